This is an optimization exercise on Yosys and OpenROAD, whose aim is small area, a short achievable clock period and few clock cycles per item, not a production implementation. The RTL was checked by simulation tests, not by an equivalence proof against the original design. Runs are listed by start time; runs that overlapped did not see each other's results, and the first one shown may already differ from the original design. Some runs may be left out. An edit can pass the tests and still lose a function that they never use.

[flow/config.mk]
export PLATFORM = sky130hd
export DESIGN_NAME = rbm_recon
export DESIGN_NICKNAME = rbm_recon
export VERILOG_FILES = /design/flow/design.v
export SDC_FILE = /design/flow/constraint.sdc
export NUM_CORES = 4
export LEC_CHECK = 0
export CAP_MARGIN = 20
export CORE_MARGIN = 2
export CORE_UTILIZATION = 40
export SLEW_MARGIN = 20
[flow/constraint.sdc]
create_clock -name core_clock -period 7.0 [get_ports {clk}]
set_input_delay 1.4000 -clock core_clock [delete_from_list [all_inputs] [get_ports {clk}]]
set_output_delay 1.4000 -clock core_clock [all_outputs]
set_load 0.01 [all_outputs]
[flow/design.v]
`default_nettype none
package rbm_pkg;
    localparam int NUM_VISIBLE = 16;
    localparam int NUM_HIDDEN  = 16;
    localparam int DATA_W = 8;
    localparam int ACC_W  = 16;
    localparam int PROB_W = 16;
    localparam int ROW_W = 4;
    localparam int COL_W = 4;
    localparam logic [PROB_W-1:0] LFSR_SEED_BASE = 16'hACE1;
    typedef enum logic [1:0] {
        IDLE   = 2'd0,
        ACCUM  = 2'd1,
        FINISH = 2'd2
    } seq_state_e;
    typedef enum logic {
        WEIGHT = 1'b0,
        BIAS   = 1'b1
    } param_target_e;
    typedef struct packed {
        param_target_e            target;
        logic [ROW_W-1:0]         row;
        logic [COL_W-1:0]         col;
        logic signed [DATA_W-1:0] data;
    } param_write_t;
    typedef struct packed {
        logic clear;
        logic accumulate;
        logic hidden_bit;
        logic finish;
    } unit_ctrl_t;
    typedef struct packed {
        logic signed [DATA_W-1:0] weight;
        logic signed [DATA_W-1:0] bias;
    } unit_feed_t;
endpackage
`default_nettype wire
`timescale 1ns/100ps
`default_nettype none
module rbm_sequencer (
    input  wire                                             clk,
    input  wire                                             reset_n,
    input  wire                                             start,
    input  wire  [rbm_pkg::NUM_HIDDEN-1:0]                  hidden,
    input  wire                                             param_we,
    input  var   rbm_pkg::param_write_t                     param,
    output logic                                            busy,
    output rbm_pkg::unit_ctrl_t                             ctrl,
    output logic [rbm_pkg::NUM_VISIBLE*16-1:0]             feed
);
    localparam logic [rbm_pkg::COL_W-1:0] LAST_COL =
        rbm_pkg::COL_W'(rbm_pkg::NUM_HIDDEN - 1);
    localparam logic [rbm_pkg::COL_W-1:0] FINISH_END = rbm_pkg::COL_W'(1);
    rbm_pkg::seq_state_e state;
    logic [rbm_pkg::COL_W-1:0] col;
    logic [rbm_pkg::NUM_HIDDEN-1:0] hidden_r;
    logic [rbm_pkg::NUM_HIDDEN*rbm_pkg::DATA_W-1:0] weights [rbm_pkg::NUM_VISIBLE];
    logic signed [rbm_pkg::DATA_W-1:0] biases [rbm_pkg::NUM_VISIBLE];
    logic write_ok;
    assign write_ok = param_we && (state == rbm_pkg::IDLE);
    for (genvar r = 0; r < rbm_pkg::NUM_VISIBLE; r++) begin : g_row
        always_ff @(posedge clk or negedge reset_n) begin
            if (!reset_n) begin
                biases[r] <= '0;
            end else if (write_ok && param.target == rbm_pkg::BIAS &&
                         param.row == rbm_pkg::ROW_W'(r)) begin
                biases[r] <= param.data;
            end
        end
        for (genvar c = 0; c < rbm_pkg::NUM_HIDDEN; c++) begin : g_col
            always_ff @(posedge clk or negedge reset_n) begin
                if (!reset_n) begin
                    weights[r][c*rbm_pkg::DATA_W +: rbm_pkg::DATA_W] <= '0;
                end else if (write_ok && param.target == rbm_pkg::WEIGHT &&
                             param.row == rbm_pkg::ROW_W'(r) &&
                             param.col == rbm_pkg::COL_W'(c)) begin
                    weights[r][c*rbm_pkg::DATA_W +: rbm_pkg::DATA_W] <= param.data;
                end
            end
        end
    end
    always_ff @(posedge clk or negedge reset_n) begin
        if (!reset_n) begin
            state <= rbm_pkg::IDLE;
            col   <= '0;
        end else begin
            case (state)
                rbm_pkg::IDLE: begin
                    col <= '0;
                    if (start) begin
                        state <= rbm_pkg::ACCUM;
                    end
                end
                rbm_pkg::ACCUM: begin
                    col <= col + 1'b1;
                    if (col == LAST_COL) begin
                        state <= rbm_pkg::FINISH;
                    end
                end
                rbm_pkg::FINISH: begin
                    if (col == FINISH_END) begin
                        state <= rbm_pkg::IDLE;
                        col   <= '0;
                    end else begin
                        col <= col + 1'b1;
                    end
                end
                default: begin
                    state <= rbm_pkg::IDLE;
                    col   <= '0;
                end
            endcase
        end
    end
    always_ff @(posedge clk) begin
        if (state == rbm_pkg::IDLE && start) begin
            hidden_r <= hidden;
        end
    end
    assign busy = (state != rbm_pkg::IDLE);
    always_comb begin
        ctrl.clear      = (state == rbm_pkg::IDLE) && start;
        ctrl.accumulate = (state == rbm_pkg::ACCUM);
        ctrl.hidden_bit = hidden_r[col];
        ctrl.finish     = (state == rbm_pkg::FINISH) && (col == '0);
    end
    always_comb begin
        for (int k = 0; k < rbm_pkg::NUM_VISIBLE; k++) begin
            feed[k*16 +: 16] = {weights[k][col*rbm_pkg::DATA_W +: rbm_pkg::DATA_W], biases[k]};
        end
    end
endmodule
`default_nettype wire
`timescale 1ns/100ps
`default_nettype none
module visible_unit #(
    parameter int UNIT_INDEX = 0
) (
    input  wire                        clk,
    input  wire                        reset_n,
    input  var   rbm_pkg::unit_ctrl_t  ctrl,
    input  var   rbm_pkg::unit_feed_t  feed,
    output logic                       sample,
    output logic                       sample_valid
);
    localparam logic [rbm_pkg::PROB_W-1:0] SEED =
        rbm_pkg::LFSR_SEED_BASE ^ rbm_pkg::PROB_W'(UNIT_INDEX);
    localparam int EXT_W = rbm_pkg::ACC_W - rbm_pkg::DATA_W;
    logic signed [rbm_pkg::ACC_W-1:0]  acc;
    logic signed [rbm_pkg::ACC_W-1:0]  pre;
    logic signed [rbm_pkg::ACC_W-1:0]  weight_ext;
    logic signed [rbm_pkg::ACC_W-1:0]  bias_ext;
    logic signed [rbm_pkg::DATA_W-1:0] clamped;
    logic [rbm_pkg::DATA_W-1:0]        mag;
    logic [rbm_pkg::PROB_W-1:0]        f_pos;
    logic [rbm_pkg::PROB_W-1:0]        prob;
    logic [rbm_pkg::PROB_W-1:0]        sig;
    logic [rbm_pkg::PROB_W-1:0]        lfsr;
    logic                              lfsr_fb;
    logic                              pre_valid;
    logic                              sig_valid;
    assign weight_ext = {{EXT_W{feed.weight[rbm_pkg::DATA_W-1]}}, feed.weight};
    assign bias_ext   = {{EXT_W{feed.bias[rbm_pkg::DATA_W-1]}}, feed.bias};
    always_ff @(posedge clk) begin
        if (ctrl.clear) begin
            acc <= '0;
        end else if (ctrl.accumulate && ctrl.hidden_bit) begin
            acc <= acc + weight_ext;
        end
    end
    always_ff @(posedge clk) begin
        if (ctrl.finish) begin
            pre <= acc + bias_ext;
        end
    end
    always_comb begin
        if (pre > 16'sd127) begin
            clamped = 8'sh7f;
        end else if (pre < -16'sd128) begin
            clamped = 8'sh80;
        end else begin
            clamped = pre[rbm_pkg::DATA_W-1:0];
        end
    end
    assign mag = clamped[rbm_pkg::DATA_W-1] ? rbm_pkg::DATA_W'(-clamped)
                                            : rbm_pkg::DATA_W'(clamped);
    always_comb begin
        if (mag >= 8'd80) begin
            f_pos = 16'hffff;
        end else if (mag >= 8'd38) begin
            f_pos = {1'b0, mag, 7'b0} + 16'd55296;
        end else if (mag >= 8'd16) begin
            f_pos = {mag[6:0], 9'b0} + 16'd40960;
        end else begin
            f_pos = {mag[5:0], 10'b0} + 16'd32768;
        end
    end
    assign prob = clamped[rbm_pkg::DATA_W-1] ? (~f_pos + 16'd1) : f_pos;
    always_ff @(posedge clk) begin
        if (pre_valid) begin
            sig <= prob;
        end
    end
    assign lfsr_fb = lfsr[15] ^ lfsr[13] ^ lfsr[12] ^ lfsr[10];
    always_ff @(posedge clk or negedge reset_n) begin
        if (!reset_n) begin
            pre_valid    <= 1'b0;
            sig_valid    <= 1'b0;
            sample_valid <= 1'b0;
            sample       <= 1'b0;
            lfsr         <= SEED;
        end else begin
            pre_valid    <= ctrl.finish;
            sig_valid    <= pre_valid;
            sample_valid <= sig_valid;
            if (sig_valid) begin
                sample <= (sig > lfsr);
                lfsr   <= {lfsr[14:0], lfsr_fb};
            end
        end
    end
endmodule
`default_nettype wire
`timescale 1ns/100ps
`default_nettype none
module sample_collector (
    input  wire                               clk,
    input  wire                               reset_n,
    input  wire  [rbm_pkg::NUM_VISIBLE-1:0]   sample,
    input  wire  [rbm_pkg::NUM_VISIBLE-1:0]   sample_valid,
    output logic [rbm_pkg::NUM_VISIBLE-1:0]   visible,
    output logic                              done
);
    logic all_valid;
    assign all_valid = &sample_valid;
    always_ff @(posedge clk or negedge reset_n) begin
        if (!reset_n) begin
            visible <= '0;
            done    <= 1'b0;
        end else begin
            done <= all_valid;
            if (all_valid) begin
                visible <= sample;
            end
        end
    end
endmodule
`default_nettype wire
`timescale 1ns/100ps
`default_nettype none
module rbm_recon (
    input  wire                                clk,
    input  wire                                reset_n,
    input  wire                                start,
    input  wire  [rbm_pkg::NUM_HIDDEN-1:0]     hidden,
    input  wire                                param_we,
    input  wire  [16:0]                       param,
    output logic                               busy,
    output logic                               done,
    output logic [rbm_pkg::NUM_VISIBLE-1:0]    visible
);
    rbm_pkg::unit_ctrl_t                            ctrl;
    logic [rbm_pkg::NUM_VISIBLE*16-1:0] feed;
    logic [rbm_pkg::NUM_VISIBLE-1:0]                sample;
    logic [rbm_pkg::NUM_VISIBLE-1:0]                sample_valid;
    rbm_sequencer u_sequencer (
        .clk      (clk),
        .reset_n  (reset_n),
        .start    (start),
        .hidden   (hidden),
        .param_we (param_we),
        .param    (param),
        .busy     (busy),
        .ctrl     (ctrl),
        .feed     (feed)
    );
    for (genvar i = 0; i < rbm_pkg::NUM_VISIBLE; i++) begin : g_unit
        visible_unit #(
            .UNIT_INDEX (i)
        ) u_unit (
            .clk          (clk),
            .reset_n      (reset_n),
            .ctrl         (ctrl),
            .feed         (feed[i*16 +: 16]),
            .sample       (sample[i]),
            .sample_valid (sample_valid[i])
        );
    end
    sample_collector u_collector (
        .clk          (clk),
        .reset_n      (reset_n),
        .sample       (sample),
        .sample_valid (sample_valid),
        .visible      (visible),
        .done         (done)
    );
endmodule
`default_nettype wire
[flow/run.sh]
#!/bin/bash
# synth_recipe.tcl (not shown) runs the flow's synth.tcl, then flattens the netlist and writes it again
# the make line also repeats each setting of config.mk as NAME=value (left out here)
make -C /OpenROAD-flow-scripts/flow DESIGN_CONFIG=/design/flow/config.mk WORK_HOME=/design/flow/orfs CLKGATE_MAP_FILE= SYNTH_SCRIPT=/design/flow/synth_recipe.tcl finish
==> results.toml, run 1 <==
[synthesis]
synth_comb_area_leader = "multiplexers"
syn_area_per_cell_um2 = 12.0
syn_inst = 14100
synth_top_area_cell = "dfrtp_1"
ys.warnings.count = 20
synth_common_cells = "dfrtp_1 (2330), mux2_2 (2210), nand2_1 (1025)"
synth.area.mux_share_pct = 23.6
synthXorXnorAreaFrac_pct = 2.46
synth_edf_count = 448
yosys.cell_types.count = 111
ys_seq_elements = 3178
syn-cell-area_mm2 = 0.169
synth_async_sr_flop_share_pct = 77.8
yosys.cell_count.top_type = "dfrtp_1"
yosysSeqAreaShare_pct = 47.6
synthSimpleGateAreaFrac_pct = 8.41
synth_compound_area_share_pct = 8.92
syn-num-nets = 14900
yosys-top-cells-area = "dfrtp_1 (34%), mux2_2 (15%), mux4_2 (8.5%)"
synthAdderAreaFrac_pct = 6.11
synth_top_area_share_pct = 34.4
synthFlopType = "dfrtp_1"

[clock_network]
numCtsBuffers = 345
cts_resized = 0
cts_hold_buffers = 0
cts.clk_slew.worst_paths_ps = 70
numClockSinks = 3178
cts_root_buf = "clkbuf_16"
clk_latency_ps = 960
clk_path_buf_depth = 4
cts_tree = "done"
cts_setup_buffers = 0
cts_max_level = 5

[place]
placedCellCount = 19300
gp_congestion = 0.834
port_buffers = 54
hpwl_mm = 276

[outcome]
status = "no timing/DRC/antenna violations"

[floorplanning]
die-area_mm2 = 0.429
io_pins = 55
die_h_um = 655
die_width_um = 655
start_util_pct = 40.1
core_area_mm2 = 0.423
row_count = 239

[global_routing]
grtUsageTotal_pct = 19.3
grt_first_pass_wirelength_mm = 659
antenna_found_initial = 16
grt.overflow.total = 0
grt_pass1_vias = 109000
grt_max_degree = 237

[finish]
syn_to_final_growth_pct = 11.3
fin_util_pct = 44.6
fin_cells = 20000
fin_nets = 14900
fill_cells = 38600
drive_gt1_share_pct = 27.3
multi_input_area_mm2 = 0.0839
register_area_mm2 = 0.0807

[worst_setup_path]
critPathKind = "flop to flop"
r2r-end = "g_unit[3].u_unit.acc[15]"
worstSetupStartpointType = "flop"
path_cells = "buf_12 -> mux4_2 -> mux4_2 -> ha_1 -> a21o_1 -> a21o_1 -> a2111oi_0 -> o31ai_1 -> o41ai_1 -> o2111ai_1 -> a21o_1 -> xnor2_1 -> o211ai_1 -> o31ai_1"
crit_arrival_ps = 6990
cp_slowest_cell = "dfrtp_4"
end_kind = "flop"
regToRegSetupSlack_ps = 800
path_common_cell = "a21o_1"
reg2reg_from = "u_sequencer.col[0]"
crit_path_max_fanout = 38
r2r_cells = 14
worst_path_largest_cell_delay_ps = 1080
crit_required_ps = 7780

[run]
cap_violations = 0

[sta]
hold_viol = 0
rsz0062_at_grt = "no"
fin_skew_ps = 50.2
setup_violations = 0
fin_tns_setup_ps = 0
tightest_slew_ps = 1170
drv_slew = 0
clock.fmax_ghz = 0.161
fin_crit_ps = 6200
fin_crit_sh_pct = 88.6
relSlewSlack_pct = 21.6

[routing]
drc = 0
dr.pass1.iters = 6
top_layer_used = "met5"
wl_met3_mm = 17.1
final_antenna_net_count = 0
routed-wl-met2_mm = 192
first_iter_violations = 7581
wl_mm = 419
vias = 111000
drt-vias-per-instance = 5.54
wl_met1_mm = 200
routedWlPerCell_um = 21.0

[worst_hold_path]
hold_class = "input pin to asynchronous set/reset pin"
## cell families after synthesis
kind of cell | count (synthesis)
DFF | 3178
AOI/OAI and AO/OA | 2375
and+or+nand+nor | 3000
buffers and inverters | 1321
muxes | 2915
adders and majority gates | 808
xor gates and xnor gates | 475
## per-stage QoR
stage               worst slack, ps  hold WS, ps  cell area, µm²
floorplan                      1040          352          169000
global placement                852          457          177000
detailed placement              960          464          177000
CTS                             873          375          189000
global route                    378          371          189000
finish                          796          358          189000
## layout by cell type, fill, tap and decap left out, types with 256 or more instances in the layout
| cell | Yosys | layout |
|---|---|---|
| dfrtp_1 | 2330 | 2323 |
| a21oi_1 | 629 | 629 |
| mux4_2 | 638 | 638 |
| ha_1 | 775 | 775 |
| clkbuf_16 | 0 | 359 |
| inv_1 | 632 | 632 |
| xnor2_1 | 384 | 384 |
| nor2_1 | 739 | 736 |
| mux2_2 | 2210 | 2210 |
| nand2_1 | 1025 | 1023 |
| o21ai_0 | 659 | 659 |
| edfxtp_1 | 448 | 448 |
| dfxtp_1 | 256 | 256 |
## registers in the layout, indices dropped and copies added (netlist names)
signal,cells
g_unit.u_unit.sample,16
g_unit.u_unit.sig,176
g_unit.u_unit.acc,256
u_sequencer.biases,128
g_unit.u_unit.lfsr,256
u_sequencer.col,4
u_collector.visible,16
g_unit.u_unit.pre_valid,1
g_unit.u_unit.sample_valid,1
g_unit.u_unit.pre,256
g_unit.u_unit.sig_valid,1
u_collector.done,1
u_sequencer.weights,2048
u_sequencer.hidden_r,16
u_sequencer.state,2
## metal layers
layer,up-vias,GRT usage [%]
met5,-,0
met4,2,4.61
met3,487,2.27
met2,2003,30.8
met1,56200,28.1
li1,51800,-
## worst max-delay path: cells and delay by family, from the launching register on
kind                     cells  cell delay [ps]
AO/OA/AOI/OAI                9             2890
multiplexers                 2             1110
flip-flops                   1             1080
buffers and inverters        1              340
adder cells (fa/ha/maj)      1              300
XOR/XNOR                     1              140
## layout make-up
type | count | share of cell area [%]
antenna | 8 | 0.0106
clock buffer | 492 | 5.39
clock inverter | 137 | 0.815
inverter | 645 | 1.29
multi-input combinational | 9573 | 44.5
sequential | 3178 | 42.8
tap | 5663 | 3.76
timing repair buffer | 265 | 1.47
## how the worst max path moves through the flow
stage / start / end
6_report: u_sequencer.col[0] / g_unit[3].u_unit.acc[15]
5_1_grt: u_sequencer.col[0] / g_unit[3].u_unit.acc[15]
4_1_cts: u_sequencer.col[0] / g_unit[3].u_unit.acc[15]
3_5_place_dp: u_sequencer.col[0] / g_unit[3].u_unit.acc[15]
3_3_place_gp: u_sequencer.col[0] / g_unit[3].u_unit.acc[15]
2_1_floorplan: u_sequencer.col[0] / g_unit[15].u_unit.acc[15]
Testbench counts, summed over its fixed seeds: cycles 19,488, items 1,024.
Power of run 1 is not shown: the default activity estimate is doubtful for this run.
==> run 2: changes to the inputs <==
==> flow/design.v (replaced) <==
`default_nettype none
package rbm_pkg;
    localparam int NUM_VISIBLE = 16;
    localparam int NUM_HIDDEN  = 16;
    localparam logic [15:0] LFSR_SEED_BASE = 16'hACE1;
    function automatic logic [7:0] thr_offset(input logic [15:0] l);
        logic [9:0] r7;
        logic [9:0] r9;
        logic [9:0] r10;
        logic [9:0] t;
        r7  = {1'b0, l[15:7]};
        r9  = {3'b0, l[15:9]};
        r10 = {4'b0, l[15:10]};
        if (l[15:8] < 8'd21) begin           
            t = 10'd207 - r7;
        end else if (l[15:8] < 8'd64) begin  
            t = 10'd175 - r9;
        end else if (l[15:8] < 8'd188) begin  
            t = 10'd159 - r10;
        end else if (l[15:8] < 8'd234) begin  
            t = 10'd207 - r9;
            if (t > 10'd112) t = 10'd112;
        end else begin                        
            t = 10'd559 - r7;
            if (t > 10'd90) t = 10'd90;
        end
        thr_offset = t[7:0];
    endfunction
endpackage
`default_nettype wire
`timescale 1ns/100ps
`default_nettype none
module rbm_sequencer (
    input  wire            clk,
    input  wire            reset_n,
    input  wire            start,
    input  wire  [15:0]    hidden,
    input  wire            param_we,
    input  wire  [16:0]    param,
    output logic           busy,
    output logic [2047:0]  ring_q,
    output logic [15:0]    gate,
    output logic [127:0]   bias_q,
    output logic           v2
);
    logic [3:0]   pos;
    logic         clr;
    logic         pend;
    logic         wb;
    logic [3:0]   p_row;
    logic [3:0]   p_col;
    logic [7:0]   p_data;
    logic         v1;
    logic accept;
    logic wacc;
    logic hit;
    logic pend_next;
    logic clr_next;
    assign accept = start & ~busy;
    assign wacc   = param_we & ~busy;
    assign hit       = pend & (p_col == ~pos);
    assign pend_next = pend ? ~hit : (wacc & ~param[16]);
    assign clr_next  = clr & ~(pos == 4'd15);
    always_ff @(posedge clk or negedge reset_n) begin
        if (!reset_n) begin
            pos  <= '0;
            clr  <= 1'b1;
            busy <= 1'b1;
            pend <= 1'b0;
            wb   <= 1'b0;
            v1   <= 1'b0;
            v2   <= 1'b0;
        end else begin
            pos  <= pos + 4'd1;
            clr  <= clr_next;
            busy <= clr_next | pend_next;
            pend <= pend_next;
            wb   <= wacc & param[16];
            v1   <= accept;
            v2   <= v1;
        end
    end
    always_ff @(posedge clk) begin
        if (!pend) begin
            p_row  <= param[15:12];
            p_col  <= param[11:8];
            p_data <= param[7:0];
        end
    end
    for (genvar k = 0; k < 16; k++) begin : g_bias
        always_ff @(posedge clk or negedge reset_n) begin
            if (!reset_n) begin
                bias_q[8*k +: 8] <= '0;
            end else if (wb && p_row == 4'(k)) begin
                bias_q[8*k +: 8] <= p_data;
            end
        end
    end
    for (genvar k = 0; k < 16; k++) begin : g_lane
        logic sel;
        assign sel = clr | (hit & (p_row == 4'(k)));
        always_ff @(posedge clk) begin
            ring_q[8*k +: 8] <= sel ? (clr ? 8'd0 : p_data) : ring_q[128*15 + 8*k +: 8];
        end
    end
    always_ff @(posedge clk) begin
        ring_q[2047:128] <= ring_q[1919:0];
    end
    always_ff @(posedge clk) begin
        for (int s = 0; s < 16; s++) begin
            gate[s] <= hidden[4'(s) + ~pos];
        end
    end
endmodule
`default_nettype wire
`timescale 1ns/100ps
`default_nettype none
module rbm_csa17 (
    input  wire [135:0] op,
    output wire [12:0] sum_a,
    output wire [12:0] sum_b
);
    wire fa0_s, fa0_c;
    assign fa0_s = op[0] ^ op[8] ^ op[16];
    assign fa0_c = (op[0] & op[8]) | (op[0] & op[16]) | (op[8] & op[16]);
    wire fa1_s, fa1_c;
    assign fa1_s = op[24] ^ op[32] ^ op[40];
    assign fa1_c = (op[24] & op[32]) | (op[24] & op[40]) | (op[32] & op[40]);
    wire fa2_s, fa2_c;
    assign fa2_s = op[1] ^ op[9] ^ op[17];
    assign fa2_c = (op[1] & op[9]) | (op[1] & op[17]) | (op[9] & op[17]);
    wire fa3_s, fa3_c;
    assign fa3_s = op[25] ^ op[33] ^ op[41];
    assign fa3_c = (op[25] & op[33]) | (op[25] & op[41]) | (op[33] & op[41]);
    wire fa4_s, fa4_c;
    assign fa4_s = op[49] ^ op[57] ^ op[65];
    assign fa4_c = (op[49] & op[57]) | (op[49] & op[65]) | (op[57] & op[65]);
    wire fa5_s, fa5_c;
    assign fa5_s = op[2] ^ op[10] ^ op[18];
    assign fa5_c = (op[2] & op[10]) | (op[2] & op[18]) | (op[10] & op[18]);
    wire fa6_s, fa6_c;
    assign fa6_s = op[26] ^ op[34] ^ op[42];
    assign fa6_c = (op[26] & op[34]) | (op[26] & op[42]) | (op[34] & op[42]);
    wire fa7_s, fa7_c;
    assign fa7_s = op[50] ^ op[58] ^ op[66];
    assign fa7_c = (op[50] & op[58]) | (op[50] & op[66]) | (op[58] & op[66]);
    wire ha0_s, ha0_c;
    assign ha0_s = op[74] ^ op[82];
    assign ha0_c = op[74] & op[82];
    wire fa8_s, fa8_c;
    assign fa8_s = op[3] ^ op[11] ^ op[19];
    assign fa8_c = (op[3] & op[11]) | (op[3] & op[19]) | (op[11] & op[19]);
    wire fa9_s, fa9_c;
    assign fa9_s = op[27] ^ op[35] ^ op[43];
    assign fa9_c = (op[27] & op[35]) | (op[27] & op[43]) | (op[35] & op[43]);
    wire fa10_s, fa10_c;
    assign fa10_s = op[51] ^ op[59] ^ op[67];
    assign fa10_c = (op[51] & op[59]) | (op[51] & op[67]) | (op[59] & op[67]);
    wire fa11_s, fa11_c;
    assign fa11_s = op[75] ^ op[83] ^ op[91];
    assign fa11_c = (op[75] & op[83]) | (op[75] & op[91]) | (op[83] & op[91]);
    wire fa12_s, fa12_c;
    assign fa12_s = op[4] ^ op[12] ^ op[20];
    assign fa12_c = (op[4] & op[12]) | (op[4] & op[20]) | (op[12] & op[20]);
    wire fa13_s, fa13_c;
    assign fa13_s = op[28] ^ op[36] ^ op[44];
    assign fa13_c = (op[28] & op[36]) | (op[28] & op[44]) | (op[36] & op[44]);
    wire fa14_s, fa14_c;
    assign fa14_s = op[52] ^ op[60] ^ op[68];
    assign fa14_c = (op[52] & op[60]) | (op[52] & op[68]) | (op[60] & op[68]);
    wire fa15_s, fa15_c;
    assign fa15_s = op[76] ^ op[84] ^ op[92];
    assign fa15_c = (op[76] & op[84]) | (op[76] & op[92]) | (op[84] & op[92]);
    wire fa16_s, fa16_c;
    assign fa16_s = op[5] ^ op[13] ^ op[21];
    assign fa16_c = (op[5] & op[13]) | (op[5] & op[21]) | (op[13] & op[21]);
    wire fa17_s, fa17_c;
    assign fa17_s = op[29] ^ op[37] ^ op[45];
    assign fa17_c = (op[29] & op[37]) | (op[29] & op[45]) | (op[37] & op[45]);
    wire fa18_s, fa18_c;
    assign fa18_s = op[53] ^ op[61] ^ op[69];
    assign fa18_c = (op[53] & op[61]) | (op[53] & op[69]) | (op[61] & op[69]);
    wire fa19_s, fa19_c;
    assign fa19_s = op[77] ^ op[85] ^ op[93];
    assign fa19_c = (op[77] & op[85]) | (op[77] & op[93]) | (op[85] & op[93]);
    wire fa20_s, fa20_c;
    assign fa20_s = op[6] ^ op[14] ^ op[22];
    assign fa20_c = (op[6] & op[14]) | (op[6] & op[22]) | (op[14] & op[22]);
    wire fa21_s, fa21_c;
    assign fa21_s = op[30] ^ op[38] ^ op[46];
    assign fa21_c = (op[30] & op[38]) | (op[30] & op[46]) | (op[38] & op[46]);
    wire fa22_s, fa22_c;
    assign fa22_s = op[54] ^ op[62] ^ op[70];
    assign fa22_c = (op[54] & op[62]) | (op[54] & op[70]) | (op[62] & op[70]);
    wire fa23_s, fa23_c;
    assign fa23_s = op[78] ^ op[86] ^ op[94];
    assign fa23_c = (op[78] & op[86]) | (op[78] & op[94]) | (op[86] & op[94]);
    wire fa24_s, fa24_c;
    assign fa24_s = op[7] ^ op[15] ^ op[23];
    assign fa24_c = (op[7] & op[15]) | (op[7] & op[23]) | (op[15] & op[23]);
    wire fa25_s, fa25_c;
    assign fa25_s = op[31] ^ op[39] ^ op[47];
    assign fa25_c = (op[31] & op[39]) | (op[31] & op[47]) | (op[39] & op[47]);
    wire fa26_s, fa26_c;
    assign fa26_s = op[55] ^ op[63] ^ op[71];
    assign fa26_c = (op[55] & op[63]) | (op[55] & op[71]) | (op[63] & op[71]);
    wire fa27_s, fa27_c;
    assign fa27_s = op[79] ^ op[87] ^ op[95];
    assign fa27_c = (op[79] & op[87]) | (op[79] & op[95]) | (op[87] & op[95]);
    wire fa28_s, fa28_c;
    assign fa28_s = fa0_s ^ fa1_s ^ op[48];
    assign fa28_c = (fa0_s & fa1_s) | (fa0_s & op[48]) | (fa1_s & op[48]);
    wire fa29_s, fa29_c;
    assign fa29_s = op[56] ^ op[64] ^ op[72];
    assign fa29_c = (op[56] & op[64]) | (op[56] & op[72]) | (op[64] & op[72]);
    wire fa30_s, fa30_c;
    assign fa30_s = fa0_c ^ fa1_c ^ fa2_s;
    assign fa30_c = (fa0_c & fa1_c) | (fa0_c & fa2_s) | (fa1_c & fa2_s);
    wire fa31_s, fa31_c;
    assign fa31_s = fa3_s ^ fa4_s ^ op[73];
    assign fa31_c = (fa3_s & fa4_s) | (fa3_s & op[73]) | (fa4_s & op[73]);
    wire fa32_s, fa32_c;
    assign fa32_s = op[81] ^ op[89] ^ op[97];
    assign fa32_c = (op[81] & op[89]) | (op[81] & op[97]) | (op[89] & op[97]);
    wire fa33_s, fa33_c;
    assign fa33_s = fa2_c ^ fa3_c ^ fa4_c;
    assign fa33_c = (fa2_c & fa3_c) | (fa2_c & fa4_c) | (fa3_c & fa4_c);
    wire fa34_s, fa34_c;
    assign fa34_s = fa5_s ^ fa6_s ^ fa7_s;
    assign fa34_c = (fa5_s & fa6_s) | (fa5_s & fa7_s) | (fa6_s & fa7_s);
    wire fa35_s, fa35_c;
    assign fa35_s = ha0_s ^ op[90] ^ op[98];
    assign fa35_c = (ha0_s & op[90]) | (ha0_s & op[98]) | (op[90] & op[98]);
    wire ha1_s, ha1_c;
    assign ha1_s = op[106] ^ op[114];
    assign ha1_c = op[106] & op[114];
    wire fa36_s, fa36_c;
    assign fa36_s = fa5_c ^ fa6_c ^ fa7_c;
    assign fa36_c = (fa5_c & fa6_c) | (fa5_c & fa7_c) | (fa6_c & fa7_c);
    wire fa37_s, fa37_c;
    assign fa37_s = ha0_c ^ fa8_s ^ fa9_s;
    assign fa37_c = (ha0_c & fa8_s) | (ha0_c & fa9_s) | (fa8_s & fa9_s);
    wire fa38_s, fa38_c;
    assign fa38_s = fa10_s ^ fa11_s ^ op[99];
    assign fa38_c = (fa10_s & fa11_s) | (fa10_s & op[99]) | (fa11_s & op[99]);
    wire fa39_s, fa39_c;
    assign fa39_s = op[107] ^ op[115] ^ op[123];
    assign fa39_c = (op[107] & op[115]) | (op[107] & op[123]) | (op[115] & op[123]);
    wire fa40_s, fa40_c;
    assign fa40_s = fa8_c ^ fa9_c ^ fa10_c;
    assign fa40_c = (fa8_c & fa9_c) | (fa8_c & fa10_c) | (fa9_c & fa10_c);
    wire fa41_s, fa41_c;
    assign fa41_s = fa11_c ^ fa12_s ^ fa13_s;
    assign fa41_c = (fa11_c & fa12_s) | (fa11_c & fa13_s) | (fa12_s & fa13_s);
    wire fa42_s, fa42_c;
    assign fa42_s = fa14_s ^ fa15_s ^ op[100];
    assign fa42_c = (fa14_s & fa15_s) | (fa14_s & op[100]) | (fa15_s & op[100]);
    wire fa43_s, fa43_c;
    assign fa43_s = op[108] ^ op[116] ^ op[124];
    assign fa43_c = (op[108] & op[116]) | (op[108] & op[124]) | (op[116] & op[124]);
    wire fa44_s, fa44_c;
    assign fa44_s = fa12_c ^ fa13_c ^ fa14_c;
    assign fa44_c = (fa12_c & fa13_c) | (fa12_c & fa14_c) | (fa13_c & fa14_c);
    wire fa45_s, fa45_c;
    assign fa45_s = fa15_c ^ fa16_s ^ fa17_s;
    assign fa45_c = (fa15_c & fa16_s) | (fa15_c & fa17_s) | (fa16_s & fa17_s);
    wire fa46_s, fa46_c;
    assign fa46_s = fa18_s ^ fa19_s ^ op[101];
    assign fa46_c = (fa18_s & fa19_s) | (fa18_s & op[101]) | (fa19_s & op[101]);
    wire fa47_s, fa47_c;
    assign fa47_s = op[109] ^ op[117] ^ op[125];
    assign fa47_c = (op[109] & op[117]) | (op[109] & op[125]) | (op[117] & op[125]);
    wire fa48_s, fa48_c;
    assign fa48_s = fa16_c ^ fa17_c ^ fa18_c;
    assign fa48_c = (fa16_c & fa17_c) | (fa16_c & fa18_c) | (fa17_c & fa18_c);
    wire fa49_s, fa49_c;
    assign fa49_s = fa19_c ^ fa20_s ^ fa21_s;
    assign fa49_c = (fa19_c & fa20_s) | (fa19_c & fa21_s) | (fa20_s & fa21_s);
    wire fa50_s, fa50_c;
    assign fa50_s = fa22_s ^ fa23_s ^ op[102];
    assign fa50_c = (fa22_s & fa23_s) | (fa22_s & op[102]) | (fa23_s & op[102]);
    wire fa51_s, fa51_c;
    assign fa51_s = op[110] ^ op[118] ^ op[126];
    assign fa51_c = (op[110] & op[118]) | (op[110] & op[126]) | (op[118] & op[126]);
    wire fa52_s, fa52_c;
    assign fa52_s = fa20_c ^ fa21_c ^ fa22_c;
    assign fa52_c = (fa20_c & fa21_c) | (fa20_c & fa22_c) | (fa21_c & fa22_c);
    wire fa53_s, fa53_c;
    assign fa53_s = fa23_c ^ fa24_s ^ fa25_s;
    assign fa53_c = (fa23_c & fa24_s) | (fa23_c & fa25_s) | (fa24_s & fa25_s);
    wire fa54_s, fa54_c;
    assign fa54_s = fa26_s ^ fa27_s ^ op[103];
    assign fa54_c = (fa26_s & fa27_s) | (fa26_s & op[103]) | (fa27_s & op[103]);
    wire fa55_s, fa55_c;
    assign fa55_s = op[111] ^ op[119] ^ op[127];
    assign fa55_c = (op[111] & op[119]) | (op[111] & op[127]) | (op[119] & op[127]);
    wire fa56_s, fa56_c;
    assign fa56_s = fa28_s ^ fa29_s ^ op[80];
    assign fa56_c = (fa28_s & fa29_s) | (fa28_s & op[80]) | (fa29_s & op[80]);
    wire ha2_s, ha2_c;
    assign ha2_s = op[88] ^ op[96];
    assign ha2_c = op[88] & op[96];
    wire fa57_s, fa57_c;
    assign fa57_s = fa28_c ^ fa29_c ^ fa30_s;
    assign fa57_c = (fa28_c & fa29_c) | (fa28_c & fa30_s) | (fa29_c & fa30_s);
    wire fa58_s, fa58_c;
    assign fa58_s = fa31_s ^ fa32_s ^ op[105];
    assign fa58_c = (fa31_s & fa32_s) | (fa31_s & op[105]) | (fa32_s & op[105]);
    wire ha3_s, ha3_c;
    assign ha3_s = op[113] ^ op[121];
    assign ha3_c = op[113] & op[121];
    wire fa59_s, fa59_c;
    assign fa59_s = fa30_c ^ fa31_c ^ fa32_c;
    assign fa59_c = (fa30_c & fa31_c) | (fa30_c & fa32_c) | (fa31_c & fa32_c);
    wire fa60_s, fa60_c;
    assign fa60_s = fa33_s ^ fa34_s ^ fa35_s;
    assign fa60_c = (fa33_s & fa34_s) | (fa33_s & fa35_s) | (fa34_s & fa35_s);
    wire fa61_s, fa61_c;
    assign fa61_s = ha1_s ^ op[122] ^ op[130];
    assign fa61_c = (ha1_s & op[122]) | (ha1_s & op[130]) | (op[122] & op[130]);
    wire fa62_s, fa62_c;
    assign fa62_s = fa33_c ^ fa34_c ^ fa35_c;
    assign fa62_c = (fa33_c & fa34_c) | (fa33_c & fa35_c) | (fa34_c & fa35_c);
    wire fa63_s, fa63_c;
    assign fa63_s = ha1_c ^ fa36_s ^ fa37_s;
    assign fa63_c = (ha1_c & fa36_s) | (ha1_c & fa37_s) | (fa36_s & fa37_s);
    wire fa64_s, fa64_c;
    assign fa64_s = fa38_s ^ fa39_s ^ op[131];
    assign fa64_c = (fa38_s & fa39_s) | (fa38_s & op[131]) | (fa39_s & op[131]);
    wire fa65_s, fa65_c;
    assign fa65_s = fa36_c ^ fa37_c ^ fa38_c;
    assign fa65_c = (fa36_c & fa37_c) | (fa36_c & fa38_c) | (fa37_c & fa38_c);
    wire fa66_s, fa66_c;
    assign fa66_s = fa39_c ^ fa40_s ^ fa41_s;
    assign fa66_c = (fa39_c & fa40_s) | (fa39_c & fa41_s) | (fa40_s & fa41_s);
    wire fa67_s, fa67_c;
    assign fa67_s = fa42_s ^ fa43_s ^ op[132];
    assign fa67_c = (fa42_s & fa43_s) | (fa42_s & op[132]) | (fa43_s & op[132]);
    wire fa68_s, fa68_c;
    assign fa68_s = fa40_c ^ fa41_c ^ fa42_c;
    assign fa68_c = (fa40_c & fa41_c) | (fa40_c & fa42_c) | (fa41_c & fa42_c);
    wire fa69_s, fa69_c;
    assign fa69_s = fa43_c ^ fa44_s ^ fa45_s;
    assign fa69_c = (fa43_c & fa44_s) | (fa43_c & fa45_s) | (fa44_s & fa45_s);
    wire fa70_s, fa70_c;
    assign fa70_s = fa46_s ^ fa47_s ^ op[133];
    assign fa70_c = (fa46_s & fa47_s) | (fa46_s & op[133]) | (fa47_s & op[133]);
    wire fa71_s, fa71_c;
    assign fa71_s = fa44_c ^ fa45_c ^ fa46_c;
    assign fa71_c = (fa44_c & fa45_c) | (fa44_c & fa46_c) | (fa45_c & fa46_c);
    wire fa72_s, fa72_c;
    assign fa72_s = fa47_c ^ fa48_s ^ fa49_s;
    assign fa72_c = (fa47_c & fa48_s) | (fa47_c & fa49_s) | (fa48_s & fa49_s);
    wire fa73_s, fa73_c;
    assign fa73_s = fa50_s ^ fa51_s ^ op[134];
    assign fa73_c = (fa50_s & fa51_s) | (fa50_s & op[134]) | (fa51_s & op[134]);
    wire fa74_s, fa74_c;
    assign fa74_s = fa48_c ^ fa49_c ^ fa50_c;
    assign fa74_c = (fa48_c & fa49_c) | (fa48_c & fa50_c) | (fa49_c & fa50_c);
    wire fa75_s, fa75_c;
    assign fa75_s = fa51_c ^ fa52_s ^ fa53_s;
    assign fa75_c = (fa51_c & fa52_s) | (fa51_c & fa53_s) | (fa52_s & fa53_s);
    wire fa76_s, fa76_c;
    assign fa76_s = fa54_s ^ fa55_s ^ op[135];
    assign fa76_c = (fa54_s & fa55_s) | (fa54_s & op[135]) | (fa55_s & op[135]);
    wire fa77_s, fa77_c;
    assign fa77_s = fa52_c ^ fa53_c ^ fa54_c;
    assign fa77_c = (fa52_c & fa53_c) | (fa52_c & fa54_c) | (fa53_c & fa54_c);
    wire fa78_s, fa78_c;
    assign fa78_s = fa55_c ^ fa24_c ^ fa25_c;
    assign fa78_c = (fa55_c & fa24_c) | (fa55_c & fa25_c) | (fa24_c & fa25_c);
    wire ha4_s, ha4_c;
    assign ha4_s = fa26_c ^ fa27_c;
    assign ha4_c = fa26_c & fa27_c;
    wire fa79_s, fa79_c;
    assign fa79_s = fa56_s ^ ha2_s ^ op[104];
    assign fa79_c = (fa56_s & ha2_s) | (fa56_s & op[104]) | (ha2_s & op[104]);
    wire fa80_s, fa80_c;
    assign fa80_s = fa56_c ^ ha2_c ^ fa57_s;
    assign fa80_c = (fa56_c & ha2_c) | (fa56_c & fa57_s) | (ha2_c & fa57_s);
    wire ha5_s, ha5_c;
    assign ha5_s = fa58_s ^ ha3_s;
    assign ha5_c = fa58_s & ha3_s;
    wire fa81_s, fa81_c;
    assign fa81_s = fa57_c ^ fa58_c ^ ha3_c;
    assign fa81_c = (fa57_c & fa58_c) | (fa57_c & ha3_c) | (fa58_c & ha3_c);
    wire fa82_s, fa82_c;
    assign fa82_s = fa59_s ^ fa60_s ^ fa61_s;
    assign fa82_c = (fa59_s & fa60_s) | (fa59_s & fa61_s) | (fa60_s & fa61_s);
    wire fa83_s, fa83_c;
    assign fa83_s = fa59_c ^ fa60_c ^ fa61_c;
    assign fa83_c = (fa59_c & fa60_c) | (fa59_c & fa61_c) | (fa60_c & fa61_c);
    wire fa84_s, fa84_c;
    assign fa84_s = fa62_s ^ fa63_s ^ fa64_s;
    assign fa84_c = (fa62_s & fa63_s) | (fa62_s & fa64_s) | (fa63_s & fa64_s);
    wire fa85_s, fa85_c;
    assign fa85_s = fa62_c ^ fa63_c ^ fa64_c;
    assign fa85_c = (fa62_c & fa63_c) | (fa62_c & fa64_c) | (fa63_c & fa64_c);
    wire fa86_s, fa86_c;
    assign fa86_s = fa65_s ^ fa66_s ^ fa67_s;
    assign fa86_c = (fa65_s & fa66_s) | (fa65_s & fa67_s) | (fa66_s & fa67_s);
    wire fa87_s, fa87_c;
    assign fa87_s = fa65_c ^ fa66_c ^ fa67_c;
    assign fa87_c = (fa65_c & fa66_c) | (fa65_c & fa67_c) | (fa66_c & fa67_c);
    wire fa88_s, fa88_c;
    assign fa88_s = fa68_s ^ fa69_s ^ fa70_s;
    assign fa88_c = (fa68_s & fa69_s) | (fa68_s & fa70_s) | (fa69_s & fa70_s);
    wire fa89_s, fa89_c;
    assign fa89_s = fa68_c ^ fa69_c ^ fa70_c;
    assign fa89_c = (fa68_c & fa69_c) | (fa68_c & fa70_c) | (fa69_c & fa70_c);
    wire fa90_s, fa90_c;
    assign fa90_s = fa71_s ^ fa72_s ^ fa73_s;
    assign fa90_c = (fa71_s & fa72_s) | (fa71_s & fa73_s) | (fa72_s & fa73_s);
    wire fa91_s, fa91_c;
    assign fa91_s = fa71_c ^ fa72_c ^ fa73_c;
    assign fa91_c = (fa71_c & fa72_c) | (fa71_c & fa73_c) | (fa72_c & fa73_c);
    wire fa92_s, fa92_c;
    assign fa92_s = fa74_s ^ fa75_s ^ fa76_s;
    assign fa92_c = (fa74_s & fa75_s) | (fa74_s & fa76_s) | (fa75_s & fa76_s);
    wire fa93_s, fa93_c;
    assign fa93_s = fa74_c ^ fa75_c ^ fa76_c;
    assign fa93_c = (fa74_c & fa75_c) | (fa74_c & fa76_c) | (fa75_c & fa76_c);
    wire fa94_s, fa94_c;
    assign fa94_s = fa77_s ^ fa78_s ^ ha4_s;
    assign fa94_c = (fa77_s & fa78_s) | (fa77_s & ha4_s) | (fa78_s & ha4_s);
    wire ha6_s, ha6_c;
    assign ha6_s = fa77_c ^ fa78_c;
    assign ha6_c = fa77_c & fa78_c;
    wire ha7_s, ha7_c;
    assign ha7_s = fa79_s ^ op[112];
    assign ha7_c = fa79_s & op[112];
    wire fa95_s, fa95_c;
    assign fa95_s = fa79_c ^ fa80_s ^ ha5_s;
    assign fa95_c = (fa79_c & fa80_s) | (fa79_c & ha5_s) | (fa80_s & ha5_s);
    wire fa96_s, fa96_c;
    assign fa96_s = fa80_c ^ ha5_c ^ fa81_s;
    assign fa96_c = (fa80_c & ha5_c) | (fa80_c & fa81_s) | (ha5_c & fa81_s);
    wire fa97_s, fa97_c;
    assign fa97_s = fa81_c ^ fa82_c ^ fa83_s;
    assign fa97_c = (fa81_c & fa82_c) | (fa81_c & fa83_s) | (fa82_c & fa83_s);
    wire fa98_s, fa98_c;
    assign fa98_s = fa83_c ^ fa84_c ^ fa85_s;
    assign fa98_c = (fa83_c & fa84_c) | (fa83_c & fa85_s) | (fa84_c & fa85_s);
    wire fa99_s, fa99_c;
    assign fa99_s = fa85_c ^ fa86_c ^ fa87_s;
    assign fa99_c = (fa85_c & fa86_c) | (fa85_c & fa87_s) | (fa86_c & fa87_s);
    wire fa100_s, fa100_c;
    assign fa100_s = fa87_c ^ fa88_c ^ fa89_s;
    assign fa100_c = (fa87_c & fa88_c) | (fa87_c & fa89_s) | (fa88_c & fa89_s);
    wire fa101_s, fa101_c;
    assign fa101_s = fa89_c ^ fa90_c ^ fa91_s;
    assign fa101_c = (fa89_c & fa90_c) | (fa89_c & fa91_s) | (fa90_c & fa91_s);
    wire fa102_s, fa102_c;
    assign fa102_s = fa91_c ^ fa92_c ^ fa93_s;
    assign fa102_c = (fa91_c & fa92_c) | (fa91_c & fa93_s) | (fa92_c & fa93_s);
    wire fa103_s, fa103_c;
    assign fa103_s = fa93_c ^ fa94_c ^ ha6_s;
    assign fa103_c = (fa93_c & fa94_c) | (fa93_c & ha6_s) | (fa94_c & ha6_s);
    wire ha8_s, ha8_c;
    assign ha8_s = ha7_s ^ op[120];
    assign ha8_c = ha7_s & op[120];
    wire fa104_s, fa104_c;
    assign fa104_s = ha7_c ^ fa95_s ^ op[129];
    assign fa104_c = (ha7_c & fa95_s) | (ha7_c & op[129]) | (fa95_s & op[129]);
    wire fa105_s, fa105_c;
    assign fa105_s = fa95_c ^ fa96_s ^ fa82_s;
    assign fa105_c = (fa95_c & fa96_s) | (fa95_c & fa82_s) | (fa96_s & fa82_s);
    wire fa106_s, fa106_c;
    assign fa106_s = fa96_c ^ fa97_s ^ fa84_s;
    assign fa106_c = (fa96_c & fa97_s) | (fa96_c & fa84_s) | (fa97_s & fa84_s);
    wire fa107_s, fa107_c;
    assign fa107_s = fa97_c ^ fa98_s ^ fa86_s;
    assign fa107_c = (fa97_c & fa98_s) | (fa97_c & fa86_s) | (fa98_s & fa86_s);
    wire fa108_s, fa108_c;
    assign fa108_s = fa98_c ^ fa99_s ^ fa88_s;
    assign fa108_c = (fa98_c & fa99_s) | (fa98_c & fa88_s) | (fa99_s & fa88_s);
    wire fa109_s, fa109_c;
    assign fa109_s = fa99_c ^ fa100_s ^ fa90_s;
    assign fa109_c = (fa99_c & fa100_s) | (fa99_c & fa90_s) | (fa100_s & fa90_s);
    wire fa110_s, fa110_c;
    assign fa110_s = fa100_c ^ fa101_s ^ fa92_s;
    assign fa110_c = (fa100_c & fa101_s) | (fa100_c & fa92_s) | (fa101_s & fa92_s);
    wire fa111_s, fa111_c;
    assign fa111_s = fa101_c ^ fa102_s ^ fa94_s;
    assign fa111_c = (fa101_c & fa102_s) | (fa101_c & fa94_s) | (fa102_s & fa94_s);
    wire fa112_s, fa112_c;
    assign fa112_s = fa102_c ^ fa103_s ^ ha4_c;
    assign fa112_c = (fa102_c & fa103_s) | (fa102_c & ha4_c) | (fa103_s & ha4_c);
    wire ha9_s, ha9_c;
    assign ha9_s = fa103_c ^ ha6_c;
    assign ha9_c = fa103_c & ha6_c;
    assign sum_a = {1'b0, ha9_c, fa112_c, fa111_c, fa110_c, fa109_c, fa108_c, fa107_c, fa106_c, fa105_c, fa104_c, ha8_c, ha8_s};
    assign sum_b = {1'b0, 1'b0, ha9_s, fa112_s, fa111_s, fa110_s, fa109_s, fa108_s, fa107_s, fa106_s, fa105_s, fa104_s, op[128]};
endmodule
module visible_unit #(
    parameter int UNIT_INDEX = 0
) (
    input  wire         clk,
    input  wire         reset_n,
    input  wire  [127:0] wring,
    input  wire  [15:0]  gate,
    input  wire  [7:0]   bias,
    input  wire          v2,
    output logic         sample
);
    localparam logic [15:0] SEED =
        rbm_pkg::LFSR_SEED_BASE ^ 16'(UNIT_INDEX);
    logic [135:0] op;
    logic [12:0] sum_a, sum_b;
    for (genvar s = 0; s < 16; s++) begin : g_op
        assign op[8*s +: 8] = {~(gate[s] & wring[8*s+7]), wring[8*s +: 7] & {7{gate[s]}}};
    end
    assign op[128 +: 8] = {~bias[7], bias[6:0]};
    rbm_csa17 u_tree (
        .op    (op),
        .sum_a (sum_a),
        .sum_b (sum_b)
    );
    logic [12:0] cs_a, cs_b;
    always_ff @(posedge clk) begin
        cs_a <= sum_a;
        cs_b <= sum_b;
    end
    logic [15:0] lfsr;
    logic [7:0]  thr;
    logic        never;
    logic [13:0] total;
    assign thr   = rbm_pkg::thr_offset(lfsr);
    assign never = &lfsr;
    assign total = 14'(cs_a) + 14'(cs_b) + {6'b010111, thr};
    assign sample = total[13] & ~never;
    always_ff @(posedge clk or negedge reset_n) begin
        if (!reset_n) begin
            lfsr <= SEED;
        end else if (v2) begin
            lfsr <= {lfsr[14:0], lfsr[15] ^ lfsr[13] ^ lfsr[12] ^ lfsr[10]};
        end
    end
endmodule
`default_nettype wire
`timescale 1ns/100ps
`default_nettype none
module sample_collector (
    input  wire         clk,
    input  wire         reset_n,
    input  wire  [15:0] sample,
    input  wire         v2,
    output logic [15:0] visible,
    output logic        done
);
    always_ff @(posedge clk or negedge reset_n) begin
        if (!reset_n) begin
            visible <= '0;
            done    <= 1'b0;
        end else begin
            done <= v2;
            if (v2) begin
                visible <= sample;
            end
        end
    end
endmodule
`default_nettype wire
`timescale 1ns/100ps
`default_nettype none
module rbm_recon (
    input  wire          clk,
    input  wire          reset_n,
    input  wire          start,
    input  wire  [15:0]  hidden,
    input  wire          param_we,
    input  wire  [16:0]  param,
    output logic         busy,
    output logic         done,
    output logic [15:0]  visible
);
    logic [2047:0] ring_q;
    logic [15:0]   gate;
    logic [127:0]  bias_q;
    logic          v2;
    logic [15:0]   sample;
    rbm_sequencer u_sequencer (
        .clk      (clk),
        .reset_n  (reset_n),
        .start    (start),
        .hidden   (hidden),
        .param_we (param_we),
        .param    (param),
        .busy     (busy),
        .ring_q   (ring_q),
        .gate     (gate),
        .bias_q   (bias_q),
        .v2       (v2)
    );
    for (genvar k = 0; k < 16; k++) begin : g_unit
        logic [127:0] wring;
        for (genvar s = 0; s < 16; s++) begin : g_s
            assign wring[8*s +: 8] = ring_q[128*s + 8*k +: 8];
        end
        visible_unit #(
            .UNIT_INDEX (k)
        ) u_unit (
            .clk     (clk),
            .reset_n (reset_n),
            .wring   (wring),
            .gate    (gate),
            .bias    (bias_q[8*k +: 8]),
            .v2      (v2),
            .sample  (sample[k])
        );
    end
    sample_collector u_collector (
        .clk     (clk),
        .reset_n (reset_n),
        .sample  (sample),
        .v2      (v2),
        .visible (visible),
        .done    (done)
    );
endmodule
`default_nettype wire
==> results.toml, run 2 <==
[clock_network]
numCtsBuffers = 318
clk_latency_ps = 920
numClockSinks = 2859
cts_setup_buffers = 0
cts_hold_buffers = 0
cts_max_level = 5
cts_resized = 0
cts_root_buf = "clkbuf_16"
cts.clk_slew.worst_paths_ps = 60
clk_path_buf_depth = 4
cts_tree = "done"

[routing]
wl_met1_mm = 148
wl_met3_mm = 13.4
top_layer_used = "met4"
first_iter_violations = 4464
final_antenna_net_count = 0
dr.pass1.iters = 5
wl_mm = 328
drt-vias-per-instance = 4.71
vias = 85200
routed-wl-met2_mm = 158
drc = 0
routedWlPerCell_um = 18.1

[synthesis]
syn-num-nets = 15400
syn_area_per_cell_um2 = 11.1
ys_seq_elements = 2859
synth_async_sr_flop_share_pct = 14.4
synth_top_area_share_pct = 33.7
synthFlopType = "dfxtp_1"
yosysSeqAreaShare_pct = 41.3
yosys.cell_count.top_type = "dfxtp_1"
synth_top_area_cell = "dfxtp_1"
yosys-top-cells-area = "dfxtp_1 (34%), fa_1 (25%), and2_1 (6.3%)"
synth_edf_count = 16
ys.warnings.count = 18
synth_common_cells = "dfxtp_1 (2432), inv_1 (2171), fa_1 (1824)"
syn-cell-area_mm2 = 0.144
syn_inst = 13000
yosys.cell_types.count = 102

[finish]
fill_cells = 33000
fin_util_pct = 44.9
layout_common_cells = "dfxtp_1 (2416), inv_1 (2170), fa_1 (1824)"
drive_gt1_share_pct = 8.31
multi_input_area_mm2 = 0.0748
fin_nets = 15400
largest_register_ffs = 2048
top_register = "u_sequencer.ring_q"
fin_cells = 18100
register_area_mm2 = 0.0597
syn_to_final_growth_pct = 11.7
reg_top3 = "u_sequencer.ring_q (2048), g_unit.u_unit.lfsr (256), g_unit.u_unit.cs_a (192)"
mostFrequentLayoutCell = "dfxtp_1"

[global_routing]
grt_max_degree = 111
grt.overflow.total = 0
grtUsageTotal_pct = 18.4
grt_pass1_vias = 90700
antenna_found_initial = 20
grt_first_pass_wirelength_mm = 524

[sta]
fin_ws_ps = 2150
drv_slew = 0
rsz0062_at_grt = "no"
setup_violations = 0
fin_crit_sh_pct = 69.2
tightest_slew_ps = 1170
fin_crit_ps = 4850
hold_viol = 0
fin_tns_setup_ps = 0
relSlewSlack_pct = 21.7
fin_skew_ps = 42.7
clock.fmax_ghz = 0.206

[place]
hpwl_mm = 216
placedCellCount = 17500
pre_cts_ws_ps = 2080
port_buffers = 54
gp_congestion = 0.821

[worst_setup_path]
crit_required_ps = 7810
worstSetupStartpointType = "flop"
end_kind = "flop"
worst_path_largest_cell_delay_ps = 720
critPathKind = "flop to flop"
path_common_cell = "fa_1"
path_buf_inv = 5
reg2reg_from = "u_sequencer.gate[4]"
cp_top_family = "adder cells"
regToRegSetupSlack_ps = 2150
crit_arrival_ps = 5660
path_cells = "buf_4 -> and2_1 -> fa_1 -> fa_1 -> inv_1 -> fa_1 -> inv_1 -> fa_1 -> fa_1 -> inv_1 -> fa_1 -> inv_1"
r2r_cells = 12
crit_path_max_fanout = 33
cp_slowest_cell = "dfxtp_4"
r2r-end = "g_unit[3].u_unit.cs_b[1]"

[floorplanning]
row_count = 220
die_h_um = 605
core_area_mm2 = 0.359
io_pins = 55
die_width_um = 605
die-area_mm2 = 0.366
start_util_pct = 40.2

[worst_hold_path]
hold_end = "u_sequencer.ring_q[550]"
hold_class = "flop to flop"
hold_path.startpoint = "u_sequencer.ring_q[422]"
hold_path_depth = 0

[outcome]
status = "no timing/DRC/antenna violations"

[run]
cap_violations = 0
==> run 2: final cells by class <==
| class | count | area share, % |
|---|---|---|
| inverter | 2182 | 5.08 |
| antenna | 29 | 0.0450 |
| clock buffer | 444 | 5.71 |
| tap | 4773 | 3.70 |
| sequential | 2859 | 37.0 |
| timing repair buffer | 148 | 1.01 |
| multi-input combinational | 7527 | 46.4 |
| clock inverter | 133 | 1.01 |
==> run 2: how the worst max path moves through the flow <==
stage                              from                        end  slack (ps)  cells after the start
global route        u_sequencer.gate[4]  g_unit[14].u_unit.cs_b[1]        2000                     12
finish              u_sequencer.gate[4]   g_unit[3].u_unit.cs_b[1]        2150                     12
floorplan           u_sequencer.gate[2]  g_unit[11].u_unit.cs_b[1]        2770                     12
CTS                 u_sequencer.gate[4]   g_unit[3].u_unit.cs_b[1]        2090                     12
detailed placement  u_sequencer.gate[4]   g_unit[3].u_unit.cs_b[1]        2080                     12
global placement    u_sequencer.gate[3]   g_unit[2].u_unit.cs_b[1]        2140                     12
==> run 2: metrics by stage <==
| step | instance area (µm²) | hold slack [ps] |
|---|---|---|
| 2_1_floorplan | 144000 | 323 |
| 3_3_place_gp | 150000 | 325 |
| 3_5_place_dp | 150000 | 329 |
| 4_1_cts | 161000 | 315 |
| 5_1_grt | 161000 | 316 |
| 6_report | 161000 | 322 |
==> run 2: cells by family after synthesis <==
kind of cell               share of synthesized area [%]
and+or+nand+nor                                     11.9
buffers and inverters                               6.90
muxes                                               3.45
adders and majority gates                           30.1
xor gates and xnor gates                            1.10
DFF                                                 41.3
AOI/OAI and AO/OA                                   5.26
==> run 2: worst reg2reg max path: cells and delay by family (launching register included) <==
family | cells | cell delay, ps
adder cells (fa/ha/maj) | 6 | 2990
buffers and inverters | 5 | 790
flip-flops | 1 | 720
AND/OR/NAND/NOR | 1 | 260
==> run 2: layer usage <==
| metal | global-route usage (%) | vias to the layer above |
|---|---|---|
| met4 | 4.69 | 0 |
| li1 | - | 40300 |
| met3 | 2.44 | 435 |
| met5 | 0 | - |
| met1 | 24.9 | 43000 |
| met2 | 31.1 | 1449 |
Testbench counts for the RTL of run 2, summed over its fixed seeds: cycles 1,056, items 1,024.
Power of run 2 is not shown: the default activity estimate is doubtful for this run.
==> run 3: changes to the inputs <==
==> flow/design.v (replaced) <==
`default_nettype none
package rbm_pkg;
    localparam int NUM_VISIBLE = 16;
    localparam int NUM_HIDDEN  = 16;
    localparam logic [15:0] LFSR_SEED_BASE = 16'hACE1;
    function automatic logic [7:0] thr_offset(input logic [15:0] l);
        logic [9:0] r7;
        logic [9:0] r9;
        logic [9:0] r10;
        logic [9:0] t;
        r7  = {1'b0, l[15:7]};
        r9  = {3'b0, l[15:9]};
        r10 = {4'b0, l[15:10]};
        if (l[15:8] < 8'd21) begin           
            t = 10'd207 - r7;
        end else if (l[15:8] < 8'd64) begin  
            t = 10'd175 - r9;
        end else if (l[15:8] < 8'd188) begin  
            t = 10'd159 - r10;
        end else if (l[15:8] < 8'd234) begin  
            t = 10'd207 - r9;
            if (t > 10'd112) t = 10'd112;
        end else begin                        
            t = 10'd559 - r7;
            if (t > 10'd90) t = 10'd90;
        end
        thr_offset = t[7:0];
    endfunction
endpackage
`default_nettype wire
`timescale 1ns/100ps
`default_nettype none
module rbm_sequencer (
    input  wire            clk,
    input  wire            reset_n,
    input  wire            start,
    input  wire  [15:0]    hidden,
    input  wire            param_we,
    input  wire  [16:0]    param,
    output logic           busy,
    output logic [2047:0]  ring_q,
    output logic [15:0]    gate,
    output logic [127:0]   bias_q,
    output logic           v1,
    output logic           v2
);
    logic [3:0]   pos;
    logic         clr;
    logic         pend;
    logic         wb;
    logic [3:0]   p_row;
    logic [3:0]   p_col;
    logic [7:0]   p_data;
    logic accept;
    logic wacc;
    logic hit;
    logic pend_next;
    logic clr_next;
    assign accept = start & ~busy;
    assign wacc   = param_we & ~busy;
    assign hit       = pend & (p_col == ~pos);
    assign pend_next = pend ? ~hit : (wacc & ~param[16]);
    assign clr_next  = clr & ~(pos == 4'd15);
    always_ff @(posedge clk or negedge reset_n) begin
        if (!reset_n) begin
            pos  <= '0;
            clr  <= 1'b1;
            busy <= 1'b1;
            pend <= 1'b0;
            wb   <= 1'b0;
            v1   <= 1'b0;
            v2   <= 1'b0;
        end else begin
            pos  <= pos + 4'd1;
            clr  <= clr_next;
            busy <= clr_next | pend_next;
            pend <= pend_next;
            wb   <= wacc & param[16];
            v1   <= accept;
            v2   <= v1;
        end
    end
    always_ff @(posedge clk) begin
        if (!pend) begin
            p_row  <= param[15:12];
            p_col  <= param[11:8];
            p_data <= param[7:0];
        end
    end
    for (genvar k = 0; k < 16; k++) begin : g_bias
        always_ff @(posedge clk or negedge reset_n) begin
            if (!reset_n) begin
                bias_q[8*k +: 8] <= '0;
            end else if (wb && p_row == 4'(k)) begin
                bias_q[8*k +: 8] <= p_data;
            end
        end
    end
    for (genvar k = 0; k < 16; k++) begin : g_lane
        logic sel;
        assign sel = clr | (hit & (p_row == 4'(k)));
        always_ff @(posedge clk) begin
            ring_q[8*k +: 8] <= sel ? (clr ? 8'd0 : p_data) : ring_q[128*15 + 8*k +: 8];
        end
    end
    always_ff @(posedge clk) begin
        ring_q[2047:128] <= ring_q[1919:0];
    end
    always_ff @(posedge clk) begin
        for (int s = 0; s < 16; s++) begin
            gate[s] <= hidden[4'(s) + ~pos];
        end
    end
endmodule
`default_nettype wire
`timescale 1ns/100ps
`default_nettype none
module rbm_tree_s1 (
    input  wire [143:0] op,
    output wire [33:0] mid
);
    wire fa0_s, fa0_c;
    assign fa0_s = op[0] ^ op[8] ^ op[16];
    assign fa0_c = (op[0] & op[8]) | (op[0] & op[16]) | (op[8] & op[16]);
    wire fa1_s, fa1_c;
    assign fa1_s = op[24] ^ op[32] ^ op[40];
    assign fa1_c = (op[24] & op[32]) | (op[24] & op[40]) | (op[32] & op[40]);
    wire fa2_s, fa2_c;
    assign fa2_s = op[48] ^ op[56] ^ op[64];
    assign fa2_c = (op[48] & op[56]) | (op[48] & op[64]) | (op[56] & op[64]);
    wire fa3_s, fa3_c;
    assign fa3_s = op[72] ^ op[80] ^ op[88];
    assign fa3_c = (op[72] & op[80]) | (op[72] & op[88]) | (op[80] & op[88]);
    wire fa4_s, fa4_c;
    assign fa4_s = op[96] ^ op[104] ^ op[112];
    assign fa4_c = (op[96] & op[104]) | (op[96] & op[112]) | (op[104] & op[112]);
    wire fa5_s, fa5_c;
    assign fa5_s = op[120] ^ op[128] ^ op[136];
    assign fa5_c = (op[120] & op[128]) | (op[120] & op[136]) | (op[128] & op[136]);
    wire fa6_s, fa6_c;
    assign fa6_s = op[1] ^ op[9] ^ op[17];
    assign fa6_c = (op[1] & op[9]) | (op[1] & op[17]) | (op[9] & op[17]);
    wire fa7_s, fa7_c;
    assign fa7_s = op[25] ^ op[33] ^ op[41];
    assign fa7_c = (op[25] & op[33]) | (op[25] & op[41]) | (op[33] & op[41]);
    wire fa8_s, fa8_c;
    assign fa8_s = op[49] ^ op[57] ^ op[65];
    assign fa8_c = (op[49] & op[57]) | (op[49] & op[65]) | (op[57] & op[65]);
    wire fa9_s, fa9_c;
    assign fa9_s = op[73] ^ op[81] ^ op[89];
    assign fa9_c = (op[73] & op[81]) | (op[73] & op[89]) | (op[81] & op[89]);
    wire fa10_s, fa10_c;
    assign fa10_s = op[97] ^ op[105] ^ op[113];
    assign fa10_c = (op[97] & op[105]) | (op[97] & op[113]) | (op[105] & op[113]);
    wire fa11_s, fa11_c;
    assign fa11_s = op[121] ^ op[129] ^ op[137];
    assign fa11_c = (op[121] & op[129]) | (op[121] & op[137]) | (op[129] & op[137]);
    wire fa12_s, fa12_c;
    assign fa12_s = op[2] ^ op[10] ^ op[18];
    assign fa12_c = (op[2] & op[10]) | (op[2] & op[18]) | (op[10] & op[18]);
    wire fa13_s, fa13_c;
    assign fa13_s = op[26] ^ op[34] ^ op[42];
    assign fa13_c = (op[26] & op[34]) | (op[26] & op[42]) | (op[34] & op[42]);
    wire fa14_s, fa14_c;
    assign fa14_s = op[50] ^ op[58] ^ op[66];
    assign fa14_c = (op[50] & op[58]) | (op[50] & op[66]) | (op[58] & op[66]);
    wire fa15_s, fa15_c;
    assign fa15_s = op[74] ^ op[82] ^ op[90];
    assign fa15_c = (op[74] & op[82]) | (op[74] & op[90]) | (op[82] & op[90]);
    wire fa16_s, fa16_c;
    assign fa16_s = op[98] ^ op[106] ^ op[114];
    assign fa16_c = (op[98] & op[106]) | (op[98] & op[114]) | (op[106] & op[114]);
    wire fa17_s, fa17_c;
    assign fa17_s = op[122] ^ op[130] ^ op[138];
    assign fa17_c = (op[122] & op[130]) | (op[122] & op[138]) | (op[130] & op[138]);
    wire fa18_s, fa18_c;
    assign fa18_s = op[3] ^ op[11] ^ op[19];
    assign fa18_c = (op[3] & op[11]) | (op[3] & op[19]) | (op[11] & op[19]);
    wire fa19_s, fa19_c;
    assign fa19_s = op[27] ^ op[35] ^ op[43];
    assign fa19_c = (op[27] & op[35]) | (op[27] & op[43]) | (op[35] & op[43]);
    wire fa20_s, fa20_c;
    assign fa20_s = op[51] ^ op[59] ^ op[67];
    assign fa20_c = (op[51] & op[59]) | (op[51] & op[67]) | (op[59] & op[67]);
    wire fa21_s, fa21_c;
    assign fa21_s = op[75] ^ op[83] ^ op[91];
    assign fa21_c = (op[75] & op[83]) | (op[75] & op[91]) | (op[83] & op[91]);
    wire fa22_s, fa22_c;
    assign fa22_s = op[99] ^ op[107] ^ op[115];
    assign fa22_c = (op[99] & op[107]) | (op[99] & op[115]) | (op[107] & op[115]);
    wire fa23_s, fa23_c;
    assign fa23_s = op[123] ^ op[131] ^ op[139];
    assign fa23_c = (op[123] & op[131]) | (op[123] & op[139]) | (op[131] & op[139]);
    wire fa24_s, fa24_c;
    assign fa24_s = op[4] ^ op[12] ^ op[20];
    assign fa24_c = (op[4] & op[12]) | (op[4] & op[20]) | (op[12] & op[20]);
    wire fa25_s, fa25_c;
    assign fa25_s = op[28] ^ op[36] ^ op[44];
    assign fa25_c = (op[28] & op[36]) | (op[28] & op[44]) | (op[36] & op[44]);
    wire fa26_s, fa26_c;
    assign fa26_s = op[52] ^ op[60] ^ op[68];
    assign fa26_c = (op[52] & op[60]) | (op[52] & op[68]) | (op[60] & op[68]);
    wire fa27_s, fa27_c;
    assign fa27_s = op[76] ^ op[84] ^ op[92];
    assign fa27_c = (op[76] & op[84]) | (op[76] & op[92]) | (op[84] & op[92]);
    wire fa28_s, fa28_c;
    assign fa28_s = op[100] ^ op[108] ^ op[116];
    assign fa28_c = (op[100] & op[108]) | (op[100] & op[116]) | (op[108] & op[116]);
    wire fa29_s, fa29_c;
    assign fa29_s = op[124] ^ op[132] ^ op[140];
    assign fa29_c = (op[124] & op[132]) | (op[124] & op[140]) | (op[132] & op[140]);
    wire fa30_s, fa30_c;
    assign fa30_s = op[5] ^ op[13] ^ op[21];
    assign fa30_c = (op[5] & op[13]) | (op[5] & op[21]) | (op[13] & op[21]);
    wire fa31_s, fa31_c;
    assign fa31_s = op[29] ^ op[37] ^ op[45];
    assign fa31_c = (op[29] & op[37]) | (op[29] & op[45]) | (op[37] & op[45]);
    wire fa32_s, fa32_c;
    assign fa32_s = op[53] ^ op[61] ^ op[69];
    assign fa32_c = (op[53] & op[61]) | (op[53] & op[69]) | (op[61] & op[69]);
    wire fa33_s, fa33_c;
    assign fa33_s = op[77] ^ op[85] ^ op[93];
    assign fa33_c = (op[77] & op[85]) | (op[77] & op[93]) | (op[85] & op[93]);
    wire fa34_s, fa34_c;
    assign fa34_s = op[101] ^ op[109] ^ op[117];
    assign fa34_c = (op[101] & op[109]) | (op[101] & op[117]) | (op[109] & op[117]);
    wire fa35_s, fa35_c;
    assign fa35_s = op[125] ^ op[133] ^ op[141];
    assign fa35_c = (op[125] & op[133]) | (op[125] & op[141]) | (op[133] & op[141]);
    wire fa36_s, fa36_c;
    assign fa36_s = op[6] ^ op[14] ^ op[22];
    assign fa36_c = (op[6] & op[14]) | (op[6] & op[22]) | (op[14] & op[22]);
    wire fa37_s, fa37_c;
    assign fa37_s = op[30] ^ op[38] ^ op[46];
    assign fa37_c = (op[30] & op[38]) | (op[30] & op[46]) | (op[38] & op[46]);
    wire fa38_s, fa38_c;
    assign fa38_s = op[54] ^ op[62] ^ op[70];
    assign fa38_c = (op[54] & op[62]) | (op[54] & op[70]) | (op[62] & op[70]);
    wire fa39_s, fa39_c;
    assign fa39_s = op[78] ^ op[86] ^ op[94];
    assign fa39_c = (op[78] & op[86]) | (op[78] & op[94]) | (op[86] & op[94]);
    wire fa40_s, fa40_c;
    assign fa40_s = op[102] ^ op[110] ^ op[118];
    assign fa40_c = (op[102] & op[110]) | (op[102] & op[118]) | (op[110] & op[118]);
    wire fa41_s, fa41_c;
    assign fa41_s = op[126] ^ op[134] ^ op[142];
    assign fa41_c = (op[126] & op[134]) | (op[126] & op[142]) | (op[134] & op[142]);
    wire fa42_s, fa42_c;
    assign fa42_s = op[7] ^ op[15] ^ op[23];
    assign fa42_c = (op[7] & op[15]) | (op[7] & op[23]) | (op[15] & op[23]);
    wire fa43_s, fa43_c;
    assign fa43_s = op[31] ^ op[39] ^ op[47];
    assign fa43_c = (op[31] & op[39]) | (op[31] & op[47]) | (op[39] & op[47]);
    wire fa44_s, fa44_c;
    assign fa44_s = op[55] ^ op[63] ^ op[71];
    assign fa44_c = (op[55] & op[63]) | (op[55] & op[71]) | (op[63] & op[71]);
    wire fa45_s, fa45_c;
    assign fa45_s = op[79] ^ op[87] ^ op[95];
    assign fa45_c = (op[79] & op[87]) | (op[79] & op[95]) | (op[87] & op[95]);
    wire fa46_s, fa46_c;
    assign fa46_s = op[103] ^ op[111] ^ op[119];
    assign fa46_c = (op[103] & op[111]) | (op[103] & op[119]) | (op[111] & op[119]);
    wire fa47_s, fa47_c;
    assign fa47_s = op[127] ^ op[135] ^ op[143];
    assign fa47_c = (op[127] & op[135]) | (op[127] & op[143]) | (op[135] & op[143]);
    wire fa48_s, fa48_c;
    assign fa48_s = fa0_s ^ fa1_s ^ fa2_s;
    assign fa48_c = (fa0_s & fa1_s) | (fa0_s & fa2_s) | (fa1_s & fa2_s);
    wire fa49_s, fa49_c;
    assign fa49_s = fa3_s ^ fa4_s ^ fa5_s;
    assign fa49_c = (fa3_s & fa4_s) | (fa3_s & fa5_s) | (fa4_s & fa5_s);
    wire fa50_s, fa50_c;
    assign fa50_s = fa0_c ^ fa1_c ^ fa2_c;
    assign fa50_c = (fa0_c & fa1_c) | (fa0_c & fa2_c) | (fa1_c & fa2_c);
    wire fa51_s, fa51_c;
    assign fa51_s = fa3_c ^ fa4_c ^ fa5_c;
    assign fa51_c = (fa3_c & fa4_c) | (fa3_c & fa5_c) | (fa4_c & fa5_c);
    wire fa52_s, fa52_c;
    assign fa52_s = fa6_s ^ fa7_s ^ fa8_s;
    assign fa52_c = (fa6_s & fa7_s) | (fa6_s & fa8_s) | (fa7_s & fa8_s);
    wire fa53_s, fa53_c;
    assign fa53_s = fa9_s ^ fa10_s ^ fa11_s;
    assign fa53_c = (fa9_s & fa10_s) | (fa9_s & fa11_s) | (fa10_s & fa11_s);
    wire fa54_s, fa54_c;
    assign fa54_s = fa6_c ^ fa7_c ^ fa8_c;
    assign fa54_c = (fa6_c & fa7_c) | (fa6_c & fa8_c) | (fa7_c & fa8_c);
    wire fa55_s, fa55_c;
    assign fa55_s = fa9_c ^ fa10_c ^ fa11_c;
    assign fa55_c = (fa9_c & fa10_c) | (fa9_c & fa11_c) | (fa10_c & fa11_c);
    wire fa56_s, fa56_c;
    assign fa56_s = fa12_s ^ fa13_s ^ fa14_s;
    assign fa56_c = (fa12_s & fa13_s) | (fa12_s & fa14_s) | (fa13_s & fa14_s);
    wire fa57_s, fa57_c;
    assign fa57_s = fa15_s ^ fa16_s ^ fa17_s;
    assign fa57_c = (fa15_s & fa16_s) | (fa15_s & fa17_s) | (fa16_s & fa17_s);
    wire fa58_s, fa58_c;
    assign fa58_s = fa12_c ^ fa13_c ^ fa14_c;
    assign fa58_c = (fa12_c & fa13_c) | (fa12_c & fa14_c) | (fa13_c & fa14_c);
    wire fa59_s, fa59_c;
    assign fa59_s = fa15_c ^ fa16_c ^ fa17_c;
    assign fa59_c = (fa15_c & fa16_c) | (fa15_c & fa17_c) | (fa16_c & fa17_c);
    wire fa60_s, fa60_c;
    assign fa60_s = fa18_s ^ fa19_s ^ fa20_s;
    assign fa60_c = (fa18_s & fa19_s) | (fa18_s & fa20_s) | (fa19_s & fa20_s);
    wire fa61_s, fa61_c;
    assign fa61_s = fa21_s ^ fa22_s ^ fa23_s;
    assign fa61_c = (fa21_s & fa22_s) | (fa21_s & fa23_s) | (fa22_s & fa23_s);
    wire fa62_s, fa62_c;
    assign fa62_s = fa18_c ^ fa19_c ^ fa20_c;
    assign fa62_c = (fa18_c & fa19_c) | (fa18_c & fa20_c) | (fa19_c & fa20_c);
    wire fa63_s, fa63_c;
    assign fa63_s = fa21_c ^ fa22_c ^ fa23_c;
    assign fa63_c = (fa21_c & fa22_c) | (fa21_c & fa23_c) | (fa22_c & fa23_c);
    wire fa64_s, fa64_c;
    assign fa64_s = fa24_s ^ fa25_s ^ fa26_s;
    assign fa64_c = (fa24_s & fa25_s) | (fa24_s & fa26_s) | (fa25_s & fa26_s);
    wire fa65_s, fa65_c;
    assign fa65_s = fa27_s ^ fa28_s ^ fa29_s;
    assign fa65_c = (fa27_s & fa28_s) | (fa27_s & fa29_s) | (fa28_s & fa29_s);
    wire fa66_s, fa66_c;
    assign fa66_s = fa24_c ^ fa25_c ^ fa26_c;
    assign fa66_c = (fa24_c & fa25_c) | (fa24_c & fa26_c) | (fa25_c & fa26_c);
    wire fa67_s, fa67_c;
    assign fa67_s = fa27_c ^ fa28_c ^ fa29_c;
    assign fa67_c = (fa27_c & fa28_c) | (fa27_c & fa29_c) | (fa28_c & fa29_c);
    wire fa68_s, fa68_c;
    assign fa68_s = fa30_s ^ fa31_s ^ fa32_s;
    assign fa68_c = (fa30_s & fa31_s) | (fa30_s & fa32_s) | (fa31_s & fa32_s);
    wire fa69_s, fa69_c;
    assign fa69_s = fa33_s ^ fa34_s ^ fa35_s;
    assign fa69_c = (fa33_s & fa34_s) | (fa33_s & fa35_s) | (fa34_s & fa35_s);
    wire fa70_s, fa70_c;
    assign fa70_s = fa30_c ^ fa31_c ^ fa32_c;
    assign fa70_c = (fa30_c & fa31_c) | (fa30_c & fa32_c) | (fa31_c & fa32_c);
    wire fa71_s, fa71_c;
    assign fa71_s = fa33_c ^ fa34_c ^ fa35_c;
    assign fa71_c = (fa33_c & fa34_c) | (fa33_c & fa35_c) | (fa34_c & fa35_c);
    wire fa72_s, fa72_c;
    assign fa72_s = fa36_s ^ fa37_s ^ fa38_s;
    assign fa72_c = (fa36_s & fa37_s) | (fa36_s & fa38_s) | (fa37_s & fa38_s);
    wire fa73_s, fa73_c;
    assign fa73_s = fa39_s ^ fa40_s ^ fa41_s;
    assign fa73_c = (fa39_s & fa40_s) | (fa39_s & fa41_s) | (fa40_s & fa41_s);
    wire fa74_s, fa74_c;
    assign fa74_s = fa36_c ^ fa37_c ^ fa38_c;
    assign fa74_c = (fa36_c & fa37_c) | (fa36_c & fa38_c) | (fa37_c & fa38_c);
    wire fa75_s, fa75_c;
    assign fa75_s = fa39_c ^ fa40_c ^ fa41_c;
    assign fa75_c = (fa39_c & fa40_c) | (fa39_c & fa41_c) | (fa40_c & fa41_c);
    wire fa76_s, fa76_c;
    assign fa76_s = fa42_s ^ fa43_s ^ fa44_s;
    assign fa76_c = (fa42_s & fa43_s) | (fa42_s & fa44_s) | (fa43_s & fa44_s);
    wire fa77_s, fa77_c;
    assign fa77_s = fa45_s ^ fa46_s ^ fa47_s;
    assign fa77_c = (fa45_s & fa46_s) | (fa45_s & fa47_s) | (fa46_s & fa47_s);
    wire fa78_s, fa78_c;
    assign fa78_s = fa42_c ^ fa43_c ^ fa44_c;
    assign fa78_c = (fa42_c & fa43_c) | (fa42_c & fa44_c) | (fa43_c & fa44_c);
    wire fa79_s, fa79_c;
    assign fa79_s = fa45_c ^ fa46_c ^ fa47_c;
    assign fa79_c = (fa45_c & fa46_c) | (fa45_c & fa47_c) | (fa46_c & fa47_c);
    wire fa80_s, fa80_c;
    assign fa80_s = fa48_c ^ fa49_c ^ fa50_s;
    assign fa80_c = (fa48_c & fa49_c) | (fa48_c & fa50_s) | (fa49_c & fa50_s);
    wire fa81_s, fa81_c;
    assign fa81_s = fa51_s ^ fa52_s ^ fa53_s;
    assign fa81_c = (fa51_s & fa52_s) | (fa51_s & fa53_s) | (fa52_s & fa53_s);
    wire fa82_s, fa82_c;
    assign fa82_s = fa50_c ^ fa51_c ^ fa52_c;
    assign fa82_c = (fa50_c & fa51_c) | (fa50_c & fa52_c) | (fa51_c & fa52_c);
    wire fa83_s, fa83_c;
    assign fa83_s = fa53_c ^ fa54_s ^ fa55_s;
    assign fa83_c = (fa53_c & fa54_s) | (fa53_c & fa55_s) | (fa54_s & fa55_s);
    wire fa84_s, fa84_c;
    assign fa84_s = fa54_c ^ fa55_c ^ fa56_c;
    assign fa84_c = (fa54_c & fa55_c) | (fa54_c & fa56_c) | (fa55_c & fa56_c);
    wire fa85_s, fa85_c;
    assign fa85_s = fa57_c ^ fa58_s ^ fa59_s;
    assign fa85_c = (fa57_c & fa58_s) | (fa57_c & fa59_s) | (fa58_s & fa59_s);
    wire fa86_s, fa86_c;
    assign fa86_s = fa58_c ^ fa59_c ^ fa60_c;
    assign fa86_c = (fa58_c & fa59_c) | (fa58_c & fa60_c) | (fa59_c & fa60_c);
    wire fa87_s, fa87_c;
    assign fa87_s = fa61_c ^ fa62_s ^ fa63_s;
    assign fa87_c = (fa61_c & fa62_s) | (fa61_c & fa63_s) | (fa62_s & fa63_s);
    wire fa88_s, fa88_c;
    assign fa88_s = fa62_c ^ fa63_c ^ fa64_c;
    assign fa88_c = (fa62_c & fa63_c) | (fa62_c & fa64_c) | (fa63_c & fa64_c);
    wire fa89_s, fa89_c;
    assign fa89_s = fa65_c ^ fa66_s ^ fa67_s;
    assign fa89_c = (fa65_c & fa66_s) | (fa65_c & fa67_s) | (fa66_s & fa67_s);
    wire fa90_s, fa90_c;
    assign fa90_s = fa66_c ^ fa67_c ^ fa68_c;
    assign fa90_c = (fa66_c & fa67_c) | (fa66_c & fa68_c) | (fa67_c & fa68_c);
    wire fa91_s, fa91_c;
    assign fa91_s = fa69_c ^ fa70_s ^ fa71_s;
    assign fa91_c = (fa69_c & fa70_s) | (fa69_c & fa71_s) | (fa70_s & fa71_s);
    wire fa92_s, fa92_c;
    assign fa92_s = fa70_c ^ fa71_c ^ fa72_c;
    assign fa92_c = (fa70_c & fa71_c) | (fa70_c & fa72_c) | (fa71_c & fa72_c);
    wire fa93_s, fa93_c;
    assign fa93_s = fa73_c ^ fa74_s ^ fa75_s;
    assign fa93_c = (fa73_c & fa74_s) | (fa73_c & fa75_s) | (fa74_s & fa75_s);
    wire fa94_s, fa94_c;
    assign fa94_s = fa74_c ^ fa75_c ^ fa76_c;
    assign fa94_c = (fa74_c & fa75_c) | (fa74_c & fa76_c) | (fa75_c & fa76_c);
    wire fa95_s, fa95_c;
    assign fa95_s = fa77_c ^ fa78_s ^ fa79_s;
    assign fa95_c = (fa77_c & fa78_s) | (fa77_c & fa79_s) | (fa78_s & fa79_s);
    wire fa96_s, fa96_c;
    assign fa96_s = fa80_c ^ fa81_c ^ fa82_s;
    assign fa96_c = (fa80_c & fa81_c) | (fa80_c & fa82_s) | (fa81_c & fa82_s);
    wire fa97_s, fa97_c;
    assign fa97_s = fa83_s ^ fa56_s ^ fa57_s;
    assign fa97_c = (fa83_s & fa56_s) | (fa83_s & fa57_s) | (fa56_s & fa57_s);
    wire fa98_s, fa98_c;
    assign fa98_s = fa82_c ^ fa83_c ^ fa84_s;
    assign fa98_c = (fa82_c & fa83_c) | (fa82_c & fa84_s) | (fa83_c & fa84_s);
    wire fa99_s, fa99_c;
    assign fa99_s = fa85_s ^ fa60_s ^ fa61_s;
    assign fa99_c = (fa85_s & fa60_s) | (fa85_s & fa61_s) | (fa60_s & fa61_s);
    wire fa100_s, fa100_c;
    assign fa100_s = fa84_c ^ fa85_c ^ fa86_s;
    assign fa100_c = (fa84_c & fa85_c) | (fa84_c & fa86_s) | (fa85_c & fa86_s);
    wire fa101_s, fa101_c;
    assign fa101_s = fa87_s ^ fa64_s ^ fa65_s;
    assign fa101_c = (fa87_s & fa64_s) | (fa87_s & fa65_s) | (fa64_s & fa65_s);
    wire fa102_s, fa102_c;
    assign fa102_s = fa86_c ^ fa87_c ^ fa88_s;
    assign fa102_c = (fa86_c & fa87_c) | (fa86_c & fa88_s) | (fa87_c & fa88_s);
    wire fa103_s, fa103_c;
    assign fa103_s = fa89_s ^ fa68_s ^ fa69_s;
    assign fa103_c = (fa89_s & fa68_s) | (fa89_s & fa69_s) | (fa68_s & fa69_s);
    wire fa104_s, fa104_c;
    assign fa104_s = fa88_c ^ fa89_c ^ fa90_s;
    assign fa104_c = (fa88_c & fa89_c) | (fa88_c & fa90_s) | (fa89_c & fa90_s);
    wire fa105_s, fa105_c;
    assign fa105_s = fa91_s ^ fa72_s ^ fa73_s;
    assign fa105_c = (fa91_s & fa72_s) | (fa91_s & fa73_s) | (fa72_s & fa73_s);
    wire fa106_s, fa106_c;
    assign fa106_s = fa90_c ^ fa91_c ^ fa92_s;
    assign fa106_c = (fa90_c & fa91_c) | (fa90_c & fa92_s) | (fa91_c & fa92_s);
    wire fa107_s, fa107_c;
    assign fa107_s = fa93_s ^ fa76_s ^ fa77_s;
    assign fa107_c = (fa93_s & fa76_s) | (fa93_s & fa77_s) | (fa76_s & fa77_s);
    wire fa108_s, fa108_c;
    assign fa108_s = fa92_c ^ fa93_c ^ fa94_s;
    assign fa108_c = (fa92_c & fa93_c) | (fa92_c & fa94_s) | (fa93_c & fa94_s);
    wire fa109_s, fa109_c;
    assign fa109_s = fa94_c ^ fa95_c ^ fa78_c;
    assign fa109_c = (fa94_c & fa95_c) | (fa94_c & fa78_c) | (fa95_c & fa78_c);
    assign mid = {fa109_c, fa79_c, fa109_s, fa108_c, fa95_s, fa108_s, fa107_c, fa106_c, fa107_s, fa106_s, fa105_c, fa104_c, fa105_s, fa104_s, fa103_c, fa102_c, fa103_s, fa102_s, fa101_c, fa100_c, fa101_s, fa100_s, fa99_c, fa98_c, fa99_s, fa98_s, fa97_c, fa96_c, fa97_s, fa96_s, fa81_s, fa80_s, fa49_s, fa48_s};
endmodule
module rbm_tree_s2 (
    input  wire [33:0] mid_q,
    output wire [12:0] sum_a,
    output wire [12:0] sum_b
);
    wire ha0_s, ha0_c;
    assign ha0_s = mid_q[6] ^ mid_q[7];
    assign ha0_c = mid_q[6] & mid_q[7];
    wire fa110_s, fa110_c;
    assign fa110_s = mid_q[10] ^ mid_q[11] ^ mid_q[12];
    assign fa110_c = (mid_q[10] & mid_q[11]) | (mid_q[10] & mid_q[12]) | (mid_q[11] & mid_q[12]);
    wire fa111_s, fa111_c;
    assign fa111_s = mid_q[14] ^ mid_q[15] ^ mid_q[16];
    assign fa111_c = (mid_q[14] & mid_q[15]) | (mid_q[14] & mid_q[16]) | (mid_q[15] & mid_q[16]);
    wire fa112_s, fa112_c;
    assign fa112_s = mid_q[18] ^ mid_q[19] ^ mid_q[20];
    assign fa112_c = (mid_q[18] & mid_q[19]) | (mid_q[18] & mid_q[20]) | (mid_q[19] & mid_q[20]);
    wire fa113_s, fa113_c;
    assign fa113_s = mid_q[22] ^ mid_q[23] ^ mid_q[24];
    assign fa113_c = (mid_q[22] & mid_q[23]) | (mid_q[22] & mid_q[24]) | (mid_q[23] & mid_q[24]);
    wire fa114_s, fa114_c;
    assign fa114_s = mid_q[26] ^ mid_q[27] ^ mid_q[28];
    assign fa114_c = (mid_q[26] & mid_q[27]) | (mid_q[26] & mid_q[28]) | (mid_q[27] & mid_q[28]);
    wire ha1_s, ha1_c;
    assign ha1_s = mid_q[30] ^ mid_q[31];
    assign ha1_c = mid_q[30] & mid_q[31];
    wire ha2_s, ha2_c;
    assign ha2_s = ha0_s ^ mid_q[8];
    assign ha2_c = ha0_s & mid_q[8];
    wire fa115_s, fa115_c;
    assign fa115_s = ha0_c ^ fa110_s ^ mid_q[13];
    assign fa115_c = (ha0_c & fa110_s) | (ha0_c & mid_q[13]) | (fa110_s & mid_q[13]);
    wire fa116_s, fa116_c;
    assign fa116_s = fa110_c ^ fa111_s ^ mid_q[17];
    assign fa116_c = (fa110_c & fa111_s) | (fa110_c & mid_q[17]) | (fa111_s & mid_q[17]);
    wire fa117_s, fa117_c;
    assign fa117_s = fa111_c ^ fa112_s ^ mid_q[21];
    assign fa117_c = (fa111_c & fa112_s) | (fa111_c & mid_q[21]) | (fa112_s & mid_q[21]);
    wire fa118_s, fa118_c;
    assign fa118_s = fa112_c ^ fa113_s ^ mid_q[25];
    assign fa118_c = (fa112_c & fa113_s) | (fa112_c & mid_q[25]) | (fa113_s & mid_q[25]);
    wire fa119_s, fa119_c;
    assign fa119_s = fa113_c ^ fa114_s ^ mid_q[29];
    assign fa119_c = (fa113_c & fa114_s) | (fa113_c & mid_q[29]) | (fa114_s & mid_q[29]);
    wire fa120_s, fa120_c;
    assign fa120_s = fa114_c ^ ha1_s ^ mid_q[32];
    assign fa120_c = (fa114_c & ha1_s) | (fa114_c & mid_q[32]) | (ha1_s & mid_q[32]);
    wire ha3_s, ha3_c;
    assign ha3_s = ha1_c ^ mid_q[33];
    assign ha3_c = ha1_c & mid_q[33];
    assign sum_a = {1'b0, ha3_c, fa120_c, fa119_c, fa118_c, fa117_c, fa116_c, fa115_c, ha2_c, ha2_s, mid_q[4], mid_q[2], mid_q[0]};
    assign sum_b = {1'b0, 1'b0, ha3_s, fa120_s, fa119_s, fa118_s, fa117_s, fa116_s, fa115_s, mid_q[9], mid_q[5], mid_q[3], mid_q[1]};
endmodule
module visible_unit #(
    parameter int UNIT_INDEX = 0
) (
    input  wire          clk,
    input  wire          reset_n,
    input  wire  [127:0] wring,
    input  wire  [15:0]  gate,
    input  wire  [7:0]   bias,
    input  wire          v1,
    output logic         sample
);
    localparam logic [15:0] SEED =
        rbm_pkg::LFSR_SEED_BASE ^ 16'(UNIT_INDEX);
    localparam logic [7:0] SEED_THR = rbm_pkg::thr_offset(SEED);
    logic [15:0] lfsr;
    logic [15:0] lfsr_next;
    logic [7:0]  thr;
    logic        never;
    assign lfsr_next = {lfsr[14:0], lfsr[15] ^ lfsr[13] ^ lfsr[12] ^ lfsr[10]};
    always_ff @(posedge clk or negedge reset_n) begin
        if (!reset_n) begin
            lfsr  <= SEED;
            thr   <= SEED_THR;
            never <= 1'b0;
        end else if (v1) begin
            lfsr  <= lfsr_next;
            thr   <= rbm_pkg::thr_offset(lfsr_next);
            never <= &lfsr_next;
        end
    end
    logic [144-1:0] op;
    logic [34-1:0] mid;
    logic [34-1:0] mid_q;
    logic            never_q;
    for (genvar s = 0; s < 16; s++) begin : g_op
        assign op[8*s +: 8] = {~(gate[s] & wring[8*s+7]), wring[8*s +: 7] & {7{gate[s]}}};
    end
    assign op[128 +: 8] = {~bias[7], bias[6:0]};
    assign op[136 +: 8] = thr;
    rbm_tree_s1 u_s1 (
        .op  (op),
        .mid (mid)
    );
    always_ff @(posedge clk) begin
        mid_q   <= mid;
        never_q <= never;
    end
    logic [12:0] sum_a, sum_b;
    logic [13:0] total;
    rbm_tree_s2 u_s2 (
        .mid_q (mid_q),
        .sum_a (sum_a),
        .sum_b (sum_b)
    );
    assign total  = 14'(sum_a) + 14'(sum_b) + 14'h1700;
    assign sample = total[13] & ~never_q;
endmodule
`default_nettype wire
`timescale 1ns/100ps
`default_nettype none
module sample_collector (
    input  wire         clk,
    input  wire         reset_n,
    input  wire  [15:0] sample,
    input  wire         v2,
    output logic [15:0] visible,
    output logic        done
);
    always_ff @(posedge clk or negedge reset_n) begin
        if (!reset_n) begin
            visible <= '0;
            done    <= 1'b0;
        end else begin
            done <= v2;
            if (v2) begin
                visible <= sample;
            end
        end
    end
endmodule
`default_nettype wire
`timescale 1ns/100ps
`default_nettype none
module rbm_recon (
    input  wire          clk,
    input  wire          reset_n,
    input  wire          start,
    input  wire  [15:0]  hidden,
    input  wire          param_we,
    input  wire  [16:0]  param,
    output logic         busy,
    output logic         done,
    output logic [15:0]  visible
);
    logic [2047:0] ring_q;
    logic [15:0]   gate;
    logic [127:0]  bias_q;
    logic          v1;
    logic          v2;
    logic [15:0]   sample;
    rbm_sequencer u_sequencer (
        .clk      (clk),
        .reset_n  (reset_n),
        .start    (start),
        .hidden   (hidden),
        .param_we (param_we),
        .param    (param),
        .busy     (busy),
        .ring_q   (ring_q),
        .gate     (gate),
        .bias_q   (bias_q),
        .v1       (v1),
        .v2       (v2)
    );
    for (genvar k = 0; k < 16; k++) begin : g_unit
        logic [127:0] wring;
        for (genvar s = 0; s < 16; s++) begin : g_s
            assign wring[8*s +: 8] = ring_q[128*s + 8*k +: 8];
        end
        visible_unit #(
            .UNIT_INDEX (k)
        ) u_unit (
            .clk     (clk),
            .reset_n (reset_n),
            .wring   (wring),
            .gate    (gate),
            .bias    (bias_q[8*k +: 8]),
            .v1      (v1),
            .sample  (sample[k])
        );
    end
    sample_collector u_collector (
        .clk     (clk),
        .reset_n (reset_n),
        .sample  (sample),
        .v2      (v2),
        .visible (visible),
        .done    (done)
    );
endmodule
`default_nettype wire
--- a/flow/config.mk
+++ b/flow/config.mk
@@ -5,7 +5,9 @@
 export SDC_FILE = /design/flow/constraint.sdc
 export NUM_CORES = 4
 export LEC_CHECK = 0
+export ABC_CLOCK_PERIOD_IN_PS = 3000
 export CAP_MARGIN = 20
 export CORE_MARGIN = 2
-export CORE_UTILIZATION = 40
+export CORE_UTILIZATION = 55
+export SETUP_SLACK_MARGIN = 3.6
 export SLEW_MARGIN = 20
==> results.toml, run 3 <==
[floorplanning]
row_count = 191
io_pins = 55
die_width_um = 526
start_util_pct = 55.4
core_area_mm2 = 0.271
die_h_um = 526
die-area_mm2 = 0.277

[routing]
final_antenna_net_count = 0
wl_mm = 377
drt-vias-per-instance = 5.22
drc = 0
first_iter_violations = 5457
vias = 88300
routedWlPerCell_um = 22.3
dr.pass1.iters = 6

[clock_network]
numClockSinks = 3195
clk_latency_ps = 910
cts_root_buf = "clkbuf_16"
clk_path_buf_depth = 4
numCtsBuffers = 342
cts_max_level = 5
cts_hold_buffers = 0
cts.clk_slew.worst_paths_ps = 60
cts_tree = "done"

[synthesis]
synth_comb_area_leader = "adder cells"
ys_seq_elements = 3195
syn_area_per_cell_um2 = 11.6
synth.area.mux_share_pct = 3.20
syn_inst = 12900
yosys.cell_count.top_type = "dfxtp_1"
synth_common_cells = "dfxtp_1 (2624), inv_1 (2149), fa_1 (1936)"
synthXorXnorAreaFrac_pct = 0.549
syn-num-nets = 15300
synth_edf_count = 16
syn-cell-area_mm2 = 0.150
synthFlopType = "dfxtp_1"
synthSimpleGateAreaFrac_pct = 11.5
yosys-top-cells-area = "dfxtp_1 (35%), fa_1 (26%), and2_1 (6.9%)"
synth_top_area_share_pct = 35.0
synth_async_sr_flop_share_pct = 17.4
yosysSeqAreaShare_pct = 44.8
ys.warnings.count = 18
yosys.cell_types.count = 94
synth_compound_area_share_pct = 4.70
synthAdderAreaFrac_pct = 28.7
synth_top_area_cell = "dfxtp_1"

[finish]
drive_gt1_share_pct = 9.75
top_register = "u_sequencer.ring_q"
layout_common_cells = "dfxtp_1 (2608), inv_1 (2147), fa_1 (1936)"
design_area_mm2 = 0.167
fin_nets = 15300
fin_cells = 16900
reg_top3 = "u_sequencer.ring_q (2048), g_unit.u_unit.mid_q (544), g_unit.u_unit.lfsr (256)"
largest_register_ffs = 2048
syn_to_final_growth_pct = 11.6
mostFrequentLayoutCell = "dfxtp_1"

[worst_setup_path]
path_cells = "buf_12 -> and2_1 -> fa_1 -> fa_1 -> fa_1 -> inv_1 -> fa_1"
end_kind = "flop"
reg2reg_from = "u_sequencer.gate[4]"
r2r_cells = 7
worstSetupStartpointType = "flop"
r2r-end = "g_unit[10].u_unit.mid_q[28]"
path_common_cell = "fa_1"
cp_slowest_cell = "fa_1"
regToRegSetupSlack_ps = 3640
worst_path_largest_cell_delay_ps = 540
critPathKind = "flop to flop"
crit_arrival_ps = 4130
crit_required_ps = 7780
crit_path_max_fanout = 64

[sta]
tightest_slew_ps = 1200
clock.fmax_ghz = 0.298
hold_viol = 0
drv_slew = 0
fin_skew_ps = 37.5
rsz0062_at_grt = "yes"
fin_tns_setup_ps = 0
fin_crit_ps = 3360
fin_crit_sh_pct = 47.9
setup_violations = 0
relSlewSlack_pct = 20.0

[run]
cap_violations = 0

[worst_hold_path]
hold_end = "u_sequencer.ring_q[1028]"
hold_path.startpoint = "u_sequencer.ring_q[900]"
hold_class = "flop to flop"
hold_path_depth = 0

[global_routing]
antenna_found_initial = 50
grt_pass1_vias = 96400
grt_max_degree = 151
grt.overflow.total = 0
grtUsageTotal_pct = 27.8
grt_first_pass_wirelength_mm = 584

[outcome]
status = "no timing/DRC/antenna violations"

[place]
hpwl_mm = 218
gp_congestion = 0.846
placed_area_mm2 = 0.154
port_buffers = 54
placedCellCount = 16200
run 3: cell types whose count changed in the layout (fill, tap and decap cells not counted), sizes merged, moves of 49 or more:
cell / change
ha: -208
and2: +205
dfxtp: +192
nand2: -152
nor2: -135
fa: +112
clkbuf: +86
dfrtp: +80
xnor2: -72
dfstp: +64
mux2i: -56
buf: +52
o21ai: -49
run 3: worst max path at each step:
stage,from,end,cells past startpoint
after floorplan,g_unit[4].u_unit.mid_q[10],u_collector.visible[4],12
after global placement,u_sequencer.gate[0],g_unit[4].u_unit.mid_q[5],7
after detailed placement,u_sequencer.gate[9],g_unit[7].u_unit.mid_q[4],7
after CTS,u_collector.visible[13],visible[13],1
after global routing,g_unit[9].u_unit.mid_q[10],u_collector.visible[9],11
final,u_sequencer.gate[4],g_unit[10].u_unit.mid_q[28],7
run 3: cells by family (layout without fill, tap and decap cells):
logic type | Yosys count | after routing
AO/OA/AOI/OAI | 1133 | 1133
XOR/XNOR | 94 | 94
adder cells (fa/ha/maj) | 2281 | 2281
buffers and inverters | 2634 | 2994
flip-flops | 3195 | 3195
multiplexers | 420 | 420
other | 0 | 37
AND/OR/NAND/NOR | 3182 | 3182
run 3: timing repair:
action	in CTS	in global routing
setup buffers	62	3
cloned	10	5
resized for setup	55	30
endpoints found under the hold margin	0	0
pin swaps	1	7
setup endpoints to repair	561	75
run 3: metal layers:
metal / wire [µm] / global-route usage, %
met5: 27 / 0
met4: 12100 / 8.12
met3: 21300 / 3.27
met2: 184000 / 46.7
met1: 160000 / 38.0
run 3: stage by stage:
stage / utilization, % / setup WS (ps) / hold WS (ps)
2_1_floorplan: - / 3900 / 323
4_1_cts: 61.6 / 3600 / 328
3_5_place_dp: 56.9 / 2910 / 329
6_report: 61.8 / 3640 / 322
3_3_place_gp: 56.9 / 2950 / 324
5_1_grt: 61.7 / 3540 / 331
run 3: cell type report:
cell class / count / area [µm²]
inverter: 2158 / 8110
antenna: 37 / 92.6
multi-input combinational: 7110 / 73100
clock buffer: 525 / 10200
sequential: 3195 / 67200
fill: 21700 / 104000
timing repair buffer: 211 / 2950
clock inverter: 100 / 1200
tap: 3570 / 4470
run 3: worst max-delay path, delay by kind of cell, from the launching register on:
family | cells | cell delay [ps]
adder cells (fa/ha/maj) | 4 | 1900
buffers and inverters | 2 | 420
flip-flops | 1 | 460
AND/OR/NAND/NOR | 1 | 250
Testbench counts for the RTL of run 3, summed over its fixed seeds: cycles 1,056, items 1,024.
Power of run 3 is not shown: the default activity estimate is doubtful for this run.
==> run 4: changes to the inputs <==
--- a/flow/design.v
+++ b/flow/design.v
@@ -42,7 +42,8 @@
     output logic [15:0]    gate,
     output logic [127:0]   bias_q,
     output logic           v1,
-    output logic           v2
+    output logic           v2,
+    output logic           v3
 );
     logic [3:0]   pos;
     logic         clr;
@@ -70,6 +71,7 @@
             wb   <= 1'b0;
             v1   <= 1'b0;
             v2   <= 1'b0;
+            v3   <= 1'b0;
         end else begin
             pos  <= pos + 4'd1;
             clr  <= clr_next;
@@ -78,6 +80,7 @@
             wb   <= wacc & param[16];
             v1   <= accept;
             v2   <= v1;
+            v3   <= v2;
         end
     end
     always_ff @(posedge clk) begin
@@ -117,7 +120,7 @@
 `default_nettype none
 module rbm_tree_s1 (
     input  wire [143:0] op,
-    output wire [33:0] mid
+    output wire [47:0] p1
 );
     wire fa0_s, fa0_c;
     assign fa0_s = op[0] ^ op[8] ^ op[16];
@@ -407,102 +410,105 @@
     wire fa95_s, fa95_c;
     assign fa95_s = fa77_c ^ fa78_s ^ fa79_s;
     assign fa95_c = (fa77_c & fa78_s) | (fa77_c & fa79_s) | (fa78_s & fa79_s);
+    assign p1 = {fa79_c, fa78_c, fa95_c, fa94_c, fa95_s, fa94_s, fa93_c, fa92_c, fa77_s, fa76_s, fa93_s, fa92_s, fa91_c, fa90_c, fa73_s, fa72_s, fa91_s, fa90_s, fa89_c, fa88_c, fa69_s, fa68_s, fa89_s, fa88_s, fa87_c, fa86_c, fa65_s, fa64_s, fa87_s, fa86_s, fa85_c, fa84_c, fa61_s, fa60_s, fa85_s, fa84_s, fa83_c, fa82_c, fa57_s, fa56_s, fa83_s, fa82_s, fa81_c, fa80_c, fa81_s, fa80_s, fa49_s, fa48_s};
+endmodule
+module rbm_tree_s2 (
+    input  wire [47:0] p1_q,
+    output wire [21:0] p2
+);
     wire fa96_s, fa96_c;
-    assign fa96_s = fa80_c ^ fa81_c ^ fa82_s;
-    assign fa96_c = (fa80_c & fa81_c) | (fa80_c & fa82_s) | (fa81_c & fa82_s);
+    assign fa96_s = p1_q[4] ^ p1_q[5] ^ p1_q[6];
+    assign fa96_c = (p1_q[4] & p1_q[5]) | (p1_q[4] & p1_q[6]) | (p1_q[5] & p1_q[6]);
     wire fa97_s, fa97_c;
-    assign fa97_s = fa83_s ^ fa56_s ^ fa57_s;
-    assign fa97_c = (fa83_s & fa56_s) | (fa83_s & fa57_s) | (fa56_s & fa57_s);
+    assign fa97_s = p1_q[7] ^ p1_q[8] ^ p1_q[9];
+    assign fa97_c = (p1_q[7] & p1_q[8]) | (p1_q[7] & p1_q[9]) | (p1_q[8] & p1_q[9]);
     wire fa98_s, fa98_c;
-    assign fa98_s = fa82_c ^ fa83_c ^ fa84_s;
-    assign fa98_c = (fa82_c & fa83_c) | (fa82_c & fa84_s) | (fa83_c & fa84_s);
+    assign fa98_s = p1_q[10] ^ p1_q[11] ^ p1_q[12];
+    assign fa98_c = (p1_q[10] & p1_q[11]) | (p1_q[10] & p1_q[12]) | (p1_q[11] & p1_q[12]);
     wire fa99_s, fa99_c;
-    assign fa99_s = fa85_s ^ fa60_s ^ fa61_s;
-    assign fa99_c = (fa85_s & fa60_s) | (fa85_s & fa61_s) | (fa60_s & fa61_s);
+    assign fa99_s = p1_q[13] ^ p1_q[14] ^ p1_q[15];
+    assign fa99_c = (p1_q[13] & p1_q[14]) | (p1_q[13] & p1_q[15]) | (p1_q[14] & p1_q[15]);
     wire fa100_s, fa100_c;
-    assign fa100_s = fa84_c ^ fa85_c ^ fa86_s;
-    assign fa100_c = (fa84_c & fa85_c) | (fa84_c & fa86_s) | (fa85_c & fa86_s);
+    assign fa100_s = p1_q[16] ^ p1_q[17] ^ p1_q[18];
+    assign fa100_c = (p1_q[16] & p1_q[17]) | (p1_q[16] & p1_q[18]) | (p1_q[17] & p1_q[18]);
     wire fa101_s, fa101_c;
-    assign fa101_s = fa87_s ^ fa64_s ^ fa65_s;
-    assign fa101_c = (fa87_s & fa64_s) | (fa87_s & fa65_s) | (fa64_s & fa65_s);
+    assign fa101_s = p1_q[19] ^ p1_q[20] ^ p1_q[21];
+    assign fa101_c = (p1_q[19] & p1_q[20]) | (p1_q[19] & p1_q[21]) | (p1_q[20] & p1_q[21]);
     wire fa102_s, fa102_c;
-    assign fa102_s = fa86_c ^ fa87_c ^ fa88_s;
-    assign fa102_c = (fa86_c & fa87_c) | (fa86_c & fa88_s) | (fa87_c & fa88_s);
+    assign fa102_s = p1_q[22] ^ p1_q[23] ^ p1_q[24];
+    assign fa102_c = (p1_q[22] & p1_q[23]) | (p1_q[22] & p1_q[24]) | (p1_q[23] & p1_q[24]);
     wire fa103_s, fa103_c;
-    assign fa103_s = fa89_s ^ fa68_s ^ fa69_s;
-    assign fa103_c = (fa89_s & fa68_s) | (fa89_s & fa69_s) | (fa68_s & fa69_s);
+    assign fa103_s = p1_q[25] ^ p1_q[26] ^ p1_q[27];
+    assign fa103_c = (p1_q[25] & p1_q[26]) | (p1_q[25] & p1_q[27]) | (p1_q[26] & p1_q[27]);
     wire fa104_s, fa104_c;
-    assign fa104_s = fa88_c ^ fa89_c ^ fa90_s;
-    assign fa104_c = (fa88_c & fa89_c) | (fa88_c & fa90_s) | (fa89_c & fa90_s);
+    assign fa104_s = p1_q[28] ^ p1_q[29] ^ p1_q[30];
+    assign fa104_c = (p1_q[28] & p1_q[29]) | (p1_q[28] & p1_q[30]) | (p1_q[29] & p1_q[30]);
     wire fa105_s, fa105_c;
-    assign fa105_s = fa91_s ^ fa72_s ^ fa73_s;
-    assign fa105_c = (fa91_s & fa72_s) | (fa91_s & fa73_s) | (fa72_s & fa73_s);
+    assign fa105_s = p1_q[31] ^ p1_q[32] ^ p1_q[33];
+    assign fa105_c = (p1_q[31] & p1_q[32]) | (p1_q[31] & p1_q[33]) | (p1_q[32] & p1_q[33]);
     wire fa106_s, fa106_c;
-    assign fa106_s = fa90_c ^ fa91_c ^ fa92_s;
-    assign fa106_c = (fa90_c & fa91_c) | (fa90_c & fa92_s) | (fa91_c & fa92_s);
+    assign fa106_s = p1_q[34] ^ p1_q[35] ^ p1_q[36];
+    assign fa106_c = (p1_q[34] & p1_q[35]) | (p1_q[34] & p1_q[36]) | (p1_q[35] & p1_q[36]);
     wire fa107_s, fa107_c;
-    assign fa107_s = fa93_s ^ fa76_s ^ fa77_s;
-    assign fa107_c = (fa93_s & fa76_s) | (fa93_s & fa77_s) | (fa76_s & fa77_s);
+    assign fa107_s = p1_q[37] ^ p1_q[38] ^ p1_q[39];
+    assign fa107_c = (p1_q[37] & p1_q[38]) | (p1_q[37] & p1_q[39]) | (p1_q[38] & p1_q[39]);
     wire fa108_s, fa108_c;
-    assign fa108_s = fa92_c ^ fa93_c ^ fa94_s;
-    assign fa108_c = (fa92_c & fa93_c) | (fa92_c & fa94_s) | (fa93_c & fa94_s);
+    assign fa108_s = p1_q[40] ^ p1_q[41] ^ p1_q[42];
+    assign fa108_c = (p1_q[40] & p1_q[41]) | (p1_q[40] & p1_q[42]) | (p1_q[41] & p1_q[42]);
     wire fa109_s, fa109_c;
-    assign fa109_s = fa94_c ^ fa95_c ^ fa78_c;
-    assign fa109_c = (fa94_c & fa95_c) | (fa94_c & fa78_c) | (fa95_c & fa78_c);
-    assign mid = {fa109_c, fa79_c, fa109_s, fa108_c, fa95_s, fa108_s, fa107_c, fa106_c, fa107_s, fa106_s, fa105_c, fa104_c, fa105_s, fa104_s, fa103_c, fa102_c, fa103_s, fa102_s, fa101_c, fa100_c, fa101_s, fa100_s, fa99_c, fa98_c, fa99_s, fa98_s, fa97_c, fa96_c, fa97_s, fa96_s, fa81_s, fa80_s, fa49_s, fa48_s};
-endmodule
-module rbm_tree_s2 (
-    input  wire [33:0] mid_q,
-    output wire [12:0] sum_a,
-    output wire [12:0] sum_b
-);
-    wire ha0_s, ha0_c;
-    assign ha0_s = mid_q[6] ^ mid_q[7];
-    assign ha0_c = mid_q[6] & mid_q[7];
+    assign fa109_s = p1_q[44] ^ p1_q[45] ^ p1_q[46];
+    assign fa109_c = (p1_q[44] & p1_q[45]) | (p1_q[44] & p1_q[46]) | (p1_q[45] & p1_q[46]);
     wire fa110_s, fa110_c;
-    assign fa110_s = mid_q[10] ^ mid_q[11] ^ mid_q[12];
-    assign fa110_c = (mid_q[10] & mid_q[11]) | (mid_q[10] & mid_q[12]) | (mid_q[11] & mid_q[12]);
+    assign fa110_s = fa96_c ^ fa97_c ^ fa98_s;
+    assign fa110_c = (fa96_c & fa97_c) | (fa96_c & fa98_s) | (fa97_c & fa98_s);
     wire fa111_s, fa111_c;
-    assign fa111_s = mid_q[14] ^ mid_q[15] ^ mid_q[16];
-    assign fa111_c = (mid_q[14] & mid_q[15]) | (mid_q[14] & mid_q[16]) | (mid_q[15] & mid_q[16]);
+    assign fa111_s = fa98_c ^ fa99_c ^ fa100_s;
+    assign fa111_c = (fa98_c & fa99_c) | (fa98_c & fa100_s) | (fa99_c & fa100_s);
     wire fa112_s, fa112_c;
-    assign fa112_s = mid_q[18] ^ mid_q[19] ^ mid_q[20];
-    assign fa112_c = (mid_q[18] & mid_q[19]) | (mid_q[18] & mid_q[20]) | (mid_q[19] & mid_q[20]);
+    assign fa112_s = fa100_c ^ fa101_c ^ fa102_s;
+    assign fa112_c = (fa100_c & fa101_c) | (fa100_c & fa102_s) | (fa101_c & fa102_s);
     wire fa113_s, fa113_c;
-    assign fa113_s = mid_q[22] ^ mid_q[23] ^ mid_q[24];
-    assign fa113_c = (mid_q[22] & mid_q[23]) | (mid_q[22] & mid_q[24]) | (mid_q[23] & mid_q[24]);
+    assign fa113_s = fa102_c ^ fa103_c ^ fa104_s;
+    assign fa113_c = (fa102_c & fa103_c) | (fa102_c & fa104_s) | (fa103_c & fa104_s);
     wire fa114_s, fa114_c;
-    assign fa114_s = mid_q[26] ^ mid_q[27] ^ mid_q[28];
-    assign fa114_c = (mid_q[26] & mid_q[27]) | (mid_q[26] & mid_q[28]) | (mid_q[27] & mid_q[28]);
-    wire ha1_s, ha1_c;
-    assign ha1_s = mid_q[30] ^ mid_q[31];
-    assign ha1_c = mid_q[30] & mid_q[31];
-    wire ha2_s, ha2_c;
-    assign ha2_s = ha0_s ^ mid_q[8];
-    assign ha2_c = ha0_s & mid_q[8];
+    assign fa114_s = fa104_c ^ fa105_c ^ fa106_s;
+    assign fa114_c = (fa104_c & fa105_c) | (fa104_c & fa106_s) | (fa105_c & fa106_s);
     wire fa115_s, fa115_c;
-    assign fa115_s = ha0_c ^ fa110_s ^ mid_q[13];
-    assign fa115_c = (ha0_c & fa110_s) | (ha0_c & mid_q[13]) | (fa110_s & mid_q[13]);
+    assign fa115_s = fa106_c ^ fa107_c ^ fa108_s;
+    assign fa115_c = (fa106_c & fa107_c) | (fa106_c & fa108_s) | (fa107_c & fa108_s);
     wire fa116_s, fa116_c;
-    assign fa116_s = fa110_c ^ fa111_s ^ mid_q[17];
-    assign fa116_c = (fa110_c & fa111_s) | (fa110_c & mid_q[17]) | (fa111_s & mid_q[17]);
+    assign fa116_s = fa108_c ^ fa109_s ^ p1_q[47];
+    assign fa116_c = (fa108_c & fa109_s) | (fa108_c & p1_q[47]) | (fa109_s & p1_q[47]);
     wire fa117_s, fa117_c;
-    assign fa117_s = fa111_c ^ fa112_s ^ mid_q[21];
-    assign fa117_c = (fa111_c & fa112_s) | (fa111_c & mid_q[21]) | (fa112_s & mid_q[21]);
+    assign fa117_s = fa110_c ^ fa111_s ^ fa101_s;
+    assign fa117_c = (fa110_c & fa111_s) | (fa110_c & fa101_s) | (fa111_s & fa101_s);
     wire fa118_s, fa118_c;
-    assign fa118_s = fa112_c ^ fa113_s ^ mid_q[25];
-    assign fa118_c = (fa112_c & fa113_s) | (fa112_c & mid_q[25]) | (fa113_s & mid_q[25]);
+    assign fa118_s = fa111_c ^ fa112_s ^ fa103_s;
+    assign fa118_c = (fa111_c & fa112_s) | (fa111_c & fa103_s) | (fa112_s & fa103_s);
     wire fa119_s, fa119_c;
-    assign fa119_s = fa113_c ^ fa114_s ^ mid_q[29];
-    assign fa119_c = (fa113_c & fa114_s) | (fa113_c & mid_q[29]) | (fa114_s & mid_q[29]);
+    assign fa119_s = fa112_c ^ fa113_s ^ fa105_s;
+    assign fa119_c = (fa112_c & fa113_s) | (fa112_c & fa105_s) | (fa113_s & fa105_s);
     wire fa120_s, fa120_c;
-    assign fa120_s = fa114_c ^ ha1_s ^ mid_q[32];
-    assign fa120_c = (fa114_c & ha1_s) | (fa114_c & mid_q[32]) | (ha1_s & mid_q[32]);
-    wire ha3_s, ha3_c;
-    assign ha3_s = ha1_c ^ mid_q[33];
-    assign ha3_c = ha1_c & mid_q[33];
-    assign sum_a = {1'b0, ha3_c, fa120_c, fa119_c, fa118_c, fa117_c, fa116_c, fa115_c, ha2_c, ha2_s, mid_q[4], mid_q[2], mid_q[0]};
-    assign sum_b = {1'b0, 1'b0, ha3_s, fa120_s, fa119_s, fa118_s, fa117_s, fa116_s, fa115_s, mid_q[9], mid_q[5], mid_q[3], mid_q[1]};
+    assign fa120_s = fa113_c ^ fa114_s ^ fa107_s;
+    assign fa120_c = (fa113_c & fa114_s) | (fa113_c & fa107_s) | (fa114_s & fa107_s);
+    wire fa121_s, fa121_c;
+    assign fa121_s = fa114_c ^ fa115_s ^ p1_q[43];
+    assign fa121_c = (fa114_c & fa115_s) | (fa114_c & p1_q[43]) | (fa115_s & p1_q[43]);
+    assign p2 = {fa109_c, fa116_c, fa116_s, fa115_c, fa121_c, fa121_s, fa120_c, fa120_s, fa119_c, fa119_s, fa118_c, fa118_s, fa117_c, fa117_s, fa99_s, fa110_s, fa97_s, fa96_s, p1_q[3], p1_q[2], p1_q[1], p1_q[0]};
+endmodule
+module rbm_tree_s3 (
+    input  wire [21:0] p2_q,
+    output wire [12:0] sum_a,
+    output wire [12:0] sum_b
+);
+    wire ha0_s, ha0_c;
+    assign ha0_s = p2_q[17] ^ p2_q[18];
+    assign ha0_c = p2_q[17] & p2_q[18];
+    wire ha1_s, ha1_c;
+    assign ha1_s = p2_q[20] ^ p2_q[21];
+    assign ha1_c = p2_q[20] & p2_q[21];
+    assign sum_a = {1'b0, ha1_c, ha0_c, ha0_s, p2_q[15], p2_q[13], p2_q[11], p2_q[9], p2_q[8], p2_q[6], p2_q[4], p2_q[2], p2_q[0]};
+    assign sum_b = {1'b0, 1'b0, ha1_s, p2_q[19], p2_q[16], p2_q[14], p2_q[12], p2_q[10], 1'b0, p2_q[7], p2_q[5], p2_q[3], p2_q[1]};
 endmodule
 module visible_unit #(
     parameter int UNIT_INDEX = 0
@@ -535,31 +541,42 @@
         end
     end
     logic [144-1:0] op;
-    logic [34-1:0] mid;
-    logic [34-1:0] mid_q;
-    logic            never_q;
+    logic [12:0]     sum_a, sum_b;
+    logic [13:0]     total;
+    logic [47:0] p1;
+    logic [47:0] p1_q;
+    logic           never1_q;
+    logic [21:0] p2;
+    logic [21:0] p2_q;
+    logic           never2_q;
     for (genvar s = 0; s < 16; s++) begin : g_op
         assign op[8*s +: 8] = {~(gate[s] & wring[8*s+7]), wring[8*s +: 7] & {7{gate[s]}}};
     end
     assign op[128 +: 8] = {~bias[7], bias[6:0]};
     assign op[136 +: 8] = thr;
     rbm_tree_s1 u_s1 (
-        .op  (op),
-        .mid (mid)
+        .op (op),
+        .p1 (p1)
     );
     always_ff @(posedge clk) begin
-        mid_q   <= mid;
-        never_q <= never;
+        p1_q     <= p1;
+        never1_q <= never;
     end
-    logic [12:0] sum_a, sum_b;
-    logic [13:0] total;
     rbm_tree_s2 u_s2 (
-        .mid_q (mid_q),
+        .p1_q (p1_q),
+        .p2 (p2)
+    );
+    always_ff @(posedge clk) begin
+        p2_q     <= p2;
+        never2_q <= never1_q;
+    end
+    rbm_tree_s3 u_s3 (
+        .p2_q (p2_q),
         .sum_a (sum_a),
         .sum_b (sum_b)
     );
     assign total  = 14'(sum_a) + 14'(sum_b) + 14'h1700;
-    assign sample = total[13] & ~never_q;
+    assign sample = total[13] & ~never2_q;
 endmodule
 `default_nettype wire
 `timescale 1ns/100ps
@@ -603,6 +620,7 @@
     logic [127:0]  bias_q;
     logic          v1;
     logic          v2;
+    logic          v3;
     logic [15:0]   sample;
     rbm_sequencer u_sequencer (
         .clk      (clk),
@@ -616,7 +634,8 @@
         .gate     (gate),
         .bias_q   (bias_q),
         .v1       (v1),
-        .v2       (v2)
+        .v2       (v2),
+        .v3       (v3)
     );
     for (genvar k = 0; k < 16; k++) begin : g_unit
         logic [127:0] wring;
@@ -639,7 +658,7 @@
         .clk     (clk),
         .reset_n (reset_n),
         .sample  (sample),
-        .v2      (v2),
+        .v2      (v3),
         .visible (visible),
         .done    (done)
     );
==> flow/config.mk (replaced) <==
export PLATFORM = sky130hd
export DESIGN_NAME = rbm_recon
export DESIGN_NICKNAME = rbm_recon
export VERILOG_FILES = /design/flow/design.v
export SDC_FILE = /design/flow/constraint.sdc
export NUM_CORES = 4
export LEC_CHECK = 0
export ABC_CLOCK_PERIOD_IN_PS = 2700
export CAP_MARGIN = 20
export CORE_MARGIN = 2
export CORE_UTILIZATION = 55
export SETUP_SLACK_MARGIN = 4.2
export SLEW_MARGIN = 20
==> results.toml, run 4 <==
[clock_network]
cts_hold_buffers = 0
cts_tree = "done"
cts_root_buf = "clkbuf_16"
clk_path_buf_depth = 4
cts_max_level = 5
numCtsBuffers = 392
clk_latency_ps = 940
cts.clk_slew.worst_paths_ps = 70
numClockSinks = 3788

[run]
cap_violations = 0

[global_routing]
antenna_found_initial = 78
grtUsageTotal_pct = 27.9
grt_first_pass_wirelength_mm = 615
grt.overflow.total = 0
grt_max_degree = 180
grt_pass1_vias = 99800

[finish]
reg_top3 = "u_sequencer.ring_q (2048), g_unit.u_unit.p1_q (768), g_unit.u_unit.p2_q (352)"
largest_register_ffs = 2048
top_register = "u_sequencer.ring_q"
mostFrequentLayoutCell = "dfxtp_1"
drive_gt1_share_pct = 10.6
layout_common_cells = "dfxtp_1 (3200), inv_1 (2140), fa_1 (1952)"
fin_util_pct = 62.4
design_area_mm2 = 0.182
fin_nets = 15900
fill_cells = 22700
syn_to_final_growth_pct = 13.0

[synthesis]
syn_inst = 13400
yosysSeqAreaShare_pct = 49.2
synth_top_area_share_pct = 40.0
syn-cell-area_mm2 = 0.161
synth_edf_count = 16
synth_top_area_cell = "dfxtp_1"
synth_async_sr_flop_share_pct = 14.7
syn_area_per_cell_um2 = 12.0
yosys.cell_types.count = 86
yosys.cell_count.top_type = "dfxtp_1"
ys.warnings.count = 18
yosys-top-cells-area = "dfxtp_1 (40%), fa_1 (24%), dfrtp_1 (5.4%)"
synthFlopType = "dfxtp_1"
ys_seq_elements = 3788
synth_common_cells = "dfxtp_1 (3216), inv_1 (2143), fa_1 (1952)"
syn-num-nets = 15700

[sta]
drv_slew = 0
fin_crit_ps = 3000
fin_ws_ps = 4000
rsz0062_at_grt = "yes"
tightest_slew_ps = 1050
fin_skew_ps = 42.4
fin_tns_setup_ps = 0
fin_crit_sh_pct = 42.8
hold_viol = 0
clock.fmax_ghz = 0.334
setup_violations = 0
relSlewSlack_pct = 30.1

[floorplanning]
row_count = 198
die-area_mm2 = 0.297
io_pins = 55
die_width_um = 545
die_h_um = 545
start_util_pct = 55.3
core_area_mm2 = 0.291

[worst_hold_path]
hold_path_depth = 0
hold_path.startpoint = "u_sequencer.ring_q[494]"
hold_end = "u_sequencer.ring_q[622]"
hold_class = "flop to flop"

[routing]
first_iter_violations = 6648
routedWlPerCell_um = 23.0
vias = 92700
final_antenna_net_count = 0
wl_mm = 411
drt-vias-per-instance = 5.18
dr.pass1.iters = 6
drc = 0

[place]
hpwl_mm = 229
placed_area_mm2 = 0.165
gp_congestion = 0.834
pre_cts_ws_ps = 3100
port_buffers = 54

[worst_setup_path]
reg2reg_from = "u_sequencer.p_row[3]"
cp_top_family = "flip-flops"
end_kind = "output pin"
crit_arrival_ps = 1600
crit_required_ps = 5600
path_buf_inv = 1
r2r_cells = 3
worstSetupStartpointType = "flop"
crit_path_max_fanout = 2
cp_slowest_cell = "dfstp_2"
regToRegSetupSlack_ps = 4170
r2r-end = "u_sequencer.bias_q[69]"
path_cells = "buf_6"
worst_path_largest_cell_delay_ps = 560
critPathKind = "flop to output pin"

[outcome]
status = "no timing/DRC/antenna violations"
## run 4: per-layer routing
layer	part of all wire (%)	track usage (%)	vias to the layer above
li1	-	-	41700
met1	43	39.4	47700
met2	47	45.0	2731
met3	7.1	4.00	570
met4	3.1	8.18	0
met5	0	0	-
## run 4: timing repair
item | CTS | global route
resized for setup | 167 | 42
setup buffers | 92 | 13
endpoints found under the setup margin | 902 | 214
cloned | 22 | 15
pin swaps | 7 | 3
## run 4: cells by family (layout without fill, tap and decap cells)
kind of cell	after synthesis	after routing	share of synthesized area, %
fa+ha+maj	2248	2248	26.6
simple gates	3179	3179	10.3
other cells	0	50	0
mux	445	445	3.14
buf+inv	2642	3152	6.17
xor+xnor	96	96	0.523
compound gates	1014	1014	4.09
flops	3788	3788	49.2
## run 4: final cells by class
class                           instances  area, µm²  share of cell area [%]
Sequential cell                      3788      79100                    43.6
Multi-Input combinational cell       6982      71900                    39.6
Clock buffer                          602      11900                    6.55
Inverter                             2147       8070                    4.45
Tap cell                             3900       4880                    2.69
Timing Repair Buffer                  272       4110                    2.27
Clock inverter                        131       1480                   0.816
Antenna cell                           50        125                  0.0689
## run 4: stage by stage
step | hold WS [ps] | std cells
floorplan | 310 | 13400
global placement | 311 | 16900
detailed placement | 312 | 16900
CTS | 317 | 17800
global route | 325 | 17800
finish | 314 | 17900
## run 4: worst max path at each step
stage | cells past startpoint | endpoint | start
6_report | 1 | busy | u_sequencer.busy
5_1_grt | 1 | busy | u_sequencer.busy
4_1_cts | 1 | busy | u_sequencer.busy
3_5_place_dp | 6 | u_sequencer.ring_q[5] | u_sequencer.pos[0]
3_3_place_gp | 6 | u_sequencer.ring_q[125] | u_sequencer.pos[0]
2_1_floorplan | 8 | u_sequencer.gate[15] | u_sequencer.pos[0]
Testbench counts for the RTL of run 4, summed over its fixed seeds: cycles 1,072, items 1,024.
Power of run 4 is not shown: the default activity estimate is doubtful for this run.
==> run 5: changes to the inputs <==
--- a/flow/design.v
+++ b/flow/design.v
@@ -39,7 +39,7 @@
     input  wire  [16:0]    param,
     output logic           busy,
     output logic [2047:0]  ring_q,
-    output logic [15:0]    gate,
+    output logic [63:0]    gate,
     output logic [127:0]   bias_q,
     output logic           v1,
     output logic           v2,
@@ -109,9 +109,20 @@
     always_ff @(posedge clk) begin
         ring_q[2047:128] <= ring_q[1919:0];
     end
-    always_ff @(posedge clk) begin
-        for (int s = 0; s < 16; s++) begin
-            gate[s] <= hidden[4'(s) + ~pos];
+    localparam logic [31:0] ORDER = {8'b01_11_00_10, 8'b10_00_11_01, 8'b00_01_10_11, 8'b11_10_01_00};
+    logic [3:0] rot;
+    assign rot = ~pos;
+    for (genvar j = 0; j < 4; j++) begin : g_gcopy
+        logic [15:0] x [5];
+        assign x[0] = hidden;
+        for (genvar t = 0; t < 4; t++) begin : g_stage
+            localparam int B = ORDER[8*j + 2*t +: 2];
+            for (genvar s = 0; s < 16; s++) begin : g_bit
+                assign x[t+1][s] = rot[B] ? x[t][(s + (1 << B)) % 16] : x[t][s];
+            end
+        end
+        always_ff @(posedge clk) begin
+            gate[16*j +: 16] <= x[4];
         end
     end
 endmodule
@@ -616,7 +627,7 @@
     output logic [15:0]  visible
 );
     logic [2047:0] ring_q;
-    logic [15:0]   gate;
+    logic [63:0]   gate;
     logic [127:0]  bias_q;
     logic          v1;
     logic          v2;
@@ -648,7 +659,7 @@
             .clk     (clk),
             .reset_n (reset_n),
             .wring   (wring),
-            .gate    (gate),
+            .gate    (gate[16*(k/4) +: 16]),
             .bias    (bias_q[8*k +: 8]),
             .v1      (v1),
             .sample  (sample[k])
--- a/flow/config.mk
+++ b/flow/config.mk
@@ -9,5 +9,6 @@
 export CAP_MARGIN = 20
 export CORE_MARGIN = 2
 export CORE_UTILIZATION = 55
+export CTS_BUF_LIST = sky130_fd_sc_hd__clkbuf_4 sky130_fd_sc_hd__clkbuf_8
 export SETUP_SLACK_MARGIN = 4.2
 export SLEW_MARGIN = 20
==> results.toml, run 5 <==
[finish]
reg_top3 = "u_sequencer.ring_q (2048), g_unit.u_unit.p1_q (768), g_unit.u_unit.p2_q (352)"
mostFrequentLayoutCell = "dfxtp_1"
top_register = "u_sequencer.ring_q"
largest_register_ffs = 2048
drive_gt1_share_pct = 14.2
fin_nets = 16100
layout_common_cells = "dfxtp_1 (3239), inv_1 (2138), fa_1 (1952)"
syn_to_final_growth_pct = 12.0

[floorplanning]
core_area_mm2 = 0.294
io_pins = 55
start_util_pct = 55.4
die_h_um = 548
die_width_um = 548
row_count = 199
die-area_mm2 = 0.301

[synthesis]
synth_compound_area_share_pct = 4.11
syn-cell-area_mm2 = 0.163
synth_async_sr_flop_share_pct = 14.5
yosys.cell_count.top_type = "dfxtp_1"
synthFlopType = "dfxtp_1"
synthXorXnorAreaFrac_pct = 0.521
yosysSeqAreaShare_pct = 49.1
synthAdderAreaFrac_pct = 26.2
ys.warnings.count = 22
synth_edf_count = 16
synth_top_area_cell = "dfxtp_1"
synth_comb_area_leader = "adder cells"
synth.area.mux_share_pct = 4.08
syn_area_per_cell_um2 = 12.1
syn_inst = 13400
yosys.cell_types.count = 91
syn-num-nets = 15700
synth_top_area_share_pct = 40.1
yosys-top-cells-area = "dfxtp_1 (40%), fa_1 (24%), dfrtp_1 (5.3%)"
ys_seq_elements = 3836
synth_common_cells = "dfxtp_1 (3264), inv_1 (2139), fa_1 (1952)"
synthSimpleGateAreaFrac_pct = 9.92

[worst_setup_path]
reg2reg_from = "u_sequencer.p_row[1]"
crit_required_ps = 5600
endpoint = "busy"
cp_top_family = "flip-flops"
end_kind = "output pin"
worstSetupStartpointType = "flop"
cp_slowest_cell = "dfstp_2"
r2r_cells = 3
worst_path_largest_cell_delay_ps = 700
critPathKind = "flop to output pin"
crit_path_max_fanout = 2
crit_arrival_ps = 2020
r2r-end = "u_sequencer.bias_q[110]"
critPathLaunch = "u_sequencer.busy"
regToRegSetupSlack_ps = 4210
path_cells = "buf_6"
path_buf_inv = 1
crit_cells = 1

[clock_network]
cts_root_buf = "clkbuf_8"
clk_latency_ps = 1170
numCtsBuffers = 631
cts_max_level = 6
cts_hold_buffers = 0
numClockSinks = 3836
clk_path_buf_depth = 4
cts_tree = "done"
cts.clk_slew.worst_paths_ps = 60

[global_routing]
grt.overflow.total = 0
grtUsageTotal_pct = 25.8
grt_first_pass_wirelength_mm = 595
antenna_found_initial = 38
grt_pass1_vias = 103000
grt_max_degree = 144

[sta]
clock.fmax_ghz = 0.293
drv_slew = 0
fin_tns_setup_ps = 0
fin_crit_ps = 3420
setup_violations = 0
tightest_slew_ps = 1050
rsz0062_at_grt = "yes"
relSlewSlack_pct = 30.1
fin_skew_ps = 51.5
hold_viol = 0
fin_crit_sh_pct = 48.8

[place]
hpwl_mm = 232
port_buffers = 54
gp_congestion = 0.841

[run]
cap_violations = 0

[routing]
dr.pass1.iters = 6
first_iter_violations = 5163
wl_mm = 376
final_antenna_net_count = 0
routedWlPerCell_um = 20.6
drc = 0
vias = 93000
drt-vias-per-instance = 5.09

[worst_hold_path]
hold_class = "input pin to asynchronous set/reset pin"

[outcome]
status = "no timing/DRC/antenna violations"
[run 5: how the worst min path moves through the flow]
stage	startpoint	endpoint	slack, ps	cells past startpoint
floorplan	g_unit[0].u_unit.never1_q	g_unit[0].u_unit.never2_q	310	0
global placement	g_unit[4].u_unit.p1_q[1]	g_unit[4].u_unit.p2_q[1]	310	0
detailed placement	g_unit[11].u_unit.p1_q[2]	g_unit[11].u_unit.p2_q[2]	310	0
CTS	reset_n	g_unit[0].u_unit.thr[7]	150	1
global route	reset_n	g_unit[0].u_unit.thr[7]	210	1
finish	reset_n	g_unit[8].u_unit.thr[3]	270	1
[run 5: metal layers]
| metal | track usage, % | share of wire [%] |
|---|---|---|
| met3 | 3.69 | 4.7 |
| met5 | 0 | 0 |
| met2 | 41.9 | 48 |
| met1 | 35.7 | 45 |
| met4 | 8.65 | 3.1 |
[run 5: logic make-up after synthesis]
family / Yosys count
xor+xnor: 97
compound gates: 1012
simple gates: 3094
buf+inv: 2638
fa+ha+maj: 2242
flops: 3836
mux: 528
[run 5: area by class of cell]
class | instances | area (µm²)
fillers | 23400 | 112000
flip-flops and latches | 3836 | 80100
multi-input cells | 6973 | 73300
clock buffers | 1048 | 12900
inverters | 2151 | 8100
well taps | 3919 | 4900
repair buffers | 211 | 2210
clock inverters | 110 | 1010
diodes | 35 | 87.6
[run 5: what timing repair did]
item	4_1_cts	5_1_grt
pin swaps	8	7
resized for setup	151	56
endpoints found under the setup margin	420	219
cloned	0	1
setup buffers	21	30
[run 5: through the flow]
stage               utilization, %  setup WS, ps  hold WS [ps]  area (µm²)  instances
finish                        62.0          3580           266      183000      18300
CTS                           61.8          3480           152      182000      18200
floorplan                        -          4280           310      163000      13400
global route                  62.0          3520           210      183000      18300
global placement              56.9          2890           310      167000      17000
detailed placement            56.9          2850           312      168000      17000
[run 5: worst register-to-register path: stages, from the launching register on]
cell and delay [ps]:
edfxtp_1 520, nand3b_1 860, nor2_2 830, mux2_2 420
Testbench counts for the RTL of run 5, summed over its fixed seeds: cycles 1,072, items 1,024.
Power of run 5 is not shown: the default activity estimate is doubtful for this run.
==> run 6: changes to the inputs <==
--- a/flow/design.v
+++ b/flow/design.v
@@ -39,7 +39,7 @@
     input  wire  [16:0]    param,
     output logic           busy,
     output logic [2047:0]  ring_q,
-    output logic [63:0]    gate,
+    output logic [15:0]    gate,
     output logic [127:0]   bias_q,
     output logic           v1,
     output logic           v2,
@@ -109,20 +109,9 @@
     always_ff @(posedge clk) begin
         ring_q[2047:128] <= ring_q[1919:0];
     end
-    localparam logic [31:0] ORDER = {8'b01_11_00_10, 8'b10_00_11_01, 8'b00_01_10_11, 8'b11_10_01_00};
-    logic [3:0] rot;
-    assign rot = ~pos;
-    for (genvar j = 0; j < 4; j++) begin : g_gcopy
-        logic [15:0] x [5];
-        assign x[0] = hidden;
-        for (genvar t = 0; t < 4; t++) begin : g_stage
-            localparam int B = ORDER[8*j + 2*t +: 2];
-            for (genvar s = 0; s < 16; s++) begin : g_bit
-                assign x[t+1][s] = rot[B] ? x[t][(s + (1 << B)) % 16] : x[t][s];
-            end
-        end
-        always_ff @(posedge clk) begin
-            gate[16*j +: 16] <= x[4];
+    always_ff @(posedge clk) begin
+        for (int s = 0; s < 16; s++) begin
+            gate[s] <= hidden[4'(s) + ~pos];
         end
     end
 endmodule
@@ -627,7 +616,7 @@
     output logic [15:0]  visible
 );
     logic [2047:0] ring_q;
-    logic [63:0]   gate;
+    logic [15:0]   gate;
     logic [127:0]  bias_q;
     logic          v1;
     logic          v2;
@@ -659,7 +648,7 @@
             .clk     (clk),
             .reset_n (reset_n),
             .wring   (wring),
-            .gate    (gate[16*(k/4) +: 16]),
+            .gate    (gate),
             .bias    (bias_q[8*k +: 8]),
             .v1      (v1),
             .sample  (sample[k])
==> flow/flow/run.sh (new file) <==
#!/bin/bash
# The standard layout, with one netlist pass between synthesis and
# floorplan: flow/fapol_opt.py re-chooses the polarity of each full adder
# (a full adder is self-dual) and of and2/nand2-type gates so that fewer
# inverters are needed. Registers, ports and all other cells are unchanged.
set -euo pipefail
R=orfs/results/sky130hd/rbm_recon/base
bash standard.sh synth > synth.log 2>&1
cp "$R/1_2_yosys.v" "$R/1_2_yosys_std.v"
python3 flow/fapol_opt.py "$R/1_2_yosys_std.v" "$R/1_2_yosys.v" > fapol.log 2>&1
rm -f "$R/1_synth.odb" "$R/1_synth.sdc"
bash standard.sh finish > layout.log 2>&1
==> flow/flow/fapol_opt.py (new file) <==
#!/usr/bin/env python3
"""Re-choose full-adder polarities in a flat sky130 gate netlist.

A full adder is self-dual: FA(~a, ~b, ~c) = (~sum, ~cout). Yosys's adder
extraction picks each adder's polarity on its own, leaving inverters between
adders. This removes every logic inverter, chooses for each adder whether it
works on true or complemented signals (and for each and2/nand2, or2/nor2,
xor2/xnor2 which of the pair it is), and puts back one inverter per signal
that some load still needs complemented. Registers, ports and every other
cell keep their function.

Usage: fapol_opt.py IN.v OUT.v
"""
import re
import sys
import random
from collections import defaultdict

FA_TYPES = {"sky130_fd_sc_hd__fa_1", "sky130_fd_sc_hd__fa_2", "sky130_fd_sc_hd__fa_4"}
INV_RE = re.compile(r"^sky130_fd_sc_hd__inv_\d+$")
OUT_PINS = {"X", "Y", "Q", "Q_N", "SUM", "COUT", "HI", "LO"}
# swappable 2-input gates: type -> (complement type, out pin, complement out pin, area delta)
AREA = {
    "and2_1": 6.256, "nand2_1": 3.7536, "or2_1": 6.256, "nor2_1": 3.7536,
    "xor2_1": 8.7584, "xnor2_1": 8.7584, "and2_0": 6.256, "or2_0": 6.256,
}
SWAP = {
    "sky130_fd_sc_hd__and2_1": ("sky130_fd_sc_hd__nand2_1", "X", "Y"),
    "sky130_fd_sc_hd__and2_0": ("sky130_fd_sc_hd__nand2_1", "X", "Y"),
    "sky130_fd_sc_hd__nand2_1": ("sky130_fd_sc_hd__and2_1", "Y", "X"),
    "sky130_fd_sc_hd__or2_1": ("sky130_fd_sc_hd__nor2_1", "X", "Y"),
    "sky130_fd_sc_hd__or2_0": ("sky130_fd_sc_hd__nor2_1", "X", "Y"),
    "sky130_fd_sc_hd__nor2_1": ("sky130_fd_sc_hd__or2_1", "Y", "X"),
    "sky130_fd_sc_hd__xor2_1": ("sky130_fd_sc_hd__xnor2_1", "X", "Y"),
    "sky130_fd_sc_hd__xnor2_1": ("sky130_fd_sc_hd__xor2_1", "Y", "X"),
}
INV_AREA = 3.7536


def short(t):
    return t.replace("sky130_fd_sc_hd__", "")


def main():
    src = open(sys.argv[1]).read()
    m = re.search(r"^module\s+(\S+)\s*\((.*?)\);", src, re.S | re.M)
    head_end = m.end()
    end = src.rindex("endmodule")
    body = src[head_end:end]
    # Declarations and cells
    cell_re = re.compile(r"^\s*(sky130_fd_sc_hd__\w+)\s+(\S+)\s*\((.*?)\);\s*$", re.S | re.M)
    pin_re = re.compile(r"\.(\w+)\(\s*(.*?)\s*\)(?=\s*,|\s*$)", re.S)
    cells = []
    decl_lines = []
    pos = 0
    for cm in cell_re.finditer(body):
        decl_lines.append(body[pos:cm.start()])
        pos = cm.end()
        typ, name, pins = cm.group(1), cm.group(2), cm.group(3)
        pm = []
        for p, n in pin_re.findall(pins):
            pm.append((p, n.strip()))
        cells.append([typ, name, pm])
    tail = body[pos:]
    decls = "".join(decl_lines) + tail
    if "assign" in decls:
        sys.exit("netlist has assign statements; not handled")
    ports = set()
    for dm in re.finditer(r"^\s*(input|output|inout)\s+(?:\[[^\]]*\]\s*)?(\S+)\s*;", decls, re.M):
        ports.add(dm.group(2))

    def is_port(net):
        base = net.split("[")[0] if not net.startswith("\\") else net
        return net in ports or base in ports

    driver = {}
    for ci, (typ, name, pm) in enumerate(cells):
        for p, n in pm:
            if p in OUT_PINS:
                driver[n] = (ci, p)
    # Removable inverters
    removable = set()
    for ci, (typ, name, pm) in enumerate(cells):
        if INV_RE.match(typ):
            d = dict(pm)
            if not is_port(d["Y"]) and not d["A"].startswith("1'b"):
                removable.add(ci)

    memo = {}

    def base(net):
        if net in memo:
            return memo[net]
        d = driver.get(net)
        if d is not None and d[0] in removable:
            b, par = base(dict(cells[d[0]][2])["A"])
            r = (b, par ^ 1)
        else:
            r = (net, 0)
        memo[net] = r
        return r

    # Variables
    var_of_cell = {}
    nvar = 0
    for ci, (typ, name, pm) in enumerate(cells):
        if typ in FA_TYPES or typ in SWAP:
            var_of_cell[ci] = nvar
            nvar += 1
    # Base nets: driver variable; consumers
    cons = defaultdict(list)  # base net -> list of (ci, pin, par, var or None)
    for ci, (typ, name, pm) in enumerate(cells):
        if ci in removable:
            continue
        for p, n in pm:
            if p in OUT_PINS or n.startswith("1'b") or n == "":
                continue
            b, par = base(n)
            v = var_of_cell.get(ci) if typ in FA_TYPES else None
            cons[b].append((ci, p, par, v))
    # Output ports as consumers needing the true value of their own net
    fixed_base = set()
    for b in list(cons.keys()) + list(driver.keys()):
        if is_port(b):
            fixed_base.add(b)
    base_var = {}
    for b in cons:
        d = driver.get(b)
        if d is not None and d[0] in var_of_cell and b not in fixed_base:
            base_var[b] = var_of_cell[d[0]]
    pinned = set()
    for b in fixed_base:
        d = driver.get(b)
        if d is not None and d[0] in var_of_cell:
            pinned.add(var_of_cell[d[0]])
    # Also any cell with a variable that drives a base with no recorded consumers
    # (e.g. dangling) is harmless.
    pol = [0] * nvar
    var_cell = {v: ci for ci, v in var_of_cell.items()}
    # Which bases each variable touches
    touch = defaultdict(set)
    for b, lst in cons.items():
        if b in base_var:
            touch[base_var[b]].add(b)
        for (_, _, _, v) in lst:
            if v is not None:
                touch[v].add(b)

    def swap_cost(v):
        ci = var_cell[v]
        typ = cells[ci][0]
        if typ not in SWAP or pol[v] == 0:
            return 0.0
        return AREA.get(short(SWAP[typ][0]), 6.256) - AREA.get(short(typ), 6.256)

    swap_base = {}
    for b, v in base_var.items():
        if cells[var_cell[v]][0] in SWAP:
            swap_base[b] = v

    def need(b, d):
        for (_, _, par, v) in cons[b]:
            r = par ^ (pol[v] if v is not None else 0)
            if r != d:
                return True
        return False

    def swap_delta(v):
        typ = cells[var_cell[v]][0]
        return AREA.get(short(SWAP[typ][0]), 6.256) - AREA.get(short(typ), 6.256)

    def base_cost(b):
        if b in swap_base:
            v = swap_base[b]
            c0 = INV_AREA if need(b, 0) else 0.0
            c1 = (INV_AREA if need(b, 1) else 0.0) + swap_delta(v)
            return min(c0, c1)
        d = pol[base_var[b]] if b in base_var else 0
        return INV_AREA if need(b, d) else 0.0

    def settle_swaps():
        for b, v in swap_base.items():
            c0 = INV_AREA if need(b, 0) else 0.0
            c1 = (INV_AREA if need(b, 1) else 0.0) + swap_delta(v)
            pol[v] = 1 if c1 < c0 - 1e-9 else 0

    def total():
        return sum(base_cost(b) for b in cons)

    start = total()
    rng = random.Random(1)
    order = [v for v in range(nvar) if v not in pinned and cells[var_cell[v]][0] in FA_TYPES]
    improved = True
    rounds = 0
    while improved and rounds < 50:
        improved = False
        rounds += 1
        rng.shuffle(order)
        for v in order:
            before = sum(base_cost(b) for b in touch[v])
            pol[v] ^= 1
            after = sum(base_cost(b) for b in touch[v])
            if after < before - 1e-9:
                improved = True
            else:
                pol[v] ^= 1
    # Annealing over adder polarities
    cur = total()
    best = cur
    best_pol = list(pol)
    T = 2.0
    steps = 40 * len(order)
    for k in range(steps):
        v = order[rng.randrange(len(order))]
        before = sum(base_cost(b) for b in touch[v])
        pol[v] ^= 1
        after = sum(base_cost(b) for b in touch[v])
        dlt = after - before
        if dlt <= 0 or rng.random() < pow(2.718281828, -dlt / T):
            cur += dlt
            if cur < best - 1e-9:
                best = cur
                best_pol = list(pol)
        else:
            pol[v] ^= 1
        T = max(0.05, 2.0 * (1 - k / steps))
    pol[:] = best_pol
    settle_swaps()
    end_cost = total()
    # Emit
    out_cells = []
    new_wires = []
    inv_net = {}
    ninv = 0

    def comp(b):
        nonlocal ninv
        if b not in inv_net:
            n = f"_fapol_n{ninv}_"
            inv_net[b] = n
            new_wires.append(n)
            out_cells.append(("sky130_fd_sc_hd__inv_1", f"_fapol_i{ninv}_", [("A", b), ("Y", n)]))
            ninv += 1
        return inv_net[b]

    for ci, (typ, name, pm) in enumerate(cells):
        if ci in removable:
            continue
        v = var_of_cell.get(ci)
        newtyp = typ
        newpm = []
        if typ in SWAP and v is not None and pol[v]:
            newtyp = SWAP[typ][0]
        for p, n in pm:
            if p in OUT_PINS:
                if typ in SWAP and v is not None and pol[v]:
                    p = SWAP[typ][2]
                newpm.append((p, n))
                continue
            if n.startswith("1'b") or n == "":
                newpm.append((p, n))
                continue
            b, par = base(n)
            d = pol[base_var[b]] if b in base_var else 0
            r = par ^ (pol[v] if (v is not None and typ in FA_TYPES) else 0)
            newpm.append((p, b if r == d else comp(b)))
        out_cells.append((newtyp, name, newpm))
    o = [src[:head_end]]
    o.append(decls.rstrip() + "\n")
    for w in new_wires:
        o.append(f"  wire {w};\n")
    for typ, name, pm in out_cells:
        pins = ",\n".join(f"    .{p}({n} )" for p, n in pm)
        o.append(f"  {typ} {name} (\n{pins}\n  );\n")
    o.append("endmodule\n")
    open(sys.argv[2], "w").write("".join(o))
    flipped_fa = sum(1 for v in range(nvar) if pol[v] and cells[var_cell[v]][0] in FA_TYPES)
    swapped = sum(1 for v in range(nvar) if pol[v] and cells[var_cell[v]][0] in SWAP)
    sys.stderr.write(
        f"fapol: {len(removable)} inverters removed, {ninv} added; "
        f"{flipped_fa} adders flipped, {swapped} gates swapped; "
        f"cost {start:.1f} -> {end_cost:.1f} um2 ({rounds} rounds)\n")


if __name__ == "__main__":
    main()
==> flow/standard.sh (new file) <==
#!/bin/bash
# synth_recipe.tcl (not shown) runs the flow's synth.tcl, then flattens the netlist and writes it again
# the make line also repeats each setting of config.mk as NAME=value (left out here)
make -C /OpenROAD-flow-scripts/flow DESIGN_CONFIG=/design/flow/config.mk WORK_HOME=/design/flow/orfs CLKGATE_MAP_FILE= SYNTH_SCRIPT=/design/flow/synth_recipe.tcl "${@:-finish}"
--- a/flow/config.mk
+++ b/flow/config.mk
@@ -9,6 +9,5 @@
 export CAP_MARGIN = 20
 export CORE_MARGIN = 2
 export CORE_UTILIZATION = 55
-export CTS_BUF_LIST = sky130_fd_sc_hd__clkbuf_4 sky130_fd_sc_hd__clkbuf_8
 export SETUP_SLACK_MARGIN = 4.2
 export SLEW_MARGIN = 20
removed: flow/run.sh
==> results.toml, run 6 <==
[outcome]
status = "no timing/DRC/antenna violations"

[routing]
final_antenna_net_count = 0
drt-vias-per-instance = 5.42
first_iter_violations = 6804
drc = 0
vias = 88800
dr.pass1.iters = 6
routedWlPerCell_um = 25.3
wl_mm = 414

[clock_network]
cts_tree = "done"
clk_latency_ps = 950
cts_max_level = 5
cts_root_buf = "clkbuf_16"
cts_hold_buffers = 0
numCtsBuffers = 390
clk_path_buf_depth = 4
cts.clk_slew.worst_paths_ps = 60
numClockSinks = 3788

[worst_setup_path]
cp_top_family = "flip-flops"
crit_path_max_fanout = 2
worstSetupStartpointType = "flop"
crit_arrival_ps = 1640
critPathKind = "flop to output pin"
path_buf_inv = 1
r2r_cells = 4
crit_cells = 1
worst_path_largest_cell_delay_ps = 590
cp_slowest_cell = "dfstp_2"
crit_required_ps = 5600
path_cells = "buf_6"
end_kind = "output pin"

[sta]
setup_violations = 0
tightest_slew_ps = 1090
hold_viol = 0
fin_tns_setup_ps = 0
relSlewSlack_pct = 27.4
clock.fmax_ghz = 0.329
fin_crit_ps = 3040
rsz0062_at_grt = "yes"
drv_slew = 0
fin_skew_ps = 38.4
fin_crit_sh_pct = 43.4

[global_routing]
grt_first_pass_wirelength_mm = 596
grt_max_degree = 137
grtUsageTotal_pct = 28.1
antenna_found_initial = 37
grt.overflow.total = 0
grt_pass1_vias = 95900

[place]
port_buffers = 54
gp_congestion = 0.844
hpwl_mm = 223
placedCellCount = 15500

[finish]
reg_top3 = "u_sequencer.ring_q (2048), g_unit.u_unit.p1_q (768), g_unit.u_unit.p2_q (352)"
syn_to_final_growth_pct = 13.7
largest_register_ffs = 2048
fin_nets = 14600
fin_cells = 16400
layout_common_cells = "dfxtp_1 (3200), nand2_1 (2008), fa_1 (1952)"
mostFrequentLayoutCell = "dfxtp_1"
drive_gt1_share_pct = 11.8
top_register = "u_sequencer.ring_q"

[synthesis]
syn-num-nets = 14400
syn-cell-area_mm2 = 0.154
syn_area_per_cell_um2 = 12.7
ys.warnings.count = 18
syn_inst = 12100

[floorplanning]
die_h_um = 532
row_count = 193
die_width_um = 532
io_pins = 55
start_util_pct = 55.4
core_area_mm2 = 0.277
die-area_mm2 = 0.283

[run]
cap_violations = 0

[worst_hold_path]
hold_path_depth = 0
hold_class = "flop to flop"
-- run 6: through the flow --
step	hold WS (ps)	utilization (%)	instance area, µm²	setup WS (ps)
after floorplan	310	-	154000	4270
after global placement	311	57.0	158000	3100
after detailed placement	312	57.0	158000	3030
after CTS	319	62.6	173000	3910
after global routing	327	63.0	175000	3930
final	313	63.0	175000	3960
-- run 6: repair_timing --
item                       4_1_cts  5_1_grt
setup endpoints to repair      921      225
cloned                          17       33
setup buffers                   86       22
gates resized for setup        150       58
pin swaps                        6        4
-- run 6: cell type report --
type                            count  area (µm²)
Fill cell                       21100      102000
Sequential cell                  3788       79100
Multi-Input combinational cell   6982       69500
Clock buffer                      587       11700
Tap cell                         3705        4640
Timing Repair Buffer              287        4510
Inverter                          867        3270
Clock inverter                    144        1800
Antenna cell                       23        57.6
-- run 6: worst paths after layout --
| path | from | end | slack, ps |
|---|---|---|---|
| max in group asynchronous | reset_n | g_unit[15].u_unit.never | 5010 |
| setup reg to reg | u_sequencer.p_row[1] | u_sequencer.bias_q[60] | 4170 |
| setup / recovery | u_sequencer.busy | busy | 3960 |
| hold reg to reg | g_unit[5].u_unit.never1_q | g_unit[5].u_unit.never2_q | 310 |
| hold / removal | g_unit[5].u_unit.never1_q | g_unit[5].u_unit.never2_q | 310 |
| min in group asynchronous | reset_n | g_unit[4].u_unit.lfsr[1] | 460 |
-- run 6: metal layers --
layer / vias to the layer above / part of all wire, % / track usage, % / wire length [µm]
li1: 39100 / - / - / -
met1: 46200 / 42 / 38.7 / 173000
met2: 2834 / 48 / 46.9 / 197000
met3: 753 / 6.4 / 3.19 / 26400
met4: 6 / 4.1 / 8.49 / 16900
met5: - / 0.011 / 0 / 47
Testbench counts for the RTL of run 6, summed over its fixed seeds: cycles 1,072, items 1,024.
Power of run 6 is not shown: the default activity estimate is doubtful for this run.
==> run 7: changes to the inputs <==
==> flow/run.sh (new file) <==
#!/bin/bash
# synth_recipe.tcl (not shown) runs the flow's synth.tcl, then flattens the netlist and writes it again
# the make line also repeats each setting of config.mk as NAME=value (left out here)
make -C /OpenROAD-flow-scripts/flow DESIGN_CONFIG=/design/flow/config.mk WORK_HOME=/design/flow/orfs CLKGATE_MAP_FILE= SYNTH_SCRIPT=/design/flow/synth_recipe.tcl finish
--- a/flow/config.mk
+++ b/flow/config.mk
@@ -9,5 +9,7 @@
 export CAP_MARGIN = 20
 export CORE_MARGIN = 2
 export CORE_UTILIZATION = 55
+export CTS_CLUSTER_DIAMETER = 100
+export CTS_CLUSTER_SIZE = 30
 export SETUP_SLACK_MARGIN = 4.2
 export SLEW_MARGIN = 20
removed: flow/flow/run.sh
removed: flow/flow/fapol_opt.py
removed: flow/standard.sh
==> results.toml, run 7 <==
[synthesis]
synth_async_sr_flop_share_pct = 14.7
synth_top_area_cell = "dfxtp_1"
synth_compound_area_share_pct = 4.09
yosys.cell_count.top_type = "dfxtp_1"
synthFlopType = "dfxtp_1"
syn_area_per_cell_um2 = 12.0
ys.warnings.count = 18
ys_seq_elements = 3788
synth_common_cells = "dfxtp_1 (3216), inv_1 (2143), fa_1 (1952)"
synth_top_area_share_pct = 40.0
synth_edf_count = 16
yosysSeqAreaShare_pct = 49.2
syn_inst = 13400
yosys-top-cells-area = "dfxtp_1 (40%), fa_1 (24%), dfrtp_1 (5.4%)"
synth.area.mux_share_pct = 3.14
synthSimpleGateAreaFrac_pct = 10.3
yosys.cell_types.count = 86
syn-num-nets = 15700
synthXorXnorAreaFrac_pct = 0.523
synthAdderAreaFrac_pct = 26.6
syn-cell-area_mm2 = 0.161
synth_comb_area_leader = "adder cells"

[sta]
hold_viol = 0
holdWs_ps = 314
tightest_slew_ps = 1070
rsz0062_at_grt = "yes"
fin_crit_sh_pct = 42.6
drv_slew = 0
fin_ws_ps = 4020
fin_tns_setup_ps = 0
setup_violations = 0
relSlewSlack_pct = 28.5
clock.fmax_ghz = 0.335
fin_crit_ps = 2980
fin_skew_ps = 28.1

[place]
pre_cts_ws_ps = 3100
hpwl_mm = 229
port_buffers = 54
gp_congestion = 0.834

[clock_network]
cts_hold_buffers = 0
numCtsBuffers = 153
cts_max_level = 4
clk_latency_ps = 900
numClockSinks = 3788
cts.clk_slew.worst_paths_ps = 120
clk_path_buf_depth = 4
cts_tree = "done"
cts_root_buf = "clkbuf_16"

[floorplanning]
die_width_um = 545
row_count = 198
io_pins = 55
core_area_mm2 = 0.291
start_util_pct = 55.3
die-area_mm2 = 0.297
die_h_um = 545

[global_routing]
grt_first_pass_wirelength_mm = 602
grtUsageTotal_pct = 27.2
grt.busiest_layer = "met2"
grt_pass1_vias = 96900
met2_usage_pct = 44.5
met1_usage_pct = 39.0
grt_max_degree = 180
antenna_found_initial = 88
grt.met3_usage_pct = 3.19
grt.overflow.total = 0

[worst_setup_path]
path_cells = "buf_6"
worstSetupStartpointType = "flop"
crit_arrival_ps = 1580
path_buf_inv = 1
crit_path_max_fanout = 2
end_kind = "output pin"
cp_slowest_cell = "dfstp_2"
critPathKind = "flop to output pin"
worst_path_largest_cell_delay_ps = 580
crit_required_ps = 5600
cp_top_family = "flip-flops"

[routing]
final_antenna_net_count = 0
dr.pass1.iters = 8
routedWlPerCell_um = 23.5
vias = 91200
drc = 0
drt-vias-per-instance = 5.24
first_iter_violations = 7197
wl_mm = 409

[finish]
largest_register_ffs = 2048
fin_nets = 15600
fill_cells = 23500
drive_gt1_share_pct = 7.71
layout_common_cells = "dfxtp_1 (3200), inv_1 (2140), fa_1 (1952)"
syn_to_final_growth_pct = 7.75
register_area_mm2 = 0.0791
reg_top3 = "u_sequencer.ring_q (2048), g_unit.u_unit.p1_q (768), g_unit.u_unit.p2_q (352)"
top_register = "u_sequencer.ring_q"
multi_input_area_mm2 = 0.0719
mostFrequentLayoutCell = "dfxtp_1"

[run]
cap_violations = 0

[outcome]
status = "no timing/DRC/antenna violations"

[worst_hold_path]
hold_class = "flop to flop"
[run 7: path summary, 6_finish.rpt]
check	end	cells past startpoint	slack [ps]	startpoint
hold / removal	g_unit[8].u_unit.p2_q[1]	0	310	g_unit[8].u_unit.p1_q[1]
min in group asynchronous	g_unit[1].u_unit.lfsr[12]	1	540	reset_n
max in group asynchronous	u_collector.visible[13]	2	5060	reset_n
setup / recovery	busy	1	4020	u_sequencer.busy
setup reg to reg	g_unit[0].u_unit.p1_q[3]	7	4150	u_sequencer.gate[8]
hold reg to reg	g_unit[8].u_unit.p2_q[1]	0	310	g_unit[8].u_unit.p1_q[1]
[run 7: final cells by class]
type / count / area share (%)
Inverter: 2147 / 4.66
Multi-Input combinational cell: 6982 / 41.5
Clock inverter: 17 / 0.117
Tap cell: 3900 / 2.82
Sequential cell: 3788 / 45.7
Timing Repair Buffer: 285 / 2.53
Antenna cell: 50 / 0.0722
Clock buffer: 252 / 2.60
[run 7: kinds of logic (layout without fill, tap and decap cells)]
kind of cell / after synthesis / in the layout
flops: 3788 / 3788
buf+inv: 2642 / 2701
simple gates: 3179 / 3179
fa+ha+maj: 2248 / 2248
xor+xnor: 96 / 96
compound gates: 1014 / 1014
other cells: 0 / 50
mux: 445 / 445
[run 7: what timing repair did]
item,4_1_cts,5_1_grt
setup endpoints to repair,907,234
resized for setup,165,50
setup buffers,84,22
gates cloned,20,29
pin swaps,7,6
hold endpoints to repair,0,0
[run 7: through the flow]
stage / area [µm²] / instances / utilization, %
6_report: 173000 / 17400 / 59.6
5_1_grt: 173000 / 17400 / 59.5
4_1_cts: 172000 / 17300 / 59.1
3_5_place_dp: 165000 / 16900 / 56.8
3_3_place_gp: 165000 / 16900 / 56.8
2_1_floorplan: 161000 / 13400 / -
[run 7: metal layers]
metal | part of all wire, % | vias up | wire (µm)
li1 | - | 40900 | -
met1 | 43 | 47200 | 175000
met2 | 47 | 2676 | 193000
met3 | 7.2 | 445 | 29300
met4 | 2.7 | 8 | 10900
met5 | 0.075 | - | 307
Power of run 7 is not shown: the default activity estimate is doubtful for this run.
==> run 8: changes to the inputs <==
--- a/flow/design.v
+++ b/flow/design.v
@@ -39,11 +39,10 @@
     input  wire  [16:0]    param,
     output logic           busy,
     output logic [2047:0]  ring_q,
-    output logic [15:0]    gate,
+    output logic [63:0]    gate,
     output logic [127:0]   bias_q,
     output logic           v1,
-    output logic           v2,
-    output logic           v3
+    output logic           v2
 );
     logic [3:0]   pos;
     logic         clr;
@@ -71,7 +70,6 @@
             wb   <= 1'b0;
             v1   <= 1'b0;
             v2   <= 1'b0;
-            v3   <= 1'b0;
         end else begin
             pos  <= pos + 4'd1;
             clr  <= clr_next;
@@ -80,7 +78,6 @@
             wb   <= wacc & param[16];
             v1   <= accept;
             v2   <= v1;
-            v3   <= v2;
         end
     end
     always_ff @(posedge clk) begin
@@ -109,9 +106,20 @@
     always_ff @(posedge clk) begin
         ring_q[2047:128] <= ring_q[1919:0];
     end
-    always_ff @(posedge clk) begin
-        for (int s = 0; s < 16; s++) begin
-            gate[s] <= hidden[4'(s) + ~pos];
+    localparam logic [31:0] ORDER = {8'b01_11_00_10, 8'b10_00_11_01, 8'b00_01_10_11, 8'b11_10_01_00};
+    logic [3:0] rot;
+    assign rot = ~pos;
+    for (genvar j = 0; j < 4; j++) begin : g_gcopy
+        logic [15:0] x [5];
+        assign x[0] = hidden;
+        for (genvar t = 0; t < 4; t++) begin : g_stage
+            localparam int B = ORDER[8*j + 2*t +: 2];
+            for (genvar s = 0; s < 16; s++) begin : g_bit
+                assign x[t+1][s] = rot[B] ? x[t][(s + (1 << B)) % 16] : x[t][s];
+            end
+        end
+        always_ff @(posedge clk) begin
+            gate[16*j +: 16] <= x[4];
         end
     end
 endmodule
@@ -120,7 +128,7 @@
 `default_nettype none
 module rbm_tree_s1 (
     input  wire [143:0] op,
-    output wire [47:0] p1
+    output wire [33:0] p1
 );
     wire fa0_s, fa0_c;
     assign fa0_s = op[0] ^ op[8] ^ op[16];
@@ -410,105 +418,102 @@
     wire fa95_s, fa95_c;
     assign fa95_s = fa77_c ^ fa78_s ^ fa79_s;
     assign fa95_c = (fa77_c & fa78_s) | (fa77_c & fa79_s) | (fa78_s & fa79_s);
-    assign p1 = {fa79_c, fa78_c, fa95_c, fa94_c, fa95_s, fa94_s, fa93_c, fa92_c, fa77_s, fa76_s, fa93_s, fa92_s, fa91_c, fa90_c, fa73_s, fa72_s, fa91_s, fa90_s, fa89_c, fa88_c, fa69_s, fa68_s, fa89_s, fa88_s, fa87_c, fa86_c, fa65_s, fa64_s, fa87_s, fa86_s, fa85_c, fa84_c, fa61_s, fa60_s, fa85_s, fa84_s, fa83_c, fa82_c, fa57_s, fa56_s, fa83_s, fa82_s, fa81_c, fa80_c, fa81_s, fa80_s, fa49_s, fa48_s};
-endmodule
-module rbm_tree_s2 (
-    input  wire [47:0] p1_q,
-    output wire [21:0] p2
-);
     wire fa96_s, fa96_c;
-    assign fa96_s = p1_q[4] ^ p1_q[5] ^ p1_q[6];
-    assign fa96_c = (p1_q[4] & p1_q[5]) | (p1_q[4] & p1_q[6]) | (p1_q[5] & p1_q[6]);
+    assign fa96_s = fa80_c ^ fa81_c ^ fa82_s;
+    assign fa96_c = (fa80_c & fa81_c) | (fa80_c & fa82_s) | (fa81_c & fa82_s);
     wire fa97_s, fa97_c;
-    assign fa97_s = p1_q[7] ^ p1_q[8] ^ p1_q[9];
-    assign fa97_c = (p1_q[7] & p1_q[8]) | (p1_q[7] & p1_q[9]) | (p1_q[8] & p1_q[9]);
+    assign fa97_s = fa83_s ^ fa56_s ^ fa57_s;
+    assign fa97_c = (fa83_s & fa56_s) | (fa83_s & fa57_s) | (fa56_s & fa57_s);
     wire fa98_s, fa98_c;
-    assign fa98_s = p1_q[10] ^ p1_q[11] ^ p1_q[12];
-    assign fa98_c = (p1_q[10] & p1_q[11]) | (p1_q[10] & p1_q[12]) | (p1_q[11] & p1_q[12]);
+    assign fa98_s = fa82_c ^ fa83_c ^ fa84_s;
+    assign fa98_c = (fa82_c & fa83_c) | (fa82_c & fa84_s) | (fa83_c & fa84_s);
     wire fa99_s, fa99_c;
-    assign fa99_s = p1_q[13] ^ p1_q[14] ^ p1_q[15];
-    assign fa99_c = (p1_q[13] & p1_q[14]) | (p1_q[13] & p1_q[15]) | (p1_q[14] & p1_q[15]);
+    assign fa99_s = fa85_s ^ fa60_s ^ fa61_s;
+    assign fa99_c = (fa85_s & fa60_s) | (fa85_s & fa61_s) | (fa60_s & fa61_s);
     wire fa100_s, fa100_c;
-    assign fa100_s = p1_q[16] ^ p1_q[17] ^ p1_q[18];
-    assign fa100_c = (p1_q[16] & p1_q[17]) | (p1_q[16] & p1_q[18]) | (p1_q[17] & p1_q[18]);
+    assign fa100_s = fa84_c ^ fa85_c ^ fa86_s;
+    assign fa100_c = (fa84_c & fa85_c) | (fa84_c & fa86_s) | (fa85_c & fa86_s);
     wire fa101_s, fa101_c;
-    assign fa101_s = p1_q[19] ^ p1_q[20] ^ p1_q[21];
-    assign fa101_c = (p1_q[19] & p1_q[20]) | (p1_q[19] & p1_q[21]) | (p1_q[20] & p1_q[21]);
+    assign fa101_s = fa87_s ^ fa64_s ^ fa65_s;
+    assign fa101_c = (fa87_s & fa64_s) | (fa87_s & fa65_s) | (fa64_s & fa65_s);
     wire fa102_s, fa102_c;
-    assign fa102_s = p1_q[22] ^ p1_q[23] ^ p1_q[24];
-    assign fa102_c = (p1_q[22] & p1_q[23]) | (p1_q[22] & p1_q[24]) | (p1_q[23] & p1_q[24]);
+    assign fa102_s = fa86_c ^ fa87_c ^ fa88_s;
+    assign fa102_c = (fa86_c & fa87_c) | (fa86_c & fa88_s) | (fa87_c & fa88_s);
     wire fa103_s, fa103_c;
-    assign fa103_s = p1_q[25] ^ p1_q[26] ^ p1_q[27];
-    assign fa103_c = (p1_q[25] & p1_q[26]) | (p1_q[25] & p1_q[27]) | (p1_q[26] & p1_q[27]);
+    assign fa103_s = fa89_s ^ fa68_s ^ fa69_s;
+    assign fa103_c = (fa89_s & fa68_s) | (fa89_s & fa69_s) | (fa68_s & fa69_s);
     wire fa104_s, fa104_c;
-    assign fa104_s = p1_q[28] ^ p1_q[29] ^ p1_q[30];
-    assign fa104_c = (p1_q[28] & p1_q[29]) | (p1_q[28] & p1_q[30]) | (p1_q[29] & p1_q[30]);
+    assign fa104_s = fa88_c ^ fa89_c ^ fa90_s;
+    assign fa104_c = (fa88_c & fa89_c) | (fa88_c & fa90_s) | (fa89_c & fa90_s);
     wire fa105_s, fa105_c;
-    assign fa105_s = p1_q[31] ^ p1_q[32] ^ p1_q[33];
-    assign fa105_c = (p1_q[31] & p1_q[32]) | (p1_q[31] & p1_q[33]) | (p1_q[32] & p1_q[33]);
+    assign fa105_s = fa91_s ^ fa72_s ^ fa73_s;
+    assign fa105_c = (fa91_s & fa72_s) | (fa91_s & fa73_s) | (fa72_s & fa73_s);
     wire fa106_s, fa106_c;
-    assign fa106_s = p1_q[34] ^ p1_q[35] ^ p1_q[36];
-    assign fa106_c = (p1_q[34] & p1_q[35]) | (p1_q[34] & p1_q[36]) | (p1_q[35] & p1_q[36]);
+    assign fa106_s = fa90_c ^ fa91_c ^ fa92_s;
+    assign fa106_c = (fa90_c & fa91_c) | (fa90_c & fa92_s) | (fa91_c & fa92_s);
     wire fa107_s, fa107_c;
-    assign fa107_s = p1_q[37] ^ p1_q[38] ^ p1_q[39];
-    assign fa107_c = (p1_q[37] & p1_q[38]) | (p1_q[37] & p1_q[39]) | (p1_q[38] & p1_q[39]);
+    assign fa107_s = fa93_s ^ fa76_s ^ fa77_s;
+    assign fa107_c = (fa93_s & fa76_s) | (fa93_s & fa77_s) | (fa76_s & fa77_s);
     wire fa108_s, fa108_c;
-    assign fa108_s = p1_q[40] ^ p1_q[41] ^ p1_q[42];
-    assign fa108_c = (p1_q[40] & p1_q[41]) | (p1_q[40] & p1_q[42]) | (p1_q[41] & p1_q[42]);
+    assign fa108_s = fa92_c ^ fa93_c ^ fa94_s;
+    assign fa108_c = (fa92_c & fa93_c) | (fa92_c & fa94_s) | (fa93_c & fa94_s);
     wire fa109_s, fa109_c;
-    assign fa109_s = p1_q[44] ^ p1_q[45] ^ p1_q[46];
-    assign fa109_c = (p1_q[44] & p1_q[45]) | (p1_q[44] & p1_q[46]) | (p1_q[45] & p1_q[46]);
+    assign fa109_s = fa94_c ^ fa95_c ^ fa78_c;
+    assign fa109_c = (fa94_c & fa95_c) | (fa94_c & fa78_c) | (fa95_c & fa78_c);
+    assign p1 = {fa109_c, fa79_c, fa109_s, fa108_c, fa95_s, fa108_s, fa107_c, fa106_c, fa107_s, fa106_s, fa105_c, fa104_c, fa105_s, fa104_s, fa103_c, fa102_c, fa103_s, fa102_s, fa101_c, fa100_c, fa101_s, fa100_s, fa99_c, fa98_c, fa99_s, fa98_s, fa97_c, fa96_c, fa97_s, fa96_s, fa81_s, fa80_s, fa49_s, fa48_s};
+endmodule
+module rbm_tree_s2 (
+    input  wire [33:0] p1_q,
+    output wire [12:0] sum_a,
+    output wire [12:0] sum_b
+);
+    wire ha0_s, ha0_c;
+    assign ha0_s = p1_q[6] ^ p1_q[7];
+    assign ha0_c = p1_q[6] & p1_q[7];
     wire fa110_s, fa110_c;
-    assign fa110_s = fa96_c ^ fa97_c ^ fa98_s;
-    assign fa110_c = (fa96_c & fa97_c) | (fa96_c & fa98_s) | (fa97_c & fa98_s);
+    assign fa110_s = p1_q[10] ^ p1_q[11] ^ p1_q[12];
+    assign fa110_c = (p1_q[10] & p1_q[11]) | (p1_q[10] & p1_q[12]) | (p1_q[11] & p1_q[12]);
     wire fa111_s, fa111_c;
-    assign fa111_s = fa98_c ^ fa99_c ^ fa100_s;
-    assign fa111_c = (fa98_c & fa99_c) | (fa98_c & fa100_s) | (fa99_c & fa100_s);
+    assign fa111_s = p1_q[14] ^ p1_q[15] ^ p1_q[16];
+    assign fa111_c = (p1_q[14] & p1_q[15]) | (p1_q[14] & p1_q[16]) | (p1_q[15] & p1_q[16]);
     wire fa112_s, fa112_c;
-    assign fa112_s = fa100_c ^ fa101_c ^ fa102_s;
-    assign fa112_c = (fa100_c & fa101_c) | (fa100_c & fa102_s) | (fa101_c & fa102_s);
+    assign fa112_s = p1_q[18] ^ p1_q[19] ^ p1_q[20];
+    assign fa112_c = (p1_q[18] & p1_q[19]) | (p1_q[18] & p1_q[20]) | (p1_q[19] & p1_q[20]);
     wire fa113_s, fa113_c;
-    assign fa113_s = fa102_c ^ fa103_c ^ fa104_s;
-    assign fa113_c = (fa102_c & fa103_c) | (fa102_c & fa104_s) | (fa103_c & fa104_s);
+    assign fa113_s = p1_q[22] ^ p1_q[23] ^ p1_q[24];
+    assign fa113_c = (p1_q[22] & p1_q[23]) | (p1_q[22] & p1_q[24]) | (p1_q[23] & p1_q[24]);
     wire fa114_s, fa114_c;
-    assign fa114_s = fa104_c ^ fa105_c ^ fa106_s;
-    assign fa114_c = (fa104_c & fa105_c) | (fa104_c & fa106_s) | (fa105_c & fa106_s);
+    assign fa114_s = p1_q[26] ^ p1_q[27] ^ p1_q[28];
+    assign fa114_c = (p1_q[26] & p1_q[27]) | (p1_q[26] & p1_q[28]) | (p1_q[27] & p1_q[28]);
+    wire ha1_s, ha1_c;
+    assign ha1_s = p1_q[30] ^ p1_q[31];
+    assign ha1_c = p1_q[30] & p1_q[31];
+    wire ha2_s, ha2_c;
+    assign ha2_s = ha0_s ^ p1_q[8];
+    assign ha2_c = ha0_s & p1_q[8];
     wire fa115_s, fa115_c;
-    assign fa115_s = fa106_c ^ fa107_c ^ fa108_s;
-    assign fa115_c = (fa106_c & fa107_c) | (fa106_c & fa108_s) | (fa107_c & fa108_s);
+    assign fa115_s = ha0_c ^ fa110_s ^ p1_q[13];
+    assign fa115_c = (ha0_c & fa110_s) | (ha0_c & p1_q[13]) | (fa110_s & p1_q[13]);
     wire fa116_s, fa116_c;
-    assign fa116_s = fa108_c ^ fa109_s ^ p1_q[47];
-    assign fa116_c = (fa108_c & fa109_s) | (fa108_c & p1_q[47]) | (fa109_s & p1_q[47]);
+    assign fa116_s = fa110_c ^ fa111_s ^ p1_q[17];
+    assign fa116_c = (fa110_c & fa111_s) | (fa110_c & p1_q[17]) | (fa111_s & p1_q[17]);
     wire fa117_s, fa117_c;
-    assign fa117_s = fa110_c ^ fa111_s ^ fa101_s;
-    assign fa117_c = (fa110_c & fa111_s) | (fa110_c & fa101_s) | (fa111_s & fa101_s);
+    assign fa117_s = fa111_c ^ fa112_s ^ p1_q[21];
+    assign fa117_c = (fa111_c & fa112_s) | (fa111_c & p1_q[21]) | (fa112_s & p1_q[21]);
     wire fa118_s, fa118_c;
-    assign fa118_s = fa111_c ^ fa112_s ^ fa103_s;
-    assign fa118_c = (fa111_c & fa112_s) | (fa111_c & fa103_s) | (fa112_s & fa103_s);
+    assign fa118_s = fa112_c ^ fa113_s ^ p1_q[25];
+    assign fa118_c = (fa112_c & fa113_s) | (fa112_c & p1_q[25]) | (fa113_s & p1_q[25]);
     wire fa119_s, fa119_c;
-    assign fa119_s = fa112_c ^ fa113_s ^ fa105_s;
-    assign fa119_c = (fa112_c & fa113_s) | (fa112_c & fa105_s) | (fa113_s & fa105_s);
+    assign fa119_s = fa113_c ^ fa114_s ^ p1_q[29];
+    assign fa119_c = (fa113_c & fa114_s) | (fa113_c & p1_q[29]) | (fa114_s & p1_q[29]);
     wire fa120_s, fa120_c;
-    assign fa120_s = fa113_c ^ fa114_s ^ fa107_s;
-    assign fa120_c = (fa113_c & fa114_s) | (fa113_c & fa107_s) | (fa114_s & fa107_s);
-    wire fa121_s, fa121_c;
-    assign fa121_s = fa114_c ^ fa115_s ^ p1_q[43];
-    assign fa121_c = (fa114_c & fa115_s) | (fa114_c & p1_q[43]) | (fa115_s & p1_q[43]);
-    assign p2 = {fa109_c, fa116_c, fa116_s, fa115_c, fa121_c, fa121_s, fa120_c, fa120_s, fa119_c, fa119_s, fa118_c, fa118_s, fa117_c, fa117_s, fa99_s, fa110_s, fa97_s, fa96_s, p1_q[3], p1_q[2], p1_q[1], p1_q[0]};
-endmodule
-module rbm_tree_s3 (
-    input  wire [21:0] p2_q,
-    output wire [12:0] sum_a,
-    output wire [12:0] sum_b
-);
-    wire ha0_s, ha0_c;
-    assign ha0_s = p2_q[17] ^ p2_q[18];
-    assign ha0_c = p2_q[17] & p2_q[18];
-    wire ha1_s, ha1_c;
-    assign ha1_s = p2_q[20] ^ p2_q[21];
-    assign ha1_c = p2_q[20] & p2_q[21];
-    assign sum_a = {1'b0, ha1_c, ha0_c, ha0_s, p2_q[15], p2_q[13], p2_q[11], p2_q[9], p2_q[8], p2_q[6], p2_q[4], p2_q[2], p2_q[0]};
-    assign sum_b = {1'b0, 1'b0, ha1_s, p2_q[19], p2_q[16], p2_q[14], p2_q[12], p2_q[10], 1'b0, p2_q[7], p2_q[5], p2_q[3], p2_q[1]};
+    assign fa120_s = fa114_c ^ ha1_s ^ p1_q[32];
+    assign fa120_c = (fa114_c & ha1_s) | (fa114_c & p1_q[32]) | (ha1_s & p1_q[32]);
+    wire ha3_s, ha3_c;
+    assign ha3_s = ha1_c ^ p1_q[33];
+    assign ha3_c = ha1_c & p1_q[33];
+    assign sum_a = {1'b0, ha3_c, fa120_c, fa119_c, fa118_c, fa117_c, fa116_c, fa115_c, ha2_c, ha2_s, p1_q[4], p1_q[2], p1_q[0]};
+    assign sum_b = {1'b0, 1'b0, ha3_s, fa120_s, fa119_s, fa118_s, fa117_s, fa116_s, fa115_s, p1_q[9], p1_q[5], p1_q[3], p1_q[1]};
 endmodule
 module visible_unit #(
     parameter int UNIT_INDEX = 0
@@ -543,12 +548,9 @@
     logic [144-1:0] op;
     logic [12:0]     sum_a, sum_b;
     logic [13:0]     total;
-    logic [47:0] p1;
-    logic [47:0] p1_q;
+    logic [33:0] p1;
+    logic [33:0] p1_q;
     logic           never1_q;
-    logic [21:0] p2;
-    logic [21:0] p2_q;
-    logic           never2_q;
     for (genvar s = 0; s < 16; s++) begin : g_op
         assign op[8*s +: 8] = {~(gate[s] & wring[8*s+7]), wring[8*s +: 7] & {7{gate[s]}}};
     end
@@ -564,19 +566,11 @@
     end
     rbm_tree_s2 u_s2 (
         .p1_q (p1_q),
-        .p2 (p2)
-    );
-    always_ff @(posedge clk) begin
-        p2_q     <= p2;
-        never2_q <= never1_q;
-    end
-    rbm_tree_s3 u_s3 (
-        .p2_q (p2_q),
         .sum_a (sum_a),
         .sum_b (sum_b)
     );
     assign total  = 14'(sum_a) + 14'(sum_b) + 14'h1700;
-    assign sample = total[13] & ~never2_q;
+    assign sample = total[13] & ~never1_q;
 endmodule
 `default_nettype wire
 `timescale 1ns/100ps
@@ -616,11 +610,10 @@
     output logic [15:0]  visible
 );
     logic [2047:0] ring_q;
-    logic [15:0]   gate;
+    logic [63:0]   gate;
     logic [127:0]  bias_q;
     logic          v1;
     logic          v2;
-    logic          v3;
     logic [15:0]   sample;
     rbm_sequencer u_sequencer (
         .clk      (clk),
@@ -634,8 +627,7 @@
         .gate     (gate),
         .bias_q   (bias_q),
         .v1       (v1),
-        .v2       (v2),
-        .v3       (v3)
+        .v2       (v2)
     );
     for (genvar k = 0; k < 16; k++) begin : g_unit
         logic [127:0] wring;
@@ -648,7 +640,7 @@
             .clk     (clk),
             .reset_n (reset_n),
             .wring   (wring),
-            .gate    (gate),
+            .gate    (gate[16*(k/4) +: 16]),
             .bias    (bias_q[8*k +: 8]),
             .v1      (v1),
             .sample  (sample[k])
@@ -658,7 +650,7 @@
         .clk     (clk),
         .reset_n (reset_n),
         .sample  (sample),
-        .v2      (v3),
+        .v2      (v2),
         .visible (visible),
         .done    (done)
     );
==> flow/flow/run.sh (new file) <==
#!/bin/bash
# The standard layout, with one netlist pass between synthesis and
# floorplan: flow/fapol_opt.py re-chooses the polarity of each full adder
# (a full adder is self-dual) and of and2/nand2-type gates so that fewer
# inverters are needed. Registers, ports and all other cells are unchanged.
set -euo pipefail
R=orfs/results/sky130hd/rbm_recon/base
bash standard.sh synth > synth.log 2>&1
cp "$R/1_2_yosys.v" "$R/1_2_yosys_std.v"
python3 flow/fapol_opt.py "$R/1_2_yosys_std.v" "$R/1_2_yosys.v" > fapol.log 2>&1
rm -f "$R/1_synth.odb" "$R/1_synth.sdc"
bash standard.sh finish > layout.log 2>&1
==> flow/flow/fapol_opt.py: back to that of run 6 <==
==> flow/standard.sh (new file) <==
#!/bin/bash
# synth_recipe.tcl (not shown) runs the flow's synth.tcl, then flattens the netlist and writes it again
# the make line also repeats each setting of config.mk as NAME=value (left out here)
make -C /OpenROAD-flow-scripts/flow DESIGN_CONFIG=/design/flow/config.mk WORK_HOME=/design/flow/orfs CLKGATE_MAP_FILE= SYNTH_SCRIPT=/design/flow/synth_recipe.tcl "${@:-finish}"
--- a/flow/config.mk
+++ b/flow/config.mk
@@ -10,6 +10,6 @@
 export CORE_MARGIN = 2
 export CORE_UTILIZATION = 55
 export CTS_CLUSTER_DIAMETER = 100
-export CTS_CLUSTER_SIZE = 30
+export CTS_CLUSTER_SIZE = 26
 export SETUP_SLACK_MARGIN = 4.2
 export SLEW_MARGIN = 20
removed: flow/run.sh
==> results.toml, run 8 <==
[global_routing]
grtUsageTotal_pct = 32.3
grt_pass1_vias = 96300
met2_usage_pct = 51.8
grt.busiest_layer = "met2"
grt_max_degree = 94
met1_usage_pct = 43.9
grt_first_pass_wirelength_mm = 626
grt.met3_usage_pct = 5.10
antenna_found_initial = 36
grt.overflow.total = 0

[clock_network]
clk_latency_ps = 850
cts_root_buf = "clkbuf_16"
numClockSinks = 3243
cts_tree = "done"
numCtsBuffers = 147
cts_max_level = 4
clk_path_buf_depth = 3
cts.clk_slew.worst_paths_ps = 110

[worst_setup_path]
regToRegSetupSlack_ps = 3870
path_buf_inv = 0
critPathKind = "flop to flop"
crit_path_max_fanout = 2
reg2reg_from = "g_unit[8].u_unit.p1_q[12]"
crit_arrival_ps = 3860
worstSetupStartpointType = "flop"
critPathLaunch = "g_unit[8].u_unit.p1_q[12]"
end_kind = "flop"
crit_required_ps = 7730
cp_slowest_cell = "fa_1"
r2r-end = "u_collector.visible[8]"
cp_top_family = "compound AO/OA/AOI/OAI gates"
r2r_cells = 10
crit_cells = 10
endpoint = "u_collector.visible[8]"
path_cells = "fa_1 -> fa_1 -> ha_1 -> a21o_1 -> a2111oi_4 -> o21ai_2 -> a221oi_2 -> xnor2_1 -> o32ai_1 -> o21ai_1"
path_common_cell = "fa_1"
worst_path_largest_cell_delay_ps = 550

[sta]
setup_violations = 0
fin_skew_ps = 27.7
fin_crit_sh_pct = 44.8
hold_viol = 0
clock.fmax_ghz = 0.319
fin_crit_ps = 3130
tightest_slew_ps = 1230
fin_tns_setup_ps = 0
fin_ws_ps = 3870
drv_slew = 0
relSlewSlack_pct = 18.1
rsz0062_at_grt = "yes"

[finish]
drive_gt1_share_pct = 31.9
largest_register_ffs = 2048
reg_top3 = "u_sequencer.ring_q (2048), g_unit.u_unit.p1_q (544), g_unit.u_unit.lfsr (256)"
fin_cells = 15900
top_register = "u_sequencer.ring_q"
mostFrequentLayoutCell = "dfxtp_1"
layout_common_cells = "dfxtp_1 (2591), nand2_1 (1681), fa_2 (1282)"
syn_to_final_growth_pct = 20.9
fin_nets = 14700

[synthesis]
syn_inst = 11700
syn_area_per_cell_um2 = 12.3
syn-cell-area_mm2 = 0.143
syn-num-nets = 14000
ys.warnings.count = 22

[worst_hold_path]
hold_class = "flop to flop"

[routing]
first_iter_violations = 7299
final_antenna_net_count = 0
drc = 0
drt-vias-per-instance = 5.66
routedWlPerCell_um = 27.0
wl_mm = 430
dr.pass1.iters = 6
vias = 90100

[place]
hpwl_mm = 214
port_buffers = 54
placedCellCount = 14800
pre_cts_ws_ps = 3040
gp_congestion = 0.848

[floorplanning]
io_pins = 55
die_width_um = 515
start_util_pct = 55.3
die-area_mm2 = 0.265
row_count = 187
core_area_mm2 = 0.259
die_h_um = 515

[run]
cap_violations = 0

[outcome]
status = "no timing/DRC/antenna violations"
==> run 8: metrics by stage <==
stage | util (%) | instance area (µm²) | hold slack (ps)
floorplan | - | 144000 | 324
global placement | 56.8 | 147000 | 326
detailed placement | 56.8 | 147000 | 329
CTS | 64.7 | 168000 | 342
global route | 66.8 | 173000 | 341
finish | 66.8 | 173000 | 336
==> run 8: layout make-up <==
class | count | area (µm²)
Clock buffer | 244 | 4250
Antenna cell | 27 | 67.6
Clock inverter | 18 | 214
Sequential cell | 3243 | 68400
Inverter | 899 | 3400
Fill cell | 18400 | 86200
Multi-Input combinational cell | 7056 | 76400
Tap cell | 3402 | 4260
Timing Repair Buffer | 1027 | 16200
==> run 8: repair_timing <==
action / in CTS / in global routing
setup buffers: 477 / 224
hold buffers: 0 / 0
setup endpoints to repair: 644 / 538
gates resized for setup: 2206 / 898
gates cloned: 164 / 3
pin swaps: 877 / 765
==> run 8: layer usage <==
layer	wire length, µm	up-vias
li1	-	38700
met2	203000	3330
met1	173000	47000
met4	23200	8
met5	47	-
met3	30400	1066
==> run 8: how the worst min path moves through the flow <==
stage                              from                  endpoint  slack [ps]  depth (start not counted)
2_1_floorplan  u_sequencer.ring_q[1152]  u_sequencer.ring_q[1280]         320                          0
3_3_place_gp   u_sequencer.ring_q[1795]  u_sequencer.ring_q[1923]         330                          0
3_5_place_dp   u_sequencer.ring_q[1918]  u_sequencer.ring_q[2046]         330                          0
4_1_cts        u_sequencer.ring_q[1783]  u_sequencer.ring_q[1911]         340                          0
5_1_grt        u_sequencer.ring_q[1686]  u_sequencer.ring_q[1814]         340                          0
6_report         u_sequencer.ring_q[48]   u_sequencer.ring_q[176]         340                          0
Testbench counts for the RTL of run 8, summed over its fixed seeds: cycles 1,056, items 1,024.
Power of run 8 is not shown: the default activity estimate is doubtful for this run.
==> run 9: changes to the inputs <==
==> flow/design.v (replaced) <==
`default_nettype none
package rbm_pkg;
    localparam int NUM_VISIBLE = 16;
    localparam int NUM_HIDDEN  = 16;
    localparam logic [15:0] LFSR_SEED_BASE = 16'hACE1;
    function automatic logic [7:0] thr_offset(input logic [15:0] l);
        logic [9:0] r7;
        logic [9:0] r9;
        logic [9:0] r10;
        logic [9:0] t;
        r7  = {1'b0, l[15:7]};
        r9  = {3'b0, l[15:9]};
        r10 = {4'b0, l[15:10]};
        if (l[15:8] < 8'd21) begin           
            t = 10'd207 - r7;
        end else if (l[15:8] < 8'd64) begin  
            t = 10'd175 - r9;
        end else if (l[15:8] < 8'd188) begin  
            t = 10'd159 - r10;
        end else if (l[15:8] < 8'd234) begin  
            t = 10'd207 - r9;
            if (t > 10'd112) t = 10'd112;
        end else begin                        
            t = 10'd559 - r7;
            if (t > 10'd90) t = 10'd90;
        end
        thr_offset = t[7:0];
    endfunction
endpackage
`default_nettype wire
`timescale 1ns/100ps
`default_nettype none
module rbm_sequencer (
    input  wire            clk,
    input  wire            reset_n,
    input  wire            start,
    input  wire  [15:0]    hidden,
    input  wire            param_we,
    input  wire  [16:0]    param,
    output logic           busy,
    output logic [2047:0]  ring_q,
    output logic [63:0]    gate,
    output logic [127:0]   bias_q,
    output logic           v1,
    output logic           v2,
    output logic           v3
);
    logic [3:0]   pos;
    logic         pend;
    logic         wb;
    logic [3:0]   p_row;
    logic [3:0]   p_col;
    logic [7:0]   p_data;
    logic [15:0]  col_ok;
    logic accept;
    logic wacc;
    logic hit;
    logic pend_next;
    assign accept = start & ~pend;
    assign wacc   = param_we & ~pend;
    assign hit       = pend & (p_col == ~pos);
    assign pend_next = pend ? ~hit : (wacc & ~param[16]);
    always_ff @(posedge clk or negedge reset_n) begin
        if (!reset_n) begin
            pos    <= '0;
            pend   <= 1'b0;
            wb     <= 1'b0;
            v1     <= 1'b0;
            v2     <= 1'b0;
            v3     <= 1'b0;
            col_ok <= '0;
        end else begin
            pos  <= pos + 4'd1;
            pend <= pend_next;
            wb   <= wacc & param[16];
            v1   <= accept;
            v2   <= v1;
            v3   <= v2;
            if (hit) begin
                col_ok[p_col] <= 1'b1;
            end
        end
    end
    always_ff @(posedge clk) begin
        busy <= reset_n & pend_next;
    end
    always_ff @(posedge clk) begin
        if (!pend) begin
            p_row  <= param[15:12];
            p_col  <= param[11:8];
            p_data <= param[7:0];
        end
    end
    for (genvar k = 0; k < 16; k++) begin : g_bias
        always_ff @(posedge clk or negedge reset_n) begin
            if (!reset_n) begin
                bias_q[8*k +: 8] <= '0;
            end else if (wb && p_row == 4'(k)) begin
                bias_q[8*k +: 8] <= p_data;
            end
        end
    end
    for (genvar k = 0; k < 16; k++) begin : g_lane
        logic mine;
        logic sel;
        assign mine = (p_row == 4'(k));
        assign sel  = hit & (mine | ~col_ok[p_col]);
        always_ff @(posedge clk) begin
            ring_q[8*k +: 8] <= sel ? (mine ? p_data : 8'd0) : ring_q[128*15 + 8*k +: 8];
        end
    end
    always_ff @(posedge clk) begin
        ring_q[2047:128] <= ring_q[1919:0];
    end
    localparam logic [31:0] ORDER = {8'b01_11_00_10, 8'b10_00_11_01, 8'b00_01_10_11, 8'b11_10_01_00};
    logic [3:0] rot;
    assign rot = ~pos;
    for (genvar j = 0; j < 4; j++) begin : g_gcopy
        logic [15:0] x [5];
        assign x[0] = hidden & col_ok;
        for (genvar t = 0; t < 4; t++) begin : g_stage
            localparam int B = ORDER[8*j + 2*t +: 2];
            for (genvar s = 0; s < 16; s++) begin : g_bit
                assign x[t+1][s] = rot[B] ? x[t][(s + (1 << B)) % 16] : x[t][s];
            end
        end
        always_ff @(posedge clk) begin
            gate[16*j +: 16] <= x[4];
        end
    end
endmodule
`default_nettype wire
`timescale 1ns/100ps
`default_nettype none
module rbm_tree_s1 (
    input  wire [143:0] op,
    output wire [49:0] p1
);
    wire fa0_s, fa0_c;
    assign fa0_s = op[0] ^ op[8] ^ op[16];
    assign fa0_c = (op[0] & op[8]) | (op[0] & op[16]) | (op[8] & op[16]);
    wire fa1_s, fa1_c;
    assign fa1_s = op[24] ^ op[32] ^ op[40];
    assign fa1_c = (op[24] & op[32]) | (op[24] & op[40]) | (op[32] & op[40]);
    wire fa2_s, fa2_c;
    assign fa2_s = op[48] ^ op[56] ^ op[64];
    assign fa2_c = (op[48] & op[56]) | (op[48] & op[64]) | (op[56] & op[64]);
    wire fa3_s, fa3_c;
    assign fa3_s = op[72] ^ op[80] ^ op[88];
    assign fa3_c = (op[72] & op[80]) | (op[72] & op[88]) | (op[80] & op[88]);
    wire fa4_s, fa4_c;
    assign fa4_s = op[96] ^ op[104] ^ op[112];
    assign fa4_c = (op[96] & op[104]) | (op[96] & op[112]) | (op[104] & op[112]);
    wire fa5_s, fa5_c;
    assign fa5_s = op[1] ^ op[9] ^ op[17];
    assign fa5_c = (op[1] & op[9]) | (op[1] & op[17]) | (op[9] & op[17]);
    wire fa6_s, fa6_c;
    assign fa6_s = op[25] ^ op[33] ^ op[41];
    assign fa6_c = (op[25] & op[33]) | (op[25] & op[41]) | (op[33] & op[41]);
    wire fa7_s, fa7_c;
    assign fa7_s = op[49] ^ op[57] ^ op[65];
    assign fa7_c = (op[49] & op[57]) | (op[49] & op[65]) | (op[57] & op[65]);
    wire fa8_s, fa8_c;
    assign fa8_s = op[73] ^ op[81] ^ op[89];
    assign fa8_c = (op[73] & op[81]) | (op[73] & op[89]) | (op[81] & op[89]);
    wire fa9_s, fa9_c;
    assign fa9_s = op[97] ^ op[105] ^ op[113];
    assign fa9_c = (op[97] & op[105]) | (op[97] & op[113]) | (op[105] & op[113]);
    wire fa10_s, fa10_c;
    assign fa10_s = op[2] ^ op[10] ^ op[18];
    assign fa10_c = (op[2] & op[10]) | (op[2] & op[18]) | (op[10] & op[18]);
    wire fa11_s, fa11_c;
    assign fa11_s = op[26] ^ op[34] ^ op[42];
    assign fa11_c = (op[26] & op[34]) | (op[26] & op[42]) | (op[34] & op[42]);
    wire fa12_s, fa12_c;
    assign fa12_s = op[50] ^ op[58] ^ op[66];
    assign fa12_c = (op[50] & op[58]) | (op[50] & op[66]) | (op[58] & op[66]);
    wire fa13_s, fa13_c;
    assign fa13_s = op[74] ^ op[82] ^ op[90];
    assign fa13_c = (op[74] & op[82]) | (op[74] & op[90]) | (op[82] & op[90]);
    wire fa14_s, fa14_c;
    assign fa14_s = op[98] ^ op[106] ^ op[114];
    assign fa14_c = (op[98] & op[106]) | (op[98] & op[114]) | (op[106] & op[114]);
    wire fa15_s, fa15_c;
    assign fa15_s = op[3] ^ op[11] ^ op[19];
    assign fa15_c = (op[3] & op[11]) | (op[3] & op[19]) | (op[11] & op[19]);
    wire fa16_s, fa16_c;
    assign fa16_s = op[27] ^ op[35] ^ op[43];
    assign fa16_c = (op[27] & op[35]) | (op[27] & op[43]) | (op[35] & op[43]);
    wire fa17_s, fa17_c;
    assign fa17_s = op[51] ^ op[59] ^ op[67];
    assign fa17_c = (op[51] & op[59]) | (op[51] & op[67]) | (op[59] & op[67]);
    wire fa18_s, fa18_c;
    assign fa18_s = op[75] ^ op[83] ^ op[91];
    assign fa18_c = (op[75] & op[83]) | (op[75] & op[91]) | (op[83] & op[91]);
    wire fa19_s, fa19_c;
    assign fa19_s = op[99] ^ op[107] ^ op[115];
    assign fa19_c = (op[99] & op[107]) | (op[99] & op[115]) | (op[107] & op[115]);
    wire fa20_s, fa20_c;
    assign fa20_s = op[4] ^ op[12] ^ op[20];
    assign fa20_c = (op[4] & op[12]) | (op[4] & op[20]) | (op[12] & op[20]);
    wire fa21_s, fa21_c;
    assign fa21_s = op[28] ^ op[36] ^ op[44];
    assign fa21_c = (op[28] & op[36]) | (op[28] & op[44]) | (op[36] & op[44]);
    wire fa22_s, fa22_c;
    assign fa22_s = op[52] ^ op[60] ^ op[68];
    assign fa22_c = (op[52] & op[60]) | (op[52] & op[68]) | (op[60] & op[68]);
    wire fa23_s, fa23_c;
    assign fa23_s = op[76] ^ op[84] ^ op[92];
    assign fa23_c = (op[76] & op[84]) | (op[76] & op[92]) | (op[84] & op[92]);
    wire fa24_s, fa24_c;
    assign fa24_s = op[100] ^ op[108] ^ op[116];
    assign fa24_c = (op[100] & op[108]) | (op[100] & op[116]) | (op[108] & op[116]);
    wire fa25_s, fa25_c;
    assign fa25_s = op[5] ^ op[13] ^ op[21];
    assign fa25_c = (op[5] & op[13]) | (op[5] & op[21]) | (op[13] & op[21]);
    wire fa26_s, fa26_c;
    assign fa26_s = op[29] ^ op[37] ^ op[45];
    assign fa26_c = (op[29] & op[37]) | (op[29] & op[45]) | (op[37] & op[45]);
    wire fa27_s, fa27_c;
    assign fa27_s = op[53] ^ op[61] ^ op[69];
    assign fa27_c = (op[53] & op[61]) | (op[53] & op[69]) | (op[61] & op[69]);
    wire fa28_s, fa28_c;
    assign fa28_s = op[77] ^ op[85] ^ op[93];
    assign fa28_c = (op[77] & op[85]) | (op[77] & op[93]) | (op[85] & op[93]);
    wire fa29_s, fa29_c;
    assign fa29_s = op[101] ^ op[109] ^ op[117];
    assign fa29_c = (op[101] & op[109]) | (op[101] & op[117]) | (op[109] & op[117]);
    wire fa30_s, fa30_c;
    assign fa30_s = op[6] ^ op[14] ^ op[22];
    assign fa30_c = (op[6] & op[14]) | (op[6] & op[22]) | (op[14] & op[22]);
    wire fa31_s, fa31_c;
    assign fa31_s = op[30] ^ op[38] ^ op[46];
    assign fa31_c = (op[30] & op[38]) | (op[30] & op[46]) | (op[38] & op[46]);
    wire fa32_s, fa32_c;
    assign fa32_s = op[54] ^ op[62] ^ op[70];
    assign fa32_c = (op[54] & op[62]) | (op[54] & op[70]) | (op[62] & op[70]);
    wire fa33_s, fa33_c;
    assign fa33_s = op[78] ^ op[86] ^ op[94];
    assign fa33_c = (op[78] & op[86]) | (op[78] & op[94]) | (op[86] & op[94]);
    wire fa34_s, fa34_c;
    assign fa34_s = op[102] ^ op[110] ^ op[118];
    assign fa34_c = (op[102] & op[110]) | (op[102] & op[118]) | (op[110] & op[118]);
    wire fa35_s, fa35_c;
    assign fa35_s = op[7] ^ op[15] ^ op[23];
    assign fa35_c = (op[7] & op[15]) | (op[7] & op[23]) | (op[15] & op[23]);
    wire fa36_s, fa36_c;
    assign fa36_s = op[31] ^ op[39] ^ op[47];
    assign fa36_c = (op[31] & op[39]) | (op[31] & op[47]) | (op[39] & op[47]);
    wire fa37_s, fa37_c;
    assign fa37_s = op[55] ^ op[63] ^ op[71];
    assign fa37_c = (op[55] & op[63]) | (op[55] & op[71]) | (op[63] & op[71]);
    wire fa38_s, fa38_c;
    assign fa38_s = op[79] ^ op[87] ^ op[95];
    assign fa38_c = (op[79] & op[87]) | (op[79] & op[95]) | (op[87] & op[95]);
    wire fa39_s, fa39_c;
    assign fa39_s = op[103] ^ op[111] ^ op[119];
    assign fa39_c = (op[103] & op[111]) | (op[103] & op[119]) | (op[111] & op[119]);
    wire fa40_s, fa40_c;
    assign fa40_s = fa0_s ^ fa1_s ^ fa2_s;
    assign fa40_c = (fa0_s & fa1_s) | (fa0_s & fa2_s) | (fa1_s & fa2_s);
    wire fa41_s, fa41_c;
    assign fa41_s = fa3_s ^ fa4_s ^ op[120];
    assign fa41_c = (fa3_s & fa4_s) | (fa3_s & op[120]) | (fa4_s & op[120]);
    wire fa42_s, fa42_c;
    assign fa42_s = fa0_c ^ fa1_c ^ fa2_c;
    assign fa42_c = (fa0_c & fa1_c) | (fa0_c & fa2_c) | (fa1_c & fa2_c);
    wire fa43_s, fa43_c;
    assign fa43_s = fa3_c ^ fa4_c ^ fa5_s;
    assign fa43_c = (fa3_c & fa4_c) | (fa3_c & fa5_s) | (fa4_c & fa5_s);
    wire fa44_s, fa44_c;
    assign fa44_s = fa6_s ^ fa7_s ^ fa8_s;
    assign fa44_c = (fa6_s & fa7_s) | (fa6_s & fa8_s) | (fa7_s & fa8_s);
    wire fa45_s, fa45_c;
    assign fa45_s = fa9_s ^ op[121] ^ op[129];
    assign fa45_c = (fa9_s & op[121]) | (fa9_s & op[129]) | (op[121] & op[129]);
    wire fa46_s, fa46_c;
    assign fa46_s = fa5_c ^ fa6_c ^ fa7_c;
    assign fa46_c = (fa5_c & fa6_c) | (fa5_c & fa7_c) | (fa6_c & fa7_c);
    wire fa47_s, fa47_c;
    assign fa47_s = fa8_c ^ fa9_c ^ fa10_s;
    assign fa47_c = (fa8_c & fa9_c) | (fa8_c & fa10_s) | (fa9_c & fa10_s);
    wire fa48_s, fa48_c;
    assign fa48_s = fa11_s ^ fa12_s ^ fa13_s;
    assign fa48_c = (fa11_s & fa12_s) | (fa11_s & fa13_s) | (fa12_s & fa13_s);
    wire fa49_s, fa49_c;
    assign fa49_s = fa14_s ^ op[122] ^ op[130];
    assign fa49_c = (fa14_s & op[122]) | (fa14_s & op[130]) | (op[122] & op[130]);
    wire fa50_s, fa50_c;
    assign fa50_s = fa10_c ^ fa11_c ^ fa12_c;
    assign fa50_c = (fa10_c & fa11_c) | (fa10_c & fa12_c) | (fa11_c & fa12_c);
    wire fa51_s, fa51_c;
    assign fa51_s = fa13_c ^ fa14_c ^ fa15_s;
    assign fa51_c = (fa13_c & fa14_c) | (fa13_c & fa15_s) | (fa14_c & fa15_s);
    wire fa52_s, fa52_c;
    assign fa52_s = fa16_s ^ fa17_s ^ fa18_s;
    assign fa52_c = (fa16_s & fa17_s) | (fa16_s & fa18_s) | (fa17_s & fa18_s);
    wire fa53_s, fa53_c;
    assign fa53_s = fa19_s ^ op[123] ^ op[131];
    assign fa53_c = (fa19_s & op[123]) | (fa19_s & op[131]) | (op[123] & op[131]);
    wire fa54_s, fa54_c;
    assign fa54_s = fa15_c ^ fa16_c ^ fa17_c;
    assign fa54_c = (fa15_c & fa16_c) | (fa15_c & fa17_c) | (fa16_c & fa17_c);
    wire fa55_s, fa55_c;
    assign fa55_s = fa18_c ^ fa19_c ^ fa20_s;
    assign fa55_c = (fa18_c & fa19_c) | (fa18_c & fa20_s) | (fa19_c & fa20_s);
    wire fa56_s, fa56_c;
    assign fa56_s = fa21_s ^ fa22_s ^ fa23_s;
    assign fa56_c = (fa21_s & fa22_s) | (fa21_s & fa23_s) | (fa22_s & fa23_s);
    wire fa57_s, fa57_c;
    assign fa57_s = fa24_s ^ op[124] ^ op[132];
    assign fa57_c = (fa24_s & op[124]) | (fa24_s & op[132]) | (op[124] & op[132]);
    wire fa58_s, fa58_c;
    assign fa58_s = fa20_c ^ fa21_c ^ fa22_c;
    assign fa58_c = (fa20_c & fa21_c) | (fa20_c & fa22_c) | (fa21_c & fa22_c);
    wire fa59_s, fa59_c;
    assign fa59_s = fa23_c ^ fa24_c ^ fa25_s;
    assign fa59_c = (fa23_c & fa24_c) | (fa23_c & fa25_s) | (fa24_c & fa25_s);
    wire fa60_s, fa60_c;
    assign fa60_s = fa26_s ^ fa27_s ^ fa28_s;
    assign fa60_c = (fa26_s & fa27_s) | (fa26_s & fa28_s) | (fa27_s & fa28_s);
    wire fa61_s, fa61_c;
    assign fa61_s = fa29_s ^ op[125] ^ op[133];
    assign fa61_c = (fa29_s & op[125]) | (fa29_s & op[133]) | (op[125] & op[133]);
    wire fa62_s, fa62_c;
    assign fa62_s = fa25_c ^ fa26_c ^ fa27_c;
    assign fa62_c = (fa25_c & fa26_c) | (fa25_c & fa27_c) | (fa26_c & fa27_c);
    wire fa63_s, fa63_c;
    assign fa63_s = fa28_c ^ fa29_c ^ fa30_s;
    assign fa63_c = (fa28_c & fa29_c) | (fa28_c & fa30_s) | (fa29_c & fa30_s);
    wire fa64_s, fa64_c;
    assign fa64_s = fa31_s ^ fa32_s ^ fa33_s;
    assign fa64_c = (fa31_s & fa32_s) | (fa31_s & fa33_s) | (fa32_s & fa33_s);
    wire fa65_s, fa65_c;
    assign fa65_s = fa34_s ^ op[126] ^ op[134];
    assign fa65_c = (fa34_s & op[126]) | (fa34_s & op[134]) | (op[126] & op[134]);
    wire fa66_s, fa66_c;
    assign fa66_s = fa30_c ^ fa31_c ^ fa32_c;
    assign fa66_c = (fa30_c & fa31_c) | (fa30_c & fa32_c) | (fa31_c & fa32_c);
    wire fa67_s, fa67_c;
    assign fa67_s = fa33_c ^ fa34_c ^ fa35_s;
    assign fa67_c = (fa33_c & fa34_c) | (fa33_c & fa35_s) | (fa34_c & fa35_s);
    wire fa68_s, fa68_c;
    assign fa68_s = fa36_s ^ fa37_s ^ fa38_s;
    assign fa68_c = (fa36_s & fa37_s) | (fa36_s & fa38_s) | (fa37_s & fa38_s);
    wire fa69_s, fa69_c;
    assign fa69_s = fa39_s ^ op[127] ^ op[135];
    assign fa69_c = (fa39_s & op[127]) | (fa39_s & op[135]) | (op[127] & op[135]);
    wire fa70_s, fa70_c;
    assign fa70_s = fa35_c ^ fa36_c ^ fa37_c;
    assign fa70_c = (fa35_c & fa36_c) | (fa35_c & fa37_c) | (fa36_c & fa37_c);
    wire fa71_s, fa71_c;
    assign fa71_s = fa40_s ^ fa41_s ^ op[128];
    assign fa71_c = (fa40_s & fa41_s) | (fa40_s & op[128]) | (fa41_s & op[128]);
    wire fa72_s, fa72_c;
    assign fa72_s = fa40_c ^ fa41_c ^ fa42_s;
    assign fa72_c = (fa40_c & fa41_c) | (fa40_c & fa42_s) | (fa41_c & fa42_s);
    wire fa73_s, fa73_c;
    assign fa73_s = fa43_s ^ fa44_s ^ fa45_s;
    assign fa73_c = (fa43_s & fa44_s) | (fa43_s & fa45_s) | (fa44_s & fa45_s);
    wire fa74_s, fa74_c;
    assign fa74_s = fa42_c ^ fa43_c ^ fa44_c;
    assign fa74_c = (fa42_c & fa43_c) | (fa42_c & fa44_c) | (fa43_c & fa44_c);
    wire fa75_s, fa75_c;
    assign fa75_s = fa45_c ^ fa46_s ^ fa47_s;
    assign fa75_c = (fa45_c & fa46_s) | (fa45_c & fa47_s) | (fa46_s & fa47_s);
    wire fa76_s, fa76_c;
    assign fa76_s = fa48_s ^ fa49_s ^ op[138];
    assign fa76_c = (fa48_s & fa49_s) | (fa48_s & op[138]) | (fa49_s & op[138]);
    wire fa77_s, fa77_c;
    assign fa77_s = fa46_c ^ fa47_c ^ fa48_c;
    assign fa77_c = (fa46_c & fa47_c) | (fa46_c & fa48_c) | (fa47_c & fa48_c);
    wire fa78_s, fa78_c;
    assign fa78_s = fa49_c ^ fa50_s ^ fa51_s;
    assign fa78_c = (fa49_c & fa50_s) | (fa49_c & fa51_s) | (fa50_s & fa51_s);
    wire fa79_s, fa79_c;
    assign fa79_s = fa52_s ^ fa53_s ^ op[139];
    assign fa79_c = (fa52_s & fa53_s) | (fa52_s & op[139]) | (fa53_s & op[139]);
    wire fa80_s, fa80_c;
    assign fa80_s = fa50_c ^ fa51_c ^ fa52_c;
    assign fa80_c = (fa50_c & fa51_c) | (fa50_c & fa52_c) | (fa51_c & fa52_c);
    wire fa81_s, fa81_c;
    assign fa81_s = fa53_c ^ fa54_s ^ fa55_s;
    assign fa81_c = (fa53_c & fa54_s) | (fa53_c & fa55_s) | (fa54_s & fa55_s);
    wire fa82_s, fa82_c;
    assign fa82_s = fa56_s ^ fa57_s ^ op[140];
    assign fa82_c = (fa56_s & fa57_s) | (fa56_s & op[140]) | (fa57_s & op[140]);
    wire fa83_s, fa83_c;
    assign fa83_s = fa54_c ^ fa55_c ^ fa56_c;
    assign fa83_c = (fa54_c & fa55_c) | (fa54_c & fa56_c) | (fa55_c & fa56_c);
    wire fa84_s, fa84_c;
    assign fa84_s = fa57_c ^ fa58_s ^ fa59_s;
    assign fa84_c = (fa57_c & fa58_s) | (fa57_c & fa59_s) | (fa58_s & fa59_s);
    wire fa85_s, fa85_c;
    assign fa85_s = fa60_s ^ fa61_s ^ op[141];
    assign fa85_c = (fa60_s & fa61_s) | (fa60_s & op[141]) | (fa61_s & op[141]);
    wire fa86_s, fa86_c;
    assign fa86_s = fa58_c ^ fa59_c ^ fa60_c;
    assign fa86_c = (fa58_c & fa59_c) | (fa58_c & fa60_c) | (fa59_c & fa60_c);
    wire fa87_s, fa87_c;
    assign fa87_s = fa61_c ^ fa62_s ^ fa63_s;
    assign fa87_c = (fa61_c & fa62_s) | (fa61_c & fa63_s) | (fa62_s & fa63_s);
    wire fa88_s, fa88_c;
    assign fa88_s = fa64_s ^ fa65_s ^ op[142];
    assign fa88_c = (fa64_s & fa65_s) | (fa64_s & op[142]) | (fa65_s & op[142]);
    wire fa89_s, fa89_c;
    assign fa89_s = fa62_c ^ fa63_c ^ fa64_c;
    assign fa89_c = (fa62_c & fa63_c) | (fa62_c & fa64_c) | (fa63_c & fa64_c);
    wire fa90_s, fa90_c;
    assign fa90_s = fa65_c ^ fa66_s ^ fa67_s;
    assign fa90_c = (fa65_c & fa66_s) | (fa65_c & fa67_s) | (fa66_s & fa67_s);
    wire fa91_s, fa91_c;
    assign fa91_s = fa68_s ^ fa69_s ^ op[143];
    assign fa91_c = (fa68_s & fa69_s) | (fa68_s & op[143]) | (fa69_s & op[143]);
    wire fa92_s, fa92_c;
    assign fa92_s = fa66_c ^ fa67_c ^ fa68_c;
    assign fa92_c = (fa66_c & fa67_c) | (fa66_c & fa68_c) | (fa67_c & fa68_c);
    wire fa93_s, fa93_c;
    assign fa93_s = fa69_c ^ fa70_s ^ fa38_c;
    assign fa93_c = (fa69_c & fa70_s) | (fa69_c & fa38_c) | (fa70_s & fa38_c);
    assign p1 = {fa70_c, fa93_c, fa92_c, fa39_c, fa93_s, fa92_s, fa91_c, fa90_c, fa89_c, fa91_s, fa90_s, fa89_s, fa88_c, fa87_c, fa86_c, fa88_s, fa87_s, fa86_s, fa85_c, fa84_c, fa83_c, fa85_s, fa84_s, fa83_s, fa82_c, fa81_c, fa80_c, fa82_s, fa81_s, fa80_s, fa79_c, fa78_c, fa77_c, fa79_s, fa78_s, fa77_s, fa76_c, fa75_c, fa74_c, fa76_s, fa75_s, fa74_s, fa73_c, fa72_c, op[137], fa73_s, fa72_s, fa71_c, op[136], fa71_s};
endmodule
module rbm_tree_s2 (
    input  wire [49:0] p1_q,
    output wire [21:0] p2
);
    wire fa94_s, fa94_c;
    assign fa94_s = p1_q[2] ^ p1_q[3] ^ p1_q[4];
    assign fa94_c = (p1_q[2] & p1_q[3]) | (p1_q[2] & p1_q[4]) | (p1_q[3] & p1_q[4]);
    wire fa95_s, fa95_c;
    assign fa95_s = p1_q[6] ^ p1_q[7] ^ p1_q[8];
    assign fa95_c = (p1_q[6] & p1_q[7]) | (p1_q[6] & p1_q[8]) | (p1_q[7] & p1_q[8]);
    wire fa96_s, fa96_c;
    assign fa96_s = p1_q[11] ^ p1_q[12] ^ p1_q[13];
    assign fa96_c = (p1_q[11] & p1_q[12]) | (p1_q[11] & p1_q[13]) | (p1_q[12] & p1_q[13]);
    wire fa97_s, fa97_c;
    assign fa97_s = p1_q[14] ^ p1_q[15] ^ p1_q[16];
    assign fa97_c = (p1_q[14] & p1_q[15]) | (p1_q[14] & p1_q[16]) | (p1_q[15] & p1_q[16]);
    wire fa98_s, fa98_c;
    assign fa98_s = p1_q[17] ^ p1_q[18] ^ p1_q[19];
    assign fa98_c = (p1_q[17] & p1_q[18]) | (p1_q[17] & p1_q[19]) | (p1_q[18] & p1_q[19]);
    wire fa99_s, fa99_c;
    assign fa99_s = p1_q[20] ^ p1_q[21] ^ p1_q[22];
    assign fa99_c = (p1_q[20] & p1_q[21]) | (p1_q[20] & p1_q[22]) | (p1_q[21] & p1_q[22]);
    wire fa100_s, fa100_c;
    assign fa100_s = p1_q[23] ^ p1_q[24] ^ p1_q[25];
    assign fa100_c = (p1_q[23] & p1_q[24]) | (p1_q[23] & p1_q[25]) | (p1_q[24] & p1_q[25]);
    wire fa101_s, fa101_c;
    assign fa101_s = p1_q[26] ^ p1_q[27] ^ p1_q[28];
    assign fa101_c = (p1_q[26] & p1_q[27]) | (p1_q[26] & p1_q[28]) | (p1_q[27] & p1_q[28]);
    wire fa102_s, fa102_c;
    assign fa102_s = p1_q[29] ^ p1_q[30] ^ p1_q[31];
    assign fa102_c = (p1_q[29] & p1_q[30]) | (p1_q[29] & p1_q[31]) | (p1_q[30] & p1_q[31]);
    wire fa103_s, fa103_c;
    assign fa103_s = p1_q[32] ^ p1_q[33] ^ p1_q[34];
    assign fa103_c = (p1_q[32] & p1_q[33]) | (p1_q[32] & p1_q[34]) | (p1_q[33] & p1_q[34]);
    wire fa104_s, fa104_c;
    assign fa104_s = p1_q[35] ^ p1_q[36] ^ p1_q[37];
    assign fa104_c = (p1_q[35] & p1_q[36]) | (p1_q[35] & p1_q[37]) | (p1_q[36] & p1_q[37]);
    wire fa105_s, fa105_c;
    assign fa105_s = p1_q[38] ^ p1_q[39] ^ p1_q[40];
    assign fa105_c = (p1_q[38] & p1_q[39]) | (p1_q[38] & p1_q[40]) | (p1_q[39] & p1_q[40]);
    wire fa106_s, fa106_c;
    assign fa106_s = p1_q[41] ^ p1_q[42] ^ p1_q[43];
    assign fa106_c = (p1_q[41] & p1_q[42]) | (p1_q[41] & p1_q[43]) | (p1_q[42] & p1_q[43]);
    wire fa107_s, fa107_c;
    assign fa107_s = p1_q[44] ^ p1_q[45] ^ p1_q[46];
    assign fa107_c = (p1_q[44] & p1_q[45]) | (p1_q[44] & p1_q[46]) | (p1_q[45] & p1_q[46]);
    wire fa108_s, fa108_c;
    assign fa108_s = p1_q[47] ^ p1_q[48] ^ p1_q[49];
    assign fa108_c = (p1_q[47] & p1_q[48]) | (p1_q[47] & p1_q[49]) | (p1_q[48] & p1_q[49]);
    wire fa109_s, fa109_c;
    assign fa109_s = fa94_c ^ fa95_s ^ p1_q[9];
    assign fa109_c = (fa94_c & fa95_s) | (fa94_c & p1_q[9]) | (fa95_s & p1_q[9]);
    wire fa110_s, fa110_c;
    assign fa110_s = fa95_c ^ fa96_s ^ fa97_s;
    assign fa110_c = (fa95_c & fa96_s) | (fa95_c & fa97_s) | (fa96_s & fa97_s);
    wire fa111_s, fa111_c;
    assign fa111_s = fa96_c ^ fa97_c ^ fa98_s;
    assign fa111_c = (fa96_c & fa97_c) | (fa96_c & fa98_s) | (fa97_c & fa98_s);
    wire fa112_s, fa112_c;
    assign fa112_s = fa98_c ^ fa99_c ^ fa100_s;
    assign fa112_c = (fa98_c & fa99_c) | (fa98_c & fa100_s) | (fa99_c & fa100_s);
    wire fa113_s, fa113_c;
    assign fa113_s = fa100_c ^ fa101_c ^ fa102_s;
    assign fa113_c = (fa100_c & fa101_c) | (fa100_c & fa102_s) | (fa101_c & fa102_s);
    wire fa114_s, fa114_c;
    assign fa114_s = fa102_c ^ fa103_c ^ fa104_s;
    assign fa114_c = (fa102_c & fa103_c) | (fa102_c & fa104_s) | (fa103_c & fa104_s);
    wire fa115_s, fa115_c;
    assign fa115_s = fa104_c ^ fa105_c ^ fa106_s;
    assign fa115_c = (fa104_c & fa105_c) | (fa104_c & fa106_s) | (fa105_c & fa106_s);
    wire fa116_s, fa116_c;
    assign fa116_s = fa106_c ^ fa107_c ^ fa108_s;
    assign fa116_c = (fa106_c & fa107_c) | (fa106_c & fa108_s) | (fa107_c & fa108_s);
    wire fa117_s, fa117_c;
    assign fa117_s = fa110_c ^ fa111_s ^ fa99_s;
    assign fa117_c = (fa110_c & fa111_s) | (fa110_c & fa99_s) | (fa111_s & fa99_s);
    wire fa118_s, fa118_c;
    assign fa118_s = fa111_c ^ fa112_s ^ fa101_s;
    assign fa118_c = (fa111_c & fa112_s) | (fa111_c & fa101_s) | (fa112_s & fa101_s);
    wire fa119_s, fa119_c;
    assign fa119_s = fa112_c ^ fa113_s ^ fa103_s;
    assign fa119_c = (fa112_c & fa113_s) | (fa112_c & fa103_s) | (fa113_s & fa103_s);
    wire fa120_s, fa120_c;
    assign fa120_s = fa113_c ^ fa114_s ^ fa105_s;
    assign fa120_c = (fa113_c & fa114_s) | (fa113_c & fa105_s) | (fa114_s & fa105_s);
    wire fa121_s, fa121_c;
    assign fa121_s = fa114_c ^ fa115_s ^ fa107_s;
    assign fa121_c = (fa114_c & fa115_s) | (fa114_c & fa107_s) | (fa115_s & fa107_s);
    assign p2 = {fa108_c, fa116_c, fa116_s, fa115_c, fa121_c, fa121_s, fa120_c, fa120_s, fa119_c, fa119_s, fa118_c, fa118_s, fa117_c, fa117_s, fa110_s, fa109_c, p1_q[10], fa109_s, p1_q[5], fa94_s, p1_q[1], p1_q[0]};
endmodule
module rbm_tree_s3 (
    input  wire [21:0] p2_q,
    output wire [12:0] sum_a,
    output wire [12:0] sum_b
);
    wire ha0_s, ha0_c;
    assign ha0_s = p2_q[17] ^ p2_q[18];
    assign ha0_c = p2_q[17] & p2_q[18];
    wire ha1_s, ha1_c;
    assign ha1_s = p2_q[20] ^ p2_q[21];
    assign ha1_c = p2_q[20] & p2_q[21];
    assign sum_a = {1'b0, ha1_c, ha0_c, ha0_s, p2_q[15], p2_q[13], p2_q[11], p2_q[9], p2_q[8], p2_q[6], p2_q[4], p2_q[2], p2_q[0]};
    assign sum_b = {1'b0, 1'b0, ha1_s, p2_q[19], p2_q[16], p2_q[14], p2_q[12], p2_q[10], 1'b0, p2_q[7], p2_q[5], p2_q[3], p2_q[1]};
endmodule
module visible_unit #(
    parameter int UNIT_INDEX = 0
) (
    input  wire          clk,
    input  wire          reset_n,
    input  wire  [127:0] wring,
    input  wire  [15:0]  gate,
    input  wire  [7:0]   bias,
    input  wire          v1,
    output logic         sample
);
    localparam logic [15:0] SEED =
        rbm_pkg::LFSR_SEED_BASE ^ 16'(UNIT_INDEX);
    logic [15:0] lfsr;
    logic [7:0]  thr;
    logic        never;
    always_comb begin
        case (lfsr[15:7])
            9'd0: thr = 8'd207;
            9'd1: thr = 8'd206;
            9'd2: thr = 8'd205;
            9'd3: thr = 8'd204;
            9'd4: thr = 8'd203;
            9'd5: thr = 8'd202;
            9'd6: thr = 8'd201;
            9'd7: thr = 8'd200;
            9'd8: thr = 8'd199;
            9'd9: thr = 8'd198;
            9'd10: thr = 8'd197;
            9'd11: thr = 8'd196;
            9'd12: thr = 8'd195;
            9'd13: thr = 8'd194;
            9'd14: thr = 8'd193;
            9'd15: thr = 8'd192;
            9'd16: thr = 8'd191;
            9'd17: thr = 8'd190;
            9'd18: thr = 8'd189;
            9'd19: thr = 8'd188;
            9'd20: thr = 8'd187;
            9'd21: thr = 8'd186;
            9'd22: thr = 8'd185;
            9'd23: thr = 8'd184;
            9'd24: thr = 8'd183;
            9'd25: thr = 8'd182;
            9'd26: thr = 8'd181;
            9'd27: thr = 8'd180;
            9'd28: thr = 8'd179;
            9'd29: thr = 8'd178;
            9'd30: thr = 8'd177;
            9'd31: thr = 8'd176;
            9'd32: thr = 8'd175;
            9'd33: thr = 8'd174;
            9'd34: thr = 8'd173;
            9'd35: thr = 8'd172;
            9'd36: thr = 8'd171;
            9'd37: thr = 8'd170;
            9'd38: thr = 8'd169;
            9'd39: thr = 8'd168;
            9'd40: thr = 8'd167;
            9'd41: thr = 8'd166;
            9'd42: thr = 8'd165;
            9'd43: thr = 8'd165;
            9'd44: thr = 8'd164;
            9'd45: thr = 8'd164;
            9'd46: thr = 8'd164;
            9'd47: thr = 8'd164;
            9'd48: thr = 8'd163;
            9'd49: thr = 8'd163;
            9'd50: thr = 8'd163;
            9'd51: thr = 8'd163;
            9'd52: thr = 8'd162;
            9'd53: thr = 8'd162;
            9'd54: thr = 8'd162;
            9'd55: thr = 8'd162;
            9'd56: thr = 8'd161;
            9'd57: thr = 8'd161;
            9'd58: thr = 8'd161;
            9'd59: thr = 8'd161;
            9'd60: thr = 8'd160;
            9'd61: thr = 8'd160;
            9'd62: thr = 8'd160;
            9'd63: thr = 8'd160;
            9'd64: thr = 8'd159;
            9'd65: thr = 8'd159;
            9'd66: thr = 8'd159;
            9'd67: thr = 8'd159;
            9'd68: thr = 8'd158;
            9'd69: thr = 8'd158;
            9'd70: thr = 8'd158;
            9'd71: thr = 8'd158;
            9'd72: thr = 8'd157;
            9'd73: thr = 8'd157;
            9'd74: thr = 8'd157;
            9'd75: thr = 8'd157;
            9'd76: thr = 8'd156;
            9'd77: thr = 8'd156;
            9'd78: thr = 8'd156;
            9'd79: thr = 8'd156;
            9'd80: thr = 8'd155;
            9'd81: thr = 8'd155;
            9'd82: thr = 8'd155;
            9'd83: thr = 8'd155;
            9'd84: thr = 8'd154;
            9'd85: thr = 8'd154;
            9'd86: thr = 8'd154;
            9'd87: thr = 8'd154;
            9'd88: thr = 8'd153;
            9'd89: thr = 8'd153;
            9'd90: thr = 8'd153;
            9'd91: thr = 8'd153;
            9'd92: thr = 8'd152;
            9'd93: thr = 8'd152;
            9'd94: thr = 8'd152;
            9'd95: thr = 8'd152;
            9'd96: thr = 8'd151;
            9'd97: thr = 8'd151;
            9'd98: thr = 8'd151;
            9'd99: thr = 8'd151;
            9'd100: thr = 8'd150;
            9'd101: thr = 8'd150;
            9'd102: thr = 8'd150;
            9'd103: thr = 8'd150;
            9'd104: thr = 8'd149;
            9'd105: thr = 8'd149;
            9'd106: thr = 8'd149;
            9'd107: thr = 8'd149;
            9'd108: thr = 8'd148;
            9'd109: thr = 8'd148;
            9'd110: thr = 8'd148;
            9'd111: thr = 8'd148;
            9'd112: thr = 8'd147;
            9'd113: thr = 8'd147;
            9'd114: thr = 8'd147;
            9'd115: thr = 8'd147;
            9'd116: thr = 8'd146;
            9'd117: thr = 8'd146;
            9'd118: thr = 8'd146;
            9'd119: thr = 8'd146;
            9'd120: thr = 8'd145;
            9'd121: thr = 8'd145;
            9'd122: thr = 8'd145;
            9'd123: thr = 8'd145;
            9'd124: thr = 8'd144;
            9'd125: thr = 8'd144;
            9'd126: thr = 8'd144;
            9'd127: thr = 8'd144;
            9'd128: thr = 8'd143;
            9'd129: thr = 8'd143;
            9'd130: thr = 8'd143;
            9'd131: thr = 8'd143;
            9'd132: thr = 8'd143;
            9'd133: thr = 8'd143;
            9'd134: thr = 8'd143;
            9'd135: thr = 8'd143;
            9'd136: thr = 8'd142;
            9'd137: thr = 8'd142;
            9'd138: thr = 8'd142;
            9'd139: thr = 8'd142;
            9'd140: thr = 8'd142;
            9'd141: thr = 8'd142;
            9'd142: thr = 8'd142;
            9'd143: thr = 8'd142;
            9'd144: thr = 8'd141;
            9'd145: thr = 8'd141;
            9'd146: thr = 8'd141;
            9'd147: thr = 8'd141;
            9'd148: thr = 8'd141;
            9'd149: thr = 8'd141;
            9'd150: thr = 8'd141;
            9'd151: thr = 8'd141;
            9'd152: thr = 8'd140;
            9'd153: thr = 8'd140;
            9'd154: thr = 8'd140;
            9'd155: thr = 8'd140;
            9'd156: thr = 8'd140;
            9'd157: thr = 8'd140;
            9'd158: thr = 8'd140;
            9'd159: thr = 8'd140;
            9'd160: thr = 8'd139;
            9'd161: thr = 8'd139;
            9'd162: thr = 8'd139;
            9'd163: thr = 8'd139;
            9'd164: thr = 8'd139;
            9'd165: thr = 8'd139;
            9'd166: thr = 8'd139;
            9'd167: thr = 8'd139;
            9'd168: thr = 8'd138;
            9'd169: thr = 8'd138;
            9'd170: thr = 8'd138;
            9'd171: thr = 8'd138;
            9'd172: thr = 8'd138;
            9'd173: thr = 8'd138;
            9'd174: thr = 8'd138;
            9'd175: thr = 8'd138;
            9'd176: thr = 8'd137;
            9'd177: thr = 8'd137;
            9'd178: thr = 8'd137;
            9'd179: thr = 8'd137;
            9'd180: thr = 8'd137;
            9'd181: thr = 8'd137;
            9'd182: thr = 8'd137;
            9'd183: thr = 8'd137;
            9'd184: thr = 8'd136;
            9'd185: thr = 8'd136;
            9'd186: thr = 8'd136;
            9'd187: thr = 8'd136;
            9'd188: thr = 8'd136;
            9'd189: thr = 8'd136;
            9'd190: thr = 8'd136;
            9'd191: thr = 8'd136;
            9'd192: thr = 8'd135;
            9'd193: thr = 8'd135;
            9'd194: thr = 8'd135;
            9'd195: thr = 8'd135;
            9'd196: thr = 8'd135;
            9'd197: thr = 8'd135;
            9'd198: thr = 8'd135;
            9'd199: thr = 8'd135;
            9'd200: thr = 8'd134;
            9'd201: thr = 8'd134;
            9'd202: thr = 8'd134;
            9'd203: thr = 8'd134;
            9'd204: thr = 8'd134;
            9'd205: thr = 8'd134;
            9'd206: thr = 8'd134;
            9'd207: thr = 8'd134;
            9'd208: thr = 8'd133;
            9'd209: thr = 8'd133;
            9'd210: thr = 8'd133;
            9'd211: thr = 8'd133;
            9'd212: thr = 8'd133;
            9'd213: thr = 8'd133;
            9'd214: thr = 8'd133;
            9'd215: thr = 8'd133;
            9'd216: thr = 8'd132;
            9'd217: thr = 8'd132;
            9'd218: thr = 8'd132;
            9'd219: thr = 8'd132;
            9'd220: thr = 8'd132;
            9'd221: thr = 8'd132;
            9'd222: thr = 8'd132;
            9'd223: thr = 8'd132;
            9'd224: thr = 8'd131;
            9'd225: thr = 8'd131;
            9'd226: thr = 8'd131;
            9'd227: thr = 8'd131;
            9'd228: thr = 8'd131;
            9'd229: thr = 8'd131;
            9'd230: thr = 8'd131;
            9'd231: thr = 8'd131;
            9'd232: thr = 8'd130;
            9'd233: thr = 8'd130;
            9'd234: thr = 8'd130;
            9'd235: thr = 8'd130;
            9'd236: thr = 8'd130;
            9'd237: thr = 8'd130;
            9'd238: thr = 8'd130;
            9'd239: thr = 8'd130;
            9'd240: thr = 8'd129;
            9'd241: thr = 8'd129;
            9'd242: thr = 8'd129;
            9'd243: thr = 8'd129;
            9'd244: thr = 8'd129;
            9'd245: thr = 8'd129;
            9'd246: thr = 8'd129;
            9'd247: thr = 8'd129;
            9'd248: thr = 8'd128;
            9'd249: thr = 8'd128;
            9'd250: thr = 8'd128;
            9'd251: thr = 8'd128;
            9'd252: thr = 8'd128;
            9'd253: thr = 8'd128;
            9'd254: thr = 8'd128;
            9'd255: thr = 8'd128;
            9'd256: thr = 8'd127;
            9'd257: thr = 8'd127;
            9'd258: thr = 8'd127;
            9'd259: thr = 8'd127;
            9'd260: thr = 8'd127;
            9'd261: thr = 8'd127;
            9'd262: thr = 8'd127;
            9'd263: thr = 8'd127;
            9'd264: thr = 8'd126;
            9'd265: thr = 8'd126;
            9'd266: thr = 8'd126;
            9'd267: thr = 8'd126;
            9'd268: thr = 8'd126;
            9'd269: thr = 8'd126;
            9'd270: thr = 8'd126;
            9'd271: thr = 8'd126;
            9'd272: thr = 8'd125;
            9'd273: thr = 8'd125;
            9'd274: thr = 8'd125;
            9'd275: thr = 8'd125;
            9'd276: thr = 8'd125;
            9'd277: thr = 8'd125;
            9'd278: thr = 8'd125;
            9'd279: thr = 8'd125;
            9'd280: thr = 8'd124;
            9'd281: thr = 8'd124;
            9'd282: thr = 8'd124;
            9'd283: thr = 8'd124;
            9'd284: thr = 8'd124;
            9'd285: thr = 8'd124;
            9'd286: thr = 8'd124;
            9'd287: thr = 8'd124;
            9'd288: thr = 8'd123;
            9'd289: thr = 8'd123;
            9'd290: thr = 8'd123;
            9'd291: thr = 8'd123;
            9'd292: thr = 8'd123;
            9'd293: thr = 8'd123;
            9'd294: thr = 8'd123;
            9'd295: thr = 8'd123;
            9'd296: thr = 8'd122;
            9'd297: thr = 8'd122;
            9'd298: thr = 8'd122;
            9'd299: thr = 8'd122;
            9'd300: thr = 8'd122;
            9'd301: thr = 8'd122;
            9'd302: thr = 8'd122;
            9'd303: thr = 8'd122;
            9'd304: thr = 8'd121;
            9'd305: thr = 8'd121;
            9'd306: thr = 8'd121;
            9'd307: thr = 8'd121;
            9'd308: thr = 8'd121;
            9'd309: thr = 8'd121;
            9'd310: thr = 8'd121;
            9'd311: thr = 8'd121;
            9'd312: thr = 8'd120;
            9'd313: thr = 8'd120;
            9'd314: thr = 8'd120;
            9'd315: thr = 8'd120;
            9'd316: thr = 8'd120;
            9'd317: thr = 8'd120;
            9'd318: thr = 8'd120;
            9'd319: thr = 8'd120;
            9'd320: thr = 8'd119;
            9'd321: thr = 8'd119;
            9'd322: thr = 8'd119;
            9'd323: thr = 8'd119;
            9'd324: thr = 8'd119;
            9'd325: thr = 8'd119;
            9'd326: thr = 8'd119;
            9'd327: thr = 8'd119;
            9'd328: thr = 8'd118;
            9'd329: thr = 8'd118;
            9'd330: thr = 8'd118;
            9'd331: thr = 8'd118;
            9'd332: thr = 8'd118;
            9'd333: thr = 8'd118;
            9'd334: thr = 8'd118;
            9'd335: thr = 8'd118;
            9'd336: thr = 8'd117;
            9'd337: thr = 8'd117;
            9'd338: thr = 8'd117;
            9'd339: thr = 8'd117;
            9'd340: thr = 8'd117;
            9'd341: thr = 8'd117;
            9'd342: thr = 8'd117;
            9'd343: thr = 8'd117;
            9'd344: thr = 8'd116;
            9'd345: thr = 8'd116;
            9'd346: thr = 8'd116;
            9'd347: thr = 8'd116;
            9'd348: thr = 8'd116;
            9'd349: thr = 8'd116;
            9'd350: thr = 8'd116;
            9'd351: thr = 8'd116;
            9'd352: thr = 8'd115;
            9'd353: thr = 8'd115;
            9'd354: thr = 8'd115;
            9'd355: thr = 8'd115;
            9'd356: thr = 8'd115;
            9'd357: thr = 8'd115;
            9'd358: thr = 8'd115;
            9'd359: thr = 8'd115;
            9'd360: thr = 8'd114;
            9'd361: thr = 8'd114;
            9'd362: thr = 8'd114;
            9'd363: thr = 8'd114;
            9'd364: thr = 8'd114;
            9'd365: thr = 8'd114;
            9'd366: thr = 8'd114;
            9'd367: thr = 8'd114;
            9'd368: thr = 8'd113;
            9'd369: thr = 8'd113;
            9'd370: thr = 8'd113;
            9'd371: thr = 8'd113;
            9'd372: thr = 8'd113;
            9'd373: thr = 8'd113;
            9'd374: thr = 8'd113;
            9'd375: thr = 8'd113;
            9'd376: thr = 8'd112;
            9'd377: thr = 8'd112;
            9'd378: thr = 8'd112;
            9'd379: thr = 8'd112;
            9'd380: thr = 8'd112;
            9'd381: thr = 8'd112;
            9'd382: thr = 8'd112;
            9'd383: thr = 8'd112;
            9'd384: thr = 8'd111;
            9'd385: thr = 8'd111;
            9'd386: thr = 8'd111;
            9'd387: thr = 8'd111;
            9'd388: thr = 8'd110;
            9'd389: thr = 8'd110;
            9'd390: thr = 8'd110;
            9'd391: thr = 8'd110;
            9'd392: thr = 8'd109;
            9'd393: thr = 8'd109;
            9'd394: thr = 8'd109;
            9'd395: thr = 8'd109;
            9'd396: thr = 8'd108;
            9'd397: thr = 8'd108;
            9'd398: thr = 8'd108;
            9'd399: thr = 8'd108;
            9'd400: thr = 8'd107;
            9'd401: thr = 8'd107;
            9'd402: thr = 8'd107;
            9'd403: thr = 8'd107;
            9'd404: thr = 8'd106;
            9'd405: thr = 8'd106;
            9'd406: thr = 8'd106;
            9'd407: thr = 8'd106;
            9'd408: thr = 8'd105;
            9'd409: thr = 8'd105;
            9'd410: thr = 8'd105;
            9'd411: thr = 8'd105;
            9'd412: thr = 8'd104;
            9'd413: thr = 8'd104;
            9'd414: thr = 8'd104;
            9'd415: thr = 8'd104;
            9'd416: thr = 8'd103;
            9'd417: thr = 8'd103;
            9'd418: thr = 8'd103;
            9'd419: thr = 8'd103;
            9'd420: thr = 8'd102;
            9'd421: thr = 8'd102;
            9'd422: thr = 8'd102;
            9'd423: thr = 8'd102;
            9'd424: thr = 8'd101;
            9'd425: thr = 8'd101;
            9'd426: thr = 8'd101;
            9'd427: thr = 8'd101;
            9'd428: thr = 8'd100;
            9'd429: thr = 8'd100;
            9'd430: thr = 8'd100;
            9'd431: thr = 8'd100;
            9'd432: thr = 8'd99;
            9'd433: thr = 8'd99;
            9'd434: thr = 8'd99;
            9'd435: thr = 8'd99;
            9'd436: thr = 8'd98;
            9'd437: thr = 8'd98;
            9'd438: thr = 8'd98;
            9'd439: thr = 8'd98;
            9'd440: thr = 8'd97;
            9'd441: thr = 8'd97;
            9'd442: thr = 8'd97;
            9'd443: thr = 8'd97;
            9'd444: thr = 8'd96;
            9'd445: thr = 8'd96;
            9'd446: thr = 8'd96;
            9'd447: thr = 8'd96;
            9'd448: thr = 8'd95;
            9'd449: thr = 8'd95;
            9'd450: thr = 8'd95;
            9'd451: thr = 8'd95;
            9'd452: thr = 8'd94;
            9'd453: thr = 8'd94;
            9'd454: thr = 8'd94;
            9'd455: thr = 8'd94;
            9'd456: thr = 8'd93;
            9'd457: thr = 8'd93;
            9'd458: thr = 8'd93;
            9'd459: thr = 8'd93;
            9'd460: thr = 8'd92;
            9'd461: thr = 8'd92;
            9'd462: thr = 8'd92;
            9'd463: thr = 8'd92;
            9'd464: thr = 8'd91;
            9'd465: thr = 8'd91;
            9'd466: thr = 8'd91;
            9'd467: thr = 8'd91;
            9'd468: thr = 8'd90;
            9'd469: thr = 8'd90;
            9'd470: thr = 8'd89;
            9'd471: thr = 8'd88;
            9'd472: thr = 8'd87;
            9'd473: thr = 8'd86;
            9'd474: thr = 8'd85;
            9'd475: thr = 8'd84;
            9'd476: thr = 8'd83;
            9'd477: thr = 8'd82;
            9'd478: thr = 8'd81;
            9'd479: thr = 8'd80;
            9'd480: thr = 8'd79;
            9'd481: thr = 8'd78;
            9'd482: thr = 8'd77;
            9'd483: thr = 8'd76;
            9'd484: thr = 8'd75;
            9'd485: thr = 8'd74;
            9'd486: thr = 8'd73;
            9'd487: thr = 8'd72;
            9'd488: thr = 8'd71;
            9'd489: thr = 8'd70;
            9'd490: thr = 8'd69;
            9'd491: thr = 8'd68;
            9'd492: thr = 8'd67;
            9'd493: thr = 8'd66;
            9'd494: thr = 8'd65;
            9'd495: thr = 8'd64;
            9'd496: thr = 8'd63;
            9'd497: thr = 8'd62;
            9'd498: thr = 8'd61;
            9'd499: thr = 8'd60;
            9'd500: thr = 8'd59;
            9'd501: thr = 8'd58;
            9'd502: thr = 8'd57;
            9'd503: thr = 8'd56;
            9'd504: thr = 8'd55;
            9'd505: thr = 8'd54;
            9'd506: thr = 8'd53;
            9'd507: thr = 8'd52;
            9'd508: thr = 8'd51;
            9'd509: thr = 8'd50;
            9'd510: thr = 8'd49;
            9'd511: thr = 8'd48;
            default: thr = 8'd0;
        endcase
    end
    assign never = &lfsr;
    always_ff @(posedge clk or negedge reset_n) begin
        if (!reset_n) begin
            lfsr <= SEED;
        end else if (v1) begin
            lfsr <= {lfsr[14:0], lfsr[15] ^ lfsr[13] ^ lfsr[12] ^ lfsr[10]};
        end
    end
    logic [144-1:0] op;
    logic [12:0]     sum_a, sum_b;
    logic [12:0]     hs, cg, cp;
    logic [13:0]     hc;
    logic [49:0] p1;
    logic [49:0] p1_q;
    logic           never1_q;
    logic [21:0] p2;
    logic [21:0] p2_q;
    logic           never2_q;
    for (genvar s = 0; s < 16; s++) begin : g_op
        assign op[8*s +: 8] = {~(gate[s] & wring[8*s+7]), wring[8*s +: 7] & {7{gate[s]}}};
    end
    assign op[128 +: 8] = {~bias[7], bias[6:0]};
    assign op[136 +: 8] = thr;
    rbm_tree_s1 u_s1 (
        .op (op),
        .p1 (p1)
    );
    always_ff @(posedge clk) begin
        p1_q     <= p1;
        never1_q <= never;
    end
    rbm_tree_s2 u_s2 (
        .p1_q (p1_q),
        .p2 (p2)
    );
    always_ff @(posedge clk) begin
        p2_q     <= p2;
        never2_q <= never1_q;
    end
    rbm_tree_s3 u_s3 (
        .p2_q (p2_q),
        .sum_a (sum_a),
        .sum_b (sum_b)
    );
    assign hc[0] = 1'b0;
    assign hs[0] = sum_a[0] ^ sum_b[0];
    assign hc[1] = sum_a[0] & sum_b[0];
    assign hs[1] = sum_a[1] ^ sum_b[1];
    assign hc[2] = sum_a[1] & sum_b[1];
    assign hs[2] = sum_a[2] ^ sum_b[2];
    assign hc[3] = sum_a[2] & sum_b[2];
    assign hs[3] = sum_a[3] ^ sum_b[3];
    assign hc[4] = sum_a[3] & sum_b[3];
    assign hs[4] = sum_a[4] ^ sum_b[4];
    assign hc[5] = sum_a[4] & sum_b[4];
    assign hs[5] = sum_a[5] ^ sum_b[5];
    assign hc[6] = sum_a[5] & sum_b[5];
    assign hs[6] = sum_a[6] ^ sum_b[6];
    assign hc[7] = sum_a[6] & sum_b[6];
    assign hs[7] = sum_a[7] ^ sum_b[7];
    assign hc[8] = sum_a[7] & sum_b[7];
    assign hs[8] = ~(sum_a[8] ^ sum_b[8]);
    assign hc[9] = sum_a[8] | sum_b[8];
    assign hs[9] = ~(sum_a[9] ^ sum_b[9]);
    assign hc[10] = sum_a[9] | sum_b[9];
    assign hs[10] = ~(sum_a[10] ^ sum_b[10]);
    assign hc[11] = sum_a[10] | sum_b[10];
    assign hs[11] = sum_a[11] ^ sum_b[11];
    assign hc[12] = sum_a[11] & sum_b[11];
    assign hs[12] = ~(sum_a[12] ^ sum_b[12]);
    assign hc[13] = sum_a[12] | sum_b[12];
    assign cg[0] = hs[0] & hc[0];
    assign cp[0] = hs[0] | hc[0];
    assign cg[1] = hs[1] & hc[1];
    assign cp[1] = hs[1] | hc[1];
    assign cg[2] = hs[2] & hc[2];
    assign cp[2] = hs[2] | hc[2];
    assign cg[3] = hs[3] & hc[3];
    assign cp[3] = hs[3] | hc[3];
    assign cg[4] = hs[4] & hc[4];
    assign cp[4] = hs[4] | hc[4];
    assign cg[5] = hs[5] & hc[5];
    assign cp[5] = hs[5] | hc[5];
    assign cg[6] = hs[6] & hc[6];
    assign cp[6] = hs[6] | hc[6];
    assign cg[7] = hs[7] & hc[7];
    assign cp[7] = hs[7] | hc[7];
    assign cg[8] = hs[8] & hc[8];
    assign cp[8] = hs[8] | hc[8];
    assign cg[9] = hs[9] & hc[9];
    assign cp[9] = hs[9] | hc[9];
    assign cg[10] = hs[10] & hc[10];
    assign cp[10] = hs[10] | hc[10];
    assign cg[11] = hs[11] & hc[11];
    assign cp[11] = hs[11] | hc[11];
    assign cg[12] = hs[12] & hc[12];
    assign cp[12] = hs[12] | hc[12];
    wire gg_11_12 = cg[12] | (cp[12] & cg[11]);
    wire pp_11_12 = cp[12] & cp[11];
    wire gg_9_10 = cg[10] | (cp[10] & cg[9]);
    wire pp_9_10 = cp[10] & cp[9];
    wire gg_9_12 = gg_11_12 | (pp_11_12 & gg_9_10);
    wire pp_9_12 = pp_11_12 & pp_9_10;
    wire gg_7_8 = cg[8] | (cp[8] & cg[7]);
    wire pp_7_8 = cp[8] & cp[7];
    wire gg_6_8 = gg_7_8 | (pp_7_8 & cg[6]);
    wire pp_6_8 = pp_7_8 & cp[6];
    wire gg_6_12 = gg_9_12 | (pp_9_12 & gg_6_8);
    wire pp_6_12 = pp_9_12 & pp_6_8;
    wire gg_4_5 = cg[5] | (cp[5] & cg[4]);
    wire pp_4_5 = cp[5] & cp[4];
    wire gg_3_5 = gg_4_5 | (pp_4_5 & cg[3]);
    wire pp_3_5 = pp_4_5 & cp[3];
    wire gg_1_2 = cg[2] | (cp[2] & cg[1]);
    wire pp_1_2 = cp[2] & cp[1];
    wire gg_0_2 = gg_1_2 | (pp_1_2 & cg[0]);
    wire gg_0_5 = gg_3_5 | (pp_3_5 & gg_0_2);
    wire gg_0_12 = gg_6_12 | (pp_6_12 & gg_0_5);
    assign sample = (hc[13] | gg_0_12) & ~never2_q;
endmodule
`default_nettype wire
`timescale 1ns/100ps
`default_nettype none
module sample_collector (
    input  wire         clk,
    input  wire         reset_n,
    input  wire  [15:0] sample,
    input  wire         v2,
    output logic [15:0] visible,
    output logic        done
);
    logic [15:0] held;
    always_ff @(posedge clk) begin
        if (!reset_n) begin
            held <= '0;
        end else if (v2) begin
            held <= sample;
        end
    end
    always_ff @(posedge clk or negedge reset_n) begin
        if (!reset_n) begin
            visible <= '0;
            done    <= 1'b0;
        end else begin
            done    <= v2;
            visible <= v2 ? sample : held;
        end
    end
endmodule
`default_nettype wire
`timescale 1ns/100ps
`default_nettype none
module rbm_recon (
    input  wire          clk,
    input  wire          reset_n,
    input  wire          start,
    input  wire  [15:0]  hidden,
    input  wire          param_we,
    input  wire  [16:0]  param,
    output logic         busy,
    output logic         done,
    output logic [15:0]  visible
);
    logic [2047:0] ring_q;
    logic [63:0]   gate;
    logic [127:0]  bias_q;
    logic          v1;
    logic          v2;
    logic          v3;
    logic [15:0]   sample;
    rbm_sequencer u_sequencer (
        .clk      (clk),
        .reset_n  (reset_n),
        .start    (start),
        .hidden   (hidden),
        .param_we (param_we),
        .param    (param),
        .busy     (busy),
        .ring_q   (ring_q),
        .gate     (gate),
        .bias_q   (bias_q),
        .v1       (v1),
        .v2       (v2),
        .v3       (v3)
    );
    for (genvar k = 0; k < 16; k++) begin : g_unit
        logic [127:0] wring;
        for (genvar s = 0; s < 16; s++) begin : g_s
            assign wring[8*s +: 8] = ring_q[128*s + 8*k +: 8];
        end
        visible_unit #(
            .UNIT_INDEX (k)
        ) u_unit (
            .clk     (clk),
            .reset_n (reset_n),
            .wring   (wring),
            .gate    (gate[16*(k/4) +: 16]),
            .bias    (bias_q[8*k +: 8]),
            .v1      (v1),
            .sample  (sample[k])
        );
    end
    sample_collector u_collector (
        .clk     (clk),
        .reset_n (reset_n),
        .sample  (sample),
        .v2      (v3),
        .visible (visible),
        .done    (done)
    );
endmodule
`default_nettype wire
--- a/flow/flow/fapol_opt.py
+++ b/flow/flow/fapol_opt.py
@@ -204,26 +204,30 @@
                 improved = True
             else:
                 pol[v] ^= 1
-    # Annealing over adder polarities
-    cur = total()
-    best = cur
+    # Annealing over adder polarities, from a few seeds; keep the best
+    greedy_pol = list(pol)
+    best = total()
     best_pol = list(pol)
-    T = 2.0
-    steps = 40 * len(order)
-    for k in range(steps):
-        v = order[rng.randrange(len(order))]
-        before = sum(base_cost(b) for b in touch[v])
-        pol[v] ^= 1
-        after = sum(base_cost(b) for b in touch[v])
-        dlt = after - before
-        if dlt <= 0 or rng.random() < pow(2.718281828, -dlt / T):
-            cur += dlt
-            if cur < best - 1e-9:
-                best = cur
-                best_pol = list(pol)
-        else:
+    for seed in range(4):
+        rng = random.Random(seed + 1)
+        pol[:] = greedy_pol
+        cur = total()
+        T = 2.0
+        steps = 60 * len(order)
+        for k in range(steps):
+            v = order[rng.randrange(len(order))]
+            before = sum(base_cost(b) for b in touch[v])
             pol[v] ^= 1
-        T = max(0.05, 2.0 * (1 - k / steps))
+            after = sum(base_cost(b) for b in touch[v])
+            dlt = after - before
+            if dlt <= 0 or rng.random() < pow(2.718281828, -dlt / T):
+                cur += dlt
+                if cur < best - 1e-9:
+                    best = cur
+                    best_pol = list(pol)
+            else:
+                pol[v] ^= 1
+            T = max(0.05, 2.0 * (1 - k / steps))
     pol[:] = best_pol
     settle_swaps()
     end_cost = total()
--- a/flow/config.mk
+++ b/flow/config.mk
@@ -11,5 +11,5 @@
 export CORE_UTILIZATION = 55
 export CTS_CLUSTER_DIAMETER = 100
 export CTS_CLUSTER_SIZE = 26
-export SETUP_SLACK_MARGIN = 4.2
+export SETUP_SLACK_MARGIN = 4.25
 export SLEW_MARGIN = 20
==> results.toml, run 9 <==
[synthesis]
syn_area_per_cell_um2 = 12.5
syn_inst = 11900
syn-num-nets = 14100
ys.warnings.count = 22
syn-cell-area_mm2 = 0.149

[worst_setup_path]
critPathLaunch = "u_collector.visible[2]"
crit_arrival_ps = 1470
reg2reg_from = "u_sequencer.p_row[1]"
cp_slowest_cell = "dfrtp_2"
path_buf_inv = 1
critPathKind = "flop to output pin"
worstSetupStartpointType = "flop"
crit_path_max_fanout = 1
crit_required_ps = 5600
path_cells = "buf_6"
worst_path_largest_cell_delay_ps = 470
cp_top_family = "flip-flops"
end_kind = "output pin"

[finish]
fin_util_pct = 59.3
syn_to_final_growth_pct = 7.07
reg_top3 = "u_sequencer.ring_q (2048), g_unit.u_unit.p1_q (800), g_unit.u_unit.p2_q (352)"
design_area_mm2 = 0.159
fin_nets = 14000
top_register = "u_sequencer.ring_q"
drive_gt1_share_pct = 8.56
mostFrequentLayoutCell = "dfxtp_1"
layout_common_cells = "dfxtp_1 (3276), nand2_1 (2316), fa_1 (1952)"
fin_cells = 15500
largest_register_ffs = 2048

[routing]
vias = 82100
dr.pass1.iters = 6
drt-vias-per-instance = 5.31
routedWlPerCell_um = 22.4
wl_mm = 346
final_antenna_net_count = 0
first_iter_violations = 5605
drc = 0

[run]
cap_violations = 0

[place]
hpwl_mm = 214
gp_congestion = 0.812
port_buffers = 54
placedCellCount = 15100
placed_area_mm2 = 0.153

[floorplanning]
die-area_mm2 = 0.275
die_width_um = 524
row_count = 190
core_area_mm2 = 0.269
io_pins = 55
start_util_pct = 55.4
die_h_um = 524

[global_routing]
grt_pass1_vias = 88500
grt.overflow.total = 0
grtUsageTotal_pct = 26.0
antenna_found_initial = 15
grt_first_pass_wirelength_mm = 537
grt_max_degree = 117

[sta]
hold_viol = 0
fin_tns_setup_ps = 0
tightest_slew_ps = 1080
setup_violations = 0
clock.fmax_ghz = 0.349
drv_slew = 0
fin_crit_ps = 2870
rsz0062_at_grt = "yes"
fin_crit_sh_pct = 41.0
fin_skew_ps = 35.9
relSlewSlack_pct = 28.2

[worst_hold_path]
hold_class = "flop to flop"
hold_path.startpoint = "g_unit[10].u_unit.p1_q[1]"

[clock_network]
numClockSinks = 3755
cts_hold_buffers = 0
clk_path_buf_depth = 3
cts_root_buf = "clkbuf_16"
cts_max_level = 4
cts_tree = "done"
cts.clk_slew.worst_paths_ps = 100
clk_latency_ps = 860
numCtsBuffers = 165

[outcome]
status = "no timing/DRC/antenna violations"
[run 9: cell count changes in the layout (fill, tap and decap cells not counted), moves of 133 or more]
cell     before   now
o21ai_1       8   153
buf_4       282    85
buf_16      174     4
ha_1        314   181
buf_6       177    26
dfxtp_1    2591  3276
fa_2       1282     0
fa_1        654  1952
nand2_2     352     0
inv_1       758   896
nand2_1    1681  2316
nand2_4     168     0
buf_12      318    64
[run 9: worst paths after layout]
path                                        endpoint  slack [ps]  cells past startpoint
setup / recovery                          visible[2]        4130                      1
setup reg to reg              u_sequencer.bias_q[15]        4210                      3
max in group asynchronous  g_unit[3].u_unit.lfsr[13]        4970                      3
hold / removal             g_unit[10].u_unit.p2_q[1]         330                      0
hold reg to reg            g_unit[10].u_unit.p2_q[1]         330                      0
min in group asynchronous   g_unit[5].u_unit.lfsr[9]         460                      1
[run 9: timing repair]
action | in CTS | in global routing
pin swaps | 12 | 7
setup buffers | 90 | 12
cloned | 3 | 1
resized for setup | 177 | 54
endpoints found under the setup margin | 730 | 242
[run 9: through the flow]
stage                     setup WS [ps]  hold WS, ps
after CTS                          4050          328
final                              4130          331
after floorplan                    4590          310
after global routing               4070          334
after global placement             3200          310
after detailed placement           3070          312
[run 9: area by class of cell]
| type | count | area (µm²) |
|---|---|---|
| tap | 3552 | 4440 |
| clock inverter | 22 | 250 |
| clock buffer | 260 | 4610 |
| sequential | 3755 | 77700 |
| timing repair buffer | 246 | 3080 |
| fill | 21600 | 109000 |
| multi-input combinational | 6719 | 65800 |
| inverter | 903 | 3390 |
| antenna | 6 | 15.0 |
[run 9: routing by layer]
| layer | share of wire [%] | vias to the layer above | wire [µm] | track usage, % |
|---|---|---|---|---|
| met5 | 0 | - | 0 | 0 |
| met4 | 2.9 | 0 | 10000 | 6.39 |
| met3 | 4.7 | 430 | 16300 | 3.17 |
| met2 | 49 | 1701 | 169000 | 43.8 |
| met1 | 44 | 42900 | 151000 | 36.1 |
| li1 | - | 37100 | - | - |
Testbench counts for the RTL of run 9, summed over its fixed seeds: cycles 1,072, items 1,024.
Power of run 9 is not shown: the default activity estimate is doubtful for this run.
==> run 10: changes to the inputs <==
--- a/flow/design.v
+++ b/flow/design.v
@@ -42,8 +42,7 @@
     output logic [63:0]    gate,
     output logic [127:0]   bias_q,
     output logic           v1,
-    output logic           v2,
-    output logic           v3
+    output logic           v2
 );
     logic [3:0]   pos;
     logic         pend;
@@ -67,7 +66,6 @@
             wb     <= 1'b0;
             v1     <= 1'b0;
             v2     <= 1'b0;
-            v3     <= 1'b0;
             col_ok <= '0;
         end else begin
             pos  <= pos + 4'd1;
@@ -75,7 +73,6 @@
             wb   <= wacc & param[16];
             v1   <= accept;
             v2   <= v1;
-            v3   <= v2;
             if (hit) begin
                 col_ok[p_col] <= 1'b1;
             end
@@ -134,7 +131,7 @@
 `default_nettype none
 module rbm_tree_s1 (
     input  wire [143:0] op,
-    output wire [49:0] p1
+    output wire [34:0] p1
 );
     wire fa0_s, fa0_c;
     assign fa0_s = op[0] ^ op[8] ^ op[16];
@@ -418,111 +415,111 @@
     wire fa93_s, fa93_c;
     assign fa93_s = fa69_c ^ fa70_s ^ fa38_c;
     assign fa93_c = (fa69_c & fa70_s) | (fa69_c & fa38_c) | (fa70_s & fa38_c);
-    assign p1 = {fa70_c, fa93_c, fa92_c, fa39_c, fa93_s, fa92_s, fa91_c, fa90_c, fa89_c, fa91_s, fa90_s, fa89_s, fa88_c, fa87_c, fa86_c, fa88_s, fa87_s, fa86_s, fa85_c, fa84_c, fa83_c, fa85_s, fa84_s, fa83_s, fa82_c, fa81_c, fa80_c, fa82_s, fa81_s, fa80_s, fa79_c, fa78_c, fa77_c, fa79_s, fa78_s, fa77_s, fa76_c, fa75_c, fa74_c, fa76_s, fa75_s, fa74_s, fa73_c, fa72_c, op[137], fa73_s, fa72_s, fa71_c, op[136], fa71_s};
-endmodule
-module rbm_tree_s2 (
-    input  wire [49:0] p1_q,
-    output wire [21:0] p2
-);
     wire fa94_s, fa94_c;
-    assign fa94_s = p1_q[2] ^ p1_q[3] ^ p1_q[4];
-    assign fa94_c = (p1_q[2] & p1_q[3]) | (p1_q[2] & p1_q[4]) | (p1_q[3] & p1_q[4]);
+    assign fa94_s = fa71_c ^ fa72_s ^ fa73_s;
+    assign fa94_c = (fa71_c & fa72_s) | (fa71_c & fa73_s) | (fa72_s & fa73_s);
     wire fa95_s, fa95_c;
-    assign fa95_s = p1_q[6] ^ p1_q[7] ^ p1_q[8];
-    assign fa95_c = (p1_q[6] & p1_q[7]) | (p1_q[6] & p1_q[8]) | (p1_q[7] & p1_q[8]);
+    assign fa95_s = fa72_c ^ fa73_c ^ fa74_s;
+    assign fa95_c = (fa72_c & fa73_c) | (fa72_c & fa74_s) | (fa73_c & fa74_s);
     wire fa96_s, fa96_c;
-    assign fa96_s = p1_q[11] ^ p1_q[12] ^ p1_q[13];
-    assign fa96_c = (p1_q[11] & p1_q[12]) | (p1_q[11] & p1_q[13]) | (p1_q[12] & p1_q[13]);
+    assign fa96_s = fa74_c ^ fa75_c ^ fa76_c;
+    assign fa96_c = (fa74_c & fa75_c) | (fa74_c & fa76_c) | (fa75_c & fa76_c);
     wire fa97_s, fa97_c;
-    assign fa97_s = p1_q[14] ^ p1_q[15] ^ p1_q[16];
-    assign fa97_c = (p1_q[14] & p1_q[15]) | (p1_q[14] & p1_q[16]) | (p1_q[15] & p1_q[16]);
+    assign fa97_s = fa77_s ^ fa78_s ^ fa79_s;
+    assign fa97_c = (fa77_s & fa78_s) | (fa77_s & fa79_s) | (fa78_s & fa79_s);
     wire fa98_s, fa98_c;
-    assign fa98_s = p1_q[17] ^ p1_q[18] ^ p1_q[19];
-    assign fa98_c = (p1_q[17] & p1_q[18]) | (p1_q[17] & p1_q[19]) | (p1_q[18] & p1_q[19]);
+    assign fa98_s = fa77_c ^ fa78_c ^ fa79_c;
+    assign fa98_c = (fa77_c & fa78_c) | (fa77_c & fa79_c) | (fa78_c & fa79_c);
     wire fa99_s, fa99_c;
-    assign fa99_s = p1_q[20] ^ p1_q[21] ^ p1_q[22];
-    assign fa99_c = (p1_q[20] & p1_q[21]) | (p1_q[20] & p1_q[22]) | (p1_q[21] & p1_q[22]);
+    assign fa99_s = fa80_s ^ fa81_s ^ fa82_s;
+    assign fa99_c = (fa80_s & fa81_s) | (fa80_s & fa82_s) | (fa81_s & fa82_s);
     wire fa100_s, fa100_c;
-    assign fa100_s = p1_q[23] ^ p1_q[24] ^ p1_q[25];
-    assign fa100_c = (p1_q[23] & p1_q[24]) | (p1_q[23] & p1_q[25]) | (p1_q[24] & p1_q[25]);
+    assign fa100_s = fa80_c ^ fa81_c ^ fa82_c;
+    assign fa100_c = (fa80_c & fa81_c) | (fa80_c & fa82_c) | (fa81_c & fa82_c);
     wire fa101_s, fa101_c;
-    assign fa101_s = p1_q[26] ^ p1_q[27] ^ p1_q[28];
-    assign fa101_c = (p1_q[26] & p1_q[27]) | (p1_q[26] & p1_q[28]) | (p1_q[27] & p1_q[28]);
+    assign fa101_s = fa83_s ^ fa84_s ^ fa85_s;
+    assign fa101_c = (fa83_s & fa84_s) | (fa83_s & fa85_s) | (fa84_s & fa85_s);
     wire fa102_s, fa102_c;
-    assign fa102_s = p1_q[29] ^ p1_q[30] ^ p1_q[31];
-    assign fa102_c = (p1_q[29] & p1_q[30]) | (p1_q[29] & p1_q[31]) | (p1_q[30] & p1_q[31]);
+    assign fa102_s = fa83_c ^ fa84_c ^ fa85_c;
+    assign fa102_c = (fa83_c & fa84_c) | (fa83_c & fa85_c) | (fa84_c & fa85_c);
     wire fa103_s, fa103_c;
-    assign fa103_s = p1_q[32] ^ p1_q[33] ^ p1_q[34];
-    assign fa103_c = (p1_q[32] & p1_q[33]) | (p1_q[32] & p1_q[34]) | (p1_q[33] & p1_q[34]);
+    assign fa103_s = fa86_s ^ fa87_s ^ fa88_s;
+    assign fa103_c = (fa86_s & fa87_s) | (fa86_s & fa88_s) | (fa87_s & fa88_s);
     wire fa104_s, fa104_c;
-    assign fa104_s = p1_q[35] ^ p1_q[36] ^ p1_q[37];
-    assign fa104_c = (p1_q[35] & p1_q[36]) | (p1_q[35] & p1_q[37]) | (p1_q[36] & p1_q[37]);
+    assign fa104_s = fa86_c ^ fa87_c ^ fa88_c;
+    assign fa104_c = (fa86_c & fa87_c) | (fa86_c & fa88_c) | (fa87_c & fa88_c);
     wire fa105_s, fa105_c;
-    assign fa105_s = p1_q[38] ^ p1_q[39] ^ p1_q[40];
-    assign fa105_c = (p1_q[38] & p1_q[39]) | (p1_q[38] & p1_q[40]) | (p1_q[39] & p1_q[40]);
+    assign fa105_s = fa89_s ^ fa90_s ^ fa91_s;
+    assign fa105_c = (fa89_s & fa90_s) | (fa89_s & fa91_s) | (fa90_s & fa91_s);
     wire fa106_s, fa106_c;
-    assign fa106_s = p1_q[41] ^ p1_q[42] ^ p1_q[43];
-    assign fa106_c = (p1_q[41] & p1_q[42]) | (p1_q[41] & p1_q[43]) | (p1_q[42] & p1_q[43]);
+    assign fa106_s = fa89_c ^ fa90_c ^ fa91_c;
+    assign fa106_c = (fa89_c & fa90_c) | (fa89_c & fa91_c) | (fa90_c & fa91_c);
     wire fa107_s, fa107_c;
-    assign fa107_s = p1_q[44] ^ p1_q[45] ^ p1_q[46];
-    assign fa107_c = (p1_q[44] & p1_q[45]) | (p1_q[44] & p1_q[46]) | (p1_q[45] & p1_q[46]);
+    assign fa107_s = fa92_s ^ fa93_s ^ fa39_c;
+    assign fa107_c = (fa92_s & fa93_s) | (fa92_s & fa39_c) | (fa93_s & fa39_c);
     wire fa108_s, fa108_c;
-    assign fa108_s = p1_q[47] ^ p1_q[48] ^ p1_q[49];
-    assign fa108_c = (p1_q[47] & p1_q[48]) | (p1_q[47] & p1_q[49]) | (p1_q[48] & p1_q[49]);
+    assign fa108_s = fa92_c ^ fa93_c ^ fa70_c;
+    assign fa108_c = (fa92_c & fa93_c) | (fa92_c & fa70_c) | (fa93_c & fa70_c);
+    assign p1 = {fa108_c, fa108_s, fa107_c, fa106_c, fa107_s, fa106_s, fa105_c, fa104_c, fa105_s, fa104_s, fa103_c, fa102_c, fa103_s, fa102_s, fa101_c, fa100_c, fa101_s, fa100_s, fa99_c, fa98_c, fa99_s, fa98_s, fa97_c, fa96_c, fa97_s, fa96_s, fa95_c, fa76_s, fa75_s, fa95_s, fa94_c, op[137], fa94_s, op[136], fa71_s};
+endmodule
+module rbm_tree_s2 (
+    input  wire [34:0] p1_q,
+    output wire [12:0] sum_a,
+    output wire [12:0] sum_b
+);
+    wire ha0_s, ha0_c;
+    assign ha0_s = p1_q[4] ^ p1_q[5];
+    assign ha0_c = p1_q[4] & p1_q[5];
+    wire ha1_s, ha1_c;
+    assign ha1_s = p1_q[8] ^ p1_q[9];
+    assign ha1_c = p1_q[8] & p1_q[9];
     wire fa109_s, fa109_c;
-    assign fa109_s = fa94_c ^ fa95_s ^ p1_q[9];
-    assign fa109_c = (fa94_c & fa95_s) | (fa94_c & p1_q[9]) | (fa95_s & p1_q[9]);
+    assign fa109_s = p1_q[11] ^ p1_q[12] ^ p1_q[13];
+    assign fa109_c = (p1_q[11] & p1_q[12]) | (p1_q[11] & p1_q[13]) | (p1_q[12] & p1_q[13]);
     wire fa110_s, fa110_c;
-    assign fa110_s = fa95_c ^ fa96_s ^ fa97_s;
-    assign fa110_c = (fa95_c & fa96_s) | (fa95_c & fa97_s) | (fa96_s & fa97_s);
+    assign fa110_s = p1_q[15] ^ p1_q[16] ^ p1_q[17];
+    assign fa110_c = (p1_q[15] & p1_q[16]) | (p1_q[15] & p1_q[17]) | (p1_q[16] & p1_q[17]);
     wire fa111_s, fa111_c;
-    assign fa111_s = fa96_c ^ fa97_c ^ fa98_s;
-    assign fa111_c = (fa96_c & fa97_c) | (fa96_c & fa98_s) | (fa97_c & fa98_s);
+    assign fa111_s = p1_q[19] ^ p1_q[20] ^ p1_q[21];
+    assign fa111_c = (p1_q[19] & p1_q[20]) | (p1_q[19] & p1_q[21]) | (p1_q[20] & p1_q[21]);
     wire fa112_s, fa112_c;
-    assign fa112_s = fa98_c ^ fa99_c ^ fa100_s;
-    assign fa112_c = (fa98_c & fa99_c) | (fa98_c & fa100_s) | (fa99_c & fa100_s);
+    assign fa112_s = p1_q[23] ^ p1_q[24] ^ p1_q[25];
+    assign fa112_c = (p1_q[23] & p1_q[24]) | (p1_q[23] & p1_q[25]) | (p1_q[24] & p1_q[25]);
     wire fa113_s, fa113_c;
-    assign fa113_s = fa100_c ^ fa101_c ^ fa102_s;
-    assign fa113_c = (fa100_c & fa101_c) | (fa100_c & fa102_s) | (fa101_c & fa102_s);
+    assign fa113_s = p1_q[27] ^ p1_q[28] ^ p1_q[29];
+    assign fa113_c = (p1_q[27] & p1_q[28]) | (p1_q[27] & p1_q[29]) | (p1_q[28] & p1_q[29]);
+    wire ha2_s, ha2_c;
+    assign ha2_s = p1_q[31] ^ p1_q[32];
+    assign ha2_c = p1_q[31] & p1_q[32];
+    wire ha3_s, ha3_c;
+    assign ha3_s = ha0_s ^ p1_q[6];
+    assign ha3_c = ha0_s & p1_q[6];
     wire fa114_s, fa114_c;
-    assign fa114_s = fa102_c ^ fa103_c ^ fa104_s;
-    assign fa114_c = (fa102_c & fa103_c) | (fa102_c & fa104_s) | (fa103_c & fa104_s);
+    assign fa114_s = ha0_c ^ ha1_s ^ p1_q[10];
+    assign fa114_c = (ha0_c & ha1_s) | (ha0_c & p1_q[10]) | (ha1_s & p1_q[10]);
     wire fa115_s, fa115_c;
-    assign fa115_s = fa104_c ^ fa105_c ^ fa106_s;
-    assign fa115_c = (fa104_c & fa105_c) | (fa104_c & fa106_s) | (fa105_c & fa106_s);
+    assign fa115_s = ha1_c ^ fa109_s ^ p1_q[14];
+    assign fa115_c = (ha1_c & fa109_s) | (ha1_c & p1_q[14]) | (fa109_s & p1_q[14]);
     wire fa116_s, fa116_c;
-    assign fa116_s = fa106_c ^ fa107_c ^ fa108_s;
-    assign fa116_c = (fa106_c & fa107_c) | (fa106_c & fa108_s) | (fa107_c & fa108_s);
+    assign fa116_s = fa109_c ^ fa110_s ^ p1_q[18];
+    assign fa116_c = (fa109_c & fa110_s) | (fa109_c & p1_q[18]) | (fa110_s & p1_q[18]);
     wire fa117_s, fa117_c;
-    assign fa117_s = fa110_c ^ fa111_s ^ fa99_s;
-    assign fa117_c = (fa110_c & fa111_s) | (fa110_c & fa99_s) | (fa111_s & fa99_s);
+    assign fa117_s = fa110_c ^ fa111_s ^ p1_q[22];
+    assign fa117_c = (fa110_c & fa111_s) | (fa110_c & p1_q[22]) | (fa111_s & p1_q[22]);
     wire fa118_s, fa118_c;
-    assign fa118_s = fa111_c ^ fa112_s ^ fa101_s;
-    assign fa118_c = (fa111_c & fa112_s) | (fa111_c & fa101_s) | (fa112_s & fa101_s);
+    assign fa118_s = fa111_c ^ fa112_s ^ p1_q[26];
+    assign fa118_c = (fa111_c & fa112_s) | (fa111_c & p1_q[26]) | (fa112_s & p1_q[26]);
     wire fa119_s, fa119_c;
-    assign fa119_s = fa112_c ^ fa113_s ^ fa103_s;
-    assign fa119_c = (fa112_c & fa113_s) | (fa112_c & fa103_s) | (fa113_s & fa103_s);
+    assign fa119_s = fa112_c ^ fa113_s ^ p1_q[30];
+    assign fa119_c = (fa112_c & fa113_s) | (fa112_c & p1_q[30]) | (fa113_s & p1_q[30]);
     wire fa120_s, fa120_c;
-    assign fa120_s = fa113_c ^ fa114_s ^ fa105_s;
-    assign fa120_c = (fa113_c & fa114_s) | (fa113_c & fa105_s) | (fa114_s & fa105_s);
-    wire fa121_s, fa121_c;
-    assign fa121_s = fa114_c ^ fa115_s ^ fa107_s;
-    assign fa121_c = (fa114_c & fa115_s) | (fa114_c & fa107_s) | (fa115_s & fa107_s);
-    assign p2 = {fa108_c, fa116_c, fa116_s, fa115_c, fa121_c, fa121_s, fa120_c, fa120_s, fa119_c, fa119_s, fa118_c, fa118_s, fa117_c, fa117_s, fa110_s, fa109_c, p1_q[10], fa109_s, p1_q[5], fa94_s, p1_q[1], p1_q[0]};
-endmodule
-module rbm_tree_s3 (
-    input  wire [21:0] p2_q,
-    output wire [12:0] sum_a,
-    output wire [12:0] sum_b
-);
-    wire ha0_s, ha0_c;
-    assign ha0_s = p2_q[17] ^ p2_q[18];
-    assign ha0_c = p2_q[17] & p2_q[18];
-    wire ha1_s, ha1_c;
-    assign ha1_s = p2_q[20] ^ p2_q[21];
-    assign ha1_c = p2_q[20] & p2_q[21];
-    assign sum_a = {1'b0, ha1_c, ha0_c, ha0_s, p2_q[15], p2_q[13], p2_q[11], p2_q[9], p2_q[8], p2_q[6], p2_q[4], p2_q[2], p2_q[0]};
-    assign sum_b = {1'b0, 1'b0, ha1_s, p2_q[19], p2_q[16], p2_q[14], p2_q[12], p2_q[10], 1'b0, p2_q[7], p2_q[5], p2_q[3], p2_q[1]};
+    assign fa120_s = fa113_c ^ ha2_s ^ p1_q[33];
+    assign fa120_c = (fa113_c & ha2_s) | (fa113_c & p1_q[33]) | (ha2_s & p1_q[33]);
+    wire ha4_s, ha4_c;
+    assign ha4_s = ha2_c ^ p1_q[34];
+    assign ha4_c = ha2_c & p1_q[34];
+    assign sum_a = {1'b0, ha4_c, fa120_c, fa119_c, fa118_c, fa117_c, fa116_c, fa115_c, fa114_c, ha3_c, ha3_s, p1_q[2], p1_q[0]};
+    assign sum_b = {1'b0, 1'b0, ha4_s, fa120_s, fa119_s, fa118_s, fa117_s, fa116_s, fa115_s, fa114_s, p1_q[7], p1_q[3], p1_q[1]};
 endmodule
 module visible_unit #(
     parameter int UNIT_INDEX = 0
@@ -1069,12 +1066,9 @@
     logic [12:0]     sum_a, sum_b;
     logic [12:0]     hs, cg, cp;
     logic [13:0]     hc;
-    logic [49:0] p1;
-    logic [49:0] p1_q;
+    logic [34:0] p1;
+    logic [34:0] p1_q;
     logic           never1_q;
-    logic [21:0] p2;
-    logic [21:0] p2_q;
-    logic           never2_q;
     for (genvar s = 0; s < 16; s++) begin : g_op
         assign op[8*s +: 8] = {~(gate[s] & wring[8*s+7]), wring[8*s +: 7] & {7{gate[s]}}};
     end
@@ -1090,14 +1084,6 @@
     end
     rbm_tree_s2 u_s2 (
         .p1_q (p1_q),
-        .p2 (p2)
-    );
-    always_ff @(posedge clk) begin
-        p2_q     <= p2;
-        never2_q <= never1_q;
-    end
-    rbm_tree_s3 u_s3 (
-        .p2_q (p2_q),
         .sum_a (sum_a),
         .sum_b (sum_b)
     );
@@ -1175,7 +1161,7 @@
     wire gg_0_2 = gg_1_2 | (pp_1_2 & cg[0]);
     wire gg_0_5 = gg_3_5 | (pp_3_5 & gg_0_2);
     wire gg_0_12 = gg_6_12 | (pp_6_12 & gg_0_5);
-    assign sample = (hc[13] | gg_0_12) & ~never2_q;
+    assign sample = (hc[13] | gg_0_12) & ~never1_q;
 endmodule
 `default_nettype wire
 `timescale 1ns/100ps
@@ -1225,7 +1211,6 @@
     logic [127:0]  bias_q;
     logic          v1;
     logic          v2;
-    logic          v3;
     logic [15:0]   sample;
     rbm_sequencer u_sequencer (
         .clk      (clk),
@@ -1239,8 +1224,7 @@
         .gate     (gate),
         .bias_q   (bias_q),
         .v1       (v1),
-        .v2       (v2),
-        .v3       (v3)
+        .v2       (v2)
     );
     for (genvar k = 0; k < 16; k++) begin : g_unit
         logic [127:0] wring;
@@ -1263,7 +1247,7 @@
         .clk     (clk),
         .reset_n (reset_n),
         .sample  (sample),
-        .v2      (v3),
+        .v2      (v2),
         .visible (visible),
         .done    (done)
     );
--- a/flow/config.mk
+++ b/flow/config.mk
@@ -11,5 +11,5 @@
 export CORE_UTILIZATION = 55
 export CTS_CLUSTER_DIAMETER = 100
 export CTS_CLUSTER_SIZE = 26
-export SETUP_SLACK_MARGIN = 4.25
+export SETUP_SLACK_MARGIN = 3.95
 export SLEW_MARGIN = 20
==> results.toml, run 10 <==
[clock_network]
cts.clk_slew.worst_paths_ps = 110
cts_tree = "done"
cts_max_level = 4
cts_hold_buffers = 0
clk_latency_ps = 840
cts_root_buf = "clkbuf_16"
numCtsBuffers = 141
clk_path_buf_depth = 3
numClockSinks = 3146

[sta]
clock.fmax_ghz = 0.322
holdWs_ps = 339
drv_slew = 0
relSlewSlack_pct = 24.2
fin_ws_ps = 3900
fin_crit_ps = 3100
setup_violations = 0
fin_crit_sh_pct = 44.4
rsz0062_at_grt = "yes"
tightest_slew_ps = 1130
fin_tns_setup_ps = 0
hold_viol = 0
fin_skew_ps = 28.2

[finish]
top_register = "u_sequencer.ring_q"
mostFrequentLayoutCell = "dfxtp_1"
drive_gt1_share_pct = 11.9
reg_top3 = "u_sequencer.ring_q (2048), g_unit.u_unit.p1_q (560), g_unit.u_unit.lfsr (256)"
syn_to_final_growth_pct = 10.9
layout_common_cells = "dfxtp_1 (2647), nand2_1 (2323), fa_1 (1864)"
fin_nets = 13500
fill_cells = 19300
largest_register_ffs = 2048

[worst_setup_path]
end_kind = "flop"
critPathKind = "flop to flop"
worstSetupStartpointType = "flop"
crit_arrival_ps = 3820
crit_path_max_fanout = 7
crit_required_ps = 7720

[global_routing]
grtUsageTotal_pct = 26.7
antenna_found_initial = 15
grt_first_pass_wirelength_mm = 510
grt.busiest_layer = "met2"
grt.overflow.total = 0
grt_pass1_vias = 84600
grt_max_degree = 97
grt.met3_usage_pct = 3.55
met2_usage_pct = 43.9
met1_usage_pct = 37.8

[routing]
drc = 0
routedWlPerCell_um = 25.2
first_iter_violations = 6884
wl_mm = 371
dr.pass1.iters = 6
drt-vias-per-instance = 5.55
final_antenna_net_count = 0
vias = 81800

[floorplanning]
die_width_um = 503
core_area_mm2 = 0.248
io_pins = 55
die_h_um = 503
die-area_mm2 = 0.253
row_count = 183
start_util_pct = 55.2

[outcome]
status = "no timing/DRC/antenna violations"

[worst_hold_path]
hold_class = "flop to flop"

[run]
cap_violations = 0

[synthesis]
syn_inst = 11200
syn-num-nets = 13400
syn-cell-area_mm2 = 0.137
ys.warnings.count = 22
syn_area_per_cell_um2 = 12.3

[place]
gp_congestion = 0.841
hpwl_mm = 204
port_buffers = 54
pre_cts_ws_ps = 2810
## run 10: cell types whose count changed in the layout (fill, tap and decap cells not counted), moves of 46 or more
| cell | before | now |
|---|---|---|
| o21ai_0 | 354 | 262 |
| nand2_2 | 0 | 46 |
| dfxtp_1 | 3276 | 2647 |
| and2_1 | 107 | 9 |
| buf_12 | 64 | 150 |
| o2bb2ai_1 | 5 | 126 |
| clkbuf_16 | 172 | 237 |
| fa_1 | 1952 | 1864 |
| fa_2 | 0 | 72 |
| o21ai_1 | 153 | 5 |
| ha_1 | 181 | 245 |
## run 10: worst paths after layout
check                                                  to  slack [ps]               startpoint  cells after the start
max in group asynchronous        g_unit[1].u_unit.lfsr[5]        4750                  reset_n                      3
worst max-delay path            g_unit[10].u_unit.p1_q[2]        3900     u_sequencer.gate[41]                      8
worst min register to register   u_sequencer.ring_q[1062]         340  u_sequencer.ring_q[934]                      0
worst min-delay path             u_sequencer.ring_q[1062]         340  u_sequencer.ring_q[934]                      0
min in group asynchronous         u_sequencer.bias_q[125]         480                  reset_n                      1
worst max register to register  g_unit[10].u_unit.p1_q[2]        3900     u_sequencer.gate[41]                      8
## run 10: timing repair
action	CTS	global route
cloned	25	100
endpoints found under the setup margin	654	178
gates resized for setup	254	291
pin swaps	23	278
setup buffers	25	166
## run 10: worst max-delay path: stages (launching register included)
cell     delay [ps]
dfxtp_4         510
buf_12          220
buf_12          130
nand2_2          40
fa_1            490
fa_1            510
fa_1            520
inv_1            50
fa_1            480
## run 10: layout make-up
cell class | instances | area, µm² | area share [%]
well taps | 3330 | 4170 | 2.75
repair buffers | 467 | 7680 | 5.06
clock buffers | 238 | 4200 | 2.77
multi-input cells | 6668 | 66600 | 43.9
inverters | 865 | 3250 | 2.14
diodes | 8 | 20.0 | 0.0132
clock inverters | 14 | 171 | 0.113
flip-flops and latches | 3146 | 65700 | 43.3
## run 10: layer usage
layer,part of all wire (%),up-vias
li1,-,35700
met3,7.6,615
met2,47,2839
met1,42,42700
met4,3.7,4
met5,0.0059,-
## run 10: per-stage QoR
| step | area [µm²] | instances | util [%] |
|---|---|---|---|
| after global routing | 152000 | 14700 | 61.2 |
| after global placement | 140000 | 14200 | 56.6 |
| final | 152000 | 14700 | 61.2 |
| after CTS | 146000 | 14500 | 59.1 |
| after floorplan | 137000 | 11200 | - |
| after detailed placement | 140000 | 14200 | 56.6 |
Testbench counts for the RTL of run 10, summed over its fixed seeds: cycles 1,056, items 1,024.
Power of run 10 is not shown: the default activity estimate is doubtful for this run.
==> run 11: changes to the inputs <==
==> flow/design.v: back to that of run 9 <==
--- a/flow/config.mk
+++ b/flow/config.mk
@@ -8,8 +8,8 @@
 export ABC_CLOCK_PERIOD_IN_PS = 2700
 export CAP_MARGIN = 20
 export CORE_MARGIN = 2
-export CORE_UTILIZATION = 55
+export CORE_UTILIZATION = 65
 export CTS_CLUSTER_DIAMETER = 100
 export CTS_CLUSTER_SIZE = 26
-export SETUP_SLACK_MARGIN = 3.95
+export SETUP_SLACK_MARGIN = 4.25
 export SLEW_MARGIN = 20
==> results.toml, run 11 <==
[worst_hold_path]
hold_class = "flop to flop"

[sta]
fin_crit_sh_pct = 41.0
fin_tns_setup_ps = 0
setup_violations = 0
relSlewSlack_pct = 23.8
hold_viol = 0
fin_crit_ps = 2870
rsz0062_at_grt = "yes"
drv_slew = 0
fin_ws_ps = 4130
tightest_slew_ps = 1140
clock.fmax_ghz = 0.348
fin_skew_ps = 23.8

[routing]
final_antenna_net_count = 0
vias = 82200
drc = 0
routedWlPerCell_um = 22.2
wl_mm = 331
dr.pass1.iters = 6
drt-vias-per-instance = 5.53
first_iter_violations = 5377

[synthesis]
syn-cell-area_mm2 = 0.149
syn_inst = 11900
ys.warnings.count = 22
syn-num-nets = 14100
syn_area_per_cell_um2 = 12.5

[clock_network]
cts_max_level = 4
clk_latency_ps = 850
cts.clk_slew.worst_paths_ps = 110
cts_root_buf = "clkbuf_16"
numClockSinks = 3755
clk_path_buf_depth = 3
cts_tree = "done"
numCtsBuffers = 163
cts_hold_buffers = 0

[finish]
drive_gt1_share_pct = 8.05
mostFrequentLayoutCell = "dfxtp_1"
fin_cells = 14900
reg_top3 = "u_sequencer.ring_q (2048), g_unit.u_unit.p1_q (800), g_unit.u_unit.p2_q (352)"
syn_to_final_growth_pct = 5.94
fin_nets = 13900
top_register = "u_sequencer.ring_q"
largest_register_ffs = 2048
layout_common_cells = "dfxtp_1 (3284), nand2_1 (2316), fa_1 (1952)"

[worst_setup_path]
crit_required_ps = 5600
path_cells = "buf_2"
cp_top_family = "flip-flops"
path_buf_inv = 1
cp_slowest_cell = "dfrtp_1"
crit_arrival_ps = 1470
worst_path_largest_cell_delay_ps = 450
critPathKind = "flop to output pin"
crit_path_max_fanout = 1
end_kind = "output pin"
worstSetupStartpointType = "flop"

[outcome]
status = "no timing/DRC/antenna violations"

[floorplanning]
die_h_um = 483
die_width_um = 483
core_area_mm2 = 0.227
row_count = 175
io_pins = 55
die-area_mm2 = 0.233
start_util_pct = 65.4

[place]
placedCellCount = 14500
gp_congestion = 0.831
port_buffers = 54
hpwl_mm = 211
pre_cts_ws_ps = 3060

[global_routing]
grt_pass1_vias = 88500
grt_max_degree = 117
grt_first_pass_wirelength_mm = 519
antenna_found_initial = 17
grtUsageTotal_pct = 29.5
grt.overflow.total = 0

[run]
cap_violations = 0
## run 11: final cells by class
class	instances	area, µm²
clock buffers	253	4570
repair buffers	197	2210
multi-input cells	6722	65900
flip-flops and latches	3755	77700
fillers	16400	69800
clock inverters	12	116
inverters	903	3400
well taps	3009	3760
diodes	12	30.0
## run 11: layer usage
layer  up-vias  track usage [%]  wire (µm)  part of all wire (%)
li1      37000                -          -                     -
met1     42800             41.5     140000                    42
met2      2007             48.8     161000                    49
met3       470             3.68      18600                   5.6
met4         2             8.69      10300                   3.1
met5         -                0         15                0.0045
## run 11: path summary, 6_finish.rpt
kind	from	endpoint	slack [ps]	cells after the start
worst max-delay path	u_collector.visible[14]	visible[14]	4130	1
worst min-delay path	g_unit[4].u_unit.p1_q[0]	g_unit[4].u_unit.p2_q[0]	320	0
worst max register to register	u_sequencer.p_row[0]	u_sequencer.bias_q[77]	4220	4
worst min register to register	g_unit[4].u_unit.p1_q[0]	g_unit[4].u_unit.p2_q[0]	320	0
max in group asynchronous	reset_n	u_sequencer.pos[1]	5030	3
min in group asynchronous	reset_n	g_unit[5].u_unit.lfsr[9]	590	2
## run 11: metrics by stage
| step | hold WS (ps) | cell area, µm² | utilization, % |
|---|---|---|---|
| after global routing | 338 | 158000 | 69.3 |
| after global placement | 310 | 152000 | 66.8 |
| after CTS | 323 | 157000 | 69.1 |
| after detailed placement | 312 | 152000 | 66.8 |
| after floorplan | 310 | 149000 | - |
| final | 319 | 158000 | 69.3 |
## run 11: repair_timing
item / CTS / global route
cloned: 4 / 1
pin swaps: 13 / 7
resized for setup: 183 / 70
setup buffers: 27 / 15
setup endpoints to repair: 751 / 323
Testbench counts for the RTL of run 11, summed over its fixed seeds: cycles 1,072, items 1,024.
Power of run 11 is not shown: the default activity estimate is doubtful for this run.
==> run 12: changes to the inputs <==
--- a/flow/config.mk
+++ b/flow/config.mk
@@ -8,8 +8,8 @@
 export ABC_CLOCK_PERIOD_IN_PS = 2700
 export CAP_MARGIN = 20
 export CORE_MARGIN = 2
-export CORE_UTILIZATION = 65
+export CORE_UTILIZATION = 55
 export CTS_CLUSTER_DIAMETER = 100
 export CTS_CLUSTER_SIZE = 26
-export SETUP_SLACK_MARGIN = 4.25
+export SETUP_SLACK_MARGIN = 4.17
 export SLEW_MARGIN = 20
==> results.toml, run 12 <==
[worst_setup_path]
end_kind = "output pin"
reg2reg_from = "u_sequencer.gate[12]"
critPathLaunch = "u_collector.visible[2]"
path_cells = "buf_6"
r2r_cells = 6
cp_top_family = "flip-flops"
regToRegSetupSlack_ps = 4210
path_buf_inv = 1
crit_arrival_ps = 1470
crit_path_max_fanout = 1
cp_slowest_cell = "dfrtp_2"
worstSetupStartpointType = "flop"
r2r-end = "g_unit[1].u_unit.p1_q[22]"
critPathKind = "flop to output pin"
worst_path_largest_cell_delay_ps = 470
crit_required_ps = 5600

[global_routing]
grt.overflow.total = 0
grt_pass1_vias = 88500
grt_max_degree = 117
grt_first_pass_wirelength_mm = 534
antenna_found_initial = 16
grtUsageTotal_pct = 25.8

[finish]
fill_cells = 21600
syn_to_final_growth_pct = 6.86
mostFrequentLayoutCell = "dfxtp_1"
largest_register_ffs = 2048
top_register = "u_sequencer.ring_q"
fin_nets = 14000
reg_top3 = "u_sequencer.ring_q (2048), g_unit.u_unit.p1_q (800), g_unit.u_unit.p2_q (352)"
layout_common_cells = "dfxtp_1 (3276), nand2_1 (2316), fa_1 (1952)"
drive_gt1_share_pct = 8.46

[sta]
setup_violations = 0
fin_tns_setup_ps = 0
clock.fmax_ghz = 0.348
rsz0062_at_grt = "yes"
fin_ws_ps = 4130
drv_slew = 0
fin_crit_ps = 2870
hold_viol = 0
relSlewSlack_pct = 27.7
holdWs_ps = 332
fin_crit_sh_pct = 41.0
fin_skew_ps = 34.4
tightest_slew_ps = 1080

[clock_network]
clk_path_buf_depth = 3
numCtsBuffers = 165
cts.clk_slew.worst_paths_ps = 100
clk_latency_ps = 860
cts_max_level = 4
numClockSinks = 3755
cts_root_buf = "clkbuf_16"
cts_hold_buffers = 0
cts_tree = "done"

[synthesis]
ys.warnings.count = 22
syn-num-nets = 14100
syn-cell-area_mm2 = 0.149
syn_inst = 11900
syn_area_per_cell_um2 = 12.5

[routing]
wl_mm = 346
vias = 82300
drc = 0
first_iter_violations = 5819
dr.pass1.iters = 6
routedWlPerCell_um = 22.4
final_antenna_net_count = 0
drt-vias-per-instance = 5.32

[worst_hold_path]
hold_class = "flop to flop"
hold_end = "g_unit[10].u_unit.p2_q[1]"
hold_path_depth = 0
hold_path.startpoint = "g_unit[10].u_unit.p1_q[1]"

[place]
gp_congestion = 0.812
hpwl_mm = 214
pre_cts_ws_ps = 3070
port_buffers = 54

[floorplanning]
die-area_mm2 = 0.275
core_area_mm2 = 0.269
start_util_pct = 55.4
die_width_um = 524
die_h_um = 524
row_count = 190
io_pins = 55

[run]
cap_violations = 0

[outcome]
status = "no timing/DRC/antenna violations"
-- run 12: area by class of cell --
type | instances | area [µm²] | share of cell area (%)
clock buffers | 260 | 4610 | 2.90
flip-flops and latches | 3755 | 77700 | 48.9
diodes | 5 | 12.5 | 0.00787
well taps | 3552 | 4440 | 2.79
repair buffers | 240 | 2810 | 1.76
inverters | 903 | 3390 | 2.13
multi-input cells | 6719 | 65800 | 41.4
clock inverters | 22 | 250 | 0.157
-- run 12: stage by stage --
stage / util (%) / cell area (µm²) / instances
floorplan: - / 149000 / 11900
global placement: 56.8 / 153000 / 15100
detailed placement: 56.8 / 153000 / 15100
CTS: 59.1 / 159000 / 15400
global route: 59.2 / 159000 / 15500
finish: 59.2 / 159000 / 15500
-- run 12: what timing repair did --
action	4_1_cts	5_1_grt
setup buffers	89	7
endpoints found under the setup margin	439	209
gates resized for setup	144	29
cloned	2	2
pin swaps	16	3
-- run 12: worst max-delay path by stage --
stage	cells past startpoint	slack, ps	to
5_1_grt	1	4070	visible[2]
6_report	1	4130	visible[2]
3_5_place_dp	6	3070	u_sequencer.ring_q[12]
4_1_cts	1	4050	visible[2]
3_3_place_gp	6	3200	u_sequencer.ring_q[23]
2_1_floorplan	6	4590	g_unit[2].u_unit.p1_q[16]
-- run 12: per-layer routing --
layer	up-vias	global-route usage (%)	part of all wire, %
li1	37100	-	-
met1	42900	35.9	43
met2	1862	43.5	49
met3	423	3.09	5.0
met4	0	6.45	2.9
met5	-	0	0
-- run 12: worst register-to-register path: cells and delay by family (launching register included) --
family,cells,cell delay (ps)
simple gates,1,270
fa+ha+maj,3,1560
buf+inv,2,470
flops,1,340
Power of run 12 is not shown: the default activity estimate is doubtful for this run.
==> run 13: changes to the inputs <==
--- a/flow/config.mk
+++ b/flow/config.mk
@@ -5,7 +5,7 @@
 export SDC_FILE = /design/flow/constraint.sdc
 export NUM_CORES = 4
 export LEC_CHECK = 0
-export ABC_CLOCK_PERIOD_IN_PS = 2700
+export ABC_CLOCK_PERIOD_IN_PS = 4000
 export CAP_MARGIN = 20
 export CORE_MARGIN = 2
 export CORE_UTILIZATION = 55
==> results.toml, run 13 <==
[clock_network]
cts_tree = "done"
clk_latency_ps = 860
numCtsBuffers = 165
cts_root_buf = "clkbuf_16"
numClockSinks = 3755
cts.clk_slew.worst_paths_ps = 100
cts_hold_buffers = 0
clk_path_buf_depth = 3
cts_max_level = 4

[place]
port_buffers = 54
placedCellCount = 15100
placed_area_mm2 = 0.153
hpwl_mm = 214
gp_congestion = 0.812

[worst_setup_path]
worst_path_largest_cell_delay_ps = 470
path_cells = "buf_6"
worstSetupStartpointType = "flop"
crit_path_max_fanout = 1
cp_top_family = "flip-flops"
crit_required_ps = 5600
end_kind = "output pin"
cp_slowest_cell = "dfrtp_2"
path_buf_inv = 1
crit_arrival_ps = 1470
critPathKind = "flop to output pin"

[sta]
setup_violations = 0
fin_skew_ps = 34.4
hold_viol = 0
fin_crit_sh_pct = 41.0
drv_slew = 0
fin_tns_setup_ps = 0
tightest_slew_ps = 1080
rsz0062_at_grt = "yes"
relSlewSlack_pct = 27.7
fin_crit_ps = 2870
clock.fmax_ghz = 0.348

[floorplanning]
core_area_mm2 = 0.269
die-area_mm2 = 0.275
io_pins = 55
die_h_um = 524
row_count = 190
start_util_pct = 55.4
die_width_um = 524

[run]
cap_violations = 0

[routing]
drt-vias-per-instance = 5.32
routedWlPerCell_um = 22.4
vias = 82300
first_iter_violations = 5819
final_antenna_net_count = 0
wl_mm = 346
drc = 0
dr.pass1.iters = 6

[outcome]
status = "no timing/DRC/antenna violations"

[global_routing]
grt_pass1_vias = 88500
grt.overflow.total = 0
antenna_found_initial = 16
grt_max_degree = 117
grt_first_pass_wirelength_mm = 534
grtUsageTotal_pct = 25.8

[finish]
fin_util_pct = 59.2
layout_common_cells = "dfxtp_1 (3276), nand2_1 (2316), fa_1 (1952)"
syn_to_final_growth_pct = 6.86
fin_nets = 14000
largest_register_ffs = 2048
fin_cells = 15500
reg_top3 = "u_sequencer.ring_q (2048), g_unit.u_unit.p1_q (800), g_unit.u_unit.p2_q (352)"
drive_gt1_share_pct = 8.46
design_area_mm2 = 0.159
top_register = "u_sequencer.ring_q"
fill_cells = 21600
mostFrequentLayoutCell = "dfxtp_1"

[worst_hold_path]
hold_class = "flop to flop"

[synthesis]
syn_area_per_cell_um2 = 12.5
syn-num-nets = 14100
ys.warnings.count = 22
syn-cell-area_mm2 = 0.149
syn_inst = 11900
run 13: worst paths after layout:
check,from,end,slack (ps),cells after the start
min in group asynchronous,reset_n,g_unit[5].u_unit.lfsr[9],460,1
min,g_unit[10].u_unit.p1_q[1],g_unit[10].u_unit.p2_q[1],330,0
min reg2reg,g_unit[10].u_unit.p1_q[1],g_unit[10].u_unit.p2_q[1],330,0
max reg2reg,u_sequencer.gate[12],g_unit[1].u_unit.p1_q[22],4210,6
max,u_collector.visible[2],visible[2],4130,1
max in group asynchronous,reset_n,g_unit[3].u_unit.lfsr[13],4980,3
run 13: metrics by stage:
step / setup slack [ps] / hold slack, ps
floorplan: 4590 / 310
global placement: 3200 / 310
detailed placement: 3070 / 312
CTS: 4050 / 328
global route: 4070 / 334
finish: 4130 / 332
run 13: layout make-up:
type / count / area, µm² / share of cell area (%)
Multi-Input combinational cell: 6719 / 65800 / 41.4
Tap cell: 3552 / 4440 / 2.79
Sequential cell: 3755 / 77700 / 48.9
Antenna cell: 5 / 12.5 / 0.00787
Timing Repair Buffer: 240 / 2810 / 1.76
Clock inverter: 22 / 250 / 0.157
Clock buffer: 260 / 4610 / 2.90
Inverter: 903 / 3390 / 2.13
run 13: repair_timing:
action | CTS | global route
resized for setup | 144 | 29
gates cloned | 2 | 2
pin swaps | 16 | 3
setup buffers | 89 | 7
endpoints found under the setup margin | 439 | 209
endpoints found under the hold margin | 0 | 0
run 13: metal layers:
layer | vias up | part of all wire, % | global-route usage [%]
met5 | - | 0 | 0
met4 | 0 | 2.9 | 6.45
met2 | 1862 | 49 | 43.5
li1 | 37100 | - | -
met1 | 42900 | 43 | 35.9
met3 | 423 | 5.0 | 3.09
Power of run 13 is not shown: the default activity estimate is doubtful for this run.
==> run 14: changes to the inputs <==
--- a/flow/config.mk
+++ b/flow/config.mk
@@ -5,10 +5,10 @@
 export SDC_FILE = /design/flow/constraint.sdc
 export NUM_CORES = 4
 export LEC_CHECK = 0
-export ABC_CLOCK_PERIOD_IN_PS = 4000
+export ABC_CLOCK_PERIOD_IN_PS = 2700
 export CAP_MARGIN = 20
 export CORE_MARGIN = 2
-export CORE_UTILIZATION = 55
+export CORE_UTILIZATION = 60
 export CTS_CLUSTER_DIAMETER = 100
 export CTS_CLUSTER_SIZE = 26
 export SETUP_SLACK_MARGIN = 4.17
==> results.toml, run 14 <==
[worst_setup_path]
r2r-end = "g_unit[13].u_unit.p1_q[34]"
worstSetupStartpointType = "flop"
crit_path_max_fanout = 1
worst_path_largest_cell_delay_ps = 500
crit_cells = 1
path_buf_inv = 1
critPathKind = "flop to output pin"
regToRegSetupSlack_ps = 4230
crit_required_ps = 5600
reg2reg_from = "u_sequencer.gate[52]"
crit_arrival_ps = 1490
cp_top_family = "flip-flops"
path_cells = "buf_6"
r2r_cells = 6
end_kind = "output pin"
cp_slowest_cell = "dfrtp_2"

[global_routing]
grt.met3_usage_pct = 2.96
grt.overflow.total = 0
met2_usage_pct = 45.7
grtUsageTotal_pct = 27.3
antenna_found_initial = 15
grt.busiest_layer = "met2"
grt_first_pass_wirelength_mm = 520
met1_usage_pct = 37.9
grt_pass1_vias = 87900
grt_max_degree = 112

[routing]
drc = 0
first_iter_violations = 5558
vias = 81200
wl_mm = 330
drt-vias-per-instance = 5.36
dr.pass1.iters = 8
final_antenna_net_count = 0
routedWlPerCell_um = 21.8

[finish]
layout_common_cells = "dfxtp_1 (3267), nand2_1 (2316), fa_1 (1952)"
reg_top3 = "u_sequencer.ring_q (2048), g_unit.u_unit.p1_q (800), g_unit.u_unit.p2_q (352)"
fin_nets = 13900
syn_to_final_growth_pct = 5.92
largest_register_ffs = 2048
multi_input_area_mm2 = 0.0657
fin_cells = 15200
mostFrequentLayoutCell = "dfxtp_1"
register_area_mm2 = 0.0777
top_register = "u_sequencer.ring_q"
fill_cells = 19000
drive_gt1_share_pct = 7.87

[synthesis]
syn_area_per_cell_um2 = 12.5
syn-num-nets = 14100
syn-cell-area_mm2 = 0.149
syn_inst = 11900
ys.warnings.count = 22

[clock_network]
numCtsBuffers = 163
numClockSinks = 3755
cts_max_level = 4
clk_latency_ps = 850
cts_tree = "done"
clk_path_buf_depth = 3
cts.clk_slew.worst_paths_ps = 100
cts_root_buf = "clkbuf_16"

[floorplanning]
die-area_mm2 = 0.252
io_pins = 55
die_h_um = 502
row_count = 182
core_area_mm2 = 0.246
start_util_pct = 60.4
die_width_um = 502

[place]
hpwl_mm = 213
port_buffers = 54
gp_congestion = 0.828
placedCellCount = 14800

[sta]
relSlewSlack_pct = 23.3
fin_crit_sh_pct = 41.3
clock.fmax_ghz = 0.346
rsz0062_at_grt = "yes"
fin_crit_ps = 2890
hold_viol = 0
fin_tns_setup_ps = 0
fin_skew_ps = 28.1
setup_violations = 0
drv_slew = 0
tightest_slew_ps = 1150

[worst_hold_path]
hold_path.startpoint = "g_unit[15].u_unit.p1_q[5]"
hold_end = "g_unit[15].u_unit.p2_q[3]"
hold_class = "flop to flop"
hold_path_depth = 0

[outcome]
status = "no timing/DRC/antenna violations"

[run]
cap_violations = 0
run 14: routing by layer:
metal / routed length (µm) / part of all wire [%]
met5: 0 / 0
met3: 13100 / 4.0
met4: 10600 / 3.2
met2: 162000 / 49
met1: 144000 / 44
run 14: layout make-up:
type | count | area share [%]
Multi-Input combinational cell | 6718 | 41.7
Clock inverter | 11 | 0.0548
Inverter | 903 | 2.15
Sequential cell | 3755 | 49.3
Clock buffer | 265 | 2.91
Timing Repair Buffer | 178 | 1.24
Tap cell | 3312 | 2.63
Antenna cell | 8 | 0.0127
run 14: worst max-delay path by stage:
stage / startpoint / end / slack (ps)
after floorplan: u_sequencer.gate[3] / g_unit[2].u_unit.p1_q[16] / 4590
after global placement: u_sequencer.pos[2] / u_sequencer.ring_q[66] / 3310
after CTS: u_collector.visible[4] / visible[4] / 4030
after global routing: u_collector.visible[4] / visible[4] / 4040
final: u_collector.visible[4] / visible[4] / 4110
after detailed placement: u_sequencer.pos[3] / u_sequencer.ring_q[68] / 3210
run 14: repair_timing:
item,4_1_cts,5_1_grt
gates cloned,1,0
hold buffers,0,0
endpoints found under the setup margin,508,189
resized for setup,146,35
pin swaps,9,5
setup buffers,18,4
run 14: through the flow:
stage               worst slack, ps  util [%]  hold slack, ps  instance area (µm²)
floorplan                      4590         -             310               149000
global placement               3310      61.8             310               152000
detailed placement             3210      61.8             312               152000
CTS                            4030      63.9             327               157000
global route                   4040      64.0             334               158000
finish                         4110      64.0             330               158000
Power of run 14 is not shown: the default activity estimate is doubtful for this run.

[re-timing with driven ports]
No port has a modelled driver above. Below, the same layouts with a new extraction and two added sets of constraints. Step 1 assumes that a clkbuf_16 drives the clock port and a buf_2 every other input. Step 2 times the ports against the registers' clock, not the clock port: input delays grow and output delays shrink by t, the midpoint of the rising clock arrivals with the driver on. Three values: no drivers, after step 1, after step 2; two values: the first two.
| run | t, ns | slack for setup (ns) | worst slew at a driven data input, ns |
|---|---|---|---|
| run 1 | 1.034 | 0.796 / 0.796 / 0.796 | 0.25 |
| run 2 | 1.002 | 2.153 / 2.153 / 2.153 | 0.07 |
| run 3 | 0.994 | 3.645 / 3.593 / 3.645 | 0.05 |
| run 4 | 1.020 | 4.004 / 3.906 / 3.919 | 0.19 |
| run 5 | 1.238 | 3.584 / 3.490 / 3.647 | 0.19 |
| run 6 | 1.026 | 3.962 / 3.863 / 3.845 | 0.05 |
| run 7 | 0.982 | 4.016 / 3.925 / 3.951 | 0.19 |
| run 8 | 0.938 | 3.867 / 3.867 / 3.444 | 0.14 |
| run 9 | 0.940 | 4.131 / 4.036 / 3.530 | 0.17 |
| run 10 | 0.928 | 3.895 / 3.895 / 3.201 | 0.09 |
| run 11 | 0.927 | 4.127 / 4.040 / 3.364 | 0.21 |
| run 12 | 0.943 | 4.128 / 4.032 / 3.520 | 0.19 |
| run 13 | 0.943 | 4.128 / 4.032 / 3.520 | 0.19 |
| run 14 | 0.930 | 4.110 / 4.013 / 3.334 | 0.28 |
After both steps setup and hold are still met in every run listed. For run 14, which loses most, drivers alone change the setup slack by -0.097 ns; drivers and shift together by -0.776 ns.
